Source: an optimization exercise on an open RTL-to-GDS flow (aim: small area, a short achievable clock period and few clock cycles per item). Production flows keep margins and buffers that such runs may drop. Where RTL was checked, it was by simulation tests only, not by an equivalence proof against the original. Runs are listed by start time; runs that overlapped did not see each other's results, and the first one shown may already differ from the original design. The series may have gaps, and a smaller design here may also do less where the tests do not look. Only the layout flow was run in run 2; the RTL was not checked for function there.

`flow/run.sh`:
```
#!/bin/bash
# synth_recipe.tcl (not shown) runs the flow's synth.tcl, then flattens the netlist and writes it again
# the make line also repeats each setting of config.mk as NAME=value (left out here)
make -C /OpenROAD-flow-scripts/flow DESIGN_CONFIG=/design/flow/config.mk WORK_HOME=/design/flow/orfs CLKGATE_MAP_FILE= SYNTH_SCRIPT=/design/flow/synth_recipe.tcl finish
```
`flow/config.mk`:
```
export PLATFORM = sky130hd
export DESIGN_NAME = nearest_centroid_color_classifier_core
export DESIGN_NICKNAME = nearest_centroid_color_classifier_core
export VERILOG_FILES = /design/flow/design.v
export SDC_FILE = /design/flow/constraint.sdc
export NUM_CORES = 4
export LEC_CHECK = 0
export CAP_MARGIN = 20
export CORE_MARGIN = 2
export CORE_UTILIZATION = 40
export PLACE_DENSITY = 0.6
export SLEW_MARGIN = 20
```
`flow/constraint.sdc`:
```
create_clock -name core_clock -period 7.0 [get_ports {clk}]
set_input_delay 1.4000 -clock core_clock [delete_from_list [all_inputs] [get_ports {clk}]]
set_output_delay 1.4000 -clock core_clock [all_outputs]
set_load 0.01 [all_outputs]
```
`flow/design.v`:
```
`timescale 1ns / 1ps
package ncc_pkg;
    localparam int CHAN_W = 12;
    localparam int SQ_W   = 2 * CHAN_W;
    localparam int DIST_W = SQ_W + 2;
    localparam int IDX_W  = 4;
    localparam int CNT_W  = 5;
    localparam logic [CNT_W-1:0] CNT_RESET = 5'd16;
    localparam logic REQ_LOAD     = 1'b0;
    localparam logic REQ_CLASSIFY = 1'b1;
    typedef struct packed {
        logic [CHAN_W-1:0] y;
        logic [CHAN_W-1:0] cb;
        logic [CHAN_W-1:0] cr;
    } colour_t;
    localparam int COLOUR_W = 3 * CHAN_W;
endpackage
`timescale 1ns / 1ps
module ncc_ram #(
    parameter int WIDTH = 36,
    parameter int DEPTH = 16,
    parameter int AW    = (DEPTH > 1) ? $clog2(DEPTH) : 1
) (
    input  logic             clk,
    input  logic             we,
    input  logic [AW-1:0]    waddr,
    input  logic [WIDTH-1:0] wdata,
    input  logic [AW-1:0]    raddr,
    output logic [WIDTH-1:0] rdata
);
    logic [WIDTH-1:0] mem [DEPTH];
    logic [WIDTH-1:0] rdata_reg;
    always_ff @(posedge clk)
    begin
        if (we)
        begin
            mem[waddr] <= wdata;
        end
        rdata_reg <= mem[raddr];
    end
    assign rdata = rdata_reg;
endmodule
`timescale 1ns / 1ps
module ncc_dist
#(
    parameter int AW = 4
) (
    input  logic                  clk,
    input  logic                  rst_n,
    input  logic                  in_vld,
    input  logic [AW-1:0]         in_idx,
    input  ncc_pkg::colour_t      pix,
    input  ncc_pkg::colour_t      cent,
    output logic                  busy,
    output logic                  out_vld,
    output logic [AW-1:0]         out_idx,
    output logic [ncc_pkg::DIST_W-1:0] out_dist
);
    logic              s1_vld_reg, s1_vld_next;
    logic [AW-1:0]     s1_idx_reg;
    logic [ncc_pkg::CHAN_W-1:0] dy_reg, dcb_reg, dcr_reg;
    logic [ncc_pkg::CHAN_W-1:0] dy_next, dcb_next, dcr_next;
    logic              s2_vld_reg;
    logic [AW-1:0]     s2_idx_reg;
    logic [ncc_pkg::SQ_W-1:0]   sy_reg, scb_reg, scr_reg;
    function automatic logic [ncc_pkg::CHAN_W-1:0] abs_diff(input logic [ncc_pkg::CHAN_W-1:0] a,
                                                   input logic [ncc_pkg::CHAN_W-1:0] b);
        abs_diff = (a >= b) ? (a - b) : (b - a);
    endfunction
    always_comb
    begin
        s1_vld_next = in_vld;
        dy_next     = abs_diff(pix.y, cent.y);
        dcb_next    = abs_diff(pix.cb, cent.cb);
        dcr_next    = abs_diff(pix.cr, cent.cr);
    end
    always_ff @(posedge clk or negedge rst_n)
    begin
        if (!rst_n)
        begin
            s1_vld_reg <= 1'b0;
            s2_vld_reg <= 1'b0;
        end
        else
        begin
            s1_vld_reg <= s1_vld_next;
            s2_vld_reg <= s1_vld_reg;
        end
    end
    always_ff @(posedge clk)
    begin
        s1_idx_reg <= in_idx;
        dy_reg     <= dy_next;
        dcb_reg    <= dcb_next;
        dcr_reg    <= dcr_next;
        s2_idx_reg <= s1_idx_reg;
        sy_reg     <= ncc_pkg::SQ_W'(dy_reg) * ncc_pkg::SQ_W'(dy_reg);
        scb_reg    <= ncc_pkg::SQ_W'(dcb_reg) * ncc_pkg::SQ_W'(dcb_reg);
        scr_reg    <= ncc_pkg::SQ_W'(dcr_reg) * ncc_pkg::SQ_W'(dcr_reg);
    end
    assign busy     = s1_vld_reg | s2_vld_reg;
    assign out_vld  = s2_vld_reg;
    assign out_idx  = s2_idx_reg;
    assign out_dist = ncc_pkg::DIST_W'(sy_reg) + ncc_pkg::DIST_W'(scb_reg) + ncc_pkg::DIST_W'(scr_reg);
endmodule
`timescale 1ns / 1ps
module nearest_centroid_color_classifier_core
#(
    parameter int MAX_CLUSTERS = 16
) (
    input  logic                        clk,
    input  logic                        rst_n,
    input  logic                        cfg_wr_en,
    input  logic [ncc_pkg::CNT_W-1:0]   cfg_wr_data,
    input  logic                        in_valid,
    output logic                        in_stall,
    input  logic                        req_type,
    input  logic [ncc_pkg::IDX_W-1:0]   entry_index,
    input  logic [ncc_pkg::CHAN_W-1:0]  chan_y,
    input  logic [ncc_pkg::CHAN_W-1:0]  chan_cb,
    input  logic [ncc_pkg::CHAN_W-1:0]  chan_cr,
    output logic                        out_valid,
    input  logic                        out_stall,
    output logic [ncc_pkg::IDX_W-1:0]   class_index
);
    localparam int AW  = (MAX_CLUSTERS > 1) ? $clog2(MAX_CLUSTERS) : 1;
    localparam int CW  = $clog2(MAX_CLUSTERS + 1);
    localparam int EW  = (AW > ncc_pkg::IDX_W) ? AW : ncc_pkg::IDX_W;
    localparam int SW  = (CW > ncc_pkg::CNT_W) ? CW : ncc_pkg::CNT_W;
    localparam logic [1:0] ST_IDLE = 2'd0;
    localparam logic [1:0] ST_SCAN = 2'd1;
    localparam logic [1:0] ST_DONE = 2'd2;
    logic [1:0]        state_reg, state_next;
    logic [ncc_pkg::CNT_W-1:0]  count_reg, count_next;
    logic [CW-1:0]     cnt_reg, cnt_next;
    logic [CW-1:0]     addr_reg, addr_next;
    logic              rd_vld_reg, rd_vld_next;
    logic [AW-1:0]     rd_idx_reg, rd_idx_next;
    ncc_pkg::colour_t           pix_reg;
    logic [AW-1:0]     best_reg, best_next;
    logic [ncc_pkg::DIST_W-1:0] best_dist_reg, best_dist_next;
    logic              have_reg, have_next;
    logic              out_valid_reg, out_valid_next;
    logic [ncc_pkg::IDX_W-1:0]  class_index_reg, class_index_next;
    logic              in_fire;
    logic [EW-1:0]     idx_ext;
    logic              load_ok;
    logic              ram_we;
    ncc_pkg::colour_t           ram_wdata;
    ncc_pkg::colour_t           cent;
    logic [SW-1:0]     count_ext;
    logic              issue;
    logic              d_busy;
    logic              d_vld;
    logic [AW-1:0]     d_idx;
    logic [ncc_pkg::DIST_W-1:0] d_dist;
    logic [EW-1:0]     best_ext;
    assign in_fire   = in_valid && !in_stall;
    assign in_stall  = (state_reg != ST_IDLE);
    assign idx_ext   = EW'(entry_index);
    assign load_ok   = ({1'b0, idx_ext} < (EW + 1)'(MAX_CLUSTERS));
    assign ram_we    = in_fire && (req_type == ncc_pkg::REQ_LOAD) && load_ok;
    assign ram_wdata = {chan_y, chan_cb, chan_cr};
    assign count_ext = SW'(count_reg);
    assign issue     = (state_reg == ST_SCAN) && (addr_reg < cnt_reg);
    assign best_ext  = EW'(best_reg);
    ncc_ram #(
        .WIDTH (ncc_pkg::COLOUR_W),
        .DEPTH (MAX_CLUSTERS),
        .AW    (AW)
    ) u_table (
        .clk   (clk),
        .we    (ram_we),
        .waddr (idx_ext[AW-1:0]),
        .wdata (ram_wdata),
        .raddr (addr_reg[AW-1:0]),
        .rdata (cent)
    );
    ncc_dist #(
        .AW (AW)
    ) u_dist (
        .clk      (clk),
        .rst_n    (rst_n),
        .in_vld   (rd_vld_reg),
        .in_idx   (rd_idx_reg),
        .pix      (pix_reg),
        .cent     (cent),
        .busy     (d_busy),
        .out_vld  (d_vld),
        .out_idx  (d_idx),
        .out_dist (d_dist)
    );
    always_comb
    begin
        state_next       = state_reg;
        count_next       = count_reg;
        cnt_next         = cnt_reg;
        addr_next        = addr_reg;
        rd_vld_next      = issue;
        rd_idx_next      = addr_reg[AW-1:0];
        best_next        = best_reg;
        best_dist_next   = best_dist_reg;
        have_next        = have_reg;
        out_valid_next   = out_valid_reg;
        class_index_next = class_index_reg;
        if (cfg_wr_en)
        begin
            count_next = cfg_wr_data;
        end
        if (out_valid_reg && !out_stall)
        begin
            out_valid_next = 1'b0;
        end
        if (d_vld && (!have_reg || (d_dist < best_dist_reg)))
        begin
            best_next      = d_idx;
            best_dist_next = d_dist;
            have_next      = 1'b1;
        end
        case (state_reg)
            ST_IDLE:
            begin
                if (in_fire && (req_type == ncc_pkg::REQ_CLASSIFY))
                begin
                    addr_next = '0;
                    best_next = '0;
                    have_next = 1'b0;
                    if (count_ext > SW'(MAX_CLUSTERS))
                    begin
                        cnt_next = CW'(MAX_CLUSTERS);
                    end
                    else
                    begin
                        cnt_next = CW'(count_ext);
                    end
                    state_next = ST_SCAN;
                end
            end
            ST_SCAN:
            begin
                if (issue)
                begin
                    addr_next = addr_reg + 1'b1;
                end
                else if (!rd_vld_reg && !d_busy)
                begin
                    state_next = ST_DONE;
                end
            end
            ST_DONE:
            begin
                if (!out_valid_reg || !out_stall)
                begin
                    out_valid_next   = 1'b1;
                    class_index_next = best_ext[ncc_pkg::IDX_W-1:0];
                    state_next       = ST_IDLE;
                end
            end
            default:
            begin
                state_next = ST_IDLE;
            end
        endcase
    end
    always_ff @(posedge clk or negedge rst_n)
    begin
        if (!rst_n)
        begin
            state_reg     <= ST_IDLE;
            count_reg     <= ncc_pkg::CNT_RESET;
            rd_vld_reg    <= 1'b0;
            out_valid_reg <= 1'b0;
            have_reg      <= 1'b0;
            addr_reg      <= '0;
            cnt_reg       <= '0;
        end
        else
        begin
            state_reg     <= state_next;
            count_reg     <= count_next;
            rd_vld_reg    <= rd_vld_next;
            out_valid_reg <= out_valid_next;
            have_reg      <= have_next;
            addr_reg      <= addr_next;
            cnt_reg       <= cnt_next;
        end
    end
    always_ff @(posedge clk)
    begin
        if (in_fire && (req_type == ncc_pkg::REQ_CLASSIFY))
        begin
            pix_reg <= ram_wdata;
        end
        rd_idx_reg      <= rd_idx_next;
        best_reg        <= best_next;
        best_dist_reg   <= best_dist_next;
        class_index_reg <= class_index_next;
    end
    assign out_valid   = out_valid_reg;
    assign class_index = class_index_reg;
endmodule
```
==> impl_metrics.env, run 1 <==
export IMPL_cts_resized=0
export IMPL_wl_mm=93.5
export IMPL_setup_viol=0
export IMPL_start_util=0.404
export IMPL_fin_area_um2=50100
export IMPL_slew_viol_final=0
export IMPL_vias_per_cell=5.12
export IMPL_syn_area_um2=44900
export IMPL_fin_skew_ns=0.0267
export IMPL_clk_latency_ns=0.66
export IMPL_clk_pin_slew_ns=0.06
export IMPL_synth_edf_count=642
export IMPL_tns_ns=0
export IMPL_die_h_um=339
export IMPL_synth_largest_area_cell="edfxtp_1"
export IMPL_grt_pass1_vias=25900
export IMPL_syn_avg_cell_area_um2=13.9
export IMPL_tightest_slew_ns=1.02
export IMPL_coreArea_um2=111000
export IMPL_critPathLaunchType="register"
export IMPL_max_freq_ghz=0.160
export IMPL_synth_seq_area_share=0.511
export IMPL_syn2layout_area_growth_pct=11.5
export IMPL_drtIter0Drc=1794
export IMPL_cts_buffers=86
export IMPL_num_antenna_cells=0
export IMPL_vias=24800
export IMPL_synth_top_area_share=0.429
export IMPL_final_cells=4853
export IMPL_nNetsFinal=3905
export IMPL_holdBufCountCts=0
export IMPL_placed_cell_area_um2=47300
export IMPL_synth_area_leaders="edfxtp_1, fa_1, mux4_2"
export IMPL_port_buffers=56
export IMPL_worst_path_max_fanout=26
export IMPL_grt_first_pass_wirelength_mm=148
export IMPL_synth_seq_cells=821
export IMPL_h_tree_depth=3
export IMPL_clock_tree_root_cell="clkbuf_16"
export IMPL_drc=0
export IMPL_gp_congestion=0.845
export IMPL_grt_overflow_total=0
export IMPL_worstPathArrival_ns=6.61
export IMPL_row_count=122
export IMPL_cts_sinks=821
export IMPL_critical_path_class="reg -> reg"
export IMPL_drtAntennaViolNets=0
export IMPL_cp_required_ns=7.36
export IMPL_end_kind="register"
export IMPL_period_share=0.893
export IMPL_rsz0062_at_grt="no"
export IMPL_grt_antenna_before_repair=6
export IMPL_status="timing/DRC/antenna clean"
export IMPL_io_pins=57
export IMPL_dieArea_um2=115000
export IMPL_drv_cap=0
export IMPL_yosysMostFrequentCell="edfxtp_1"
export IMPL_drive_above_1_share=0.116
export IMPL_fin_crit_ns=6.25
export IMPL_grt_total_usage=0.165
export IMPL_avgRoutedWirePerCell_um=19.3
export IMPL_grt_max_degree=108
export IMPL_clockBufferDepth=3
export IMPL_post_cts_buffers=0
export IMPL_synth_common_cells="edfxtp_1, inv_1, ha_1, fa_1, mux4_2"
export IMPL_hold_viol_final=0
export IMPL_hold_slack_ns=0.323
export IMPL_syn_instance_count=3225
export IMPL_dp_cells=4696
export IMPL_drt_pre_antenna_iters=5
export IMPL_yosys_most_used_dff="edfxtp_1"
export IMPL_cts_tree="done"
export IMPL_synth_warnings=3
export IMPL_num_fill_cells=9988
export IMPL_slew_headroom=0.316
export IMPL_synthArstFlopShare=0.0268
export IMPL_hold_class="reg -> reg"
export IMPL_yosysUniqueCellTypes=83
export IMPL_dpl_hpwl_mm=61.9
export IMPL_largest_register_ffs=576
export IMPL_die_w_um=339
-- cell type report --
class,instances,area [um^2],share of cell area
sequential,821,23000,0.459
inverter,440,1650,0.0330
clock inverter,32,373,0.00744
clock buffer,125,2430,0.0486
tap,1488,1860,0.0372
timing repair buffer,82,763,0.0152
multi-input combinational,1865,20000,0.400
-- metal layers --
metal,up-vias,GRT usage,part of all wire
met1,12600,0.232,0.46
met5,-,0,0.00026
met4,4,0.0362,0.017
met3,117,0.0270,0.049
met2,454,0.269,0.48
li1,11600,-,-
-- kinds of logic after synthesis --
logic type / after synthesis / synth area share
flip-flops: 821 / 0.511
buffers and inverters: 539 / 0.0456
AO/OA/AOI/OAI: 383 / 0.0565
AND/OR/NAND/NOR: 576 / 0.0667
multiplexers: 212 / 0.0978
XOR/XNOR: 136 / 0.0265
adder cells (fa/ha/maj): 558 / 0.196
-- metrics by stage --
stage	util	setup WS, ns
after floorplan	-	1.24
after global placement	0.426	0.862
after detailed placement	0.426	0.800
after CTS	0.451	0.721
after global routing	0.451	0.182
final	0.451	0.747
-- path summary, 6_finish.rpt --
kind,slack (ns),cells after the start,from,to
min in group asynchronous,0.73,1,rst_n,out_valid_reg
worst max-delay path,0.75,26,u_dist.scb_reg[3],best_dist_reg[22]
worst min register to register,0.32,0,rd_idx_reg[1],u_dist.s1_idx_reg[1]
worst max register to register,0.75,26,u_dist.scb_reg[3],best_dist_reg[22]
worst min-delay path,0.32,0,rd_idx_reg[1],u_dist.s1_idx_reg[1]
max in group asynchronous,5.88,1,rst_n,addr_reg[3]
-- cells in the final DEF, fill, tap and decap left out, types with 27 or more instances in the layout --
master           count
inv_1              438
dfxtp_1            157
a21o_1              55
nor2_1              95
a21oi_1            108
clkbuf_16           87
and2_1             138
mux4_2             180
nand2_1            127
nor2b_1             36
xor2_1              45
nor3_1              27
clkdlybuf4s50_1     55
fa_1               241
ha_1               317
o21ai_0             52
xnor2_1             91
nand3_1             39
edfxtp_1           642
-- critical path, cell delays in order (launching register included) --
cell and delay, ns:
dfxtp_1 0.31, ha_1 0.31, a21oi_1 0.25, nand4b_1 0.18, nand2_1 0.10, o21a_1 0.20, o21a_1 0.18, or2_2 0.29
a21oi_1 0.18, xnor2_1 0.09, ha_1 0.23, a21o_1 0.19, a21oi_1 0.24, o211a_1 0.21, o21ai_1 0.15, and3_1 0.22
a311oi_1 0.34, nor2_1 0.07, o21ba_2 0.22, ha_1 0.29, nand4_1 0.11, nor2_1 0.18, nand4_1 0.13, or3_1 0.38
o2111ai_1 0.52, inv_1 0.08, buf_4 0.27
Testbench counts, summed over its fixed seeds: cycles 97,831, items 5,018.
Power of run 1 is left out: the tool's default activity adds up to more than one toggle a clock period on the data nets, which glitch-free logic cannot reach.
==> run 2, diff against run 1 <==
==> flow/design.v (replaced) <==
`timescale 1ns / 1ps
package ncc_pkg;
    localparam int CHAN_W = 12;
    localparam int SQ_W   = 2 * CHAN_W;
    localparam int DIST_W = SQ_W + 2;
    localparam int IDX_W  = 4;
    localparam int CNT_W  = 5;
    localparam logic [CNT_W-1:0] CNT_RESET = 5'd16;
    localparam logic REQ_LOAD     = 1'b0;
    localparam logic REQ_CLASSIFY = 1'b1;
    typedef struct packed {
        logic [CHAN_W-1:0] y;
        logic [CHAN_W-1:0] cb;
        logic [CHAN_W-1:0] cr;
    } colour_t;
    localparam int COLOUR_W = 3 * CHAN_W;
endpackage
`timescale 1ns / 1ps
module ncc_fa (
    input  logic a,
    input  logic b,
    input  logic c,
    output logic s,
    output logic co
);
    assign s  = a ^ b ^ c;
    assign co = (a & b) | (a & c) | (b & c);
endmodule
module ncc_ha (
    input  logic a,
    input  logic b,
    output logic s,
    output logic co
);
    assign s  = a ^ b;
    assign co = a & b;
endmodule
`timescale 1ns / 1ps
module ncc_absd (
    input  logic [11:0] a,
    input  logic [11:0] b,
    output logic [11:0] m
);
    logic [12:0] df;
    assign df = {1'b0, a} - {1'b0, b};
    assign m  = (df[11:0] ^ {12{df[12]}}) + {11'd0, df[12]};
endmodule
module ncc_sq3_0 (
    input  logic [11:0] m0,
    input  logic [11:0] m1,
    input  logic [11:0] m2,
    output logic [69:0] co
);
    wire fs0, fc0;
    ncc_fa u_fa0 (.a((m0[0] & m0[8])), .b((m0[1] & m0[7])), .c((m0[2] & m0[6])), .s(fs0), .co(fc0));
    wire fs1, fc1;
    ncc_fa u_fa1 (.a((m0[0] & m0[9])), .b((m0[1] & m0[8])), .c((m0[2] & m0[7])), .s(fs1), .co(fc1));
    wire hs2, hc2;
    ncc_ha u_ha2 (.a((m0[3] & m0[6])), .b((m0[5] & ~m0[4])), .s(hs2), .co(hc2));
    wire fs3, fc3;
    ncc_fa u_fa3 (.a((m0[0] & m0[10])), .b((m0[1] & m0[9])), .c((m0[2] & m0[8])), .s(fs3), .co(fc3));
    wire fs4, fc4;
    ncc_fa u_fa4 (.a((m0[3] & m0[7])), .b((m0[4] & m0[6])), .c((m0[4] & m0[5])), .s(fs4), .co(fc4));
    wire fs5, fc5;
    ncc_fa u_fa5 (.a((m1[0] & m1[10])), .b((m1[1] & m1[9])), .c((m1[2] & m1[8])), .s(fs5), .co(fc5));
    wire hs6, hc6;
    ncc_ha u_ha6 (.a((m1[3] & m1[7])), .b((m1[4] & m1[6])), .s(hs6), .co(hc6));
    wire fs7, fc7;
    ncc_fa u_fa7 (.a((m0[0] & m0[11])), .b((m0[1] & m0[10])), .c((m0[2] & m0[9])), .s(fs7), .co(fc7));
    wire fs8, fc8;
    ncc_fa u_fa8 (.a((m0[3] & m0[8])), .b((m0[4] & m0[7])), .c((m0[6] & ~m0[5])), .s(fs8), .co(fc8));
    wire fs9, fc9;
    ncc_fa u_fa9 (.a((m1[0] & m1[11])), .b((m1[1] & m1[10])), .c((m1[2] & m1[9])), .s(fs9), .co(fc9));
    wire fs10, fc10;
    ncc_fa u_fa10 (.a((m1[3] & m1[8])), .b((m1[4] & m1[7])), .c((m1[6] & ~m1[5])), .s(fs10), .co(fc10));
    wire hs11, hc11;
    ncc_ha u_ha11 (.a((m2[0] & m2[11])), .b((m2[1] & m2[10])), .s(hs11), .co(hc11));
    wire fs12, fc12;
    ncc_fa u_fa12 (.a((m0[1] & m0[11])), .b((m0[2] & m0[10])), .c((m0[3] & m0[9])), .s(fs12), .co(fc12));
    wire fs13, fc13;
    ncc_fa u_fa13 (.a((m0[4] & m0[8])), .b((m0[5] & m0[7])), .c((m0[5] & m0[6])), .s(fs13), .co(fc13));
    wire fs14, fc14;
    ncc_fa u_fa14 (.a((m1[1] & m1[11])), .b((m1[2] & m1[10])), .c((m1[3] & m1[9])), .s(fs14), .co(fc14));
    wire fs15, fc15;
    ncc_fa u_fa15 (.a((m1[4] & m1[8])), .b((m1[5] & m1[7])), .c((m1[5] & m1[6])), .s(fs15), .co(fc15));
    wire fs16, fc16;
    ncc_fa u_fa16 (.a((m2[1] & m2[11])), .b((m2[2] & m2[10])), .c((m2[3] & m2[9])), .s(fs16), .co(fc16));
    wire fs17, fc17;
    ncc_fa u_fa17 (.a((m0[2] & m0[11])), .b((m0[3] & m0[10])), .c((m0[4] & m0[9])), .s(fs17), .co(fc17));
    wire fs18, fc18;
    ncc_fa u_fa18 (.a((m0[5] & m0[8])), .b((m0[7] & ~m0[6])), .c((m1[2] & m1[11])), .s(fs18), .co(fc18));
    wire fs19, fc19;
    ncc_fa u_fa19 (.a((m1[3] & m1[10])), .b((m1[4] & m1[9])), .c((m1[5] & m1[8])), .s(fs19), .co(fc19));
    wire hs20, hc20;
    ncc_ha u_ha20 (.a((m1[7] & ~m1[6])), .b((m2[2] & m2[11])), .s(hs20), .co(hc20));
    wire fs21, fc21;
    ncc_fa u_fa21 (.a((m0[3] & m0[11])), .b((m0[4] & m0[10])), .c((m0[5] & m0[9])), .s(fs21), .co(fc21));
    wire fs22, fc22;
    ncc_fa u_fa22 (.a((m0[6] & m0[8])), .b((m0[6] & m0[7])), .c((m1[3] & m1[11])), .s(fs22), .co(fc22));
    wire fs23, fc23;
    ncc_fa u_fa23 (.a((m1[4] & m1[10])), .b((m1[5] & m1[9])), .c((m1[6] & m1[8])), .s(fs23), .co(fc23));
    wire fs24, fc24;
    ncc_fa u_fa24 (.a((m0[4] & m0[11])), .b((m0[5] & m0[10])), .c((m0[6] & m0[9])), .s(fs24), .co(fc24));
    wire fs25, fc25;
    ncc_fa u_fa25 (.a((m0[0] & m0[6])), .b((m0[1] & m0[5])), .c((m0[2] & m0[4])), .s(fs25), .co(fc25));
    wire hs26, hc26;
    ncc_ha u_ha26 (.a((m0[2] & m0[3])), .b((m1[0] & m1[6])), .s(hs26), .co(hc26));
    wire fs27, fc27;
    ncc_fa u_fa27 (.a((m0[0] & m0[7])), .b((m0[1] & m0[6])), .c((m0[2] & m0[5])), .s(fs27), .co(fc27));
    wire fs28, fc28;
    ncc_fa u_fa28 (.a((m0[4] & ~m0[3])), .b((m1[0] & m1[7])), .c((m1[1] & m1[6])), .s(fs28), .co(fc28));
    wire hs29, hc29;
    ncc_ha u_ha29 (.a((m1[2] & m1[5])), .b((m1[4] & ~m1[3])), .s(hs29), .co(hc29));
    wire fs30, fc30;
    ncc_fa u_fa30 (.a(fs0), .b((m0[3] & m0[5])), .c((m0[3] & m0[4])), .s(fs30), .co(fc30));
    wire fs31, fc31;
    ncc_fa u_fa31 (.a((m1[0] & m1[8])), .b((m1[1] & m1[7])), .c((m1[2] & m1[6])), .s(fs31), .co(fc31));
    wire fs32, fc32;
    ncc_fa u_fa32 (.a((m1[3] & m1[5])), .b((m1[3] & m1[4])), .c((m2[0] & m2[8])), .s(fs32), .co(fc32));
    wire hs33, hc33;
    ncc_ha u_ha33 (.a((m2[1] & m2[7])), .b((m2[2] & m2[6])), .s(hs33), .co(hc33));
    wire fs34, fc34;
    ncc_fa u_fa34 (.a(fs1), .b(hs2), .c((m1[0] & m1[9])), .s(fs34), .co(fc34));
    wire fs35, fc35;
    ncc_fa u_fa35 (.a((m1[1] & m1[8])), .b((m1[2] & m1[7])), .c((m1[3] & m1[6])), .s(fs35), .co(fc35));
    wire fs36, fc36;
    ncc_fa u_fa36 (.a((m1[5] & ~m1[4])), .b((m2[0] & m2[9])), .c((m2[1] & m2[8])), .s(fs36), .co(fc36));
    wire fs37, fc37;
    ncc_fa u_fa37 (.a((m2[2] & m2[7])), .b((m2[3] & m2[6])), .c((m2[5] & ~m2[4])), .s(fs37), .co(fc37));
    wire fs38, fc38;
    ncc_fa u_fa38 (.a(fs3), .b(fs4), .c(fs5), .s(fs38), .co(fc38));
    wire fs39, fc39;
    ncc_fa u_fa39 (.a(hs6), .b((m1[4] & m1[5])), .c((m2[0] & m2[10])), .s(fs39), .co(fc39));
    wire fs40, fc40;
    ncc_fa u_fa40 (.a((m2[1] & m2[9])), .b((m2[2] & m2[8])), .c((m2[3] & m2[7])), .s(fs40), .co(fc40));
    wire fs41, fc41;
    ncc_fa u_fa41 (.a((m2[4] & m2[6])), .b((m2[4] & m2[5])), .c(fc1), .s(fs41), .co(fc41));
    wire fs42, fc42;
    ncc_fa u_fa42 (.a(fs7), .b(fs8), .c(fs9), .s(fs42), .co(fc42));
    wire fs43, fc43;
    ncc_fa u_fa43 (.a(fs10), .b(hs11), .c((m2[2] & m2[9])), .s(fs43), .co(fc43));
    wire fs44, fc44;
    ncc_fa u_fa44 (.a((m2[3] & m2[8])), .b((m2[4] & m2[7])), .c((m2[6] & ~m2[5])), .s(fs44), .co(fc44));
    wire fs45, fc45;
    ncc_fa u_fa45 (.a(fc3), .b(fc4), .c(fc5), .s(fs45), .co(fc45));
    wire fs46, fc46;
    ncc_fa u_fa46 (.a(fs12), .b(fs13), .c(fs14), .s(fs46), .co(fc46));
    wire fs47, fc47;
    ncc_fa u_fa47 (.a(fs15), .b(fs16), .c((m2[4] & m2[8])), .s(fs47), .co(fc47));
    wire fs48, fc48;
    ncc_fa u_fa48 (.a((m2[5] & m2[7])), .b((m2[5] & m2[6])), .c(fc7), .s(fs48), .co(fc48));
    wire fs49, fc49;
    ncc_fa u_fa49 (.a(fc8), .b(fc9), .c(fc10), .s(fs49), .co(fc49));
    wire fs50, fc50;
    ncc_fa u_fa50 (.a(fs17), .b(fs18), .c(fs19), .s(fs50), .co(fc50));
    wire fs51, fc51;
    ncc_fa u_fa51 (.a(hs20), .b((m2[3] & m2[10])), .c((m2[4] & m2[9])), .s(fs51), .co(fc51));
    wire fs52, fc52;
    ncc_fa u_fa52 (.a((m2[5] & m2[8])), .b((m2[7] & ~m2[6])), .c(fc12), .s(fs52), .co(fc52));
    wire fs53, fc53;
    ncc_fa u_fa53 (.a(fc13), .b(fc14), .c(fc15), .s(fs53), .co(fc53));
    wire fs54, fc54;
    ncc_fa u_fa54 (.a(fs21), .b(fs22), .c(fs23), .s(fs54), .co(fc54));
    wire fs55, fc55;
    ncc_fa u_fa55 (.a((m1[6] & m1[7])), .b((m2[3] & m2[11])), .c((m2[4] & m2[10])), .s(fs55), .co(fc55));
    wire fs56, fc56;
    ncc_fa u_fa56 (.a((m2[5] & m2[9])), .b((m2[6] & m2[8])), .c((m2[6] & m2[7])), .s(fs56), .co(fc56));
    wire fs57, fc57;
    ncc_fa u_fa57 (.a(fc17), .b(fc18), .c(fc19), .s(fs57), .co(fc57));
    wire fs58, fc58;
    ncc_fa u_fa58 (.a(fs24), .b((m0[8] & ~m0[7])), .c((m1[4] & m1[11])), .s(fs58), .co(fc58));
    wire fs59, fc59;
    ncc_fa u_fa59 (.a((m1[5] & m1[10])), .b((m1[6] & m1[9])), .c((m1[8] & ~m1[7])), .s(fs59), .co(fc59));
    wire fs60, fc60;
    ncc_fa u_fa60 (.a((m2[4] & m2[11])), .b((m2[5] & m2[10])), .c((m2[6] & m2[9])), .s(fs60), .co(fc60));
    wire fs61, fc61;
    ncc_fa u_fa61 (.a((m2[8] & ~m2[7])), .b(fc21), .c(fc22), .s(fs61), .co(fc61));
    wire fs62, fc62;
    ncc_fa u_fa62 (.a((m0[5] & m0[11])), .b((m0[6] & m0[10])), .c((m0[7] & m0[9])), .s(fs62), .co(fc62));
    wire fs63, fc63;
    ncc_fa u_fa63 (.a((m0[7] & m0[8])), .b((m1[5] & m1[11])), .c((m1[6] & m1[10])), .s(fs63), .co(fc63));
    wire fs64, fc64;
    ncc_fa u_fa64 (.a((m1[7] & m1[9])), .b((m1[7] & m1[8])), .c((m2[5] & m2[11])), .s(fs64), .co(fc64));
    wire fs65, fc65;
    ncc_fa u_fa65 (.a((m2[6] & m2[10])), .b((m2[7] & m2[9])), .c((m2[7] & m2[8])), .s(fs65), .co(fc65));
    wire fs66, fc66;
    ncc_fa u_fa66 (.a((m0[6] & m0[11])), .b((m0[7] & m0[10])), .c((m0[9] & ~m0[8])), .s(fs66), .co(fc66));
    wire fs67, fc67;
    ncc_fa u_fa67 (.a((m1[6] & m1[11])), .b((m1[7] & m1[10])), .c((m1[9] & ~m1[8])), .s(fs67), .co(fc67));
    wire fs68, fc68;
    ncc_fa u_fa68 (.a((m0[7] & m0[11])), .b((m0[8] & m0[10])), .c((m0[8] & m0[9])), .s(fs68), .co(fc68));
    wire fs69, fc69;
    ncc_fa u_fa69 (.a((m0[0] & m0[4])), .b((m0[1] & m0[3])), .c((m0[1] & m0[2])), .s(fs69), .co(fc69));
    wire hs70, hc70;
    ncc_ha u_ha70 (.a((m1[0] & m1[4])), .b((m1[1] & m1[3])), .s(hs70), .co(hc70));
    wire fs71, fc71;
    ncc_fa u_fa71 (.a((m0[0] & m0[5])), .b((m0[1] & m0[4])), .c((m0[3] & ~m0[2])), .s(fs71), .co(fc71));
    wire fs72, fc72;
    ncc_fa u_fa72 (.a((m1[0] & m1[5])), .b((m1[1] & m1[4])), .c((m1[3] & ~m1[2])), .s(fs72), .co(fc72));
    wire hs73, hc73;
    ncc_ha u_ha73 (.a((m2[0] & m2[5])), .b((m2[1] & m2[4])), .s(hs73), .co(hc73));
    wire fs74, fc74;
    ncc_fa u_fa74 (.a(fs25), .b(hs26), .c((m1[1] & m1[5])), .s(fs74), .co(fc74));
    wire fs75, fc75;
    ncc_fa u_fa75 (.a((m1[2] & m1[4])), .b((m1[2] & m1[3])), .c((m2[0] & m2[6])), .s(fs75), .co(fc75));
    wire fs76, fc76;
    ncc_fa u_fa76 (.a((m2[1] & m2[5])), .b((m2[2] & m2[4])), .c((m2[2] & m2[3])), .s(fs76), .co(fc76));
    wire fs77, fc77;
    ncc_fa u_fa77 (.a(fs27), .b(fs28), .c(hs29), .s(fs77), .co(fc77));
    wire fs78, fc78;
    ncc_fa u_fa78 (.a((m2[0] & m2[7])), .b((m2[1] & m2[6])), .c((m2[2] & m2[5])), .s(fs78), .co(fc78));
    wire fs79, fc79;
    ncc_fa u_fa79 (.a((m2[4] & ~m2[3])), .b(fc25), .c(hc26), .s(fs79), .co(fc79));
    wire fs80, fc80;
    ncc_fa u_fa80 (.a(fs30), .b(fs31), .c(fs32), .s(fs80), .co(fc80));
    wire fs81, fc81;
    ncc_fa u_fa81 (.a(hs33), .b((m2[3] & m2[5])), .c((m2[3] & m2[4])), .s(fs81), .co(fc81));
    wire fs82, fc82;
    ncc_fa u_fa82 (.a(fc27), .b(fc28), .c(hc29), .s(fs82), .co(fc82));
    wire fs83, fc83;
    ncc_fa u_fa83 (.a(fs34), .b(fs35), .c(fs36), .s(fs83), .co(fc83));
    wire fs84, fc84;
    ncc_fa u_fa84 (.a(fs37), .b(fc0), .c(fc30), .s(fs84), .co(fc84));
    wire fs85, fc85;
    ncc_fa u_fa85 (.a(fc31), .b(fc32), .c(hc33), .s(fs85), .co(fc85));
    wire fs86, fc86;
    ncc_fa u_fa86 (.a(fs38), .b(fs39), .c(fs40), .s(fs86), .co(fc86));
    wire fs87, fc87;
    ncc_fa u_fa87 (.a(fs41), .b(hc2), .c(fc34), .s(fs87), .co(fc87));
    wire fs88, fc88;
    ncc_fa u_fa88 (.a(fc35), .b(fc36), .c(fc37), .s(fs88), .co(fc88));
    wire fs89, fc89;
    ncc_fa u_fa89 (.a(fs42), .b(fs43), .c(fs44), .s(fs89), .co(fc89));
    wire fs90, fc90;
    ncc_fa u_fa90 (.a(fs45), .b(hc6), .c(fc38), .s(fs90), .co(fc90));
    wire fs91, fc91;
    ncc_fa u_fa91 (.a(fc39), .b(fc40), .c(fc41), .s(fs91), .co(fc91));
    wire fs92, fc92;
    ncc_fa u_fa92 (.a(fs46), .b(fs47), .c(fs48), .s(fs92), .co(fc92));
    wire fs93, fc93;
    ncc_fa u_fa93 (.a(fs49), .b(hc11), .c(fc42), .s(fs93), .co(fc93));
    wire fs94, fc94;
    ncc_fa u_fa94 (.a(fc43), .b(fc44), .c(fc45), .s(fs94), .co(fc94));
    wire fs95, fc95;
    ncc_fa u_fa95 (.a(fs50), .b(fs51), .c(fs52), .s(fs95), .co(fc95));
    wire fs96, fc96;
    ncc_fa u_fa96 (.a(fs53), .b(fc16), .c(fc46), .s(fs96), .co(fc96));
    wire fs97, fc97;
    ncc_fa u_fa97 (.a(fc47), .b(fc48), .c(fc49), .s(fs97), .co(fc97));
    wire fs98, fc98;
    ncc_fa u_fa98 (.a(fs54), .b(fs55), .c(fs56), .s(fs98), .co(fc98));
    wire fs99, fc99;
    ncc_fa u_fa99 (.a(fs57), .b(hc20), .c(fc50), .s(fs99), .co(fc99));
    wire fs100, fc100;
    ncc_fa u_fa100 (.a(fc51), .b(fc52), .c(fc53), .s(fs100), .co(fc100));
    wire fs101, fc101;
    ncc_fa u_fa101 (.a(fs58), .b(fs59), .c(fs60), .s(fs101), .co(fc101));
    wire fs102, fc102;
    ncc_fa u_fa102 (.a(fs61), .b(fc23), .c(fc54), .s(fs102), .co(fc102));
    wire fs103, fc103;
    ncc_fa u_fa103 (.a(fc55), .b(fc56), .c(fc57), .s(fs103), .co(fc103));
    wire fs104, fc104;
    ncc_fa u_fa104 (.a(fs62), .b(fs63), .c(fs64), .s(fs104), .co(fc104));
    wire fs105, fc105;
    ncc_fa u_fa105 (.a(fs65), .b(fc24), .c(fc58), .s(fs105), .co(fc105));
    wire fs106, fc106;
    ncc_fa u_fa106 (.a(fc59), .b(fc60), .c(fc61), .s(fs106), .co(fc106));
    wire fs107, fc107;
    ncc_fa u_fa107 (.a(fs66), .b(fs67), .c((m2[6] & m2[11])), .s(fs107), .co(fc107));
    wire fs108, fc108;
    ncc_fa u_fa108 (.a((m2[7] & m2[10])), .b((m2[9] & ~m2[8])), .c(fc62), .s(fs108), .co(fc108));
    wire fs109, fc109;
    ncc_fa u_fa109 (.a(fc63), .b(fc64), .c(fc65), .s(fs109), .co(fc109));
    wire fs110, fc110;
    ncc_fa u_fa110 (.a(fs68), .b((m1[7] & m1[11])), .c((m1[8] & m1[10])), .s(fs110), .co(fc110));
    wire fs111, fc111;
    ncc_fa u_fa111 (.a((m1[8] & m1[9])), .b((m2[7] & m2[11])), .c((m2[8] & m2[10])), .s(fs111), .co(fc111));
    wire fs112, fc112;
    ncc_fa u_fa112 (.a((m2[8] & m2[9])), .b(fc66), .c(fc67), .s(fs112), .co(fc112));
    wire fs113, fc113;
    ncc_fa u_fa113 (.a((m0[8] & m0[11])), .b((m0[10] & ~m0[9])), .c((m1[8] & m1[11])), .s(fs113), .co(fc113));
    wire fs114, fc114;
    ncc_fa u_fa114 (.a((m1[10] & ~m1[9])), .b((m2[8] & m2[11])), .c((m2[10] & ~m2[9])), .s(fs114), .co(fc114));
    wire fs115, fc115;
    ncc_fa u_fa115 (.a((m0[9] & m0[11])), .b((m0[9] & m0[10])), .c((m1[9] & m1[11])), .s(fs115), .co(fc115));
    wire fs116, fc116;
    ncc_fa u_fa116 (.a((m0[0] & m0[2])), .b((m0[0] & m0[1])), .c((m1[0] & m1[2])), .s(fs116), .co(fc116));
    wire fs117, fc117;
    ncc_fa u_fa117 (.a((m0[0] & m0[3])), .b((m0[2] & ~m0[1])), .c((m1[0] & m1[3])), .s(fs117), .co(fc117));
    wire hs118, hc118;
    ncc_ha u_ha118 (.a((m1[2] & ~m1[1])), .b((m2[0] & m2[3])), .s(hs118), .co(hc118));
    wire fs119, fc119;
    ncc_fa u_fa119 (.a(fs69), .b(hs70), .c((m1[1] & m1[2])), .s(fs119), .co(fc119));
    wire fs120, fc120;
    ncc_fa u_fa120 (.a((m2[0] & m2[4])), .b((m2[1] & m2[3])), .c((m2[1] & m2[2])), .s(fs120), .co(fc120));
    wire fs121, fc121;
    ncc_fa u_fa121 (.a(fs71), .b(fs72), .c(hs73), .s(fs121), .co(fc121));
    wire fs122, fc122;
    ncc_fa u_fa122 (.a((m2[3] & ~m2[2])), .b(fc69), .c(hc70), .s(fs122), .co(fc122));
    wire fs123, fc123;
    ncc_fa u_fa123 (.a(fs74), .b(fs75), .c(fs76), .s(fs123), .co(fc123));
    wire fs124, fc124;
    ncc_fa u_fa124 (.a(fc71), .b(fc72), .c(hc73), .s(fs124), .co(fc124));
    wire fs125, fc125;
    ncc_fa u_fa125 (.a(fs77), .b(fs78), .c(fs79), .s(fs125), .co(fc125));
    wire fs126, fc126;
    ncc_fa u_fa126 (.a(fc74), .b(fc75), .c(fc76), .s(fs126), .co(fc126));
    wire fs127, fc127;
    ncc_fa u_fa127 (.a(fs80), .b(fs81), .c(fs82), .s(fs127), .co(fc127));
    wire fs128, fc128;
    ncc_fa u_fa128 (.a(fc77), .b(fc78), .c(fc79), .s(fs128), .co(fc128));
    wire fs129, fc129;
    ncc_fa u_fa129 (.a(fs83), .b(fs84), .c(fs85), .s(fs129), .co(fc129));
    wire fs130, fc130;
    ncc_fa u_fa130 (.a(fc80), .b(fc81), .c(fc82), .s(fs130), .co(fc130));
    wire fs131, fc131;
    ncc_fa u_fa131 (.a(fs86), .b(fs87), .c(fs88), .s(fs131), .co(fc131));
    wire fs132, fc132;
    ncc_fa u_fa132 (.a(fc83), .b(fc84), .c(fc85), .s(fs132), .co(fc132));
    wire fs133, fc133;
    ncc_fa u_fa133 (.a(fs89), .b(fs90), .c(fs91), .s(fs133), .co(fc133));
    wire fs134, fc134;
    ncc_fa u_fa134 (.a(fc86), .b(fc87), .c(fc88), .s(fs134), .co(fc134));
    wire fs135, fc135;
    ncc_fa u_fa135 (.a(fs92), .b(fs93), .c(fs94), .s(fs135), .co(fc135));
    wire fs136, fc136;
    ncc_fa u_fa136 (.a(fc89), .b(fc90), .c(fc91), .s(fs136), .co(fc136));
    wire fs137, fc137;
    ncc_fa u_fa137 (.a(fs95), .b(fs96), .c(fs97), .s(fs137), .co(fc137));
    wire fs138, fc138;
    ncc_fa u_fa138 (.a(fc92), .b(fc93), .c(fc94), .s(fs138), .co(fc138));
    wire fs139, fc139;
    ncc_fa u_fa139 (.a(fs98), .b(fs99), .c(fs100), .s(fs139), .co(fc139));
    wire fs140, fc140;
    ncc_fa u_fa140 (.a(fc95), .b(fc96), .c(fc97), .s(fs140), .co(fc140));
    wire fs141, fc141;
    ncc_fa u_fa141 (.a(fs101), .b(fs102), .c(fs103), .s(fs141), .co(fc141));
    wire fs142, fc142;
    ncc_fa u_fa142 (.a(fc98), .b(fc99), .c(fc100), .s(fs142), .co(fc142));
    wire fs143, fc143;
    ncc_fa u_fa143 (.a(fs104), .b(fs105), .c(fs106), .s(fs143), .co(fc143));
    wire fs144, fc144;
    ncc_fa u_fa144 (.a(fc101), .b(fc102), .c(fc103), .s(fs144), .co(fc144));
    wire fs145, fc145;
    ncc_fa u_fa145 (.a(fs107), .b(fs108), .c(fs109), .s(fs145), .co(fc145));
    wire fs146, fc146;
    ncc_fa u_fa146 (.a(fc104), .b(fc105), .c(fc106), .s(fs146), .co(fc146));
    wire fs147, fc147;
    ncc_fa u_fa147 (.a(fs110), .b(fs111), .c(fs112), .s(fs147), .co(fc147));
    wire fs148, fc148;
    ncc_fa u_fa148 (.a(fc107), .b(fc108), .c(fc109), .s(fs148), .co(fc148));
    wire fs149, fc149;
    ncc_fa u_fa149 (.a(fs113), .b(fs114), .c(fc68), .s(fs149), .co(fc149));
    wire fs150, fc150;
    ncc_fa u_fa150 (.a(fc110), .b(fc111), .c(fc112), .s(fs150), .co(fc150));
    wire fs151, fc151;
    ncc_fa u_fa151 (.a(fs115), .b((m1[9] & m1[10])), .c((m2[9] & m2[11])), .s(fs151), .co(fc151));
    wire fs152, fc152;
    ncc_fa u_fa152 (.a((m2[9] & m2[10])), .b(fc113), .c(fc114), .s(fs152), .co(fc152));
    wire fs153, fc153;
    ncc_fa u_fa153 (.a((m0[11] & ~m0[10])), .b((m1[11] & ~m1[10])), .c((m2[11] & ~m2[10])), .s(fs153), .co(fc153));
    wire hs154, hc154;
    ncc_ha u_ha154 (.a(fs116), .b((m1[0] & m1[1])), .s(hs154), .co(hc154));
    wire fs155, fc155;
    ncc_fa u_fa155 (.a(fs117), .b(hs118), .c((m2[2] & ~m2[1])), .s(fs155), .co(fc155));
    wire fs156, fc156;
    ncc_fa u_fa156 (.a(fs119), .b(fs120), .c(fc117), .s(fs156), .co(fc156));
    wire fs157, fc157;
    ncc_fa u_fa157 (.a(fs121), .b(fs122), .c(fc119), .s(fs157), .co(fc157));
    wire fs158, fc158;
    ncc_fa u_fa158 (.a(fs123), .b(fs124), .c(fc121), .s(fs158), .co(fc158));
    wire fs159, fc159;
    ncc_fa u_fa159 (.a(fs125), .b(fs126), .c(fc123), .s(fs159), .co(fc159));
    wire fs160, fc160;
    ncc_fa u_fa160 (.a(fs127), .b(fs128), .c(fc125), .s(fs160), .co(fc160));
    wire fs161, fc161;
    ncc_fa u_fa161 (.a(fs129), .b(fs130), .c(fc127), .s(fs161), .co(fc161));
    wire fs162, fc162;
    ncc_fa u_fa162 (.a(fs131), .b(fs132), .c(fc129), .s(fs162), .co(fc162));
    wire fs163, fc163;
    ncc_fa u_fa163 (.a(fs133), .b(fs134), .c(fc131), .s(fs163), .co(fc163));
    wire fs164, fc164;
    ncc_fa u_fa164 (.a(fs135), .b(fs136), .c(fc133), .s(fs164), .co(fc164));
    wire fs165, fc165;
    ncc_fa u_fa165 (.a(fs137), .b(fs138), .c(fc135), .s(fs165), .co(fc165));
    wire fs166, fc166;
    ncc_fa u_fa166 (.a(fs139), .b(fs140), .c(fc137), .s(fs166), .co(fc166));
    wire fs167, fc167;
    ncc_fa u_fa167 (.a(fs141), .b(fs142), .c(fc139), .s(fs167), .co(fc167));
    wire fs168, fc168;
    ncc_fa u_fa168 (.a(fs143), .b(fs144), .c(fc141), .s(fs168), .co(fc168));
    wire fs169, fc169;
    ncc_fa u_fa169 (.a(fs145), .b(fs146), .c(fc143), .s(fs169), .co(fc169));
    wire fs170, fc170;
    ncc_fa u_fa170 (.a(fs147), .b(fs148), .c(fc145), .s(fs170), .co(fc170));
    wire fs171, fc171;
    ncc_fa u_fa171 (.a(fs149), .b(fs150), .c(fc147), .s(fs171), .co(fc171));
    wire fs172, fc172;
    ncc_fa u_fa172 (.a(fs151), .b(fs152), .c(fc149), .s(fs172), .co(fc172));
    wire fs173, fc173;
    ncc_fa u_fa173 (.a(fs153), .b(fc115), .c(fc151), .s(fs173), .co(fc173));
    wire fs174, fc174;
    ncc_fa u_fa174 (.a((m0[10] & m0[11])), .b((m1[10] & m1[11])), .c((m2[10] & m2[11])), .s(fs174), .co(fc174));
    assign co = {fc174, fc173, fc153, fs174, fc172, fc152, fs173, fc171, fc150, fs172, fc170, fc148, fs171, fc169, fc146, fs170, fc168, fc144, fs169, fc167, fc142, fs168, fc166, fc140, fs167, fc165, fc138, fs166, fc164, fc136, fs165, fc163, fc134, fs164, fc162, fc132, fs163, fc161, fc130, fs162, fc160, fc128, fs161, fc159, fc126, fs160, fc158, fc124, fs159, fc157, fc122, fs158, fc156, fc120, fs157, fc155, hc118, fs156, hc154, fc116, fs155, (m2[0] & m2[1]), (m2[0] & m2[2]), hs154, (m2[1] & ~m2[0]), (m1[1] & ~m1[0]), (m0[1] & ~m0[0]), m2[0], m1[0], m0[0]};
endmodule
module ncc_sq3_1 (
    input  logic [69:0] ci,
    output logic [25:0] r0,
    output logic [25:0] r1
);
    wire hs0, hc0;
    ncc_ha u_ha0 (.a(ci[0]), .b(ci[1]), .s(hs0), .co(hc0));
    wire hs1, hc1;
    ncc_ha u_ha1 (.a(ci[3]), .b(ci[4]), .s(hs1), .co(hc1));
    wire fs2, fc2;
    ncc_fa u_fa2 (.a(ci[6]), .b(ci[7]), .c(ci[8]), .s(fs2), .co(fc2));
    wire fs3, fc3;
    ncc_fa u_fa3 (.a(ci[9]), .b(ci[10]), .c(ci[11]), .s(fs3), .co(fc3));
    wire fs4, fc4;
    ncc_fa u_fa4 (.a(ci[12]), .b(ci[13]), .c(ci[14]), .s(fs4), .co(fc4));
    wire fs5, fc5;
    ncc_fa u_fa5 (.a(ci[15]), .b(ci[16]), .c(ci[17]), .s(fs5), .co(fc5));
    wire fs6, fc6;
    ncc_fa u_fa6 (.a(ci[18]), .b(ci[19]), .c(ci[20]), .s(fs6), .co(fc6));
    wire fs7, fc7;
    ncc_fa u_fa7 (.a(ci[21]), .b(ci[22]), .c(ci[23]), .s(fs7), .co(fc7));
    wire fs8, fc8;
    ncc_fa u_fa8 (.a(ci[24]), .b(ci[25]), .c(ci[26]), .s(fs8), .co(fc8));
    wire fs9, fc9;
    ncc_fa u_fa9 (.a(ci[27]), .b(ci[28]), .c(ci[29]), .s(fs9), .co(fc9));
    wire fs10, fc10;
    ncc_fa u_fa10 (.a(ci[30]), .b(ci[31]), .c(ci[32]), .s(fs10), .co(fc10));
    wire fs11, fc11;
    ncc_fa u_fa11 (.a(ci[33]), .b(ci[34]), .c(ci[35]), .s(fs11), .co(fc11));
    wire fs12, fc12;
    ncc_fa u_fa12 (.a(ci[36]), .b(ci[37]), .c(ci[38]), .s(fs12), .co(fc12));
    wire fs13, fc13;
    ncc_fa u_fa13 (.a(ci[39]), .b(ci[40]), .c(ci[41]), .s(fs13), .co(fc13));
    wire fs14, fc14;
    ncc_fa u_fa14 (.a(ci[42]), .b(ci[43]), .c(ci[44]), .s(fs14), .co(fc14));
    wire fs15, fc15;
    ncc_fa u_fa15 (.a(ci[45]), .b(ci[46]), .c(ci[47]), .s(fs15), .co(fc15));
    wire fs16, fc16;
    ncc_fa u_fa16 (.a(ci[48]), .b(ci[49]), .c(ci[50]), .s(fs16), .co(fc16));
    wire fs17, fc17;
    ncc_fa u_fa17 (.a(ci[51]), .b(ci[52]), .c(ci[53]), .s(fs17), .co(fc17));
    wire fs18, fc18;
    ncc_fa u_fa18 (.a(ci[54]), .b(ci[55]), .c(ci[56]), .s(fs18), .co(fc18));
    wire fs19, fc19;
    ncc_fa u_fa19 (.a(ci[57]), .b(ci[58]), .c(ci[59]), .s(fs19), .co(fc19));
    wire fs20, fc20;
    ncc_fa u_fa20 (.a(ci[60]), .b(ci[61]), .c(ci[62]), .s(fs20), .co(fc20));
    wire fs21, fc21;
    ncc_fa u_fa21 (.a(ci[63]), .b(ci[64]), .c(ci[65]), .s(fs21), .co(fc21));
    wire fs22, fc22;
    ncc_fa u_fa22 (.a(ci[66]), .b(ci[67]), .c(ci[68]), .s(fs22), .co(fc22));
    assign r0 = {1'b0, ci[69], fs22, fs21, fs20, fs19, fs18, fs17, fs16, fs15, fs14, fs13, fs12, fs11, fs10, fs9, fs8, fs7, fs6, fs5, fs4, fs3, fs2, hs1, hc0, hs0};
    assign r1 = {1'b0, fc22, fc21, fc20, fc19, fc18, fc17, fc16, fc15, fc14, fc13, fc12, fc11, fc10, fc9, fc8, fc7, fc6, fc5, fc4, fc3, fc2, hc1, ci[5], 1'b0, ci[2]};
endmodule
module ncc_add26 (
    input  logic [25:0] r0,
    input  logic [25:0] r1,
    output logic [25:0] y
);
    assign y = r0 + r1;
endmodule
`timescale 1ns / 1ps
module nearest_centroid_color_classifier_core
(
    input  logic                        clk,
    input  logic                        rst_n,
    input  logic                        cfg_wr_en,
    input  logic [ncc_pkg::CNT_W-1:0]   cfg_wr_data,
    input  logic                        in_valid,
    output logic                        in_stall,
    input  logic                        req_type,
    input  logic [ncc_pkg::IDX_W-1:0]   entry_index,
    input  logic [ncc_pkg::CHAN_W-1:0]  chan_y,
    input  logic [ncc_pkg::CHAN_W-1:0]  chan_cb,
    input  logic [ncc_pkg::CHAN_W-1:0]  chan_cr,
    output logic                        out_valid,
    input  logic                        out_stall,
    output logic [ncc_pkg::IDX_W-1:0]   class_index
);
    logic        stall_q;
    logic [4:0]  cnt_q;
    logic        fire, ld_fire, cl_fire;
    logic [35:0] pix_in;
    logic [35:0] tab [16];
    assign in_stall = stall_q;
    assign fire     = in_valid & ~stall_q;
    assign ld_fire  = fire & (req_type == ncc_pkg::REQ_LOAD);
    assign cl_fire  = fire & (req_type == ncc_pkg::REQ_CLASSIFY);
    assign pix_in   = {chan_y, chan_cb, chan_cr};
    always_ff @(posedge clk)
    begin
        if (ld_fire)
            tab[entry_index] <= pix_in;
    end
    always_ff @(posedge clk or negedge rst_n)
    begin
        if (!rst_n)
            cnt_q <= ncc_pkg::CNT_RESET;
        else if (cfg_wr_en)
            cnt_q <= cfg_wr_data;
    end
    logic        s1_v;
    logic [4:0]  s1_n;
    logic [35:0] s_pix;
    always_ff @(posedge clk or negedge rst_n)
    begin
        if (!rst_n)
            s1_v <= 1'b0;
        else
            s1_v <= cl_fire;
    end
    always_ff @(posedge clk)
    begin
        s1_n <= cnt_q;
        s_pix <= pix_in;
    end
    logic [16*3*12-1:0] ad_m;
    for (genvar i = 0; i < 16; i++)
    begin : g_ad
        wire [12:0] df0 = {1'b0, s_pix[35:24]} - {1'b0, tab[i][35:24]};
        assign ad_m[(i*3+0)*12 +: 12] = (df0[11:0] ^ {12{df0[12]}}) + {11'd0, df0[12]};
        wire [12:0] df1 = {1'b0, s_pix[23:12]} - {1'b0, tab[i][23:12]};
        assign ad_m[(i*3+1)*12 +: 12] = (df1[11:0] ^ {12{df1[12]}}) + {11'd0, df1[12]};
        wire [12:0] df2 = {1'b0, s_pix[11:0]} - {1'b0, tab[i][11:0]};
        assign ad_m[(i*3+2)*12 +: 12] = (df2[11:0] ^ {12{df2[12]}}) + {11'd0, df2[12]};
    end
    logic        s2_v;
    logic [4:0]  s2_n;
    logic [16*3*12-1:0] s2_m;
    always_ff @(posedge clk or negedge rst_n)
        if (!rst_n) s2_v <= 1'b0; else s2_v <= s1_v;
    always_ff @(posedge clk)
    begin
        s2_n <= s1_n;
        s2_m <= ad_m;
    end
    logic [16*70-1:0] cs0_co;
    for (genvar i = 0; i < 16; i++)
    begin : g_cs0
        ncc_sq3_0 u_cs (.m0(s2_m[(i*3+0)*12 +: 12]), .m1(s2_m[(i*3+1)*12 +: 12]), .m2(s2_m[(i*3+2)*12 +: 12]), .co(cs0_co[i*70 +: 70]));
    end
    logic        s3_v;
    logic [4:0]  s3_n;
    logic [16*70-1:0] s3_c;
    always_ff @(posedge clk or negedge rst_n)
        if (!rst_n) s3_v <= 1'b0; else s3_v <= s2_v;
    always_ff @(posedge clk)
    begin
        s3_n <= s2_n;
        s3_c <= cs0_co;
    end
    logic [16*26-1:0] cs1_r0;
    logic [16*26-1:0] cs1_r1;
    for (genvar i = 0; i < 16; i++)
    begin : g_cs1
        ncc_sq3_1 u_cs (.ci(s3_c[i*70 +: 70]), .r0(cs1_r0[i*26 +: 26]), .r1(cs1_r1[i*26 +: 26]));
    end
    logic [16*26-1:0] dsum;
    for (genvar i = 0; i < 16; i++)
    begin : g_add
        assign dsum[i*26 +: 26] = cs1_r0[i*26 +: 26] + cs1_r1[i*26 +: 26];
    end
    logic        s4_v;
    logic [4:0]  s4_n;
    logic [16*26-1:0] s4_d;
    always_ff @(posedge clk or negedge rst_n)
        if (!rst_n) s4_v <= 1'b0; else s4_v <= s3_v;
    always_ff @(posedge clk)
    begin
        s4_n <= s3_n;
        s4_d <= dsum;
    end
    logic [15:0] th;
    always_comb
        for (int k = 0; k < 16; k++)
            th[k] = (s4_n > 5'(k));
    wire        sel_l1_0 = th[1] & (s4_d[26 +: 26] < s4_d[0 +: 26]);
    wire [25:0] d_l1_0 = sel_l1_0 ? s4_d[26 +: 26] : s4_d[0 +: 26];
    wire [0:0]  i_l1_0 = sel_l1_0;
    wire        sel_l1_1 = th[3] & (s4_d[78 +: 26] < s4_d[52 +: 26]);
    wire [25:0] d_l1_1 = sel_l1_1 ? s4_d[78 +: 26] : s4_d[52 +: 26];
    wire [0:0]  i_l1_1 = sel_l1_1;
    wire        sel_l1_2 = th[5] & (s4_d[130 +: 26] < s4_d[104 +: 26]);
    wire [25:0] d_l1_2 = sel_l1_2 ? s4_d[130 +: 26] : s4_d[104 +: 26];
    wire [0:0]  i_l1_2 = sel_l1_2;
    wire        sel_l1_3 = th[7] & (s4_d[182 +: 26] < s4_d[156 +: 26]);
    wire [25:0] d_l1_3 = sel_l1_3 ? s4_d[182 +: 26] : s4_d[156 +: 26];
    wire [0:0]  i_l1_3 = sel_l1_3;
    wire        sel_l1_4 = th[9] & (s4_d[234 +: 26] < s4_d[208 +: 26]);
    wire [25:0] d_l1_4 = sel_l1_4 ? s4_d[234 +: 26] : s4_d[208 +: 26];
    wire [0:0]  i_l1_4 = sel_l1_4;
    wire        sel_l1_5 = th[11] & (s4_d[286 +: 26] < s4_d[260 +: 26]);
    wire [25:0] d_l1_5 = sel_l1_5 ? s4_d[286 +: 26] : s4_d[260 +: 26];
    wire [0:0]  i_l1_5 = sel_l1_5;
    wire        sel_l1_6 = th[13] & (s4_d[338 +: 26] < s4_d[312 +: 26]);
    wire [25:0] d_l1_6 = sel_l1_6 ? s4_d[338 +: 26] : s4_d[312 +: 26];
    wire [0:0]  i_l1_6 = sel_l1_6;
    wire        sel_l1_7 = th[15] & (s4_d[390 +: 26] < s4_d[364 +: 26]);
    wire [25:0] d_l1_7 = sel_l1_7 ? s4_d[390 +: 26] : s4_d[364 +: 26];
    wire [0:0]  i_l1_7 = sel_l1_7;
    wire        sel_l2_0 = th[2] & (d_l1_1 < d_l1_0);
    wire [25:0] d_l2_0 = sel_l2_0 ? d_l1_1 : d_l1_0;
    wire [1:0]  i_l2_0 = sel_l2_0 ? {1'b1, i_l1_1} : {1'b0, i_l1_0};
    wire        sel_l2_1 = th[6] & (d_l1_3 < d_l1_2);
    wire [25:0] d_l2_1 = sel_l2_1 ? d_l1_3 : d_l1_2;
    wire [1:0]  i_l2_1 = sel_l2_1 ? {1'b1, i_l1_3} : {1'b0, i_l1_2};
    wire        sel_l2_2 = th[10] & (d_l1_5 < d_l1_4);
    wire [25:0] d_l2_2 = sel_l2_2 ? d_l1_5 : d_l1_4;
    wire [1:0]  i_l2_2 = sel_l2_2 ? {1'b1, i_l1_5} : {1'b0, i_l1_4};
    wire        sel_l2_3 = th[14] & (d_l1_7 < d_l1_6);
    wire [25:0] d_l2_3 = sel_l2_3 ? d_l1_7 : d_l1_6;
    wire [1:0]  i_l2_3 = sel_l2_3 ? {1'b1, i_l1_7} : {1'b0, i_l1_6};
    logic        s5_v;
    logic [25:0] qd_l2_0;
    logic [1:0]  qi_l2_0;
    logic [25:0] qd_l2_1;
    logic [1:0]  qi_l2_1;
    logic [25:0] qd_l2_2;
    logic [1:0]  qi_l2_2;
    logic [25:0] qd_l2_3;
    logic [1:0]  qi_l2_3;
    logic        s5_th4;
    logic        s5_th12;
    logic        s5_th8;
    always_ff @(posedge clk or negedge rst_n)
        if (!rst_n) s5_v <= 1'b0; else s5_v <= s4_v;
    always_ff @(posedge clk)
    begin
        qd_l2_0 <= d_l2_0;
        qi_l2_0 <= i_l2_0;
        qd_l2_1 <= d_l2_1;
        qi_l2_1 <= i_l2_1;
        qd_l2_2 <= d_l2_2;
        qi_l2_2 <= i_l2_2;
        qd_l2_3 <= d_l2_3;
        qi_l2_3 <= i_l2_3;
        s5_th4 <= th[4];
        s5_th12 <= th[12];
        s5_th8 <= th[8];
    end
    wire        sel_l3_0 = s5_th4 & (qd_l2_1 < qd_l2_0);
    wire [25:0] d_l3_0 = sel_l3_0 ? qd_l2_1 : qd_l2_0;
    wire [2:0]  i_l3_0 = sel_l3_0 ? {1'b1, qi_l2_1} : {1'b0, qi_l2_0};
    wire        sel_l3_1 = s5_th12 & (qd_l2_3 < qd_l2_2);
    wire [25:0] d_l3_1 = sel_l3_1 ? qd_l2_3 : qd_l2_2;
    wire [2:0]  i_l3_1 = sel_l3_1 ? {1'b1, qi_l2_3} : {1'b0, qi_l2_2};
    wire        sel_l4_0 = s5_th8 & (d_l3_1 < d_l3_0);
    wire [25:0] d_l4_0 = sel_l4_0 ? d_l3_1 : d_l3_0;
    wire [3:0]  i_l4_0 = sel_l4_0 ? {1'b1, i_l3_1} : {1'b0, i_l3_0};
    wire [3:0] res   = i_l4_0;
    wire       res_v = s5_v;
    localparam int QD = 8;
    logic [3:0] q_d [QD];
    logic       q_v [QD];
    logic [3:0] owed_q;
    logic       pop;
    logic [3:0] owed_n;
    assign pop    = q_v[0] & ~out_stall;
    assign owed_n = owed_q + {3'd0, cl_fire} - {3'd0, pop};
    always_ff @(posedge clk or negedge rst_n)
    begin
        if (!rst_n)
        begin
            owed_q  <= '0;
            stall_q <= 1'b0;
        end
        else
        begin
            owed_q  <= owed_n;
            stall_q <= (owed_n >= 4'(QD));
        end
    end
    for (genvar j = 0; j < QD; j++)
    begin : g_q
        logic       v_sh;
        logic [3:0] d_sh;
        logic       prev_full;
        logic       put;
        if (j + 1 < QD)
        begin : g_sh
            assign v_sh = pop ? q_v[j+1] : q_v[j];
            assign d_sh = pop ? q_d[j+1] : q_d[j];
        end
        else
        begin : g_last
            assign v_sh = pop ? 1'b0 : q_v[j];
            assign d_sh = q_d[j];
        end
        if (j == 0)
        begin : g_p0
            assign prev_full = 1'b1;
        end
        else
        begin : g_pn
            assign prev_full = pop ? q_v[j] : q_v[j-1];
        end
        assign put = res_v & prev_full & ~v_sh;
        always_ff @(posedge clk or negedge rst_n)
        begin
            if (!rst_n)
                q_v[j] <= 1'b0;
            else
                q_v[j] <= v_sh | put;
        end
        always_ff @(posedge clk)
        begin
            q_d[j] <= put ? res : d_sh;
        end
    end
    assign out_valid   = q_v[0];
    assign class_index = q_d[0];
endmodule
--- a/flow/config.mk
+++ b/flow/config.mk
@@ -11,2 +11,4 @@
 export PLACE_DENSITY = 0.6
+export SETUP_SLACK_MARGIN = 3.0
 export SLEW_MARGIN = 20
+export SYNTH_HIERARCHICAL = 1
==> run 2 against run 1 <==
Against the previous run:
- global-route usage increased by 6.6 points
- design area increased to 5.3 times the previous value
- synthesized area rose to 5.4 times the previous value
- sequential share of layout area fell by 21 points
- wire length grew to 7.7 times the previous value
==> impl_metrics.env, run 2 <==
export IMPL_syn_instance_count=22700
export IMPL_coreArea_um2=607000
export IMPL_critical_path_class="reg -> reg"
export IMPL_synth_seq_area_share=0.265
export IMPL_rr_worst_depth=28
export IMPL_drtIter0Drc=11800
export IMPL_drt_pre_antenna_iters=8
export IMPL_regArea_um2=64700
export IMPL_cp_required_ns=7.74
export IMPL_die_w_um=784
export IMPL_wl_mm=723
export IMPL_synth_top_area_share=0.249
export IMPL_hold_class="reg -> reg"
export IMPL_vias=157000
export IMPL_grt_total_usage=0.231
export IMPL_grt_antenna_before_repair=126
export IMPL_multi_input_area_um2=161000
export IMPL_synth_largest_area_cell="fa_1"
export IMPL_hold_depth=0
export IMPL_drc=0
export IMPL_grt_pass1_vias=161000
export IMPL_synthArstFlopShare=0.00789
export IMPL_top_register="s3_c"
export IMPL_hold_slack_ns=0.327
export IMPL_yosysUniqueCellTypes=107
export IMPL_die_h_um=784
export IMPL_synth_area_leaders="fa_1, dfxtp_1, ha_1"
export IMPL_slew_headroom=0.156
export IMPL_rsz0062_at_grt="yes"
export IMPL_dpl_hpwl_mm=514
export IMPL_slowest_stage="dfxtp_4"
export IMPL_num_fill_cells=56600
export IMPL_synth_common_cells="and2_1, fa_1, dfxtp_1, buf_4, ha_1"
export IMPL_setup_viol=0
export IMPL_clockBufferDepth=4
export IMPL_layout_common_cells="and2_1, fa_1, dfxtp_1, ha_1, inv_1"
export IMPL_tightest_slew_ns=1.23
export IMPL_hold_viol_final=0
export IMPL_worst_path_max_fanout=8
export IMPL_cts_buffers=349
export IMPL_drtAntennaViolNets=0
export IMPL_syn_avg_cell_area_um2=10.7
export IMPL_h_tree_depth=5
export IMPL_io_pins=57
export IMPL_cts_tree="done"
export IMPL_fin_crit_ns=4.99
export IMPL_clk_latency_ns=1.02
export IMPL_syn2layout_area_growth_pct=8.12
export IMPL_gp_congestion=0.911
export IMPL_r2r_slack_ns=2.01
export IMPL_start_util=0.401
export IMPL_grt_first_pass_wirelength_mm=1060
export IMPL_critPathLaunchType="register"
export IMPL_synth_warnings=9
export IMPL_fin_skew_ns=0.0569
export IMPL_mostFrequentLayoutCell="and2_1"
export IMPL_avgRoutedWirePerCell_um=24.0
export IMPL_drv_cap=0
export IMPL_largest_register_ffs=1120
export IMPL_max_freq_ghz=0.200
export IMPL_vias_per_cell=5.23
export IMPL_status="timing/DRC/antenna clean"
export IMPL_row_count=286
export IMPL_yosysMostFrequentCell="and2_1"
export IMPL_drive_above_1_share=0.140
export IMPL_tns_ns=0
export IMPL_end_kind="register"
export IMPL_grt_overflow_total=0
export IMPL_dieArea_um2=615000
export IMPL_utilization=0.434
export IMPL_slew_viol_final=0
export IMPL_syn_area_um2=243000
export IMPL_cts_sinks=2914
export IMPL_worstPathArrival_ns=5.73
export IMPL_clk_pin_slew_ns=0.06
export IMPL_cp_slowest_stage_delay_ns=0.36
export IMPL_synth_edf_count=608
export IMPL_port_buffers=56
export IMPL_period_share=0.713
export IMPL_nNetsFinal=26200
export IMPL_clock_tree_root_cell="clkbuf_16"
export IMPL_yosys_most_used_dff="dfxtp_1"
export IMPL_crit_top_cell="buf_4"
export IMPL_grt_max_degree=37
export IMPL_synth_seq_cells=2914
[run 2: cell types whose count changed in the layout (fill, tap and decap cells not counted), moves of 864 or more]
cell	delta
inv_1	+900
xnor2_1	+864
fa_1	+2739
and2_1	+3077
ha_1	+1162
dfxtp_1	+2031
[run 2: modules after synthesis (local to each module, per instance)]
module / flip-flops and latches / area, um^2 / times used
ncc_fa: 0 / 20.0 / 2960
ncc_ha: 0 / 12.5 / 208
ncc_sq3_0: 0 / 2340 / 16
ncc_sq3_1: 0 / 394 / 16
nearest_centroid_color_classifier_core: 2914 / 138000 / 1
[run 2: worst max-delay path: cells and delay by family, from the launching register on]
family	cells	cell delay (ns)
muxes	3	0.74
AOI/OAI and AO/OA	6	1.27
DFF	1	0.36
adders and majority gates	1	0.24
and+or+nand+nor	2	0.31
buffers and inverters	16	1.80
[run 2: layout make-up]
| cell class | count | share of cell area |
|---|---|---|
| multi-input cells | 15900 | 0.612 |
| well taps | 8064 | 0.0383 |
| clock inverters | 167 | 0.00737 |
| diodes | 220 | 0.00209 |
| flip-flops and latches | 2914 | 0.246 |
| inverters | 1409 | 0.0202 |
| repair buffers | 989 | 0.0350 |
| clock buffers | 484 | 0.0390 |
[run 2: final timing paths]
| check | startpoint | to |
|---|---|---|
| max | qd_l2_1[11] | q_d[6][1] |
| min | s1_n[1] | s2_n[1] |
| max reg2reg | qd_l2_1[11] | q_d[6][1] |
| min reg2reg | s1_n[1] | s2_n[1] |
| max in group asynchronous | rst_n | cnt_q[3] |
| min in group asynchronous | rst_n | q_v[0] |
[run 2: layer usage]
layer,GRT usage,wire [um],vias up
li1,-,-,70400
met1,0.306,301000,80000
met2,0.363,327000,5582
met3,0.0494,58700,1323
met4,0.108,35400,32
met5,0,223,-
[run 2: cell families (layout without fill, tap and decap cells)]
kind of cell	count (synthesis)	in the layout	synth area share
AO/OA/AOI/OAI	2698	2706	0.0699
XOR/XNOR	1394	1394	0.0502
adder cells (fa/ha/maj)	4636	4636	0.332
buffers and inverters	3979	3049	0.106
flip-flops	2914	2914	0.265
multiplexers	442	442	0.0186
other	16	268	0.000247
AND/OR/NAND/NOR	6623	6629	0.158
[run 2: repair_timing]
action,4_1_cts,5_1_grt
pin swaps,343,516
hold buffers,0,0
setup buffers,458,332
gates resized for setup,902,906
gates cloned,19,4
setup endpoints to repair,546,405
[run 2: stage by stage]
stage | worst slack (ns) | std cells | instance area, um^2
3_5_place_dp | 1.03 | 28400 | 235000
6_report | 2.01 | 30100 | 263000
4_1_cts | 2.13 | 29500 | 256000
5_1_grt | 1.86 | 30000 | 263000
2_1_floorplan | 2.39 | 22700 | 244000
3_3_place_gp | 1.05 | 28400 | 235000
Power of run 2 is not shown: the default activity estimate is doubtful for this run.
==> run 3, diff against run 2 <==
--- a/flow/design.v
+++ b/flow/design.v
@@ -521,2 +521,21 @@
     end
+    function automatic logic [11:0] absdiff12(input logic [11:0] a, input logic [11:0] b);
+        logic [11:0] g, p, gg, pp, cin;
+        logic        c;
+        g  = a & ~b;
+        p  = ~(a ^ b);
+        gg = g;
+        pp = p;
+        for (int d = 1; d < 12; d = d * 2)
+            for (int i = 11; i >= d; i--)
+            begin
+                gg[i] = gg[i] | (pp[i] & gg[i-d]);
+                pp[i] = pp[i] & pp[i-d];
+            end
+        c = gg[11];
+        cin[0] = c;
+        for (int i = 1; i < 12; i++)
+            cin[i] = gg[i-1] | (pp[i-1] & c);
+        absdiff12 = (p ^ cin) ^ {12{~c}};
+    endfunction
     logic [16*3*12-1:0] ad_m;
@@ -524,8 +543,5 @@
     begin : g_ad
-        wire [12:0] df0 = {1'b0, s_pix[35:24]} - {1'b0, tab[i][35:24]};
-        assign ad_m[(i*3+0)*12 +: 12] = (df0[11:0] ^ {12{df0[12]}}) + {11'd0, df0[12]};
-        wire [12:0] df1 = {1'b0, s_pix[23:12]} - {1'b0, tab[i][23:12]};
-        assign ad_m[(i*3+1)*12 +: 12] = (df1[11:0] ^ {12{df1[12]}}) + {11'd0, df1[12]};
-        wire [12:0] df2 = {1'b0, s_pix[11:0]} - {1'b0, tab[i][11:0]};
-        assign ad_m[(i*3+2)*12 +: 12] = (df2[11:0] ^ {12{df2[12]}}) + {11'd0, df2[12]};
+        assign ad_m[(i*3+0)*12 +: 12] = absdiff12(s_pix[35:24], tab[i][35:24]);
+        assign ad_m[(i*3+1)*12 +: 12] = absdiff12(s_pix[23:12], tab[i][23:12]);
+        assign ad_m[(i*3+2)*12 +: 12] = absdiff12(s_pix[11:0], tab[i][11:0]);
     end
@@ -605,15 +621,67 @@
     wire [0:0]  i_l1_7 = sel_l1_7;
-    wire        sel_l2_0 = th[2] & (d_l1_1 < d_l1_0);
-    wire [25:0] d_l2_0 = sel_l2_0 ? d_l1_1 : d_l1_0;
-    wire [1:0]  i_l2_0 = sel_l2_0 ? {1'b1, i_l1_1} : {1'b0, i_l1_0};
-    wire        sel_l2_1 = th[6] & (d_l1_3 < d_l1_2);
-    wire [25:0] d_l2_1 = sel_l2_1 ? d_l1_3 : d_l1_2;
-    wire [1:0]  i_l2_1 = sel_l2_1 ? {1'b1, i_l1_3} : {1'b0, i_l1_2};
-    wire        sel_l2_2 = th[10] & (d_l1_5 < d_l1_4);
-    wire [25:0] d_l2_2 = sel_l2_2 ? d_l1_5 : d_l1_4;
-    wire [1:0]  i_l2_2 = sel_l2_2 ? {1'b1, i_l1_5} : {1'b0, i_l1_4};
-    wire        sel_l2_3 = th[14] & (d_l1_7 < d_l1_6);
-    wire [25:0] d_l2_3 = sel_l2_3 ? d_l1_7 : d_l1_6;
-    wire [1:0]  i_l2_3 = sel_l2_3 ? {1'b1, i_l1_7} : {1'b0, i_l1_6};
     logic        s5_v;
+    logic [25:0] qd_l1_0;
+    logic [0:0]  qi_l1_0;
+    logic [25:0] qd_l1_1;
+    logic [0:0]  qi_l1_1;
+    logic [25:0] qd_l1_2;
+    logic [0:0]  qi_l1_2;
+    logic [25:0] qd_l1_3;
+    logic [0:0]  qi_l1_3;
+    logic [25:0] qd_l1_4;
+    logic [0:0]  qi_l1_4;
+    logic [25:0] qd_l1_5;
+    logic [0:0]  qi_l1_5;
+    logic [25:0] qd_l1_6;
+    logic [0:0]  qi_l1_6;
+    logic [25:0] qd_l1_7;
+    logic [0:0]  qi_l1_7;
+    logic        s5_th2;
+    logic        s5_th6;
+    logic        s5_th10;
+    logic        s5_th14;
+    logic        s5_th4;
+    logic        s5_th12;
+    logic        s5_th8;
+    always_ff @(posedge clk or negedge rst_n)
+        if (!rst_n) s5_v <= 1'b0; else s5_v <= s4_v;
+    always_ff @(posedge clk)
+    begin
+        qd_l1_0 <= d_l1_0;
+        qi_l1_0 <= i_l1_0;
+        qd_l1_1 <= d_l1_1;
+        qi_l1_1 <= i_l1_1;
+        qd_l1_2 <= d_l1_2;
+        qi_l1_2 <= i_l1_2;
+        qd_l1_3 <= d_l1_3;
+        qi_l1_3 <= i_l1_3;
+        qd_l1_4 <= d_l1_4;
+        qi_l1_4 <= i_l1_4;
+        qd_l1_5 <= d_l1_5;
+        qi_l1_5 <= i_l1_5;
+        qd_l1_6 <= d_l1_6;
+        qi_l1_6 <= i_l1_6;
+        qd_l1_7 <= d_l1_7;
+        qi_l1_7 <= i_l1_7;
+        s5_th2 <= th[2];
+        s5_th6 <= th[6];
+        s5_th10 <= th[10];
+        s5_th14 <= th[14];
+        s5_th4 <= th[4];
+        s5_th12 <= th[12];
+        s5_th8 <= th[8];
+    end
+    wire        sel_l2_0 = s5_th2 & (qd_l1_1 < qd_l1_0);
+    wire [25:0] d_l2_0 = sel_l2_0 ? qd_l1_1 : qd_l1_0;
+    wire [1:0]  i_l2_0 = sel_l2_0 ? {1'b1, qi_l1_1} : {1'b0, qi_l1_0};
+    wire        sel_l2_1 = s5_th6 & (qd_l1_3 < qd_l1_2);
+    wire [25:0] d_l2_1 = sel_l2_1 ? qd_l1_3 : qd_l1_2;
+    wire [1:0]  i_l2_1 = sel_l2_1 ? {1'b1, qi_l1_3} : {1'b0, qi_l1_2};
+    wire        sel_l2_2 = s5_th10 & (qd_l1_5 < qd_l1_4);
+    wire [25:0] d_l2_2 = sel_l2_2 ? qd_l1_5 : qd_l1_4;
+    wire [1:0]  i_l2_2 = sel_l2_2 ? {1'b1, qi_l1_5} : {1'b0, qi_l1_4};
+    wire        sel_l2_3 = s5_th14 & (qd_l1_7 < qd_l1_6);
+    wire [25:0] d_l2_3 = sel_l2_3 ? qd_l1_7 : qd_l1_6;
+    wire [1:0]  i_l2_3 = sel_l2_3 ? {1'b1, qi_l1_7} : {1'b0, qi_l1_6};
+    logic        s6_v;
     logic [25:0] qd_l2_0;
@@ -626,7 +694,7 @@
     logic [1:0]  qi_l2_3;
-    logic        s5_th4;
-    logic        s5_th12;
-    logic        s5_th8;
+    logic        s6_th4;
+    logic        s6_th12;
+    logic        s6_th8;
     always_ff @(posedge clk or negedge rst_n)
-        if (!rst_n) s5_v <= 1'b0; else s5_v <= s4_v;
+        if (!rst_n) s6_v <= 1'b0; else s6_v <= s5_v;
     always_ff @(posedge clk)
@@ -641,18 +709,34 @@
         qi_l2_3 <= i_l2_3;
-        s5_th4 <= th[4];
-        s5_th12 <= th[12];
-        s5_th8 <= th[8];
+        s6_th4 <= s5_th4;
+        s6_th12 <= s5_th12;
+        s6_th8 <= s5_th8;
     end
-    wire        sel_l3_0 = s5_th4 & (qd_l2_1 < qd_l2_0);
+    wire        sel_l3_0 = s6_th4 & (qd_l2_1 < qd_l2_0);
     wire [25:0] d_l3_0 = sel_l3_0 ? qd_l2_1 : qd_l2_0;
     wire [2:0]  i_l3_0 = sel_l3_0 ? {1'b1, qi_l2_1} : {1'b0, qi_l2_0};
-    wire        sel_l3_1 = s5_th12 & (qd_l2_3 < qd_l2_2);
+    wire        sel_l3_1 = s6_th12 & (qd_l2_3 < qd_l2_2);
     wire [25:0] d_l3_1 = sel_l3_1 ? qd_l2_3 : qd_l2_2;
     wire [2:0]  i_l3_1 = sel_l3_1 ? {1'b1, qi_l2_3} : {1'b0, qi_l2_2};
-    wire        sel_l4_0 = s5_th8 & (d_l3_1 < d_l3_0);
-    wire [25:0] d_l4_0 = sel_l4_0 ? d_l3_1 : d_l3_0;
-    wire [3:0]  i_l4_0 = sel_l4_0 ? {1'b1, i_l3_1} : {1'b0, i_l3_0};
+    logic        s7_v;
+    logic [25:0] qd_l3_0;
+    logic [2:0]  qi_l3_0;
+    logic [25:0] qd_l3_1;
+    logic [2:0]  qi_l3_1;
+    logic        s7_th8;
+    always_ff @(posedge clk or negedge rst_n)
+        if (!rst_n) s7_v <= 1'b0; else s7_v <= s6_v;
+    always_ff @(posedge clk)
+    begin
+        qd_l3_0 <= d_l3_0;
+        qi_l3_0 <= i_l3_0;
+        qd_l3_1 <= d_l3_1;
+        qi_l3_1 <= i_l3_1;
+        s7_th8 <= s6_th8;
+    end
+    wire        sel_l4_0 = s7_th8 & (qd_l3_1 < qd_l3_0);
+    wire [25:0] d_l4_0 = sel_l4_0 ? qd_l3_1 : qd_l3_0;
+    wire [3:0]  i_l4_0 = sel_l4_0 ? {1'b1, qi_l3_1} : {1'b0, qi_l3_0};
     wire [3:0] res   = i_l4_0;
-    wire       res_v = s5_v;
-    localparam int QD = 8;
+    wire       res_v = s7_v;
+    localparam int QD = 10;
     logic [3:0] q_d [QD];
--- a/flow/config.mk
+++ b/flow/config.mk
@@ -11,3 +11,3 @@
 export PLACE_DENSITY = 0.6
-export SETUP_SLACK_MARGIN = 3.0
+export SETUP_SLACK_MARGIN = 3.3
 export SLEW_MARGIN = 20
==> run 3 against run 2 <==
Against the previous run:
- utilization shrank 2.5 points
- cell count shrank 1.3%
- critical path depth shrank 19
- largest cell class unchanged
- worst setup slack gained 1.2 ns
- global-route usage shrank 1.9 points
==> impl_metrics.env, run 3 <==
export IMPL_synthArstFlopShare=0.00842
export IMPL_clockBufferDepth=4
export IMPL_fin_crit_ns=3.75
export IMPL_synth_seq_cells=3208
export IMPL_syn_avg_cell_area_um2=10.7
export IMPL_layout_common_cells="and2_1, fa_1, dfxtp_1, ha_1, inv_1"
export IMPL_yosys_most_used_dff="dfxtp_1"
export IMPL_vias=157000
export IMPL_mostFrequentLayoutCell="and2_1"
export IMPL_worst_path_max_fanout=29
export IMPL_drv_cap=0
export IMPL_grt_pass1_vias=161000
export IMPL_largest_register_ffs=1120
export IMPL_port_buffers=56
export IMPL_r2r_start="qd_l2_2[2]"
export IMPL_start_util=0.401
export IMPL_fin_skew_ns=0.0791
export IMPL_slew_viol_final=0
export IMPL_cts_sinks=3208
export IMPL_drc=0
export IMPL_grt_first_pass_wirelength_mm=1010
export IMPL_yosysMostFrequentCell="and2_1"
export IMPL_die_w_um=792
export IMPL_crit_family="compound AO/OA/AOI/OAI gates"
export IMPL_avgRoutedWirePerCell_um=22.6
export IMPL_grt_overflow_total=0
export IMPL_critPathLaunch="qd_l2_2[2]"
export IMPL_hold_viol_final=0
export IMPL_drive_above_1_share=0.0650
export IMPL_clock_tree_root_cell="clkbuf_16"
export IMPL_cts_tree="done"
export IMPL_vias_per_cell=5.29
export IMPL_tns_ns=0
export IMPL_h_tree_depth=5
export IMPL_synth_seq_area_share=0.284
export IMPL_status="timing/DRC/antenna clean"
export IMPL_clk_latency_ns=1.04
export IMPL_setup_viol=0
export IMPL_synth_warnings=9
export IMPL_cp_required_ns=7.77
export IMPL_dieArea_um2=627000
export IMPL_grt_antenna_before_repair=88
export IMPL_tightest_slew_ns=1.21
export IMPL_nNetsFinal=25600
export IMPL_slew_headroom=0.184
export IMPL_dpl_hpwl_mm=490
export IMPL_syn_area_um2=248000
export IMPL_die_h_um=792
export IMPL_synth_common_cells="and2_1, fa_1, dfxtp_1, buf_4, ha_1"
export IMPL_coreArea_um2=619000
export IMPL_num_fill_cells=59100
export IMPL_cp_slowest_stage_delay_ns=0.92
export IMPL_path_cells="inv_1, ha_1, a21o_1, a21o_1, a21oi_1, o21ai_0, a21o_1, and2_1, a21boi_0"
export IMPL_critical_path_class="reg -> reg"
export IMPL_gp_congestion=0.918
export IMPL_synth_largest_area_cell="fa_1"
export IMPL_drtIter0Drc=13100
export IMPL_worstHoldStart="s2_n[3]"
export IMPL_holdBufCountCts=0
export IMPL_cts_buffers=372
export IMPL_drtAntennaViolNets=0
export IMPL_end_kind="register"
export IMPL_utilization=0.409
export IMPL_worstPathArrival_ns=4.52
export IMPL_drt_pre_antenna_iters=6
export IMPL_synth_edf_count=616
export IMPL_slowest_stage="a21boi_0"
export IMPL_row_count=289
export IMPL_grt_max_degree=85
export IMPL_hold_class="reg -> reg"
export IMPL_critPathLaunchType="register"
export IMPL_max_freq_ghz=0.267
export IMPL_syn2layout_area_growth_pct=1.91
export IMPL_grt_total_usage=0.212
export IMPL_clk_pin_slew_ns=0.06
export IMPL_placed_cell_area_um2=239000
export IMPL_critPathBufInv=1
export IMPL_io_pins=57
export IMPL_wl_mm=670
export IMPL_period_share=0.535
export IMPL_hold_slack_ns=0.325
export IMPL_synth_top_area_share=0.240
export IMPL_top_register="s3_c"
export IMPL_synth_area_leaders="fa_1, dfxtp_1, and2_1"
export IMPL_rsz0062_at_grt="yes"
export IMPL_fin_area_um2=253000
export IMPL_r2r_slack_ns=3.25
export IMPL_crit_top_cell="a21o_1"
export IMPL_yosysUniqueCellTypes=88
export IMPL_syn_instance_count=23200
-- run 3: Yosys stat by module, one instance, submodules excluded --
| module | cells inside | cell area [um^2] | flops+latches | copies in the design |
|---|---|---|---|---|
| nearest_centroid_color_classifier_core | 13900 | 143000 | 3208 | 1 |
| ncc_fa | 1 | 20.0 | 0 | 2960 |
| ncc_sq3_1 | 53 | 394 | 0 | 16 |
| ncc_ha | 1 | 12.5 | 0 | 208 |
| ncc_sq3_0 | 332 | 2340 | 0 | 16 |
-- run 3: stage by stage --
stage	cells	setup slack (ns)
2_1_floorplan	23200	3.02
3_3_place_gp	28900	1.84
3_5_place_dp	28900	1.99
4_1_cts	29600	3.30
5_1_grt	29600	3.25
6_report	29700	3.25
-- run 3: worst paths after layout --
kind,to,cells past startpoint
setup / recovery,qi_l3_1[2],9
hold / removal,s3_n[3],0
setup reg to reg,qi_l3_1[2],9
hold reg to reg,s3_n[3],0
max in group asynchronous,cnt_q[4],2
min in group asynchronous,q_v[2],2
-- run 3: repair_timing --
| item | CTS | global route |
|---|---|---|
| pin swaps | 2 | 5 |
| resized for setup | 46 | 209 |
| gates cloned | 1 | 1 |
| setup buffers | 0 | 7 |
| setup endpoints to repair | 538 | 298 |
-- run 3: final cells by class --
cell class | count | area, um^2 | area share
diodes | 111 | 278 | 0.00110
clock buffers | 492 | 10400 | 0.0412
clock inverters | 200 | 2580 | 0.0102
inverters | 1258 | 4720 | 0.0187
multi-input cells | 15900 | 152000 | 0.601
flip-flops and latches | 3208 | 70800 | 0.280
well taps | 8293 | 10400 | 0.0410
repair buffers | 221 | 1770 | 0.00698
-- run 3: worst register-to-register path, stage by stage, from the launching register on --
cell      delay, ns
dfxtp_1        0.64
inv_1          0.14
ha_1           0.31
a21o_1         0.16
a21o_1         0.17
a21oi_1        0.13
o21ai_0        0.13
a21o_1         0.60
and2_1         0.34
a21boi_0       0.92
-- run 3: logic make-up (layout without fill, tap and decap cells) --
family / count (synthesis) / in the layout / synth area share
buffers and inverters: 4119 / 2171 / 0.106
DFF: 3208 / 3208 / 0.284
other: 16 / 159 / 0.000242
and+or+nand+nor: 6378 / 6379 / 0.148
muxes: 400 / 400 / 0.0172
adders and majority gates: 4540 / 4540 / 0.319
AOI/OAI and AO/OA: 3684 / 3685 / 0.0954
xor gates and xnor gates: 862 / 862 / 0.0304
-- run 3: routing by layer --
metal / global-route usage / share of wire / up-vias
met5: 0 / 0.000034 / -
met4: 0.0924 / 0.048 / 4
met3: 0.0334 / 0.077 / 1177
met2: 0.340 / 0.46 / 5601
met1: 0.283 / 0.42 / 79400
li1: - / - / 70900
Testbench counts for the RTL of run 3, summed over its fixed seeds: cycles 5,663, items 5,018.
Power of run 3 is not shown: the default activity estimate is doubtful for this run.
==> run 4, diff against run 3 <==
--- a/flow/design.v
+++ b/flow/design.v
@@ -54,77 +54,77 @@
     wire fs0, fc0;
-    ncc_fa u_fa0 (.a((m0[0] & m0[8])), .b((m0[1] & m0[7])), .c((m0[2] & m0[6])), .s(fs0), .co(fc0));
+    ncc_fa u_fa0 (.a(~(m0[0] & m0[8])), .b(~(m0[1] & m0[7])), .c(~(m0[2] & m0[6])), .s(fs0), .co(fc0));
     wire fs1, fc1;
-    ncc_fa u_fa1 (.a((m0[0] & m0[9])), .b((m0[1] & m0[8])), .c((m0[2] & m0[7])), .s(fs1), .co(fc1));
+    ncc_fa u_fa1 (.a(~(m0[0] & m0[9])), .b(~(m0[1] & m0[8])), .c(~(m0[2] & m0[7])), .s(fs1), .co(fc1));
     wire hs2, hc2;
-    ncc_ha u_ha2 (.a((m0[3] & m0[6])), .b((m0[5] & ~m0[4])), .s(hs2), .co(hc2));
+    ncc_fa u_ha2 (.a(~(m0[3] & m0[6])), .b(~(m0[5] & ~m0[4])), .c(1'b1), .s(hs2), .co(hc2));
     wire fs3, fc3;
-    ncc_fa u_fa3 (.a((m0[0] & m0[10])), .b((m0[1] & m0[9])), .c((m0[2] & m0[8])), .s(fs3), .co(fc3));
+    ncc_fa u_fa3 (.a(~(m0[0] & m0[10])), .b(~(m0[1] & m0[9])), .c(~(m0[2] & m0[8])), .s(fs3), .co(fc3));
     wire fs4, fc4;
-    ncc_fa u_fa4 (.a((m0[3] & m0[7])), .b((m0[4] & m0[6])), .c((m0[4] & m0[5])), .s(fs4), .co(fc4));
+    ncc_fa u_fa4 (.a(~(m0[3] & m0[7])), .b(~(m0[4] & m0[6])), .c(~(m0[4] & m0[5])), .s(fs4), .co(fc4));
     wire fs5, fc5;
-    ncc_fa u_fa5 (.a((m1[0] & m1[10])), .b((m1[1] & m1[9])), .c((m1[2] & m1[8])), .s(fs5), .co(fc5));
+    ncc_fa u_fa5 (.a(~(m1[0] & m1[10])), .b(~(m1[1] & m1[9])), .c(~(m1[2] & m1[8])), .s(fs5), .co(fc5));
     wire hs6, hc6;
-    ncc_ha u_ha6 (.a((m1[3] & m1[7])), .b((m1[4] & m1[6])), .s(hs6), .co(hc6));
+    ncc_fa u_ha6 (.a(~(m1[3] & m1[7])), .b(~(m1[4] & m1[6])), .c(1'b1), .s(hs6), .co(hc6));
     wire fs7, fc7;
-    ncc_fa u_fa7 (.a((m0[0] & m0[11])), .b((m0[1] & m0[10])), .c((m0[2] & m0[9])), .s(fs7), .co(fc7));
+    ncc_fa u_fa7 (.a(~(m0[0] & m0[11])), .b(~(m0[1] & m0[10])), .c(~(m0[2] & m0[9])), .s(fs7), .co(fc7));
     wire fs8, fc8;
-    ncc_fa u_fa8 (.a((m0[3] & m0[8])), .b((m0[4] & m0[7])), .c((m0[6] & ~m0[5])), .s(fs8), .co(fc8));
+    ncc_fa u_fa8 (.a(~(m0[3] & m0[8])), .b(~(m0[4] & m0[7])), .c(~(m0[6] & ~m0[5])), .s(fs8), .co(fc8));
     wire fs9, fc9;
-    ncc_fa u_fa9 (.a((m1[0] & m1[11])), .b((m1[1] & m1[10])), .c((m1[2] & m1[9])), .s(fs9), .co(fc9));
+    ncc_fa u_fa9 (.a(~(m1[0] & m1[11])), .b(~(m1[1] & m1[10])), .c(~(m1[2] & m1[9])), .s(fs9), .co(fc9));
     wire fs10, fc10;
-    ncc_fa u_fa10 (.a((m1[3] & m1[8])), .b((m1[4] & m1[7])), .c((m1[6] & ~m1[5])), .s(fs10), .co(fc10));
+    ncc_fa u_fa10 (.a(~(m1[3] & m1[8])), .b(~(m1[4] & m1[7])), .c(~(m1[6] & ~m1[5])), .s(fs10), .co(fc10));
     wire hs11, hc11;
-    ncc_ha u_ha11 (.a((m2[0] & m2[11])), .b((m2[1] & m2[10])), .s(hs11), .co(hc11));
+    ncc_fa u_ha11 (.a(~(m2[0] & m2[11])), .b(~(m2[1] & m2[10])), .c(1'b1), .s(hs11), .co(hc11));
     wire fs12, fc12;
-    ncc_fa u_fa12 (.a((m0[1] & m0[11])), .b((m0[2] & m0[10])), .c((m0[3] & m0[9])), .s(fs12), .co(fc12));
+    ncc_fa u_fa12 (.a(~(m0[1] & m0[11])), .b(~(m0[2] & m0[10])), .c(~(m0[3] & m0[9])), .s(fs12), .co(fc12));
     wire fs13, fc13;
-    ncc_fa u_fa13 (.a((m0[4] & m0[8])), .b((m0[5] & m0[7])), .c((m0[5] & m0[6])), .s(fs13), .co(fc13));
+    ncc_fa u_fa13 (.a(~(m0[4] & m0[8])), .b(~(m0[5] & m0[7])), .c(~(m0[5] & m0[6])), .s(fs13), .co(fc13));
     wire fs14, fc14;
-    ncc_fa u_fa14 (.a((m1[1] & m1[11])), .b((m1[2] & m1[10])), .c((m1[3] & m1[9])), .s(fs14), .co(fc14));
+    ncc_fa u_fa14 (.a(~(m1[1] & m1[11])), .b(~(m1[2] & m1[10])), .c(~(m1[3] & m1[9])), .s(fs14), .co(fc14));
     wire fs15, fc15;
-    ncc_fa u_fa15 (.a((m1[4] & m1[8])), .b((m1[5] & m1[7])), .c((m1[5] & m1[6])), .s(fs15), .co(fc15));
+    ncc_fa u_fa15 (.a(~(m1[4] & m1[8])), .b(~(m1[5] & m1[7])), .c(~(m1[5] & m1[6])), .s(fs15), .co(fc15));
     wire fs16, fc16;
-    ncc_fa u_fa16 (.a((m2[1] & m2[11])), .b((m2[2] & m2[10])), .c((m2[3] & m2[9])), .s(fs16), .co(fc16));
+    ncc_fa u_fa16 (.a(~(m2[1] & m2[11])), .b(~(m2[2] & m2[10])), .c(~(m2[3] & m2[9])), .s(fs16), .co(fc16));
     wire fs17, fc17;
-    ncc_fa u_fa17 (.a((m0[2] & m0[11])), .b((m0[3] & m0[10])), .c((m0[4] & m0[9])), .s(fs17), .co(fc17));
+    ncc_fa u_fa17 (.a(~(m0[2] & m0[11])), .b(~(m0[3] & m0[10])), .c(~(m0[4] & m0[9])), .s(fs17), .co(fc17));
     wire fs18, fc18;
-    ncc_fa u_fa18 (.a((m0[5] & m0[8])), .b((m0[7] & ~m0[6])), .c((m1[2] & m1[11])), .s(fs18), .co(fc18));
+    ncc_fa u_fa18 (.a(~(m0[5] & m0[8])), .b(~(m0[7] & ~m0[6])), .c(~(m1[2] & m1[11])), .s(fs18), .co(fc18));
     wire fs19, fc19;
-    ncc_fa u_fa19 (.a((m1[3] & m1[10])), .b((m1[4] & m1[9])), .c((m1[5] & m1[8])), .s(fs19), .co(fc19));
+    ncc_fa u_fa19 (.a(~(m1[3] & m1[10])), .b(~(m1[4] & m1[9])), .c(~(m1[5] & m1[8])), .s(fs19), .co(fc19));
     wire hs20, hc20;
-    ncc_ha u_ha20 (.a((m1[7] & ~m1[6])), .b((m2[2] & m2[11])), .s(hs20), .co(hc20));
+    ncc_fa u_ha20 (.a(~(m1[7] & ~m1[6])), .b(~(m2[2] & m2[11])), .c(1'b1), .s(hs20), .co(hc20));
     wire fs21, fc21;
-    ncc_fa u_fa21 (.a((m0[3] & m0[11])), .b((m0[4] & m0[10])), .c((m0[5] & m0[9])), .s(fs21), .co(fc21));
+    ncc_fa u_fa21 (.a(~(m0[3] & m0[11])), .b(~(m0[4] & m0[10])), .c(~(m0[5] & m0[9])), .s(fs21), .co(fc21));
     wire fs22, fc22;
-    ncc_fa u_fa22 (.a((m0[6] & m0[8])), .b((m0[6] & m0[7])), .c((m1[3] & m1[11])), .s(fs22), .co(fc22));
+    ncc_fa u_fa22 (.a(~(m0[6] & m0[8])), .b(~(m0[6] & m0[7])), .c(~(m1[3] & m1[11])), .s(fs22), .co(fc22));
     wire fs23, fc23;
-    ncc_fa u_fa23 (.a((m1[4] & m1[10])), .b((m1[5] & m1[9])), .c((m1[6] & m1[8])), .s(fs23), .co(fc23));
+    ncc_fa u_fa23 (.a(~(m1[4] & m1[10])), .b(~(m1[5] & m1[9])), .c(~(m1[6] & m1[8])), .s(fs23), .co(fc23));
     wire fs24, fc24;
-    ncc_fa u_fa24 (.a((m0[4] & m0[11])), .b((m0[5] & m0[10])), .c((m0[6] & m0[9])), .s(fs24), .co(fc24));
+    ncc_fa u_fa24 (.a(~(m0[4] & m0[11])), .b(~(m0[5] & m0[10])), .c(~(m0[6] & m0[9])), .s(fs24), .co(fc24));
     wire fs25, fc25;
-    ncc_fa u_fa25 (.a((m0[0] & m0[6])), .b((m0[1] & m0[5])), .c((m0[2] & m0[4])), .s(fs25), .co(fc25));
+    ncc_fa u_fa25 (.a(~(m0[0] & m0[6])), .b(~(m0[1] & m0[5])), .c(~(m0[2] & m0[4])), .s(fs25), .co(fc25));
     wire hs26, hc26;
-    ncc_ha u_ha26 (.a((m0[2] & m0[3])), .b((m1[0] & m1[6])), .s(hs26), .co(hc26));
+    ncc_fa u_ha26 (.a(~(m0[2] & m0[3])), .b(~(m1[0] & m1[6])), .c(1'b1), .s(hs26), .co(hc26));
     wire fs27, fc27;
-    ncc_fa u_fa27 (.a((m0[0] & m0[7])), .b((m0[1] & m0[6])), .c((m0[2] & m0[5])), .s(fs27), .co(fc27));
+    ncc_fa u_fa27 (.a(~(m0[0] & m0[7])), .b(~(m0[1] & m0[6])), .c(~(m0[2] & m0[5])), .s(fs27), .co(fc27));
     wire fs28, fc28;
-    ncc_fa u_fa28 (.a((m0[4] & ~m0[3])), .b((m1[0] & m1[7])), .c((m1[1] & m1[6])), .s(fs28), .co(fc28));
+    ncc_fa u_fa28 (.a(~(m0[4] & ~m0[3])), .b(~(m1[0] & m1[7])), .c(~(m1[1] & m1[6])), .s(fs28), .co(fc28));
     wire hs29, hc29;
-    ncc_ha u_ha29 (.a((m1[2] & m1[5])), .b((m1[4] & ~m1[3])), .s(hs29), .co(hc29));
+    ncc_fa u_ha29 (.a(~(m1[2] & m1[5])), .b(~(m1[4] & ~m1[3])), .c(1'b1), .s(hs29), .co(hc29));
     wire fs30, fc30;
-    ncc_fa u_fa30 (.a(fs0), .b((m0[3] & m0[5])), .c((m0[3] & m0[4])), .s(fs30), .co(fc30));
+    ncc_fa u_fa30 (.a(fs0), .b(~(m0[3] & m0[5])), .c(~(m0[3] & m0[4])), .s(fs30), .co(fc30));
     wire fs31, fc31;
-    ncc_fa u_fa31 (.a((m1[0] & m1[8])), .b((m1[1] & m1[7])), .c((m1[2] & m1[6])), .s(fs31), .co(fc31));
+    ncc_fa u_fa31 (.a(~(m1[0] & m1[8])), .b(~(m1[1] & m1[7])), .c(~(m1[2] & m1[6])), .s(fs31), .co(fc31));
     wire fs32, fc32;
-    ncc_fa u_fa32 (.a((m1[3] & m1[5])), .b((m1[3] & m1[4])), .c((m2[0] & m2[8])), .s(fs32), .co(fc32));
+    ncc_fa u_fa32 (.a(~(m1[3] & m1[5])), .b(~(m1[3] & m1[4])), .c(~(m2[0] & m2[8])), .s(fs32), .co(fc32));
     wire hs33, hc33;
-    ncc_ha u_ha33 (.a((m2[1] & m2[7])), .b((m2[2] & m2[6])), .s(hs33), .co(hc33));
+    ncc_fa u_ha33 (.a(~(m2[1] & m2[7])), .b(~(m2[2] & m2[6])), .c(1'b1), .s(hs33), .co(hc33));
     wire fs34, fc34;
-    ncc_fa u_fa34 (.a(fs1), .b(hs2), .c((m1[0] & m1[9])), .s(fs34), .co(fc34));
+    ncc_fa u_fa34 (.a(fs1), .b(hs2), .c(~(m1[0] & m1[9])), .s(fs34), .co(fc34));
     wire fs35, fc35;
-    ncc_fa u_fa35 (.a((m1[1] & m1[8])), .b((m1[2] & m1[7])), .c((m1[3] & m1[6])), .s(fs35), .co(fc35));
+    ncc_fa u_fa35 (.a(~(m1[1] & m1[8])), .b(~(m1[2] & m1[7])), .c(~(m1[3] & m1[6])), .s(fs35), .co(fc35));
     wire fs36, fc36;
-    ncc_fa u_fa36 (.a((m1[5] & ~m1[4])), .b((m2[0] & m2[9])), .c((m2[1] & m2[8])), .s(fs36), .co(fc36));
+    ncc_fa u_fa36 (.a(~(m1[5] & ~m1[4])), .b(~(m2[0] & m2[9])), .c(~(m2[1] & m2[8])), .s(fs36), .co(fc36));
     wire fs37, fc37;
-    ncc_fa u_fa37 (.a((m2[2] & m2[7])), .b((m2[3] & m2[6])), .c((m2[5] & ~m2[4])), .s(fs37), .co(fc37));
+    ncc_fa u_fa37 (.a(~(m2[2] & m2[7])), .b(~(m2[3] & m2[6])), .c(~(m2[5] & ~m2[4])), .s(fs37), .co(fc37));
     wire fs38, fc38;
@@ -132,7 +132,7 @@
     wire fs39, fc39;
-    ncc_fa u_fa39 (.a(hs6), .b((m1[4] & m1[5])), .c((m2[0] & m2[10])), .s(fs39), .co(fc39));
+    ncc_fa u_fa39 (.a(hs6), .b(~(m1[4] & m1[5])), .c(~(m2[0] & m2[10])), .s(fs39), .co(fc39));
     wire fs40, fc40;
-    ncc_fa u_fa40 (.a((m2[1] & m2[9])), .b((m2[2] & m2[8])), .c((m2[3] & m2[7])), .s(fs40), .co(fc40));
+    ncc_fa u_fa40 (.a(~(m2[1] & m2[9])), .b(~(m2[2] & m2[8])), .c(~(m2[3] & m2[7])), .s(fs40), .co(fc40));
     wire fs41, fc41;
-    ncc_fa u_fa41 (.a((m2[4] & m2[6])), .b((m2[4] & m2[5])), .c(fc1), .s(fs41), .co(fc41));
+    ncc_fa u_fa41 (.a(~(m2[4] & m2[6])), .b(~(m2[4] & m2[5])), .c(fc1), .s(fs41), .co(fc41));
     wire fs42, fc42;
@@ -140,5 +140,5 @@
     wire fs43, fc43;
-    ncc_fa u_fa43 (.a(fs10), .b(hs11), .c((m2[2] & m2[9])), .s(fs43), .co(fc43));
+    ncc_fa u_fa43 (.a(fs10), .b(hs11), .c(~(m2[2] & m2[9])), .s(fs43), .co(fc43));
     wire fs44, fc44;
-    ncc_fa u_fa44 (.a((m2[3] & m2[8])), .b((m2[4] & m2[7])), .c((m2[6] & ~m2[5])), .s(fs44), .co(fc44));
+    ncc_fa u_fa44 (.a(~(m2[3] & m2[8])), .b(~(m2[4] & m2[7])), .c(~(m2[6] & ~m2[5])), .s(fs44), .co(fc44));
     wire fs45, fc45;
@@ -148,5 +148,5 @@
     wire fs47, fc47;
-    ncc_fa u_fa47 (.a(fs15), .b(fs16), .c((m2[4] & m2[8])), .s(fs47), .co(fc47));
+    ncc_fa u_fa47 (.a(fs15), .b(fs16), .c(~(m2[4] & m2[8])), .s(fs47), .co(fc47));
     wire fs48, fc48;
-    ncc_fa u_fa48 (.a((m2[5] & m2[7])), .b((m2[5] & m2[6])), .c(fc7), .s(fs48), .co(fc48));
+    ncc_fa u_fa48 (.a(~(m2[5] & m2[7])), .b(~(m2[5] & m2[6])), .c(fc7), .s(fs48), .co(fc48));
     wire fs49, fc49;
@@ -156,5 +156,5 @@
     wire fs51, fc51;
-    ncc_fa u_fa51 (.a(hs20), .b((m2[3] & m2[10])), .c((m2[4] & m2[9])), .s(fs51), .co(fc51));
+    ncc_fa u_fa51 (.a(hs20), .b(~(m2[3] & m2[10])), .c(~(m2[4] & m2[9])), .s(fs51), .co(fc51));
     wire fs52, fc52;
-    ncc_fa u_fa52 (.a((m2[5] & m2[8])), .b((m2[7] & ~m2[6])), .c(fc12), .s(fs52), .co(fc52));
+    ncc_fa u_fa52 (.a(~(m2[5] & m2[8])), .b(~(m2[7] & ~m2[6])), .c(fc12), .s(fs52), .co(fc52));
     wire fs53, fc53;
@@ -164,5 +164,5 @@
     wire fs55, fc55;
-    ncc_fa u_fa55 (.a((m1[6] & m1[7])), .b((m2[3] & m2[11])), .c((m2[4] & m2[10])), .s(fs55), .co(fc55));
+    ncc_fa u_fa55 (.a(~(m1[6] & m1[7])), .b(~(m2[3] & m2[11])), .c(~(m2[4] & m2[10])), .s(fs55), .co(fc55));
     wire fs56, fc56;
-    ncc_fa u_fa56 (.a((m2[5] & m2[9])), .b((m2[6] & m2[8])), .c((m2[6] & m2[7])), .s(fs56), .co(fc56));
+    ncc_fa u_fa56 (.a(~(m2[5] & m2[9])), .b(~(m2[6] & m2[8])), .c(~(m2[6] & m2[7])), .s(fs56), .co(fc56));
     wire fs57, fc57;
@@ -170,39 +170,39 @@
     wire fs58, fc58;
-    ncc_fa u_fa58 (.a(fs24), .b((m0[8] & ~m0[7])), .c((m1[4] & m1[11])), .s(fs58), .co(fc58));
+    ncc_fa u_fa58 (.a(fs24), .b(~(m0[8] & ~m0[7])), .c(~(m1[4] & m1[11])), .s(fs58), .co(fc58));
     wire fs59, fc59;
-    ncc_fa u_fa59 (.a((m1[5] & m1[10])), .b((m1[6] & m1[9])), .c((m1[8] & ~m1[7])), .s(fs59), .co(fc59));
+    ncc_fa u_fa59 (.a(~(m1[5] & m1[10])), .b(~(m1[6] & m1[9])), .c(~(m1[8] & ~m1[7])), .s(fs59), .co(fc59));
     wire fs60, fc60;
-    ncc_fa u_fa60 (.a((m2[4] & m2[11])), .b((m2[5] & m2[10])), .c((m2[6] & m2[9])), .s(fs60), .co(fc60));
+    ncc_fa u_fa60 (.a(~(m2[4] & m2[11])), .b(~(m2[5] & m2[10])), .c(~(m2[6] & m2[9])), .s(fs60), .co(fc60));
     wire fs61, fc61;
-    ncc_fa u_fa61 (.a((m2[8] & ~m2[7])), .b(fc21), .c(fc22), .s(fs61), .co(fc61));
+    ncc_fa u_fa61 (.a(~(m2[8] & ~m2[7])), .b(fc21), .c(fc22), .s(fs61), .co(fc61));
     wire fs62, fc62;
-    ncc_fa u_fa62 (.a((m0[5] & m0[11])), .b((m0[6] & m0[10])), .c((m0[7] & m0[9])), .s(fs62), .co(fc62));
+    ncc_fa u_fa62 (.a(~(m0[5] & m0[11])), .b(~(m0[6] & m0[10])), .c(~(m0[7] & m0[9])), .s(fs62), .co(fc62));
     wire fs63, fc63;
-    ncc_fa u_fa63 (.a((m0[7] & m0[8])), .b((m1[5] & m1[11])), .c((m1[6] & m1[10])), .s(fs63), .co(fc63));
+    ncc_fa u_fa63 (.a(~(m0[7] & m0[8])), .b(~(m1[5] & m1[11])), .c(~(m1[6] & m1[10])), .s(fs63), .co(fc63));
     wire fs64, fc64;
-    ncc_fa u_fa64 (.a((m1[7] & m1[9])), .b((m1[7] & m1[8])), .c((m2[5] & m2[11])), .s(fs64), .co(fc64));
+    ncc_fa u_fa64 (.a(~(m1[7] & m1[9])), .b(~(m1[7] & m1[8])), .c(~(m2[5] & m2[11])), .s(fs64), .co(fc64));
     wire fs65, fc65;
-    ncc_fa u_fa65 (.a((m2[6] & m2[10])), .b((m2[7] & m2[9])), .c((m2[7] & m2[8])), .s(fs65), .co(fc65));
+    ncc_fa u_fa65 (.a(~(m2[6] & m2[10])), .b(~(m2[7] & m2[9])), .c(~(m2[7] & m2[8])), .s(fs65), .co(fc65));
     wire fs66, fc66;
-    ncc_fa u_fa66 (.a((m0[6] & m0[11])), .b((m0[7] & m0[10])), .c((m0[9] & ~m0[8])), .s(fs66), .co(fc66));
+    ncc_fa u_fa66 (.a(~(m0[6] & m0[11])), .b(~(m0[7] & m0[10])), .c(~(m0[9] & ~m0[8])), .s(fs66), .co(fc66));
     wire fs67, fc67;
-    ncc_fa u_fa67 (.a((m1[6] & m1[11])), .b((m1[7] & m1[10])), .c((m1[9] & ~m1[8])), .s(fs67), .co(fc67));
+    ncc_fa u_fa67 (.a(~(m1[6] & m1[11])), .b(~(m1[7] & m1[10])), .c(~(m1[9] & ~m1[8])), .s(fs67), .co(fc67));
     wire fs68, fc68;
-    ncc_fa u_fa68 (.a((m0[7] & m0[11])), .b((m0[8] & m0[10])), .c((m0[8] & m0[9])), .s(fs68), .co(fc68));
+    ncc_fa u_fa68 (.a(~(m0[7] & m0[11])), .b(~(m0[8] & m0[10])), .c(~(m0[8] & m0[9])), .s(fs68), .co(fc68));
     wire fs69, fc69;
-    ncc_fa u_fa69 (.a((m0[0] & m0[4])), .b((m0[1] & m0[3])), .c((m0[1] & m0[2])), .s(fs69), .co(fc69));
+    ncc_fa u_fa69 (.a(~(m0[0] & m0[4])), .b(~(m0[1] & m0[3])), .c(~(m0[1] & m0[2])), .s(fs69), .co(fc69));
     wire hs70, hc70;
-    ncc_ha u_ha70 (.a((m1[0] & m1[4])), .b((m1[1] & m1[3])), .s(hs70), .co(hc70));
+    ncc_fa u_ha70 (.a(~(m1[0] & m1[4])), .b(~(m1[1] & m1[3])), .c(1'b1), .s(hs70), .co(hc70));
     wire fs71, fc71;
-    ncc_fa u_fa71 (.a((m0[0] & m0[5])), .b((m0[1] & m0[4])), .c((m0[3] & ~m0[2])), .s(fs71), .co(fc71));
+    ncc_fa u_fa71 (.a(~(m0[0] & m0[5])), .b(~(m0[1] & m0[4])), .c(~(m0[3] & ~m0[2])), .s(fs71), .co(fc71));
     wire fs72, fc72;
-    ncc_fa u_fa72 (.a((m1[0] & m1[5])), .b((m1[1] & m1[4])), .c((m1[3] & ~m1[2])), .s(fs72), .co(fc72));
+    ncc_fa u_fa72 (.a(~(m1[0] & m1[5])), .b(~(m1[1] & m1[4])), .c(~(m1[3] & ~m1[2])), .s(fs72), .co(fc72));
     wire hs73, hc73;
-    ncc_ha u_ha73 (.a((m2[0] & m2[5])), .b((m2[1] & m2[4])), .s(hs73), .co(hc73));
+    ncc_fa u_ha73 (.a(~(m2[0] & m2[5])), .b(~(m2[1] & m2[4])), .c(1'b1), .s(hs73), .co(hc73));
     wire fs74, fc74;
-    ncc_fa u_fa74 (.a(fs25), .b(hs26), .c((m1[1] & m1[5])), .s(fs74), .co(fc74));
+    ncc_fa u_fa74 (.a(fs25), .b(hs26), .c(~(m1[1] & m1[5])), .s(fs74), .co(fc74));
     wire fs75, fc75;
-    ncc_fa u_fa75 (.a((m1[2] & m1[4])), .b((m1[2] & m1[3])), .c((m2[0] & m2[6])), .s(fs75), .co(fc75));
+    ncc_fa u_fa75 (.a(~(m1[2] & m1[4])), .b(~(m1[2] & m1[3])), .c(~(m2[0] & m2[6])), .s(fs75), .co(fc75));
     wire fs76, fc76;
-    ncc_fa u_fa76 (.a((m2[1] & m2[5])), .b((m2[2] & m2[4])), .c((m2[2] & m2[3])), .s(fs76), .co(fc76));
+    ncc_fa u_fa76 (.a(~(m2[1] & m2[5])), .b(~(m2[2] & m2[4])), .c(~(m2[2] & m2[3])), .s(fs76), .co(fc76));
     wire fs77, fc77;
@@ -210,5 +210,5 @@
     wire fs78, fc78;
-    ncc_fa u_fa78 (.a((m2[0] & m2[7])), .b((m2[1] & m2[6])), .c((m2[2] & m2[5])), .s(fs78), .co(fc78));
+    ncc_fa u_fa78 (.a(~(m2[0] & m2[7])), .b(~(m2[1] & m2[6])), .c(~(m2[2] & m2[5])), .s(fs78), .co(fc78));
     wire fs79, fc79;
-    ncc_fa u_fa79 (.a((m2[4] & ~m2[3])), .b(fc25), .c(hc26), .s(fs79), .co(fc79));
+    ncc_fa u_fa79 (.a(~(m2[4] & ~m2[3])), .b(fc25), .c(hc26), .s(fs79), .co(fc79));
     wire fs80, fc80;
@@ -216,3 +216,3 @@
     wire fs81, fc81;
-    ncc_fa u_fa81 (.a(hs33), .b((m2[3] & m2[5])), .c((m2[3] & m2[4])), .s(fs81), .co(fc81));
+    ncc_fa u_fa81 (.a(hs33), .b(~(m2[3] & m2[5])), .c(~(m2[3] & m2[4])), .s(fs81), .co(fc81));
     wire fs82, fc82;
@@ -268,5 +268,5 @@
     wire fs107, fc107;
-    ncc_fa u_fa107 (.a(fs66), .b(fs67), .c((m2[6] & m2[11])), .s(fs107), .co(fc107));
+    ncc_fa u_fa107 (.a(fs66), .b(fs67), .c(~(m2[6] & m2[11])), .s(fs107), .co(fc107));
     wire fs108, fc108;
-    ncc_fa u_fa108 (.a((m2[7] & m2[10])), .b((m2[9] & ~m2[8])), .c(fc62), .s(fs108), .co(fc108));
+    ncc_fa u_fa108 (.a(~(m2[7] & m2[10])), .b(~(m2[9] & ~m2[8])), .c(fc62), .s(fs108), .co(fc108));
     wire fs109, fc109;
@@ -274,23 +274,23 @@
     wire fs110, fc110;
-    ncc_fa u_fa110 (.a(fs68), .b((m1[7] & m1[11])), .c((m1[8] & m1[10])), .s(fs110), .co(fc110));
+    ncc_fa u_fa110 (.a(fs68), .b(~(m1[7] & m1[11])), .c(~(m1[8] & m1[10])), .s(fs110), .co(fc110));
     wire fs111, fc111;
-    ncc_fa u_fa111 (.a((m1[8] & m1[9])), .b((m2[7] & m2[11])), .c((m2[8] & m2[10])), .s(fs111), .co(fc111));
+    ncc_fa u_fa111 (.a(~(m1[8] & m1[9])), .b(~(m2[7] & m2[11])), .c(~(m2[8] & m2[10])), .s(fs111), .co(fc111));
     wire fs112, fc112;
-    ncc_fa u_fa112 (.a((m2[8] & m2[9])), .b(fc66), .c(fc67), .s(fs112), .co(fc112));
+    ncc_fa u_fa112 (.a(~(m2[8] & m2[9])), .b(fc66), .c(fc67), .s(fs112), .co(fc112));
     wire fs113, fc113;
-    ncc_fa u_fa113 (.a((m0[8] & m0[11])), .b((m0[10] & ~m0[9])), .c((m1[8] & m1[11])), .s(fs113), .co(fc113));
+    ncc_fa u_fa113 (.a(~(m0[8] & m0[11])), .b(~(m0[10] & ~m0[9])), .c(~(m1[8] & m1[11])), .s(fs113), .co(fc113));
     wire fs114, fc114;
-    ncc_fa u_fa114 (.a((m1[10] & ~m1[9])), .b((m2[8] & m2[11])), .c((m2[10] & ~m2[9])), .s(fs114), .co(fc114));
+    ncc_fa u_fa114 (.a(~(m1[10] & ~m1[9])), .b(~(m2[8] & m2[11])), .c(~(m2[10] & ~m2[9])), .s(fs114), .co(fc114));
     wire fs115, fc115;
-    ncc_fa u_fa115 (.a((m0[9] & m0[11])), .b((m0[9] & m0[10])), .c((m1[9] & m1[11])), .s(fs115), .co(fc115));
+    ncc_fa u_fa115 (.a(~(m0[9] & m0[11])), .b(~(m0[9] & m0[10])), .c(~(m1[9] & m1[11])), .s(fs115), .co(fc115));
     wire fs116, fc116;
-    ncc_fa u_fa116 (.a((m0[0] & m0[2])), .b((m0[0] & m0[1])), .c((m1[0] & m1[2])), .s(fs116), .co(fc116));
+    ncc_fa u_fa116 (.a(~(m0[0] & m0[2])), .b(~(m0[0] & m0[1])), .c(~(m1[0] & m1[2])), .s(fs116), .co(fc116));
     wire fs117, fc117;
-    ncc_fa u_fa117 (.a((m0[0] & m0[3])), .b((m0[2] & ~m0[1])), .c((m1[0] & m1[3])), .s(fs117), .co(fc117));
+    ncc_fa u_fa117 (.a(~(m0[0] & m0[3])), .b(~(m0[2] & ~m0[1])), .c(~(m1[0] & m1[3])), .s(fs117), .co(fc117));
     wire hs118, hc118;
-    ncc_ha u_ha118 (.a((m1[2] & ~m1[1])), .b((m2[0] & m2[3])), .s(hs118), .co(hc118));
+    ncc_fa u_ha118 (.a(~(m1[2] & ~m1[1])), .b(~(m2[0] & m2[3])), .c(1'b1), .s(hs118), .co(hc118));
     wire fs119, fc119;
-    ncc_fa u_fa119 (.a(fs69), .b(hs70), .c((m1[1] & m1[2])), .s(fs119), .co(fc119));
+    ncc_fa u_fa119 (.a(fs69), .b(hs70), .c(~(m1[1] & m1[2])), .s(fs119), .co(fc119));
     wire fs120, fc120;
-    ncc_fa u_fa120 (.a((m2[0] & m2[4])), .b((m2[1] & m2[3])), .c((m2[1] & m2[2])), .s(fs120), .co(fc120));
+    ncc_fa u_fa120 (.a(~(m2[0] & m2[4])), .b(~(m2[1] & m2[3])), .c(~(m2[1] & m2[2])), .s(fs120), .co(fc120));
     wire fs121, fc121;
@@ -298,3 +298,3 @@
     wire fs122, fc122;
-    ncc_fa u_fa122 (.a((m2[3] & ~m2[2])), .b(fc69), .c(hc70), .s(fs122), .co(fc122));
+    ncc_fa u_fa122 (.a(~(m2[3] & ~m2[2])), .b(fc69), .c(hc70), .s(fs122), .co(fc122));
     wire fs123, fc123;
@@ -356,11 +356,11 @@
     wire fs151, fc151;
-    ncc_fa u_fa151 (.a(fs115), .b((m1[9] & m1[10])), .c((m2[9] & m2[11])), .s(fs151), .co(fc151));
+    ncc_fa u_fa151 (.a(fs115), .b(~(m1[9] & m1[10])), .c(~(m2[9] & m2[11])), .s(fs151), .co(fc151));
     wire fs152, fc152;
-    ncc_fa u_fa152 (.a((m2[9] & m2[10])), .b(fc113), .c(fc114), .s(fs152), .co(fc152));
+    ncc_fa u_fa152 (.a(~(m2[9] & m2[10])), .b(fc113), .c(fc114), .s(fs152), .co(fc152));
     wire fs153, fc153;
-    ncc_fa u_fa153 (.a((m0[11] & ~m0[10])), .b((m1[11] & ~m1[10])), .c((m2[11] & ~m2[10])), .s(fs153), .co(fc153));
+    ncc_fa u_fa153 (.a(~(m0[11] & ~m0[10])), .b(~(m1[11] & ~m1[10])), .c(~(m2[11] & ~m2[10])), .s(fs153), .co(fc153));
     wire hs154, hc154;
-    ncc_ha u_ha154 (.a(fs116), .b((m1[0] & m1[1])), .s(hs154), .co(hc154));
+    ncc_fa u_ha154 (.a(fs116), .b(~(m1[0] & m1[1])), .c(1'b1), .s(hs154), .co(hc154));
     wire fs155, fc155;
-    ncc_fa u_fa155 (.a(fs117), .b(hs118), .c((m2[2] & ~m2[1])), .s(fs155), .co(fc155));
+    ncc_fa u_fa155 (.a(fs117), .b(hs118), .c(~(m2[2] & ~m2[1])), .s(fs155), .co(fc155));
     wire fs156, fc156;
@@ -402,4 +402,4 @@
     wire fs174, fc174;
-    ncc_fa u_fa174 (.a((m0[10] & m0[11])), .b((m1[10] & m1[11])), .c((m2[10] & m2[11])), .s(fs174), .co(fc174));
-    assign co = {fc174, fc173, fc153, fs174, fc172, fc152, fs173, fc171, fc150, fs172, fc170, fc148, fs171, fc169, fc146, fs170, fc168, fc144, fs169, fc167, fc142, fs168, fc166, fc140, fs167, fc165, fc138, fs166, fc164, fc136, fs165, fc163, fc134, fs164, fc162, fc132, fs163, fc161, fc130, fs162, fc160, fc128, fs161, fc159, fc126, fs160, fc158, fc124, fs159, fc157, fc122, fs158, fc156, fc120, fs157, fc155, hc118, fs156, hc154, fc116, fs155, (m2[0] & m2[1]), (m2[0] & m2[2]), hs154, (m2[1] & ~m2[0]), (m1[1] & ~m1[0]), (m0[1] & ~m0[0]), m2[0], m1[0], m0[0]};
+    ncc_fa u_fa174 (.a(~(m0[10] & m0[11])), .b(~(m1[10] & m1[11])), .c(~(m2[10] & m2[11])), .s(fs174), .co(fc174));
+    assign co = {fc174, fc173, fc153, fs174, fc172, fc152, fs173, fc171, fc150, fs172, fc170, fc148, fs171, fc169, fc146, fs170, fc168, fc144, fs169, fc167, fc142, fs168, fc166, fc140, fs167, fc165, fc138, fs166, fc164, fc136, fs165, fc163, fc134, fs164, fc162, fc132, fs163, fc161, fc130, fs162, fc160, fc128, fs161, fc159, fc126, fs160, fc158, fc124, fs159, fc157, fc122, fs158, fc156, fc120, fs157, fc155, hc118, fs156, hc154, fc116, fs155, ~(m2[0] & m2[1]), ~(m2[0] & m2[2]), hs154, ~(m2[1] & ~m2[0]), ~(m1[1] & ~m1[0]), ~(m0[1] & ~m0[0]), ~m2[0], ~m1[0], ~m0[0]};
 endmodule
@@ -411,5 +411,5 @@
     wire hs0, hc0;
-    ncc_ha u_ha0 (.a(ci[0]), .b(ci[1]), .s(hs0), .co(hc0));
+    ncc_fa u_ha0 (.a(ci[0]), .b(ci[1]), .c(1'b1), .s(hs0), .co(hc0));
     wire hs1, hc1;
-    ncc_ha u_ha1 (.a(ci[3]), .b(ci[4]), .s(hs1), .co(hc1));
+    ncc_fa u_ha1 (.a(ci[3]), .b(ci[4]), .c(1'b1), .s(hs1), .co(hc1));
     wire fs2, fc2;
@@ -456,4 +456,4 @@
     ncc_fa u_fa22 (.a(ci[66]), .b(ci[67]), .c(ci[68]), .s(fs22), .co(fc22));
-    assign r0 = {1'b0, ci[69], fs22, fs21, fs20, fs19, fs18, fs17, fs16, fs15, fs14, fs13, fs12, fs11, fs10, fs9, fs8, fs7, fs6, fs5, fs4, fs3, fs2, hs1, hc0, hs0};
-    assign r1 = {1'b0, fc22, fc21, fc20, fc19, fc18, fc17, fc16, fc15, fc14, fc13, fc12, fc11, fc10, fc9, fc8, fc7, fc6, fc5, fc4, fc3, fc2, hc1, ci[5], 1'b0, ci[2]};
+    assign r0 = {1'b1, ci[69], fs22, fs21, fs20, fs19, fs18, fs17, fs16, fs15, fs14, fs13, fs12, fs11, fs10, fs9, fs8, fs7, fs6, fs5, fs4, fs3, fs2, hs1, hc0, hs0};
+    assign r1 = {1'b1, fc22, fc21, fc20, fc19, fc18, fc17, fc16, fc15, fc14, fc13, fc12, fc11, fc10, fc9, fc8, fc7, fc6, fc5, fc4, fc3, fc2, hc1, ci[5], 1'b1, ci[2]};
 endmodule
@@ -581,3 +581,3 @@
     begin : g_add
-        assign dsum[i*26 +: 26] = cs1_r0[i*26 +: 26] + cs1_r1[i*26 +: 26];
+        assign dsum[i*26 +: 26] = ~(cs1_r0[i*26 +: 26] + cs1_r1[i*26 +: 26] + 26'd1);
     end
==> run 4 against run 3 <==
Against the previous run:
- the layout now fails its checks (antenna violations)
- sequential cell count unchanged
- worst setup slack better by 0.051 ns
- utilization about the same
- cell count decreased by 3.6%
- wire length is 4.8% lower
- design area down 4.1%
- non-clock buffer count shrank 32
- synthesized area shrank 4.2%
- fmax grew 1.4%
- hold slack worse by 0.013 ns
- first-iteration DRC count increased by 1.8%
- critical endpoint is now s2_m[198]
- largest cell class unchanged
==> impl_metrics.env, run 4 <==
export IMPL_status="complete, but fails checks"
export IMPL_check_failures="antenna violations"
export IMPL_synth_edf_count=616
export IMPL_synth_warnings=9
export IMPL_hold_slack_ns=0.312
export IMPL_timing_final_ws_setup_ns=3.30
export IMPL_vias_per_cell=5.26
export IMPL_period_share=0.528
export IMPL_place_ws_ns=2.41
export IMPL_syn_instance_count=22200
export IMPL_grt_antenna_before_repair=88
export IMPL_worst_path_max_fanout=15
export IMPL_synth_seq_area_share=0.297
export IMPL_grt_first_pass_wirelength_mm=957
export IMPL_drv_cap=0
export IMPL_use_met3=0.0473
export IMPL_slowest_stage="dfxtp_2"
export IMPL_grt_max_degree=37
export IMPL_drive_above_1_share=0.0839
export IMPL_tns_ns=0
export IMPL_grt_pass1_vias=153000
export IMPL_drtIter0Drc=13300
export IMPL_cts_sinks=3208
export IMPL_clk_pin_slew_ns=0.06
export IMPL_dieArea_um2=601000
export IMPL_tightest_slew_ns=1.24
export IMPL_port_buffers=56
export IMPL_worstPathArrival_ns=4.54
export IMPL_die_w_um=775
export IMPL_hold_class="reg -> reg"
export IMPL_end_kind="register"
export IMPL_path_cells="buf_4, ha_1, nor2b_1, o21ai_0, nand2_1, nor4_1, nor2b_2, nor3_1, a21oi_1, xnor2_1"
export IMPL_clk_latency_ns=1.02
export IMPL_max_freq_ghz=0.271
export IMPL_synth_common_cells="nand2_1, fa_1, dfxtp_1, buf_4, ha_1"
export IMPL_dpl_hpwl_mm=466
export IMPL_fin_skew_ns=0.101
export IMPL_rsz0062_at_grt="yes"
export IMPL_io_pins=57
export IMPL_drtAntennaViolNets=1
export IMPL_syn2layout_area_growth_pct=2.06
export IMPL_slew_viol_final=0
export IMPL_met1_usage=0.282
export IMPL_cts_buffers=358
export IMPL_fin_crit_ns=3.70
export IMPL_holdBufCountCts=0
export IMPL_critical_path_class="reg -> reg"
export IMPL_avgRoutedWirePerCell_um=22.3
export IMPL_drc=0
export IMPL_top_register="s3_c"
export IMPL_fin_area_um2=243000
export IMPL_syn_area_um2=238000
export IMPL_syn_avg_cell_area_um2=10.7
export IMPL_yosysUniqueCellTypes=91
export IMPL_hold_viol_final=0
export IMPL_layout_common_cells="nand2_1, fa_1, dfxtp_1, ha_1, inv_1"
export IMPL_yosys_most_used_dff="dfxtp_1"
export IMPL_vias=151000
export IMPL_synth_largest_area_cell="fa_1"
export IMPL_start_util=0.401
export IMPL_placed_cell_area_um2=229000
export IMPL_synth_seq_cells=3208
export IMPL_synth_top_area_share=0.268
export IMPL_critPathLaunchType="register"
export IMPL_cp_slowest_stage_delay_ns=0.88
export IMPL_h_tree_depth=5
export IMPL_synthArstFlopShare=0.00842
export IMPL_drt_pre_antenna_iters=8
export IMPL_largest_register_ffs=1120
export IMPL_num_fill_cells=56300
export IMPL_synth_area_leaders="fa_1, dfxtp_1, edfxtp_1"
export IMPL_setup_viol=0
export IMPL_coreArea_um2=593000
export IMPL_grt_overflow_total=0
export IMPL_gr_max_usage_layer="met2"
export IMPL_yosysMostFrequentCell="nand2_1"
export IMPL_nNetsFinal=25000
export IMPL_wl_mm=638
export IMPL_grtUsageMet2=0.322
export IMPL_die_h_um=775
export IMPL_cts_tree="done"
export IMPL_gp_congestion=0.904
export IMPL_clock_tree_root_cell="clkbuf_16"
export IMPL_cp_required_ns=7.85
export IMPL_grt_total_usage=0.211
export IMPL_slew_headroom=0.175
export IMPL_mostFrequentLayoutCell="nand2_1"
export IMPL_row_count=283
export IMPL_clockBufferDepth=4
==> run 4: cell families (layout without fill, tap and decap cells) <==
kind of cell,Yosys count,count (layout),share of synthesized area
AOI/OAI and AO/OA,3103,3105,0.0822
xor gates and xnor gates,860,860,0.0317
buffers and inverters,3965,2208,0.110
and+or+nand+nor,5857,5857,0.110
other,32,382,0.000505
muxes,642,642,0.0304
adders and majority gates,4540,4540,0.339
DFF,3208,3208,0.297
==> run 4: layer usage <==
| metal | wire length (um) | share of wire | vias to the layer above |
|---|---|---|---|
| li1 | - | - | 67200 |
| met1 | 265000 | 0.42 | 75900 |
| met2 | 282000 | 0.44 | 6268 |
| met3 | 58300 | 0.091 | 1324 |
| met4 | 32600 | 0.051 | 30 |
| met5 | 357 | 0.00056 | - |
==> run 4: path summary, 6_finish.rpt <==
path / from / to / slack (ns) / cells after the start
worst max-delay path: s_pix[18] / s2_m[198] / 3.30 / 10
min in group asynchronous: rst_n / cnt_q[3] / 0.80 / 2
worst max register to register: s_pix[18] / s2_m[198] / 3.30 / 10
worst min-delay path: s6_th8 / s7_th8 / 0.31 / 0
max in group asynchronous: rst_n / cnt_q[4] / 5.91 / 2
worst min register to register: s6_th8 / s7_th8 / 0.31 / 0
==> run 4: through the flow <==
stage,instances,utilization
3_5_place_dp,27800,0.386
5_1_grt,28500,0.409
4_1_cts,28500,0.407
3_3_place_gp,27800,0.386
2_1_floorplan,22400,-
6_report,28600,0.409
==> run 4: area by class of cell <==
type                       count  area [um^2]  share of cell area
antenna                      126          315             0.00130
multi-input combinational  15300       143000               0.588
clock buffer                 454        10000              0.0413
clock inverter               211         2260             0.00931
tap                         7837         9810              0.0404
timing repair buffer         189         1560             0.00642
sequential                  3208        71000               0.293
inverter                    1354         5080              0.0209
==> run 4: critical path, delay by kind of cell (launching register included) <==
kind,cells,cell delay [ns]
simple gates,5,1.07
flops,1,0.88
fa+ha+maj,1,0.37
buf+inv,1,0.52
xor+xnor,1,0.43
compound gates,2,0.26
==> run 4: what timing repair did <==
| action | 4_1_cts | 5_1_grt |
|---|---|---|
| setup buffers | 4 | 3 |
| gates resized for setup | 106 | 366 |
| hold endpoints to repair | 0 | 0 |
| gates cloned | 1 | 1 |
| pin swaps | 5 | 8 |
| setup endpoints to repair | 358 | 370 |
==> run 4: Yosys stat by module, one instance, submodules excluded <==
| module | flip-flops and latches | cells | times used |
|---|---|---|---|
| nearest_centroid_color_classifier_core | 3208 | 12900 | 1 |
| ncc_sq3_1 | 0 | 53 | 16 |
| ncc_fa | 0 | 1 | 3168 |
| ncc_sq3_0 | 0 | 333 | 16 |
Testbench counts for the RTL of run 4, summed over its fixed seeds: cycles 5,663, items 5,018.
Power of run 4 is not shown: the default activity estimate is doubtful for this run.
==> run 5, diff against run 4 <==
==> flow/design.v (replaced) <==
`timescale 1ns / 1ps
package ncc_pkg;
    localparam int CHAN_W = 12;
    localparam int SQ_W   = 2 * CHAN_W;
    localparam int DIST_W = SQ_W + 2;
    localparam int IDX_W  = 4;
    localparam int CNT_W  = 5;
    localparam logic [CNT_W-1:0] CNT_RESET = 5'd16;
    localparam logic REQ_LOAD     = 1'b0;
    localparam logic REQ_CLASSIFY = 1'b1;
    typedef struct packed {
        logic [CHAN_W-1:0] y;
        logic [CHAN_W-1:0] cb;
        logic [CHAN_W-1:0] cr;
    } colour_t;
    localparam int COLOUR_W = 3 * CHAN_W;
endpackage
`timescale 1ns / 1ps
module ncc_fa (
    input  logic a,
    input  logic b,
    input  logic c,
    output logic s,
    output logic co
);
    assign s  = a ^ b ^ c;
    assign co = (a & b) | (a & c) | (b & c);
endmodule
module ncc_ha (
    input  logic a,
    input  logic b,
    output logic s,
    output logic co
);
    assign s  = a ^ b;
    assign co = a & b;
endmodule
`timescale 1ns / 1ps
module ncc_absd (
    input  logic [11:0] a,
    input  logic [11:0] b,
    output logic [11:0] m
);
    logic [12:0] df;
    assign df = {1'b0, a} - {1'b0, b};
    assign m  = (df[11:0] ^ {12{df[12]}}) + {11'd0, df[12]};
endmodule
module ncc_sq3_0 (
    input  logic [11:0] m0,
    input  logic [11:0] m1,
    input  logic [11:0] m2,
    output logic [52:0] co
);
    wire hs0, hc0;
    ncc_fa u_ha0 (.a(~m0[0]), .b(~m1[0]), .c(1'b1), .s(hs0), .co(hc0));
    wire hs1, hc1;
    ncc_fa u_ha1 (.a(~(m0[1] & ~m0[0])), .b(~(m1[1] & ~m1[0])), .c(1'b1), .s(hs1), .co(hc1));
    wire fs2, fc2;
    ncc_fa u_fa2 (.a(~(m0[0] & m0[2])), .b(~(m0[0] & m0[1])), .c(~(m1[0] & m1[2])), .s(fs2), .co(fc2));
    wire fs3, fc3;
    ncc_fa u_fa3 (.a(~(m1[0] & m1[1])), .b(~(m2[0] & m2[2])), .c(~(m2[0] & m2[1])), .s(fs3), .co(fc3));
    wire hs4, hc4;
    ncc_fa u_ha4 (.a(hc1), .b(fs2), .c(1'b1), .s(hs4), .co(hc4));
    wire fs5, fc5;
    ncc_fa u_fa5 (.a(~(m0[0] & m0[3])), .b(~(m0[2] & ~m0[1])), .c(~(m1[0] & m1[3])), .s(fs5), .co(fc5));
    wire fs6, fc6;
    ncc_fa u_fa6 (.a(~(m1[2] & ~m1[1])), .b(~(m2[0] & m2[3])), .c(~(m2[2] & ~m2[1])), .s(fs6), .co(fc6));
    wire fs7, fc7;
    ncc_fa u_fa7 (.a(fc2), .b(fc3), .c(fs5), .s(fs7), .co(fc7));
    wire hs8, hc8;
    ncc_fa u_ha8 (.a(fs6), .b(hc4), .c(1'b1), .s(hs8), .co(hc8));
    wire fs9, fc9;
    ncc_fa u_fa9 (.a(~(m0[0] & m0[4])), .b(~(m0[1] & m0[3])), .c(~(m0[1] & m0[2])), .s(fs9), .co(fc9));
    wire fs10, fc10;
    ncc_fa u_fa10 (.a(~(m1[0] & m1[4])), .b(~(m1[1] & m1[3])), .c(~(m1[1] & m1[2])), .s(fs10), .co(fc10));
    wire fs11, fc11;
    ncc_fa u_fa11 (.a(~(m2[0] & m2[4])), .b(~(m2[1] & m2[3])), .c(~(m2[1] & m2[2])), .s(fs11), .co(fc11));
    wire fs12, fc12;
    ncc_fa u_fa12 (.a(fc5), .b(fc6), .c(fs9), .s(fs12), .co(fc12));
    wire fs13, fc13;
    ncc_fa u_fa13 (.a(fs10), .b(fs11), .c(fc7), .s(fs13), .co(fc13));
    wire hs14, hc14;
    ncc_fa u_ha14 (.a(fs12), .b(hc8), .c(1'b1), .s(hs14), .co(hc14));
    wire fs15, fc15;
    ncc_fa u_fa15 (.a(~(m0[0] & m0[5])), .b(~(m0[1] & m0[4])), .c(~(m0[3] & ~m0[2])), .s(fs15), .co(fc15));
    wire fs16, fc16;
    ncc_fa u_fa16 (.a(~(m1[0] & m1[5])), .b(~(m1[1] & m1[4])), .c(~(m1[3] & ~m1[2])), .s(fs16), .co(fc16));
    wire fs17, fc17;
    ncc_fa u_fa17 (.a(~(m2[0] & m2[5])), .b(~(m2[1] & m2[4])), .c(~(m2[3] & ~m2[2])), .s(fs17), .co(fc17));
    wire fs18, fc18;
    ncc_fa u_fa18 (.a(fc9), .b(fc10), .c(fc11), .s(fs18), .co(fc18));
    wire fs19, fc19;
    ncc_fa u_fa19 (.a(fs15), .b(fs16), .c(fs17), .s(fs19), .co(fc19));
    wire fs20, fc20;
    ncc_fa u_fa20 (.a(fc12), .b(fs18), .c(fs19), .s(fs20), .co(fc20));
    wire hs21, hc21;
    ncc_fa u_ha21 (.a(hc14), .b(fc13), .c(1'b1), .s(hs21), .co(hc21));
    wire fs22, fc22;
    ncc_fa u_fa22 (.a(~(m0[0] & m0[6])), .b(~(m0[1] & m0[5])), .c(~(m0[2] & m0[4])), .s(fs22), .co(fc22));
    wire fs23, fc23;
    ncc_fa u_fa23 (.a(~(m0[2] & m0[3])), .b(~(m1[0] & m1[6])), .c(~(m1[1] & m1[5])), .s(fs23), .co(fc23));
    wire fs24, fc24;
    ncc_fa u_fa24 (.a(~(m1[2] & m1[4])), .b(~(m1[2] & m1[3])), .c(~(m2[0] & m2[6])), .s(fs24), .co(fc24));
    wire fs25, fc25;
    ncc_fa u_fa25 (.a(~(m2[1] & m2[5])), .b(~(m2[2] & m2[4])), .c(~(m2[2] & m2[3])), .s(fs25), .co(fc25));
    wire fs26, fc26;
    ncc_fa u_fa26 (.a(fc15), .b(fc16), .c(fc17), .s(fs26), .co(fc26));
    wire fs27, fc27;
    ncc_fa u_fa27 (.a(fs22), .b(fs23), .c(fs24), .s(fs27), .co(fc27));
    wire fs28, fc28;
    ncc_fa u_fa28 (.a(fs25), .b(fc18), .c(fc19), .s(fs28), .co(fc28));
    wire fs29, fc29;
    ncc_fa u_fa29 (.a(fs26), .b(fs27), .c(fs28), .s(fs29), .co(fc29));
    wire hs30, hc30;
    ncc_fa u_ha30 (.a(fc20), .b(hc21), .c(1'b1), .s(hs30), .co(hc30));
    wire fs31, fc31;
    ncc_fa u_fa31 (.a(~(m0[0] & m0[7])), .b(~(m0[1] & m0[6])), .c(~(m0[2] & m0[5])), .s(fs31), .co(fc31));
    wire fs32, fc32;
    ncc_fa u_fa32 (.a(~(m0[4] & ~m0[3])), .b(~(m1[0] & m1[7])), .c(~(m1[1] & m1[6])), .s(fs32), .co(fc32));
    wire fs33, fc33;
    ncc_fa u_fa33 (.a(~(m1[2] & m1[5])), .b(~(m1[4] & ~m1[3])), .c(~(m2[0] & m2[7])), .s(fs33), .co(fc33));
    wire fs34, fc34;
    ncc_fa u_fa34 (.a(~(m2[1] & m2[6])), .b(~(m2[2] & m2[5])), .c(~(m2[4] & ~m2[3])), .s(fs34), .co(fc34));
    wire fs35, fc35;
    ncc_fa u_fa35 (.a(fc22), .b(fc23), .c(fc24), .s(fs35), .co(fc35));
    wire fs36, fc36;
    ncc_fa u_fa36 (.a(fc25), .b(fs31), .c(fs32), .s(fs36), .co(fc36));
    wire fs37, fc37;
    ncc_fa u_fa37 (.a(fs33), .b(fs34), .c(fc26), .s(fs37), .co(fc37));
    wire fs38, fc38;
    ncc_fa u_fa38 (.a(fc27), .b(fs35), .c(fs36), .s(fs38), .co(fc38));
    wire fs39, fc39;
    ncc_fa u_fa39 (.a(fs37), .b(fc28), .c(fs38), .s(fs39), .co(fc39));
    wire hs40, hc40;
    ncc_fa u_ha40 (.a(fc29), .b(hc30), .c(1'b1), .s(hs40), .co(hc40));
    wire fs41, fc41;
    ncc_fa u_fa41 (.a(~(m0[0] & m0[8])), .b(~(m0[1] & m0[7])), .c(~(m0[2] & m0[6])), .s(fs41), .co(fc41));
    wire fs42, fc42;
    ncc_fa u_fa42 (.a(~(m0[3] & m0[5])), .b(~(m0[3] & m0[4])), .c(~(m1[0] & m1[8])), .s(fs42), .co(fc42));
    wire fs43, fc43;
    ncc_fa u_fa43 (.a(~(m1[1] & m1[7])), .b(~(m1[2] & m1[6])), .c(~(m1[3] & m1[5])), .s(fs43), .co(fc43));
    wire fs44, fc44;
    ncc_fa u_fa44 (.a(~(m1[3] & m1[4])), .b(~(m2[0] & m2[8])), .c(~(m2[1] & m2[7])), .s(fs44), .co(fc44));
    wire fs45, fc45;
    ncc_fa u_fa45 (.a(~(m2[2] & m2[6])), .b(~(m2[3] & m2[5])), .c(~(m2[3] & m2[4])), .s(fs45), .co(fc45));
    wire fs46, fc46;
    ncc_fa u_fa46 (.a(fc31), .b(fc32), .c(fc33), .s(fs46), .co(fc46));
    wire fs47, fc47;
    ncc_fa u_fa47 (.a(fc34), .b(fs41), .c(fs42), .s(fs47), .co(fc47));
    wire fs48, fc48;
    ncc_fa u_fa48 (.a(fs43), .b(fs44), .c(fs45), .s(fs48), .co(fc48));
    wire fs49, fc49;
    ncc_fa u_fa49 (.a(fc35), .b(fc36), .c(fs46), .s(fs49), .co(fc49));
    wire fs50, fc50;
    ncc_fa u_fa50 (.a(fs47), .b(fs48), .c(fc37), .s(fs50), .co(fc50));
    wire fs51, fc51;
    ncc_fa u_fa51 (.a(fc38), .b(fs49), .c(fs50), .s(fs51), .co(fc51));
    wire hs52, hc52;
    ncc_fa u_ha52 (.a(fc39), .b(hc40), .c(1'b1), .s(hs52), .co(hc52));
    wire fs53, fc53;
    ncc_fa u_fa53 (.a(~(m0[0] & m0[9])), .b(~(m0[1] & m0[8])), .c(~(m0[2] & m0[7])), .s(fs53), .co(fc53));
    wire fs54, fc54;
    ncc_fa u_fa54 (.a(~(m0[3] & m0[6])), .b(~(m0[5] & ~m0[4])), .c(~(m1[0] & m1[9])), .s(fs54), .co(fc54));
    wire fs55, fc55;
    ncc_fa u_fa55 (.a(~(m1[1] & m1[8])), .b(~(m1[2] & m1[7])), .c(~(m1[3] & m1[6])), .s(fs55), .co(fc55));
    wire fs56, fc56;
    ncc_fa u_fa56 (.a(~(m1[5] & ~m1[4])), .b(~(m2[0] & m2[9])), .c(~(m2[1] & m2[8])), .s(fs56), .co(fc56));
    wire fs57, fc57;
    ncc_fa u_fa57 (.a(~(m2[2] & m2[7])), .b(~(m2[3] & m2[6])), .c(~(m2[5] & ~m2[4])), .s(fs57), .co(fc57));
    wire fs58, fc58;
    ncc_fa u_fa58 (.a(fc41), .b(fc42), .c(fc43), .s(fs58), .co(fc58));
    wire fs59, fc59;
    ncc_fa u_fa59 (.a(fc44), .b(fc45), .c(fs53), .s(fs59), .co(fc59));
    wire fs60, fc60;
    ncc_fa u_fa60 (.a(fs54), .b(fs55), .c(fs56), .s(fs60), .co(fc60));
    wire fs61, fc61;
    ncc_fa u_fa61 (.a(fs57), .b(fc46), .c(fc47), .s(fs61), .co(fc61));
    wire fs62, fc62;
    ncc_fa u_fa62 (.a(fc48), .b(fs58), .c(fs59), .s(fs62), .co(fc62));
    wire fs63, fc63;
    ncc_fa u_fa63 (.a(fs60), .b(fc49), .c(fs61), .s(fs63), .co(fc63));
    wire fs64, fc64;
    ncc_fa u_fa64 (.a(fs62), .b(fc50), .c(fs63), .s(fs64), .co(fc64));
    wire fs65, fc65;
    ncc_fa u_fa65 (.a(~(m0[0] & m0[10])), .b(~(m0[1] & m0[9])), .c(~(m0[2] & m0[8])), .s(fs65), .co(fc65));
    wire fs66, fc66;
    ncc_fa u_fa66 (.a(~(m0[3] & m0[7])), .b(~(m0[4] & m0[6])), .c(~(m0[4] & m0[5])), .s(fs66), .co(fc66));
    wire fs67, fc67;
    ncc_fa u_fa67 (.a(~(m1[0] & m1[10])), .b(~(m1[1] & m1[9])), .c(~(m1[2] & m1[8])), .s(fs67), .co(fc67));
    wire fs68, fc68;
    ncc_fa u_fa68 (.a(~(m1[3] & m1[7])), .b(~(m1[4] & m1[6])), .c(~(m1[4] & m1[5])), .s(fs68), .co(fc68));
    wire fs69, fc69;
    ncc_fa u_fa69 (.a(~(m2[0] & m2[10])), .b(~(m2[1] & m2[9])), .c(~(m2[2] & m2[8])), .s(fs69), .co(fc69));
    wire fs70, fc70;
    ncc_fa u_fa70 (.a(~(m2[3] & m2[7])), .b(~(m2[4] & m2[6])), .c(~(m2[4] & m2[5])), .s(fs70), .co(fc70));
    wire fs71, fc71;
    ncc_fa u_fa71 (.a(fc53), .b(fc54), .c(fc55), .s(fs71), .co(fc71));
    wire fs72, fc72;
    ncc_fa u_fa72 (.a(fc56), .b(fc57), .c(fs65), .s(fs72), .co(fc72));
    wire fs73, fc73;
    ncc_fa u_fa73 (.a(fs66), .b(fs67), .c(fs68), .s(fs73), .co(fc73));
    wire fs74, fc74;
    ncc_fa u_fa74 (.a(fs69), .b(fs70), .c(fc58), .s(fs74), .co(fc74));
    wire fs75, fc75;
    ncc_fa u_fa75 (.a(fc59), .b(fc60), .c(fs71), .s(fs75), .co(fc75));
    wire fs76, fc76;
    ncc_fa u_fa76 (.a(fs72), .b(fs73), .c(fs74), .s(fs76), .co(fc76));
    wire fs77, fc77;
    ncc_fa u_fa77 (.a(fc61), .b(fc62), .c(fs75), .s(fs77), .co(fc77));
    wire fs78, fc78;
    ncc_fa u_fa78 (.a(fs76), .b(fc63), .c(fs77), .s(fs78), .co(fc78));
    wire fs79, fc79;
    ncc_fa u_fa79 (.a(~(m0[0] & m0[11])), .b(~(m0[1] & m0[10])), .c(~(m0[2] & m0[9])), .s(fs79), .co(fc79));
    wire fs80, fc80;
    ncc_fa u_fa80 (.a(~(m0[3] & m0[8])), .b(~(m0[4] & m0[7])), .c(~(m0[6] & ~m0[5])), .s(fs80), .co(fc80));
    wire fs81, fc81;
    ncc_fa u_fa81 (.a(~(m1[0] & m1[11])), .b(~(m1[1] & m1[10])), .c(~(m1[2] & m1[9])), .s(fs81), .co(fc81));
    wire fs82, fc82;
    ncc_fa u_fa82 (.a(~(m1[3] & m1[8])), .b(~(m1[4] & m1[7])), .c(~(m1[6] & ~m1[5])), .s(fs82), .co(fc82));
    wire fs83, fc83;
    ncc_fa u_fa83 (.a(~(m2[0] & m2[11])), .b(~(m2[1] & m2[10])), .c(~(m2[2] & m2[9])), .s(fs83), .co(fc83));
    wire fs84, fc84;
    ncc_fa u_fa84 (.a(~(m2[3] & m2[8])), .b(~(m2[4] & m2[7])), .c(~(m2[6] & ~m2[5])), .s(fs84), .co(fc84));
    wire fs85, fc85;
    ncc_fa u_fa85 (.a(fc65), .b(fc66), .c(fc67), .s(fs85), .co(fc85));
    wire fs86, fc86;
    ncc_fa u_fa86 (.a(fc68), .b(fc69), .c(fc70), .s(fs86), .co(fc86));
    wire fs87, fc87;
    ncc_fa u_fa87 (.a(fs79), .b(fs80), .c(fs81), .s(fs87), .co(fc87));
    wire fs88, fc88;
    ncc_fa u_fa88 (.a(fs82), .b(fs83), .c(fs84), .s(fs88), .co(fc88));
    wire fs89, fc89;
    ncc_fa u_fa89 (.a(fc71), .b(fc72), .c(fc73), .s(fs89), .co(fc89));
    wire fs90, fc90;
    ncc_fa u_fa90 (.a(fs85), .b(fs86), .c(fs87), .s(fs90), .co(fc90));
    wire fs91, fc91;
    ncc_fa u_fa91 (.a(fs88), .b(fc74), .c(fc75), .s(fs91), .co(fc91));
    wire fs92, fc92;
    ncc_fa u_fa92 (.a(fs89), .b(fs90), .c(fc76), .s(fs92), .co(fc92));
    wire fs93, fc93;
    ncc_fa u_fa93 (.a(fs91), .b(fc77), .c(fs92), .s(fs93), .co(fc93));
    wire fs94, fc94;
    ncc_fa u_fa94 (.a(~(m0[1] & m0[11])), .b(~(m0[2] & m0[10])), .c(~(m0[3] & m0[9])), .s(fs94), .co(fc94));
    wire fs95, fc95;
    ncc_fa u_fa95 (.a(~(m0[4] & m0[8])), .b(~(m0[5] & m0[7])), .c(~(m0[5] & m0[6])), .s(fs95), .co(fc95));
    wire fs96, fc96;
    ncc_fa u_fa96 (.a(~(m1[1] & m1[11])), .b(~(m1[2] & m1[10])), .c(~(m1[3] & m1[9])), .s(fs96), .co(fc96));
    wire fs97, fc97;
    ncc_fa u_fa97 (.a(~(m1[4] & m1[8])), .b(~(m1[5] & m1[7])), .c(~(m1[5] & m1[6])), .s(fs97), .co(fc97));
    wire fs98, fc98;
    ncc_fa u_fa98 (.a(~(m2[1] & m2[11])), .b(~(m2[2] & m2[10])), .c(~(m2[3] & m2[9])), .s(fs98), .co(fc98));
    wire fs99, fc99;
    ncc_fa u_fa99 (.a(~(m2[4] & m2[8])), .b(~(m2[5] & m2[7])), .c(~(m2[5] & m2[6])), .s(fs99), .co(fc99));
    wire fs100, fc100;
    ncc_fa u_fa100 (.a(fc79), .b(fc80), .c(fc81), .s(fs100), .co(fc100));
    wire fs101, fc101;
    ncc_fa u_fa101 (.a(fc82), .b(fc83), .c(fc84), .s(fs101), .co(fc101));
    wire fs102, fc102;
    ncc_fa u_fa102 (.a(fs94), .b(fs95), .c(fs96), .s(fs102), .co(fc102));
    wire fs103, fc103;
    ncc_fa u_fa103 (.a(fs97), .b(fs98), .c(fs99), .s(fs103), .co(fc103));
    wire fs104, fc104;
    ncc_fa u_fa104 (.a(fc85), .b(fc86), .c(fc87), .s(fs104), .co(fc104));
    wire fs105, fc105;
    ncc_fa u_fa105 (.a(fc88), .b(fs100), .c(fs101), .s(fs105), .co(fc105));
    wire fs106, fc106;
    ncc_fa u_fa106 (.a(fs102), .b(fs103), .c(fc89), .s(fs106), .co(fc106));
    wire fs107, fc107;
    ncc_fa u_fa107 (.a(fs104), .b(fc90), .c(fs105), .s(fs107), .co(fc107));
    wire fs108, fc108;
    ncc_fa u_fa108 (.a(fc91), .b(fs106), .c(fs107), .s(fs108), .co(fc108));
    wire fs109, fc109;
    ncc_fa u_fa109 (.a(~(m0[2] & m0[11])), .b(~(m0[3] & m0[10])), .c(~(m0[4] & m0[9])), .s(fs109), .co(fc109));
    wire fs110, fc110;
    ncc_fa u_fa110 (.a(~(m0[5] & m0[8])), .b(~(m0[7] & ~m0[6])), .c(~(m1[2] & m1[11])), .s(fs110), .co(fc110));
    wire fs111, fc111;
    ncc_fa u_fa111 (.a(~(m1[3] & m1[10])), .b(~(m1[4] & m1[9])), .c(~(m1[5] & m1[8])), .s(fs111), .co(fc111));
    wire fs112, fc112;
    ncc_fa u_fa112 (.a(~(m1[7] & ~m1[6])), .b(~(m2[2] & m2[11])), .c(~(m2[3] & m2[10])), .s(fs112), .co(fc112));
    wire fs113, fc113;
    ncc_fa u_fa113 (.a(~(m2[4] & m2[9])), .b(~(m2[5] & m2[8])), .c(~(m2[7] & ~m2[6])), .s(fs113), .co(fc113));
    wire fs114, fc114;
    ncc_fa u_fa114 (.a(fc94), .b(fc95), .c(fc96), .s(fs114), .co(fc114));
    wire fs115, fc115;
    ncc_fa u_fa115 (.a(fc97), .b(fc98), .c(fc99), .s(fs115), .co(fc115));
    wire fs116, fc116;
    ncc_fa u_fa116 (.a(fs109), .b(fs110), .c(fs111), .s(fs116), .co(fc116));
    wire fs117, fc117;
    ncc_fa u_fa117 (.a(fs112), .b(fs113), .c(fc100), .s(fs117), .co(fc117));
    wire fs118, fc118;
    ncc_fa u_fa118 (.a(fc101), .b(fc102), .c(fc103), .s(fs118), .co(fc118));
    wire fs119, fc119;
    ncc_fa u_fa119 (.a(fs114), .b(fs115), .c(fs116), .s(fs119), .co(fc119));
    wire fs120, fc120;
    ncc_fa u_fa120 (.a(fs117), .b(fc104), .c(fc105), .s(fs120), .co(fc120));
    wire fs121, fc121;
    ncc_fa u_fa121 (.a(fs118), .b(fs119), .c(fc106), .s(fs121), .co(fc121));
    wire fs122, fc122;
    ncc_fa u_fa122 (.a(fc107), .b(fs120), .c(fs121), .s(fs122), .co(fc122));
    wire fs123, fc123;
    ncc_fa u_fa123 (.a(~(m0[3] & m0[11])), .b(~(m0[4] & m0[10])), .c(~(m0[5] & m0[9])), .s(fs123), .co(fc123));
    wire fs124, fc124;
    ncc_fa u_fa124 (.a(~(m0[6] & m0[8])), .b(~(m0[6] & m0[7])), .c(~(m1[3] & m1[11])), .s(fs124), .co(fc124));
    wire fs125, fc125;
    ncc_fa u_fa125 (.a(~(m1[4] & m1[10])), .b(~(m1[5] & m1[9])), .c(~(m1[6] & m1[8])), .s(fs125), .co(fc125));
    wire fs126, fc126;
    ncc_fa u_fa126 (.a(~(m1[6] & m1[7])), .b(~(m2[3] & m2[11])), .c(~(m2[4] & m2[10])), .s(fs126), .co(fc126));
    wire fs127, fc127;
    ncc_fa u_fa127 (.a(~(m2[5] & m2[9])), .b(~(m2[6] & m2[8])), .c(~(m2[6] & m2[7])), .s(fs127), .co(fc127));
    wire fs128, fc128;
    ncc_fa u_fa128 (.a(fc109), .b(fc110), .c(fc111), .s(fs128), .co(fc128));
    wire fs129, fc129;
    ncc_fa u_fa129 (.a(fc112), .b(fc113), .c(fs123), .s(fs129), .co(fc129));
    wire fs130, fc130;
    ncc_fa u_fa130 (.a(fs124), .b(fs125), .c(fs126), .s(fs130), .co(fc130));
    wire fs131, fc131;
    ncc_fa u_fa131 (.a(fs127), .b(fc114), .c(fc115), .s(fs131), .co(fc131));
    wire fs132, fc132;
    ncc_fa u_fa132 (.a(fc116), .b(fs128), .c(fs129), .s(fs132), .co(fc132));
    wire fs133, fc133;
    ncc_fa u_fa133 (.a(fs130), .b(fc117), .c(fc118), .s(fs133), .co(fc133));
    wire fs134, fc134;
    ncc_fa u_fa134 (.a(fs131), .b(fc119), .c(fs132), .s(fs134), .co(fc134));
    wire fs135, fc135;
    ncc_fa u_fa135 (.a(fc120), .b(fs133), .c(fs134), .s(fs135), .co(fc135));
    wire fs136, fc136;
    ncc_fa u_fa136 (.a(~(m0[4] & m0[11])), .b(~(m0[5] & m0[10])), .c(~(m0[6] & m0[9])), .s(fs136), .co(fc136));
    wire fs137, fc137;
    ncc_fa u_fa137 (.a(~(m0[8] & ~m0[7])), .b(~(m1[4] & m1[11])), .c(~(m1[5] & m1[10])), .s(fs137), .co(fc137));
    wire fs138, fc138;
    ncc_fa u_fa138 (.a(~(m1[6] & m1[9])), .b(~(m1[8] & ~m1[7])), .c(~(m2[4] & m2[11])), .s(fs138), .co(fc138));
    wire fs139, fc139;
    ncc_fa u_fa139 (.a(~(m2[5] & m2[10])), .b(~(m2[6] & m2[9])), .c(~(m2[8] & ~m2[7])), .s(fs139), .co(fc139));
    wire fs140, fc140;
    ncc_fa u_fa140 (.a(fc123), .b(fc124), .c(fc125), .s(fs140), .co(fc140));
    wire fs141, fc141;
    ncc_fa u_fa141 (.a(fc126), .b(fc127), .c(fs136), .s(fs141), .co(fc141));
    wire fs142, fc142;
    ncc_fa u_fa142 (.a(fs137), .b(fs138), .c(fs139), .s(fs142), .co(fc142));
    wire fs143, fc143;
    ncc_fa u_fa143 (.a(fc128), .b(fc129), .c(fc130), .s(fs143), .co(fc143));
    wire fs144, fc144;
    ncc_fa u_fa144 (.a(fs140), .b(fs141), .c(fs142), .s(fs144), .co(fc144));
    wire fs145, fc145;
    ncc_fa u_fa145 (.a(fc131), .b(fc132), .c(fs143), .s(fs145), .co(fc145));
    wire fs146, fc146;
    ncc_fa u_fa146 (.a(fs144), .b(fc133), .c(fc134), .s(fs146), .co(fc146));
    wire fs147, fc147;
    ncc_fa u_fa147 (.a(~(m0[5] & m0[11])), .b(~(m0[6] & m0[10])), .c(~(m0[7] & m0[9])), .s(fs147), .co(fc147));
    wire fs148, fc148;
    ncc_fa u_fa148 (.a(~(m0[7] & m0[8])), .b(~(m1[5] & m1[11])), .c(~(m1[6] & m1[10])), .s(fs148), .co(fc148));
    wire fs149, fc149;
    ncc_fa u_fa149 (.a(~(m1[7] & m1[9])), .b(~(m1[7] & m1[8])), .c(~(m2[5] & m2[11])), .s(fs149), .co(fc149));
    wire fs150, fc150;
    ncc_fa u_fa150 (.a(~(m2[6] & m2[10])), .b(~(m2[7] & m2[9])), .c(~(m2[7] & m2[8])), .s(fs150), .co(fc150));
    wire fs151, fc151;
    ncc_fa u_fa151 (.a(fc136), .b(fc137), .c(fc138), .s(fs151), .co(fc151));
    wire fs152, fc152;
    ncc_fa u_fa152 (.a(fc139), .b(fs147), .c(fs148), .s(fs152), .co(fc152));
    wire fs153, fc153;
    ncc_fa u_fa153 (.a(fs149), .b(fs150), .c(fc140), .s(fs153), .co(fc153));
    wire fs154, fc154;
    ncc_fa u_fa154 (.a(fc141), .b(fc142), .c(fs151), .s(fs154), .co(fc154));
    wire fs155, fc155;
    ncc_fa u_fa155 (.a(fs152), .b(fs153), .c(fc143), .s(fs155), .co(fc155));
    wire fs156, fc156;
    ncc_fa u_fa156 (.a(fc144), .b(fs154), .c(fs155), .s(fs156), .co(fc156));
    wire hs157, hc157;
    ncc_fa u_ha157 (.a(fc145), .b(fs156), .c(1'b1), .s(hs157), .co(hc157));
    wire fs158, fc158;
    ncc_fa u_fa158 (.a(~(m0[6] & m0[11])), .b(~(m0[7] & m0[10])), .c(~(m0[9] & ~m0[8])), .s(fs158), .co(fc158));
    wire fs159, fc159;
    ncc_fa u_fa159 (.a(~(m1[6] & m1[11])), .b(~(m1[7] & m1[10])), .c(~(m1[9] & ~m1[8])), .s(fs159), .co(fc159));
    wire fs160, fc160;
    ncc_fa u_fa160 (.a(~(m2[6] & m2[11])), .b(~(m2[7] & m2[10])), .c(~(m2[9] & ~m2[8])), .s(fs160), .co(fc160));
    wire fs161, fc161;
    ncc_fa u_fa161 (.a(fc147), .b(fc148), .c(fc149), .s(fs161), .co(fc161));
    wire fs162, fc162;
    ncc_fa u_fa162 (.a(fc150), .b(fs158), .c(fs159), .s(fs162), .co(fc162));
    wire fs163, fc163;
    ncc_fa u_fa163 (.a(fs160), .b(fc151), .c(fc152), .s(fs163), .co(fc163));
    wire fs164, fc164;
    ncc_fa u_fa164 (.a(fs161), .b(fs162), .c(fc153), .s(fs164), .co(fc164));
    wire fs165, fc165;
    ncc_fa u_fa165 (.a(fc154), .b(fs163), .c(fs164), .s(fs165), .co(fc165));
    wire fs166, fc166;
    ncc_fa u_fa166 (.a(fc155), .b(fs165), .c(fc156), .s(fs166), .co(fc166));
    wire fs167, fc167;
    ncc_fa u_fa167 (.a(~(m0[7] & m0[11])), .b(~(m0[8] & m0[10])), .c(~(m0[8] & m0[9])), .s(fs167), .co(fc167));
    wire fs168, fc168;
    ncc_fa u_fa168 (.a(~(m1[7] & m1[11])), .b(~(m1[8] & m1[10])), .c(~(m1[8] & m1[9])), .s(fs168), .co(fc168));
    wire fs169, fc169;
    ncc_fa u_fa169 (.a(~(m2[7] & m2[11])), .b(~(m2[8] & m2[10])), .c(~(m2[8] & m2[9])), .s(fs169), .co(fc169));
    wire fs170, fc170;
    ncc_fa u_fa170 (.a(fc158), .b(fc159), .c(fc160), .s(fs170), .co(fc170));
    wire fs171, fc171;
    ncc_fa u_fa171 (.a(fs167), .b(fs168), .c(fs169), .s(fs171), .co(fc171));
    wire fs172, fc172;
    ncc_fa u_fa172 (.a(fc161), .b(fc162), .c(fs170), .s(fs172), .co(fc172));
    wire fs173, fc173;
    ncc_fa u_fa173 (.a(fs171), .b(fc163), .c(fs172), .s(fs173), .co(fc173));
    wire fs174, fc174;
    ncc_fa u_fa174 (.a(fc164), .b(fs173), .c(fc165), .s(fs174), .co(fc174));
    wire fs175, fc175;
    ncc_fa u_fa175 (.a(~(m0[8] & m0[11])), .b(~(m0[10] & ~m0[9])), .c(~(m1[8] & m1[11])), .s(fs175), .co(fc175));
    wire fs176, fc176;
    ncc_fa u_fa176 (.a(~(m1[10] & ~m1[9])), .b(~(m2[8] & m2[11])), .c(~(m2[10] & ~m2[9])), .s(fs176), .co(fc176));
    wire fs177, fc177;
    ncc_fa u_fa177 (.a(fc167), .b(fc168), .c(fc169), .s(fs177), .co(fc177));
    wire fs178, fc178;
    ncc_fa u_fa178 (.a(fs175), .b(fs176), .c(fc170), .s(fs178), .co(fc178));
    wire fs179, fc179;
    ncc_fa u_fa179 (.a(fc171), .b(fs177), .c(fs178), .s(fs179), .co(fc179));
    wire fs180, fc180;
    ncc_fa u_fa180 (.a(fc172), .b(fs179), .c(fc173), .s(fs180), .co(fc180));
    wire fs181, fc181;
    ncc_fa u_fa181 (.a(~(m0[9] & m0[11])), .b(~(m0[9] & m0[10])), .c(~(m1[9] & m1[11])), .s(fs181), .co(fc181));
    wire fs182, fc182;
    ncc_fa u_fa182 (.a(~(m1[9] & m1[10])), .b(~(m2[9] & m2[11])), .c(~(m2[9] & m2[10])), .s(fs182), .co(fc182));
    wire fs183, fc183;
    ncc_fa u_fa183 (.a(fc175), .b(fc176), .c(fs181), .s(fs183), .co(fc183));
    wire fs184, fc184;
    ncc_fa u_fa184 (.a(fs182), .b(fc177), .c(fs183), .s(fs184), .co(fc184));
    wire fs185, fc185;
    ncc_fa u_fa185 (.a(fc178), .b(fs184), .c(fc179), .s(fs185), .co(fc185));
    wire fs186, fc186;
    ncc_fa u_fa186 (.a(~(m0[11] & ~m0[10])), .b(~(m1[11] & ~m1[10])), .c(~(m2[11] & ~m2[10])), .s(fs186), .co(fc186));
    wire fs187, fc187;
    ncc_fa u_fa187 (.a(fc181), .b(fc182), .c(fs186), .s(fs187), .co(fc187));
    wire fs188, fc188;
    ncc_fa u_fa188 (.a(fc183), .b(fs187), .c(fc184), .s(fs188), .co(fc188));
    wire fs189, fc189;
    ncc_fa u_fa189 (.a(~(m0[10] & m0[11])), .b(~(m1[10] & m1[11])), .c(~(m2[10] & m2[11])), .s(fs189), .co(fc189));
    wire fs190, fc190;
    ncc_fa u_fa190 (.a(fc186), .b(fs189), .c(fc187), .s(fs190), .co(fc190));
    assign co = {fc190, fc189, fs190, fc188, fs188, fc185, fs185, fc180, fs180, fc174, fs174, fc166, fs166, hc157, hs157, fc146, fc135, fs146, fs145, fc122, fs135, fc121, fs122, fc108, fc93, fs108, fc92, fs93, fc78, fs78, fc64, fs64, hc52, fc51, hs52, fs51, hs40, fs39, hs30, fs29, hs21, fs20, hs14, fs13, hs8, fs7, hs4, fs3, hs1, ~(m2[1] & ~m2[0]), hc0, hs0, ~m2[0]};
endmodule
module ncc_sq3_1 (
    input  logic [52:0] ci,
    output logic [25:0] r0,
    output logic [25:0] r1
);
    wire hs0, hc0;
    ncc_fa u_ha0 (.a(ci[19]), .b(ci[20]), .c(1'b1), .s(hs0), .co(hc0));
    wire hs1, hc1;
    ncc_fa u_ha1 (.a(ci[22]), .b(ci[23]), .c(1'b1), .s(hs1), .co(hc1));
    wire hs2, hc2;
    ncc_fa u_ha2 (.a(ci[24]), .b(ci[25]), .c(1'b1), .s(hs2), .co(hc2));
    wire fs3, fc3;
    ncc_fa u_fa3 (.a(ci[26]), .b(ci[27]), .c(ci[28]), .s(fs3), .co(fc3));
    wire hs4, hc4;
    ncc_fa u_ha4 (.a(ci[29]), .b(ci[30]), .c(1'b1), .s(hs4), .co(hc4));
    wire fs5, fc5;
    ncc_fa u_fa5 (.a(ci[31]), .b(ci[32]), .c(ci[33]), .s(fs5), .co(fc5));
    wire fs6, fc6;
    ncc_fa u_fa6 (.a(ci[34]), .b(ci[35]), .c(ci[36]), .s(fs6), .co(fc6));
    wire hs7, hc7;
    ncc_fa u_ha7 (.a(ci[37]), .b(ci[38]), .c(1'b1), .s(hs7), .co(hc7));
    wire hs8, hc8;
    ncc_fa u_ha8 (.a(ci[39]), .b(ci[40]), .c(1'b1), .s(hs8), .co(hc8));
    wire hs9, hc9;
    ncc_fa u_ha9 (.a(ci[41]), .b(ci[42]), .c(1'b1), .s(hs9), .co(hc9));
    wire hs10, hc10;
    ncc_fa u_ha10 (.a(ci[43]), .b(ci[44]), .c(1'b1), .s(hs10), .co(hc10));
    wire hs11, hc11;
    ncc_fa u_ha11 (.a(ci[45]), .b(ci[46]), .c(1'b1), .s(hs11), .co(hc11));
    wire hs12, hc12;
    ncc_fa u_ha12 (.a(ci[47]), .b(ci[48]), .c(1'b1), .s(hs12), .co(hc12));
    wire hs13, hc13;
    ncc_fa u_ha13 (.a(ci[49]), .b(ci[50]), .c(1'b1), .s(hs13), .co(hc13));
    wire hs14, hc14;
    ncc_fa u_ha14 (.a(ci[51]), .b(ci[52]), .c(1'b1), .s(hs14), .co(hc14));
    assign r0 = {hc14, hc13, hc12, hc11, hc10, hc9, hc8, hc7, fc6, fc5, hc4, fc3, hc2, hc1, hc0, ci[21], ci[17], ci[15], ci[13], ci[11], ci[9], ci[7], ci[5], ci[3], ci[2], ci[0]};
    assign r1 = {1'b1, hs14, hs13, hs12, hs11, hs10, hs9, hs8, hs7, fs6, fs5, hs4, fs3, hs2, hs1, hs0, ci[18], ci[16], ci[14], ci[12], ci[10], ci[8], ci[6], ci[4], 1'b1, ci[1]};
endmodule
module ncc_add26 (
    input  logic [25:0] r0,
    input  logic [25:0] r1,
    output logic [25:0] y
);
    assign y = r0 + r1;
endmodule
`timescale 1ns / 1ps
module nearest_centroid_color_classifier_core
(
    input  logic                        clk,
    input  logic                        rst_n,
    input  logic                        cfg_wr_en,
    input  logic [ncc_pkg::CNT_W-1:0]   cfg_wr_data,
    input  logic                        in_valid,
    output logic                        in_stall,
    input  logic                        req_type,
    input  logic [ncc_pkg::IDX_W-1:0]   entry_index,
    input  logic [ncc_pkg::CHAN_W-1:0]  chan_y,
    input  logic [ncc_pkg::CHAN_W-1:0]  chan_cb,
    input  logic [ncc_pkg::CHAN_W-1:0]  chan_cr,
    output logic                        out_valid,
    input  logic                        out_stall,
    output logic [ncc_pkg::IDX_W-1:0]   class_index
);
    logic        stall_q;
    logic [4:0]  cnt_q;
    logic        fire, ld_fire, cl_fire;
    logic [35:0] pix_in;
    logic [35:0] tab [16];
    assign in_stall = stall_q;
    assign fire     = in_valid & ~stall_q;
    assign ld_fire  = fire & (req_type == ncc_pkg::REQ_LOAD);
    assign cl_fire  = fire & (req_type == ncc_pkg::REQ_CLASSIFY);
    assign pix_in   = {chan_y, chan_cb, chan_cr};
    always_ff @(posedge clk)
    begin
        if (ld_fire)
            tab[entry_index] <= pix_in;
    end
    always_ff @(posedge clk or negedge rst_n)
    begin
        if (!rst_n)
            cnt_q <= ncc_pkg::CNT_RESET;
        else if (cfg_wr_en)
            cnt_q <= cfg_wr_data;
    end
    logic        s1_v;
    logic [4:0]  s1_n;
    logic [35:0] s_pix;
    always_ff @(posedge clk or negedge rst_n)
    begin
        if (!rst_n)
            s1_v <= 1'b0;
        else
            s1_v <= cl_fire;
    end
    always_ff @(posedge clk)
    begin
        s1_n <= cnt_q;
        s_pix <= pix_in;
    end
    function automatic logic [11:0] absdiff12(input logic [11:0] a, input logic [11:0] b);
        logic [11:0] g, p, gg, pp, cin;
        logic        c;
        g  = a & ~b;
        p  = ~(a ^ b);
        gg = g;
        pp = p;
        for (int d = 1; d < 12; d = d * 2)
            for (int i = 11; i >= d; i--)
            begin
                gg[i] = gg[i] | (pp[i] & gg[i-d]);
                pp[i] = pp[i] & pp[i-d];
            end
        c = gg[11];
        cin[0] = c;
        for (int i = 1; i < 12; i++)
            cin[i] = gg[i-1] | (pp[i-1] & c);
        absdiff12 = (p ^ cin) ^ {12{~c}};
    endfunction
    logic [16*3*12-1:0] ad_m;
    for (genvar i = 0; i < 16; i++)
    begin : g_ad
        assign ad_m[(i*3+0)*12 +: 12] = absdiff12(s_pix[35:24], tab[i][35:24]);
        assign ad_m[(i*3+1)*12 +: 12] = absdiff12(s_pix[23:12], tab[i][23:12]);
        assign ad_m[(i*3+2)*12 +: 12] = absdiff12(s_pix[11:0], tab[i][11:0]);
    end
    logic        s2_v;
    logic [4:0]  s2_n;
    logic [16*3*12-1:0] s2_m;
    always_ff @(posedge clk or negedge rst_n)
        if (!rst_n) s2_v <= 1'b0; else s2_v <= s1_v;
    always_ff @(posedge clk)
    begin
        s2_n <= s1_n;
        s2_m <= ad_m;
    end
    logic [16*53-1:0] cs0_co;
    for (genvar i = 0; i < 16; i++)
    begin : g_cs0
        ncc_sq3_0 u_cs (.m0(s2_m[(i*3+0)*12 +: 12]), .m1(s2_m[(i*3+1)*12 +: 12]), .m2(s2_m[(i*3+2)*12 +: 12]), .co(cs0_co[i*53 +: 53]));
    end
    logic        s3_v;
    logic [4:0]  s3_n;
    logic [16*53-1:0] s3_c;
    always_ff @(posedge clk or negedge rst_n)
        if (!rst_n) s3_v <= 1'b0; else s3_v <= s2_v;
    always_ff @(posedge clk)
    begin
        s3_n <= s2_n;
        s3_c <= cs0_co;
    end
    logic [16*26-1:0] cs1_r0;
    logic [16*26-1:0] cs1_r1;
    for (genvar i = 0; i < 16; i++)
    begin : g_cs1
        ncc_sq3_1 u_cs (.ci(s3_c[i*53 +: 53]), .r0(cs1_r0[i*26 +: 26]), .r1(cs1_r1[i*26 +: 26]));
    end
    logic [16*26-1:0] dsum;
    for (genvar i = 0; i < 16; i++)
    begin : g_add
        assign dsum[i*26 +: 26] = ~(cs1_r0[i*26 +: 26] + cs1_r1[i*26 +: 26] + 26'd1);
    end
    logic        s4_v;
    logic [4:0]  s4_n;
    logic [16*26-1:0] s4_d;
    always_ff @(posedge clk or negedge rst_n)
        if (!rst_n) s4_v <= 1'b0; else s4_v <= s3_v;
    always_ff @(posedge clk)
    begin
        s4_n <= s3_n;
        s4_d <= dsum;
    end
    logic [15:0] th;
    always_comb
        for (int k = 0; k < 16; k++)
            th[k] = (s4_n > 5'(k));
    wire        sel_l1_0 = th[1] & (s4_d[26 +: 26] < s4_d[0 +: 26]);
    wire [25:0] d_l1_0 = sel_l1_0 ? s4_d[26 +: 26] : s4_d[0 +: 26];
    wire [0:0]  i_l1_0 = sel_l1_0;
    wire        sel_l1_1 = th[3] & (s4_d[78 +: 26] < s4_d[52 +: 26]);
    wire [25:0] d_l1_1 = sel_l1_1 ? s4_d[78 +: 26] : s4_d[52 +: 26];
    wire [0:0]  i_l1_1 = sel_l1_1;
    wire        sel_l1_2 = th[5] & (s4_d[130 +: 26] < s4_d[104 +: 26]);
    wire [25:0] d_l1_2 = sel_l1_2 ? s4_d[130 +: 26] : s4_d[104 +: 26];
    wire [0:0]  i_l1_2 = sel_l1_2;
    wire        sel_l1_3 = th[7] & (s4_d[182 +: 26] < s4_d[156 +: 26]);
    wire [25:0] d_l1_3 = sel_l1_3 ? s4_d[182 +: 26] : s4_d[156 +: 26];
    wire [0:0]  i_l1_3 = sel_l1_3;
    wire        sel_l1_4 = th[9] & (s4_d[234 +: 26] < s4_d[208 +: 26]);
    wire [25:0] d_l1_4 = sel_l1_4 ? s4_d[234 +: 26] : s4_d[208 +: 26];
    wire [0:0]  i_l1_4 = sel_l1_4;
    wire        sel_l1_5 = th[11] & (s4_d[286 +: 26] < s4_d[260 +: 26]);
    wire [25:0] d_l1_5 = sel_l1_5 ? s4_d[286 +: 26] : s4_d[260 +: 26];
    wire [0:0]  i_l1_5 = sel_l1_5;
    wire        sel_l1_6 = th[13] & (s4_d[338 +: 26] < s4_d[312 +: 26]);
    wire [25:0] d_l1_6 = sel_l1_6 ? s4_d[338 +: 26] : s4_d[312 +: 26];
    wire [0:0]  i_l1_6 = sel_l1_6;
    wire        sel_l1_7 = th[15] & (s4_d[390 +: 26] < s4_d[364 +: 26]);
    wire [25:0] d_l1_7 = sel_l1_7 ? s4_d[390 +: 26] : s4_d[364 +: 26];
    wire [0:0]  i_l1_7 = sel_l1_7;
    logic        s5_v;
    logic [25:0] qd_l1_0;
    logic [0:0]  qi_l1_0;
    logic [25:0] qd_l1_1;
    logic [0:0]  qi_l1_1;
    logic [25:0] qd_l1_2;
    logic [0:0]  qi_l1_2;
    logic [25:0] qd_l1_3;
    logic [0:0]  qi_l1_3;
    logic [25:0] qd_l1_4;
    logic [0:0]  qi_l1_4;
    logic [25:0] qd_l1_5;
    logic [0:0]  qi_l1_5;
    logic [25:0] qd_l1_6;
    logic [0:0]  qi_l1_6;
    logic [25:0] qd_l1_7;
    logic [0:0]  qi_l1_7;
    logic        s5_th2;
    logic        s5_th6;
    logic        s5_th10;
    logic        s5_th14;
    logic        s5_th4;
    logic        s5_th12;
    logic        s5_th8;
    always_ff @(posedge clk or negedge rst_n)
        if (!rst_n) s5_v <= 1'b0; else s5_v <= s4_v;
    always_ff @(posedge clk)
    begin
        qd_l1_0 <= d_l1_0;
        qi_l1_0 <= i_l1_0;
        qd_l1_1 <= d_l1_1;
        qi_l1_1 <= i_l1_1;
        qd_l1_2 <= d_l1_2;
        qi_l1_2 <= i_l1_2;
        qd_l1_3 <= d_l1_3;
        qi_l1_3 <= i_l1_3;
        qd_l1_4 <= d_l1_4;
        qi_l1_4 <= i_l1_4;
        qd_l1_5 <= d_l1_5;
        qi_l1_5 <= i_l1_5;
        qd_l1_6 <= d_l1_6;
        qi_l1_6 <= i_l1_6;
        qd_l1_7 <= d_l1_7;
        qi_l1_7 <= i_l1_7;
        s5_th2 <= th[2];
        s5_th6 <= th[6];
        s5_th10 <= th[10];
        s5_th14 <= th[14];
        s5_th4 <= th[4];
        s5_th12 <= th[12];
        s5_th8 <= th[8];
    end
    wire        sel_l2_0 = s5_th2 & (qd_l1_1 < qd_l1_0);
    wire [25:0] d_l2_0 = sel_l2_0 ? qd_l1_1 : qd_l1_0;
    wire [1:0]  i_l2_0 = sel_l2_0 ? {1'b1, qi_l1_1} : {1'b0, qi_l1_0};
    wire        sel_l2_1 = s5_th6 & (qd_l1_3 < qd_l1_2);
    wire [25:0] d_l2_1 = sel_l2_1 ? qd_l1_3 : qd_l1_2;
    wire [1:0]  i_l2_1 = sel_l2_1 ? {1'b1, qi_l1_3} : {1'b0, qi_l1_2};
    wire        sel_l2_2 = s5_th10 & (qd_l1_5 < qd_l1_4);
    wire [25:0] d_l2_2 = sel_l2_2 ? qd_l1_5 : qd_l1_4;
    wire [1:0]  i_l2_2 = sel_l2_2 ? {1'b1, qi_l1_5} : {1'b0, qi_l1_4};
    wire        sel_l2_3 = s5_th14 & (qd_l1_7 < qd_l1_6);
    wire [25:0] d_l2_3 = sel_l2_3 ? qd_l1_7 : qd_l1_6;
    wire [1:0]  i_l2_3 = sel_l2_3 ? {1'b1, qi_l1_7} : {1'b0, qi_l1_6};
    logic        s6_v;
    logic [25:0] qd_l2_0;
    logic [1:0]  qi_l2_0;
    logic [25:0] qd_l2_1;
    logic [1:0]  qi_l2_1;
    logic [25:0] qd_l2_2;
    logic [1:0]  qi_l2_2;
    logic [25:0] qd_l2_3;
    logic [1:0]  qi_l2_3;
    logic        s6_th4;
    logic        s6_th12;
    logic        s6_th8;
    always_ff @(posedge clk or negedge rst_n)
        if (!rst_n) s6_v <= 1'b0; else s6_v <= s5_v;
    always_ff @(posedge clk)
    begin
        qd_l2_0 <= d_l2_0;
        qi_l2_0 <= i_l2_0;
        qd_l2_1 <= d_l2_1;
        qi_l2_1 <= i_l2_1;
        qd_l2_2 <= d_l2_2;
        qi_l2_2 <= i_l2_2;
        qd_l2_3 <= d_l2_3;
        qi_l2_3 <= i_l2_3;
        s6_th4 <= s5_th4;
        s6_th12 <= s5_th12;
        s6_th8 <= s5_th8;
    end
    wire        sel_l3_0 = s6_th4 & (qd_l2_1 < qd_l2_0);
    wire [25:0] d_l3_0 = sel_l3_0 ? qd_l2_1 : qd_l2_0;
    wire [2:0]  i_l3_0 = sel_l3_0 ? {1'b1, qi_l2_1} : {1'b0, qi_l2_0};
    wire        sel_l3_1 = s6_th12 & (qd_l2_3 < qd_l2_2);
    wire [25:0] d_l3_1 = sel_l3_1 ? qd_l2_3 : qd_l2_2;
    wire [2:0]  i_l3_1 = sel_l3_1 ? {1'b1, qi_l2_3} : {1'b0, qi_l2_2};
    logic        s7_v;
    logic [25:0] qd_l3_0;
    logic [2:0]  qi_l3_0;
    logic [25:0] qd_l3_1;
    logic [2:0]  qi_l3_1;
    logic        s7_th8;
    always_ff @(posedge clk or negedge rst_n)
        if (!rst_n) s7_v <= 1'b0; else s7_v <= s6_v;
    always_ff @(posedge clk)
    begin
        qd_l3_0 <= d_l3_0;
        qi_l3_0 <= i_l3_0;
        qd_l3_1 <= d_l3_1;
        qi_l3_1 <= i_l3_1;
        s7_th8 <= s6_th8;
    end
    wire        sel_l4_0 = s7_th8 & (qd_l3_1 < qd_l3_0);
    wire [25:0] d_l4_0 = sel_l4_0 ? qd_l3_1 : qd_l3_0;
    wire [3:0]  i_l4_0 = sel_l4_0 ? {1'b1, qi_l3_1} : {1'b0, qi_l3_0};
    wire [3:0] res   = i_l4_0;
    wire       res_v = s7_v;
    localparam int QD = 10;
    logic [3:0] q_d [QD];
    logic       q_v [QD];
    logic [3:0] owed_q;
    logic       pop;
    logic [3:0] owed_n;
    assign pop    = q_v[0] & ~out_stall;
    assign owed_n = owed_q + {3'd0, cl_fire} - {3'd0, pop};
    always_ff @(posedge clk or negedge rst_n)
    begin
        if (!rst_n)
        begin
            owed_q  <= '0;
            stall_q <= 1'b0;
        end
        else
        begin
            owed_q  <= owed_n;
            stall_q <= (owed_n >= 4'(QD));
        end
    end
    for (genvar j = 0; j < QD; j++)
    begin : g_q
        logic       v_sh;
        logic [3:0] d_sh;
        logic       prev_full;
        logic       put;
        if (j + 1 < QD)
        begin : g_sh
            assign v_sh = pop ? q_v[j+1] : q_v[j];
            assign d_sh = pop ? q_d[j+1] : q_d[j];
        end
        else
        begin : g_last
            assign v_sh = pop ? 1'b0 : q_v[j];
            assign d_sh = q_d[j];
        end
        if (j == 0)
        begin : g_p0
            assign prev_full = 1'b1;
        end
        else
        begin : g_pn
            assign prev_full = pop ? q_v[j] : q_v[j-1];
        end
        assign put = res_v & prev_full & ~v_sh;
        always_ff @(posedge clk or negedge rst_n)
        begin
            if (!rst_n)
                q_v[j] <= 1'b0;
            else
                q_v[j] <= v_sh | put;
        end
        always_ff @(posedge clk)
        begin
            q_d[j] <= put ? res : d_sh;
        end
    end
    assign out_valid   = q_v[0];
    assign class_index = q_d[0];
endmodule
--- a/flow/config.mk
+++ b/flow/config.mk
@@ -9,4 +9,4 @@
 export CORE_MARGIN = 2
-export CORE_UTILIZATION = 40
-export PLACE_DENSITY = 0.6
+export CORE_UTILIZATION = 55
+export PLACE_DENSITY = 0.7
 export SETUP_SLACK_MARGIN = 3.3
==> run 5 against run 4 <==
Against the previous run:
- the layout still fails its checks (antenna violations)
- global-route usage rose by 8.1 points
- hold slack improved by 0.0094 ns
- sequential share of layout area down 1.5 points
- critical endpoint is now s3_c[654]
==> impl_metrics.env, run 5 <==
export IMPL_die_h_um=654
export IMPL_fin_skew_ns=0.0511
export IMPL_synth_warnings=9
export IMPL_yosysMostFrequentCell="nand2_1"
export IMPL_rr_endpoint="s3_c[654]"
export IMPL_period_share=0.537
export IMPL_end_kind="register"
export IMPL_worstHoldStart="s1_n[1]"
export IMPL_synth_edf_count=616
export IMPL_rsz0062_at_grt="yes"
export IMPL_tightest_slew_ns=1.29
export IMPL_slew_headroom=0.137
export IMPL_crit_top_cell="fa_2"
export IMPL_grt_total_usage=0.291
export IMPL_io_pins=57
export IMPL_critical_path_class="reg -> reg"
export IMPL_syn2layout_area_growth_pct=2.74
export IMPL_avgRoutedWirePerCell_um=23.3
export IMPL_slew_viol_final=0
export IMPL_clock_tree_root_cell="clkbuf_16"
export IMPL_path_cells="buf_4, nand2b_4, fa_2, fa_2, fa_2, fa_2, fa_2, fa_2, fa_2, fa_2"
export IMPL_top_register="s3_c"
export IMPL_cts_sinks=2936
export IMPL_syn_instance_count=21800
export IMPL_worst_path_max_fanout=4
export IMPL_synth_largest_area_cell="fa_1"
export IMPL_synthArstFlopShare=0.00920
export IMPL_start_util=0.553
export IMPL_yosysUniqueCellTypes=100
export IMPL_h_tree_depth=5
export IMPL_dpl_hpwl_mm=456
export IMPL_synth_seq_cells=2936
export IMPL_layout_common_cells="nand2_1, fa_1, dfxtp_1, inv_1, ha_1"
export IMPL_gp_congestion=0.958
export IMPL_drtIter0Drc=14200
export IMPL_dieArea_um2=427000
export IMPL_check_failures="antenna violations"
export IMPL_r2r_start="s2_m[433]"
export IMPL_fin_crit_ns=3.76
export IMPL_drive_above_1_share=0.0996
export IMPL_grt_max_degree=37
export IMPL_clk_latency_ns=0.98
export IMPL_grt_overflow_total=0
export IMPL_rr_worst_depth=10
export IMPL_die_w_um=654
export IMPL_cp_required_ns=7.90
export IMPL_synth_seq_area_share=0.280
export IMPL_regArea_um2=66400
export IMPL_syn_area_um2=232000
export IMPL_syn_avg_cell_area_um2=10.6
export IMPL_multi_input_area_um2=145000
export IMPL_vias=152000
export IMPL_vias_per_cell=5.71
export IMPL_cp_slowest_stage_delay_ns=0.51
export IMPL_hold_class="reg -> reg"
export IMPL_row_count=238
export IMPL_hold_depth=0
export IMPL_drt_pre_antenna_iters=8
export IMPL_max_freq_ghz=0.266
export IMPL_critPathLaunch="s2_m[433]"
export IMPL_cts_buffers=332
export IMPL_hold_viol_final=0
export IMPL_cts_tree="done"
export IMPL_synth_common_cells="nand2_1, fa_1, dfxtp_1, buf_4, inv_1"
export IMPL_synth_top_area_share=0.286
export IMPL_drv_cap=0
export IMPL_drtAntennaViolNets=1
export IMPL_largest_register_ffs=848
export IMPL_status="complete, but fails checks"
export IMPL_setup_viol=0
export IMPL_r2r_slack_ns=3.24
export IMPL_worstPathArrival_ns=4.66
export IMPL_critPathLaunchType="register"
export IMPL_coreArea_um2=420000
export IMPL_port_buffers=56
export IMPL_grt_pass1_vias=154000
export IMPL_synth_area_leaders="fa_1, dfxtp_1, edfxtp_1"
export IMPL_holdPathEnd="s2_n[1]"
export IMPL_clk_pin_slew_ns=0.06
export IMPL_grt_antenna_before_repair=95
export IMPL_tns_ns=0
export IMPL_num_fill_cells=35100
export IMPL_clockBufferDepth=4
export IMPL_yosys_most_used_dff="dfxtp_1"
export IMPL_drc=0
export IMPL_mostFrequentLayoutCell="nand2_1"
export IMPL_slowest_stage="fa_2"
export IMPL_wl_mm=619
export IMPL_grt_first_pass_wirelength_mm=931
export IMPL_nNetsFinal=25200
-- run 5: kinds of logic after synthesis --
logic type / share of synthesized area
XOR/XNOR: 0.0332
buffers and inverters: 0.105
AO/OA/AOI/OAI: 0.0843
multiplexers: 0.0277
adder cells (fa/ha/maj): 0.359
other: 0.000517
flip-flops: 0.280
AND/OR/NAND/NOR: 0.110
-- run 5: area by class of cell --
| class | instances | share of cell area |
|---|---|---|
| repair buffers | 385 | 0.0130 |
| well taps | 5640 | 0.0296 |
| diodes | 175 | 0.00184 |
| clock buffers | 449 | 0.0402 |
| clock inverters | 164 | 0.00873 |
| multi-input cells | 15500 | 0.607 |
| inverters | 1367 | 0.0215 |
| flip-flops and latches | 2936 | 0.278 |
-- run 5: Yosys stat by module, one instance, submodules excluded --
module                                  copies in the design  flip-flops and latches  cell area, um^2  cells inside
ncc_fa                                                  3296                       0             20.0             1
ncc_sq3_0                                                 16                       0             1740           322
ncc_sq3_1                                                 16                       0              394            53
nearest_centroid_color_classifier_core                     1                    2936           132000         12500
-- run 5: repair_timing --
item,in CTS,in global routing
pin swaps,107,52
gates cloned,0,0
gates resized for setup,622,226
setup buffers,188,19
hold buffers,0,0
endpoints found under the hold margin,0,0
setup endpoints to repair,262,269
-- run 5: layer usage --
metal	global-route usage	routed length, um
met4	0.176	38500
met5	0.00226	359
met2	0.443	277000
met3	0.0841	68500
met1	0.368	235000
-- run 5: worst max-delay path by stage --
stage	to	slack [ns]	depth (start not counted)
after global routing	s3_c[654]	3.17	9
after floorplan	tab[1][0]	3.03	4
after detailed placement	stall_q	2.36	9
final	s3_c[654]	3.24	10
after CTS	s3_c[654]	3.17	9
after global placement	stall_q	2.39	9
-- run 5: critical path: cells and delay by family, from the launching register on --
kind                       cells  cell delay [ns]
adders and majority gates      8             3.09
DFF                            1             0.40
buffers and inverters          1             0.14
and+or+nand+nor                1             0.05
-- run 5: stage by stage --
stage / area [um^2] / hold WS [ns] / utilization / cells / setup WS [ns]
after CTS: 237000 / 0.325 / 0.565 / 26400 / 3.17
final: 239000 / 0.321 / 0.568 / 26600 / 3.24
after global placement: 223000 / 0.310 / 0.531 / 25600 / 2.39
after global routing: 238000 / 0.324 / 0.567 / 26400 / 3.17
after detailed placement: 223000 / 0.313 / 0.531 / 25600 / 2.36
after floorplan: 234000 / 0.310 / - / 22200 / 3.03
Testbench counts for the RTL of run 5, summed over its fixed seeds: cycles 5,663, items 5,018.
Power of run 5 is not shown: the default activity estimate is doubtful for this run.
==> run 6, diff against run 5 <==
==> flow/design.v (replaced) <==
`timescale 1ns / 1ps
package ncc_pkg;
    localparam int CHAN_W = 12;
    localparam int SQ_W   = 2 * CHAN_W;
    localparam int DIST_W = SQ_W + 2;
    localparam int IDX_W  = 4;
    localparam int CNT_W  = 5;
    localparam logic [CNT_W-1:0] CNT_RESET = 5'd16;
    localparam logic REQ_LOAD     = 1'b0;
    localparam logic REQ_CLASSIFY = 1'b1;
    typedef struct packed {
        logic [CHAN_W-1:0] y;
        logic [CHAN_W-1:0] cb;
        logic [CHAN_W-1:0] cr;
    } colour_t;
    localparam int COLOUR_W = 3 * CHAN_W;
endpackage
`timescale 1ns / 1ps
module ncc_fa (
    input  logic a,
    input  logic b,
    input  logic c,
    output logic s,
    output logic co
);
    assign s  = a ^ b ^ c;
    assign co = (a & b) | (a & c) | (b & c);
endmodule
module ncc_ha (
    input  logic a,
    input  logic b,
    output logic s,
    output logic co
);
    assign s  = a ^ b;
    assign co = a & b;
endmodule
`timescale 1ns / 1ps
module ncc_absd (
    input  logic [11:0] a,
    input  logic [11:0] b,
    output logic [11:0] m
);
    logic [12:0] df;
    assign df = {1'b0, a} - {1'b0, b};
    assign m  = (df[11:0] ^ {12{df[12]}}) + {11'd0, df[12]};
endmodule
module ncc_sq3_0 (
    input  logic [11:0] m0,
    input  logic [11:0] m1,
    input  logic [11:0] m2,
    output logic [56:0] co
);
    wire fs0, fc0;
    ncc_fa u_fa0 (.a(~m0[0]), .b(~m1[0]), .c(~m2[0]), .s(fs0), .co(fc0));
    wire fs1, fc1;
    ncc_fa u_fa1 (.a(~(m0[1] & ~m0[0])), .b(~(m1[1] & ~m1[0])), .c(~(m2[1] & ~m2[0])), .s(fs1), .co(fc1));
    wire fs2, fc2;
    ncc_fa u_fa2 (.a(~(m0[0] & m0[2])), .b(~(m0[0] & m0[1])), .c(~(m1[0] & m1[2])), .s(fs2), .co(fc2));
    wire fs3, fc3;
    ncc_fa u_fa3 (.a(~(m1[0] & m1[1])), .b(~(m2[0] & m2[2])), .c(~(m2[0] & m2[1])), .s(fs3), .co(fc3));
    wire fs4, fc4;
    ncc_fa u_fa4 (.a(~(m0[0] & m0[3])), .b(~(m0[2] & ~m0[1])), .c(~(m1[0] & m1[3])), .s(fs4), .co(fc4));
    wire fs5, fc5;
    ncc_fa u_fa5 (.a(~(m1[2] & ~m1[1])), .b(~(m2[0] & m2[3])), .c(~(m2[2] & ~m2[1])), .s(fs5), .co(fc5));
    wire fs6, fc6;
    ncc_fa u_fa6 (.a(~(m0[0] & m0[4])), .b(~(m0[1] & m0[3])), .c(~(m0[1] & m0[2])), .s(fs6), .co(fc6));
    wire fs7, fc7;
    ncc_fa u_fa7 (.a(~(m1[0] & m1[4])), .b(~(m1[1] & m1[3])), .c(~(m1[1] & m1[2])), .s(fs7), .co(fc7));
    wire fs8, fc8;
    ncc_fa u_fa8 (.a(~(m2[0] & m2[4])), .b(~(m2[1] & m2[3])), .c(~(m2[1] & m2[2])), .s(fs8), .co(fc8));
    wire fs9, fc9;
    ncc_fa u_fa9 (.a(~(m0[0] & m0[5])), .b(~(m0[1] & m0[4])), .c(~(m0[3] & ~m0[2])), .s(fs9), .co(fc9));
    wire fs10, fc10;
    ncc_fa u_fa10 (.a(~(m1[0] & m1[5])), .b(~(m1[1] & m1[4])), .c(~(m1[3] & ~m1[2])), .s(fs10), .co(fc10));
    wire fs11, fc11;
    ncc_fa u_fa11 (.a(~(m2[0] & m2[5])), .b(~(m2[1] & m2[4])), .c(~(m2[3] & ~m2[2])), .s(fs11), .co(fc11));
    wire fs12, fc12;
    ncc_fa u_fa12 (.a(~(m0[0] & m0[6])), .b(~(m0[1] & m0[5])), .c(~(m0[2] & m0[4])), .s(fs12), .co(fc12));
    wire fs13, fc13;
    ncc_fa u_fa13 (.a(~(m0[2] & m0[3])), .b(~(m1[0] & m1[6])), .c(~(m1[1] & m1[5])), .s(fs13), .co(fc13));
    wire fs14, fc14;
    ncc_fa u_fa14 (.a(~(m1[2] & m1[4])), .b(~(m1[2] & m1[3])), .c(~(m2[0] & m2[6])), .s(fs14), .co(fc14));
    wire fs15, fc15;
    ncc_fa u_fa15 (.a(~(m2[1] & m2[5])), .b(~(m2[2] & m2[4])), .c(~(m2[2] & m2[3])), .s(fs15), .co(fc15));
    wire fs16, fc16;
    ncc_fa u_fa16 (.a(~(m0[0] & m0[7])), .b(~(m0[1] & m0[6])), .c(~(m0[2] & m0[5])), .s(fs16), .co(fc16));
    wire fs17, fc17;
    ncc_fa u_fa17 (.a(~(m0[4] & ~m0[3])), .b(~(m1[0] & m1[7])), .c(~(m1[1] & m1[6])), .s(fs17), .co(fc17));
    wire fs18, fc18;
    ncc_fa u_fa18 (.a(~(m1[2] & m1[5])), .b(~(m1[4] & ~m1[3])), .c(~(m2[0] & m2[7])), .s(fs18), .co(fc18));
    wire fs19, fc19;
    ncc_fa u_fa19 (.a(~(m2[1] & m2[6])), .b(~(m2[2] & m2[5])), .c(~(m2[4] & ~m2[3])), .s(fs19), .co(fc19));
    wire fs20, fc20;
    ncc_fa u_fa20 (.a(~(m0[0] & m0[8])), .b(~(m0[1] & m0[7])), .c(~(m0[2] & m0[6])), .s(fs20), .co(fc20));
    wire fs21, fc21;
    ncc_fa u_fa21 (.a(~(m0[3] & m0[5])), .b(~(m0[3] & m0[4])), .c(~(m1[0] & m1[8])), .s(fs21), .co(fc21));
    wire fs22, fc22;
    ncc_fa u_fa22 (.a(~(m1[1] & m1[7])), .b(~(m1[2] & m1[6])), .c(~(m1[3] & m1[5])), .s(fs22), .co(fc22));
    wire fs23, fc23;
    ncc_fa u_fa23 (.a(~(m1[3] & m1[4])), .b(~(m2[0] & m2[8])), .c(~(m2[1] & m2[7])), .s(fs23), .co(fc23));
    wire fs24, fc24;
    ncc_fa u_fa24 (.a(~(m2[2] & m2[6])), .b(~(m2[3] & m2[5])), .c(~(m2[3] & m2[4])), .s(fs24), .co(fc24));
    wire fs25, fc25;
    ncc_fa u_fa25 (.a(~(m0[0] & m0[9])), .b(~(m0[1] & m0[8])), .c(~(m0[2] & m0[7])), .s(fs25), .co(fc25));
    wire fs26, fc26;
    ncc_fa u_fa26 (.a(~(m0[3] & m0[6])), .b(~(m0[5] & ~m0[4])), .c(~(m1[0] & m1[9])), .s(fs26), .co(fc26));
    wire fs27, fc27;
    ncc_fa u_fa27 (.a(~(m1[1] & m1[8])), .b(~(m1[2] & m1[7])), .c(~(m1[3] & m1[6])), .s(fs27), .co(fc27));
    wire fs28, fc28;
    ncc_fa u_fa28 (.a(~(m1[5] & ~m1[4])), .b(~(m2[0] & m2[9])), .c(~(m2[1] & m2[8])), .s(fs28), .co(fc28));
    wire fs29, fc29;
    ncc_fa u_fa29 (.a(~(m2[2] & m2[7])), .b(~(m2[3] & m2[6])), .c(~(m2[5] & ~m2[4])), .s(fs29), .co(fc29));
    wire fs30, fc30;
    ncc_fa u_fa30 (.a(~(m0[0] & m0[10])), .b(~(m0[1] & m0[9])), .c(~(m0[2] & m0[8])), .s(fs30), .co(fc30));
    wire fs31, fc31;
    ncc_fa u_fa31 (.a(~(m0[3] & m0[7])), .b(~(m0[4] & m0[6])), .c(~(m0[4] & m0[5])), .s(fs31), .co(fc31));
    wire fs32, fc32;
    ncc_fa u_fa32 (.a(~(m1[0] & m1[10])), .b(~(m1[1] & m1[9])), .c(~(m1[2] & m1[8])), .s(fs32), .co(fc32));
    wire fs33, fc33;
    ncc_fa u_fa33 (.a(~(m1[3] & m1[7])), .b(~(m1[4] & m1[6])), .c(~(m1[4] & m1[5])), .s(fs33), .co(fc33));
    wire fs34, fc34;
    ncc_fa u_fa34 (.a(~(m2[0] & m2[10])), .b(~(m2[1] & m2[9])), .c(~(m2[2] & m2[8])), .s(fs34), .co(fc34));
    wire fs35, fc35;
    ncc_fa u_fa35 (.a(~(m2[3] & m2[7])), .b(~(m2[4] & m2[6])), .c(~(m2[4] & m2[5])), .s(fs35), .co(fc35));
    wire fs36, fc36;
    ncc_fa u_fa36 (.a(~(m0[0] & m0[11])), .b(~(m0[1] & m0[10])), .c(~(m0[2] & m0[9])), .s(fs36), .co(fc36));
    wire fs37, fc37;
    ncc_fa u_fa37 (.a(~(m0[3] & m0[8])), .b(~(m0[4] & m0[7])), .c(~(m0[6] & ~m0[5])), .s(fs37), .co(fc37));
    wire fs38, fc38;
    ncc_fa u_fa38 (.a(~(m1[0] & m1[11])), .b(~(m1[1] & m1[10])), .c(~(m1[2] & m1[9])), .s(fs38), .co(fc38));
    wire fs39, fc39;
    ncc_fa u_fa39 (.a(~(m1[3] & m1[8])), .b(~(m1[4] & m1[7])), .c(~(m1[6] & ~m1[5])), .s(fs39), .co(fc39));
    wire fs40, fc40;
    ncc_fa u_fa40 (.a(~(m2[0] & m2[11])), .b(~(m2[1] & m2[10])), .c(~(m2[2] & m2[9])), .s(fs40), .co(fc40));
    wire fs41, fc41;
    ncc_fa u_fa41 (.a(~(m2[3] & m2[8])), .b(~(m2[4] & m2[7])), .c(~(m2[6] & ~m2[5])), .s(fs41), .co(fc41));
    wire fs42, fc42;
    ncc_fa u_fa42 (.a(~(m0[1] & m0[11])), .b(~(m0[2] & m0[10])), .c(~(m0[3] & m0[9])), .s(fs42), .co(fc42));
    wire fs43, fc43;
    ncc_fa u_fa43 (.a(~(m0[4] & m0[8])), .b(~(m0[5] & m0[7])), .c(~(m0[5] & m0[6])), .s(fs43), .co(fc43));
    wire fs44, fc44;
    ncc_fa u_fa44 (.a(~(m1[1] & m1[11])), .b(~(m1[2] & m1[10])), .c(~(m1[3] & m1[9])), .s(fs44), .co(fc44));
    wire fs45, fc45;
    ncc_fa u_fa45 (.a(~(m1[4] & m1[8])), .b(~(m1[5] & m1[7])), .c(~(m1[5] & m1[6])), .s(fs45), .co(fc45));
    wire fs46, fc46;
    ncc_fa u_fa46 (.a(~(m2[1] & m2[11])), .b(~(m2[2] & m2[10])), .c(~(m2[3] & m2[9])), .s(fs46), .co(fc46));
    wire fs47, fc47;
    ncc_fa u_fa47 (.a(~(m2[4] & m2[8])), .b(~(m2[5] & m2[7])), .c(~(m2[5] & m2[6])), .s(fs47), .co(fc47));
    wire fs48, fc48;
    ncc_fa u_fa48 (.a(~(m0[2] & m0[11])), .b(~(m0[3] & m0[10])), .c(~(m0[4] & m0[9])), .s(fs48), .co(fc48));
    wire fs49, fc49;
    ncc_fa u_fa49 (.a(~(m0[5] & m0[8])), .b(~(m0[7] & ~m0[6])), .c(~(m1[2] & m1[11])), .s(fs49), .co(fc49));
    wire fs50, fc50;
    ncc_fa u_fa50 (.a(~(m1[3] & m1[10])), .b(~(m1[4] & m1[9])), .c(~(m1[5] & m1[8])), .s(fs50), .co(fc50));
    wire fs51, fc51;
    ncc_fa u_fa51 (.a(~(m1[7] & ~m1[6])), .b(~(m2[2] & m2[11])), .c(~(m2[3] & m2[10])), .s(fs51), .co(fc51));
    wire fs52, fc52;
    ncc_fa u_fa52 (.a(~(m2[4] & m2[9])), .b(~(m2[5] & m2[8])), .c(~(m2[7] & ~m2[6])), .s(fs52), .co(fc52));
    wire fs53, fc53;
    ncc_fa u_fa53 (.a(~(m0[3] & m0[11])), .b(~(m0[4] & m0[10])), .c(~(m0[5] & m0[9])), .s(fs53), .co(fc53));
    wire fs54, fc54;
    ncc_fa u_fa54 (.a(~(m0[6] & m0[8])), .b(~(m0[6] & m0[7])), .c(~(m1[3] & m1[11])), .s(fs54), .co(fc54));
    wire fs55, fc55;
    ncc_fa u_fa55 (.a(~(m1[4] & m1[10])), .b(~(m1[5] & m1[9])), .c(~(m1[6] & m1[8])), .s(fs55), .co(fc55));
    wire fs56, fc56;
    ncc_fa u_fa56 (.a(~(m1[6] & m1[7])), .b(~(m2[3] & m2[11])), .c(~(m2[4] & m2[10])), .s(fs56), .co(fc56));
    wire fs57, fc57;
    ncc_fa u_fa57 (.a(~(m2[5] & m2[9])), .b(~(m2[6] & m2[8])), .c(~(m2[6] & m2[7])), .s(fs57), .co(fc57));
    wire fs58, fc58;
    ncc_fa u_fa58 (.a(~(m0[4] & m0[11])), .b(~(m0[5] & m0[10])), .c(~(m0[6] & m0[9])), .s(fs58), .co(fc58));
    wire fs59, fc59;
    ncc_fa u_fa59 (.a(~(m0[8] & ~m0[7])), .b(~(m1[4] & m1[11])), .c(~(m1[5] & m1[10])), .s(fs59), .co(fc59));
    wire fs60, fc60;
    ncc_fa u_fa60 (.a(~(m1[6] & m1[9])), .b(~(m1[8] & ~m1[7])), .c(~(m2[4] & m2[11])), .s(fs60), .co(fc60));
    wire fs61, fc61;
    ncc_fa u_fa61 (.a(~(m2[5] & m2[10])), .b(~(m2[6] & m2[9])), .c(~(m2[8] & ~m2[7])), .s(fs61), .co(fc61));
    wire fs62, fc62;
    ncc_fa u_fa62 (.a(~(m0[5] & m0[11])), .b(~(m0[6] & m0[10])), .c(~(m0[7] & m0[9])), .s(fs62), .co(fc62));
    wire fs63, fc63;
    ncc_fa u_fa63 (.a(~(m0[7] & m0[8])), .b(~(m1[5] & m1[11])), .c(~(m1[6] & m1[10])), .s(fs63), .co(fc63));
    wire fs64, fc64;
    ncc_fa u_fa64 (.a(~(m1[7] & m1[9])), .b(~(m1[7] & m1[8])), .c(~(m2[5] & m2[11])), .s(fs64), .co(fc64));
    wire fs65, fc65;
    ncc_fa u_fa65 (.a(~(m2[6] & m2[10])), .b(~(m2[7] & m2[9])), .c(~(m2[7] & m2[8])), .s(fs65), .co(fc65));
    wire fs66, fc66;
    ncc_fa u_fa66 (.a(~(m0[6] & m0[11])), .b(~(m0[7] & m0[10])), .c(~(m0[9] & ~m0[8])), .s(fs66), .co(fc66));
    wire fs67, fc67;
    ncc_fa u_fa67 (.a(~(m1[6] & m1[11])), .b(~(m1[7] & m1[10])), .c(~(m1[9] & ~m1[8])), .s(fs67), .co(fc67));
    wire fs68, fc68;
    ncc_fa u_fa68 (.a(~(m2[6] & m2[11])), .b(~(m2[7] & m2[10])), .c(~(m2[9] & ~m2[8])), .s(fs68), .co(fc68));
    wire fs69, fc69;
    ncc_fa u_fa69 (.a(~(m0[7] & m0[11])), .b(~(m0[8] & m0[10])), .c(~(m0[8] & m0[9])), .s(fs69), .co(fc69));
    wire fs70, fc70;
    ncc_fa u_fa70 (.a(~(m1[7] & m1[11])), .b(~(m1[8] & m1[10])), .c(~(m1[8] & m1[9])), .s(fs70), .co(fc70));
    wire fs71, fc71;
    ncc_fa u_fa71 (.a(~(m2[7] & m2[11])), .b(~(m2[8] & m2[10])), .c(~(m2[8] & m2[9])), .s(fs71), .co(fc71));
    wire fs72, fc72;
    ncc_fa u_fa72 (.a(~(m0[8] & m0[11])), .b(~(m0[10] & ~m0[9])), .c(~(m1[8] & m1[11])), .s(fs72), .co(fc72));
    wire fs73, fc73;
    ncc_fa u_fa73 (.a(~(m1[10] & ~m1[9])), .b(~(m2[8] & m2[11])), .c(~(m2[10] & ~m2[9])), .s(fs73), .co(fc73));
    wire fs74, fc74;
    ncc_fa u_fa74 (.a(~(m0[9] & m0[11])), .b(~(m0[9] & m0[10])), .c(~(m1[9] & m1[11])), .s(fs74), .co(fc74));
    wire fs75, fc75;
    ncc_fa u_fa75 (.a(~(m1[9] & m1[10])), .b(~(m2[9] & m2[11])), .c(~(m2[9] & m2[10])), .s(fs75), .co(fc75));
    wire fs76, fc76;
    ncc_fa u_fa76 (.a(~(m0[11] & ~m0[10])), .b(~(m1[11] & ~m1[10])), .c(~(m2[11] & ~m2[10])), .s(fs76), .co(fc76));
    wire fs77, fc77;
    ncc_fa u_fa77 (.a(~(m0[10] & m0[11])), .b(~(m1[10] & m1[11])), .c(~(m2[10] & m2[11])), .s(fs77), .co(fc77));
    wire fs78, fc78;
    ncc_fa u_fa78 (.a(fs2), .b(fs3), .c(fc1), .s(fs78), .co(fc78));
    wire fs79, fc79;
    ncc_fa u_fa79 (.a(fs4), .b(fs5), .c(fc2), .s(fs79), .co(fc79));
    wire fs80, fc80;
    ncc_fa u_fa80 (.a(fs6), .b(fs7), .c(fs8), .s(fs80), .co(fc80));
    wire fs81, fc81;
    ncc_fa u_fa81 (.a(fs9), .b(fs10), .c(fs11), .s(fs81), .co(fc81));
    wire fs82, fc82;
    ncc_fa u_fa82 (.a(fc6), .b(fc7), .c(fc8), .s(fs82), .co(fc82));
    wire fs83, fc83;
    ncc_fa u_fa83 (.a(fs12), .b(fs13), .c(fs14), .s(fs83), .co(fc83));
    wire fs84, fc84;
    ncc_fa u_fa84 (.a(fs15), .b(fc9), .c(fc10), .s(fs84), .co(fc84));
    wire fs85, fc85;
    ncc_fa u_fa85 (.a(fs16), .b(fs17), .c(fs18), .s(fs85), .co(fc85));
    wire fs86, fc86;
    ncc_fa u_fa86 (.a(fs19), .b(fc12), .c(fc13), .s(fs86), .co(fc86));
    wire fs87, fc87;
    ncc_fa u_fa87 (.a(fs20), .b(fs21), .c(fs22), .s(fs87), .co(fc87));
    wire fs88, fc88;
    ncc_fa u_fa88 (.a(fs23), .b(fs24), .c(fc16), .s(fs88), .co(fc88));
    wire fs89, fc89;
    ncc_fa u_fa89 (.a(fc17), .b(fc18), .c(fc19), .s(fs89), .co(fc89));
    wire fs90, fc90;
    ncc_fa u_fa90 (.a(fs25), .b(fs26), .c(fs27), .s(fs90), .co(fc90));
    wire fs91, fc91;
    ncc_fa u_fa91 (.a(fs28), .b(fs29), .c(fc20), .s(fs91), .co(fc91));
    wire fs92, fc92;
    ncc_fa u_fa92 (.a(fc21), .b(fc22), .c(fc23), .s(fs92), .co(fc92));
    wire fs93, fc93;
    ncc_fa u_fa93 (.a(fs30), .b(fs31), .c(fs32), .s(fs93), .co(fc93));
    wire fs94, fc94;
    ncc_fa u_fa94 (.a(fs33), .b(fs34), .c(fs35), .s(fs94), .co(fc94));
    wire fs95, fc95;
    ncc_fa u_fa95 (.a(fc25), .b(fc26), .c(fc27), .s(fs95), .co(fc95));
    wire fs96, fc96;
    ncc_fa u_fa96 (.a(fs36), .b(fs37), .c(fs38), .s(fs96), .co(fc96));
    wire fs97, fc97;
    ncc_fa u_fa97 (.a(fs39), .b(fs40), .c(fs41), .s(fs97), .co(fc97));
    wire fs98, fc98;
    ncc_fa u_fa98 (.a(fc30), .b(fc31), .c(fc32), .s(fs98), .co(fc98));
    wire fs99, fc99;
    ncc_fa u_fa99 (.a(fc33), .b(fc34), .c(fc35), .s(fs99), .co(fc99));
    wire fs100, fc100;
    ncc_fa u_fa100 (.a(fs42), .b(fs43), .c(fs44), .s(fs100), .co(fc100));
    wire fs101, fc101;
    ncc_fa u_fa101 (.a(fs45), .b(fs46), .c(fs47), .s(fs101), .co(fc101));
    wire fs102, fc102;
    ncc_fa u_fa102 (.a(fc36), .b(fc37), .c(fc38), .s(fs102), .co(fc102));
    wire fs103, fc103;
    ncc_fa u_fa103 (.a(fc39), .b(fc40), .c(fc41), .s(fs103), .co(fc103));
    wire fs104, fc104;
    ncc_fa u_fa104 (.a(fs48), .b(fs49), .c(fs50), .s(fs104), .co(fc104));
    wire fs105, fc105;
    ncc_fa u_fa105 (.a(fs51), .b(fs52), .c(fc42), .s(fs105), .co(fc105));
    wire fs106, fc106;
    ncc_fa u_fa106 (.a(fc43), .b(fc44), .c(fc45), .s(fs106), .co(fc106));
    wire fs107, fc107;
    ncc_fa u_fa107 (.a(fs53), .b(fs54), .c(fs55), .s(fs107), .co(fc107));
    wire fs108, fc108;
    ncc_fa u_fa108 (.a(fs56), .b(fs57), .c(fc48), .s(fs108), .co(fc108));
    wire fs109, fc109;
    ncc_fa u_fa109 (.a(fc49), .b(fc50), .c(fc51), .s(fs109), .co(fc109));
    wire fs110, fc110;
    ncc_fa u_fa110 (.a(fs58), .b(fs59), .c(fs60), .s(fs110), .co(fc110));
    wire fs111, fc111;
    ncc_fa u_fa111 (.a(fs61), .b(fc53), .c(fc54), .s(fs111), .co(fc111));
    wire fs112, fc112;
    ncc_fa u_fa112 (.a(fc55), .b(fc56), .c(fc57), .s(fs112), .co(fc112));
    wire fs113, fc113;
    ncc_fa u_fa113 (.a(fs62), .b(fs63), .c(fs64), .s(fs113), .co(fc113));
    wire fs114, fc114;
    ncc_fa u_fa114 (.a(fs65), .b(fc58), .c(fc59), .s(fs114), .co(fc114));
    wire fs115, fc115;
    ncc_fa u_fa115 (.a(fs66), .b(fs67), .c(fs68), .s(fs115), .co(fc115));
    wire fs116, fc116;
    ncc_fa u_fa116 (.a(fc62), .b(fc63), .c(fc64), .s(fs116), .co(fc116));
    wire fs117, fc117;
    ncc_fa u_fa117 (.a(fs69), .b(fs70), .c(fs71), .s(fs117), .co(fc117));
    wire fs118, fc118;
    ncc_fa u_fa118 (.a(fc66), .b(fc67), .c(fc68), .s(fs118), .co(fc118));
    wire fs119, fc119;
    ncc_fa u_fa119 (.a(fs72), .b(fs73), .c(fc69), .s(fs119), .co(fc119));
    wire fs120, fc120;
    ncc_fa u_fa120 (.a(fs74), .b(fs75), .c(fc72), .s(fs120), .co(fc120));
    wire fs121, fc121;
    ncc_fa u_fa121 (.a(fs76), .b(fc74), .c(fc75), .s(fs121), .co(fc121));
    wire fs122, fc122;
    ncc_fa u_fa122 (.a(fs79), .b(fc3), .c(fc78), .s(fs122), .co(fc122));
    wire fs123, fc123;
    ncc_fa u_fa123 (.a(fs80), .b(fc4), .c(fc5), .s(fs123), .co(fc123));
    wire fs124, fc124;
    ncc_fa u_fa124 (.a(fs81), .b(fs82), .c(fc80), .s(fs124), .co(fc124));
    wire fs125, fc125;
    ncc_fa u_fa125 (.a(fs83), .b(fs84), .c(fc11), .s(fs125), .co(fc125));
    wire fs126, fc126;
    ncc_fa u_fa126 (.a(fs85), .b(fs86), .c(fc14), .s(fs126), .co(fc126));
    wire fs127, fc127;
    ncc_fa u_fa127 (.a(fc15), .b(fc83), .c(fc84), .s(fs127), .co(fc127));
    wire fs128, fc128;
    ncc_fa u_fa128 (.a(fs87), .b(fs88), .c(fs89), .s(fs128), .co(fc128));
    wire fs129, fc129;
    ncc_fa u_fa129 (.a(fs90), .b(fs91), .c(fs92), .s(fs129), .co(fc129));
    wire fs130, fc130;
    ncc_fa u_fa130 (.a(fc24), .b(fc87), .c(fc88), .s(fs130), .co(fc130));
    wire fs131, fc131;
    ncc_fa u_fa131 (.a(fs93), .b(fs94), .c(fs95), .s(fs131), .co(fc131));
    wire fs132, fc132;
    ncc_fa u_fa132 (.a(fc28), .b(fc29), .c(fc90), .s(fs132), .co(fc132));
    wire fs133, fc133;
    ncc_fa u_fa133 (.a(fs96), .b(fs97), .c(fs98), .s(fs133), .co(fc133));
    wire fs134, fc134;
    ncc_fa u_fa134 (.a(fs99), .b(fc93), .c(fc94), .s(fs134), .co(fc134));
    wire fs135, fc135;
    ncc_fa u_fa135 (.a(fs100), .b(fs101), .c(fs102), .s(fs135), .co(fc135));
    wire fs136, fc136;
    ncc_fa u_fa136 (.a(fs103), .b(fc96), .c(fc97), .s(fs136), .co(fc136));
    wire fs137, fc137;
    ncc_fa u_fa137 (.a(fs104), .b(fs105), .c(fs106), .s(fs137), .co(fc137));
    wire fs138, fc138;
    ncc_fa u_fa138 (.a(fc46), .b(fc47), .c(fc100), .s(fs138), .co(fc138));
    wire fs139, fc139;
    ncc_fa u_fa139 (.a(fc101), .b(fc102), .c(fc103), .s(fs139), .co(fc139));
    wire fs140, fc140;
    ncc_fa u_fa140 (.a(fs107), .b(fs108), .c(fs109), .s(fs140), .co(fc140));
    wire fs141, fc141;
    ncc_fa u_fa141 (.a(fc52), .b(fc104), .c(fc105), .s(fs141), .co(fc141));
    wire fs142, fc142;
    ncc_fa u_fa142 (.a(fs110), .b(fs111), .c(fs112), .s(fs142), .co(fc142));
    wire fs143, fc143;
    ncc_fa u_fa143 (.a(fc107), .b(fc108), .c(fc109), .s(fs143), .co(fc143));
    wire fs144, fc144;
    ncc_fa u_fa144 (.a(fs113), .b(fs114), .c(fc60), .s(fs144), .co(fc144));
    wire fs145, fc145;
    ncc_fa u_fa145 (.a(fc61), .b(fc110), .c(fc111), .s(fs145), .co(fc145));
    wire fs146, fc146;
    ncc_fa u_fa146 (.a(fs115), .b(fs116), .c(fc65), .s(fs146), .co(fc146));
    wire fs147, fc147;
    ncc_fa u_fa147 (.a(fs117), .b(fs118), .c(fc115), .s(fs147), .co(fc147));
    wire fs148, fc148;
    ncc_fa u_fa148 (.a(fs119), .b(fc70), .c(fc71), .s(fs148), .co(fc148));
    wire fs149, fc149;
    ncc_fa u_fa149 (.a(fs120), .b(fc73), .c(fc119), .s(fs149), .co(fc149));
    wire fs150, fc150;
    ncc_fa u_fa150 (.a(fs77), .b(fc76), .c(fc121), .s(fs150), .co(fc150));
    wire fs151, fc151;
    ncc_fa u_fa151 (.a(fs123), .b(fc79), .c(fc122), .s(fs151), .co(fc151));
    wire fs152, fc152;
    ncc_fa u_fa152 (.a(fs125), .b(fc81), .c(fc82), .s(fs152), .co(fc152));
    wire fs153, fc153;
    ncc_fa u_fa153 (.a(fs126), .b(fs127), .c(fc125), .s(fs153), .co(fc153));
    wire fs154, fc154;
    ncc_fa u_fa154 (.a(fs128), .b(fc85), .c(fc86), .s(fs154), .co(fc154));
    wire fs155, fc155;
    ncc_fa u_fa155 (.a(fs129), .b(fs130), .c(fc89), .s(fs155), .co(fc155));
    wire fs156, fc156;
    ncc_fa u_fa156 (.a(fs131), .b(fs132), .c(fc91), .s(fs156), .co(fc156));
    wire fs157, fc157;
    ncc_fa u_fa157 (.a(fc92), .b(fc129), .c(fc130), .s(fs157), .co(fc157));
    wire fs158, fc158;
    ncc_fa u_fa158 (.a(fs133), .b(fs134), .c(fc95), .s(fs158), .co(fc158));
    wire fs159, fc159;
    ncc_fa u_fa159 (.a(fs135), .b(fs136), .c(fc98), .s(fs159), .co(fc159));
    wire fs160, fc160;
    ncc_fa u_fa160 (.a(fc99), .b(fc133), .c(fc134), .s(fs160), .co(fc160));
    wire fs161, fc161;
    ncc_fa u_fa161 (.a(fs137), .b(fs138), .c(fs139), .s(fs161), .co(fc161));
    wire fs162, fc162;
    ncc_fa u_fa162 (.a(fs140), .b(fs141), .c(fc106), .s(fs162), .co(fc162));
    wire fs163, fc163;
    ncc_fa u_fa163 (.a(fc137), .b(fc138), .c(fc139), .s(fs163), .co(fc163));
    wire fs164, fc164;
    ncc_fa u_fa164 (.a(fs142), .b(fs143), .c(fc140), .s(fs164), .co(fc164));
    wire fs165, fc165;
    ncc_fa u_fa165 (.a(fs144), .b(fs145), .c(fc112), .s(fs165), .co(fc165));
    wire fs166, fc166;
    ncc_fa u_fa166 (.a(fs146), .b(fc113), .c(fc114), .s(fs166), .co(fc166));
    wire fs167, fc167;
    ncc_fa u_fa167 (.a(fs147), .b(fc116), .c(fc146), .s(fs167), .co(fc167));
    wire fs168, fc168;
    ncc_fa u_fa168 (.a(fs148), .b(fc117), .c(fc118), .s(fs168), .co(fc168));
    wire fs169, fc169;
    ncc_fa u_fa169 (.a(fs121), .b(fc120), .c(fc149), .s(fs169), .co(fc169));
    wire hs170, hc170;
    ncc_fa u_ha170 (.a(fs154), .b(fc126), .c(1'b1), .s(hs170), .co(hc170));
    wire hs171, hc171;
    ncc_fa u_ha171 (.a(fs155), .b(fc128), .c(1'b1), .s(hs171), .co(hc171));
    wire hs172, hc172;
    ncc_fa u_ha172 (.a(fs156), .b(fs157), .c(1'b1), .s(hs172), .co(hc172));
    wire fs173, fc173;
    ncc_fa u_fa173 (.a(fs158), .b(fc131), .c(fc132), .s(fs173), .co(fc173));
    wire hs174, hc174;
    ncc_fa u_ha174 (.a(fc156), .b(fc157), .c(1'b1), .s(hs174), .co(hc174));
    wire fs175, fc175;
    ncc_fa u_fa175 (.a(fs159), .b(fs160), .c(fc158), .s(fs175), .co(fc175));
    wire fs176, fc176;
    ncc_fa u_fa176 (.a(fs161), .b(fc135), .c(fc136), .s(fs176), .co(fc176));
    wire hs177, hc177;
    ncc_fa u_ha177 (.a(fc159), .b(fc160), .c(1'b1), .s(hs177), .co(hc177));
    wire fs178, fc178;
    ncc_fa u_fa178 (.a(fs162), .b(fs163), .c(fc161), .s(fs178), .co(fc178));
    wire fs179, fc179;
    ncc_fa u_fa179 (.a(fs164), .b(fc141), .c(fc162), .s(fs179), .co(fc179));
    wire fs180, fc180;
    ncc_fa u_fa180 (.a(fs165), .b(fc142), .c(fc143), .s(fs180), .co(fc180));
    wire fs181, fc181;
    ncc_fa u_fa181 (.a(fs166), .b(fc144), .c(fc145), .s(fs181), .co(fc181));
    assign co = {fc150, fc77, fc169, fs150, fs169, fc168, fc148, fs149, fc167, fc147, fs168, fc181, fc166, fs167, fc180, fc165, fs181, fc179, fc164, fs180, fc178, fc163, fs179, hc177, fc176, fs178, fc175, hs177, fs176, hc174, fc173, fs175, hc172, hs174, fs173, hc171, fc155, hs172, hc170, fc154, hs171, fc153, fc127, hs170, fc152, fs153, fc124, fs152, fc151, fc123, fs124, fs151, fs122, fs78, fs1, fc0, fs0};
endmodule
module ncc_sq3_1 (
    input  logic [56:0] ci,
    output logic [25:0] r0,
    output logic [25:0] r1
);
    wire hs0, hc0;
    ncc_fa u_ha0 (.a(ci[6]), .b(ci[7]), .c(1'b1), .s(hs0), .co(hc0));
    wire hs1, hc1;
    ncc_fa u_ha1 (.a(ci[9]), .b(ci[10]), .c(1'b1), .s(hs1), .co(hc1));
    wire hs2, hc2;
    ncc_fa u_ha2 (.a(ci[11]), .b(ci[12]), .c(1'b1), .s(hs2), .co(hc2));
    wire fs3, fc3;
    ncc_fa u_fa3 (.a(ci[13]), .b(ci[14]), .c(ci[15]), .s(fs3), .co(fc3));
    wire fs4, fc4;
    ncc_fa u_fa4 (.a(ci[16]), .b(ci[17]), .c(ci[18]), .s(fs4), .co(fc4));
    wire fs5, fc5;
    ncc_fa u_fa5 (.a(ci[19]), .b(ci[20]), .c(ci[21]), .s(fs5), .co(fc5));
    wire fs6, fc6;
    ncc_fa u_fa6 (.a(ci[22]), .b(ci[23]), .c(ci[24]), .s(fs6), .co(fc6));
    wire fs7, fc7;
    ncc_fa u_fa7 (.a(ci[25]), .b(ci[26]), .c(ci[27]), .s(fs7), .co(fc7));
    wire fs8, fc8;
    ncc_fa u_fa8 (.a(ci[28]), .b(ci[29]), .c(ci[30]), .s(fs8), .co(fc8));
    wire fs9, fc9;
    ncc_fa u_fa9 (.a(ci[31]), .b(ci[32]), .c(ci[33]), .s(fs9), .co(fc9));
    wire fs10, fc10;
    ncc_fa u_fa10 (.a(ci[34]), .b(ci[35]), .c(ci[36]), .s(fs10), .co(fc10));
    wire fs11, fc11;
    ncc_fa u_fa11 (.a(ci[37]), .b(ci[38]), .c(ci[39]), .s(fs11), .co(fc11));
    wire fs12, fc12;
    ncc_fa u_fa12 (.a(ci[40]), .b(ci[41]), .c(ci[42]), .s(fs12), .co(fc12));
    wire fs13, fc13;
    ncc_fa u_fa13 (.a(ci[43]), .b(ci[44]), .c(ci[45]), .s(fs13), .co(fc13));
    wire fs14, fc14;
    ncc_fa u_fa14 (.a(ci[46]), .b(ci[47]), .c(ci[48]), .s(fs14), .co(fc14));
    wire fs15, fc15;
    ncc_fa u_fa15 (.a(ci[49]), .b(ci[50]), .c(ci[51]), .s(fs15), .co(fc15));
    assign r0 = {1'b1, ci[55], ci[53], ci[52], fs15, fs14, fs13, fs12, fs11, fs10, fs9, fs8, fs7, fs6, fs5, fs4, fs3, hs2, hs1, hs0, ci[5], ci[4], ci[3], ci[2], ci[1], ci[0]};
    assign r1 = {1'b1, ci[56], ci[54], fc15, fc14, fc13, fc12, fc11, fc10, fc9, fc8, fc7, fc6, fc5, fc4, fc3, hc2, hc1, hc0, ci[8], 1'b1, 1'b1, 1'b1, 1'b1, 1'b1, 1'b1};
endmodule
module ncc_add26 (
    input  logic [25:0] r0,
    input  logic [25:0] r1,
    output logic [25:0] y
);
    assign y = r0 + r1;
endmodule
`timescale 1ns / 1ps
module nearest_centroid_color_classifier_core
(
    input  logic                        clk,
    input  logic                        rst_n,
    input  logic                        cfg_wr_en,
    input  logic [ncc_pkg::CNT_W-1:0]   cfg_wr_data,
    input  logic                        in_valid,
    output logic                        in_stall,
    input  logic                        req_type,
    input  logic [ncc_pkg::IDX_W-1:0]   entry_index,
    input  logic [ncc_pkg::CHAN_W-1:0]  chan_y,
    input  logic [ncc_pkg::CHAN_W-1:0]  chan_cb,
    input  logic [ncc_pkg::CHAN_W-1:0]  chan_cr,
    output logic                        out_valid,
    input  logic                        out_stall,
    output logic [ncc_pkg::IDX_W-1:0]   class_index
);
    logic        stall_q;
    logic [4:0]  cnt_q;
    logic        fire, ld_fire, cl_fire;
    logic [35:0] pix_in;
    logic [35:0] tab [16];
    assign in_stall = stall_q;
    assign fire     = in_valid & ~stall_q;
    assign ld_fire  = fire & (req_type == ncc_pkg::REQ_LOAD);
    assign cl_fire  = fire & (req_type == ncc_pkg::REQ_CLASSIFY);
    assign pix_in   = {chan_y, chan_cb, chan_cr};
    always_ff @(posedge clk)
    begin
        if (ld_fire)
            tab[entry_index] <= pix_in;
    end
    always_ff @(posedge clk or negedge rst_n)
    begin
        if (!rst_n)
            cnt_q <= ncc_pkg::CNT_RESET;
        else if (cfg_wr_en)
            cnt_q <= cfg_wr_data;
    end
    logic        s1_v;
    logic [4:0]  s1_n;
    logic [35:0] s_pix;
    always_ff @(posedge clk or negedge rst_n)
    begin
        if (!rst_n)
            s1_v <= 1'b0;
        else
            s1_v <= cl_fire;
    end
    always_ff @(posedge clk)
    begin
        s1_n <= cnt_q;
        s_pix <= pix_in;
    end
    function automatic logic [11:0] absdiff12(input logic [11:0] a, input logic [11:0] b);
        logic [11:0] g, p, gg, pp, cin;
        logic        c;
        g  = a & ~b;
        p  = ~(a ^ b);
        gg = g;
        pp = p;
        for (int d = 1; d < 12; d = d * 2)
            for (int i = 11; i >= d; i--)
            begin
                gg[i] = gg[i] | (pp[i] & gg[i-d]);
                pp[i] = pp[i] & pp[i-d];
            end
        c = gg[11];
        cin[0] = c;
        for (int i = 1; i < 12; i++)
            cin[i] = gg[i-1] | (pp[i-1] & c);
        absdiff12 = (p ^ cin) ^ {12{~c}};
    endfunction
    logic [16*3*12-1:0] ad_m;
    for (genvar i = 0; i < 16; i++)
    begin : g_ad
        assign ad_m[(i*3+0)*12 +: 12] = absdiff12(s_pix[35:24], tab[i][35:24]);
        assign ad_m[(i*3+1)*12 +: 12] = absdiff12(s_pix[23:12], tab[i][23:12]);
        assign ad_m[(i*3+2)*12 +: 12] = absdiff12(s_pix[11:0], tab[i][11:0]);
    end
    logic        s2_v;
    logic [4:0]  s2_n;
    logic [16*3*12-1:0] s2_m;
    always_ff @(posedge clk or negedge rst_n)
        if (!rst_n) s2_v <= 1'b0; else s2_v <= s1_v;
    always_ff @(posedge clk)
    begin
        s2_n <= s1_n;
        s2_m <= ad_m;
    end
    logic [16*57-1:0] cs0_co;
    for (genvar i = 0; i < 16; i++)
    begin : g_cs0
        ncc_sq3_0 u_cs (.m0(s2_m[(i*3+0)*12 +: 12]), .m1(s2_m[(i*3+1)*12 +: 12]), .m2(s2_m[(i*3+2)*12 +: 12]), .co(cs0_co[i*57 +: 57]));
    end
    logic        s3_v;
    logic [4:0]  s3_n;
    logic [16*57-1:0] s3_c;
    always_ff @(posedge clk or negedge rst_n)
        if (!rst_n) s3_v <= 1'b0; else s3_v <= s2_v;
    always_ff @(posedge clk)
    begin
        s3_n <= s2_n;
        s3_c <= cs0_co;
    end
    logic [16*26-1:0] cs1_r0;
    logic [16*26-1:0] cs1_r1;
    for (genvar i = 0; i < 16; i++)
    begin : g_cs1
        ncc_sq3_1 u_cs (.ci(s3_c[i*57 +: 57]), .r0(cs1_r0[i*26 +: 26]), .r1(cs1_r1[i*26 +: 26]));
    end
    logic [16*26-1:0] dsum;
    for (genvar i = 0; i < 16; i++)
    begin : g_add
        assign dsum[i*26 +: 26] = ~(cs1_r0[i*26 +: 26] + cs1_r1[i*26 +: 26] + 26'd1);
    end
    logic        s4_v;
    logic [4:0]  s4_n;
    logic [16*26-1:0] s4_d;
    always_ff @(posedge clk or negedge rst_n)
        if (!rst_n) s4_v <= 1'b0; else s4_v <= s3_v;
    always_ff @(posedge clk)
    begin
        s4_n <= s3_n;
        s4_d <= dsum;
    end
    logic [15:0] th;
    always_comb
        for (int k = 0; k < 16; k++)
            th[k] = (s4_n > 5'(k));
    wire        sel_l1_0 = th[1] & (s4_d[26 +: 26] < s4_d[0 +: 26]);
    wire [25:0] d_l1_0 = sel_l1_0 ? s4_d[26 +: 26] : s4_d[0 +: 26];
    wire [0:0]  i_l1_0 = sel_l1_0;
    wire        sel_l1_1 = th[3] & (s4_d[78 +: 26] < s4_d[52 +: 26]);
    wire [25:0] d_l1_1 = sel_l1_1 ? s4_d[78 +: 26] : s4_d[52 +: 26];
    wire [0:0]  i_l1_1 = sel_l1_1;
    wire        sel_l1_2 = th[5] & (s4_d[130 +: 26] < s4_d[104 +: 26]);
    wire [25:0] d_l1_2 = sel_l1_2 ? s4_d[130 +: 26] : s4_d[104 +: 26];
    wire [0:0]  i_l1_2 = sel_l1_2;
    wire        sel_l1_3 = th[7] & (s4_d[182 +: 26] < s4_d[156 +: 26]);
    wire [25:0] d_l1_3 = sel_l1_3 ? s4_d[182 +: 26] : s4_d[156 +: 26];
    wire [0:0]  i_l1_3 = sel_l1_3;
    wire        sel_l1_4 = th[9] & (s4_d[234 +: 26] < s4_d[208 +: 26]);
    wire [25:0] d_l1_4 = sel_l1_4 ? s4_d[234 +: 26] : s4_d[208 +: 26];
    wire [0:0]  i_l1_4 = sel_l1_4;
    wire        sel_l1_5 = th[11] & (s4_d[286 +: 26] < s4_d[260 +: 26]);
    wire [25:0] d_l1_5 = sel_l1_5 ? s4_d[286 +: 26] : s4_d[260 +: 26];
    wire [0:0]  i_l1_5 = sel_l1_5;
    wire        sel_l1_6 = th[13] & (s4_d[338 +: 26] < s4_d[312 +: 26]);
    wire [25:0] d_l1_6 = sel_l1_6 ? s4_d[338 +: 26] : s4_d[312 +: 26];
    wire [0:0]  i_l1_6 = sel_l1_6;
    wire        sel_l1_7 = th[15] & (s4_d[390 +: 26] < s4_d[364 +: 26]);
    wire [25:0] d_l1_7 = sel_l1_7 ? s4_d[390 +: 26] : s4_d[364 +: 26];
    wire [0:0]  i_l1_7 = sel_l1_7;
    logic        s5_v;
    logic [25:0] qd_l1_0;
    logic [0:0]  qi_l1_0;
    logic [25:0] qd_l1_1;
    logic [0:0]  qi_l1_1;
    logic [25:0] qd_l1_2;
    logic [0:0]  qi_l1_2;
    logic [25:0] qd_l1_3;
    logic [0:0]  qi_l1_3;
    logic [25:0] qd_l1_4;
    logic [0:0]  qi_l1_4;
    logic [25:0] qd_l1_5;
    logic [0:0]  qi_l1_5;
    logic [25:0] qd_l1_6;
    logic [0:0]  qi_l1_6;
    logic [25:0] qd_l1_7;
    logic [0:0]  qi_l1_7;
    logic        s5_th2;
    logic        s5_th6;
    logic        s5_th10;
    logic        s5_th14;
    logic        s5_th4;
    logic        s5_th12;
    logic        s5_th8;
    always_ff @(posedge clk or negedge rst_n)
        if (!rst_n) s5_v <= 1'b0; else s5_v <= s4_v;
    always_ff @(posedge clk)
    begin
        qd_l1_0 <= d_l1_0;
        qi_l1_0 <= i_l1_0;
        qd_l1_1 <= d_l1_1;
        qi_l1_1 <= i_l1_1;
        qd_l1_2 <= d_l1_2;
        qi_l1_2 <= i_l1_2;
        qd_l1_3 <= d_l1_3;
        qi_l1_3 <= i_l1_3;
        qd_l1_4 <= d_l1_4;
        qi_l1_4 <= i_l1_4;
        qd_l1_5 <= d_l1_5;
        qi_l1_5 <= i_l1_5;
        qd_l1_6 <= d_l1_6;
        qi_l1_6 <= i_l1_6;
        qd_l1_7 <= d_l1_7;
        qi_l1_7 <= i_l1_7;
        s5_th2 <= th[2];
        s5_th6 <= th[6];
        s5_th10 <= th[10];
        s5_th14 <= th[14];
        s5_th4 <= th[4];
        s5_th12 <= th[12];
        s5_th8 <= th[8];
    end
    wire        sel_l2_0 = s5_th2 & (qd_l1_1 < qd_l1_0);
    wire [25:0] d_l2_0 = sel_l2_0 ? qd_l1_1 : qd_l1_0;
    wire [1:0]  i_l2_0 = sel_l2_0 ? {1'b1, qi_l1_1} : {1'b0, qi_l1_0};
    wire        sel_l2_1 = s5_th6 & (qd_l1_3 < qd_l1_2);
    wire [25:0] d_l2_1 = sel_l2_1 ? qd_l1_3 : qd_l1_2;
    wire [1:0]  i_l2_1 = sel_l2_1 ? {1'b1, qi_l1_3} : {1'b0, qi_l1_2};
    wire        sel_l2_2 = s5_th10 & (qd_l1_5 < qd_l1_4);
    wire [25:0] d_l2_2 = sel_l2_2 ? qd_l1_5 : qd_l1_4;
    wire [1:0]  i_l2_2 = sel_l2_2 ? {1'b1, qi_l1_5} : {1'b0, qi_l1_4};
    wire        sel_l2_3 = s5_th14 & (qd_l1_7 < qd_l1_6);
    wire [25:0] d_l2_3 = sel_l2_3 ? qd_l1_7 : qd_l1_6;
    wire [1:0]  i_l2_3 = sel_l2_3 ? {1'b1, qi_l1_7} : {1'b0, qi_l1_6};
    logic        s6_v;
    logic [25:0] qd_l2_0;
    logic [1:0]  qi_l2_0;
    logic [25:0] qd_l2_1;
    logic [1:0]  qi_l2_1;
    logic [25:0] qd_l2_2;
    logic [1:0]  qi_l2_2;
    logic [25:0] qd_l2_3;
    logic [1:0]  qi_l2_3;
    logic        s6_th4;
    logic        s6_th12;
    logic        s6_th8;
    always_ff @(posedge clk or negedge rst_n)
        if (!rst_n) s6_v <= 1'b0; else s6_v <= s5_v;
    always_ff @(posedge clk)
    begin
        qd_l2_0 <= d_l2_0;
        qi_l2_0 <= i_l2_0;
        qd_l2_1 <= d_l2_1;
        qi_l2_1 <= i_l2_1;
        qd_l2_2 <= d_l2_2;
        qi_l2_2 <= i_l2_2;
        qd_l2_3 <= d_l2_3;
        qi_l2_3 <= i_l2_3;
        s6_th4 <= s5_th4;
        s6_th12 <= s5_th12;
        s6_th8 <= s5_th8;
    end
    wire        sel_l3_0 = s6_th4 & (qd_l2_1 < qd_l2_0);
    wire [25:0] d_l3_0 = sel_l3_0 ? qd_l2_1 : qd_l2_0;
    wire [2:0]  i_l3_0 = sel_l3_0 ? {1'b1, qi_l2_1} : {1'b0, qi_l2_0};
    wire        sel_l3_1 = s6_th12 & (qd_l2_3 < qd_l2_2);
    wire [25:0] d_l3_1 = sel_l3_1 ? qd_l2_3 : qd_l2_2;
    wire [2:0]  i_l3_1 = sel_l3_1 ? {1'b1, qi_l2_3} : {1'b0, qi_l2_2};
    logic        s7_v;
    logic [25:0] qd_l3_0;
    logic [2:0]  qi_l3_0;
    logic [25:0] qd_l3_1;
    logic [2:0]  qi_l3_1;
    logic        s7_th8;
    always_ff @(posedge clk or negedge rst_n)
        if (!rst_n) s7_v <= 1'b0; else s7_v <= s6_v;
    always_ff @(posedge clk)
    begin
        qd_l3_0 <= d_l3_0;
        qi_l3_0 <= i_l3_0;
        qd_l3_1 <= d_l3_1;
        qi_l3_1 <= i_l3_1;
        s7_th8 <= s6_th8;
    end
    wire        sel_l4_0 = s7_th8 & (qd_l3_1 < qd_l3_0);
    wire [25:0] d_l4_0 = sel_l4_0 ? qd_l3_1 : qd_l3_0;
    wire [3:0]  i_l4_0 = sel_l4_0 ? {1'b1, qi_l3_1} : {1'b0, qi_l3_0};
    wire [3:0] res   = i_l4_0;
    wire       res_v = s7_v;
    localparam int QD = 10;
    logic [3:0] q_d [QD];
    logic       q_v [QD];
    logic [3:0] owed_q;
    logic       pop;
    logic [3:0] owed_n;
    assign pop    = q_v[0] & ~out_stall;
    assign owed_n = owed_q + {3'd0, cl_fire} - {3'd0, pop};
    always_ff @(posedge clk or negedge rst_n)
    begin
        if (!rst_n)
        begin
            owed_q  <= '0;
            stall_q <= 1'b0;
        end
        else
        begin
            owed_q  <= owed_n;
            stall_q <= (owed_n >= 4'(QD));
        end
    end
    for (genvar j = 0; j < QD; j++)
    begin : g_q
        logic       v_sh;
        logic [3:0] d_sh;
        logic       prev_full;
        logic       put;
        if (j + 1 < QD)
        begin : g_sh
            assign v_sh = pop ? q_v[j+1] : q_v[j];
            assign d_sh = pop ? q_d[j+1] : q_d[j];
        end
        else
        begin : g_last
            assign v_sh = pop ? 1'b0 : q_v[j];
            assign d_sh = q_d[j];
        end
        if (j == 0)
        begin : g_p0
            assign prev_full = 1'b1;
        end
        else
        begin : g_pn
            assign prev_full = pop ? q_v[j] : q_v[j-1];
        end
        assign put = res_v & prev_full & ~v_sh;
        always_ff @(posedge clk or negedge rst_n)
        begin
            if (!rst_n)
                q_v[j] <= 1'b0;
            else
                q_v[j] <= v_sh | put;
        end
        always_ff @(posedge clk)
        begin
            q_d[j] <= put ? res : d_sh;
        end
    end
    assign out_valid   = q_v[0];
    assign class_index = q_d[0];
endmodule
==> run 6 against run 5 <==
Against the previous run:
- the layout still fails its checks (antenna violations)
- wire length up 2.2%
- critical path depth down 4
- die area up 0.91%
- synthesized area up 0.92%
- via count up 2.3%
- count of clock-buffer cells in the layout down 16
- sequential cell count up 64
- synthesized cell count up 2.7%
- fmax up 1.1%
- clock skew up 0.014 ns
- utilization down 0.97 points
- critical endpoint is now s3_c[478]
==> impl_metrics.env, run 6 <==
export IMPL_die_h_um=657
export IMPL_cts_tree="done"
export IMPL_r2r_slack_ns=3.28
export IMPL_critPathLaunchType="register"
export IMPL_start_util=0.553
export IMPL_layout_common_cells="nand2_1, fa_1, dfxtp_1, ha_1, inv_1"
export IMPL_nNetsFinal=25200
export IMPL_drtAntennaViolNets=4
export IMPL_syn_avg_cell_area_um2=10.5
export IMPL_synth_edf_count=616
export IMPL_drc=0
export IMPL_gp_congestion=0.954
export IMPL_fin_crit_ns=3.72
export IMPL_dieArea_um2=431000
export IMPL_clk_pin_slew_ns=0.06
export IMPL_syn2layout_area_growth_pct=0.975
export IMPL_grt_overflow_total=0
export IMPL_period_share=0.531
export IMPL_mostFrequentLayoutCell="nand2_1"
export IMPL_largest_register_ffs=912
export IMPL_fin_skew_ns=0.0655
export IMPL_grt_first_pass_wirelength_mm=953
export IMPL_synth_top_area_share=0.272
export IMPL_critical_path_class="reg -> reg"
export IMPL_slew_headroom=0.187
export IMPL_h_tree_depth=5
export IMPL_worst_path_max_fanout=13
export IMPL_cts_buffers=343
export IMPL_synth_warnings=9
export IMPL_port_buffers=56
export IMPL_place_ws_ns=2.23
export IMPL_row_count=239
export IMPL_vias=155000
export IMPL_num_fill_cells=36000
export IMPL_slew_viol_final=0
export IMPL_cts_sinks=3000
export IMPL_hold_slack_ns=0.325
export IMPL_coreArea_um2=424000
export IMPL_status="complete, but fails checks"
export IMPL_grt_total_usage=0.293
export IMPL_worstPathArrival_ns=4.54
export IMPL_synth_seq_area_share=0.283
export IMPL_cp_required_ns=7.83
export IMPL_holdBufCountCts=0
export IMPL_vias_per_cell=5.81
export IMPL_drive_above_1_share=0.0849
export IMPL_syn_area_um2=234000
export IMPL_grt_pass1_vias=157000
export IMPL_avgRoutedWirePerCell_um=23.7
export IMPL_tightest_slew_ns=1.22
export IMPL_dpl_hpwl_mm=456
export IMPL_io_pins=57
export IMPL_max_freq_ghz=0.269
export IMPL_clock_tree_root_cell="clkbuf_16"
export IMPL_synth_common_cells="nand2_1, fa_1, dfxtp_1, buf_4, ha_1"
export IMPL_multi_input_area_um2=144000
export IMPL_hold_viol_final=0
export IMPL_synth_largest_area_cell="fa_1"
export IMPL_wl_mm=633
export IMPL_synth_area_leaders="fa_1, dfxtp_1, edfxtp_1"
export IMPL_die_w_um=657
export IMPL_clk_latency_ns=1.01
export IMPL_grt_max_degree=40
export IMPL_end_kind="register"
export IMPL_drt_pre_antenna_iters=7
export IMPL_rsz0062_at_grt="yes"
export IMPL_tns_ns=0
export IMPL_final_cells=26700
export IMPL_hold_class="reg -> reg"
export IMPL_regArea_um2=67000
export IMPL_synth_seq_cells=3000
export IMPL_check_failures="antenna violations"
export IMPL_yosysMostFrequentCell="nand2_1"
export IMPL_clockBufferDepth=4
export IMPL_setup_viol=0
export IMPL_synthArstFlopShare=0.00900
export IMPL_dp_cells=25900
export IMPL_syn_instance_count=22400
export IMPL_drv_cap=0
export IMPL_timing_final_ws_setup_ns=3.28
export IMPL_yosys_most_used_dff="dfxtp_1"
export IMPL_grt_antenna_before_repair=78
export IMPL_drtIter0Drc=14700
export IMPL_top_register="s3_c"
export IMPL_yosysUniqueCellTypes=97
[run 6: cell types whose count changed after synthesis, moves of 64 or more]
cell and change:
o21ai_0 +230, xor2_1 -165, xnor2_1 +159, mux2_1 -150, nand2_1 +150, mux2_2 +129, fa_1 -128, nor2_1 +122
buf_4 +107, o21ai_1 -106, a21o_1 -95, dfxtp_1 +64, or3_1 +64
[run 6: modules after synthesis (local to each module, per instance)]
module                                  times used  cell area [um^2]
ncc_fa                                        3168              20.0
ncc_sq3_0                                       16              1790
ncc_sq3_1                                       16               394
nearest_centroid_color_classifier_core           1            136000
[run 6: area by class of cell]
class                           count  share of cell area
Antenna cell                      162             0.00171
Clock buffer                      433              0.0401
Clock inverter                    206              0.0107
Inverter                         1333              0.0211
Multi-Input combinational cell  15700               0.608
Sequential cell                  3000               0.283
Tap cell                         5663              0.0299
Timing Repair Buffer              157             0.00541
[run 6: worst paths after layout]
| path | from | to | cells past startpoint |
|---|---|---|---|
| worst max register to register | s2_m[315] | s3_c[478] | 6 |
| worst min-delay path | s2_n[3] | s3_n[3] | 0 |
| min in group asynchronous | rst_n | q_v[0] | 1 |
| worst min register to register | s2_n[3] | s3_n[3] | 0 |
| max in group asynchronous | rst_n | stall_q | 1 |
| worst max-delay path | s2_m[315] | s3_c[478] | 6 |
[run 6: logic make-up (layout without fill, tap and decap cells)]
logic type	count (synthesis)	count (layout)	share of synthesized area
xor+xnor	875	875	0.0327
flops	3000	3000	0.283
other cells	32	418	0.000513
simple gates	6261	6261	0.118
mux	544	544	0.0252
buf+inv	3873	2129	0.108
compound gates	3267	3267	0.0879
fa+ha+maj	4540	4540	0.344
[run 6: repair_timing]
item,CTS,global route
gates resized for setup,134,424
setup buffers,0,4
endpoints found under the setup margin,436,546
pin swaps,0,1
[run 6: per-stage QoR]
step | area (um^2) | util
CTS | 235000 | 0.555
finish | 237000 | 0.558
global placement | 223000 | 0.526
detailed placement | 223000 | 0.526
global route | 236000 | 0.557
floorplan | 235000 | -
[run 6: routing by layer]
metal,vias up,share of wire,track usage
li1,68000,-,-
met1,76600,0.38,0.377
met2,8574,0.44,0.442
met3,1895,0.11,0.0721
met4,24,0.070,0.191
met5,-,0.00027,0
[run 6: critical path, stage by stage (launching register included)]
cell	delay [ns]
dfxtp_1	0.81
nand2_1	0.18
fa_1	0.58
fa_1	0.44
fa_1	0.51
fa_1	0.53
fa_1	0.52
Testbench counts for the RTL of run 6, summed over its fixed seeds: cycles 5,663, items 5,018.
Power of run 6 is not shown: the default activity estimate is doubtful for this run.
==> run 7, diff against run 6 <==
--- a/flow/design.v
+++ b/flow/design.v
@@ -494,7 +494,2 @@
     assign pix_in   = {chan_y, chan_cb, chan_cr};
-    always_ff @(posedge clk)
-    begin
-        if (ld_fire)
-            tab[entry_index] <= pix_in;
-    end
     always_ff @(posedge clk or negedge rst_n)
@@ -509,2 +504,3 @@
     logic [35:0] s_pix;
+    logic [35:0] s_pixn;
     always_ff @(posedge clk or negedge rst_n)
@@ -520,2 +516,18 @@
         s_pix <= pix_in;
+        s_pixn <= ~pix_in;
+    end
+    logic       ld_q;
+    logic [3:0] ld_idx_q;
+    always_ff @(posedge clk or negedge rst_n)
+    begin
+        if (!rst_n)
+            ld_q <= 1'b0;
+        else
+            ld_q <= ld_fire;
+    end
+    always_ff @(posedge clk)
+    begin
+        ld_idx_q <= entry_index;
+        if (ld_q)
+            tab[ld_idx_q] <= s_pix;
     end
@@ -543,5 +555,5 @@
     begin : g_ad
-        assign ad_m[(i*3+0)*12 +: 12] = absdiff12(s_pix[35:24], tab[i][35:24]);
-        assign ad_m[(i*3+1)*12 +: 12] = absdiff12(s_pix[23:12], tab[i][23:12]);
-        assign ad_m[(i*3+2)*12 +: 12] = absdiff12(s_pix[11:0], tab[i][11:0]);
+        assign ad_m[(i*3+0)*12 +: 12] = absdiff12((i < 8) ? s_pix[35:24] : ~s_pixn[35:24], tab[i][35:24]);
+        assign ad_m[(i*3+1)*12 +: 12] = absdiff12((i < 8) ? s_pix[23:12] : ~s_pixn[23:12], tab[i][23:12]);
+        assign ad_m[(i*3+2)*12 +: 12] = absdiff12((i < 8) ? s_pix[11:0] : ~s_pixn[11:0], tab[i][11:0]);
     end
@@ -742,8 +754,15 @@
     logic [3:0] q_d [QD];
-    logic       q_v [QD];
+    logic [3:0] wp_q, rp_q;
+    logic [3:0] qn_q;
+    logic       ov_q;
     logic [3:0] owed_q;
     logic       pop;
+    logic [3:0] qn_n;
     logic [3:0] owed_n;
-    assign pop    = q_v[0] & ~out_stall;
+    logic       st_keep, st_pop;
+    assign pop    = ov_q & ~out_stall;
+    assign qn_n   = qn_q + {3'd0, res_v} - {3'd0, pop};
     assign owed_n = owed_q + {3'd0, cl_fire} - {3'd0, pop};
+    assign st_keep = cl_fire ? (owed_q >= 4'(QD - 1)) : (owed_q >= 4'(QD));
+    assign st_pop  = cl_fire ? (owed_q >= 4'(QD))     : (owed_q >= 4'(QD + 1));
     always_ff @(posedge clk or negedge rst_n)
@@ -754,2 +773,6 @@
             stall_q <= 1'b0;
+            wp_q    <= '0;
+            rp_q    <= '0;
+            qn_q    <= '0;
+            ov_q    <= 1'b0;
         end
@@ -758,44 +781,18 @@
             owed_q  <= owed_n;
-            stall_q <= (owed_n >= 4'(QD));
+            stall_q <= pop ? st_pop : st_keep;
+            qn_q    <= qn_n;
+            ov_q    <= (qn_n != 4'd0);
+            if (res_v)
+                wp_q <= (wp_q == 4'(QD - 1)) ? 4'd0 : wp_q + 4'd1;
+            if (pop)
+                rp_q <= (rp_q == 4'(QD - 1)) ? 4'd0 : rp_q + 4'd1;
         end
     end
-    for (genvar j = 0; j < QD; j++)
-    begin : g_q
-        logic       v_sh;
-        logic [3:0] d_sh;
-        logic       prev_full;
-        logic       put;
-        if (j + 1 < QD)
-        begin : g_sh
-            assign v_sh = pop ? q_v[j+1] : q_v[j];
-            assign d_sh = pop ? q_d[j+1] : q_d[j];
-        end
-        else
-        begin : g_last
-            assign v_sh = pop ? 1'b0 : q_v[j];
-            assign d_sh = q_d[j];
-        end
-        if (j == 0)
-        begin : g_p0
-            assign prev_full = 1'b1;
-        end
-        else
-        begin : g_pn
-            assign prev_full = pop ? q_v[j] : q_v[j-1];
-        end
-        assign put = res_v & prev_full & ~v_sh;
-        always_ff @(posedge clk or negedge rst_n)
-        begin
-            if (!rst_n)
-                q_v[j] <= 1'b0;
-            else
-                q_v[j] <= v_sh | put;
-        end
-        always_ff @(posedge clk)
-        begin
-            q_d[j] <= put ? res : d_sh;
-        end
+    always_ff @(posedge clk)
+    begin
+        if (res_v)
+            q_d[wp_q] <= res;
     end
-    assign out_valid   = q_v[0];
-    assign class_index = q_d[0];
+    assign out_valid   = ov_q;
+    assign class_index = q_d[rp_q];
 endmodule
--- a/flow/config.mk
+++ b/flow/config.mk
@@ -9,4 +9,4 @@
 export CORE_MARGIN = 2
-export CORE_UTILIZATION = 55
-export PLACE_DENSITY = 0.7
+export CORE_UTILIZATION = 50
+export PLACE_DENSITY = 0.65
 export SETUP_SLACK_MARGIN = 3.3
==> run 7 against run 6 <==
Against the previous run:
- now clean on timing, DRC and antenna
- via count down 4.2%
- sequential cell count rose by 44
- wire length fell by 2.1%
- global-route usage is 2.9 points lower
- synthesized cell count is 2.2% lower
- die area increased by 9.6%
- register-to-register slack gained 0.07 ns
- worst setup slack worse by 0.31 ns
- non-clock buffer count rose by 78
- highest routed layer unchanged
==> impl_metrics.env, run 7 <==
export IMPL_synth_adder_area_share=0.346
export IMPL_syn_avg_cell_area_um2=10.7
export IMPL_synth_edf_count=616
export IMPL_cts_tree="done"
export IMPL_hold_depth=0
export IMPL_grt_max_degree=37
export IMPL_yosysUniqueCellTypes=86
export IMPL_synth_top_area_share=0.273
export IMPL_synth_seq_cells=3044
export IMPL_grt_first_pass_wirelength_mm=940
export IMPL_gp_congestion=0.946
export IMPL_syn_area_um2=234000
export IMPL_clockBufferDepth=4
export IMPL_worst_path_max_fanout=5
export IMPL_nNetsFinal=24800
export IMPL_clk_pin_slew_ns=0.06
export IMPL_dieArea_um2=473000
export IMPL_use_met3=0.0511
export IMPL_avgRoutedWirePerCell_um=23.2
export IMPL_synth_simple_area_share=0.106
export IMPL_holdBufCountCts=0
export IMPL_r2r_slack_ns=3.35
export IMPL_hold_viol_final=0
export IMPL_drtAntennaViolNets=0
export IMPL_grt_pass1_vias=154000
export IMPL_dp_cells=26000
export IMPL_cp_slowest_stage_delay_ns=0.51
export IMPL_critPathLaunchType="register"
export IMPL_mostFrequentLayoutCell="nand2_1"
export IMPL_grtUsageMet2=0.418
export IMPL_drt_pre_antenna_iters=8
export IMPL_clk_latency_ns=1.02
export IMPL_drive_above_1_share=0.0910
export IMPL_yosys_most_used_dff="dfxtp_1"
export IMPL_synth_common_cells="nand2_1, fa_1, dfxtp_1, buf_4, inv_1"
export IMPL_synth_compound_area_frac=0.0857
export IMPL_largest_register_ffs=912
export IMPL_setup_viol=0
export IMPL_cts_buffers=350
export IMPL_clock_tree_root_cell="clkbuf_16"
export IMPL_end_kind="output pin"
export IMPL_path_cells="buf_6, mux4_2, nor2b_1, a211oi_2, a21oi_1, buf_2"
export IMPL_critical_path_class="reg -> out"
export IMPL_fin_crit_ns=4.02
export IMPL_grt_total_usage=0.263
export IMPL_vias_per_cell=5.56
export IMPL_gr_max_usage_layer="met2"
export IMPL_status="timing/DRC/antenna clean"
export IMPL_die_h_um=688
export IMPL_final_cells=26800
export IMPL_cp_required_ns=5.60
export IMPL_io_pins=57
export IMPL_dpl_hpwl_mm=467
export IMPL_tns_ns=0
export IMPL_worstPathArrival_ns=2.62
export IMPL_grt_antenna_before_repair=47
export IMPL_slew_viol_final=0
export IMPL_yosysMostFrequentCell="nand2_1"
export IMPL_r2r_start="s2_m[121]"
export IMPL_max_freq_ghz=0.249
export IMPL_rr_worst_depth=6
export IMPL_hold_class="reg -> reg"
export IMPL_period_share=0.575
export IMPL_wl_mm=620
export IMPL_port_buffers=56
export IMPL_grt_overflow_total=0
export IMPL_synthArstFlopShare=0.0102
export IMPL_h_tree_depth=5
export IMPL_synth_mux_area_frac=0.0309
export IMPL_synth_area_leaders="fa_1, dfxtp_1, edfxtp_1"
export IMPL_synthXorXnorAreaFrac=0.0338
export IMPL_layout_common_cells="nand2_1, fa_1, dfxtp_1, inv_1, ha_1"
export IMPL_slowest_stage="mux4_2"
export IMPL_drv_cap=0
export IMPL_syn2layout_area_growth_pct=1.66
export IMPL_critPathLaunch="rp_q[0]"
export IMPL_top_register="s3_c"
export IMPL_synth_warnings=7
export IMPL_row_count=251
export IMPL_met1_usage=0.342
export IMPL_coreArea_um2=466000
export IMPL_syn_instance_count=21900
export IMPL_rr_endpoint="s3_c[193]"
export IMPL_tightest_slew_ns=1.17
export IMPL_synth_comb_area_leader="adder cells"
export IMPL_cts_sinks=3044
export IMPL_drc=0
export IMPL_rsz0062_at_grt="yes"
export IMPL_drtIter0Drc=12700
export IMPL_vias=149000
export IMPL_die_w_um=688
export IMPL_fin_skew_ns=0.0730
export IMPL_cp_endpoint="class_index[2]"
export IMPL_slew_headroom=0.218
export IMPL_synth_largest_area_cell="fa_1"
export IMPL_synth_seq_area_share=0.288
export IMPL_start_util=0.501
run 7: cell count changes after synthesis, moves of 51 or more:
cell | before | now
o31ai_1 | 31 | 82
inv_1 | 1332 | 1468
a31oi_1 | 162 | 109
xor2_1 | 330 | 393
nor3_1 | 169 | 113
a211oi_1 | 58 | 110
mux2i_1 | 180 | 267
nand2_1 | 3938 | 3674
or3_1 | 92 | 18
o21ai_0 | 657 | 582
and3_1 | 99 | 45
nor2_1 | 602 | 443
run 7: metrics by stage:
stage          worst slack [ns]  hold slack [ns]  cell area (um^2)  utilization
4_1_cts                    2.90            0.326            236000        0.507
6_report                   2.98            0.326            237000        0.509
3_5_place_dp               2.92            0.312            224000        0.480
5_1_grt                    2.88            0.328            237000        0.509
3_3_place_gp               2.98            0.310            224000        0.480
2_1_floorplan              3.53            0.310            234000            -
run 7: worst min-delay path by stage:
stage	end	slack (ns)	startpoint
CTS	s4_n[3]	0.33	s3_n[3]
floorplan	s2_n[0]	0.31	s1_n[0]
global placement	s3_n[4]	0.31	s2_n[4]
finish	s4_n[3]	0.33	s3_n[3]
global route	s2_n[1]	0.33	s1_n[1]
detailed placement	s4_n[3]	0.31	s3_n[3]
run 7: kinds of logic (layout without fill, tap and decap cells):
logic type	Yosys count	count (layout)
multiplexers	663	663
buffers and inverters	3954	2351
XOR/XNOR	902	902
adder cells (fa/ha/maj)	4547	4547
other	32	289
flip-flops	3044	3044
AO/OA/AOI/OAI	3131	3131
AND/OR/NAND/NOR	5625	5625
run 7: Yosys stat by module, one instance, submodules excluded:
| module | cells | flip-flops and latches |
|---|---|---|
| nearest_centroid_color_classifier_core | 12600 | 3044 |
| ncc_sq3_1 | 53 | 0 |
| ncc_fa | 1 | 0 |
| ncc_sq3_0 | 328 | 0 |
run 7: layer usage:
| metal | wire [um] | vias to the layer above |
|---|---|---|
| met3 | 52000 | 1310 |
| met5 | 45 | - |
| met2 | 281000 | 5918 |
| li1 | - | 66500 |
| met4 | 38900 | 8 |
| met1 | 248000 | 74900 |
run 7: timing repair:
| item | 4_1_cts | 5_1_grt |
|---|---|---|
| gates resized for setup | 132 | 451 |
| setup buffers | 22 | 19 |
| setup endpoints to repair | 275 | 533 |
| pin swaps | 8 | 6 |
| hold endpoints to repair | 0 | 0 |
run 7: worst max-delay path: cells and delay by family, from the launching register on:
kind            cells  cell delay (ns)
flops               1             0.45
simple gates        1             0.16
buf+inv             2             0.29
mux                 1             0.51
compound gates      2             0.25
run 7: cell type report:
cell class              count  area [um^2]
fillers                 41200       229000
multi-input cells       15100       142000
flip-flops and latches   3044        67900
clock buffers             454         9870
well taps                6198         7750
inverters                1468         5540
clock inverters           194         2130
repair buffers            235         2110
diodes                     33         82.6
Testbench counts for the RTL of run 7, summed over its fixed seeds: cycles 5,663, items 5,018.
Power of run 7 is not shown: the default activity estimate is doubtful for this run.
==> run 8, diff against run 7 <==
--- a/flow/design.v
+++ b/flow/design.v
@@ -528,6 +528,10 @@
     always_ff @(posedge clk)
-    begin
         ld_idx_q <= entry_index;
-        if (ld_q)
-            tab[ld_idx_q] <= s_pix;
+    for (genvar i = 0; i < 16; i++)
+    begin : g_tab
+        always_ff @(posedge clk)
+        begin
+            if (ld_q && ld_idx_q == 4'(i))
+                tab[i] <= (i < 8) ? s_pix : s_pixn;
+        end
     end
@@ -555,5 +559,5 @@
     begin : g_ad
-        assign ad_m[(i*3+0)*12 +: 12] = absdiff12((i < 8) ? s_pix[35:24] : ~s_pixn[35:24], tab[i][35:24]);
-        assign ad_m[(i*3+1)*12 +: 12] = absdiff12((i < 8) ? s_pix[23:12] : ~s_pixn[23:12], tab[i][23:12]);
-        assign ad_m[(i*3+2)*12 +: 12] = absdiff12((i < 8) ? s_pix[11:0] : ~s_pixn[11:0], tab[i][11:0]);
+        assign ad_m[(i*3+0)*12 +: 12] = (i < 8) ? absdiff12(s_pix[35:24], tab[i][35:24]) : absdiff12(~s_pixn[35:24], ~tab[i][35:24]);
+        assign ad_m[(i*3+1)*12 +: 12] = (i < 8) ? absdiff12(s_pix[23:12], tab[i][23:12]) : absdiff12(~s_pixn[23:12], ~tab[i][23:12]);
+        assign ad_m[(i*3+2)*12 +: 12] = (i < 8) ? absdiff12(s_pix[11:0], tab[i][11:0]) : absdiff12(~s_pixn[11:0], ~tab[i][11:0]);
     end
@@ -752,47 +756,62 @@
     wire       res_v = s7_v;
-    localparam int QD = 10;
-    logic [3:0] q_d [QD];
-    logic [3:0] wp_q, rp_q;
-    logic [3:0] qn_q;
-    logic       ov_q;
-    logic [3:0] owed_q;
-    logic       pop;
-    logic [3:0] qn_n;
-    logic [3:0] owed_n;
-    logic       st_keep, st_pop;
-    assign pop    = ov_q & ~out_stall;
-    assign qn_n   = qn_q + {3'd0, res_v} - {3'd0, pop};
-    assign owed_n = owed_q + {3'd0, cl_fire} - {3'd0, pop};
-    assign st_keep = cl_fire ? (owed_q >= 4'(QD - 1)) : (owed_q >= 4'(QD));
-    assign st_pop  = cl_fire ? (owed_q >= 4'(QD))     : (owed_q >= 4'(QD + 1));
-    always_ff @(posedge clk or negedge rst_n)
-    begin
-        if (!rst_n)
+        localparam int QD = 10;
+        logic [3:0] q_d [QD];
+        logic       q_v [QD];
+        logic [3:0] owed_q;
+        logic       pop;
+        logic [3:0] owed_n;
+        assign pop    = q_v[0] & ~out_stall;
+        assign owed_n = owed_q + {3'd0, cl_fire} - {3'd0, pop};
+        always_ff @(posedge clk or negedge rst_n)
         begin
-            owed_q  <= '0;
-            stall_q <= 1'b0;
-            wp_q    <= '0;
-            rp_q    <= '0;
-            qn_q    <= '0;
-            ov_q    <= 1'b0;
+            if (!rst_n)
+            begin
+                owed_q  <= '0;
+                stall_q <= 1'b0;
+            end
+            else
+            begin
+                owed_q  <= owed_n;
+                stall_q <= (owed_n >= 4'(QD));
+            end
         end
-        else
-        begin
-            owed_q  <= owed_n;
-            stall_q <= pop ? st_pop : st_keep;
-            qn_q    <= qn_n;
-            ov_q    <= (qn_n != 4'd0);
-            if (res_v)
-                wp_q <= (wp_q == 4'(QD - 1)) ? 4'd0 : wp_q + 4'd1;
-            if (pop)
-                rp_q <= (rp_q == 4'(QD - 1)) ? 4'd0 : rp_q + 4'd1;
+        for (genvar j = 0; j < QD; j++)
+        begin : g_q
+            logic       v_sh;
+            logic [3:0] d_sh;
+            logic       prev_full;
+            logic       put;
+            if (j + 1 < QD)
+            begin : g_sh
+                assign v_sh = pop ? q_v[j+1] : q_v[j];
+                assign d_sh = pop ? q_d[j+1] : q_d[j];
+            end
+            else
+            begin : g_last
+                assign v_sh = pop ? 1'b0 : q_v[j];
+                assign d_sh = q_d[j];
+            end
+            if (j == 0)
+            begin : g_p0
+                assign prev_full = 1'b1;
+            end
+            else
+            begin : g_pn
+                assign prev_full = pop ? q_v[j] : q_v[j-1];
+            end
+            assign put = res_v & prev_full & ~v_sh;
+            always_ff @(posedge clk or negedge rst_n)
+            begin
+                if (!rst_n)
+                    q_v[j] <= 1'b0;
+                else
+                    q_v[j] <= v_sh | put;
+            end
+            always_ff @(posedge clk)
+            begin
+                q_d[j] <= put ? res : d_sh;
+            end
         end
-    end
-    always_ff @(posedge clk)
-    begin
-        if (res_v)
-            q_d[wp_q] <= res;
-    end
-    assign out_valid   = ov_q;
-    assign class_index = q_d[rp_q];
-endmodule
+        assign out_valid   = q_v[0];
+        assign class_index = q_d[0];
+    endmodule
==> run 8 against run 7 <==
Against the previous run:
- synthesized cell count shrank 1.2%
- via count fell by 1.3%
- highest routed layer unchanged
- critical path type is now reg -> reg
- fmax increased by 11%
- global-route usage decreased by 0.56 points
- still clean on timing, DRC and antenna
- sequential cell count shrank 3
- die area is 0.69% lower
- synthesized area down 0.69%
- critical path depth unchanged
==> impl_metrics.env, run 8 <==
export IMPL_synth_largest_area_cell="fa_1"
export IMPL_hold_class="reg -> reg"
export IMPL_critPathLaunchType="register"
export IMPL_yosys_most_used_dff="dfxtp_1"
export IMPL_io_pins=57
export IMPL_drt_pre_antenna_iters=6
export IMPL_wl_mm=606
export IMPL_mostFrequentLayoutCell="nand2_1"
export IMPL_avgRoutedWirePerCell_um=22.9
export IMPL_drive_above_1_share=0.0956
export IMPL_slew_viol_final=0
export IMPL_r2r_start="s2_m[203]"
export IMPL_dieArea_um2=469000
export IMPL_hold_viol_final=0
export IMPL_die_w_um=685
export IMPL_worstPathArrival_ns=4.50
export IMPL_drtAntennaViolNets=0
export IMPL_synth_comb_area_leader="adder cells"
export IMPL_cp_required_ns=7.87
export IMPL_cp_slowest_stage_delay_ns=0.73
export IMPL_drtIter0Drc=11300
export IMPL_utilization=0.510
export IMPL_grt_overflow_total=0
export IMPL_critPathLaunch="s2_m[203]"
export IMPL_synth_simple_area_share=0.108
export IMPL_synth_seq_cells=3041
export IMPL_tightest_slew_ns=1.22
export IMPL_grt_max_degree=37
export IMPL_grt_antenna_before_repair=59
export IMPL_drc=0
export IMPL_syn_avg_cell_area_um2=10.7
export IMPL_yosysUniqueCellTypes=89
export IMPL_use_met3=0.0502
export IMPL_row_count=250
export IMPL_setup_viol=0
export IMPL_worst_path_max_fanout=12
export IMPL_period_share=0.519
export IMPL_fin_skew_ns=0.0899
export IMPL_syn_area_um2=232000
export IMPL_tns_ns=0
export IMPL_gp_congestion=0.921
export IMPL_critPathBufInv=0
export IMPL_h_tree_depth=5
export IMPL_start_util=0.501
export IMPL_synth_adder_area_share=0.348
export IMPL_critical_path_class="reg -> reg"
export IMPL_path_cells="nand2_1, fa_1, fa_1, fa_1, fa_1, fa_1"
export IMPL_layout_common_cells="nand2_1, fa_1, dfxtp_1, ha_1, inv_1"
export IMPL_slew_headroom=0.173
export IMPL_clk_pin_slew_ns=0.07
export IMPL_synth_seq_area_share=0.290
export IMPL_top_register="s3_c"
export IMPL_clk_latency_ns=1.02
export IMPL_synthXorXnorAreaFrac=0.0333
export IMPL_dpl_hpwl_mm=455
export IMPL_status="timing/DRC/antenna clean"
export IMPL_crit_top_cell="fa_1"
export IMPL_crit_family="adder cells"
export IMPL_gr_max_usage_layer="met2"
export IMPL_vias_per_cell=5.55
export IMPL_cts_sinks=3041
export IMPL_synth_common_cells="nand2_1, fa_1, dfxtp_1, buf_4, ha_1"
export IMPL_max_freq_ghz=0.275
export IMPL_slowest_stage="dfxtp_1"
export IMPL_grt_first_pass_wirelength_mm=920
export IMPL_die_h_um=685
export IMPL_met1_usage=0.334
export IMPL_grtUsageMet2=0.400
export IMPL_drv_cap=0
export IMPL_synth_mux_area_frac=0.0275
export IMPL_rsz0062_at_grt="yes"
export IMPL_cts_tree="done"
export IMPL_clock_tree_root_cell="clkbuf_16"
export IMPL_nNetsFinal=24500
export IMPL_fin_crit_ns=3.63
export IMPL_syn2layout_area_growth_pct=1.69
export IMPL_synth_edf_count=616
export IMPL_synth_warnings=10
export IMPL_largest_register_ffs=912
export IMPL_synth_area_leaders="fa_1, dfxtp_1, edfxtp_1"
export IMPL_vias=147000
export IMPL_synthArstFlopShare=0.00921
export IMPL_clockBufferDepth=4
export IMPL_grt_total_usage=0.258
export IMPL_yosysMostFrequentCell="nand2_1"
export IMPL_coreArea_um2=463000
export IMPL_num_fill_cells=41000
export IMPL_grt_pass1_vias=152000
export IMPL_end_kind="register"
export IMPL_dp_cells=25600
export IMPL_syn_instance_count=21600
export IMPL_cts_buffers=353
export IMPL_port_buffers=56
export IMPL_synth_top_area_share=0.275
export IMPL_final_cells=26400
export IMPL_worstHoldStart="s3_n[2]"
export IMPL_synth_compound_area_frac=0.0864
run 8: changes by cell type after synthesis, moves of 46 or more:
cell / change
inv_1: -303
xnor2_1: -99
mux2i_1: -97
a21oi_1: +93
xor2_1: +78
o21a_1: +64
nor2_1: -61
nand2_1: +55
nand3_1: -53
o31ai_1: -49
o21bai_1: +46
run 8: per-stage QoR:
step | cell area, um^2 | hold slack, ns | setup WS, ns
after floorplan | 233000 | 0.310 | 3.53
after global placement | 222000 | 0.312 | 2.44
after detailed placement | 222000 | 0.312 | 2.40
after CTS | 235000 | 0.321 | 3.30
after global routing | 236000 | 0.333 | 3.28
final | 236000 | 0.322 | 3.37
run 8: modules after synthesis, one instance, submodules excluded:
| module | copies in the design | flops+latches | area, um^2 |
|---|---|---|---|
| ncc_sq3_1 | 16 | 0 | 394 |
| ncc_sq3_0 | 16 | 0 | 1790 |
| ncc_fa | 3168 | 0 | 20.0 |
| nearest_centroid_color_classifier_core | 1 | 3041 | 134000 |
run 8: layout make-up:
type                       instances  area, um^2  share of cell area
antenna                           48         120            0.000509
clock inverter                   180        2150             0.00911
multi-input combinational      15100      141000               0.599
clock buffer                     476       10100              0.0429
timing repair buffer             237        2050             0.00868
sequential                      3041       67900               0.288
inverter                        1166        4470              0.0190
tap                             6174        7720              0.0327
run 8: path summary, 6_finish.rpt:
| kind | endpoint | slack [ns] | cells past startpoint |
|---|---|---|---|
| min in group asynchronous | cnt_q[0] | 0.49 | 1 |
| max in group asynchronous | s5_v | 6.00 | 1 |
| hold reg to reg | s4_n[2] | 0.32 | 0 |
| hold / removal | s4_n[2] | 0.32 | 0 |
| setup / recovery | s3_c[307] | 3.37 | 6 |
| setup reg to reg | s3_c[307] | 3.37 | 6 |
run 8: logic make-up after synthesis:
logic type      after synthesis
fa+ha+maj                  4540
simple gates               5672
mux                         586
xor+xnor                    881
flops                      3041
buf+inv                    3706
other cells                  32
compound gates             3179
run 8: timing repair:
item / 4_1_cts / 5_1_grt
setup buffers: 60 / 25
setup endpoints to repair: 529 / 640
pin swaps: 1 / 2
gates resized for setup: 238 / 415
hold buffers: 0 / 0
run 8: routing by layer:
layer	wire length, um	share of wire
met1	243000	0.40
met2	270000	0.45
met3	48700	0.080
met4	43800	0.072
met5	83	0.00014
Testbench counts for the RTL of run 8, summed over its fixed seeds: cycles 5,663, items 5,018.
Power of run 8 is not shown: the default activity estimate is doubtful for this run.
==> run 9, diff against run 8 <==
--- a/flow/config.mk
+++ b/flow/config.mk
@@ -11,3 +11,3 @@
 export PLACE_DENSITY = 0.65
-export SETUP_SLACK_MARGIN = 3.3
+export SETUP_SLACK_MARGIN = 3.6
 export SLEW_MARGIN = 20
==> run 9 against run 8 <==
Against the previous run:
- still clean
- utilization up 1.3 points
- sequential share of layout area down 0.081 points
- synthesized area unchanged
- clock skew up 0.033 ns
- via count up 1.6%
- wire length up 2.3%
- hold slack better by 0.0022 ns
- non-clock buffer count up 396
- cell count up 1.4%
- global-route usage up 0.14 points
- fmax up 6.5%
- design area up 2.6%
- critical endpoint is now s3_c[367]
- highest routed layer unchanged
==> impl_metrics.env, run 9 <==
export IMPL_status="timing/DRC/antenna clean"
export IMPL_critPathLaunch="s2_m[235]"
export IMPL_worstPathArrival_ns=4.18
export IMPL_cts_tree="done"
export IMPL_setup_viol=0
export IMPL_cts_buffers=351
export IMPL_wl_mm=620
export IMPL_vias=149000
export IMPL_avgRoutedWirePerCell_um=23.1
export IMPL_r2r_slack_ns=3.59
export IMPL_r2r_start="s2_m[235]"
export IMPL_drive_above_1_share=0.122
export IMPL_tns_ns=0
export IMPL_max_freq_ghz=0.293
export IMPL_fin_crit_ns=3.41
export IMPL_grt_total_usage=0.259
export IMPL_rr_worst_depth=6
export IMPL_drc=0
export IMPL_synth_adder_area_share=0.348
export IMPL_synth_warnings=10
export IMPL_cp_required_ns=7.78
export IMPL_drtAntennaViolNets=0
export IMPL_gr_max_usage_layer="met2"
export IMPL_die_h_um=685
export IMPL_synth_largest_area_cell="fa_1"
export IMPL_synth_comb_area_leader="adder cells"
export IMPL_grt_overflow_total=0
export IMPL_dieArea_um2=469000
export IMPL_hold_class="reg -> reg"
export IMPL_top_register="s3_c"
export IMPL_slew_viol_final=0
export IMPL_grt_pass1_vias=152000
export IMPL_synth_seq_area_share=0.290
export IMPL_critPathLaunchType="register"
export IMPL_slew_headroom=0.233
export IMPL_grt_antenna_before_repair=55
export IMPL_gp_congestion=0.915
export IMPL_yosysUniqueCellTypes=89
export IMPL_vias_per_cell=5.56
export IMPL_row_count=250
export IMPL_synth_compound_area_frac=0.0864
export IMPL_hold_viol_final=0
export IMPL_placed_cell_area_um2=222000
export IMPL_drv_cap=0
export IMPL_drt_pre_antenna_iters=6
export IMPL_nNetsFinal=24900
export IMPL_worst_path_max_fanout=12
export IMPL_yosysMostFrequentCell="nand2_1"
export IMPL_cts_sinks=3041
export IMPL_synth_common_cells="nand2_1, fa_1, dfxtp_1, buf_4, ha_1"
export IMPL_period_share=0.487
export IMPL_fin_skew_ns=0.123
export IMPL_place_ws_ns=2.37
export IMPL_grt_max_degree=37
export IMPL_tightest_slew_ns=1.15
export IMPL_io_pins=57
export IMPL_largest_register_ffs=912
export IMPL_layout_common_cells="nand2_1, fa_1, dfxtp_1, ha_1, inv_1"
export IMPL_h_tree_depth=5
export IMPL_clk_latency_ns=1.03
export IMPL_synthXorXnorAreaFrac=0.0333
export IMPL_clockBufferDepth=4
export IMPL_end_kind="register"
export IMPL_syn2layout_area_growth_pct=4.29
export IMPL_synth_seq_cells=3041
export IMPL_die_w_um=685
export IMPL_coreArea_um2=463000
export IMPL_grtUsageMet2=0.397
export IMPL_cp_endpoint="s3_c[367]"
export IMPL_syn_avg_cell_area_um2=10.7
export IMPL_syn_area_um2=232000
export IMPL_synthArstFlopShare=0.00921
export IMPL_rr_endpoint="s3_c[367]"
export IMPL_critical_path_class="reg -> reg"
export IMPL_dpl_hpwl_mm=453
export IMPL_syn_instance_count=21600
export IMPL_use_met3=0.0516
export IMPL_fin_area_um2=242000
export IMPL_mostFrequentLayoutCell="nand2_1"
export IMPL_rsz0062_at_grt="yes"
export IMPL_clock_tree_root_cell="clkbuf_16"
export IMPL_port_buffers=56
export IMPL_clk_pin_slew_ns=0.06
export IMPL_holdBufCountCts=0
export IMPL_synth_mux_area_frac=0.0275
export IMPL_synth_area_leaders="fa_1, dfxtp_1, edfxtp_1"
export IMPL_synth_edf_count=616
export IMPL_timing_final_ws_setup_ns=3.59
export IMPL_start_util=0.501
export IMPL_synth_simple_area_share=0.108
export IMPL_yosys_most_used_dff="dfxtp_1"
export IMPL_drtIter0Drc=12400
export IMPL_synth_top_area_share=0.275
export IMPL_grt_first_pass_wirelength_mm=924
export IMPL_met1_usage=0.339
[run 9: cell types whose count changed in the layout (fill, tap and decap cells not counted), moves of 17 or more]
cell / delta
a21oi_1: -33
a21oi_2: +31
buf_12: +45
buf_4: +287
buf_6: +38
buf_8: +17
dfxtp_1: -60
dfxtp_2: -525
dfxtp_4: +585
diode_2: -20
fa_1: -17
fa_2: +17
[run 9: worst min-delay path by stage]
stage	startpoint	endpoint	slack (ns)	cells past startpoint
2_1_floorplan	s1_n[0]	s2_n[0]	0.31	0
3_3_place_gp	s5_th12	s6_th12	0.31	0
3_5_place_dp	s1_n[4]	s2_n[4]	0.31	0
4_1_cts	s2_n[3]	s3_n[3]	0.33	0
5_1_grt	s2_n[2]	s3_n[2]	0.33	0
6_report	s3_n[0]	s4_n[0]	0.32	0
[run 9: metrics by stage]
stage                     hold slack, ns  utilization  std cells
final                              0.324        0.523      26800
after global routing               0.331        0.523      26800
after CTS                          0.327        0.513      26500
after detailed placement           0.313        0.479      25700
after global placement             0.312        0.479      25700
after floorplan                    0.310            -      21900
[run 9: critical path, cell delays in order, from the launching register on]
cell	delay, ns
dfxtp_4	0.46
nand2_1	0.12
fa_1	0.51
fa_1	0.58
fa_1	0.46
fa_1	0.53
fa_1	0.51
[run 9: cell families (layout without fill, tap and decap cells)]
| group | Yosys count | in the layout |
|---|---|---|
| AO/OA/AOI/OAI | 3179 | 3179 |
| flip-flops | 3041 | 3041 |
| AND/OR/NAND/NOR | 5672 | 5672 |
| buffers and inverters | 3706 | 2457 |
| adder cells (fa/ha/maj) | 4540 | 4540 |
| XOR/XNOR | 881 | 881 |
| other | 32 | 284 |
| multiplexers | 586 | 586 |
[run 9: modules after synthesis, one instance, submodules excluded]
module                                  area, um^2  copies in the design  cells inside  flip-flops and latches
ncc_fa                                        20.0                  3168             1                       0
ncc_sq3_0                                     1790                    16           328                       0
nearest_centroid_color_classifier_core      134000                     1         12400                    3041
ncc_sq3_1                                      394                    16            53                       0
[run 9: cell type report]
class                   instances  area, um^2
fillers                     40400      221000
repair buffers                633        5840
multi-input cells           15100      142000
inverters                    1166        4490
clock inverters               174        2050
well taps                    6174        7720
clock buffers                 484       10200
diodes                         28        70.1
flip-flops and latches       3041       69500
[run 9: timing repair]
item                        CTS  global route
pin swaps                    37           188
setup endpoints to repair   987           857
resized for setup          1153           424
setup buffers               152           318
[run 9: routing by layer]
metal | part of all wire | vias to the layer above
met3 | 0.089 | 1468
met4 | 0.074 | 16
met1 | 0.39 | 74800
met2 | 0.44 | 6250
met5 | 0.00017 | -
li1 | - | 66500
Power of run 9 is not shown: the default activity estimate is doubtful for this run.
==> run 10, diff against run 9 <==
--- a/flow/config.mk
+++ b/flow/config.mk
@@ -9,5 +9,5 @@
 export CORE_MARGIN = 2
-export CORE_UTILIZATION = 50
-export PLACE_DENSITY = 0.65
-export SETUP_SLACK_MARGIN = 3.6
+export CORE_UTILIZATION = 60
+export PLACE_DENSITY = 0.75
+export SETUP_SLACK_MARGIN = 3.3
 export SLEW_MARGIN = 20
==> run 10 against run 9 <==
Against the previous run:
- design area fell by 3.4%
- worst setup slack lost 0.25 ns
- critical endpoint is now qd_l1_6[17]
- clock skew down 0.068 ns
- register-to-register slack worse by 0.25 ns
- critical path type unchanged
- synthesized area unchanged
- via count about the same
- count of clock-buffer cells in the layout fell by 25
- highest routed layer unchanged
- cell count shrank 5.5%
==> impl_metrics.env, run 10 <==
export IMPL_drtAntennaViolNets=0
export IMPL_cp_slowest_stage_delay_ns=0.92
export IMPL_grtUsageMet2=0.470
export IMPL_syn_instance_count=21600
export IMPL_hold_viol_final=0
export IMPL_rsz0062_at_grt="no"
export IMPL_yosys_most_used_dff="dfxtp_1"
export IMPL_synth_seq_area_share=0.290
export IMPL_utilization=0.606
export IMPL_vias=149000
export IMPL_clock_tree_root_cell="clkbuf_16"
export IMPL_grt_first_pass_wirelength_mm=915
export IMPL_slew_headroom=0.207
export IMPL_dieArea_um2=392000
export IMPL_synthArstFlopShare=0.00921
export IMPL_end_kind="register"
export IMPL_synth_common_cells="nand2_1, fa_1, dfxtp_1, buf_4, ha_1"
export IMPL_synth_seq_cells=3041
export IMPL_slew_viol_final=0
export IMPL_die_h_um=626
export IMPL_status="timing/DRC/antenna clean"
export IMPL_cts_tree="done"
export IMPL_crit_family="compound AO/OA/AOI/OAI gates"
export IMPL_use_met3=0.0680
export IMPL_grt_antenna_before_repair=35
export IMPL_synth_largest_area_cell="fa_1"
export IMPL_critPathLaunch="s4_n[2]"
export IMPL_gr_max_usage_layer="met2"
export IMPL_wl_mm=601
export IMPL_drive_above_1_share=0.0906
export IMPL_yosysUniqueCellTypes=89
export IMPL_period_share=0.523
export IMPL_syn_area_um2=232000
export IMPL_die_w_um=626
export IMPL_h_tree_depth=5
export IMPL_synth_edf_count=616
export IMPL_critPathBufInv=1
export IMPL_nNetsFinal=24500
export IMPL_start_util=0.602
export IMPL_grt_total_usage=0.309
export IMPL_tightest_slew_ns=1.18
export IMPL_holdBufCountCts=0
export IMPL_tns_ns=0
export IMPL_critical_path_class="reg -> reg"
export IMPL_io_pins=57
export IMPL_drc=0
export IMPL_cp_required_ns=7.81
export IMPL_drv_cap=0
export IMPL_worst_path_max_fanout=24
export IMPL_max_freq_ghz=0.273
export IMPL_fin_skew_ns=0.0544
export IMPL_critPathLaunchType="register"
export IMPL_grt_max_degree=37
export IMPL_cts_buffers=340
export IMPL_dpl_hpwl_mm=447
export IMPL_port_buffers=56
export IMPL_cts_sinks=3041
export IMPL_hold_class="reg -> reg"
export IMPL_grt_overflow_total=0
export IMPL_fin_crit_ns=3.66
export IMPL_place_ws_ns=2.49
export IMPL_yosysMostFrequentCell="nand2_1"
export IMPL_syn_avg_cell_area_um2=10.7
export IMPL_r2r_slack_ns=3.34
export IMPL_setup_viol=0
export IMPL_clk_latency_ns=0.96
export IMPL_gp_congestion=0.955
export IMPL_met1_usage=0.387
export IMPL_synth_area_leaders="fa_1, dfxtp_1, edfxtp_1"
export IMPL_avgRoutedWirePerCell_um=23.7
export IMPL_largest_register_ffs=912
export IMPL_synth_top_area_share=0.275
export IMPL_mostFrequentLayoutCell="nand2_1"
export IMPL_drtIter0Drc=13200
export IMPL_clockBufferDepth=4
export IMPL_worstPathArrival_ns=4.47
export IMPL_r2r_start="s4_n[2]"
export IMPL_timing_final_ws_setup_ns=3.34
export IMPL_drt_pre_antenna_iters=7
export IMPL_coreArea_um2=385000
export IMPL_synth_warnings=10
export IMPL_syn2layout_area_growth_pct=0.759
export IMPL_top_register="s3_c"
export IMPL_path_cells="a31oi_1, a2111oi_0, nand2_1, nor3_4, buf_4, mux2_2"
export IMPL_row_count=228
export IMPL_grt_pass1_vias=156000
export IMPL_worstHoldStart="s2_n[2]"
export IMPL_layout_common_cells="nand2_1, fa_1, dfxtp_1, ha_1, inv_1"
export IMPL_hold_slack_ns=0.320
export IMPL_vias_per_cell=5.89
export IMPL_slowest_stage="dfxtp_1"
export IMPL_clk_pin_slew_ns=0.06
[run 10: cell counts after synthesis]
Identical to the previous run, type by type.
[run 10: cell families (layout without fill, tap and decap cells)]
| group | Yosys count | in the layout | synth area share |
|---|---|---|---|
| flip-flops | 3041 | 3041 | 0.290 |
| buffers and inverters | 3706 | 1996 | 0.107 |
| other | 32 | 280 | 0.000518 |
| multiplexers | 586 | 586 | 0.0275 |
| AO/OA/AOI/OAI | 3179 | 3179 | 0.0864 |
| XOR/XNOR | 881 | 881 | 0.0333 |
| adder cells (fa/ha/maj) | 4540 | 4540 | 0.348 |
| AND/OR/NAND/NOR | 5672 | 5672 | 0.108 |
[run 10: path summary, 6_finish.rpt]
path                          endpoint  cells past startpoint
max                        qd_l1_6[17]                      6
min                            s3_n[2]                      0
max reg2reg                qd_l1_6[17]                      6
min reg2reg                    s3_n[2]                      0
max in group asynchronous         ld_q                      1
min in group asynchronous         s7_v                      1
[run 10: metal layers]
metal	wire length (um)	up-vias
met5	82	-
met1	225000	74500
met4	52700	12
li1	-	65600
met2	266000	7228
met3	57300	1909
[run 10: Yosys stat by module, one instance, submodules excluded]
module / times used / cells
ncc_fa: 3168 / 1
nearest_centroid_color_classifier_core: 1 / 12400
ncc_sq3_0: 16 / 328
ncc_sq3_1: 16 / 53
[run 10: layout make-up]
class                      count  area [um^2]
antenna                       24         60.1
clock buffer                 459         9850
clock inverter               164         1840
fill                       30600       152000
inverter                    1166         4440
multi-input combinational  15100       141000
sequential                  3041        67900
tap                         5175         6470
timing repair buffer         207         1860
[run 10: timing repair]
item	in CTS	in global routing
pin swaps	0	4
endpoints found under the setup margin	391	722
setup buffers	32	15
resized for setup	150	447
[run 10: metrics by stage]
step,cells,cell area [um^2]
final,25400,234000
after global routing,25300,234000
after CTS,25300,233000
after detailed placement,24600,220000
after global placement,24600,220000
after floorplan,21900,233000
Power of run 10 is not shown: the default activity estimate is doubtful for this run.
==> run 11, diff against run 10 <==
--- a/flow/config.mk
+++ b/flow/config.mk
@@ -9,5 +9,5 @@
 export CORE_MARGIN = 2
-export CORE_UTILIZATION = 60
-export PLACE_DENSITY = 0.75
-export SETUP_SLACK_MARGIN = 3.3
+export CORE_UTILIZATION = 50
+export PLACE_DENSITY = 0.65
+export SETUP_SLACK_MARGIN = 3.9
 export SLEW_MARGIN = 20
==> run 11 against run 10 <==
Against the previous run:
- synthesized cell count unchanged
- non-clock buffer count increased by 1655
- via count increased by 5.2%
- synthesized area unchanged
- critical endpoint is now s3_c[535]
- worst setup slack improved by 0.30 ns
- still clean on timing, DRC and antenna
- critical path type unchanged
- utilization decreased by 3.9 points
- largest cell class unchanged
- design area increased by 12%
- register-to-register slack improved by 0.30 ns
- first-iteration DRC count increased by 3.2%
- wire length increased by 14%
- fmax increased by 9.1%
==> impl_metrics.env, run 11 <==
export IMPL_vias_per_cell=5.59
export IMPL_syn2layout_area_growth_pct=13.3
export IMPL_avgRoutedWirePerCell_um=24.3
export IMPL_grt_first_pass_wirelength_mm=1010
export IMPL_cts_sinks=3041
export IMPL_io_pins=57
export IMPL_gp_congestion=0.925
export IMPL_die_w_um=685
export IMPL_grt_overflow_total=0
export IMPL_yosysMostFrequentCell="nand2_1"
export IMPL_yosysUniqueCellTypes=89
export IMPL_synth_top_area_share=0.275
export IMPL_holdBufCountCts=0
export IMPL_end_kind="register"
export IMPL_dpl_hpwl_mm=469
export IMPL_row_count=250
export IMPL_max_freq_ghz=0.298
export IMPL_tightest_slew_ns=1.03
export IMPL_largest_register_ffs=912
export IMPL_synth_seq_area_share=0.290
export IMPL_worst_path_max_fanout=4
export IMPL_rsz0062_at_grt="yes"
export IMPL_nNetsFinal=26200
export IMPL_top_register="s3_c"
export IMPL_syn_avg_cell_area_um2=10.7
export IMPL_slew_headroom=0.310
export IMPL_drtAntennaViolNets=0
export IMPL_drv_cap=0
export IMPL_status="timing/DRC/antenna clean"
export IMPL_synth_seq_cells=3041
export IMPL_layout_common_cells="nand2_1, fa_1, dfxtp_1, ha_1, inv_1"
export IMPL_h_tree_depth=5
export IMPL_syn_instance_count=21600
export IMPL_drive_above_1_share=0.241
export IMPL_synth_area_leaders="fa_1, dfxtp_1, edfxtp_1"
export IMPL_setup_viol=0
export IMPL_fin_crit_ns=3.36
export IMPL_fin_skew_ns=0.0733
export IMPL_critPathLaunchType="register"
export IMPL_die_h_um=685
export IMPL_synthArstFlopShare=0.00921
export IMPL_synth_warnings=10
export IMPL_cp_required_ns=7.84
export IMPL_dieArea_um2=469000
export IMPL_worstPathArrival_ns=4.20
export IMPL_hold_viol_final=0
export IMPL_slew_viol_final=0
export IMPL_place_ws_ns=2.40
export IMPL_grt_antenna_before_repair=46
export IMPL_syn_area_um2=232000
export IMPL_drtIter0Drc=13600
export IMPL_critical_path_class="reg -> reg"
export IMPL_cts_tree="done"
export IMPL_hold_depth=0
export IMPL_drt_pre_antenna_iters=6
export IMPL_grt_total_usage=0.285
export IMPL_synth_largest_area_cell="fa_1"
export IMPL_cts_buffers=352
export IMPL_hold_class="reg -> reg"
export IMPL_clk_latency_ns=1.01
export IMPL_timing_final_ws_setup_ns=3.64
export IMPL_clock_tree_root_cell="clkbuf_16"
export IMPL_grt_pass1_vias=161000
export IMPL_drc=0
export IMPL_coreArea_um2=463000
export IMPL_clk_pin_slew_ns=0.07
export IMPL_synth_common_cells="nand2_1, fa_1, dfxtp_1, buf_4, ha_1"
export IMPL_grt_max_degree=37
export IMPL_port_buffers=56
export IMPL_wl_mm=683
export IMPL_yosys_most_used_dff="dfxtp_1"
export IMPL_synth_edf_count=616
export IMPL_clockBufferDepth=4
export IMPL_vias=157000
export IMPL_tns_ns=0
export IMPL_mostFrequentLayoutCell="nand2_1"
export IMPL_start_util=0.501
export IMPL_rr_worst_depth=7
export IMPL_period_share=0.480
## run 11: cell counts after synthesis
No cell type changed its count.
## run 11: cells by family after synthesis
logic type,share of synthesized area
simple gates,0.108
fa+ha+maj,0.348
buf+inv,0.107
compound gates,0.0864
flops,0.290
xor+xnor,0.0333
mux,0.0275
other cells,0.000518
## run 11: critical path, cell delays in order (launching register included)
cell and delay [ns]:
dfxtp_4 0.44, buf_6 0.15, nand2_1 0.08, fa_1 0.49, fa_2 0.61, fa_2 0.45
fa_2 0.57, fa_2 0.43
## run 11: worst paths after layout
kind / start / to / slack (ns)
worst max-delay path: s2_m[351] / s3_c[535] / 3.64
worst min-delay path: s5_th4 / s6_th4 / 0.29
worst max register to register: s2_m[351] / s3_c[535] / 3.64
worst min register to register: s5_th4 / s6_th4 / 0.29
max in group asynchronous: rst_n / cnt_q[1] / 5.85
min in group asynchronous: rst_n / q_v[0] / 0.53
## run 11: per-module statistics from Yosys (local to each module, per instance)
module,times used,cell area [um^2]
nearest_centroid_color_classifier_core,1,134000
ncc_sq3_0,16,1790
ncc_sq3_1,16,394
ncc_fa,3168,20.0
## run 11: area by class of cell
class	count	area, um^2
Fill cell	37900	200000
Clock inverter	187	2140
Antenna cell	26	65.1
Tap cell	6174	7720
Inverter	1166	4500
Clock buffer	472	10100
Sequential cell	3041	69500
Multi-Input combinational cell	15100	149000
Timing Repair Buffer	1862	19900
## run 11: through the flow
step / cell area (um^2) / util / hold WS, ns / std cells
3_3_place_gp: 224000 / 0.483 / 0.314 / 25600
6_report: 263000 / 0.568 / 0.287 / 28100
2_1_floorplan: 235000 / - / 0.310 / 21900
5_1_grt: 263000 / 0.568 / 0.313 / 28100
4_1_cts: 255000 / 0.552 / 0.290 / 27700
3_5_place_dp: 224000 / 0.483 / 0.313 / 25600
## run 11: timing repair
| action | CTS | global route |
|---|---|---|
| resized for setup | 2045 | 957 |
| setup endpoints to repair | 1251 | 1179 |
| pin swaps | 657 | 557 |
| setup buffers | 1381 | 341 |
| gates cloned | 9 | 19 |
## run 11: metal layers
metal  track usage  share of wire  vias up
met4         0.179          0.078       16
met3        0.0754          0.099     1861
li1              -              -    69100
met2         0.439           0.44     7285
met5             0        0.00014        -
met1         0.359           0.38    78800
Power of run 11 is not shown: the default activity estimate is doubtful for this run.

-- what the ideal ports hide --
The flow's constraints put no driver on any port. The routed layouts listed below were extracted and timed again, unchanged, in two steps. Step 1: set_driving_cell puts a clkbuf_16 on clk and a buf_2 on each other input, an assumption about the parent block. Step 2 moves the port delays by t, midway between the first and last clock arrival at a register: inputs arrive t later, outputs are due t later. That takes back most of the time a late clock gives input paths. Slacks: ideal / step 1 / step 2; pairs: ideal / step 1.
run	t, ns	setup WS [ns]	worst hold slack (ns)	latest minus earliest clock arrival (ns)	pins driven straight from the clock port
run 1	0.713	0.747 / 0.747 / 0.747	0.323 / 0.323 / 0.323	0.028 / 0.028	1
run 2	1.129	2.006 / 2.006 / 2.006	0.327 / 0.327 / 0.327	0.068 / 0.068	1
run 3	1.124	3.253 / 3.253 / 2.249	0.325 / 0.325 / 0.325	0.099 / 0.099	1
run 4	1.115	3.305 / 3.305 / 2.197	0.312 / 0.312 / 0.312	0.110 / 0.111	1
run 5	1.079	3.242 / 3.242 / 2.496	0.321 / 0.321 / 0.321	0.052 / 0.052	1
run 6	1.087	3.284 / 3.284 / 2.614	0.325 / 0.325 / 0.325	0.068 / 0.067	1
run 7	1.101	2.978 / 2.859 / 3.058	0.326 / 0.326 / 0.326	0.074 / 0.074	1
run 8	1.107	3.368 / 3.368 / 2.896	0.322 / 0.322 / 0.322	0.100 / 0.100	1
run 9	1.089	3.591 / 3.589 / 2.866	0.324 / 0.324 / 0.324	0.126 / 0.126	1
run 10	1.052	3.339 / 3.339 / 2.871	0.320 / 0.320 / 0.320	0.061 / 0.061	1
run 11	1.102	3.643 / 3.643 / 3.042	0.287 / 0.287 / 0.287	0.098 / 0.099	1
For run 4, which loses most, drivers alone change the setup slack by 0.000 ns; drivers and shift together by -1.108 ns.
